What follows belongs to an exercise in optimizing a design on an open flow for small area, a short achievable clock period and few clock cycles; a production flow would make more cautious choices.
RTL that was checked went through simulation tests only; none was proved equivalent to the original.
Order is by start time. A run may have started before the one above it ended, and the first run may already hold edits.
The series may have gaps, and a smaller design here may also do less where the tests do not look.
No functional check of the RTL was part of runs 15 and 16.
The flow treats the clock pin as an ideal source, which a real chip does not have.

==> design.v <==
package fft_pkg;
    typedef logic [3:0] fp4_t;     
    typedef logic [7:0] cplx_t;    
    typedef logic [5-1:0] addr_t;              
    typedef logic [$clog2(5+1)-1:0] log2n_t;   
    typedef logic [5-2:0] tw_idx_t;            
    typedef enum logic [2:0] {
        IDLE,
        READ_A,
        READ_B,
        COMPUTE,
        WRITE_X,
        WRITE_Y,
        DONE
    } core_state_e;
    typedef enum logic [1:0] {
        LOAD,
        PROCESS,
        READ
    } io_state_e;
endpackage
module sample_memory (
    input  logic    clk,
    input  logic    rst,
    input  logic    core_busy,
    input  fft_pkg::addr_t io_rd_addr,
    output fft_pkg::cplx_t io_rd_data,
    input  logic           io_wr_en,
    input  fft_pkg::addr_t io_wr_addr,
    input  fft_pkg::cplx_t io_wr_data,
    input  fft_pkg::addr_t core_rd_addr,
    output fft_pkg::cplx_t core_rd_data,
    input  logic           core_wr_en,
    input  fft_pkg::addr_t core_wr_addr,
    input  fft_pkg::cplx_t core_wr_data
);
    fft_pkg::cplx_t mem_q [0:32-1];
    fft_pkg::cplx_t rd_q;
    fft_pkg::addr_t rd_addr;
    logic  wr_en;
    fft_pkg::addr_t wr_addr;
    fft_pkg::cplx_t wr_data;
    assign rd_addr = core_busy ? core_rd_addr : io_rd_addr;
    assign wr_en   = core_busy ? core_wr_en   : io_wr_en;
    assign wr_addr = core_busy ? core_wr_addr : io_wr_addr;
    assign wr_data = core_busy ? core_wr_data : io_wr_data;
    always_ff @(posedge clk) begin
        if (wr_en) begin
            mem_q[wr_addr] <= wr_data;
        end
        rd_q <= mem_q[rd_addr];    
    end
    assign io_rd_data   = rd_q;
    assign core_rd_data = rd_q;
endmodule
module fft_agu (
    input logic clk,
    input logic rst,
    input  logic             agu_clear,    
    input  logic             agu_step,     
    input  fft_pkg::log2n_t  agu_log2n,
    output fft_pkg::addr_t   agu_idx_a,
    output fft_pkg::addr_t   agu_idx_b,
    output fft_pkg::tw_idx_t agu_tw_idx,
    output logic             agu_last      
);
    fft_pkg::log2n_t stage_q;    
    fft_pkg::addr_t  bfly_q;     
    fft_pkg::addr_t  half_m1;    
    fft_pkg::addr_t  offset;     
    fft_pkg::addr_t  base;       
    logic   stage_end;
    assign half_m1   = fft_pkg::addr_t'((1 << (agu_log2n - 1)) - 1);
    assign stage_end = (bfly_q == half_m1);
    always_ff @(posedge clk or negedge rst) begin
        if (!rst) begin
            stage_q <= '0;
            bfly_q  <= '0;
        end else if (agu_clear) begin
            stage_q <= '0;
            bfly_q  <= '0;
        end else if (agu_step) begin
            if (stage_end) begin
                stage_q <= stage_q + 1'b1;    
                bfly_q  <= '0;
            end else begin
                bfly_q <= bfly_q + 1'b1;
            end
        end
    end
    assign offset = bfly_q & fft_pkg::addr_t'((1 << stage_q) - 1);
    assign base   = fft_pkg::addr_t'((bfly_q >> stage_q) << (stage_q + 1));   
    assign agu_idx_a  = base | offset;
    assign agu_idx_b  = (base | offset) + fft_pkg::addr_t'(1 << stage_q);
    assign agu_tw_idx = fft_pkg::tw_idx_t'(offset << (5 - 1 - stage_q));
    assign agu_last   = stage_end && (stage_q == fft_pkg::log2n_t'(agu_log2n - 1'b1));
endmodule
module fp4_butterfly (
    input  fft_pkg::cplx_t  a,
    input  fft_pkg::cplx_t  b,
    input  fft_pkg::tw_idx_t tw_idx,
    output fft_pkg::cplx_t  x,
    output fft_pkg::cplx_t  y
);
    fft_pkg::cplx_t w;
    fft_pkg::fp4_t  p_rr, p_ii, p_ri, p_ir;    
    fft_pkg::fp4_t  wb_re, wb_im;
    function automatic logic signed [8:0] to_half(input fft_pkg::fp4_t v);
        logic signed [8:0] mag;
        case (v[2:0])
            3'd0: mag = 9'sd0;
            3'd1: mag = 9'sd1;     
            3'd2: mag = 9'sd2;
            3'd3: mag = 9'sd3;
            3'd4: mag = 9'sd4;
            3'd5: mag = 9'sd6;
            3'd6: mag = 9'sd8;
            default: mag = 9'sd12;  
        endcase
        to_half = v[3] ? -mag : mag;
    endfunction
    function automatic fft_pkg::fp4_t round_q(input logic signed [8:0] q);
        logic [8:0] m;
        logic [2:0] code;
        m = q[8] ? -q : q;
        if (m <= 9'd1)       code = 3'd0;    
        else if (m <= 9'd2)  code = 3'd1;
        else if (m <= 9'd5)  code = 3'd2;    
        else if (m <= 9'd6)  code = 3'd3;
        else if (m <= 9'd10) code = 3'd4;    
        else if (m <= 9'd13) code = 3'd5;
        else if (m <= 9'd20) code = 3'd6;    
        else                 code = 3'd7;    
        round_q = {q[8] && (code != 3'd0), code};   
    endfunction
    function automatic fft_pkg::fp4_t fmul(input fft_pkg::fp4_t p, input fft_pkg::fp4_t q);
        fmul = round_q(to_half(p) * to_half(q));    
    endfunction
    function automatic fft_pkg::fp4_t fadd(input fft_pkg::fp4_t p, input fft_pkg::fp4_t q, input logic sub);
        logic signed [8:0] hp;
        logic signed [8:0] hq;
        hp = to_half(p);
        hq = to_half(q);
        fadd = sub ? round_q((hp + hp) - (hq + hq)) : round_q((hp + hp) + (hq + hq));
    endfunction
    always_comb begin
        case (tw_idx)
            4'd0, 4'd1:         w = 8'h20;    
            4'd2, 4'd3:         w = 8'h29;    
            4'd4:               w = 8'h19;
            4'd5, 4'd6:         w = 8'h1A;
            4'd7, 4'd8, 4'd9:   w = 8'h0A;    
            4'd10, 4'd11:       w = 8'h9A;
            4'd12:              w = 8'h99;
            4'd13, 4'd14:       w = 8'hA9;
            default:            w = 8'hA0;    
        endcase
    end
    assign p_rr = fmul(w[7:4], b[7:4]);
    assign p_ii = fmul(w[3:0], b[3:0]);
    assign p_ri = fmul(w[7:4], b[3:0]);
    assign p_ir = fmul(w[3:0], b[7:4]);
    assign wb_re = fadd(p_rr, p_ii, 1'b1);
    assign wb_im = fadd(p_ri, p_ir, 1'b0);
    assign x = {fadd(a[7:4], wb_re, 1'b0), fadd(a[3:0], wb_im, 1'b0)};
    assign y = {fadd(a[7:4], wb_re, 1'b1), fadd(a[3:0], wb_im, 1'b1)};
endmodule
module fft_core (
    input  logic            clk,
    input  logic            rst,
    input  logic            start,
    input  fft_pkg::log2n_t log2n,
    output logic            core_busy,
    output logic            done,
    output fft_pkg::addr_t  mem_rd_addr,
    input  fft_pkg::cplx_t  mem_rd_data,
    output logic            mem_wr_en,
    output fft_pkg::addr_t  mem_wr_addr,
    output fft_pkg::cplx_t  mem_wr_data,
    output logic            agu_clear,
    output logic            agu_step,
    output fft_pkg::log2n_t agu_log2n,
    input  fft_pkg::addr_t  agu_idx_a,
    input  fft_pkg::addr_t  agu_idx_b,
    input  fft_pkg::tw_idx_t agu_tw_idx,
    input  logic            agu_last
);
    fft_pkg::core_state_e state_q, state_d;
    fft_pkg::cplx_t a_q, b_q;    
    fft_pkg::cplx_t y_q;         
    fft_pkg::cplx_t x_w, y_w;
    fp4_butterfly u_bfly (
        .a      (a_q),
        .b      (b_q),
        .tw_idx (agu_tw_idx),
        .x      (x_w),
        .y      (y_w)
    );
    always_comb begin
        state_d = state_q;
        case (state_q)
            fft_pkg::IDLE:    if (start) state_d = fft_pkg::READ_A;
            fft_pkg::READ_A:  state_d = fft_pkg::READ_B;
            fft_pkg::READ_B:  state_d = fft_pkg::COMPUTE;
            fft_pkg::COMPUTE: state_d = fft_pkg::WRITE_X;
            fft_pkg::WRITE_X: state_d = fft_pkg::WRITE_Y;
            fft_pkg::WRITE_Y: state_d = agu_last ? fft_pkg::DONE : fft_pkg::READ_A;
            default: state_d = fft_pkg::IDLE;    
        endcase
    end
    always_ff @(posedge clk or negedge rst) begin
        if (!rst) state_q <= fft_pkg::IDLE;
        else      state_q <= state_d;
    end
    always_ff @(posedge clk) begin
        if (state_q == fft_pkg::READ_B)  a_q <= mem_rd_data;    
        if (state_q == fft_pkg::COMPUTE) b_q <= mem_rd_data;    
        if (state_q == fft_pkg::WRITE_X) y_q <= y_w;
    end
    assign mem_rd_addr = (state_q == fft_pkg::READ_A) ? agu_idx_a : agu_idx_b;
    assign mem_wr_en   = (state_q == fft_pkg::WRITE_X) || (state_q == fft_pkg::WRITE_Y);
    assign mem_wr_addr = (state_q == fft_pkg::WRITE_X) ? agu_idx_a : agu_idx_b;
    assign mem_wr_data = (state_q == fft_pkg::WRITE_X) ? x_w : y_q;    
    assign agu_clear = start && (state_q == fft_pkg::IDLE);
    assign agu_step  = (state_q == fft_pkg::WRITE_Y) && !agu_last;
    assign agu_log2n = log2n;
    assign core_busy = start || (state_q != fft_pkg::IDLE);    
    assign done      = (state_q == fft_pkg::DONE);
endmodule
module fft_io_ctrl (
    input  logic            clk,
    input  logic            rst,
    input  fft_pkg::log2n_t log2n,
    input  fft_pkg::cplx_t  data_in,
    input  logic            data_in_valid,
    input  logic            core_done,
    output logic            core_start,
    output fft_pkg::log2n_t frame_log2n,
    output logic            fft_ready,
    output logic            error,
    output logic            data_out_valid,
    output fft_pkg::cplx_t  data_out,
    output fft_pkg::addr_t  mem_rd_addr,
    input  fft_pkg::cplx_t  mem_rd_data,
    output logic            mem_wr_en,
    output fft_pkg::addr_t  mem_wr_addr,
    output fft_pkg::cplx_t  mem_wr_data
);
    fft_pkg::io_state_e state_q;
    fft_pkg::addr_t     count_q;     
    fft_pkg::addr_t     n_m1;        
    logic      tail_q;      
    logic      log2n_ok;
    logic      take;
    logic      rd_issue;
    function automatic fft_pkg::addr_t bit_rev(input fft_pkg::addr_t cnt, input fft_pkg::log2n_t nbits);
        fft_pkg::addr_t rev;
        rev = '0;
        for (int i = 0; i < 5; i++) begin
            if (i < nbits) begin
                rev[nbits - 1 - i] = cnt[i];
            end
        end
        bit_rev = rev;
    endfunction
    assign log2n_ok = (log2n != '0) && (log2n <= fft_pkg::log2n_t'(5));
    assign n_m1     = fft_pkg::addr_t'((1 << frame_log2n) - 1);
    assign take     = (state_q == fft_pkg::LOAD) && data_in_valid && (!fft_ready || log2n_ok);
    assign rd_issue = (state_q == fft_pkg::READ) && !tail_q;
    assign mem_wr_en   = take;
    assign mem_wr_addr = bit_rev(count_q, frame_log2n);
    assign mem_wr_data = data_in;
    assign mem_rd_addr = count_q;
    assign data_out    = mem_rd_data;    
    always_ff @(posedge clk or negedge rst) begin
        if (!rst) begin
            state_q        <= fft_pkg::LOAD;
            count_q        <= '0;
            tail_q         <= 1'b0;
            frame_log2n    <= '0;
            fft_ready      <= 1'b1;
            error          <= 1'b0;
            core_start     <= 1'b0;
            data_out_valid <= 1'b0;
        end else begin
            error          <= (state_q == fft_pkg::LOAD) && fft_ready && data_in_valid && !log2n_ok;
            core_start     <= 1'b0;
            data_out_valid <= rd_issue;
            case (state_q)
                fft_pkg::LOAD: if (take) begin
                    if (fft_ready) begin
                        frame_log2n <= log2n;    
                        fft_ready   <= 1'b0;
                    end
                    if (!fft_ready && count_q == n_m1) begin
                        count_q    <= '0;
                        core_start <= 1'b1;
                        state_q    <= fft_pkg::PROCESS;
                    end else begin
                        count_q <= count_q + 1'b1;
                    end
                end
                fft_pkg::PROCESS: if (core_done) state_q <= fft_pkg::READ;
                default: begin    
                    if (tail_q) begin
                        tail_q    <= 1'b0;
                        count_q   <= '0;
                        fft_ready <= 1'b1;
                        state_q   <= fft_pkg::LOAD;
                    end else begin
                        count_q <= count_q + 1'b1;
                        if (count_q == n_m1) tail_q <= 1'b1;
                    end
                end
            endcase
        end
    end
endmodule
module fft_top (
    input  logic       clk,
    input  logic       rst,
    input  logic [2:0] log2n,
    input  logic [7:0] data_in,
    input  logic       data_in_valid,
    output logic       fft_ready,
    output logic       done,
    output logic       error,
    output logic [7:0] data_out,
    output logic       data_out_valid
);
    logic   core_start;
    logic   core_busy;
    fft_pkg::log2n_t frame_log2n;    
    fft_pkg::addr_t   io_rd_addr;
    fft_pkg::cplx_t   io_rd_data;
    logic    io_wr_en;
    fft_pkg::addr_t   io_wr_addr;
    fft_pkg::cplx_t   io_wr_data;
    fft_pkg::addr_t   core_rd_addr;
    fft_pkg::cplx_t   core_rd_data;
    logic    core_wr_en;
    fft_pkg::addr_t   core_wr_addr;
    fft_pkg::cplx_t   core_wr_data;
    logic    agu_clear;
    logic    agu_step;
    fft_pkg::log2n_t  agu_log2n;
    fft_pkg::addr_t   agu_idx_a;
    fft_pkg::addr_t   agu_idx_b;
    fft_pkg::tw_idx_t agu_tw_idx;
    logic    agu_last;
    sample_memory u_mem (
        .clk          (clk),
        .rst          (rst),
        .core_busy    (core_busy),
        .io_rd_addr   (io_rd_addr),
        .io_rd_data   (io_rd_data),
        .io_wr_en     (io_wr_en),
        .io_wr_addr   (io_wr_addr),
        .io_wr_data   (io_wr_data),
        .core_rd_addr (core_rd_addr),
        .core_rd_data (core_rd_data),
        .core_wr_en   (core_wr_en),
        .core_wr_addr (core_wr_addr),
        .core_wr_data (core_wr_data)
    );
    fft_agu u_agu (
        .clk        (clk),
        .rst        (rst),
        .agu_clear  (agu_clear),
        .agu_step   (agu_step),
        .agu_log2n  (agu_log2n),
        .agu_idx_a  (agu_idx_a),
        .agu_idx_b  (agu_idx_b),
        .agu_tw_idx (agu_tw_idx),
        .agu_last   (agu_last)
    );
    fft_core u_core (
        .clk         (clk),
        .rst         (rst),
        .start       (core_start),
        .log2n       (frame_log2n),
        .core_busy   (core_busy),
        .done        (done),
        .mem_rd_addr (core_rd_addr),
        .mem_rd_data (core_rd_data),
        .mem_wr_en   (core_wr_en),
        .mem_wr_addr (core_wr_addr),
        .mem_wr_data (core_wr_data),
        .agu_clear   (agu_clear),
        .agu_step    (agu_step),
        .agu_log2n   (agu_log2n),
        .agu_idx_a   (agu_idx_a),
        .agu_idx_b   (agu_idx_b),
        .agu_tw_idx  (agu_tw_idx),
        .agu_last    (agu_last)
    );
    fft_io_ctrl u_io (
        .clk            (clk),
        .rst            (rst),
        .log2n          (log2n),
        .data_in        (data_in),
        .data_in_valid  (data_in_valid),
        .core_done      (done),
        .core_start     (core_start),
        .frame_log2n    (frame_log2n),
        .fft_ready      (fft_ready),
        .error          (error),
        .data_out_valid (data_out_valid),
        .data_out       (data_out),
        .mem_rd_addr    (io_rd_addr),
        .mem_rd_data    (io_rd_data),
        .mem_wr_en      (io_wr_en),
        .mem_wr_addr    (io_wr_addr),
        .mem_wr_data    (io_wr_data)
    );
endmodule
==> run.sh <==
#!/bin/bash
# synth_recipe.tcl (not shown) runs the flow's synth.tcl, then flattens the netlist and writes it again
# the make line also repeats each setting of config.mk as NAME=value (left out here)
make -C /OpenROAD-flow-scripts/flow DESIGN_CONFIG=/design/flow/config.mk WORK_HOME=/design/flow/orfs CLKGATE_MAP_FILE= SYNTH_SCRIPT=/design/flow/synth_recipe.tcl finish
==> config.mk <==
export PLATFORM = sky130hd
export DESIGN_NAME = fft_top
export DESIGN_NICKNAME = fft_top
export VERILOG_FILES = /design/flow/design.v
export SDC_FILE = /design/flow/constraint.sdc
export NUM_CORES = 4
export LEC_CHECK = 0
export CAP_MARGIN = 20
export CORE_MARGIN = 2
export CORE_UTILIZATION = 40
export SLEW_MARGIN = 20
==> constraint.sdc <==
create_clock -name core_clock -period 15.0 [get_ports {clk}]
set_input_delay 3.0000 -clock core_clock [delete_from_list [all_inputs] [get_ports {clk}]]
set_output_delay 3.0000 -clock core_clock [all_outputs]
set_load 0.01 [all_outputs]
==> impl_results.md, run 1 <==
- Status: complete, no violations
- Hold_sp: u_io.fft_ready
- Overall die area: 66400 um^2
- Data arrival, critical path: between 10 and 15 ns
- Slew headroom: 26.4%
- Register Area: ~9000 um^2
- Crit path from: u_agu.stage_q[1]
- Maxcap violations: 0
- Worst path slowest cell: fa_1
- Synth-to-layout area growth: 14.3%
- Sink Count: 314
- Max incr delay on CP: roughly 0.62 ns
- Mapped Cells: 2805
- Number of global-route vias before repair: 20327
- Leading area contributor after synthesis: edfxtp_1
- Synth Net Count: 3103
- Maximum root-to-sink buffer count: 3
- Overall routing resource usage: slightly below 20%
- ANT nets after route: 0
- Initial Utilization: roughly 40%
- Area of the multi-input gates: roughly 16000 um^2
- Final Skew: between 0.03 and 0.04 ns
- Gpl congestion: slightly above 0.9
- Fin. Hold Viols: 0
- Number of synthesized flops with an enable pin: 280
- Core Region: around 64000 um^2
- CP endpoint kind: flop
- Most frequent cell after synthesis: nand2_1
- Row count: 93
- Port buffer count: 25
- Die H: 258 um
- CTS tree: done
- Period utilization: 95.8%
- # DRC: 0
- CP top delay family: adder cells
- ANT cells: 0
- Final WL: 68.9 mm
- Synth cell count leaders: nand2_1 (458), edfxtp_1 (280), nor2_1 (231)
- Most frequent CP cell: ha_1
- Largest net degree at the start of global routing: 69
- CTS H-Tree Depth: 2
- Startpoint types: flop
- Synth Register Bits: 314
- Worst hold path class: reg -> reg
- Overall die width: approximately 260 um
- Async SR Flop Fraction: 8.28%
- Num CTS Buffers: 35
- Clock latency (worst-skew pair): approximately 0.56 ns
- Global-route wire length before repair: around 110 mm
- Clock slew seen by the registers of the worst setup and hold paths: ~0.06 ns
- Syn Area/Cell: ~9 um^2
- Netlist cell types: about 110
- Pins over their slew limit: 0
- R2R Path Start: u_agu.stage_q[1]
- Least-Margin Pin Slew: roughly 1.1 ns
- Hold buffers post-CTS: 0
- Drt pass-1 iters: 7
- Filler instances: between 6000 and 7000
- Area contributors post-synth: edfxtp_1 (33%), ha_1 (10%), nand2_1 (6.7%)
- Seq/Total Area, Yosys: 35.8%
- Vias: about 21000
- Ys Warns: 5
- Layout cell share with drive strength beyond 1: between 10 and 15%
- Most common flop cell mapped by yosys: edfxtp_1
- CP bufs+invs: 9
- Post-route minimum period: roughly 14 ns
- Fmax: slightly below 70 MHz
- Routed WL per cell: ~18 um
- Initial drt markers: roughly 1400
- Initial antenna violation count: 2
- Endpoints failing setup: 0
- GR Overflow Total: 0
- Critical path data required time: between 15 and 20 ns
- DR vias/cell: ~5.6
- Synth Cell Area: around 26000 um^2
- Dpl hpwl: roughly 47 mm
- CP Max Fanout: 15
- Crit Path Class: reg -> reg
- Finished Core Util: a little under half
- Ports: 26
- Top-area cell type share of the netlist area: between 30% and 40%
- Fin nets: about 3200
- Root Buffer: clkbuf_16
stage by stage:
step	cell area [um^2]	instances	worst slack [ns]	hold WS, ns	TNS (ns)
4_1_cts	28500	3698	0.0188	0.534	0
3_3_place_gp	27200	3630	-0.0506	0.517	-2.13
3_5_place_dp	27200	3630	-0.460	0.524	-57.26
2_1_floorplan	25800	2805	0.00302	0.478	0
6_report	29400	3745	0.631	0.530	0
5_1_grt	29400	3745	-0.103	0.571	-9.86
cell type report:
| class | count | area share, % |
|---|---|---|
| clock inverters | 16 | 0.740 |
| well taps | 855 | 3.63 |
| multi-input cells | 2153 | 54.2 |
| repair buffers | 134 | 3.88 |
| flip-flops and latches | 314 | 31.3 |
| clock buffers | 48 | 3.32 |
| inverters | 225 | 2.87 |
final timing paths:
| path | slack, ns | to | cells after the start |
|---|---|---|---|
| min reg2reg | 0.53 | u_io.error | 2 |
| max in group asynchronous | 11.85 | u_io.fft_ready | 2 |
| min | 0.53 | u_io.error | 2 |
| max | 0.63 | u_mem.mem_q[31][4] | 64 |
| max reg2reg | 0.63 | u_mem.mem_q[31][4] | 64 |
| min in group asynchronous | 2.84 | u_io.error | 2 |
logic make-up (layout without fill, tap and decap cells):
kind of cell,Yosys count,after routing,synth area share (%)
AOI/OAI and AO/OA,545,551,14.7
xor gates and xnor gates,170,171,6.42
adders and majority gates,285,285,16.1
buffers and inverters,345,423,5.11
DFF,314,314,35.8
muxes,54,54,2.20
and+or+nand+nor,1092,1092,19.7
worst reg2reg max path, delay by kind of cell, from the launching register on:
| kind | cells | cell delay, ns |
|---|---|---|
| buffers and inverters | 9 | 1.22 |
| AO/OA/AOI/OAI | 19 | 3.92 |
| multiplexers | 1 | 0.27 |
| adder cells (fa/ha/maj) | 12 | 4.35 |
| AND/OR/NAND/NOR | 15 | 2.47 |
| XOR/XNOR | 8 | 1.47 |
| flip-flops | 1 | 0.38 |
layout by cell type, fill, tap and decap left out, types with 11 or more instances in the layout:
cell             count
clkbuf_16           38
ha_1               201
and2_1              22
inv_1              220
a31oi_1             42
clkdlybuf4s50_1     25
nand3_1            103
nand2_1            456
nor2_1             222
a311oi_1            47
or2_2               12
fa_1                75
mux2_2              13
mux2i_1             35
nor3b_1             12
nor3_1              39
and2_0              12
o31ai_1             19
o21ai_1             12
a21o_1              30
a211oi_1            44
nand4_1             11
nor2b_1             34
buf_4               96
o211ai_1            11
nand2b_1            32
edfxtp_1           280
dfrtp_1             25
a21oi_1            105
xnor2_1             99
xor2_1              44
and3_1              34
nor4_1              11
o21ai_0             87
o22ai_1             11
or3_1               15
flip-flops by register name, indices dropped and copies added (netlist names):
signal / flops
u_mem.mem_q: 256
u_core.a_q: 8
u_core.b_q: 8
u_core.y_q: 8
u_mem.rd_q: 8
u_agu.bfly_q: 5
u_io.count_q: 5
u_agu.stage_q: 3
u_core.state_q: 3
u_io.frame_log2n: 3
u_io.state_q: 2
u_io.core_start: 1
u_io.data_out_valid: 1
u_io.error: 1
u_io.fft_ready: 1
u_io.tail_q: 1
per-layer routing:
layer | part of all wire [%] | track usage, % | routed length, um
met5 | 0.019 | 0 | 13
met2 | 49 | 34.8 | 33900
met4 | 3.1 | 6.97 | 2150
met3 | 4.4 | 2.29 | 3060
met1 | 43 | 24.8 | 29800
what timing repair did:
| action | CTS | global route |
|---|---|---|
| pin swaps | 2 | 29 |
| setup buffers | 4 | 36 |
| resized for setup | 13 | 112 |
| setup endpoints to repair | 256 | 264 |
| gates cloned | 0 | 11 |
Testbench counts, summed over its fixed seeds: cycles 52,955.
Power of run 1 is not shown: the default activity estimate is doubtful for this run.
==> run 2, diff against run 1 <==
==> design.v (replaced) <==
module fp4_sdf_stage #(
    parameter int S = 0
) (
    input  logic       clk,
    input  logic       rst,
    input  logic [7:0] x,         
    input  logic [5:0] tag_in,    
    input  logic [5:0] tag_nx,    
    output logic [7:0] y,         
    output logic [5:0] tag_out,   
    output logic [5:0] tag_onx    
);
    localparam int D = 1 << S;
    localparam logic [5:0] KEEP = 6'b000011 | (6'b111100 & ~((6'b000100 << S) - 6'b000100) & 6'b111100);
    function automatic logic [4:0] hmag(input logic [2:0] c);
        case (c)
            3'd0: hmag = 5'd0;
            3'd1: hmag = 5'd1;
            3'd2: hmag = 5'd2;
            3'd3: hmag = 5'd3;
            3'd4: hmag = 5'd4;
            3'd5: hmag = 5'd6;
            3'd6: hmag = 5'd8;
            default: hmag = 5'd12;
        endcase
    endfunction
    function automatic logic [3:0] fadd(input logic [3:0] p, input logic [3:0] q, input logic sub);
        logic signed [6:0] hp, hq, h;
        logic [5:0] m;
        logic [2:0] c;
        hp = 7'(hmag(p[2:0]));
        hq = 7'(hmag(q[2:0]));
        if (p[3])       hp = -hp;
        if (q[3] ^ sub) hq = -hq;
        h  = hp + hq;
        m  = h[6] ? 6'(-h) : 6'(h);
        if (m == 6'd0)       c = 3'd0;
        else if (m == 6'd1)  c = 3'd1;
        else if (m == 6'd2)  c = 3'd2;
        else if (m == 6'd3)  c = 3'd3;
        else if (m <= 6'd5)  c = 3'd4;
        else if (m == 6'd6)  c = 3'd5;
        else if (m <= 6'd10) c = 3'd6;
        else                 c = 3'd7;
        fadd = {h[6] && (c != 3'd0), c};
    endfunction
    function automatic logic [3:0] fmulw(input logic [3:0] w, input logic [3:0] b);
        logic [2:0] c;
        case (w[2:0])
            3'd0: c = 3'd0;
            3'd1: case (b[2:0])    
                3'd0, 3'd1: c = 3'd0;
                3'd2:       c = 3'd1;
                3'd3, 3'd4: c = 3'd2;
                3'd5:       c = 3'd3;
                3'd6:       c = 3'd4;
                default:    c = 3'd5;
            endcase
            default: c = b[2:0];
        endcase
        fmulw = {(w[3] ^ b[3]) && (c != 3'd0), c};
    endfunction
    function automatic logic [7:0] twiddle(input logic [3:0] k);
        case (k)
            4'd0, 4'd1:       twiddle = 8'h20;
            4'd2, 4'd3:       twiddle = 8'h29;
            4'd4:             twiddle = 8'h19;
            4'd5, 4'd6:       twiddle = 8'h1A;
            4'd7, 4'd8, 4'd9: twiddle = 8'h0A;
            4'd10, 4'd11:     twiddle = 8'h9A;
            4'd12:            twiddle = 8'h99;
            4'd13, 4'd14:     twiddle = 8'hA9;
            default:          twiddle = 8'hA0;
        endcase
    endfunction
    logic [4:0] p_q, p_n;
    logic       bf_q, bf_n;
    logic [3:0] k_q, k_n;
    logic       act_nx;
    assign p_n    = tag_nx[0] ? 5'd0 : p_q + 5'd1;
    assign act_nx = (S == 0) ? tag_nx[1] : (tag_nx[1] & tag_nx[1 + S]);
    assign bf_n   = act_nx & p_n[S];
    assign k_n    = 4'((p_n & 5'((1 << S) - 1)) << (4 - S));
    always_ff @(posedge clk) begin
        p_q <= p_n;
        k_q <= k_n;
    end
    always_ff @(posedge clk or negedge rst) begin
        if (!rst) bf_q <= 1'b0;
        else      bf_q <= bf_n;
    end
    logic [7:0] w;
    logic [3:0] pr, pi, qr, qi;
    logic [7:0] t;
    assign w  = twiddle(k_q);
    assign pr = fmulw(w[7:4], x[7:4]);
    assign pi = fmulw(w[3:0], x[3:0]);
    assign qr = fmulw(w[7:4], x[3:0]);
    assign qi = fmulw(w[3:0], x[7:4]);
    assign t  = {fadd(pr, pi, 1'b1), fadd(qr, qi, 1'b0)};
    logic [7:0] dl [0:D-1];
    logic [5:0] tl [0:D-1];
    logic [7:0] head;
    logic [7:0] sum, dif, out_n, dl_in;
    assign head  = dl[D-1];
    assign sum   = {fadd(head[7:4], t[7:4], 1'b0), fadd(head[3:0], t[3:0], 1'b0)};
    assign dif   = {fadd(head[7:4], t[7:4], 1'b1), fadd(head[3:0], t[3:0], 1'b1)};
    assign out_n = bf_q ? sum : head;
    assign dl_in = bf_q ? dif : x;
    always_ff @(posedge clk) begin
        dl[0] <= dl_in;
        for (int i = 1; i < D; i++) dl[i] <= dl[i-1];
        y <= out_n;
    end
    always_ff @(posedge clk or negedge rst) begin
        if (!rst) begin
            for (int i = 0; i < D; i++) tl[i] <= '0;
            tag_out <= '0;
        end else begin
            tl[0] <= tag_in & KEEP;
            for (int i = 1; i < D; i++) tl[i] <= tl[i-1];
            tag_out <= tl[D-1];
        end
    end
    assign tag_onx = tl[D-1];
endmodule
module fft_top (
    input  logic       clk,
    input  logic       rst,
    input  logic [2:0] log2n,
    input  logic [7:0] data_in,
    input  logic       data_in_valid,
    output logic       fft_ready,
    output logic       done,
    output logic       error,
    output logic [7:0] data_out,
    output logic       data_out_valid
);
    function automatic logic [4:0] perm(input logic [14:0] sel, input logic [4:0] i);
        for (int k = 0; k < 5; k++) perm[k] = i[sel[3*k +: 3]];
    endfunction
    function automatic logic [14:0] rev_after(input logic [14:0] sel, input logic [2:0] l);
        logic [2:0] j;
        for (int k = 0; k < 5; k++) begin
            j = sel[3*k +: 3];
            rev_after[3*k +: 3] = (j < l) ? 3'(l - 3'd1 - j) : j;
        end
    endfunction
    localparam logic [14:0] SEL_ID = {3'd4, 3'd3, 3'd2, 3'd1, 3'd0};
    logic       pend;         
    logic [4:0] rem;          
    logic       log2n_ok, first_acc, loading, take_more, last_take;
    logic       rfree, rsoon, rstart;
    logic       ractive;
    logic [4:0] rcnt, rnm1;
    assign log2n_ok  = (log2n != 3'd0) && (log2n <= 3'd5);
    assign first_acc = data_in_valid && fft_ready && log2n_ok;
    assign loading   = !fft_ready && !pend;
    assign take_more = data_in_valid && loading;
    assign last_take = take_more && (rem == 5'd0);
    assign rfree  = !ractive || (rcnt == rnm1);
    assign rsoon  = rfree || (rcnt == rnm1 - 5'd1);
    assign rstart = pend && rfree;
    logic       in_v, in_first;
    logic [7:0] in_d;
    logic [2:0] in_l;
    always_ff @(posedge clk or negedge rst) begin
        if (!rst) begin
            fft_ready <= 1'b1;
            pend      <= 1'b0;
            error     <= 1'b0;
            in_v      <= 1'b0;
            in_first  <= 1'b0;
        end else begin
            if (fft_ready) fft_ready <= !first_acc;
            else if (pend) fft_ready <= rfree;
            else           fft_ready <= last_take && rsoon;
            pend     <= pend ? !rfree : last_take;
            error    <= fft_ready && data_in_valid && !log2n_ok;
            in_v     <= first_acc || take_more;
            in_first <= first_acc;
        end
    end
    always_ff @(posedge clk) begin
        if (first_acc)      rem <= 5'((6'd1 << log2n) - 6'd2);
        else if (take_more) rem <= rem - 5'd1;
        in_d <= data_in;
        in_l <= log2n;
    end
    logic [7:0]  mem [0:31];
    logic [14:0] wsel, rsel;
    logic [2:0]  wl, rl;
    logic [4:0]  wcnt, waddr, raddr;
    assign waddr = in_first ? 5'd0 : perm(wsel, wcnt);
    always_ff @(posedge clk) begin
        if (in_v) begin
            mem[waddr] <= in_d;
            wcnt       <= in_first ? 5'd1 : wcnt + 5'd1;
        end
    end
    always_ff @(posedge clk or negedge rst) begin
        if (!rst) begin
            wsel <= SEL_ID;
            wl   <= 3'd0;
        end else if (in_v && in_first) begin
            wsel <= rev_after(wsel, wl);
            wl   <= in_l;
        end
    end
    always_ff @(posedge clk or negedge rst) begin
        if (!rst) ractive <= 1'b0;
        else if (rstart) ractive <= 1'b1;
        else if (ractive && rcnt == rnm1) ractive <= 1'b0;
    end
    always_ff @(posedge clk) begin
        if (rstart) begin
            rcnt <= 5'd0;
            rsel <= rev_after(wsel, wl);
            rnm1 <= 5'((6'd1 << wl) - 6'd1);
            rl   <= wl;
        end else if (ractive) begin
            rcnt <= rcnt + 5'd1;
        end
    end
    assign raddr = perm(rsel, rcnt);
    logic [5:0] r_tag_nx, s0_tag;
    logic [7:0] s0_x;
    assign r_tag_nx = {rl > 3'd4, rl > 3'd3, rl > 3'd2, rl > 3'd1, ractive, rcnt == 5'd0};
    always_ff @(posedge clk) s0_x <= mem[raddr];
    always_ff @(posedge clk or negedge rst) begin
        if (!rst) s0_tag <= '0;
        else      s0_tag <= r_tag_nx;
    end
    logic [7:0] x1, x2, x3, x4, x5;
    logic [5:0] t1, t2, t3, t4, t5;
    logic [5:0] n1, n2, n3, n4, n5;
    fp4_sdf_stage #(.S(0)) u_s0 (.clk(clk), .rst(rst), .x(s0_x), .tag_in(s0_tag), .tag_nx(r_tag_nx),
                                 .y(x1), .tag_out(t1), .tag_onx(n1));
    fp4_sdf_stage #(.S(1)) u_s1 (.clk(clk), .rst(rst), .x(x1), .tag_in(t1), .tag_nx(n1),
                                 .y(x2), .tag_out(t2), .tag_onx(n2));
    fp4_sdf_stage #(.S(2)) u_s2 (.clk(clk), .rst(rst), .x(x2), .tag_in(t2), .tag_nx(n2),
                                 .y(x3), .tag_out(t3), .tag_onx(n3));
    fp4_sdf_stage #(.S(3)) u_s3 (.clk(clk), .rst(rst), .x(x3), .tag_in(t3), .tag_nx(n3),
                                 .y(x4), .tag_out(t4), .tag_onx(n4));
    fp4_sdf_stage #(.S(4)) u_s4 (.clk(clk), .rst(rst), .x(x4), .tag_in(t4), .tag_nx(n4),
                                 .y(x5), .tag_out(t5), .tag_onx(n5));
    assign data_out       = x5;
    assign data_out_valid = t5[1];
    always_ff @(posedge clk or negedge rst) begin
        if (!rst) done <= 1'b0;
        else      done <= n5[1] & n5[0];
    end
endmodule
==> run 2 against run 1 <==
  * Global-route usage fell by 2.9 points
  * Via count rose by 66%
  * Flip-flop and latch count rose by 458
  * Setup slack improved by 6.4 ns
  * Sequential share of layout area rose by 6.9 points
  * Cell area rose by 69%
  * Synthesized cell count rose by 72%
  * Maximum frequency rose by 81%
  * Non-clock buffer count fell by 89
  * Area after synthesis rose by 77%
==> impl_results.md, run 2 <==
- Status: complete, no violations
- Hold buffers post-CTS: 0
- Fin. Hold Viols: 0
- Hold_ws: 0.322 ns
- # DRC: 0
- Number of synthesized flops with an enable pin: a little under 300
- Most frequent CP cell: ha_1
- CTS resizes: 0
- Final WL: between 90 and 100 mm
- Fin nets: roughly 5100
- Vias: 34827
- Least-Margin Pin Slew: 0.993 ns
- Gpl congestion: 0.859
- Mux cell area share after synthesis: under 10%
- Setup TNS: 0 ns
- Filler instances: between 10000 and 15000
- Post-CTS setup buffers: 0
- Largest family of logic cells by synthesized area: compound AO/OA/AOI/OAI gates
- Number of flip-flops in the largest register: 256
- Reg-to-Reg End: u_s3.dl[0][5]
- Hold path cells: 0
- Syn Area/Cell: about 9.4 um^2
- XOR/XNOR Fraction of Synth Area: around 5.3%
- Async SR Flop Fraction: a little under a fifth
- Clock latency (worst-skew pair): between 0.6 and 0.7 ns
- Worst path slowest cell: dfxtp_1
- Hold_sp: u_s4.dl[4][6]
- Synth Register Bits: 772
- Routed WL per cell: ~16 um
- Ports: 26
- Leading area contributor after synthesis: edfxtp_1
- Most common flop cell mapped by yosys: dfxtp_1
- Overall routing resource usage: around 17%
- Pins over their slew limit: 0
- CTS H-Tree Depth: 3
- Worst hold path class: reg -> reg
- Netlist cell types: 110
- CP Max Fanout: 19
- Final Skew: about 0.024 ns
- Port buffer count: 25
- Overall die area: 117000 um^2
- Period utilization: a little over half
- GR Overflow Total: 0
- Global-route wire length before repair: 164 mm
- Overall die width: between 300 and 400 um
- Critical path data required time: approximately 16 ns
- Ys Warns: 16
- Commonest non-fill, non-tap cell in the layout: nor2_1
- Crit Path Class: reg -> reg
- Layout cell share with drive strength beyond 1: between 6 and 7%
- ANT cells: 0
- Mapped Cells: 4821
- Endpoint, Worst Hold: u_s4.dl[5][6]
- Core Region: approximately 110000 um^2
- Complex-gate fraction of the synthesized area: 19.4%
- Slew headroom: between 30% and 40%
- Synth Cell Area: between 40000 and 50000 um^2
- Top Registers: mem (256), u_s4.dl (128), u_s3.dl (64)
- Synth Net Count: 5140
- Synthesized-area fraction occupied by adder cells: 8.95%
- Post-route minimum period: 7.95 ns
- Area contributors post-synth: edfxtp_1 (19%), dfxtp_1 (15%), ha_1 (7.5%)
- Commonest non-fill, non-tap cells in the layout: nor2_1 (412), nand2_1 (379), dfxtp_1 (341)
- Data arrival, critical path: 8.52 ns
- CP endpoint kind: flop
- Startpoint types: flop
- Die H: approximately 340 um
- Top-area cell type share of the netlist area: between 10% and 20%
- Initial antenna violation count: 0
- Largest net degree at the start of global routing: between 90 and 100
- Drt pass-1 iters: 6
- Fmax: about 130 MHz
- Reg2reg setup slack: ~7.1 ns
- Setup Slack @ Placement: 7.24 ns
- Unrepaired setup endpoints after global routing: false
- Endpoints failing setup: 0
- CTS tree: done
- Synth cell count leaders: nor2_1 (412), nand2_1 (380), dfxtp_1 (344)
- Worst Reg-to-Reg Cells: 30
- Max incr delay on CP: 0.66 ns
- Number of global-route vias before repair: about 32000
- Initial Utilization: roughly two fifths
- Top reg by flops: mem
- Clock slew seen by the registers of the worst setup and hold paths: 0.06 ns
- Num CTS Buffers: between 80 and 90
- Root Buffer: clkbuf_16
- Dpl hpwl: approximately 70 mm
- Register Area: ~19000 um^2
- PnR worst setup slack: 7.05 ns
- Seq/Total Area, Yosys: a little over two fifths
- Sink Count: approximately 770
- Synth-to-layout area growth: 9.44%
- DR vias/cell: around 5.5
- Maximum root-to-sink buffer count: 3
- Initial drt markers: 2441
- Simple-gate portion of the synthesized area: 16.7%
- Row count: roughly 120
- R2R Path Start: u_s2.y[1]
- Most frequent cell after synthesis: nor2_1
- Area of the multi-input gates: approximately 25000 um^2
- ANT nets after route: 0
- Maxcap violations: 0
==> run 2: cells by family (layout without fill, tap and decap cells) <==
logic type | after synthesis | after routing
compound gates | 1322 | 1322
xor+xnor | 271 | 271
fa+ha+maj | 306 | 306
buf+inv | 461 | 452
flops | 772 | 772
mux | 162 | 162
simple gates | 1527 | 1527
==> run 2: cell type report <==
cell class,instances,share of cell area (%)
clock buffer,102,4.64
inverter,256,1.93
tap,1500,3.77
sequential,772,38.2
multi-input combinational,3588,49.7
clock inverter,49,0.939
timing repair buffer,45,0.831
==> run 2: worst max-delay path: cells and delay by family (launching register included) <==
family          cells  cell delay [ns]
flops               1             0.66
fa+ha+maj           5             1.67
compound gates     10             2.19
buf+inv             3             0.22
simple gates        9             2.44
mux                 1             0.24
xor+xnor            2             0.46
==> run 2: metal layers <==
layer  track usage, %  wire [um]  up-vias
met1             22.8      46900    16476
li1                 -          -    17523
met3             2.14       3970      136
met2             28.0      46600      692
met5                0          0        -
met4             4.63       2310        0
==> run 2: worst max-delay path by stage <==
| stage | startpoint | endpoint | slack, ns | cells after the start |
|---|---|---|---|---|
| 6_report | u_s2.y[1] | u_s3.dl[0][5] | 7.05 | 30 |
| 3_5_place_dp | u_s2.y[1] | u_s3.dl[0][4] | 7.24 | 29 |
| 4_1_cts | u_s2.y[1] | u_s3.dl[0][4] | 7.19 | 29 |
| 2_1_floorplan | u_s3.w[0] | u_s3.dl[0][4] | 7.89 | 31 |
| 5_1_grt | u_s1.y[5] | u_s2.dl[0][4] | 6.32 | 30 |
| 3_3_place_gp | u_s2.y[1] | u_s3.dl[0][4] | 7.40 | 29 |
==> run 2: metrics by stage <==
step                utilization, %  cell area, um^2  cells
floorplan                        -            45500   4821
detailed placement            41.7            47000   6160
finish                        44.2            49800   6312
global route                  44.2            49800   6312
CTS                           44.2            49800   6311
global placement              41.7            47000   6160
Testbench counts for the RTL of run 2, summed over its fixed seeds: cycles 5,541.
Power of run 2 is not shown: default switching activity piles up to over one toggle a cycle in this logic, so the estimate is an artifact.
==> run 3, diff against run 2 <==
==> design.v (replaced) <==
module fp4_sdf_stage #(
    parameter int S = 0
) (
    input  logic       clk,
    input  logic       rst,
    input  logic [7:0] x,         
    input  logic       x_v,       
    input  logic       x_sof,     
    input  logic       nx_sof,    
    output logic [7:0] y,         
    output logic       y_v,
    output logic       y_sof,
    output logic       ny_v,      
    output logic       ny_sof
);
    localparam int D = 1 << S;
    function automatic logic [2:0] cadd(input logic [2:0] a, input logic [2:0] b);
        case ({a, b})
            6'o00: cadd = 3'd0; 6'o01: cadd = 3'd1; 6'o02: cadd = 3'd2; 6'o03: cadd = 3'd3; 6'o04: cadd = 3'd4; 6'o05: cadd = 3'd5; 6'o06: cadd = 3'd6; 6'o07: cadd = 3'd7;
            6'o10: cadd = 3'd1; 6'o11: cadd = 3'd2; 6'o12: cadd = 3'd3; 6'o13: cadd = 3'd4; 6'o14: cadd = 3'd4; 6'o15: cadd = 3'd6; 6'o16: cadd = 3'd6; 6'o17: cadd = 3'd7;
            6'o20: cadd = 3'd2; 6'o21: cadd = 3'd3; 6'o22: cadd = 3'd4; 6'o23: cadd = 3'd4; 6'o24: cadd = 3'd5; 6'o25: cadd = 3'd6; 6'o26: cadd = 3'd6; 6'o27: cadd = 3'd7;
            6'o30: cadd = 3'd3; 6'o31: cadd = 3'd4; 6'o32: cadd = 3'd4; 6'o33: cadd = 3'd5; 6'o34: cadd = 3'd6; 6'o35: cadd = 3'd6; 6'o36: cadd = 3'd7; 6'o37: cadd = 3'd7;
            6'o40: cadd = 3'd4; 6'o41: cadd = 3'd4; 6'o42: cadd = 3'd5; 6'o43: cadd = 3'd6; 6'o44: cadd = 3'd6; 6'o45: cadd = 3'd6; 6'o46: cadd = 3'd7; 6'o47: cadd = 3'd7;
            6'o50: cadd = 3'd5; 6'o51: cadd = 3'd6; 6'o52: cadd = 3'd6; 6'o53: cadd = 3'd6; 6'o54: cadd = 3'd6; 6'o55: cadd = 3'd7; 6'o56: cadd = 3'd7; 6'o57: cadd = 3'd7;
            6'o60: cadd = 3'd6; 6'o61: cadd = 3'd6; 6'o62: cadd = 3'd6; 6'o63: cadd = 3'd7; 6'o64: cadd = 3'd7; 6'o65: cadd = 3'd7; 6'o66: cadd = 3'd7; 6'o67: cadd = 3'd7;
            6'o70: cadd = 3'd7; 6'o71: cadd = 3'd7; 6'o72: cadd = 3'd7; 6'o73: cadd = 3'd7; 6'o74: cadd = 3'd7; 6'o75: cadd = 3'd7; 6'o76: cadd = 3'd7; 6'o77: cadd = 3'd7;
            default: cadd = 3'd0;
        endcase
    endfunction
    function automatic logic [2:0] csub(input logic [2:0] a, input logic [2:0] b);
        case ({a, b})
            6'o00: csub = 3'd0; 6'o01: csub = 3'd1; 6'o02: csub = 3'd2; 6'o03: csub = 3'd3; 6'o04: csub = 3'd4; 6'o05: csub = 3'd5; 6'o06: csub = 3'd6; 6'o07: csub = 3'd7;
            6'o10: csub = 3'd1; 6'o11: csub = 3'd0; 6'o12: csub = 3'd1; 6'o13: csub = 3'd2; 6'o14: csub = 3'd3; 6'o15: csub = 3'd4; 6'o16: csub = 3'd6; 6'o17: csub = 3'd7;
            6'o20: csub = 3'd2; 6'o21: csub = 3'd1; 6'o22: csub = 3'd0; 6'o23: csub = 3'd1; 6'o24: csub = 3'd2; 6'o25: csub = 3'd4; 6'o26: csub = 3'd5; 6'o27: csub = 3'd6;
            6'o30: csub = 3'd3; 6'o31: csub = 3'd2; 6'o32: csub = 3'd1; 6'o33: csub = 3'd0; 6'o34: csub = 3'd1; 6'o35: csub = 3'd3; 6'o36: csub = 3'd4; 6'o37: csub = 3'd6;
            6'o40: csub = 3'd4; 6'o41: csub = 3'd3; 6'o42: csub = 3'd2; 6'o43: csub = 3'd1; 6'o44: csub = 3'd0; 6'o45: csub = 3'd2; 6'o46: csub = 3'd4; 6'o47: csub = 3'd6;
            6'o50: csub = 3'd5; 6'o51: csub = 3'd4; 6'o52: csub = 3'd4; 6'o53: csub = 3'd3; 6'o54: csub = 3'd2; 6'o55: csub = 3'd0; 6'o56: csub = 3'd2; 6'o57: csub = 3'd5;
            6'o60: csub = 3'd6; 6'o61: csub = 3'd6; 6'o62: csub = 3'd5; 6'o63: csub = 3'd4; 6'o64: csub = 3'd4; 6'o65: csub = 3'd2; 6'o66: csub = 3'd0; 6'o67: csub = 3'd4;
            6'o70: csub = 3'd7; 6'o71: csub = 3'd7; 6'o72: csub = 3'd6; 6'o73: csub = 3'd6; 6'o74: csub = 3'd6; 6'o75: csub = 3'd5; 6'o76: csub = 3'd4; 6'o77: csub = 3'd0;
            default: csub = 3'd0;
        endcase
    endfunction
    function automatic logic cgt(input logic [2:0] a, input logic [2:0] b);
        case ({a, b})
            6'o00: cgt = 1'b0;
            6'o01: cgt = 1'b0;
            6'o02: cgt = 1'b0;
            6'o03: cgt = 1'b0;
            6'o04: cgt = 1'b0;
            6'o05: cgt = 1'b0;
            6'o06: cgt = 1'b0;
            6'o07: cgt = 1'b0;
            6'o10: cgt = 1'b1;
            6'o11: cgt = 1'b0;
            6'o12: cgt = 1'b0;
            6'o13: cgt = 1'b0;
            6'o14: cgt = 1'b0;
            6'o15: cgt = 1'b0;
            6'o16: cgt = 1'b0;
            6'o17: cgt = 1'b0;
            6'o20: cgt = 1'b1;
            6'o21: cgt = 1'b1;
            6'o22: cgt = 1'b0;
            6'o23: cgt = 1'b0;
            6'o24: cgt = 1'b0;
            6'o25: cgt = 1'b0;
            6'o26: cgt = 1'b0;
            6'o27: cgt = 1'b0;
            6'o30: cgt = 1'b1;
            6'o31: cgt = 1'b1;
            6'o32: cgt = 1'b1;
            6'o33: cgt = 1'b0;
            6'o34: cgt = 1'b0;
            6'o35: cgt = 1'b0;
            6'o36: cgt = 1'b0;
            6'o37: cgt = 1'b0;
            6'o40: cgt = 1'b1;
            6'o41: cgt = 1'b1;
            6'o42: cgt = 1'b1;
            6'o43: cgt = 1'b1;
            6'o44: cgt = 1'b0;
            6'o45: cgt = 1'b0;
            6'o46: cgt = 1'b0;
            6'o47: cgt = 1'b0;
            6'o50: cgt = 1'b1;
            6'o51: cgt = 1'b1;
            6'o52: cgt = 1'b1;
            6'o53: cgt = 1'b1;
            6'o54: cgt = 1'b1;
            6'o55: cgt = 1'b0;
            6'o56: cgt = 1'b0;
            6'o57: cgt = 1'b0;
            6'o60: cgt = 1'b1;
            6'o61: cgt = 1'b1;
            6'o62: cgt = 1'b1;
            6'o63: cgt = 1'b1;
            6'o64: cgt = 1'b1;
            6'o65: cgt = 1'b1;
            6'o66: cgt = 1'b0;
            6'o67: cgt = 1'b0;
            6'o70: cgt = 1'b1;
            6'o71: cgt = 1'b1;
            6'o72: cgt = 1'b1;
            6'o73: cgt = 1'b1;
            6'o74: cgt = 1'b1;
            6'o75: cgt = 1'b1;
            6'o76: cgt = 1'b1;
            6'o77: cgt = 1'b0;
            default: cgt = 1'b0;
        endcase
    endfunction
    function automatic logic [7:0] fpair(input logic [3:0] p, input logic [3:0] q);
        logic [2:0] ca, cs, c1, c2;
        logic       es, gt, s1, s2;
        ca = cadd(p[2:0], q[2:0]);
        cs = csub(p[2:0], q[2:0]);
        es = p[3] ^ q[3];
        gt = cgt(q[2:0], p[2:0]);
        c1 = es ? cs : ca;
        c2 = es ? ca : cs;
        s1 = (es && gt) ? q[3] : p[3];
        s2 = (!es && gt) ? !q[3] : p[3];
        fpair = {s1 && (c1 != 3'd0), c1, s2 && (c2 != 3'd0), c2};
    endfunction
    function automatic logic [3:0] fadd1(input logic [3:0] p, input logic [3:0] q);
        logic [7:0] r;
        r = fpair(p, q);
        fadd1 = r[7:4];
    endfunction
    function automatic logic [2:0] chalf(input logic [2:0] c);
        case (c)
            3'd0, 3'd1: chalf = 3'd0;
            3'd2:       chalf = 3'd1;
            3'd3, 3'd4: chalf = 3'd2;
            3'd5:       chalf = 3'd3;
            3'd6:       chalf = 3'd4;
            default:    chalf = 3'd5;
        endcase
    endfunction
    function automatic logic [3:0] fmulw(input logic [3:0] w, input logic [3:0] b);
        logic [2:0] c;
        case (w[2:0])
            3'd0:    c = 3'd0;
            3'd1:    c = chalf(b[2:0]);
            default: c = b[2:0];
        endcase
        fmulw = {w[3] ^ b[3], c};
    endfunction
    function automatic logic [7:0] twiddle(input logic [3:0] k);
        case (k)
            4'd0, 4'd1:       twiddle = 8'h20;
            4'd2, 4'd3:       twiddle = 8'h29;
            4'd4:             twiddle = 8'h19;
            4'd5, 4'd6:       twiddle = 8'h1A;
            4'd7, 4'd8, 4'd9: twiddle = 8'h0A;
            4'd10, 4'd11:     twiddle = 8'h9A;
            4'd12:            twiddle = 8'h99;
            4'd13, 4'd14:     twiddle = 8'hA9;
            default:          twiddle = 8'hA0;
        endcase
    endfunction
    localparam int P = (S >= 2) ? 1 : 0;
    localparam int L = D + P;    
    logic [S:0] p_q, p_n;
    logic       bf_q;
    assign p_n = nx_sof ? '0 : p_q + 1'b1;
    always_ff @(posedge clk) begin
        p_q  <= p_n;
        bf_q <= p_n[S];
    end
    logic [7:0] t;
    generate
        if (S == 0) begin : g_w1
            assign t = x;
        end else if (S == 1) begin : g_wj
            assign t = (bf_q && p_q[0]) ? {x[3:0], !x[7], x[6:4]} : x;
        end else begin : g_wn
            logic [S-1:0] k_q;
            always_ff @(posedge clk) k_q <= p_n[S] ? p_n[S-1:0] : '0;
            if (S == 2) begin : g_w4
                logic [7:0] sd;
                assign sd = fpair({x[3], chalf(x[2:0])}, {x[7], chalf(x[6:4])});   
                always_comb begin
                    case (k_q)
                        2'd0:    t = x;
                        2'd1:    t = {sd[7:4], sd[3:0]};
                        2'd2:    t = {x[3:0], !x[7], x[6:4]};
                        default: t = {sd[3:0], !sd[7], sd[6:4]};
                    endcase
                end
            end else begin : g_wg
                logic [7:0] w;
                logic [3:0] pr, pi, qr, qi;
                assign w  = twiddle(4'(k_q) << (4 - S));
                assign pr = fmulw(w[7:4], x[7:4]);
                assign pi = fmulw(w[3:0], x[3:0]);
                assign qr = fmulw(w[7:4], x[3:0]);
                assign qi = fmulw(w[3:0], x[7:4]);
                assign t  = {fadd1(pr, {!pi[3], pi[2:0]}), fadd1(qr, qi)};
            end
        end
    endgenerate
    logic [7:0] b;
    logic       bf;
    generate
        if (P == 1) begin : g_p
            logic [7:0] t_q;
            logic       bf2_q;
            always_ff @(posedge clk) begin
                t_q   <= t;
                bf2_q <= bf_q;
            end
            assign b  = t_q;
            assign bf = bf2_q;
        end else begin : g_np
            assign b  = t;
            assign bf = bf_q;
        end
    endgenerate
    logic [7:0] dl [0:D-1];
    logic [L-1:0] tv, ts;
    logic [7:0] head, pr_re, pr_im, out_n, dl_in;
    assign head  = dl[D-1];
    assign pr_re = fpair(head[7:4], b[7:4]);
    assign pr_im = fpair(head[3:0], b[3:0]);
    assign out_n = bf ? {pr_re[7:4], pr_im[7:4]} : head;
    assign dl_in = bf ? {pr_re[3:0], pr_im[3:0]} : b;
    always_ff @(posedge clk) begin
        dl[0] <= dl_in;
        for (int i = 1; i < D; i++) dl[i] <= dl[i-1];
        y <= out_n;
        ts[0] <= x_sof;
        for (int i = 1; i < L; i++) ts[i] <= ts[i-1];
        y_sof <= ts[L-1];
    end
    always_ff @(posedge clk or negedge rst) begin
        if (!rst) begin
            tv  <= '0;
            y_v <= 1'b0;
        end else begin
            tv[0] <= x_v;
            for (int i = 1; i < L; i++) tv[i] <= tv[i-1];
            y_v <= tv[L-1];
        end
    end
    assign ny_v   = tv[L-1];
    assign ny_sof = ts[L-1];
endmodule
module fft_top (
    input  logic       clk,
    input  logic       rst,
    input  logic [2:0] log2n,
    input  logic [7:0] data_in,
    input  logic       data_in_valid,
    output logic       fft_ready,
    output logic       done,
    output logic       error,
    output logic [7:0] data_out,
    output logic       data_out_valid
);
    function automatic logic [4:0] perm(input logic [14:0] sel, input logic [4:0] i);
        for (int k = 0; k < 5; k++) perm[k] = i[sel[3*k +: 3]];
    endfunction
    function automatic logic [14:0] rev_after(input logic [14:0] sel, input logic [2:0] l);
        logic [2:0] j;
        for (int k = 0; k < 5; k++) begin
            j = sel[3*k +: 3];
            rev_after[3*k +: 3] = (j < l) ? 3'(l - 3'd1 - j) : j;
        end
    endfunction
    localparam logic [14:0] SEL_ID = {3'd4, 3'd3, 3'd2, 3'd1, 3'd0};
    logic       pend;         
    logic [4:0] cnt;          
    logic [2:0] fl;           
    logic       at_last;      
    logic       log2n_ok, first_acc, loading, take_more, last_take;
    logic       rfree, rsoon, rstart;
    logic       ractive;
    logic [4:0] rcnt, rnm1;
    assign log2n_ok  = (log2n != 3'd0) && (log2n <= 3'd5);
    assign first_acc = data_in_valid && fft_ready && log2n_ok;
    assign loading   = !fft_ready && !pend;
    assign take_more = data_in_valid && loading;
    assign at_last   = (cnt == 5'((6'd1 << fl) - 6'd2));
    assign last_take = take_more && at_last;
    assign rfree  = !ractive || (rcnt == rnm1);
    assign rsoon  = rfree || (rcnt == rnm1 - 5'd1);
    assign rstart = pend && rfree;
    logic       in_v, in_first;
    logic [7:0] in_d;
    logic [2:0] in_l;
    always_ff @(posedge clk or negedge rst) begin
        if (!rst) begin
            fft_ready <= 1'b1;
            pend      <= 1'b0;
            error     <= 1'b0;
            in_v      <= 1'b0;
            in_first  <= 1'b0;
        end else begin
            if (fft_ready) fft_ready <= !first_acc;
            else if (pend) fft_ready <= rfree;
            else           fft_ready <= last_take && rsoon;
            pend     <= pend ? !rfree : last_take;
            error    <= fft_ready && data_in_valid && !log2n_ok;
            in_v     <= first_acc || take_more;
            in_first <= first_acc;
        end
    end
    always_ff @(posedge clk) begin
        if (fft_ready) begin
            fl  <= log2n;    
            cnt <= 5'd0;
        end else if (data_in_valid) begin
            cnt <= cnt + 5'd1;
        end
        in_d <= data_in;
        in_l <= log2n;
    end
    logic [7:0]  mem [0:31];
    logic [14:0] wsel, rsel;
    logic [2:0]  wl;
    logic [4:0]  wcnt, waddr, raddr;
    assign waddr = in_first ? 5'd0 : perm(wsel, wcnt);
    always_ff @(posedge clk) begin
        if (in_v) begin
            mem[waddr] <= in_d;
            wcnt       <= in_first ? 5'd1 : wcnt + 5'd1;
        end
    end
    always_ff @(posedge clk or negedge rst) begin
        if (!rst) begin
            wsel <= SEL_ID;
            wl   <= 3'd0;
        end else if (in_v && in_first) begin
            wsel <= rev_after(wsel, wl);
            wl   <= in_l;
        end
    end
    always_ff @(posedge clk or negedge rst) begin
        if (!rst) ractive <= 1'b0;
        else if (rstart) ractive <= 1'b1;
        else if (ractive && rcnt == rnm1) ractive <= 1'b0;
    end
    always_ff @(posedge clk) begin
        if (rstart) begin
            rcnt <= 5'd0;
            rsel <= rev_after(wsel, wl);
            rnm1 <= 5'((6'd1 << wl) - 6'd1);
        end else if (ractive) begin
            rcnt <= rcnt + 5'd1;
        end
    end
    assign raddr = perm(rsel, rcnt);
    logic       r_nx_sof, s0_v, s0_sof;
    logic [7:0] s0_x;
    assign r_nx_sof = !ractive || (rcnt == 5'd0);    
    always_ff @(posedge clk) begin
        s0_x   <= mem[raddr];
        s0_sof <= r_nx_sof;
    end
    always_ff @(posedge clk or negedge rst) begin
        if (!rst) s0_v <= 1'b0;
        else      s0_v <= ractive;
    end
    logic [7:0] x1, x2, x3, x4, x5;
    logic       v1, v2, v3, v4, v5, f1, f2, f3, f4, f5;
    logic       nv1, nv2, nv3, nv4, nv5, nf1, nf2, nf3, nf4, nf5;
    fp4_sdf_stage #(.S(0)) u_s0 (.clk(clk), .rst(rst), .x(s0_x), .x_v(s0_v), .x_sof(s0_sof), .nx_sof(r_nx_sof),
                                 .y(x1), .y_v(v1), .y_sof(f1), .ny_v(nv1), .ny_sof(nf1));
    fp4_sdf_stage #(.S(1)) u_s1 (.clk(clk), .rst(rst), .x(x1), .x_v(v1), .x_sof(f1), .nx_sof(nf1),
                                 .y(x2), .y_v(v2), .y_sof(f2), .ny_v(nv2), .ny_sof(nf2));
    fp4_sdf_stage #(.S(2)) u_s2 (.clk(clk), .rst(rst), .x(x2), .x_v(v2), .x_sof(f2), .nx_sof(nf2),
                                 .y(x3), .y_v(v3), .y_sof(f3), .ny_v(nv3), .ny_sof(nf3));
    fp4_sdf_stage #(.S(3)) u_s3 (.clk(clk), .rst(rst), .x(x3), .x_v(v3), .x_sof(f3), .nx_sof(nf3),
                                 .y(x4), .y_v(v4), .y_sof(f4), .ny_v(nv4), .ny_sof(nf4));
    fp4_sdf_stage #(.S(4)) u_s4 (.clk(clk), .rst(rst), .x(x4), .x_v(v4), .x_sof(f4), .nx_sof(nf4),
                                 .y(x5), .y_v(v5), .y_sof(f5), .ny_v(nv5), .ny_sof(nf5));
    assign data_out       = x5;
    assign data_out_valid = v5;
    always_ff @(posedge clk or negedge rst) begin
        if (!rst) done <= 1'b0;
        else      done <= nv5 & nf5;
    end
endmodule
--- a/config.mk
+++ b/config.mk
@@ -6,4 +6,5 @@
 export NUM_CORES = 4
 export LEC_CHECK = 0
+export ABC_AREA = 1
 export CAP_MARGIN = 20
 export CORE_MARGIN = 2
==> run 3 against run 2 <==
  * Still clean
  * Cell area down 17%
  * Critical path depth down 29
  * Routed wire length down 16%
  * Critical path type is now reg -> out
==> impl_results.md, run 3 <==
- Status: complete, no violations
- Number of synthesized flops with an enable pin: 284
- Gpl congestion: about 0.9
- # DRC: 0
- Fin. Hold Viols: 0
- Crit path to: fft_ready
- Core Region: roughly 93000 um^2
- Row count: 112
- Worst hold path class: reg -> reg
- Synth cell count leaders: nand2_1 (1016), o21ai_0 (461), dfxtp_1 (454)
- Slew headroom: roughly 28%
- Async SR Flop Fraction: 8.09%
- Clock slew seen by the registers of the worst setup and hold paths: approximately 0.060 ns
- Maximum root-to-sink buffer count: 3
- Die H: slightly above 300 um
- Most frequent cell after synthesis: nand2_1
- Largest net degree at the start of global routing: approximately 100
- R2R Path Start: u_s4.genblk1.g_wn.g_wg.w[1]
- Least-Margin Pin Slew: 1.08 ns
- Num CTS Buffers: 86
- ANT cells: 0
- Routed WL per cell: ~15 um
- Worst path slowest cell: dfstp_2
- Top Registers: mem (256), u_s4.dl (128), u_s3.dl (64)
- Layout cell share with drive strength beyond 1: approximately 6.6%
- Pins over their slew limit: 0
- Final WL: around 84 mm
- Dpl hpwl: roughly 54 mm
- Path length in cells of the critical path: 1
- Crit Path Class: reg -> out
- GR Layer Usage met2: 29.1%
- Initial antenna violation count: 0
- Top reg by flops: mem
- CTS resizes: 0
- Mapped Cells: approximately 4400
- Met1 GRT Util: between 20% and 30%
- Synth Register Bits: approximately 800
- Hold buffers post-CTS: 0
- Crit path from: fft_ready
- Area contributors post-synth: dfxtp_1 (24%), edfxtp_1 (23%), nand2_1 (10%)
- Commonest non-fill, non-tap cell in the layout: nand2_1
- Number of flip-flops in the largest register: about 260
- CP top delay family: flip-flops
- ANT nets after route: 0
- Synth Cell Area: between 30000 and 40000 um^2
- CTS H-Tree Depth: 3
- Most common flop cell mapped by yosys: dfxtp_1
- Overall die area: 95800 um^2
- Critical path data required time: 12.00 ns
- Overall routing resource usage: between 10% and 20%
- Top-area cell type share of the netlist area: between 20% and 30%
- Ys Warns: 11
- Filler instances: about 9000
- Overall die width: 310 um
- Initial Utilization: approximately two fifths
- DR vias/cell: slightly above 5
- CP bufs+invs: 1
- Root Buffer: clkbuf_16
- Commonest non-fill, non-tap cells in the layout: nand2_1 (1015), o21ai_0 (461), dfxtp_1 (453)
- Ports: 26
- Max incr delay on CP: 0.63 ns
- Synth Net Count: roughly 4600
- Initial drt markers: approximately 2700
- CP endpoint kind: primary output
- Synth-to-layout area growth: 10.9%
- Final Skew: 0.0380 ns
- Worst Reg-to-Reg Cells: 23
- M3 GR Usage: around 2.4%
- CTS tree: done
- Drt pass-1 iters: 6
- Maxcap violations: 0
- Seq/Total Area, Yosys: 51.5%
- GR Overflow Total: 0
- Setup TNS: 0 ns
- Post-route minimum period: between 4 and 5 ns
- CP Max Fanout: 9
- Worst-path cell chain: clkdlybuf4s50_1
- Global-route wire length before repair: between 100 and 150 mm
- Unrepaired setup endpoints after global routing: false
- Startpoint types: flop
- GRT busiest layer: met2
- Number of global-route vias before repair: approximately 27000
- Post-CTS setup buffers: 0
- Period utilization: 32.4%
- Syn Area/Cell: 8.57 um^2
- Port buffer count: 25
- Clock latency (worst-skew pair): between 0.6 and 0.7 ns
- Vias: approximately 29000
- Reg2reg setup slack: between 10 and 15 ns
- Endpoints failing setup: 0
- Hold_ws: 0.317 ns
- Data arrival, critical path: approximately 1.9 ns
- Finished Core Util: approximately 45%
- Fmax: a little over 200 MHz
- Fin nets: ~4500
- Sink Count: approximately 800
- Leading area contributor after synthesis: dfxtp_1
- Netlist cell types: between 60 and 70
## run 3: cell count changes in the layout (fill, tap and decap cells not counted), moves of 103 or more
| cell | previous run | this run |
|---|---|---|
| a21oi_1 | 325 | 143 |
| dfxtp_1 | 341 | 453 |
| mux2i_1 | 103 | 0 |
| nand2_1 | 379 | 1015 |
| nand3_1 | 95 | 389 |
| o21ai_0 | 233 | 461 |
| xnor2_1 | 166 | 17 |
## run 3: cells by family after synthesis
| group | share of synthesized area, % |
|---|---|
| DFF | 51.5 |
| AOI/OAI and AO/OA | 13.6 |
| muxes | 0.0301 |
| adders and majority gates | 6.10 |
| xor gates and xnor gates | 1.05 |
| buffers and inverters | 6.18 |
| and+or+nand+nor | 21.5 |
## run 3: cell type report
class,instances,area (um^2),area share [%]
flip-flops and latches,803,19300,46.5
multi-input cells,3000,15800,38.2
well taps,1254,1570,3.79
inverters,387,1460,3.52
repair buffers,44,388,0.937
clock inverters,47,573,1.38
clock buffers,112,2360,5.70
## run 3: how the worst min path moves through the flow
stage | slack, ns | cells after the start | endpoint | start
final | 0.32 | 0 | u_s4.dl[10][2] | u_s4.dl[9][2]
after global routing | 0.33 | 0 | u_s4.dl[3][4] | u_s4.dl[2][4]
after CTS | 0.32 | 0 | u_s3.dl[6][3] | u_s3.dl[5][3]
after detailed placement | 0.31 | 0 | u_s3.dl[1][6] | u_s3.dl[0][6]
after global placement | 0.31 | 0 | u_s4.dl[10][6] | u_s4.dl[9][6]
after floorplan | 0.31 | 0 | u_s0.ts | s0_sof
## run 3: metal layers
layer / vias to the layer above / part of all wire [%]
li1: 14655 / -
met1: 13522 / 45
met2: 782 / 47
met3: 152 / 5.0
met4: 0 / 3.0
met5: - / 0
## run 3: metrics by stage
stage	cells	cell area (um^2)	setup slack (ns)
after global routing	5647	41400	10.05
after floorplan	4358	37300	11.13
final	5647	41400	10.14
after detailed placement	5488	38500	10.37
after global placement	5488	38500	10.36
after CTS	5647	41400	10.08
Testbench counts for the RTL of run 3, summed over its fixed seeds: cycles 5,565.
Power of run 3 is not shown: the default activity estimate is doubtful for this run.
==> run 4, diff against run 3 <==
--- a/design.v
+++ b/design.v
@@ -270,21 +270,37 @@
     endfunction
     localparam logic [14:0] SEL_ID = {3'd4, 3'd3, 3'd2, 3'd1, 3'd0};
-    logic       pend;         
+    function automatic logic [2:0] perm3(input logic [5:0] sel, input logic [2:0] i);
+        for (int k = 0; k < 3; k++) perm3[k] = i[sel[2*k +: 2]];
+    endfunction
+    function automatic logic [5:0] rev_after3(input logic [5:0] sel, input logic [1:0] l);
+        logic [1:0] j;
+        for (int k = 0; k < 3; k++) begin
+            j = sel[2*k +: 2];
+            rev_after3[2*k +: 2] = (j < l) ? 2'(l - 2'd1 - j) : j;
+        end
+    endfunction
+    localparam logic [5:0] SEL3_ID = {2'd2, 2'd1, 2'd0};
+    logic       ld;           
+    logic       lb;           
+    logic       pnd_m, pnd_s; 
+    logic       s_old;        
     logic [4:0] cnt;          
     logic [2:0] fl;           
     logic       at_last;      
-    logic       log2n_ok, first_acc, loading, take_more, last_take;
-    logic       rfree, rsoon, rstart;
-    logic       ractive;
+    logic       log2n_ok, first_acc, take_more, last_take;
+    logic       rfree, rsoon, start_m, start_s, side_av, to_side;
+    logic       ractive, rb;
     logic [4:0] rcnt, rnm1;
     assign log2n_ok  = (log2n != 3'd0) && (log2n <= 3'd5);
     assign first_acc = data_in_valid && fft_ready && log2n_ok;
-    assign loading   = !fft_ready && !pend;
-    assign take_more = data_in_valid && loading;
+    assign take_more = data_in_valid && ld;
     assign at_last   = (cnt == 5'((6'd1 << fl) - 6'd2));
     assign last_take = take_more && at_last;
-    assign rfree  = !ractive || (rcnt == rnm1);
-    assign rsoon  = rfree || (rcnt == rnm1 - 5'd1);
-    assign rstart = pend && rfree;
+    assign rfree   = !ractive || (rcnt == rnm1);
+    assign rsoon   = rfree || (rcnt == rnm1 - 5'd1);
+    assign start_m = rfree && pnd_m && !(pnd_s && s_old);
+    assign start_s = rfree && pnd_s && !(pnd_m && !s_old);
+    assign side_av = !pnd_s && !(ld && lb);
+    assign to_side = !log2n[2] && side_av;
     logic       in_v, in_first;
     logic [7:0] in_d;
@@ -293,13 +309,21 @@
         if (!rst) begin
             fft_ready <= 1'b1;
-            pend      <= 1'b0;
+            ld        <= 1'b0;
+            lb        <= 1'b0;
+            pnd_m     <= 1'b0;
+            pnd_s     <= 1'b0;
+            s_old     <= 1'b0;
             error     <= 1'b0;
             in_v      <= 1'b0;
             in_first  <= 1'b0;
         end else begin
-            if (fft_ready) fft_ready <= !first_acc;
-            else if (pend) fft_ready <= rfree;
-            else           fft_ready <= last_take && rsoon;
-            pend     <= pend ? !rfree : last_take;
+            if (fft_ready)      fft_ready <= !first_acc;
+            else if (ld)        fft_ready <= last_take && (lb ? (!pnd_m || start_m) : (rsoon && !pnd_s));
+            else                fft_ready <= !pnd_m || start_m;
+            ld    <= first_acc || (ld && !last_take);
+            if (first_acc) lb <= to_side;
+            pnd_m <= (pnd_m && !start_m) || (last_take && !lb);
+            pnd_s <= (pnd_s && !start_s) || (last_take && lb);
+            if (last_take) s_old <= !lb && pnd_s && !start_s;
             error    <= fft_ready && data_in_valid && !log2n_ok;
             in_v     <= first_acc || take_more;
@@ -318,43 +342,61 @@
     end
     logic [7:0]  mem [0:31];
+    logic [7:0]  smem [0:7];
     logic [14:0] wsel, rsel;
+    logic [5:0]  wsel_s, rsel_s;
     logic [2:0]  wl;
+    logic [1:0]  wl_s;
     logic [4:0]  wcnt, waddr, raddr;
-    assign waddr = in_first ? 5'd0 : perm(wsel, wcnt);
+    logic [2:0]  waddr_s, raddr_s;
+    assign waddr   = in_first ? 5'd0 : perm(wsel, wcnt);
+    assign waddr_s = in_first ? 3'd0 : perm3(wsel_s, wcnt[2:0]);
     always_ff @(posedge clk) begin
-        if (in_v) begin
-            mem[waddr] <= in_d;
-            wcnt       <= in_first ? 5'd1 : wcnt + 5'd1;
-        end
+        if (in_v && !lb) mem[waddr] <= in_d;
+        if (in_v && lb)  smem[waddr_s] <= in_d;
+        if (in_v)        wcnt <= in_first ? 5'd1 : wcnt + 5'd1;
     end
     always_ff @(posedge clk or negedge rst) begin
         if (!rst) begin
-            wsel <= SEL_ID;
-            wl   <= 3'd0;
+            wsel   <= SEL_ID;
+            wl     <= 3'd0;
+            wsel_s <= SEL3_ID;
+            wl_s   <= 2'd0;
         end else if (in_v && in_first) begin
-            wsel <= rev_after(wsel, wl);
-            wl   <= in_l;
+            if (lb) begin
+                wsel_s <= rev_after3(wsel_s, wl_s);
+                wl_s   <= in_l[1:0];
+            end else begin
+                wsel <= rev_after(wsel, wl);
+                wl   <= in_l;
+            end
         end
     end
     always_ff @(posedge clk or negedge rst) begin
         if (!rst) ractive <= 1'b0;
-        else if (rstart) ractive <= 1'b1;
+        else if (start_m || start_s) ractive <= 1'b1;
         else if (ractive && rcnt == rnm1) ractive <= 1'b0;
     end
     always_ff @(posedge clk) begin
-        if (rstart) begin
+        if (start_m) begin
+            rb   <= 1'b0;
             rcnt <= 5'd0;
             rsel <= rev_after(wsel, wl);
             rnm1 <= 5'((6'd1 << wl) - 6'd1);
+        end else if (start_s) begin
+            rb     <= 1'b1;
+            rcnt   <= 5'd0;
+            rsel_s <= rev_after3(wsel_s, wl_s);
+            rnm1   <= 5'((4'd1 << wl_s) - 4'd1);
         end else if (ractive) begin
             rcnt <= rcnt + 5'd1;
         end
     end
-    assign raddr = perm(rsel, rcnt);
+    assign raddr   = perm(rsel, rcnt);
+    assign raddr_s = perm3(rsel_s, rcnt[2:0]);
     logic       r_nx_sof, s0_v, s0_sof;
     logic [7:0] s0_x;
     assign r_nx_sof = !ractive || (rcnt == 5'd0);    
     always_ff @(posedge clk) begin
-        s0_x   <= mem[raddr];
+        s0_x   <= rb ? smem[raddr_s] : mem[raddr];
         s0_sof <= r_nx_sof;
     end
==> run 4 against run 3 <==
  * Still clean
  * First-iteration DRC count grew 3.5%
  * Clock skew shrank 0.0053 ns
  * Cell area grew 12%
  * Via count grew 10%
  * Flip-flop and latch count grew 97
  * Global-route usage grew 0.35 points
  * Synthesized cell count grew 9.6%
  * Sequential share of layout area grew 0.96 points
  * Critical endpoint unchanged
==> impl_results.md, run 4 <==
- Status: complete, no violations
- CP endpoint kind: primary output
- Largest net degree at the start of global routing: slightly below 100
- Synth Cell Area: around 42000 um^2
- Post-route minimum period: roughly 4.9 ns
- ANT nets after route: 0
- CTS resizes: 0
- Sink Count: 900
- Most frequent cell after synthesis: nand2_1
- Top-area cell type share of the netlist area: between 20% and 30%
- CP top delay family: flip-flops
- Worst-path cell chain: clkdlybuf4s50_1
- DP Area: 43000 um^2
- Port buffer count: 25
- CTS tree: done
- Fin nets: approximately 5000
- Seq/Total Area, Yosys: approximately 53%
- Area contributors post-synth: edfxtp_1 (25%), dfxtp_1 (23%), nand2_1 (9.9%)
- Design area: around 46000 um^2
- Async SR Flop Fraction: roughly 8.6%
- Synth Register Bits: 900
- Die H: 327 um
- Commonest non-fill, non-tap cell in the layout: nand2_1
- Unrepaired setup endpoints after global routing: false
- Most common flop cell mapped by yosys: dfxtp_1
- Fmax: roughly 210 MHz
- Final WL: between 90 and 100 mm
- Worst hold path class: reg -> reg
- Netlist cell types: between 70 and 80
- Reg2reg setup slack: a little over 10 ns
- GR Overflow Total: 0
- R2R Path Start: rcnt[1]
- Core Region: approximately 100000 um^2
- Commonest non-fill, non-tap cells in the layout: nand2_1 (1098), o21ai_0 (473), dfxtp_1 (469)
- Clock slew seen by the registers of the worst setup and hold paths: ~0.060 ns
- Top Registers: mem (256), u_s4.dl (128)
- CTS H-Tree Depth: 3
- Vias: 32068
- Maximum root-to-sink buffer count: 3
- # DRC: 0
- Worst path slowest cell: dfstp_2
- Number of flip-flops in the largest register: 256
- Initial Utilization: slightly above 40%
- ANT cells: 0
- Mapped Cells: 4778
- Crit Path Class: reg -> out
- Overall die area: between 100000 and 150000 um^2
- Critical path data required time: roughly 12 ns
- Gpl congestion: approximately 0.9
- Drt pass-1 iters: 5
- Initial drt markers: between 2000 and 3000
- Ports: 26
- Setup TNS: 0 ns
- Area of the multi-input gates: between 15000 and 20000 um^2
- DR vias/cell: around 5.2
- Hold path cells: 0
- CP bufs+invs: 1
- Slew headroom: around 27%
- CP Max Fanout: 8
- Synth Net Count: 4979
- Row count: around 120
- Routed WL per cell: 15.6 um
- Pins over their slew limit: 0
- Fin. Hold Viols: 0
- Synth-to-layout area growth: 11.0%
- Hold_sp: u_s4.dl[7][3]
- Ys Warns: 11
- Worst Reg-to-Reg Cells: 23
- Top reg by flops: mem
- Clock latency (worst-skew pair): just under 0.7 ns
- Maxcap violations: 0
- Register Area: approximately 22000 um^2
- Hold buffers post-CTS: 0
- Endpoints failing setup: 0
- Data arrival, critical path: ~1.9 ns
- Dpl hpwl: ~62 mm
- Syn Area/Cell: approximately 8.7 um^2
- Synth cell count leaders: nand2_1 (1098), o21ai_0 (474), dfxtp_1 (469)
- Layout cell share with drive strength beyond 1: under 10%
- Number of synthesized flops with an enable pin: roughly 350
- Leading area contributor after synthesis: edfxtp_1
- Max incr delay on CP: roughly 0.63 ns
- Num CTS Buffers: 98
- Least-Margin Pin Slew: 1.09 ns
- Post-CTS setup buffers: 0
- Overall routing resource usage: approximately 18%
- Overall die width: approximately 330 um
- Global-route wire length before repair: roughly 160 mm
- Startpoint types: flop
- Initial antenna violation count: 1
- Final Skew: roughly 0.033 ns
- Root Buffer: clkbuf_16
- Number of global-route vias before repair: ~30000
- Filler instances: between 9000 and 10000
- Endpoint, Worst Hold: u_s4.dl[8][3]
- Period utilization: around 32%
[run 4: kinds of logic (layout without fill, tap and decap cells)]
| family | Yosys count | after routing | share of synthesized area [%] |
|---|---|---|---|
| adder cells (fa/ha/maj) | 187 | 187 | 5.70 |
| flip-flops | 900 | 900 | 52.7 |
| multiplexers | 1 | 1 | 0.0270 |
| XOR/XNOR | 45 | 45 | 0.963 |
| AND/OR/NAND/NOR | 2029 | 2029 | 21.0 |
| AO/OA/AOI/OAI | 933 | 933 | 12.9 |
| buffers and inverters | 683 | 741 | 6.73 |
[run 4: area by class of cell]
class                      instances  area share, %
clock buffer                     142           6.23
clock inverter                    43          0.884
inverter                         502           4.08
multi-input combinational       3195           36.6
sequential                       900           47.5
tap                             1380           3.73
timing repair buffer              54           1.01
[run 4: worst max-delay path by stage]
stage                     cells after the start  slack [ns]          start         to
final                                         1       10.13      fft_ready  fft_ready
after global routing                         24        9.82        rcnt[1]       flop
after global placement                       11       10.02  data_in_valid  fft_ready
after detailed placement                     11        9.96  data_in_valid  fft_ready
after floorplan                              10       10.84  data_in_valid  fft_ready
after CTS                                     1       10.06      fft_ready  fft_ready
[run 4: worst reg2reg max path: stages (launching register included)]
cell and delay, ns:
dfxtp_1 0.56, inv_4 0.11, nand2_1 0.09, nand3_2 0.09, nand2_4 0.10, nand2_4 0.16
nand2_4 0.39, buf_4 0.83, nand2_1 0.28, nand3_1 0.12, nand3_1 0.10, nand3_1 0.11
nand3_1 0.12, nand3_1 0.21, nand2_1 0.25, inv_2 0.21, ha_1 0.17, inv_1 0.06
ha_1 0.26, or2_2 0.29, nand3_1 0.08, nand2_1 0.05, nand2_1 0.05, nand2_1 0.05
[run 4: layer usage]
layer | vias to the layer above | global-route usage (%) | share of wire, %
li1 | 16071 | - | -
met5 | - | 0 | 0.013
met3 | 162 | 2.74 | 5.6
met1 | 14898 | 25.1 | 47
met4 | 2 | 5.02 | 2.2
met2 | 935 | 28.6 | 45
[run 4: metrics by stage]
| step | worst slack [ns] | instances | utilization (%) | hold slack (ns) |
|---|---|---|---|---|
| final | 10.13 | 6216 | 44.7 | 0.313 |
| after floorplan | 10.84 | 4778 | - | 0.310 |
| after detailed placement | 9.96 | 6031 | 41.5 | 0.312 |
| after global routing | 9.82 | 6216 | 44.7 | 0.308 |
| after CTS | 10.06 | 6216 | 44.7 | 0.309 |
| after global placement | 10.02 | 6031 | 41.5 | 0.310 |
Testbench counts for the RTL of run 4, summed over its fixed seeds: cycles 4,837.
Power of run 4 is not shown: the default activity estimate is doubtful for this run.
==> run 5, diff against run 4 <==
--- a/design.v
+++ b/design.v
@@ -281,4 +281,6 @@
     endfunction
     localparam logic [5:0] SEL3_ID = {2'd2, 2'd1, 2'd0};
+    logic       rdy;          
+    logic       rdy_n;
     logic       ld;           
     logic       lb;           
@@ -293,5 +295,5 @@
     logic [4:0] rcnt, rnm1;
     assign log2n_ok  = (log2n != 3'd0) && (log2n <= 3'd5);
-    assign first_acc = data_in_valid && fft_ready && log2n_ok;
+    assign first_acc = data_in_valid && rdy && log2n_ok;
     assign take_more = data_in_valid && ld;
     assign at_last   = (cnt == 5'((6'd1 << fl) - 6'd2));
@@ -303,4 +305,13 @@
     assign side_av = !pnd_s && !(ld && lb);
     assign to_side = !log2n[2] && side_av;
+    always_comb begin
+        if (rdy)     rdy_n = !first_acc;
+        else if (ld) rdy_n = last_take && (lb ? (!pnd_m || start_m) : (rsoon && !pnd_s));
+        else         rdy_n = !pnd_m || start_m;
+    end
+    always_ff @(posedge clk or negedge rst) begin
+        if (!rst) fft_ready <= 1'b0;
+        else      fft_ready <= rdy_n;
+    end
     logic       in_v, in_first;
     logic [7:0] in_d;
@@ -308,5 +319,5 @@
     always_ff @(posedge clk or negedge rst) begin
         if (!rst) begin
-            fft_ready <= 1'b1;
+            rdy       <= 1'b1;
             ld        <= 1'b0;
             lb        <= 1'b0;
@@ -318,7 +329,5 @@
             in_first  <= 1'b0;
         end else begin
-            if (fft_ready)      fft_ready <= !first_acc;
-            else if (ld)        fft_ready <= last_take && (lb ? (!pnd_m || start_m) : (rsoon && !pnd_s));
-            else                fft_ready <= !pnd_m || start_m;
+            rdy <= rdy_n;
             ld    <= first_acc || (ld && !last_take);
             if (first_acc) lb <= to_side;
@@ -326,5 +335,5 @@
             pnd_s <= (pnd_s && !start_s) || (last_take && lb);
             if (last_take) s_old <= !lb && pnd_s && !start_s;
-            error    <= fft_ready && data_in_valid && !log2n_ok;
+            error    <= rdy && data_in_valid && !log2n_ok;
             in_v     <= first_acc || take_more;
             in_first <= first_acc;
@@ -332,5 +341,5 @@
     end
     always_ff @(posedge clk) begin
-        if (fft_ready) begin
+        if (rdy) begin
             fl  <= log2n;    
             cnt <= 5'd0;
@@ -422,5 +431,5 @@
     always_ff @(posedge clk or negedge rst) begin
         if (!rst) done <= 1'b0;
-        else      done <= nv5 & nf5;
+        else      done <= start_m || start_s;    
     end
 endmodule
==> run 5 against run 4 <==
  * Global-route usage down 0.27 points
  * Final cell count is essentially flat
  * Cell area is 0.44% lower
  * Setup slack improved by 0.16 ns
  * Via count down 0.37%
  * Sequential share of layout area is 0.52 points lower
  * Area after synthesis decreased by 0.62%
  * Non-clock buffer count down 4
  * Largest cell class unchanged
  * Highest routed layer is now met4
==> impl_results.md, run 5 <==
- Root Buffer: clkbuf_16
- Clock slew seen by the registers of the worst setup and hold paths: 0.06 ns
- Path length in cells of the critical path: 24
- Slew headroom: between 20% and 30%
- Post-route minimum period: 4.71 ns
- Maxcap violations: 0
- Pins over their slew limit: 0
- Design area: around 46000 um^2
- Row count: roughly 120
- Most frequent CP cell: nand2_1
- Filler instances: around 10000
- Async SR Flop Fraction: about 8.8%
- Worst Reg-to-Reg Cells: 24
- Top Registers: mem (256), u_s4.dl (128)
- Setup Slack @ Placement: 9.96 ns
- Unrepaired setup endpoints after global routing: false
- Most frequent cell after synthesis: nand2_1
- Period utilization: between 30% and 40%
- Synth Net Count: between 4000 and 5000
- Synth cell count leaders: nand2_1 (1069), nand3_1 (505), inv_1 (487)
- Final Skew: a little under 0.04 ns
- Fmax: around 210 MHz
- Final WL: roughly 95 mm
- CP bufs+invs: 4
- Mux cell area share after synthesis: less than 1%
- Top reg by flops: mem
- Routed WL per cell: approximately 15 um
- Initial drt markers: 2781
- Dpl hpwl: between 60 and 70 mm
- DP Area: between 40000 and 50000 um^2
- Post-CTS setup buffers: 0
- CP top delay family: simple AND/OR/NAND/NOR gates
- Core Region: 103000 um^2
- Top-area cell type share of the netlist area: between 20% and 30%
- CTS tree: done
- Number of synthesized flops with an enable pin: 354
- Largest family of logic cells by synthesized area: simple AND/OR/NAND/NOR gates
- Maximum root-to-sink buffer count: 3
- Crit Path Class: reg -> reg
- Layout cell share with drive strength beyond 1: just over 6%
- Status: complete, no violations
- Fin nets: 4956
- Netlist cell types: 69
- Overall die width: between 300 and 400 um
- Leading area contributor after synthesis: edfxtp_1
- Seq/Total Area, Yosys: approximately 52%
- Ys Warns: 11
- Port buffer count: 25
- CTS H-Tree Depth: 3
- Ports: 26
- Worst hold path class: reg -> reg
- Hold_sp: u_s3.dl[5][4]
- Fin. Hold Viols: 0
- ANT nets after route: 0
- Num CTS Buffers: 95
- Drt pass-1 iters: 5
- GR Overflow Total: 0
- Overall routing resource usage: 17.6%
- Critical path data required time: approximately 16 ns
- Gpl congestion: around 0.88
- Endpoints failing setup: 0
- Synth-to-layout area growth: 11.2%
- DR vias/cell: 5.14
- # DRC: 0
- Hold buffers post-CTS: 0
- Data arrival, critical path: approximately 5.3 ns
- Crit path from: rcnt[1]
- Initial antenna violation count: 0
- Largest net degree at the start of global routing: approximately 100
- Synth Cell Area: slightly above 40000 um^2
- Commonest non-fill, non-tap cells in the layout: nand2_1 (1069), nand3_1 (505), inv_1 (487)
- Commonest non-fill, non-tap cell in the layout: nand2_1
- Simple-gate portion of the synthesized area: about a fifth
- Least-Margin Pin Slew: 1.11 ns
- Worst path slowest cell: buf_4
- Global-route wire length before repair: 155 mm
- Worst-path cell chain: inv_4, nand2_1, nand3_1, nand2_2, nand2_4, nand2_4, buf_4, nand2_1, o21ai_0, nand2_1, nand3_1, nand3_1, nand3_1, nand3_1, nand2_1, inv_2, ha_1, nand3_1, nand3_1, nand2_1, nand2_1, nand2_1, inv_1, nand2_1
- Syn Area/Cell: just under 9 um^2
- Die H: 326 um
- Area contributors post-synth: edfxtp_1 (26%), dfxtp_1 (22%), nand2_1 (9.7%)
- Vias: 31949
- Overall die area: 106000 um^2
- CP Max Fanout: between 100 and 150
- CP endpoint kind: flop
- XOR/XNOR Fraction of Synth Area: 0.966%
- Number of global-route vias before repair: 29590
- Sink Count: roughly 880
- CTS resizes: 0
- Synth Register Bits: a little under 900
- Mapped Cells: 4788
- Hold path cells: 0
- Setup TNS: 0 ns
- Clock latency (worst-skew pair): 0.68 ns
- R2R Path Start: rcnt[1]
- Startpoint types: flop
- Initial Utilization: 40.2%
- Most common flop cell mapped by yosys: dfxtp_1
- Number of flip-flops in the largest register: 256
- Synthesized-area fraction occupied by adder cells: roughly 5.8%
- Complex-gate fraction of the synthesized area: between 10% and 20%
- Max incr delay on CP: around 0.9 ns
- PnR worst setup slack: around 10 ns
[run 5: cell count changes in the layout (fill, tap and decap cells not counted), sizes merged, moves of 8 or more]
| cell | before | now |
|---|---|---|
| nand3 | 471 | 509 |
| nand2 | 1121 | 1097 |
| inv | 504 | 526 |
| dfxtp | 469 | 451 |
| a21oi | 170 | 161 |
| a31oi | 19 | 11 |
| nor2 | 304 | 312 |
[run 5: cell type report]
cell class / count / area (um^2) / share of cell area (%)
clock buffer: 138 / 2800 / 6.08
multi-input combinational: 3192 / 16900 / 36.7
antenna: 1 / 2.50 / 0.00543
tap: 1380 / 1730 / 3.75
inverter: 533 / 2000 / 4.35
sequential: 883 / 21600 / 46.9
timing repair buffer: 50 / 443 / 0.961
clock inverter: 41 / 571 / 1.24
[run 5: worst paths after layout]
| check | endpoint | slack [ns] |
|---|---|---|
| worst max-delay path | flop | 10.29 |
| worst min-delay path | u_s3.dl[6][4] | 0.29 |
| worst max register to register | flop | 10.29 |
| worst min register to register | u_s3.dl[6][4] | 0.29 |
| max in group asynchronous | u_s4.tv[8] | 11.75 |
| min in group asynchronous | wsel[11] | 2.16 |
[run 5: layer usage]
metal | up-vias | global-route usage (%) | share of wire (%)
met5 | - | 0 | 0
met1 | 14777 | 25.1 | 47
met2 | 946 | 27.6 | 44
met3 | 173 | 2.50 | 5.9
li1 | 16053 | - | -
met4 | 0 | 5.63 | 2.4
[run 5: metrics by stage]
step / hold WS [ns] / utilization [%] / std cells
after floorplan: 0.310 / - / 4788
after global placement: 0.309 / 41.3 / 6037
after detailed placement: 0.312 / 41.4 / 6038
after CTS: 0.290 / 44.6 / 6217
after global routing: 0.295 / 44.6 / 6217
final: 0.294 / 44.6 / 6218
[run 5: cell families (layout without fill, tap and decap cells)]
kind of cell / after synthesis / after routing
AOI/OAI and AO/OA: 916 / 916
DFF: 883 / 883
adders and majority gates: 188 / 188
muxes: 1 / 1
and+or+nand+nor: 2043 / 2043
buffers and inverters: 713 / 762
other: 0 / 1
xor gates and xnor gates: 44 / 44
Testbench counts for the RTL of run 5, summed over its fixed seeds: cycles 4,837.
Power of run 5 is not shown: the default activity estimate is doubtful for this run.
==> run 6, diff against run 5 <==
==> flow/run.sh (new file) <==
#!/bin/bash
# Standard layout, with the resizer asked for more setup slack than the default
# (same clock, same constraints): its repair_timing steps then also speed up
# the port buffers and the register-to-register paths.
set -euo pipefail
export SETUP_SLACK_MARGIN=${MARGIN:-10.4}
bash standard.sh > make_finish.log 2>&1
==> standard.sh (new file) <==
#!/bin/bash
# synth_recipe.tcl (not shown) runs the flow's synth.tcl, then flattens the netlist and writes it again
# the make line also repeats each setting of config.mk as NAME=value (left out here)
make -C /OpenROAD-flow-scripts/flow DESIGN_CONFIG=/design/flow/config.mk WORK_HOME=/design/flow/orfs CLKGATE_MAP_FILE= SYNTH_SCRIPT=/design/flow/synth_recipe.tcl "${@:-finish}"
removed: run.sh
==> run 6 against run 5 <==
  * Setup slack gained 0.18 ns
  * Sequential share of layout area hardly changed
  * Final cell count did not move
  * Worst hold slack better by 0.0024 ns
==> impl_results.md, run 6 <==
- Simple-gate portion of the synthesized area: between 20% and 30%
- XOR/XNOR Fraction of Synth Area: less than 1%
- Area contributors post-synth: edfxtp_1 (26%), dfxtp_1 (22%), nand2_1 (9.7%)
- Data arrival, critical path: 1.53 ns
- Reg2reg setup slack: about 11 ns
- Dpl hpwl: ~62 mm
- Num CTS Buffers: 95
- CP endpoint kind: primary output
- Clock latency (worst-skew pair): roughly 0.68 ns
- Core Region: 103000 um^2
- Leading area contributor after synthesis: edfxtp_1
- # DRC: 0
- Setup TNS: 0 ns
- Status: complete, no violations
- Overall die width: ~330 um
- WL met2: 42.2 mm
- Initial antenna violation count: 0
- Path length in cells of the critical path: 1
- Met3 WL: ~5.6 mm
- Non-filler cells, final: roughly 6200
- Period utilization: 30.2%
- Endpoints failing setup: 0
- CTS tree: done
- Initial Utilization: 40.2%
- Post-route minimum period: between 4 and 5 ns
- Cells after DPL: a little over 6000
- Initial drt markers: roughly 2900
- Startpoint types: flop
- Worst-path cell chain: clkdlybuf4s50_1
- Top reg by flops: mem
- GR Overflow Total: 0
- Routed WL per cell: approximately 15 um
- Ports: 26
- Seq/Total Area, Yosys: between 50% and 60%
- Async SR Flop Fraction: between 8 and 9%
- ANT nets after route: 0
- Synth Cell Area: approximately 41000 um^2
- Critical path data required time: about 12 ns
- Final WL: 94.9 mm
- Ys Warns: 11
- Drt pass-1 iters: 7
- Maximum root-to-sink buffer count: 3
- Synthesized-area fraction occupied by adder cells: around 5.8%
- Crit Path Class: reg -> out
- Max layer used: met4
- Post-CTS setup buffers: 0
- Top Registers: mem (256), u_s4.dl (128)
- Number of synthesized flops with an enable pin: ~350
- Complex-gate fraction of the synthesized area: between 10% and 20%
- Pins over their slew limit: 0
- Largest net degree at the start of global routing: approximately 100
- Final Skew: approximately 0.037 ns
- Hold path cells: 0
- Least-Margin Pin Slew: between 1 and 1.5 ns
- Commonest non-fill, non-tap cell in the layout: nand2_1
- Most common flop cell mapped by yosys: dfxtp_1
- Row count: 118
- Mapped Cells: between 4000 and 5000
- Synth-to-layout area growth: 11.2%
- CP Max Fanout: 1
- Port buffer count: 25
- Gpl congestion: 0.878
- Number of global-route vias before repair: 29589
- CP top delay family: buffers and inverters
- Layout cell share with drive strength beyond 1: under 10%
- Root Buffer: clkbuf_16
- Most frequent cell after synthesis: nand2_1
- Syn Area/Cell: between 8 and 9 um^2
- Unrepaired setup endpoints after global routing: false
- Clock slew seen by the registers of the worst setup and hold paths: ~0.06 ns
- Max incr delay on CP: approximately 0.53 ns
- Number of flip-flops in the largest register: ~260
- Worst hold path class: reg -> reg
- Commonest non-fill, non-tap cells in the layout: nand2_1 (1068), nand3_1 (505), inv_1 (487)
- Fin nets: just under 5000
- Worst Reg-to-Reg Cells: 24
- Hold buffers post-CTS: 0
- Synth cell count leaders: nand2_1 (1069), nand3_1 (505), inv_1 (487)
- Slew headroom: about a third
- Overall die area: 106000 um^2
- Netlist cell types: 69
- Global-route wire length before repair: approximately 150 mm
- CP bufs+invs: 1
- Maxcap violations: 0
- Mux cell area share after synthesis: less than 1%
- Fmax: ~220 MHz
- Synth Net Count: 4989
- Die H: approximately 330 um
- Vias: 32005
- DR vias/cell: approximately 5
- Met1 Wirelength: around 45 mm
- Synth Register Bits: between 800 and 900
- Sink Count: 883
- Top-area cell type share of the netlist area: 25.7%
- Worst path slowest cell: clkdlybuf4s50_1
- Overall routing resource usage: 17.6%
- Fin. Hold Viols: 0
- CTS H-Tree Depth: 3
- Largest family of logic cells by synthesized area: simple AND/OR/NAND/NOR gates
==> run 6: layer usage <==
| metal | vias to the layer above | GRT usage [%] |
|---|---|---|
| met5 | - | 0 |
| met4 | 0 | 5.60 |
| met3 | 168 | 2.50 |
| met2 | 950 | 27.6 |
| met1 | 14817 | 25.1 |
| li1 | 16070 | - |
==> run 6: logic make-up (layout without fill, tap and decap cells) <==
kind of cell    after synthesis  count (layout)
simple gates               2043            2043
compound gates              916             916
flops                       883             883
buf+inv                     713             762
fa+ha+maj                   188             188
xor+xnor                     44              44
mux                           1               1
other cells                   0               1
==> run 6: layout make-up <==
cell class	count	area (um^2)
timing repair buffer	50	455
clock buffer	138	2800
antenna	1	2.50
clock inverter	41	571
inverter	533	2000
multi-input combinational	3192	16900
tap	1380	1730
fill	9875	57100
sequential	883	21600
==> run 6: path summary, 6_finish.rpt <==
check,from,to
max in group asynchronous,rst,u_s4.tv[7]
min in group asynchronous,rst,wsel[11]
hold reg to reg,u_s3.dl[5][4],u_s3.dl[6][4]
hold / removal,u_s3.dl[5][4],u_s3.dl[6][4]
setup reg to reg,u_s1.y[4],flop
setup / recovery,done,done
==> run 6: what timing repair did <==
action,CTS,global route
endpoints found under the setup margin,15,21
resized for setup,7,8
hold endpoints to repair,0,0
cloned,0,0
==> run 6: stage by stage <==
stage	hold slack (ns)	util [%]	setup WS (ns)	cell area (um^2)
final	0.297	44.7	10.47	46100
after global placement	0.309	41.3	9.90	42700
after detailed placement	0.312	41.4	9.96	42700
after global routing	0.295	44.7	10.41	46100
after CTS	0.290	44.6	10.42	46100
after floorplan	0.310	-	10.72	41400
Power of run 6 is not shown: the default activity estimate is doubtful for this run.
==> run 7, diff against run 6 <==
--- a/flow/run.sh
+++ b/flow/run.sh
@@ -4,4 +4,4 @@
 # the port buffers and the register-to-register paths.
 set -euo pipefail
-export SETUP_SLACK_MARGIN=${MARGIN:-10.4}
+export SETUP_SLACK_MARGIN=${MARGIN:-11.5}
 bash standard.sh > make_finish.log 2>&1
==> run 7 against run 6 <==
  * Critical path depth stayed put
  * Routed wire length increased by 7.8%
  * Still clean
  * Sequential share of layout area fell by 2.0 points
  * Synthesized cell count unchanged
  * Cell area rose by 4.6%
  * Non-clock buffer count rose by 124
  * Worst hold slack better by 0.016 ns
  * Critical endpoint is now fft_ready
  * Core utilization rose by 2.1 points
==> impl_results.md, run 7 <==
- Overall die area: approximately 110000 um^2
- Maximum root-to-sink buffer count: 3
- Top Registers: mem (256), u_s4.dl (128)
- Final WL: approximately 100 mm
- Most common flop cell mapped by yosys: dfxtp_1
- Period utilization: 28.1%
- Reg2reg setup slack: roughly 12 ns
- Hold buffers post-CTS: 0
- Synth Register Bits: ~900
- CP endpoint kind: primary output
- Core Region: 103000 um^2
- Endpoints failing setup: 0
- Max incr delay on CP: 0.40 ns
- CTS tree: done
- Worst-path cell chain: buf_6
- Top reg by flops: mem
- Sink Count: slightly below 900
- Mapped Cells: around 4800
- # DRC: 0
- Final Skew: between 0.04 and 0.05 ns
- CP bufs+invs: 1
- PnR worst setup slack: about 11 ns
- Clock slew seen by the registers of the worst setup and hold paths: approximately 0.070 ns
- Synth Cell Area: slightly above 40000 um^2
- Largest net degree at the start of global routing: 68
- Port buffer count: 25
- Async SR Flop Fraction: between 8 and 9%
- Number of flip-flops in the largest register: 256
- Fmax: 237 MHz
- Setup Slack @ Placement: slightly below 10 ns
- Ports: 26
- Seq/Total Area, Yosys: 52.2%
- Synth-to-layout area growth: 16.4%
- Num CTS Buffers: between 90 and 100
- DR vias/cell: roughly 5.2
- Number of synthesized flops with an enable pin: around 350
- Row count: about 120
- Leading area contributor after synthesis: edfxtp_1
- Worst path slowest cell: dfrtp_1
- Fin. Hold Viols: 0
- CTS H-Tree Depth: 3
- Overall die width: about 330 um
- Status: complete, no violations
- Routed WL per cell: 16.1 um
- Filler instances: ~9800
- CP Max Fanout: 1
- Maxcap violations: 0
- Vias: ~33000
- Setup TNS: 0 ns
- Crit Path Class: reg -> out
- GR Overflow Total: 0
- Netlist cell types: approximately 70
- Data arrival, critical path: between 1 and 1.5 ns
- Commonest non-fill, non-tap cell in the layout: nand2_1
- Initial antenna violation count: 0
- Register Area: between 20000 and 25000 um^2
- Least-Margin Pin Slew: 0.936 ns
- Clock latency (worst-skew pair): approximately 0.66 ns
- Synth Net Count: around 5000
- Commonest non-fill, non-tap cells in the layout: nand2_1 (1037), nand3_1 (484), inv_1 (443)
- Unrepaired setup endpoints after global routing: true
- Ys Warns: 11
- ANT nets after route: 0
- DP Area: about 43000 um^2
- Gpl congestion: approximately 0.89
- ANT cells: 0
- Drt pass-1 iters: 8
- Dpl hpwl: approximately 63 mm
- Area of the multi-input gates: about 18000 um^2
- Critical path data required time: ~12 ns
- Initial Utilization: between 40% and 50%
- CP top delay family: flip-flops
- Syn Area/Cell: between 8 and 9 um^2
- Initial drt markers: roughly 3300
- Design area: ~48000 um^2
- Number of global-route vias before repair: 29828
- Overall routing resource usage: 18.3%
- Synth cell count leaders: nand2_1 (1069), nand3_1 (505), inv_1 (487)
- Post-route minimum period: approximately 4.2 ns
- Fin nets: 5089
- Area contributors post-synth: edfxtp_1 (26%), dfxtp_1 (22%), nand2_1 (9.7%)
- Pins over their slew limit: 0
- Most frequent cell after synthesis: nand2_1
- Startpoint types: flop
- Root Buffer: clkbuf_16
- Layout cell share with drive strength beyond 1: 12.3%
- Top-area cell type share of the netlist area: roughly a quarter
- Die H: between 300 and 400 um
- Worst hold path class: reg -> reg
- Slew headroom: ~38%
- Global-route wire length before repair: 160 mm
[run 7: cell type report]
| cell class | count | share of cell area, % |
|---|---|---|
| Sequential cell | 883 | 44.9 |
| Multi-Input combinational cell | 3202 | 37.1 |
| Clock buffer | 127 | 5.47 |
| Inverter | 533 | 4.37 |
| Tap cell | 1380 | 3.58 |
| Timing Repair Buffer | 174 | 3.33 |
| Clock inverter | 45 | 1.22 |
| Timing Repair inverter | 1 | 0.0156 |
[run 7: routing by layer]
metal,wire length (um),GRT usage [%],vias to the layer above
li1,-,-,16344
met1,46700,25.7,15297
met2,46100,29.1,1156
met3,6820,3.15,191
met4,2720,5.21,0
met5,0,0,-
[run 7: path summary, 6_finish.rpt]
path	from	depth (start not counted)	to
min in group asynchronous	rst	1	wsel[6]
min reg2reg	u_s4.dl[8][0]	0	u_s4.dl[9][0]
max reg2reg	u_s1.y[6]	28	flop
max in group asynchronous	rst	2	u_s4.tv[8]
max	fft_ready	1	fft_ready
min	u_s4.dl[8][0]	0	u_s4.dl[9][0]
[run 7: cells by family (layout without fill, tap and decap cells)]
| family | count (synthesis) | after routing | share of synthesized area, % |
|---|---|---|---|
| and+or+nand+nor | 2043 | 2050 | 21.3 |
| AOI/OAI and AO/OA | 916 | 919 | 12.7 |
| DFF | 883 | 883 | 52.2 |
| buffers and inverters | 713 | 880 | 7.07 |
| adders and majority gates | 188 | 188 | 5.76 |
| xor gates and xnor gates | 44 | 44 | 0.966 |
| muxes | 1 | 1 | 0.0272 |
[run 7: repair_timing]
item,4_1_cts,5_1_grt
pin swaps,11,79
gates resized for setup,169,224
hold endpoints to repair,0,0
setup buffers,20,100
gates cloned,8,9
endpoints found under the setup margin,92,76
[run 7: per-stage QoR]
step                      utilization (%)  std cells  hold slack [ns]
after global routing                 46.7       6345            0.313
after global placement               41.4       6036            0.310
after detailed placement             41.4       6036            0.312
after floorplan                         -       4788            0.310
after CTS                            45.1       6236            0.290
final                                46.7       6345            0.313
Power of run 7 is not shown: the default activity estimate is doubtful for this run.
==> run 8, diff against run 7 <==
--- a/flow/run.sh
+++ b/flow/run.sh
@@ -4,4 +4,4 @@
 # the port buffers and the register-to-register paths.
 set -euo pipefail
-export SETUP_SLACK_MARGIN=${MARGIN:-11.5}
+export SETUP_SLACK_MARGIN=${MARGIN:-11.0}
 bash standard.sh > make_finish.log 2>&1
==> run 8 against run 7 <==
  * Area after synthesis unchanged
  * Die area stayed put
  * Setup slack lost 0.012 ns
  * First-iteration DRC count fell by 6.7%
  * Largest cell class unchanged
  * Global-route usage down 0.24 points
  * Final cell count decreased by 1.9%
  * Via count down 2.5%
  * Routed wire length fell by 2.7%
  * Maximum frequency down 0.30%
  * Core utilization fell by 1.9 points
  * Still clean
  * Synthesized cell count stayed put
==> impl_results.md, run 8 <==
- Synth cell count leaders: nand2_1 (1069), nand3_1 (505), inv_1 (487)
- Drt pass-1 iters: 6
- CP top delay family: flip-flops
- Startpoint types: flop
- Worst Reg-to-Reg Cells: 14
- Initial drt markers: approximately 3100
- Root Buffer: clkbuf_16
- Layout cell share with drive strength beyond 1: a little over 7%
- Ys Warns: 11
- Final Skew: 0.0343 ns
- Global-route wire length before repair: around 160 mm
- Critical path data required time: about 12 ns
- Fin nets: 4970
- Seq/Total Area, Yosys: 52.2%
- Crit path to: data_out_valid
- Slew headroom: roughly a third
- Post-route minimum period: about 4.2 ns
- Maxcap violations: 0
- CP bufs+invs: 1
- Vias: ~32000
- Core Region: between 100000 and 150000 um^2
- GR Overflow Total: 0
- Fin. Hold Viols: 0
- Worst-path cell chain: buf_2
- Hold_ws: 0.318 ns
- CTS tree: done
- Row count: about 120
- Die H: 326 um
- Crit path from: u_s4.y_v
- Routed WL per cell: 16.0 um
- DR vias/cell: 5.17
- Gpl congestion: between 0.8 and 0.9
- Port buffer count: 25
- Most frequent cell after synthesis: nand2_1
- Overall die area: between 100000 and 150000 um^2
- Pins over their slew limit: 0
- Period utilization: 28.2%
- Finished Core Util: between 40 and 50%
- CP Max Fanout: 1
- Sink Count: ~900
- WL met2: 45.0 mm
- # DRC: 0
- Setup TNS: 0 ns
- Overall routing resource usage: between 10% and 20%
- CTS H-Tree Depth: 3
- Least-Margin Pin Slew: slightly above 1 ns
- Max incr delay on CP: about 0.41 ns
- Largest net degree at the start of global routing: ~70
- Initial antenna violation count: 1
- Number of flip-flops in the largest register: roughly 260
- Top reg by flops: mem
- Unrepaired setup endpoints after global routing: true
- Num CTS Buffers: 93
- Initial Utilization: between 40 and 50%
- Data arrival, critical path: about 1.2 ns
- Max layer used: met4
- Area contributors post-synth: edfxtp_1 (26%), dfxtp_1 (22%), nand2_1 (9.7%)
- Path length in cells of the critical path: 1
- Commonest non-fill, non-tap cell in the layout: nand2_1
- ANT nets after route: 0
- R2R Path Start: rcnt[4]
- Endpoints failing setup: 0
- Met1 Wirelength: roughly 46 mm
- Syn Area/Cell: approximately 8.7 um^2
- Clock latency (worst-skew pair): 0.68 ns
- Crit Path Class: reg -> out
- Synth-to-layout area growth: 11.6%
- Number of global-route vias before repair: approximately 30000
- Final WL: about 100 mm
- Hold buffers post-CTS: 0
- Worst hold path class: reg -> reg
- Status: complete, no violations
- Top Registers: mem (256), u_s4.dl (128)
- Async SR Flop Fraction: just under 9%
- Top-area cell type share of the netlist area: approximately a quarter
- Reg2reg setup slack: approximately 11 ns
- Synth Register Bits: about 880
- Synth Cell Area: 41400 um^2
- Ports: 26
- Commonest non-fill, non-tap cells in the layout: nand2_1 (1058), nand3_1 (504), inv_1 (482)
- Netlist cell types: roughly 70
- Maximum root-to-sink buffer count: 3
- CP endpoint kind: primary output
- Fmax: between 200 and 250 MHz
- Mapped Cells: between 4000 and 5000
- Synth Net Count: ~5000
- Dpl hpwl: ~64 mm
- Number of synthesized flops with an enable pin: 354
- Most common flop cell mapped by yosys: dfxtp_1
- Overall die width: ~330 um
- Met3 WL: ~6.0 mm
- Leading area contributor after synthesis: edfxtp_1
- Worst path slowest cell: dfrtp_1
- Clock slew seen by the registers of the worst setup and hold paths: around 0.070 ns
[run 8: how the worst min path moves through the flow]
stage	start	end	slack, ns	cells after the start
floorplan	s0_sof	u_s0.ts	0.31	0
global placement	u_s4.dl[7][1]	u_s4.dl[8][1]	0.31	0
detailed placement	u_s2.dl[2][3]	u_s2.dl[3][3]	0.31	0
CTS	u_s4.dl[0][4]	u_s4.dl[1][4]	0.31	0
global route	u_s3.dl[1][6]	u_s3.dl[2][6]	0.32	0
finish	u_s4.dl[0][4]	u_s4.dl[1][4]	0.32	0
[run 8: through the flow]
step / area [um^2] / setup slack [ns] / instances
global placement: 42700 / 10.00 / 6040
CTS: 45900 / 10.71 / 6212
global route: 46300 / 10.71 / 6225
finish: 46300 / 10.78 / 6226
floorplan: 41500 / 10.89 / 4788
detailed placement: 42700 / 9.94 / 6040
[run 8: kinds of logic after synthesis]
group,count (synthesis),synth area share [%]
flip-flops,883,52.2
AND/OR/NAND/NOR,2043,21.3
buffers and inverters,713,7.07
adder cells (fa/ha/maj),188,5.76
AO/OA/AOI/OAI,916,12.7
multiplexers,1,0.0272
XOR/XNOR,44,0.966
[run 8: final cells by class]
class,instances,area (um^2)
sequential,883,21600
timing repair buffer,63,638
fill,9900,56900
multi-input combinational,3195,17100
antenna,1,2.50
clock inverter,43,508
inverter,533,2030
clock buffer,128,2640
tap,1380,1730
[run 8: what timing repair did]
action / 4_1_cts / 5_1_grt
setup endpoints to repair: 49 / 62
gates cloned: 1 / 6
endpoints found under the hold margin: 0 / 0
setup buffers: 0 / 7
pin swaps: 0 / 5
resized for setup: 77 / 59
[run 8: layer usage]
layer	track usage [%]	vias to the layer above
met1	25.1	14928
met4	5.08	0
met3	3.03	158
met2	29.1	983
li1	-	16102
met5	0	-
Power of run 8 is not shown: the default activity estimate is doubtful for this run.
==> run 9, diff against run 8 <==
--- a/flow/run.sh
+++ b/flow/run.sh
@@ -4,4 +4,4 @@
 # the port buffers and the register-to-register paths.
 set -euo pipefail
-export SETUP_SLACK_MARGIN=${MARGIN:-11.0}
+export SETUP_SLACK_MARGIN=${MARGIN:-11.3}
 bash standard.sh > make_finish.log 2>&1
--- a/config.mk
+++ b/config.mk
@@ -10,3 +10,5 @@
 export CORE_MARGIN = 2
 export CORE_UTILIZATION = 40
+export CTS_CLUSTER_DIAMETER = 100
+export CTS_CLUSTER_SIZE = 30
 export SLEW_MARGIN = 20
==> run 9 against run 8 <==
  * Setup slack improved by 0.049 ns
  * Via count decreased by 0.49%
  * Largest cell class unchanged
  * Die area unchanged
  * First-iteration DRC count decreased by 15%
  * Critical path depth unchanged
  * Routed wire length decreased by 1.5%
  * Critical endpoint is now fft_ready
  * Register-to-register slack improved by 0.23 ns
  * Final cell count decreased by 1.0%
  * Clock skew increased by 0.021 ns
  * Area after synthesis unchanged
==> impl_results.md, run 9 <==
- Status: complete, no violations
- CP top delay family: flip-flops
- Port buffer count: 25
- Slew headroom: 34.5%
- Die H: 326 um
- Top Registers: mem (256), u_s4.dl (128)
- Row count: around 120
- XOR/XNOR Fraction of Synth Area: less than 1%
- CP bufs+invs: 1
- Dpl hpwl: about 62 mm
- Final WL: 98.2 mm
- Unrepaired setup endpoints after global routing: true
- Fmax: about 240 MHz
- Synth Register Bits: approximately 880
- Async SR Flop Fraction: under 10%
- Number of synthesized flops with an enable pin: ~350
- Clock latency (worst-skew pair): around 0.65 ns
- Startpoint types: flop
- Least-Margin Pin Slew: just under 1 ns
- Mux cell area share after synthesis: less than 1%
- Filler instances: 10024
- Drt pass-1 iters: 5
- Vias: 32013
- Num CTS Buffers: 39
- ANT nets after route: 0
- Largest net degree at the start of global routing: 71
- Global-route wire length before repair: between 150 and 200 mm
- Final Skew: roughly 0.055 ns
- CTS H-Tree Depth: 2
- # DRC: 0
- Routed WL per cell: ~16 um
- CTS tree: done
- Max incr delay on CP: 0.39 ns
- Data arrival, critical path: 1.17 ns
- Initial antenna violation count: 0
- Crit Path Class: reg -> out
- Maxcap violations: 0
- Number of global-route vias before repair: 29242
- Synth-to-layout area growth: 8.73%
- Root Buffer: clkbuf_16
- Synth Net Count: ~5000
- Ports: 26
- Commonest non-fill, non-tap cells in the layout: nand2_1 (1050), nand3_1 (496), inv_1 (465)
- Most frequent cell after synthesis: nand2_1
- Area of the multi-input gates: 17400 um^2
- Largest family of logic cells by synthesized area: simple AND/OR/NAND/NOR gates
- GR Overflow Total: 0
- Synth Cell Area: about 41000 um^2
- Gpl congestion: between 0.8 and 0.9
- Worst-path cell chain: buf_2
- Overall die width: 326 um
- Hold_ws: 0.314 ns
- DR vias/cell: 5.20
- Initial drt markers: 2646
- Overall die area: ~110000 um^2
- Post-route minimum period: 4.17 ns
- Endpoints failing setup: 0
- Worst hold path class: reg -> reg
- Fin. Hold Viols: 0
- Register Area: around 22000 um^2
- Area contributors post-synth: edfxtp_1 (26%), dfxtp_1 (22%), nand2_1 (9.7%)
- Netlist cell types: 69
- Simple-gate portion of the synthesized area: around a fifth
- CP endpoint kind: primary output
- Top-area cell type share of the netlist area: roughly 26%
- Number of flip-flops in the largest register: 256
- Layout cell share with drive strength beyond 1: around 7.4%
- Pins over their slew limit: 0
- Seq/Total Area, Yosys: 52.2%
- Synthesized-area fraction occupied by adder cells: roughly 5.8%
- Mapped Cells: ~4800
- Commonest non-fill, non-tap cell in the layout: nand2_1
- Leading area contributor after synthesis: edfxtp_1
- Initial Utilization: about 40%
- Core Region: between 100000 and 150000 um^2
- Sink Count: between 800 and 900
- Synth cell count leaders: nand2_1 (1069), nand3_1 (505), inv_1 (487)
- Top reg by flops: mem
- Fin nets: slightly below 5000
- Worst path slowest cell: dfrtp_1
- Ys Warns: 11
- ANT cells: 0
- Most common flop cell mapped by yosys: dfxtp_1
- CP Max Fanout: 1
- Clock slew seen by the registers of the worst setup and hold paths: about 0.11 ns
- Overall routing resource usage: approximately 18%
- Period utilization: 27.8%
- Syn Area/Cell: approximately 8.7 um^2
- Complex-gate fraction of the synthesized area: around an eighth
- Maximum root-to-sink buffer count: 3
- Setup TNS: 0 ns
- Critical path data required time: approximately 12 ns
-- run 9: cell counts after synthesis --
Identical to the previous run, type by type.
-- run 9: kinds of logic (layout without fill, tap and decap cells) --
kind of cell / after synthesis / after routing
DFF: 883 / 883
buffers and inverters: 713 / 701
and+or+nand+nor: 2043 / 2046
muxes: 1 / 1
adders and majority gates: 188 / 188
AOI/OAI and AO/OA: 916 / 918
xor gates and xnor gates: 44 / 44
-- run 9: what timing repair did --
item                       in CTS  in global routing
hold buffers                    0                  0
gates resized for setup       123                107
setup endpoints to repair      81                 77
cloned                          6                  2
pin swaps                       5                 14
setup buffers                   8                 43
-- run 9: cell type report --
class | instances | area share (%)
Sequential cell | 883 | 48.0
Multi-Input combinational cell | 3197 | 38.6
Inverter | 533 | 4.56
Tap cell | 1380 | 3.83
Clock buffer | 51 | 2.38
Timing Repair Buffer | 102 | 2.12
Clock inverter | 15 | 0.511
-- run 9: through the flow --
step	area (um^2)	util, %	worst slack [ns]	std cells
floorplan	41500	-	10.90	4788
global placement	42700	41.4	10.02	6036
global route	45100	43.7	10.76	6161
CTS	44400	43.0	10.77	6116
finish	45100	43.7	10.83	6161
detailed placement	42700	41.4	9.98	6036
-- run 9: final timing paths --
check                      cells past startpoint  slack (ns)           start        endpoint
min                                            0        0.31  u_s4.dl[11][3]  u_s4.dl[12][3]
max                                            1       10.83       fft_ready       fft_ready
min in group asynchronous                      1        2.18             rst         wsel[0]
max in group asynchronous                      2       11.73             rst      u_s4.tv[3]
max reg2reg                                   22       11.48       u_s1.y[6]            flop
min reg2reg                                    0        0.31  u_s4.dl[11][3]  u_s4.dl[12][3]
-- run 9: per-layer routing --
layer	GRT usage [%]	vias to the layer above	wire length (um)
met2	28.7	966	44600
met4	3.26	0	1290
met1	25.7	14957	46200
met3	2.52	82	6160
met5	0	-	0
li1	-	16008	-
Power of run 9 is not shown: the default activity estimate is doubtful for this run.
==> run 10, diff against run 9 <==
--- a/config.mk
+++ b/config.mk
@@ -10,5 +10,5 @@
 export CORE_MARGIN = 2
 export CORE_UTILIZATION = 40
-export CTS_CLUSTER_DIAMETER = 100
-export CTS_CLUSTER_SIZE = 30
+export CTS_CLUSTER_DIAMETER = 90
+export CTS_CLUSTER_SIZE = 25
 export SLEW_MARGIN = 20
==> run 10 against run 9 <==
  * Sequential share of layout area hardly changed
  * Setup slack worse by 0.0094 ns
  * Critical endpoint unchanged
  * Routed wire length about the same
==> impl_results.md, run 10 <==
- CP bufs+invs: 1
- Filler instances: 10000
- Top-area cell type share of the netlist area: roughly 26%
- Max incr delay on CP: 0.39 ns
- PnR worst setup slack: between 10 and 15 ns
- Largest family of logic cells by synthesized area: simple AND/OR/NAND/NOR gates
- Unrepaired setup endpoints after global routing: true
- Drt pass-1 iters: 6
- Clock latency (worst-skew pair): 0.67 ns
- Root Buffer: clkbuf_16
- Period utilization: ~28%
- Final WL: approximately 98 mm
- CP Max Fanout: 1
- CP endpoint kind: primary output
- XOR/XNOR Fraction of Synth Area: less than 1%
- Setup TNS: 0 ns
- Port buffer count: 25
- Endpoint, Worst Hold: u_s4.dl[4][2]
- Leading area contributor after synthesis: edfxtp_1
- Synth-to-layout area growth: 8.83%
- # DRC: 0
- Synth Register Bits: between 800 and 900
- Initial antenna violation count: 0
- Initial drt markers: 2699
- Gpl congestion: 0.862
- ANT cells: 0
- Worst path slowest cell: dfrtp_1
- Top reg by flops: mem
- Overall die width: ~330 um
- Data arrival, critical path: approximately 1.2 ns
- ANT nets after route: 0
- Hold_ws: ~0.32 ns
- Overall die area: ~110000 um^2
- Hold buffers post-CTS: 0
- Synth Net Count: about 5000
- Slew headroom: 34.7%
- Worst-path cell chain: buf_2
- Core Region: between 100000 and 150000 um^2
- Most frequent cell after synthesis: nand2_1
- Number of global-route vias before repair: between 20000 and 30000
- Ys Warns: 11
- Number of synthesized flops with an enable pin: 354
- Crit path from: fft_ready
- Mux cell area share after synthesis: 0.0272%
- DR vias/cell: between 5 and 6
- Routed WL per cell: about 16 um
- Async SR Flop Fraction: under 10%
- GR Overflow Total: 0
- Pins over their slew limit: 0
- R2R Path Start: u_s1.y[4]
- Dpl hpwl: 62.4 mm
- Clock slew seen by the registers of the worst setup and hold paths: approximately 0.09 ns
- Seq/Total Area, Yosys: a little over half
- Mapped Cells: between 4000 and 5000
- Row count: between 100 and 150
- Largest net degree at the start of global routing: around 70
- Area contributors post-synth: edfxtp_1 (26%), dfxtp_1 (22%), nand2_1 (9.7%)
- Maximum root-to-sink buffer count: 3
- Fmax: between 200 and 250 MHz
- Sink Count: about 880
- Reg2reg setup slack: between 10 and 15 ns
- Most common flop cell mapped by yosys: dfxtp_1
- Crit Path Class: reg -> out
- Syn Area/Cell: 8.66 um^2
- Number of flip-flops in the largest register: roughly 260
- Startpoint types: flop
- Area of the multi-input gates: 17400 um^2
- Register Area: 21600 um^2
- Fin nets: roughly 5000
- Maxcap violations: 0
- Top Registers: mem (256), u_s4.dl (128)
- Commonest non-fill, non-tap cells in the layout: nand2_1 (1050), nand3_1 (497), inv_1 (464)
- Synthesized-area fraction occupied by adder cells: between 5 and 6%
- Initial Utilization: 40.2%
- Netlist cell types: 69
- Worst hold path class: reg -> reg
- Complex-gate fraction of the synthesized area: 12.7%
- Worst Reg-to-Reg Cells: 24
- Critical path data required time: 12.00 ns
- Setup Slack @ Placement: between 9 and 10 ns
- Die H: approximately 330 um
- Fin. Hold Viols: 0
- Least-Margin Pin Slew: between 0.9 and 1 ns
- Simple-gate portion of the synthesized area: about a fifth
- Synth Cell Area: around 41000 um^2
- Layout cell share with drive strength beyond 1: 7.48%
- CP top delay family: flip-flops
- Num CTS Buffers: between 40 and 50
- Overall routing resource usage: between 15 and 20%
- Status: complete, no violations
- Endpoints failing setup: 0
- Hold path cells: 0
- Final Skew: approximately 0.052 ns
- Hold_sp: u_s4.dl[3][2]
- CTS tree: done
- Vias: 32084
- Finished Core Util: a little over two fifths
- Post-route minimum period: 4.18 ns
- Synth cell count leaders: nand2_1 (1069), nand3_1 (505), inv_1 (487)
- Commonest non-fill, non-tap cell in the layout: nand2_1
- Ports: 26
- Global-route wire length before repair: between 150 and 200 mm
- CTS H-Tree Depth: 2
==> run 10: area by class of cell <==
type                    count  area share [%]
flip-flops and latches    883            48.0
multi-input cells        3198            38.6
inverters                 533            4.56
well taps                1380            3.83
clock buffers              62            2.66
repair buffers            100            2.04
clock inverters            13           0.352
==> run 10: layer usage <==
metal / routed length, um / global-route usage [%] / vias to the layer above
met4: 1720 / 4.21 / 0
met2: 44200 / 28.3 / 958
li1: - / - / 16028
met3: 6160 / 2.48 / 111
met1: 45900 / 25.4 / 14987
met5: 0 / 0 / -
==> run 10: cell families after synthesis <==
group,Yosys count
DFF,883
AOI/OAI and AO/OA,916
buffers and inverters,713
muxes,1
adders and majority gates,188
and+or+nand+nor,2043
xor gates and xnor gates,44
==> run 10: repair_timing <==
item,4_1_cts,5_1_grt
gates cloned,5,4
setup buffers,7,42
resized for setup,122,109
hold endpoints to repair,0,0
pin swaps,4,14
endpoints found under the setup margin,80,76
==> run 10: worst max-delay path by stage <==
| stage | end | slack (ns) | cells past startpoint |
|---|---|---|---|
| 5_1_grt | fft_ready | 10.76 | 1 |
| 2_1_floorplan | fft_ready | 10.90 | 10 |
| 6_report | fft_ready | 10.82 | 1 |
| 4_1_cts | fft_ready | 10.76 | 1 |
| 3_3_place_gp | fft_ready | 10.02 | 11 |
| 3_5_place_dp | fft_ready | 9.98 | 11 |
==> run 10: stage by stage <==
| step | area [um^2] | instances |
|---|---|---|
| after global placement | 42700 | 6036 |
| after CTS | 44400 | 6123 |
| after floorplan | 41500 | 4788 |
| final | 45100 | 6169 |
| after global routing | 45100 | 6169 |
| after detailed placement | 42700 | 6036 |
Power of run 10 is not shown: the default activity estimate is doubtful for this run.
==> run 11, diff against run 10 <==
--- a/design.v
+++ b/design.v
@@ -305,13 +305,12 @@
     assign side_av = !pnd_s && !(ld && lb);
     assign to_side = !log2n[2] && side_av;
-    always_comb begin
-        if (rdy)     rdy_n = !first_acc;
-        else if (ld) rdy_n = last_take && (lb ? (!pnd_m || start_m) : (rsoon && !pnd_s));
-        else         rdy_n = !pnd_m || start_m;
-    end
-    always_ff @(posedge clk or negedge rst) begin
-        if (!rst) fft_ready <= 1'b0;
-        else      fft_ready <= rdy_n;
-    end
+    logic w_av, l_av, pm_keep, ps_keep;
+    assign w_av    = !pnd_m || start_m;                           
+    assign l_av    = at_last && (lb ? w_av : (rsoon && !pnd_s));   
+    assign pm_keep = pnd_m && !start_m;
+    assign ps_keep = pnd_s && !start_s;
+    assign rdy_n   = data_in_valid ? (rdy ? !log2n_ok : (ld ? l_av : w_av))
+                                   : (rdy || (!ld && w_av));
+    always_ff @(posedge clk) fft_ready <= rdy_n;
     logic       in_v, in_first;
     logic [7:0] in_d;
@@ -329,13 +328,13 @@
             in_first  <= 1'b0;
         end else begin
-            rdy <= rdy_n;
-            ld    <= first_acc || (ld && !last_take);
-            if (first_acc) lb <= to_side;
-            pnd_m <= (pnd_m && !start_m) || (last_take && !lb);
-            pnd_s <= (pnd_s && !start_s) || (last_take && lb);
-            if (last_take) s_old <= !lb && pnd_s && !start_s;
-            error    <= rdy && data_in_valid && !log2n_ok;
-            in_v     <= first_acc || take_more;
-            in_first <= first_acc;
+            rdy      <= rdy_n;
+            ld       <= data_in_valid ? (rdy ? log2n_ok : (ld && !at_last)) : ld;
+            lb       <= (data_in_valid && rdy) ? (log2n_ok ? to_side : lb) : lb;
+            pnd_m    <= (data_in_valid && ld && at_last && !lb) || pm_keep;
+            pnd_s    <= (data_in_valid && ld && at_last && lb) || ps_keep;
+            s_old    <= (data_in_valid && ld && at_last) ? (!lb && ps_keep) : s_old;
+            error    <= data_in_valid && rdy && !log2n_ok;
+            in_v     <= data_in_valid && (rdy ? log2n_ok : ld);
+            in_first <= data_in_valid && rdy && log2n_ok;
         end
     end
==> run 11 against run 10 <==
  * Non-clock buffer count grew 43
  * Critical path depth is the same
  * Area after synthesis shrank 0.70%
  * Largest cell class unchanged
  * Final cell count is essentially flat
  * Setup slack gained 0.013 ns
  * Sequential share of layout area shrank 0.40 points
==> impl_results.md, run 11 <==
- Clock latency (worst-skew pair): 0.66 ns
- Max layer used: met4
- Initial Utilization: around 40%
- CP endpoint kind: primary output
- Filler instances: about 9800
- Maximum root-to-sink buffer count: 3
- Port buffer count: 25
- Row count: roughly 120
- Root Buffer: clkbuf_16
- Ys Warns: 11
- R2R Path Start: u_s3.genblk1.g_wn.g_wg.w[1]
- Met3 WL: between 5 and 6 mm
- Fin nets: 4967
- Hold path cells: 0
- Synth Net Count: ~5000
- Gpl congestion: 0.863
- Dpl hpwl: between 60 and 70 mm
- CP Max Fanout: 1
- Unrepaired setup endpoints after global routing: true
- Worst path slowest cell: dfrtp_1
- Synth cell count leaders: nand2_1 (1091), o21ai_0 (484), inv_1 (479)
- Data arrival, critical path: roughly 1.2 ns
- Met1 Wirelength: 46.5 mm
- Status: complete, no violations
- Critical path data required time: around 12 ns
- Async SR Flop Fraction: just under 9%
- Core Region: between 100000 and 150000 um^2
- Commonest non-fill, non-tap cells in the layout: nand2_1 (1071), o21ai_0 (474), nand3_1 (451)
- CTS H-Tree Depth: 2
- GR Overflow Total: 0
- Startpoint types: flop
- Final Skew: 0.0378 ns
- Overall routing resource usage: between 15 and 20%
- Most common flop cell mapped by yosys: dfxtp_1
- Setup TNS: 0 ns
- Most frequent cell after synthesis: nand2_1
- Top reg by flops: mem
- Sink Count: ~880
- Slew headroom: between 20% and 30%
- DR vias/cell: approximately 5.2
- Hold_sp: u_s1.dl[0][0]
- Commonest non-fill, non-tap cell in the layout: nand2_1
- Seq/Total Area, Yosys: 52.5%
- WL met2: ~45 mm
- Synth Cell Area: 41200 um^2
- CTS tree: done
- Synth-to-layout area growth: 10.5%
- Vias: ~32000
- Clock slew seen by the registers of the worst setup and hold paths: 0.10 ns
- Fmax: 240 MHz
- Global-route wire length before repair: between 150 and 200 mm
- Routed WL per cell: between 15 and 20 um
- Number of flip-flops in the largest register: between 200 and 300
- Netlist cell types: 63
- ANT nets after route: 0
- Fin. Hold Viols: 0
- Die H: 325 um
- Largest net degree at the start of global routing: a little under 80
- Initial drt markers: roughly 2800
- Num CTS Buffers: 46
- Crit Path Class: reg -> out
- Leading area contributor after synthesis: edfxtp_1
- Design area: 45500 um^2
- Top-area cell type share of the netlist area: 25.8%
- Register Area: approximately 22000 um^2
- # DRC: 0
- CP top delay family: flip-flops
- DP Area: 42400 um^2
- Period utilization: 27.8%
- Worst-path cell chain: buf_6
- Post-route minimum period: ~4.2 ns
- Mapped Cells: 4750
- Ports: 26
- Least-Margin Pin Slew: around 1.1 ns
- Drt pass-1 iters: 6
- Reg2reg setup slack: about 12 ns
- Top Registers: mem (256), u_s4.dl (128)
- Overall die width: around 320 um
- Overall die area: approximately 110000 um^2
- Number of synthesized flops with an enable pin: 354
- Max incr delay on CP: between 0.3 and 0.4 ns
- Initial antenna violation count: 1
- Final WL: about 100 mm
- Endpoints failing setup: 0
- Worst hold path class: reg -> reg
- Syn Area/Cell: 8.66 um^2
- CP bufs+invs: 1
- Number of global-route vias before repair: about 30000
- Maxcap violations: 0
- Pins over their slew limit: 0
- Worst Reg-to-Reg Cells: 18
- Endpoint, Worst Hold: u_s1.dl[1][0]
- Layout cell share with drive strength beyond 1: roughly 8.2%
- Area of the multi-input gates: 17200 um^2
- Synth Register Bits: between 800 and 900
- Area contributors post-synth: edfxtp_1 (26%), dfxtp_1 (22%), nand2_1 (10%)
## run 11: worst max path at each step
stage / from / end / slack (ns) / cells after the start
floorplan: log2n[2] / lb / 11.39 / 6
global placement: rcnt[1] / flop / 9.98 / 25
detailed placement: rcnt[1] / flop / 9.89 / 25
CTS: done / done / 10.77 / 1
global route: done / done / 10.77 / 1
finish: done / done / 10.83 / 1
## run 11: kinds of logic (layout without fill, tap and decap cells)
logic type      after synthesis  in the layout  synth area share [%]
simple gates               2013           2017                  20.8
compound gates              930            930                  13.0
flops                       883            883                  52.5
buf+inv                     687            729                  6.82
fa+ha+maj                   187            187                  5.78
xor+xnor                     49             49                  1.04
mux                           1              1                0.0274
other cells                   0              1                     0
## run 11: layout make-up
class / instances / share of cell area [%]
repair buffers: 143 / 3.04
well taps: 1368 / 3.76
multi-input cells: 3184 / 37.9
clock buffers: 63 / 2.88
flip-flops and latches: 883 / 47.6
diodes: 1 / 0.00550
clock inverters: 15 / 0.462
inverters: 508 / 4.34
## run 11: per-layer routing
metal  track usage (%)  vias up
met1              25.7    15281
met3              1.87      108
met4              4.72        0
met2              28.6      937
li1                  -    15997
met5                 0        -
## run 11: timing repair
item / in CTS / in global routing
setup buffers: 4 / 77
pin swaps: 2 / 23
gates resized for setup: 113 / 138
cloned: 5 / 6
hold buffers: 0 / 0
endpoints found under the hold margin: 0 / 0
setup endpoints to repair: 76 / 71
## run 11: through the flow
| step | cells | worst slack, ns | util [%] | hold slack, ns |
|---|---|---|---|---|
| floorplan | 4750 | 11.39 | - | 0.310 |
| CTS | 6080 | 10.77 | 43.4 | 0.324 |
| detailed placement | 5993 | 9.89 | 41.6 | 0.312 |
| global route | 6165 | 10.77 | 44.6 | 0.329 |
| finish | 6165 | 10.83 | 44.6 | 0.318 |
| global placement | 5993 | 9.98 | 41.6 | 0.310 |
Testbench counts for the RTL of run 11, summed over its fixed seeds: cycles 4,837.
Power of run 11 is not shown: the default activity estimate is doubtful for this run.
==> run 12, diff against run 11 <==
--- a/config.mk
+++ b/config.mk
@@ -9,5 +9,5 @@
 export CAP_MARGIN = 20
 export CORE_MARGIN = 2
-export CORE_UTILIZATION = 40
+export CORE_UTILIZATION = 60
 export CTS_CLUSTER_DIAMETER = 90
 export CTS_CLUSTER_SIZE = 25
==> run 12 against run 11 <==
  * Still clean
  * Flip-flop and latch count unchanged
  * Count of clock-buffer cells in the layout decreased by 1
  * Clock skew increased by 0.0030 ns
  * Core utilization increased by 20 points
  * Worst hold slack improved by 0.0017 ns
  * Sequential share of layout area increased by 1.2 points
  * Non-clock buffer count decreased by 25
  * Critical path type unchanged
==> impl_results.md, run 12 <==
- Fin. Hold Viols: 0
- Synth Register Bits: 883
- Top Registers: mem (256), u_s4.dl (128)
- CP endpoint kind: primary output
- Core Region: between 60000 and 70000 um^2
- Critical path data required time: approximately 12 ns
- Overall die area: between 70000 and 80000 um^2
- Seq/Total Area, Yosys: between 50% and 60%
- CP Max Fanout: 1
- Number of global-route vias before repair: between 20000 and 30000
- Fmax: approximately 240 MHz
- Final Skew: between 0.04 and 0.05 ns
- Clock latency (worst-skew pair): around 0.63 ns
- Overall die width: around 270 um
- CP top delay family: flip-flops
- CTS tree: done
- Routed WL per cell: 16.9 um
- Endpoints failing setup: 0
- Commonest non-fill, non-tap cell in the layout: nand2_1
- Status: complete, no violations
- DR vias/cell: 5.67
- Fin nets: a little under 5000
- Data arrival, critical path: approximately 1.1 ns
- Most common flop cell mapped by yosys: dfxtp_1
- Worst-path cell chain: buf_2
- Drt pass-1 iters: 6
- Number of flip-flops in the largest register: between 200 and 300
- Worst path slowest cell: dfrtp_1
- Overall routing resource usage: 26.4%
- Largest net degree at the start of global routing: 78
- Hold buffers post-CTS: 0
- Synth Cell Area: ~41000 um^2
- Top-area cell type share of the netlist area: between 20% and 30%
- GR Overflow Total: 0
- Vias: ~32000
- Initial antenna violation count: 1
- ANT nets after route: 0
- Maxcap violations: 0
- Maximum root-to-sink buffer count: 3
- Register Area: between 20000 and 25000 um^2
- Setup TNS: 0 ns
- Leading area contributor after synthesis: edfxtp_1
- Synth-to-layout area growth: 7.80%
- Mapped Cells: roughly 4800
- Design area: 44400 um^2
- Worst hold path class: reg -> reg
- # DRC: 0
- Num CTS Buffers: 43
- Syn Area/Cell: approximately 8.7 um^2
- Area of the multi-input gates: about 17000 um^2
- Clock slew seen by the registers of the worst setup and hold paths: 0.10 ns
- Slew headroom: 28.9%
- Final WL: 95.3 mm
- Most frequent cell after synthesis: nand2_1
- Die H: 266 um
- Unrepaired setup endpoints after global routing: true
- CTS H-Tree Depth: 2
- Period utilization: around 28%
- Row count: 96
- Synth cell count leaders: nand2_1 (1091), o21ai_0 (484), inv_1 (479)
- Area contributors post-synth: edfxtp_1 (26%), dfxtp_1 (22%), nand2_1 (10%)
- Filler instances: between 5000 and 6000
- Startpoint types: flop
- Number of synthesized flops with an enable pin: between 300 and 400
- Post-route minimum period: 4.13 ns
- Port buffer count: 25
- Async SR Flop Fraction: roughly 8.7%
- CP bufs+invs: 1
- Sink Count: 883
- Commonest non-fill, non-tap cells in the layout: nand2_1 (1071), o21ai_0 (472), inv_1 (455)
- Ports: 26
- Ys Warns: 11
- Root Buffer: clkbuf_16
- Pins over their slew limit: 0
- Global-route wire length before repair: about 150 mm
- Gpl congestion: between 0.9 and 1
- Dpl hpwl: 61.0 mm
- Layout cell share with drive strength beyond 1: 7.01%
- Initial drt markers: about 3200
- ANT cells: 0
- Netlist cell types: 63
- DP Area: between 40000 and 50000 um^2
- Least-Margin Pin Slew: around 1.1 ns
- Crit Path Class: reg -> out
- Synth Net Count: around 5000
- Initial Utilization: around three fifths
- Max incr delay on CP: roughly 0.38 ns
- Top reg by flops: mem
- Finished Core Util: between 60% and 70%
-- run 12: cell counts after synthesis --
No cell type changed its count.
-- run 12: cell families (layout without fill, tap and decap cells) --
group / count (synthesis) / in the layout / synth area share [%]
muxes: 1 / 1 / 0.0274
buffers and inverters: 687 / 698 / 6.82
and+or+nand+nor: 2013 / 2018 / 20.8
DFF: 883 / 883 / 52.5
AOI/OAI and AO/OA: 930 / 930 / 13.0
adders and majority gates: 187 / 187 / 5.78
xor gates and xnor gates: 49 / 49 / 1.04
-- run 12: area by class of cell --
cell class	instances	area share [%]
multi-input cells	3185	38.7
clock inverters	10	0.347
well taps	882	2.49
inverters	508	4.44
flip-flops and latches	883	48.8
clock buffers	62	2.66
repair buffers	118	2.58
-- run 12: per-layer routing --
| metal | vias up | global-route usage [%] | routed length (um) |
|---|---|---|---|
| li1 | 15932 | - | - |
| met1 | 14817 | 36.9 | 42000 |
| met2 | 1112 | 43.7 | 44400 |
| met3 | 145 | 3.08 | 6510 |
| met4 | 0 | 6.86 | 2360 |
| met5 | - | 0 | 0 |
-- run 12: repair_timing --
item | in CTS | in global routing
endpoints found under the setup margin | 70 | 70
setup buffers | 4 | 54
pin swaps | 3 | 17
resized for setup | 112 | 105
cloned | 5 | 4
-- run 12: worst paths after layout --
| kind | endpoint | slack (ns) | from | depth (start not counted) |
|---|---|---|---|---|
| max | data_out_valid | 10.87 | u_s4.y_v | 1 |
| min | u_s4.dl[3][4] | 0.32 | u_s4.dl[2][4] | 0 |
| max reg2reg | flop | 11.49 | u_s1.y[4] | 22 |
| min reg2reg | u_s4.dl[3][4] | 0.32 | u_s4.dl[2][4] | 0 |
| max in group asynchronous | wsel[7] | 12.12 | rst | 2 |
| min in group asynchronous | wsel_s[1] | 2.25 | rst | 1 |
-- run 12: through the flow --
stage	hold slack [ns]	worst slack (ns)	std cells
2_1_floorplan	0.310	11.39	4750
3_3_place_gp	0.310	10.02	5507
3_5_place_dp	0.312	9.87	5508
4_1_cts	0.311	10.84	5589
5_1_grt	0.325	10.82	5648
6_report	0.320	10.87	5648
Power of run 12 is not shown: the default activity estimate is doubtful for this run.
==> run 13, diff against run 12 <==
--- a/design.v
+++ b/design.v
@@ -160,5 +160,5 @@
         endcase
     endfunction
-    localparam int P = (S >= 2) ? 1 : 0;
+    localparam int P = (S >= 3) ? 1 : 0;
     localparam int L = D + P;    
     logic [S:0] p_q, p_n;
@@ -229,21 +229,35 @@
         dl[0] <= dl_in;
         for (int i = 1; i < D; i++) dl[i] <= dl[i-1];
-        y <= out_n;
         ts[0] <= x_sof;
         for (int i = 1; i < L; i++) ts[i] <= ts[i-1];
-        y_sof <= ts[L-1];
     end
     always_ff @(posedge clk or negedge rst) begin
         if (!rst) begin
-            tv  <= '0;
-            y_v <= 1'b0;
+            tv <= '0;
         end else begin
             tv[0] <= x_v;
             for (int i = 1; i < L; i++) tv[i] <= tv[i-1];
-            y_v <= tv[L-1];
         end
     end
-    assign ny_v   = tv[L-1];
-    assign ny_sof = ts[L-1];
+    generate
+        if (S == 0) begin : g_comb_out
+            assign y      = out_n;
+            assign y_v    = tv[L-1];
+            assign y_sof  = ts[L-1];
+            assign ny_v   = x_v;
+            assign ny_sof = x_sof;
+        end else begin : g_reg_out
+            always_ff @(posedge clk) begin
+                y     <= out_n;
+                y_sof <= ts[L-1];
+            end
+            always_ff @(posedge clk or negedge rst) begin
+                if (!rst) y_v <= 1'b0;
+                else      y_v <= tv[L-1];
+            end
+            assign ny_v   = tv[L-1];
+            assign ny_sof = ts[L-1];
+        end
+    endgenerate
 endmodule
 module fft_top (
==> run 13 against run 12 <==
  * Final cell count shrank 1.1%
  * Maximum frequency grew 0.34%
  * First-iteration DRC count is 2.0% higher
==> impl_results.md, run 13 <==
- Status: complete, no violations
- Drt pass-1 iters: 6
- Fin. Hold Viols: 0
- CP Max Fanout: 1
- Top reg by flops: mem
- Ports: 26
- ANT nets after route: 0
- CP bufs+invs: 1
- Num CTS Buffers: 43
- Hold_sp: u_s4.dl[9][1]
- Maxcap violations: 0
- Initial drt markers: 3247
- Overall routing resource usage: between 20% and 30%
- Final WL: around 96 mm
- Ys Warns: 11
- Hold path cells: 0
- Period utilization: 27.4%
- Number of flip-flops in the largest register: 256
- Synth Register Bits: between 800 and 900
- Reg2reg setup slack: 11.47 ns
- Path length in cells of the critical path: 1
- Top-area cell type share of the netlist area: about a quarter
- Area contributors post-synth: edfxtp_1 (26%), dfxtp_1 (21%), nand2_1 (11%)
- Seq/Total Area, Yosys: about 52%
- Global-route wire length before repair: 152 mm
- Row count: 95
- Gpl congestion: around 0.9
- Fmax: between 200 and 250 MHz
- Largest net degree at the start of global routing: 76
- Slew headroom: 26.2%
- Post-route minimum period: 4.11 ns
- PnR worst setup slack: roughly 11 ns
- ANT cells: 0
- Startpoint types: flop
- Most frequent cell after synthesis: nand2_1
- CP endpoint kind: primary output
- Reg-to-Reg End: u_s2.y[3]
- Maximum root-to-sink buffer count: 3
- Syn Area/Cell: 8.61 um^2
- Worst-path cell chain: buf_2
- Final Skew: between 0.04 and 0.05 ns
- Initial antenna violation count: 0
- CP top delay family: flip-flops
- Synth Net Count: slightly below 5000
- Die H: 263 um
- Dpl hpwl: around 60 mm
- Number of global-route vias before repair: between 20000 and 30000
- Endpoint, Worst Hold: u_s4.dl[10][1]
- DR vias/cell: between 5 and 6
- Sink Count: about 850
- # DRC: 0
- Pins over their slew limit: 0
- R2R Path Start: u_s1.y[6]
- Clock slew seen by the registers of the worst setup and hold paths: about 0.10 ns
- Overall die area: 69300 um^2
- Initial Utilization: between 60% and 70%
- Hold buffers post-CTS: 0
- Endpoints failing setup: 0
- CTS H-Tree Depth: 2
- Synth Cell Area: a little over 40000 um^2
- Leading area contributor after synthesis: edfxtp_1
- Worst hold path class: reg -> reg
- Design area: ~44000 um^2
- Top Registers: mem (256), u_s4.dl (128)
- Synth cell count leaders: nand2_1 (1155), nand3_1 (458), inv_1 (425)
- Async SR Flop Fraction: under 10%
- Setup TNS: 0 ns
- GR Overflow Total: 0
- DP Area: between 40000 and 50000 um^2
- Clock latency (worst-skew pair): 0.63 ns
- Number of synthesized flops with an enable pin: 354
- Fin nets: approximately 4900
- Most common flop cell mapped by yosys: dfxtp_1
- Least-Margin Pin Slew: 1.10 ns
- CTS tree: done
- Data arrival, critical path: approximately 1.1 ns
- Setup Slack @ Placement: 10.49 ns
- Overall die width: between 200 and 300 um
- Commonest non-fill, non-tap cells in the layout: nand2_1 (1120), nand3_1 (445), dfxtp_1 (399)
- Critical path data required time: about 12 ns
- Vias: between 30000 and 40000
- Layout cell share with drive strength beyond 1: a little under a tenth
- Max incr delay on CP: between 0.3 and 0.4 ns
- Unrepaired setup endpoints after global routing: true
- Routed WL per cell: around 17 um
- Worst path slowest cell: dfrtp_1
- Mapped Cells: between 4000 and 5000
- Root Buffer: clkbuf_16
- Worst Reg-to-Reg Cells: 26
- Core Region: between 60000 and 70000 um^2
- Commonest non-fill, non-tap cell in the layout: nand2_1
- Crit Path Class: reg -> out
- Synth-to-layout area growth: 8.23%
- Port buffer count: 25
- Netlist cell types: around 70
run 13: worst max path at each step:
stage	start	endpoint
after global placement	rcnt[1]	flop
after floorplan	log2n[2]	lb
final	error	error
after global routing	u_s4.y_v	data_out_valid
after CTS	u_s4.y_v	data_out_valid
after detailed placement	rcnt[1]	flop
run 13: worst register-to-register path: cells and delay by family (launching register included):
family	cells	cell delay, ns
AO/OA/AOI/OAI	2	0.26
flip-flops	1	0.45
buffers and inverters	4	0.38
AND/OR/NAND/NOR	17	1.72
adder cells (fa/ha/maj)	3	0.62
run 13: per-layer routing:
| layer | vias up | global-route usage, % | wire (um) |
|---|---|---|---|
| met1 | 14831 | 38.1 | 42500 |
| met4 | 0 | 7.20 | 2260 |
| met3 | 138 | 2.82 | 6420 |
| met2 | 1223 | 43.7 | 45100 |
| li1 | 15766 | - | - |
| met5 | - | 0 | 0 |
run 13: stage by stage:
step,utilization [%],hold WS [ns],instances
2_1_floorplan,-,0.310,4681
3_3_place_gp,61.2,0.310,5427
3_5_place_dp,61.2,0.312,5427
4_1_cts,63.7,0.328,5519
5_1_grt,65.3,0.335,5585
6_report,65.3,0.318,5585
run 13: logic make-up (layout without fill, tap and decap cells):
| kind of cell | after synthesis | in the layout | synth area share, % |
|---|---|---|---|
| buffers and inverters | 647 | 675 | 6.85 |
| muxes | 2 | 2 | 0.0621 |
| adders and majority gates | 169 | 169 | 5.34 |
| DFF | 848 | 848 | 51.9 |
| AOI/OAI and AO/OA | 898 | 898 | 13.1 |
| and+or+nand+nor | 2069 | 2072 | 21.7 |
| xor gates and xnor gates | 48 | 48 | 1.08 |
run 13: layout make-up:
cell class / count / area [um^2]
fillers: 5511 / 23200
flip-flops and latches: 848 / 20900
multi-input cells: 3189 / 17200
inverters: 471 / 1880
clock buffers: 60 / 1180
repair buffers: 127 / 1170
well taps: 873 / 1090
clock inverters: 16 / 153
repair inverters: 1 / 11.3
run 13: repair_timing:
item	in CTS	in global routing
setup buffers	11	61
gates cloned	5	5
pin swaps	3	34
gates resized for setup	116	148
endpoints found under the hold margin	0	0
endpoints found under the setup margin	83	77
Testbench counts for the RTL of run 13, summed over its fixed seeds: cycles 4,821.
Power of run 13 is not shown: the default activity estimate is doubtful for this run.
==> run 14, diff against run 13 <==
--- a/config.mk
+++ b/config.mk
@@ -9,5 +9,5 @@
 export CAP_MARGIN = 20
 export CORE_MARGIN = 2
-export CORE_UTILIZATION = 60
+export CORE_UTILIZATION = 75
 export CTS_CLUSTER_DIAMETER = 90
 export CTS_CLUSTER_SIZE = 25
==> run 14 against run 13 <==
  * Die area fell by 20%
  * Area after synthesis did not move
  * Global-route usage rose by 7.1 points
  * Count of clock-buffer cells in the layout rose by 1
  * First-iteration DRC count rose by 29%
  * Critical path depth did not move
  * Clock skew fell by 0.023 ns
  * Cell area fell by 0.47%
  * Register-to-register slack got worse by 0.18 ns
  * Largest cell class unchanged
==> impl_results.md, run 14 <==
- Area of the multi-input gates: 17300 um^2
- Final WL: between 100 and 150 mm
- # DRC: 0
- Max incr delay on CP: about 0.37 ns
- CTS tree: done
- Layout cell share with drive strength beyond 1: under 10%
- Overall die area: 55600 um^2
- CP Max Fanout: 1
- Seq/Total Area, Yosys: about 52%
- CTS H-Tree Depth: 2
- Overall routing resource usage: 33.8%
- Critical path data required time: roughly 12 ns
- Overall die width: between 200 and 250 um
- Worst Reg-to-Reg Cells: 24
- Most common flop cell mapped by yosys: dfxtp_1
- ANT cells: 0
- Netlist cell types: ~70
- Port buffer count: 25
- Ys Warns: 11
- CP top delay family: flip-flops
- Fin. Hold Viols: 0
- Root Buffer: clkbuf_16
- Maximum root-to-sink buffer count: 3
- Setup TNS: 0 ns
- Num CTS Buffers: 42
- Worst hold path class: reg -> reg
- Pins over their slew limit: 0
- Least-Margin Pin Slew: between 1 and 1.5 ns
- Synth-to-layout area growth: 7.72%
- Drt pass-1 iters: 7
- Number of synthesized flops with an enable pin: ~350
- Worst-path cell chain: buf_2
- CP bufs+invs: 1
- Path length in cells of the critical path: 1
- Synth Register Bits: 848
- Hold_sp: u_s3.ts[6]
- Clock slew seen by the registers of the worst setup and hold paths: roughly 0.10 ns
- Data arrival, critical path: roughly 1.1 ns
- R2R Path Start: rcnt[0]
- Crit path from: done
- Post-route minimum period: 4.12 ns
- Register Area: about 21000 um^2
- Unrepaired setup endpoints after global routing: true
- Number of flip-flops in the largest register: between 200 and 300
- Initial drt markers: 4195
- Sink Count: approximately 850
- Status: complete, no violations
- Crit path to: done
- Top Registers: mem (256), u_s4.dl (128)
- Commonest non-fill, non-tap cell in the layout: nand2_1
- Initial Utilization: between 70% and 80%
- Most frequent cell after synthesis: nand2_1
- Filler instances: roughly 3200
- Startpoint types: flop
- Synth Net Count: between 4000 and 5000
- Dpl hpwl: 61.7 mm
- Slew headroom: between 20% and 30%
- Period utilization: about 27%
- Synth Cell Area: 40300 um^2
- Fmax: roughly 240 MHz
- Vias: between 30000 and 40000
- Mapped Cells: roughly 4700
- Largest net degree at the start of global routing: between 70 and 80
- Global-route wire length before repair: 154 mm
- Async SR Flop Fraction: 8.84%
- Syn Area/Cell: between 8 and 9 um^2
- Leading area contributor after synthesis: edfxtp_1
- Number of global-route vias before repair: around 30000
- Hold buffers post-CTS: 0
- Maxcap violations: 0
- Clock latency (worst-skew pair): slightly above 0.6 ns
- Endpoints failing setup: 0
- Ports: 26
- Crit Path Class: reg -> out
- DR vias/cell: between 6 and 7
- Die H: approximately 240 um
- Fin nets: between 4000 and 5000
- Worst path slowest cell: dfrtp_1
- Routed WL per cell: around 19 um
- Synth cell count leaders: nand2_1 (1155), nand3_1 (458), inv_1 (425)
- Commonest non-fill, non-tap cells in the layout: nand2_1 (1118), nand3_1 (449), dfxtp_1 (400)
- Area contributors post-synth: edfxtp_1 (26%), dfxtp_1 (21%), nand2_1 (11%)
- CP endpoint kind: primary output
- Core Region: 52900 um^2
- Reg2reg setup slack: 11.29 ns
- Top-area cell type share of the netlist area: approximately a quarter
- GR Overflow Total: 0
- Row count: 84
- Gpl congestion: approximately 0.94
- Initial antenna violation count: 0
- ANT nets after route: 0
- Final Skew: ~0.026 ns
- Top reg by flops: mem
-- run 14: cell counts after synthesis --
Identical to the previous run, type by type.
-- run 14: layer usage --
metal / GRT usage [%] / up-vias / share of wire, %
met5: 0 / - / 0
li1: - / 15763 / -
met2: 55.5 / 2132 / 47
met3: 3.98 / 337 / 10
met1: 47.5 / 15378 / 39
met4: 10.6 / 0 / 3.7
-- run 14: kinds of logic (layout without fill, tap and decap cells) --
family | count (synthesis) | in the layout | synth area share, %
compound gates | 898 | 898 | 13.1
mux | 2 | 2 | 0.0621
fa+ha+maj | 169 | 169 | 5.34
xor+xnor | 48 | 48 | 1.08
buf+inv | 647 | 668 | 6.85
simple gates | 2069 | 2073 | 21.7
flops | 848 | 848 | 51.9
-- run 14: layout make-up --
type	instances	area share [%]
Clock inverter	10	0.363
Multi-Input combinational cell	3190	39.8
Timing Repair Buffer	124	2.57
Sequential cell	848	48.2
Timing Repair inverter	2	0.0375
Inverter	471	4.34
Tap cell	688	1.98
Clock buffer	61	2.73
-- run 14: what timing repair did --
action / 4_1_cts / 5_1_grt
endpoints found under the setup margin: 81 / 84
setup buffers: 4 / 70
cloned: 3 / 8
pin swaps: 4 / 29
gates resized for setup: 102 / 173
-- run 14: how the worst min path moves through the flow --
stage                                 to  cells past startpoint
after floorplan            u_s1.dl[1][0]                      0
after global placement    u_s4.dl[14][0]                      0
after detailed placement   u_s3.dl[7][7]                      0
after CTS                  u_s1.dl[1][7]                      0
after global routing       u_s2.dl[3][7]                      0
final                         u_s3.ts[7]                      0
-- run 14: through the flow --
step                instance area (um^2)  setup slack, ns  hold WS (ns)  util [%]  std cells
finish                             43400            10.88         0.326      82.1       5394
CTS                                42200            10.87         0.327      79.7       5316
detailed placement                 40600            10.39         0.312      76.8       5238
global placement                   40600            10.53         0.310      76.8       5238
global route                       43400            10.85         0.334      82.1       5394
floorplan                          40300            11.31         0.310         -       4681
Power of run 14 is not shown: the default activity estimate is doubtful for this run.
==> run 15, diff against run 14 <==
--- a/design.v
+++ b/design.v
@@ -369,12 +369,11 @@
     logic [2:0]  wl;
     logic [1:0]  wl_s;
-    logic [4:0]  wcnt, waddr, raddr;
+    logic [4:0]  waddr, raddr;
     logic [2:0]  waddr_s, raddr_s;
-    assign waddr   = in_first ? 5'd0 : perm(wsel, wcnt);
-    assign waddr_s = in_first ? 3'd0 : perm3(wsel_s, wcnt[2:0]);
+    assign waddr   = perm(wsel, cnt);
+    assign waddr_s = perm3(wsel_s, cnt[2:0]);
     always_ff @(posedge clk) begin
         if (in_v && !lb) mem[waddr] <= in_d;
         if (in_v && lb)  smem[waddr_s] <= in_d;
-        if (in_v)        wcnt <= in_first ? 5'd1 : wcnt + 5'd1;
     end
     always_ff @(posedge clk or negedge rst) begin
--- a/config.mk
+++ b/config.mk
@@ -9,5 +9,5 @@
 export CAP_MARGIN = 20
 export CORE_MARGIN = 2
-export CORE_UTILIZATION = 75
+export CORE_UTILIZATION = 60
 export CTS_CLUSTER_DIAMETER = 90
 export CTS_CLUSTER_SIZE = 25
==> run 15 against run 14 <==
  * Still clean on timing, DRC and antenna
  * Count of clock-buffer cells in the layout unchanged
  * Setup slack improved by 0.0046 ns
  * Non-clock buffer count decreased by 9
  * Critical path depth stayed put
  * Flip-flop and latch count decreased by 5
  * Area after synthesis fell by 0.95%
==> impl_results.md, run 15 <==
- Initial drt markers: about 3100
- Design area: between 40000 and 50000 um^2
- Data arrival, critical path: roughly 1.1 ns
- Least-Margin Pin Slew: around 1.1 ns
- Most common flop cell mapped by yosys: dfxtp_1
- Slew headroom: a little over a quarter
- CP bufs+invs: 1
- CTS tree: done
- DR vias/cell: 5.71
- GR Overflow Total: 0
- Unrepaired setup endpoints after global routing: true
- Initial antenna violation count: 0
- Post-route minimum period: between 4 and 5 ns
- Number of global-route vias before repair: about 28000
- CP endpoint kind: primary output
- ANT nets after route: 0
- Period utilization: 27.4%
- Status: complete, no violations
- R2R Path Start: u_s1.y[4]
- Leading area contributor after synthesis: edfxtp_1
- Die H: between 200 and 300 um
- Drt pass-1 iters: 6
- CTS H-Tree Depth: 2
- Fin nets: 4845
- Endpoint, Worst Hold: u_s4.dl[5][2]
- DP Area: 40500 um^2
- Netlist cell types: between 60 and 70
- Syn Area/Cell: between 8 and 9 um^2
- Worst path slowest cell: dfrtp_1
- Clock latency (worst-skew pair): between 0.6 and 0.7 ns
- Fin. Hold Viols: 0
- Top Registers: mem (256), u_s4.dl (128)
- Reg-to-Reg End: u_s2.y[3]
- Max incr delay on CP: 0.36 ns
- Overall die width: roughly 260 um
- Root Buffer: clkbuf_16
- Layout cell share with drive strength beyond 1: 8.92%
- Maximum root-to-sink buffer count: 3
- Row count: 94
- Dpl hpwl: approximately 60 mm
- Port buffer count: 25
- Vias: 31707
- Pins over their slew limit: 0
- Reg2reg setup slack: approximately 11 ns
- # DRC: 0
- Endpoints failing setup: 0
- Hold_sp: u_s4.dl[4][2]
- Core Region: about 66000 um^2
- Area contributors post-synth: edfxtp_1 (26%), dfxtp_1 (21%), nand2_1 (11%)
- Async SR Flop Fraction: between 8 and 9%
- Commonest non-fill, non-tap cell in the layout: nand2_1
- Largest net degree at the start of global routing: 76
- Ports: 26
- Commonest non-fill, non-tap cells in the layout: nand2_1 (1101), inv_1 (420), nand3_1 (396), dfxtp_1 (396), o21ai_0 (386)
- Number of synthesized flops with an enable pin: roughly 350
- Fmax: 243 MHz
- Clock slew seen by the registers of the worst setup and hold paths: 0.10 ns
- Num CTS Buffers: between 40 and 50
- Synth-to-layout area growth: 8.37%
- Maxcap violations: 0
- Startpoint types: flop
- Seq/Total Area, Yosys: between 50 and 60%
- CP top delay family: flip-flops
- Crit Path Class: reg -> out
- Worst Reg-to-Reg Cells: 27
- Mapped Cells: between 4000 and 5000
- Critical path data required time: 12.00 ns
- Most frequent cell after synthesis: nand2_1
- Overall die area: around 70000 um^2
- Overall routing resource usage: 26.6%
- Worst-path cell chain: buf_2
- Number of flip-flops in the largest register: between 200 and 300
- Ys Warns: 11
- Synth Register Bits: about 840
- Sink Count: between 800 and 900
- Worst hold path class: reg -> reg
- Routed WL per cell: 17.0 um
- Hold path cells: 0
- Final Skew: between 0.03 and 0.04 ns
- Top-area cell type share of the netlist area: a little over a quarter
- Synth cell count leaders: nand2_1 (1150), inv_1 (448), nand3_1 (425)
- Synth Cell Area: 39900 um^2
- Global-route wire length before repair: about 150 mm
- Initial Utilization: approximately three fifths
- Finished Core Util: around 66%
- Setup TNS: 0 ns
- Top reg by flops: mem
- Final WL: approximately 94 mm
- Gpl congestion: 0.924
- ANT cells: 0
- CP Max Fanout: 1
- Synth Net Count: between 4000 and 5000
-- run 15: area by class of cell --
class                   count  area (um^2)
repair inverters            1         5.00
clock buffers              61         1140
flip-flops and latches    843        20800
well taps                 864         1080
multi-input cells        3169        17200
clock inverters             8         81.3
repair buffers            115         1080
fillers                  5468        22600
inverters                 491         1940
-- run 15: worst max path at each step --
stage | from | to | slack (ns) | cells after the start
3_3_place_gp | rcnt[1] | flop | 10.50 | 25
6_report | error | error | 10.89 | 1
2_1_floorplan | log2n[2] | lb | 11.22 | 7
3_5_place_dp | rcnt[1] | flop | 10.46 | 25
4_1_cts | error | error | 10.86 | 1
5_1_grt | error | error | 10.84 | 1
-- run 15: through the flow --
stage	hold WS, ns	setup WS, ns	std cells
2_1_floorplan	0.310	11.22	4678
3_3_place_gp	0.310	10.50	5410
3_5_place_dp	0.312	10.46	5410
4_1_cts	0.327	10.86	5498
5_1_grt	0.331	10.84	5552
6_report	0.325	10.89	5552
-- run 15: repair_timing --
item                       in CTS  in global routing
hold buffers                    0                  0
setup endpoints to repair      65                 83
pin swaps                       6                 47
cloned                          4                  5
setup buffers                  15                 49
gates resized for setup       124                205
-- run 15: cells by family after synthesis --
logic type	share of synthesized area (%)
flip-flops	52.0
adder cells (fa/ha/maj)	5.39
multiplexers	0.0783
AO/OA/AOI/OAI	13.5
AND/OR/NAND/NOR	21.1
buffers and inverters	6.95
XOR/XNOR	1.02
-- run 15: metal layers --
layer / track usage (%) / vias to the layer above / wire length, um
li1: - / 15701 / -
met1: 39.6 / 14705 / 43600
met2: 41.8 / 1160 / 42300
met3: 2.95 / 141 / 6340
met4: 6.29 / 0 / 1960
met5: 0 / - / 0
Power of run 15 is not shown: the default activity estimate is doubtful for this run.
==> run 16, diff against run 15 <==
--- a/flow/run.sh
+++ b/flow/run.sh
@@ -4,4 +4,4 @@
 # the port buffers and the register-to-register paths.
 set -euo pipefail
-export SETUP_SLACK_MARGIN=${MARGIN:-11.3}
+export SETUP_SLACK_MARGIN=${MARGIN:-11.6}
 bash standard.sh > make_finish.log 2>&1
==> run 16 against run 15 <==
  * Register-to-register slack gained 0.18 ns
  * Core utilization rose by 3.7 points
  * Cell area up 5.7%
  * Flip-flop and latch count unchanged
  * Maximum frequency shrank 0.17%
==> impl_results.md, run 16 <==
- Vias: ~33000
- Sink Count: approximately 840
- Num CTS Buffers: 42
- Worst hold path class: reg -> reg
- CTS H-Tree Depth: 2
- Overall die area: 68600 um^2
- Ports: 26
- Commonest non-fill, non-tap cell in the layout: nand2_1
- Unrepaired setup endpoints after global routing: true
- PnR worst setup slack: ~11 ns
- Commonest non-fill, non-tap cells in the layout: nand2_1 (1070), inv_1 (397), dfxtp_1 (394)
- Worst path slowest cell: dfrtp_1
- Synth Cell Area: approximately 40000 um^2
- Netlist cell types: 66
- DP Area: roughly 41000 um^2
- Top Registers: mem (256), u_s4.dl (128)
- Area contributors post-synth: edfxtp_1 (26%), dfxtp_1 (21%), nand2_1 (11%)
- Mapped Cells: between 4000 and 5000
- Number of global-route vias before repair: ~28000
- Reg-to-Reg End: u_s2.y[7]
- Row count: 94
- Synth-to-layout area growth: 14.5%
- CP endpoint kind: primary output
- Initial drt markers: approximately 3600
- Pins over their slew limit: 0
- Leading area contributor after synthesis: edfxtp_1
- Setup Slack @ Placement: 10.45 ns
- DR vias/cell: between 5 and 6
- Finished Core Util: a little over two thirds
- Gpl congestion: around 0.91
- Ys Warns: 11
- Die H: about 260 um
- Fmax: approximately 240 MHz
- Synth cell count leaders: nand2_1 (1150), inv_1 (448), nand3_1 (425)
- Layout cell share with drive strength beyond 1: between 10% and 20%
- Hold path cells: 0
- Number of synthesized flops with an enable pin: between 300 and 400
- Reg2reg setup slack: roughly 12 ns
- Root Buffer: clkbuf_16
- Max incr delay on CP: between 0.3 and 0.4 ns
- Data arrival, critical path: between 1 and 1.5 ns
- # DRC: 0
- Fin. Hold Viols: 0
- CP top delay family: flip-flops
- Least-Margin Pin Slew: between 0.9 and 1 ns
- Clock latency (worst-skew pair): between 0.6 and 0.7 ns
- Crit Path Class: reg -> out
- Critical path data required time: 12.00 ns
- Overall die width: about 260 um
- Top-area cell type share of the netlist area: around a quarter
- Overall routing resource usage: between 20% and 30%
- Number of flip-flops in the largest register: 256
- CTS tree: done
- Drt pass-1 iters: 8
- Maximum root-to-sink buffer count: 3
- CP bufs+invs: 1
- Initial antenna violation count: 0
- Fin nets: 4975
- Initial Utilization: between 60% and 70%
- Most frequent cell after synthesis: nand2_1
- GR Overflow Total: 0
- Synth Register Bits: around 840
- Maxcap violations: 0
- Port buffer count: 25
- Syn Area/Cell: between 8 and 9 um^2
- Design area: between 40000 and 50000 um^2
- Most common flop cell mapped by yosys: dfxtp_1
- Synth Net Count: between 4000 and 5000
- Clock slew seen by the registers of the worst setup and hold paths: ~0.1 ns
- Post-route minimum period: slightly above 4 ns
- ANT nets after route: 0
- Core Region: between 60000 and 70000 um^2
- Routed WL per cell: between 15 and 20 um
- Seq/Total Area, Yosys: between 50% and 60%
- Endpoint, Worst Hold: u_s1.dl[1][5]
- Async SR Flop Fraction: under 10%
- Startpoint types: flop
- Worst Reg-to-Reg Cells: 28
- Hold_sp: u_s1.dl[0][5]
- R2R Path Start: u_s1.y[6]
- Global-route wire length before repair: 151 mm
- Final WL: slightly above 100 mm
- Endpoints failing setup: 0
- Period utilization: around 27%
- Dpl hpwl: about 61 mm
- ANT cells: 0
- Top reg by flops: mem
- Status: complete, no violations
- Setup TNS: 0 ns
- Final Skew: roughly 0.046 ns
- Worst-path cell chain: buf_6
- Largest net degree at the start of global routing: a little under 70
- Slew headroom: a little under two fifths
- CP Max Fanout: 1
-- run 16: cell counts after synthesis --
Identical to the previous run, type by type.
-- run 16: how the worst max path moves through the flow --
stage             start     to  depth (start not counted)
3_3_place_gp   log2n[2]     lb                          8
5_1_grt           error  error                          1
3_5_place_dp   log2n[2]     lb                          8
6_report          error  error                          1
2_1_floorplan  log2n[0]     lb                          7
4_1_cts           error  error                          1
-- run 16: cell type report --
| class | count | area, um^2 |
|---|---|---|
| repair inverters | 2 | 12.5 |
| flip-flops and latches | 843 | 20800 |
| inverters | 491 | 2000 |
| multi-input cells | 3176 | 18200 |
| fillers | 5103 | 20100 |
| clock inverters | 10 | 115 |
| clock buffers | 62 | 1150 |
| repair buffers | 236 | 2340 |
| well taps | 864 | 1080 |
-- run 16: cells by family (layout without fill, tap and decap cells) --
family | count (synthesis) | count (layout) | synth area share [%]
AO/OA/AOI/OAI | 915 | 916 | 13.5
buffers and inverters | 670 | 801 | 6.95
XOR/XNOR | 45 | 45 | 1.02
flip-flops | 843 | 843 | 52.0
AND/OR/NAND/NOR | 2033 | 2043 | 21.1
adder cells (fa/ha/maj) | 169 | 169 | 5.39
multiplexers | 3 | 3 | 0.0783
-- run 16: layer usage --
metal	wire length (um)	vias to the layer above	GRT usage, %	share of wire [%]
met5	0	-	0	0
met4	2090	0	5.49	2.1
met3	7750	169	3.26	7.7
met2	46300	1352	44.0	46
met1	44700	15310	40.4	44
li1	-	15990	-	-
-- run 16: per-stage QoR --
step	cells	hold slack [ns]
after global placement	5410	0.310
after floorplan	4678	0.310
after detailed placement	5410	0.312
after global routing	5684	0.324
final	5684	0.317
after CTS	5535	0.318
-- run 16: repair_timing --
action	in CTS	in global routing
hold buffers	0	0
endpoints found under the setup margin	103	132
setup buffers	41	138
pin swaps	33	141
resized for setup	238	386
cloned	12	11
Power of run 16 is not shown: the default activity estimate is doubtful for this run.
==> run 17, diff against run 16 <==
==> design.v (replaced) <==
module fp4_sdf_stage #(
    parameter int S = 0
) (
    input  logic       clk,
    input  logic       rst,
    input  logic [7:0] x,         
    input  logic       x_v,       
    input  logic       x_sof,     
    input  logic       nx_sof,    
    output logic [7:0] y,         
    output logic       y_v,
    output logic       y_sof,
    output logic       ny_v,      
    output logic       ny_sof
);
    localparam int D = 1 << S;
    localparam int P = (S >= 3) ? 1 : 0;
    localparam int L = D + P;    
    logic [S:0] p_q, p_n;
    logic       bf_q;
    assign p_n = nx_sof ? '0 : p_q + 1'b1;
    always_ff @(posedge clk) begin
        p_q  <= p_n;
        bf_q <= p_n[S];
    end
    logic [7:0] t;
    generate
        if (S == 0) begin : g_w1
            assign t = x;
        end else if (S == 1) begin : g_wj
            assign t = (bf_q && p_q[0]) ? {x[3:0], !x[7], x[6:4]} : x;
        end else begin : g_wn
            logic [S-1:0] k_q;
            always_ff @(posedge clk) k_q <= p_n[S] ? p_n[S-1:0] : '0;
            if (S == 2) begin : g_w4
                fp4_tmul2 u_t (.k(k_q), .x(x), .t(t));
            end else if (S == 3) begin : g_w8
                fp4_tmul3 u_t (.k(k_q), .x(x), .t(t));
            end else begin : g_w16
                fp4_tmul4 u_t (.k(k_q), .x(x), .t(t));
            end
        end
    endgenerate
    logic [7:0] b;
    logic       bf;
    generate
        if (P == 1) begin : g_p
            logic [7:0] t_q;
            logic       bf2_q;
            always_ff @(posedge clk) begin
                t_q   <= t;
                bf2_q <= bf_q;
            end
            assign b  = t_q;
            assign bf = bf2_q;
        end else begin : g_np
            assign b  = t;
            assign bf = bf_q;
        end
    endgenerate
    logic [7:0] dl [0:D-1];
    logic [L-1:0] tv, ts;
    logic [7:0] head, pr_re, pr_im, out_n, dl_in;
    assign head  = dl[D-1];
    fp4_pair u_re (.p(head[7:4]), .q(b[7:4]), .y(pr_re));
    fp4_pair u_im (.p(head[3:0]), .q(b[3:0]), .y(pr_im));
    assign out_n = bf ? {pr_re[7:4], pr_im[7:4]} : head;
    assign dl_in = bf ? {pr_re[3:0], pr_im[3:0]} : b;
    always_ff @(posedge clk) begin
        dl[0] <= dl_in;
        for (int i = 1; i < D; i++) dl[i] <= dl[i-1];
        ts[0] <= x_sof;
        for (int i = 1; i < L; i++) ts[i] <= ts[i-1];
    end
    always_ff @(posedge clk or negedge rst) begin
        if (!rst) begin
            tv <= '0;
        end else begin
            tv[0] <= x_v;
            for (int i = 1; i < L; i++) tv[i] <= tv[i-1];
        end
    end
    generate
        if (S == 0) begin : g_comb_out
            assign y      = out_n;
            assign y_v    = tv[L-1];
            assign y_sof  = ts[L-1];
            assign ny_v   = x_v;
            assign ny_sof = x_sof;
        end else begin : g_reg_out
            always_ff @(posedge clk) begin
                y     <= out_n;
                y_sof <= ts[L-1];
            end
            always_ff @(posedge clk or negedge rst) begin
                if (!rst) y_v <= 1'b0;
                else      y_v <= tv[L-1];
            end
            assign ny_v   = tv[L-1];
            assign ny_sof = ts[L-1];
        end
    endgenerate
endmodule
module fp4_pair(p, q, y);
  input [3:0] p;
  wire [3:0] p;
  input [3:0] q;
  wire [3:0] q;
  output [7:0] y;
  wire [7:0] y;
  wire _000_;
  wire _001_;
  wire _002_;
  wire _003_;
  wire _004_;
  wire _005_;
  wire _006_;
  wire _007_;
  wire _008_;
  wire _009_;
  wire _010_;
  wire _011_;
  wire _012_;
  wire _013_;
  wire _014_;
  wire _015_;
  wire _016_;
  wire _017_;
  wire _018_;
  wire _019_;
  wire _020_;
  wire _021_;
  wire _022_;
  wire _023_;
  wire _024_;
  wire _025_;
  wire _026_;
  wire _027_;
  wire _028_;
  wire _029_;
  wire _030_;
  wire _031_;
  wire _032_;
  wire _033_;
  wire _034_;
  wire _035_;
  wire _036_;
  wire _037_;
  wire _038_;
  wire _039_;
  wire _040_;
  wire _041_;
  wire _042_;
  wire _043_;
  wire _044_;
  wire _045_;
  wire _046_;
  wire _047_;
  wire _048_;
  wire _049_;
  wire _050_;
  wire _051_;
  wire _052_;
  wire _053_;
  wire _054_;
  wire _055_;
  wire _056_;
  wire _057_;
  wire _058_;
  wire _059_;
  wire _060_;
  wire _061_;
  wire _062_;
  wire _063_;
  wire _064_;
  wire _065_;
  wire _066_;
  wire _067_;
  wire _068_;
  wire _069_;
  wire _070_;
  wire _071_;
  wire _072_;
  wire _073_;
  wire _074_;
  wire _075_;
  wire _076_;
  wire _077_;
  wire _078_;
  wire _079_;
  wire _080_;
  wire _081_;
  wire _082_;
  wire _083_;
  wire _084_;
  wire _085_;
  wire _086_;
  wire _087_;
  wire _088_;
  wire _089_;
  wire _090_;
  wire _091_;
  wire _092_;
  wire _093_;
  wire _094_;
  wire _095_;
  wire _096_;
  wire _097_;
  wire _098_;
  assign _020_ = p[3] ^ q[3];
  assign _021_ = ~_020_;
  assign _022_ = ~(p[0] | q[0]);
  assign _023_ = p[0] & q[0];
  assign _024_ = _023_ | _022_;
  assign _025_ = p[2] | q[2];
  assign _026_ = p[2] & q[2];
  assign _027_ = ~p[1];
  assign _028_ = q[0] & ~(p[0]);
  assign _029_ = _028_ | _027_;
  assign _030_ = p[0] & ~(q[0]);
  assign _031_ = _030_ | ~(_029_);
  assign _032_ = _031_ & ~(q[1]);
  assign _033_ = q[1] & ~(_030_);
  assign _034_ = ~(_033_ | _028_);
  assign _035_ = _027_ & ~(_034_);
  assign _036_ = ~(_035_ | _032_);
  assign _037_ = ~(_036_ | _026_);
  assign _038_ = _025_ & ~(_037_);
  assign _039_ = _038_ | _024_;
  assign _040_ = p[1] & q[1];
  assign _041_ = ~_040_;
  assign _042_ = _022_ & ~(_026_);
  assign _043_ = _042_ | _041_;
  assign _044_ = p[1] | q[1];
  assign _045_ = ~(_040_ | _023_);
  assign _046_ = _045_ | ~(_044_);
  assign _047_ = _046_ | ~(_025_);
  assign _048_ = _043_ & ~(_047_);
  assign _049_ = _039_ & ~(_048_);
  assign _050_ = _049_ | _021_;
  assign _051_ = q[2] | ~(p[0]);
  assign _052_ = q[0] & ~(p[2]);
  assign _053_ = _051_ & ~(_052_);
  assign _054_ = _053_ | _040_;
  assign _055_ = _054_ | _039_;
  assign _056_ = _029_ & ~(_033_);
  assign _057_ = ~(_056_ | _022_);
  assign _058_ = _032_ | ~(q[2]);
  assign _059_ = p[2] & ~(_035_);
  assign _060_ = _059_ | ~(_058_);
  assign _061_ = _060_ & _057_;
  assign _062_ = ~(_044_ | _023_);
  assign _063_ = _026_ & ~(_062_);
  assign _064_ = _040_ & _023_;
  assign _065_ = _064_ | _063_;
  assign _066_ = p[1] | ~(q[1]);
  assign _067_ = _066_ | ~(p[2]);
  assign _068_ = q[1] | ~(p[1]);
  assign _069_ = q[2] & ~(_068_);
  assign _070_ = _067_ & ~(_069_);
  assign _071_ = _022_ & ~(_070_);
  assign _072_ = _071_ | _065_;
  assign _073_ = _072_ | _061_;
  assign _074_ = _055_ & ~(_073_);
  assign _075_ = _021_ & ~(_074_);
  assign y[4] = _075_ | ~(_050_);
  assign _076_ = ~(_071_ | _062_);
  assign _077_ = _076_ | _026_;
  assign _078_ = ~(_046_ | _025_);
  assign _079_ = _077_ & ~(_078_);
  assign _080_ = _079_ & ~(_020_);
  assign _081_ = ~_053_;
  assign _082_ = _065_ | _081_;
  assign _083_ = _082_ | ~(_057_);
  assign _084_ = _081_ & ~(_057_);
  assign _085_ = ~(_062_ | _026_);
  assign _086_ = _024_ & ~(_085_);
  assign _087_ = _025_ & ~(_053_);
  assign _088_ = _040_ & ~(_087_);
  assign _089_ = _088_ | _086_;
  assign _090_ = _089_ | _084_;
  assign _091_ = _083_ & ~(_090_);
  assign _092_ = _091_ & ~(_021_);
  assign y[5] = _092_ | _080_;
  assign _093_ = ~(_049_ & _021_);
  assign _094_ = _074_ & ~(_021_);
  assign y[0] = _093_ & ~(_094_);
  assign _095_ = _079_ | _021_;
  assign _096_ = _021_ & ~(_091_);
  assign y[1] = _095_ & ~(_096_);
  assign _097_ = _025_ | ~(_046_);
  assign _098_ = _024_ & ~(_041_);
  assign _000_ = ~(_098_ | _056_);
  assign _001_ = _026_ & ~(_000_);
  assign _002_ = _060_ & ~(_001_);
  assign _003_ = _020_ & ~(_002_);
  assign y[6] = _097_ & ~(_003_);
  assign _004_ = q[2] & ~(p[2]);
  assign _005_ = q[2] | ~(p[2]);
  assign _006_ = _068_ & ~(p[0]);
  assign _007_ = _066_ & ~(_006_);
  assign _008_ = _005_ & ~(_007_);
  assign _009_ = _008_ | _004_;
  assign _010_ = _009_ & q[3];
  assign _011_ = p[3] & ~(_009_);
  assign _012_ = _011_ | _010_;
  assign _013_ = ~(y[6] | y[5]);
  assign _014_ = _013_ & ~(y[4]);
  assign y[7] = _012_ & ~(_014_);
  assign _015_ = _021_ & ~(_002_);
  assign y[2] = _097_ & ~(_015_);
  assign _016_ = y[2] | y[1];
  assign _017_ = _016_ | y[0];
  assign _018_ = ~(_009_ | p[3]);
  assign _019_ = _018_ | _010_;
  assign y[3] = _017_ & ~(_019_);
endmodule
module fp4_tmul2(k, x, t);
  input [1:0] k;
  wire [1:0] k;
  input [7:0] x;
  wire [7:0] x;
  output [7:0] t;
  wire [7:0] t;
  wire _000_;
  wire _001_;
  wire _002_;
  wire _003_;
  wire _004_;
  wire _005_;
  wire _006_;
  wire _007_;
  wire _008_;
  wire _009_;
  wire _010_;
  wire _011_;
  wire _012_;
  wire _013_;
  wire _014_;
  wire _015_;
  wire _016_;
  wire _017_;
  wire _018_;
  wire _019_;
  wire _020_;
  wire _021_;
  wire _022_;
  wire _023_;
  wire _024_;
  wire _025_;
  wire _026_;
  wire _027_;
  wire _028_;
  wire _029_;
  wire _030_;
  wire _031_;
  wire _032_;
  wire _033_;
  wire _034_;
  wire _035_;
  wire _036_;
  wire _037_;
  wire _038_;
  wire _039_;
  wire _040_;
  wire _041_;
  wire _042_;
  wire _043_;
  wire _044_;
  wire _045_;
  wire _046_;
  wire _047_;
  wire _048_;
  wire _049_;
  wire _050_;
  wire _051_;
  wire _052_;
  wire _053_;
  wire _054_;
  wire _055_;
  wire _056_;
  wire _057_;
  wire _058_;
  wire _059_;
  wire _060_;
  wire _061_;
  wire _062_;
  wire _063_;
  wire _064_;
  wire _065_;
  wire _066_;
  wire _067_;
  wire _068_;
  wire _069_;
  wire _070_;
  wire _071_;
  wire _072_;
  wire _073_;
  wire _074_;
  wire _075_;
  wire _076_;
  wire _077_;
  wire _078_;
  wire _079_;
  wire _080_;
  wire _081_;
  wire _082_;
  wire _083_;
  wire _084_;
  wire _085_;
  wire _086_;
  wire _087_;
  wire _088_;
  wire _089_;
  wire _090_;
  wire _091_;
  wire _092_;
  wire _093_;
  wire _094_;
  wire _095_;
  wire _096_;
  wire _097_;
  wire _098_;
  wire _099_;
  wire _100_;
  wire _101_;
  wire _102_;
  wire _103_;
  wire _104_;
  wire _105_;
  wire _106_;
  wire _107_;
  wire _108_;
  wire _109_;
  wire _110_;
  wire _111_;
  wire _112_;
  wire _113_;
  wire _114_;
  wire _115_;
  wire _116_;
  wire _117_;
  wire _118_;
  wire _119_;
  wire _120_;
  wire _121_;
  wire _122_;
  wire _123_;
  wire _124_;
  wire _125_;
  wire _126_;
  wire _127_;
  wire _128_;
  wire _129_;
  wire _130_;
  wire _131_;
  wire _132_;
  wire _133_;
  wire _134_;
  wire _135_;
  wire _136_;
  wire _137_;
  wire _138_;
  wire _139_;
  wire _140_;
  wire _141_;
  wire _142_;
  wire _143_;
  wire _144_;
  wire _145_;
  wire _146_;
  wire _147_;
  wire _148_;
  wire _149_;
  wire _150_;
  wire _151_;
  wire _152_;
  wire _153_;
  wire _154_;
  wire _155_;
  wire _156_;
  wire _157_;
  wire _158_;
  wire _159_;
  wire _160_;
  wire _161_;
  wire _162_;
  wire _163_;
  wire _164_;
  wire _165_;
  wire _166_;
  wire _167_;
  wire _168_;
  wire _169_;
  wire _170_;
  wire _171_;
  wire _172_;
  wire _173_;
  wire _174_;
  wire _175_;
  assign _088_ = ~k[1];
  assign _095_ = x[3] ^ x[7];
  assign _098_ = k[0] & ~(_095_);
  assign _099_ = ~_098_;
  assign _100_ = ~(x[5] | x[4]);
  assign _101_ = x[6] & ~(_100_);
  assign _102_ = x[6] & x[2];
  assign _103_ = ~x[5];
  assign _104_ = x[2] & x[1];
  assign _105_ = _103_ & ~(_104_);
  assign _106_ = _105_ | ~(_102_);
  assign _107_ = x[4] | x[0];
  assign _108_ = _106_ | ~(_107_);
  assign _109_ = x[2] & x[0];
  assign _110_ = ~x[4];
  assign _111_ = x[6] | x[2];
  assign _112_ = _110_ & ~(_111_);
  assign _113_ = _112_ | _102_;
  assign _114_ = _113_ | _109_;
  assign _115_ = ~(x[5] & x[1]);
  assign _116_ = _114_ & ~(_115_);
  assign _117_ = _108_ & ~(_116_);
  assign _118_ = _117_ | _101_;
  assign _119_ = x[2] | ~(x[6]);
  assign _120_ = x[2] | x[1];
  assign _121_ = x[1] | ~(x[0]);
  assign _122_ = x[6] & ~(_121_);
  assign _123_ = _120_ & ~(_122_);
  assign _124_ = _123_ | ~(_119_);
  assign _125_ = _104_ & ~(x[0]);
  assign _126_ = _125_ | ~(_124_);
  assign _127_ = ~x[6];
  assign _128_ = ~(x[1] & x[0]);
  assign _129_ = _128_ & ~(x[2]);
  assign _130_ = _127_ & ~(_129_);
  assign _131_ = x[5] & x[4];
  assign _132_ = ~_131_;
  assign _133_ = _102_ & ~(_128_);
  assign _134_ = x[1] & ~(x[0]);
  assign _135_ = _134_ & ~(x[6]);
  assign _136_ = _135_ | _133_;
  assign _137_ = _136_ | _132_;
  assign _138_ = ~(_137_ | _130_);
  assign _139_ = _138_ & ~(_126_);
  assign _140_ = ~(x[5] | x[6]);
  assign _141_ = _140_ | ~(_120_);
  assign _142_ = _141_ | _139_;
  assign _143_ = _118_ & ~(_142_);
  assign _144_ = _143_ & ~(_099_);
  assign _145_ = ~x[1];
  assign _146_ = _145_ & ~(_119_);
  assign _147_ = ~(_146_ | _130_);
  assign _148_ = _147_ & ~(_132_);
  assign _149_ = _148_ | ~(_117_);
  assign _150_ = _127_ & ~(_104_);
  assign _151_ = _150_ | _105_;
  assign _152_ = _113_ | _107_;
  assign _153_ = _151_ & ~(_152_);
  assign _154_ = _105_ & ~(_147_);
  assign _155_ = _154_ | _153_;
  assign _156_ = _155_ | _149_;
  assign _157_ = ~(_156_ | _141_);
  assign _158_ = ~(_151_ & k[0]);
  assign _159_ = _158_ | _157_;
  assign _160_ = _159_ & ~(_144_);
  assign _161_ = ~(k[0] | x[2]);
  assign _162_ = _160_ & ~(_161_);
  assign _163_ = _162_ | _088_;
  assign _164_ = ~k[0];
  assign _165_ = _095_ & ~(_164_);
  assign _166_ = ~_165_;
  assign _167_ = _143_ & ~(_166_);
  assign _168_ = _159_ & ~(_167_);
  assign _169_ = ~(k[0] | x[6]);
  assign _170_ = _168_ & ~(_169_);
  assign _171_ = _088_ & ~(_170_);
  assign t[6] = _163_ & ~(_171_);
  assign _172_ = _157_ | _133_;
  assign _173_ = x[5] & ~(x[4]);
  assign _174_ = ~_173_;
  assign _175_ = _172_ & ~(_174_);
  assign _000_ = ~(_149_ | _106_);
  assign _001_ = _126_ & ~(_132_);
  assign _002_ = ~(_119_ | x[0]);
  assign _003_ = _002_ | _133_;
  assign _004_ = x[5] | ~(x[4]);
  assign _005_ = _003_ & ~(_004_);
  assign _006_ = _005_ | _154_;
  assign _007_ = _006_ | _001_;
  assign _008_ = _007_ | _000_;
  assign _009_ = _008_ | _175_;
  assign _010_ = _009_ | _099_;
  assign _011_ = _165_ & ~(_156_);
  assign _012_ = ~(k[0] | x[1]);
  assign _013_ = _012_ | _011_;
  assign _014_ = _010_ & ~(_013_);
  assign _015_ = _014_ | _088_;
  assign _016_ = _009_ | _166_;
  assign _017_ = _098_ & ~(_156_);
  assign _018_ = ~(k[0] | x[5]);
  assign _019_ = _018_ | _017_;
  assign _020_ = _016_ & ~(_019_);
  assign _021_ = _088_ & ~(_020_);
  assign t[5] = _015_ & ~(_021_);
  assign _022_ = _107_ | x[6];
  assign _023_ = _022_ & ~(_122_);
  assign _024_ = x[5] & ~(_023_);
  assign _025_ = ~x[2];
  assign _026_ = _173_ | _121_;
  assign _027_ = _004_ & ~(_026_);
  assign _028_ = _027_ | _025_;
  assign _029_ = _028_ | _024_;
  assign _030_ = _134_ | _109_;
  assign _031_ = _030_ | _174_;
  assign _032_ = _031_ | _146_;
  assign _033_ = x[2] & ~(x[5]);
  assign _034_ = _033_ | _173_;
  assign _035_ = _136_ & ~(_034_);
  assign _036_ = _032_ & ~(_035_);
  assign _037_ = _036_ | x[6];
  assign _038_ = _110_ & ~(_134_);
  assign _039_ = x[6] & ~(_038_);
  assign _040_ = _121_ & ~(_110_);
  assign _041_ = _040_ | ~(_039_);
  assign _042_ = ~(_041_ & _025_);
  assign _043_ = _037_ & ~(_042_);
  assign _044_ = _029_ & ~(_043_);
  assign _045_ = ~(_039_ | _109_);
  assign _046_ = _141_ & ~(_045_);
  assign _047_ = ~(_121_ & x[6]);
  assign _048_ = ~(_047_ | _004_);
  assign _049_ = _048_ & ~(_002_);
  assign _050_ = _049_ | _046_;
  assign _051_ = _050_ | _044_;
  assign _052_ = _051_ | _099_;
  assign _053_ = ~(k[0] | x[0]);
  assign _054_ = _103_ & ~(_041_);
  assign _055_ = _046_ | ~(_036_);
  assign _056_ = ~(_055_ | _054_);
  assign _057_ = _056_ & ~(_166_);
  assign _058_ = _057_ | _053_;
  assign _059_ = _052_ & ~(_058_);
  assign _060_ = _059_ | _088_;
  assign _061_ = _051_ & ~(_166_);
  assign _062_ = _098_ & ~(_056_);
  assign _063_ = x[4] & ~(k[0]);
  assign _064_ = _063_ | _062_;
  assign _065_ = _064_ | _061_;
  assign _066_ = _088_ & ~(_065_);
  assign t[4] = _060_ & ~(_066_);
  assign _067_ = _131_ | _145_;
  assign _068_ = x[2] & ~(x[6]);
  assign _069_ = _068_ | _100_;
  assign _070_ = _067_ & ~(_069_);
  assign _071_ = _119_ & ~(_070_);
  assign _072_ = _071_ & ~(_164_);
  assign _073_ = x[7] & ~(_072_);
  assign _074_ = _072_ & x[3];
  assign _075_ = _074_ | _073_;
  assign _076_ = _051_ | _168_;
  assign _077_ = ~(_076_ | _020_);
  assign _078_ = _075_ & ~(_077_);
  assign _079_ = k[1] & ~(_078_);
  assign _080_ = k[0] & ~(_071_);
  assign _081_ = x[3] & ~(_080_);
  assign _082_ = _080_ & ~(x[7]);
  assign _083_ = ~(_082_ | _081_);
  assign _084_ = _051_ | _160_;
  assign _085_ = ~(_084_ | _014_);
  assign _086_ = ~(_085_ | _083_);
  assign _087_ = _086_ & ~(k[1]);
  assign t[3] = _087_ | _079_;
  assign _089_ = _162_ | k[1];
  assign _090_ = k[1] & ~(_170_);
  assign t[2] = _089_ & ~(_090_);
  assign _091_ = _014_ | k[1];
  assign _092_ = k[1] & ~(_020_);
  assign t[1] = _091_ & ~(_092_);
  assign _093_ = _059_ | k[1];
  assign _094_ = k[1] & ~(_065_);
  assign t[0] = _093_ & ~(_094_);
  assign _096_ = _078_ | k[1];
  assign _097_ = k[1] & ~(_086_);
  assign t[7] = _096_ & ~(_097_);
endmodule
module fp4_tmul3(k, x, t);
  input [2:0] k;
  wire [2:0] k;
  input [7:0] x;
  wire [7:0] x;
  output [7:0] t;
  wire [7:0] t;
  wire _000_;
  wire _001_;
  wire _002_;
  wire _003_;
  wire _004_;
  wire _005_;
  wire _006_;
  wire _007_;
  wire _008_;
  wire _009_;
  wire _010_;
  wire _011_;
  wire _012_;
  wire _013_;
  wire _014_;
  wire _015_;
  wire _016_;
  wire _017_;
  wire _018_;
  wire _019_;
  wire _020_;
  wire _021_;
  wire _022_;
  wire _023_;
  wire _024_;
  wire _025_;
  wire _026_;
  wire _027_;
  wire _028_;
  wire _029_;
  wire _030_;
  wire _031_;
  wire _032_;
  wire _033_;
  wire _034_;
  wire _035_;
  wire _036_;
  wire _037_;
  wire _038_;
  wire _039_;
  wire _040_;
  wire _041_;
  wire _042_;
  wire _043_;
  wire _044_;
  wire _045_;
  wire _046_;
  wire _047_;
  wire _048_;
  wire _049_;
  wire _050_;
  wire _051_;
  wire _052_;
  wire _053_;
  wire _054_;
  wire _055_;
  wire _056_;
  wire _057_;
  wire _058_;
  wire _059_;
  wire _060_;
  wire _061_;
  wire _062_;
  wire _063_;
  wire _064_;
  wire _065_;
  wire _066_;
  wire _067_;
  wire _068_;
  wire _069_;
  wire _070_;
  wire _071_;
  wire _072_;
  wire _073_;
  wire _074_;
  wire _075_;
  wire _076_;
  wire _077_;
  wire _078_;
  wire _079_;
  wire _080_;
  wire _081_;
  wire _082_;
  wire _083_;
  wire _084_;
  wire _085_;
  wire _086_;
  wire _087_;
  wire _088_;
  wire _089_;
  wire _090_;
  wire _091_;
  wire _092_;
  wire _093_;
  wire _094_;
  wire _095_;
  wire _096_;
  wire _097_;
  wire _098_;
  wire _099_;
  wire _100_;
  wire _101_;
  wire _102_;
  wire _103_;
  wire _104_;
  wire _105_;
  wire _106_;
  wire _107_;
  wire _108_;
  wire _109_;
  wire _110_;
  wire _111_;
  wire _112_;
  wire _113_;
  wire _114_;
  wire _115_;
  wire _116_;
  wire _117_;
  wire _118_;
  wire _119_;
  wire _120_;
  wire _121_;
  wire _122_;
  wire _123_;
  wire _124_;
  wire _125_;
  wire _126_;
  wire _127_;
  wire _128_;
  wire _129_;
  wire _130_;
  wire _131_;
  wire _132_;
  wire _133_;
  wire _134_;
  wire _135_;
  wire _136_;
  wire _137_;
  wire _138_;
  wire _139_;
  wire _140_;
  wire _141_;
  wire _142_;
  wire _143_;
  wire _144_;
  wire _145_;
  wire _146_;
  wire _147_;
  wire _148_;
  wire _149_;
  wire _150_;
  wire _151_;
  wire _152_;
  wire _153_;
  wire _154_;
  wire _155_;
  wire _156_;
  wire _157_;
  wire _158_;
  wire _159_;
  wire _160_;
  wire _161_;
  wire _162_;
  wire _163_;
  wire _164_;
  wire _165_;
  wire _166_;
  wire _167_;
  wire _168_;
  wire _169_;
  wire _170_;
  wire _171_;
  wire _172_;
  wire _173_;
  wire _174_;
  wire _175_;
  wire _176_;
  wire _177_;
  wire _178_;
  wire _179_;
  wire _180_;
  wire _181_;
  wire _182_;
  wire _183_;
  wire _184_;
  wire _185_;
  wire _186_;
  wire _187_;
  wire _188_;
  wire _189_;
  wire _190_;
  wire _191_;
  wire _192_;
  wire _193_;
  wire _194_;
  wire _195_;
  wire _196_;
  wire _197_;
  wire _198_;
  wire _199_;
  wire _200_;
  wire _201_;
  wire _202_;
  wire _203_;
  wire _204_;
  wire _205_;
  wire _206_;
  wire _207_;
  wire _208_;
  wire _209_;
  wire _210_;
  wire _211_;
  wire _212_;
  wire _213_;
  wire _214_;
  wire _215_;
  wire _216_;
  wire _217_;
  wire _218_;
  wire _219_;
  wire _220_;
  wire _221_;
  wire _222_;
  wire _223_;
  wire _224_;
  wire _225_;
  wire _226_;
  wire _227_;
  wire _228_;
  wire _229_;
  wire _230_;
  wire _231_;
  wire _232_;
  wire _233_;
  wire _234_;
  wire _235_;
  wire _236_;
  wire _237_;
  wire _238_;
  wire _239_;
  wire _240_;
  wire _241_;
  wire _242_;
  wire _243_;
  wire _244_;
  wire _245_;
  assign _098_ = k[1] | ~(k[2]);
  assign _109_ = k[1] & k[0];
  assign _119_ = _109_ & ~(k[2]);
  assign _130_ = _098_ & ~(_119_);
  assign _140_ = ~(k[1] | k[0]);
  assign _151_ = _140_ | ~(x[5]);
  assign _160_ = ~(_151_ & _130_);
  assign _170_ = ~(_160_ & x[6]);
  assign _174_ = ~x[2];
  assign _175_ = ~x[1];
  assign _176_ = _140_ | _175_;
  assign _177_ = k[1] & ~(k[0]);
  assign _178_ = _177_ | ~(_130_);
  assign _179_ = _178_ & _176_;
  assign _180_ = _179_ | _174_;
  assign _181_ = _180_ & _170_;
  assign _182_ = _178_ | _175_;
  assign _183_ = _176_ | x[2];
  assign _184_ = x[0] & ~(_183_);
  assign _185_ = x[2] & ~(_140_);
  assign _186_ = ~(_185_ & _175_);
  assign _187_ = _178_ & ~(_186_);
  assign _188_ = _187_ | _184_;
  assign _189_ = _182_ & ~(_188_);
  assign _190_ = x[6] & ~(_140_);
  assign _191_ = x[5] | ~(_190_);
  assign _192_ = _191_ | ~(_130_);
  assign _193_ = _151_ | x[6];
  assign _194_ = x[4] & ~(_193_);
  assign _195_ = x[5] & ~(_130_);
  assign _196_ = _195_ | _194_;
  assign _197_ = _192_ & ~(_196_);
  assign _198_ = ~(_197_ | _189_);
  assign _199_ = _197_ & _189_;
  assign _200_ = ~x[0];
  assign _201_ = _178_ & ~(_185_);
  assign _202_ = _201_ | _200_;
  assign _203_ = _183_ | x[0];
  assign _204_ = _178_ & ~(_203_);
  assign _205_ = _202_ & ~(_204_);
  assign _206_ = _130_ & ~(_190_);
  assign _207_ = x[4] & ~(_206_);
  assign _208_ = _193_ | x[4];
  assign _209_ = _130_ & ~(_208_);
  assign _210_ = _209_ | _207_;
  assign _211_ = _210_ & ~(_205_);
  assign _212_ = _211_ & ~(_199_);
  assign _213_ = _212_ | _198_;
  assign _214_ = _213_ | ~(_181_);
  assign _215_ = ~(x[7] ^ k[2]);
  assign _216_ = ~(_215_ ^ x[3]);
  assign _217_ = ~_216_;
  assign _218_ = _214_ & ~(_217_);
  assign _219_ = _205_ & ~(_210_);
  assign _220_ = _197_ ^ _180_;
  assign _221_ = _204_ | ~(_202_);
  assign _222_ = _189_ & ~(_221_);
  assign _223_ = _222_ | _170_;
  assign _224_ = _223_ | _220_;
  assign _225_ = _224_ | ~(_219_);
  assign _226_ = _221_ & ~(_189_);
  assign _227_ = _189_ & _170_;
  assign _228_ = _227_ | _210_;
  assign _229_ = _228_ | _226_;
  assign _230_ = _170_ & ~(_219_);
  assign _231_ = _230_ | _197_;
  assign _232_ = _229_ & ~(_231_);
  assign _233_ = ~(_180_ | _170_);
  assign _234_ = _199_ & ~(_211_);
  assign _235_ = _233_ & ~(_234_);
  assign _236_ = _198_ & ~(_219_);
  assign _237_ = _180_ & ~(_211_);
  assign _238_ = _236_ & ~(_237_);
  assign _239_ = _238_ | _235_;
  assign _240_ = _239_ | _232_;
  assign _241_ = _225_ & ~(_240_);
  assign _242_ = _218_ & ~(_241_);
  assign _243_ = _178_ & ~(_190_);
  assign _244_ = _243_ | ~(x[4]);
  assign _245_ = _178_ & ~(_208_);
  assign _000_ = _244_ & ~(_245_);
  assign _001_ = ~(_000_ | _226_);
  assign _002_ = ~(_001_ | _224_);
  assign _003_ = ~(_189_ ^ _170_);
  assign _004_ = _180_ & ~(_170_);
  assign _005_ = ~(_210_ & _205_);
  assign _006_ = _005_ | _004_;
  assign _007_ = _003_ & ~(_006_);
  assign _008_ = _233_ & _199_;
  assign _009_ = _008_ | _181_;
  assign _010_ = _009_ | _007_;
  assign _011_ = _010_ | _002_;
  assign _012_ = _197_ & ~(_011_);
  assign _013_ = _012_ | ~(_218_);
  assign _014_ = _236_ | _181_;
  assign _015_ = _014_ | ~(_213_);
  assign _016_ = _210_ & _189_;
  assign _017_ = _197_ & ~(_210_);
  assign _018_ = _017_ | _181_;
  assign _019_ = _018_ | _016_;
  assign _020_ = _233_ | _211_;
  assign _021_ = _020_ | _219_;
  assign _022_ = _019_ & ~(_021_);
  assign _023_ = _015_ & ~(_022_);
  assign _024_ = _013_ & ~(_023_);
  assign t[0] = _024_ | _242_;
  assign _025_ = _199_ | ~(_219_);
  assign _026_ = ~(_025_ | t[0]);
  assign _027_ = _210_ | ~(_003_);
  assign _028_ = _211_ & _199_;
  assign _029_ = _205_ & ~(_220_);
  assign _030_ = _029_ | ~(_217_);
  assign _031_ = _030_ | _028_;
  assign _032_ = _027_ & ~(_031_);
  assign _033_ = _216_ & ~(_219_);
  assign _034_ = _033_ & ~(_234_);
  assign _035_ = _034_ | _233_;
  assign _036_ = _035_ | _032_;
  assign _037_ = _036_ | _026_;
  assign _038_ = ~(_218_ | _198_);
  assign _039_ = _181_ & ~(_038_);
  assign _040_ = _130_ & ~(_185_);
  assign _041_ = _040_ | _200_;
  assign _042_ = _130_ & ~(_203_);
  assign _043_ = _041_ & ~(_042_);
  assign _044_ = _043_ | _000_;
  assign _045_ = _043_ & _000_;
  assign _046_ = _044_ & ~(_045_);
  assign _047_ = _046_ | ~(_233_);
  assign _048_ = _038_ & ~(_047_);
  assign _049_ = _048_ | _039_;
  assign t[1] = _037_ & ~(_049_);
  assign _050_ = _178_ & _151_;
  assign _051_ = x[6] & ~(_050_);
  assign _052_ = _191_ | ~(_178_);
  assign _053_ = x[5] & ~(_178_);
  assign _054_ = _053_ | _194_;
  assign _055_ = _052_ & ~(_054_);
  assign _056_ = _045_ & ~(_055_);
  assign _057_ = _056_ | _051_;
  assign _058_ = _176_ & _130_;
  assign _059_ = _058_ | _174_;
  assign _060_ = ~(_055_ | _000_);
  assign _061_ = _059_ & ~(_060_);
  assign _062_ = _061_ & ~(_000_);
  assign _063_ = _186_ | ~(_130_);
  assign _064_ = x[1] & ~(_130_);
  assign _065_ = _064_ | _184_;
  assign _066_ = _063_ & ~(_065_);
  assign _067_ = _066_ | ~(_217_);
  assign _068_ = _067_ & _059_;
  assign _069_ = _055_ & ~(_043_);
  assign _070_ = _069_ & _000_;
  assign _071_ = _070_ | _068_;
  assign _072_ = _071_ | _062_;
  assign _073_ = _057_ & ~(_072_);
  assign _074_ = _066_ & _055_;
  assign _075_ = _074_ | _073_;
  assign _076_ = _066_ | _055_;
  assign _077_ = _076_ & _044_;
  assign _078_ = _059_ | ~(_051_);
  assign _079_ = ~(_078_ & _077_);
  assign _080_ = _075_ & ~(_079_);
  assign _081_ = _217_ & ~(_080_);
  assign _082_ = _059_ | _051_;
  assign _083_ = ~(_059_ & _051_);
  assign _084_ = _066_ | ~(_000_);
  assign _085_ = _000_ | ~(_066_);
  assign _086_ = _085_ & _055_;
  assign _087_ = _084_ & ~(_086_);
  assign _088_ = _083_ & ~(_087_);
  assign _089_ = _082_ & ~(_088_);
  assign _090_ = _055_ | x[0];
  assign _091_ = _090_ | _089_;
  assign _092_ = _083_ | _066_;
  assign _093_ = _066_ & ~(_051_);
  assign _094_ = _093_ | _043_;
  assign _095_ = _092_ & ~(_094_);
  assign _096_ = _000_ & ~(_095_);
  assign _097_ = _044_ & ~(_217_);
  assign _099_ = _076_ & ~(_097_);
  assign _100_ = _099_ | _062_;
  assign _101_ = _100_ | _096_;
  assign _102_ = _091_ & ~(_101_);
  assign _103_ = _217_ & ~(_074_);
  assign _104_ = _103_ | ~(_076_);
  assign _105_ = _074_ | _233_;
  assign _106_ = _105_ | _046_;
  assign _107_ = ~(_106_ | _104_);
  assign _108_ = _107_ | _102_;
  assign _110_ = _108_ | _081_;
  assign _111_ = _051_ | ~(_059_);
  assign _112_ = _111_ | _077_;
  assign _113_ = _104_ & ~(_112_);
  assign t[5] = _110_ & ~(_113_);
  assign _114_ = ~(_082_ | _217_);
  assign _115_ = _083_ & ~(_114_);
  assign _116_ = _085_ | _069_;
  assign _117_ = _069_ | _056_;
  assign _118_ = _087_ | _217_;
  assign _120_ = _117_ & ~(_118_);
  assign _121_ = _116_ & ~(_120_);
  assign _122_ = _121_ | _115_;
  assign _123_ = _044_ & ~(_103_);
  assign _124_ = _045_ & ~(_076_);
  assign _125_ = _074_ & ~(_217_);
  assign _126_ = _125_ | _124_;
  assign _127_ = _126_ | _123_;
  assign _128_ = _073_ & ~(_127_);
  assign _129_ = _060_ & ~(_059_);
  assign _131_ = _129_ | ~(_043_);
  assign _132_ = _067_ | _061_;
  assign _133_ = _131_ & ~(_132_);
  assign _134_ = _133_ | _128_;
  assign _135_ = _134_ | ~(_122_);
  assign _136_ = _051_ | ~(_046_);
  assign _137_ = _072_ & ~(_136_);
  assign t[4] = _137_ | _135_;
  assign _138_ = _077_ | ~(_103_);
  assign _139_ = ~(_104_ | _084_);
  assign _141_ = _051_ & ~(_139_);
  assign _142_ = _138_ & ~(_141_);
  assign _143_ = _122_ & ~(_134_);
  assign _144_ = _069_ & ~(_143_);
  assign _145_ = _144_ | _142_;
  assign _146_ = ~(_143_ & _056_);
  assign _147_ = _135_ & ~(_117_);
  assign _148_ = _147_ | _059_;
  assign _149_ = _146_ & ~(_148_);
  assign _150_ = _149_ | ~(_145_);
  assign _152_ = _060_ | _217_;
  assign _153_ = _152_ | _145_;
  assign _154_ = _149_ & ~(_153_);
  assign t[6] = _150_ & ~(_154_);
  assign _155_ = _218_ | ~(_011_);
  assign _156_ = _218_ | ~(_227_);
  assign _157_ = t[1] & ~(_156_);
  assign t[2] = _155_ & ~(_157_);
  assign _158_ = _089_ & ~(_215_);
  assign _159_ = x[3] & ~(_089_);
  assign _161_ = _159_ | _158_;
  assign _162_ = ~(t[4] | t[5]);
  assign _163_ = _162_ & ~(t[6]);
  assign t[7] = _161_ & ~(_163_);
  assign _164_ = _170_ & ~(_180_);
  assign _165_ = _226_ | _197_;
  assign _166_ = _165_ & ~(_222_);
  assign _167_ = _166_ | _164_;
  assign _168_ = _004_ | ~(_217_);
  assign _169_ = _168_ | ~(_167_);
  assign _171_ = _169_ ^ x[7];
  assign _172_ = _155_ | ~(_023_);
  assign _173_ = ~(_172_ | t[1]);
  assign t[3] = _171_ & ~(_173_);
endmodule
module fp4_tmul4(k, x, t);
  input [3:0] k;
  wire [3:0] k;
  input [7:0] x;
  wire [7:0] x;
  output [7:0] t;
  wire [7:0] t;
  wire _000_;
  wire _001_;
  wire _002_;
  wire _003_;
  wire _004_;
  wire _005_;
  wire _006_;
  wire _007_;
  wire _008_;
  wire _009_;
  wire _010_;
  wire _011_;
  wire _012_;
  wire _013_;
  wire _014_;
  wire _015_;
  wire _016_;
  wire _017_;
  wire _018_;
  wire _019_;
  wire _020_;
  wire _021_;
  wire _022_;
  wire _023_;
  wire _024_;
  wire _025_;
  wire _026_;
  wire _027_;
  wire _028_;
  wire _029_;
  wire _030_;
  wire _031_;
  wire _032_;
  wire _033_;
  wire _034_;
  wire _035_;
  wire _036_;
  wire _037_;
  wire _038_;
  wire _039_;
  wire _040_;
  wire _041_;
  wire _042_;
  wire _043_;
  wire _044_;
  wire _045_;
  wire _046_;
  wire _047_;
  wire _048_;
  wire _049_;
  wire _050_;
  wire _051_;
  wire _052_;
  wire _053_;
  wire _054_;
  wire _055_;
  wire _056_;
  wire _057_;
  wire _058_;
  wire _059_;
  wire _060_;
  wire _061_;
  wire _062_;
  wire _063_;
  wire _064_;
  wire _065_;
  wire _066_;
  wire _067_;
  wire _068_;
  wire _069_;
  wire _070_;
  wire _071_;
  wire _072_;
  wire _073_;
  wire _074_;
  wire _075_;
  wire _076_;
  wire _077_;
  wire _078_;
  wire _079_;
  wire _080_;
  wire _081_;
  wire _082_;
  wire _083_;
  wire _084_;
  wire _085_;
  wire _086_;
  wire _087_;
  wire _088_;
  wire _089_;
  wire _090_;
  wire _091_;
  wire _092_;
  wire _093_;
  wire _094_;
  wire _095_;
  wire _096_;
  wire _097_;
  wire _098_;
  wire _099_;
  wire _100_;
  wire _101_;
  wire _102_;
  wire _103_;
  wire _104_;
  wire _105_;
  wire _106_;
  wire _107_;
  wire _108_;
  wire _109_;
  wire _110_;
  wire _111_;
  wire _112_;
  wire _113_;
  wire _114_;
  wire _115_;
  wire _116_;
  wire _117_;
  wire _118_;
  wire _119_;
  wire _120_;
  wire _121_;
  wire _122_;
  wire _123_;
  wire _124_;
  wire _125_;
  wire _126_;
  wire _127_;
  wire _128_;
  wire _129_;
  wire _130_;
  wire _131_;
  wire _132_;
  wire _133_;
  wire _134_;
  wire _135_;
  wire _136_;
  wire _137_;
  wire _138_;
  wire _139_;
  wire _140_;
  wire _141_;
  wire _142_;
  wire _143_;
  wire _144_;
  wire _145_;
  wire _146_;
  wire _147_;
  wire _148_;
  wire _149_;
  wire _150_;
  wire _151_;
  wire _152_;
  wire _153_;
  wire _154_;
  wire _155_;
  wire _156_;
  wire _157_;
  wire _158_;
  wire _159_;
  wire _160_;
  wire _161_;
  wire _162_;
  wire _163_;
  wire _164_;
  wire _165_;
  wire _166_;
  wire _167_;
  wire _168_;
  wire _169_;
  wire _170_;
  wire _171_;
  wire _172_;
  wire _173_;
  wire _174_;
  wire _175_;
  wire _176_;
  wire _177_;
  wire _178_;
  wire _179_;
  wire _180_;
  wire _181_;
  wire _182_;
  wire _183_;
  wire _184_;
  wire _185_;
  wire _186_;
  wire _187_;
  wire _188_;
  wire _189_;
  wire _190_;
  wire _191_;
  wire _192_;
  wire _193_;
  wire _194_;
  wire _195_;
  wire _196_;
  wire _197_;
  wire _198_;
  wire _199_;
  wire _200_;
  wire _201_;
  wire _202_;
  wire _203_;
  wire _204_;
  wire _205_;
  wire _206_;
  wire _207_;
  wire _208_;
  wire _209_;
  wire _210_;
  wire _211_;
  wire _212_;
  wire _213_;
  wire _214_;
  wire _215_;
  wire _216_;
  wire _217_;
  wire _218_;
  wire _219_;
  wire _220_;
  wire _221_;
  wire _222_;
  wire _223_;
  wire _224_;
  wire _225_;
  wire _226_;
  wire _227_;
  wire _228_;
  wire _229_;
  wire _230_;
  wire _231_;
  wire _232_;
  wire _233_;
  wire _234_;
  wire _235_;
  wire _236_;
  wire _237_;
  wire _238_;
  wire _239_;
  wire _240_;
  wire _241_;
  wire _242_;
  wire _243_;
  wire _244_;
  wire _245_;
  wire _246_;
  wire _247_;
  wire _248_;
  wire _249_;
  wire _250_;
  wire _251_;
  wire _252_;
  wire _253_;
  wire _254_;
  wire _255_;
  wire _256_;
  assign _109_ = k[1] | ~(k[2]);
  assign _120_ = ~(_109_ | k[0]);
  assign _131_ = k[2] ^ k[3];
  assign _141_ = _120_ | ~(_131_);
  assign _151_ = k[2] & k[0];
  assign _162_ = k[1] & ~(_151_);
  assign _170_ = _109_ & ~(_162_);
  assign _180_ = x[5] & ~(_170_);
  assign _186_ = _141_ & ~(_180_);
  assign _187_ = x[6] & ~(_186_);
  assign _188_ = _131_ | _120_;
  assign _189_ = x[1] & ~(_170_);
  assign _190_ = _188_ & ~(_189_);
  assign _191_ = x[2] & ~(_190_);
  assign _192_ = ~_191_;
  assign _193_ = ~x[2];
  assign _194_ = ~(_189_ & _193_);
  assign _195_ = _194_ | ~(_188_);
  assign _196_ = _195_ & ~(x[0]);
  assign _197_ = _170_ | _193_;
  assign _198_ = ~(_197_ & x[0]);
  assign _199_ = _188_ & ~(_198_);
  assign _200_ = _199_ | _196_;
  assign _201_ = _190_ & ~(_197_);
  assign _202_ = x[0] & ~(_194_);
  assign _203_ = x[1] & ~(_188_);
  assign _204_ = _203_ | _202_;
  assign _205_ = _204_ | _201_;
  assign _206_ = _200_ | ~(_205_);
  assign _207_ = ~x[4];
  assign _208_ = x[6] | ~(_180_);
  assign _209_ = _141_ & ~(_208_);
  assign _210_ = _207_ & ~(_209_);
  assign _211_ = x[6] & ~(_170_);
  assign _212_ = _211_ | _207_;
  assign _213_ = _141_ & ~(_212_);
  assign _214_ = _213_ | _210_;
  assign _215_ = _187_ & ~(_214_);
  assign _216_ = _206_ & ~(_215_);
  assign _217_ = _211_ & _186_;
  assign _218_ = x[4] & ~(_208_);
  assign _219_ = x[5] & ~(_141_);
  assign _220_ = _219_ | _218_;
  assign _221_ = _220_ | _217_;
  assign _222_ = _214_ & ~(_187_);
  assign _223_ = _222_ | ~(_221_);
  assign _224_ = ~(_223_ | _216_);
  assign _225_ = ~x[3];
  assign _226_ = x[7] ^ k[3];
  assign _227_ = _226_ ^ _225_;
  assign _228_ = ~_227_;
  assign _229_ = _187_ & ~(_228_);
  assign _230_ = _216_ & ~(_221_);
  assign _231_ = _230_ | _229_;
  assign _232_ = _231_ | _224_;
  assign _233_ = _192_ & ~(_232_);
  assign _234_ = _214_ & ~(_200_);
  assign _235_ = _234_ | ~(_221_);
  assign _236_ = _200_ & ~(_214_);
  assign _237_ = _205_ & ~(_236_);
  assign _238_ = _235_ & ~(_237_);
  assign _239_ = _228_ & _221_;
  assign _240_ = _214_ & ~(_239_);
  assign _241_ = _240_ & _238_;
  assign _242_ = _221_ | _205_;
  assign _243_ = _242_ | ~(_200_);
  assign _244_ = _228_ & ~(_243_);
  assign _245_ = _244_ | _241_;
  assign _246_ = ~(_228_ & _187_);
  assign _247_ = _246_ | _245_;
  assign _248_ = _228_ | _214_;
  assign _249_ = _200_ & ~(_228_);
  assign _250_ = _214_ & ~(_249_);
  assign _251_ = _248_ & ~(_250_);
  assign _252_ = _251_ | _235_;
  assign _253_ = _236_ | _205_;
  assign _254_ = ~(_253_ | _252_);
  assign _255_ = _240_ | _206_;
  assign _256_ = _252_ & ~(_255_);
  assign _000_ = ~(_221_ & _205_);
  assign _001_ = _251_ & ~(_000_);
  assign _002_ = _221_ | _187_;
  assign _003_ = _234_ & ~(_002_);
  assign _004_ = _003_ | _001_;
  assign _005_ = _004_ | _256_;
  assign _006_ = _005_ | _254_;
  assign _007_ = _247_ & ~(_006_);
  assign _008_ = _007_ | _233_;
  assign _009_ = _205_ | ~(_214_);
  assign _010_ = _009_ | _008_;
  assign _011_ = _214_ | _200_;
  assign _012_ = _242_ & ~(_011_);
  assign _013_ = _000_ & ~(_012_);
  assign _014_ = _013_ | ~(_228_);
  assign _015_ = _192_ & ~(_014_);
  assign _016_ = _015_ | _245_;
  assign _017_ = _010_ & ~(_016_);
  assign _018_ = _017_ | _187_;
  assign _019_ = ~(_236_ | _234_);
  assign _020_ = ~(_229_ & _191_);
  assign _021_ = _019_ & ~(_020_);
  assign _022_ = ~(_253_ | _228_);
  assign _023_ = _022_ | _192_;
  assign _024_ = _187_ & ~(_206_);
  assign _025_ = _000_ & ~(_024_);
  assign _026_ = _228_ | _215_;
  assign _027_ = _026_ | _025_;
  assign _028_ = _246_ | ~(_214_);
  assign _029_ = ~(_028_ & _248_);
  assign _030_ = _221_ | ~(_206_);
  assign _031_ = _029_ & ~(_030_);
  assign _032_ = _031_ | ~(_243_);
  assign _033_ = _027_ & ~(_032_);
  assign _034_ = _023_ & ~(_033_);
  assign _035_ = _034_ | _021_;
  assign _036_ = _018_ & ~(_035_);
  assign _037_ = _023_ | ~(_249_);
  assign _038_ = ~(_037_ | _232_);
  assign t[1] = _036_ & ~(_038_);
  assign _039_ = _188_ & ~(_208_);
  assign _040_ = _039_ | x[4];
  assign _041_ = _188_ & ~(_212_);
  assign _042_ = _040_ & ~(_041_);
  assign _043_ = _141_ & ~(_194_);
  assign _044_ = _043_ | x[0];
  assign _045_ = _141_ & ~(_198_);
  assign _046_ = _044_ & ~(_045_);
  assign _047_ = _046_ & _042_;
  assign _048_ = _141_ & ~(_189_);
  assign _049_ = _048_ & ~(_197_);
  assign _050_ = x[1] & ~(_141_);
  assign _051_ = _050_ | _202_;
  assign _052_ = _051_ | _049_;
  assign _053_ = _188_ & ~(_180_);
  assign _054_ = _053_ & _211_;
  assign _055_ = x[5] & ~(_188_);
  assign _056_ = _055_ | _218_;
  assign _057_ = _056_ | _054_;
  assign _058_ = _057_ | _052_;
  assign _059_ = x[2] & ~(_048_);
  assign _060_ = x[6] & ~(_053_);
  assign _061_ = _060_ & _059_;
  assign _062_ = _061_ | _058_;
  assign _063_ = ~(_062_ | _047_);
  assign _064_ = ~(_060_ | _059_);
  assign _065_ = _057_ & _052_;
  assign _066_ = ~(_065_ | _047_);
  assign _067_ = _058_ & ~(_066_);
  assign _068_ = _067_ & _064_;
  assign _069_ = ~(_068_ | _063_);
  assign _070_ = _058_ & ~(_065_);
  assign _071_ = _047_ & ~(_070_);
  assign _072_ = _046_ | _042_;
  assign _073_ = _072_ & ~(_047_);
  assign _074_ = _046_ & ~(_057_);
  assign _075_ = ~(_074_ | _064_);
  assign _076_ = ~(_052_ | _046_);
  assign _077_ = _076_ | ~(_075_);
  assign _078_ = _073_ & ~(_077_);
  assign _079_ = ~(_078_ | _071_);
  assign _080_ = _058_ & ~(_061_);
  assign _081_ = _080_ | _073_;
  assign _082_ = ~_059_;
  assign _083_ = _060_ & _042_;
  assign _084_ = ~(_083_ | _082_);
  assign _085_ = _057_ & ~(_084_);
  assign _086_ = _046_ | ~(_042_);
  assign _087_ = ~(_082_ | _057_);
  assign _088_ = ~(_087_ | _086_);
  assign _089_ = _088_ & ~(_085_);
  assign _090_ = _081_ & ~(_089_);
  assign _091_ = _059_ & ~(_058_);
  assign _092_ = ~(_091_ | _090_);
  assign _093_ = _083_ | ~(_052_);
  assign _094_ = ~(_093_ | _082_);
  assign _095_ = _094_ | _085_;
  assign _096_ = _095_ | _092_;
  assign _097_ = _096_ & ~(_228_);
  assign _098_ = ~_061_;
  assign _099_ = _098_ | _047_;
  assign _100_ = _099_ | _097_;
  assign _101_ = _057_ & ~(_046_);
  assign _102_ = ~(_101_ | _060_);
  assign _103_ = _082_ & ~(_102_);
  assign _104_ = _076_ | _057_;
  assign _105_ = _104_ | _103_;
  assign _106_ = _059_ & ~(_060_);
  assign _107_ = _106_ | _052_;
  assign _108_ = ~(_107_ | _074_);
  assign _110_ = _108_ | _228_;
  assign _111_ = _105_ & ~(_110_);
  assign _112_ = _111_ | ~(_100_);
  assign _113_ = ~(_112_ & _079_);
  assign _114_ = _064_ & ~(_065_);
  assign _115_ = _062_ & ~(_114_);
  assign _116_ = _047_ & ~(_115_);
  assign _117_ = _057_ & ~(_064_);
  assign _118_ = _117_ | _072_;
  assign _119_ = _057_ & _042_;
  assign _121_ = _119_ | ~(_070_);
  assign _122_ = _075_ & ~(_121_);
  assign _123_ = _118_ & ~(_122_);
  assign _124_ = _098_ & ~(_123_);
  assign _125_ = ~(_124_ | _116_);
  assign _126_ = _125_ | _113_;
  assign _127_ = _069_ & ~(_126_);
  assign _128_ = _079_ | _227_;
  assign _129_ = ~(_128_ & _125_);
  assign _130_ = _113_ & ~(_129_);
  assign t[4] = _130_ | _127_;
  assign _132_ = _228_ | _221_;
  assign _133_ = _243_ & ~(_132_);
  assign _134_ = _187_ & ~(_133_);
  assign _135_ = _215_ & _206_;
  assign _136_ = _192_ & ~(_135_);
  assign _137_ = ~(_136_ & _014_);
  assign _138_ = _137_ | _134_;
  assign _139_ = _228_ | _187_;
  assign _140_ = _139_ | _205_;
  assign _142_ = _036_ & ~(_140_);
  assign _143_ = _138_ & ~(_142_);
  assign _144_ = _143_ | _019_;
  assign _145_ = _205_ | ~(_192_);
  assign _146_ = _145_ | ~(_236_);
  assign _147_ = ~(_146_ & _008_);
  assign t[0] = _147_ | ~(_144_);
  assign _148_ = ~(_069_ & _227_);
  assign _149_ = _126_ & ~(_148_);
  assign _150_ = _086_ & ~(_101_);
  assign _152_ = ~(_060_ | _052_);
  assign _153_ = _119_ | ~(_152_);
  assign _154_ = _150_ & ~(_153_);
  assign _155_ = _154_ | ~(_228_);
  assign _156_ = _046_ & _211_;
  assign _157_ = _156_ | _057_;
  assign _158_ = _046_ & ~(_082_);
  assign _159_ = _158_ | _093_;
  assign _160_ = _157_ & ~(_159_);
  assign _161_ = _160_ | _155_;
  assign _163_ = _090_ & ~(_161_);
  assign t[5] = _163_ | _149_;
  assign _164_ = _082_ & ~(_067_);
  assign _165_ = _155_ & ~(_164_);
  assign _166_ = _096_ | _227_;
  assign _167_ = _152_ | _064_;
  assign _168_ = _166_ & ~(_167_);
  assign t[6] = _168_ | _165_;
  assign _169_ = _238_ & ~(_020_);
  assign t[2] = _143_ & ~(_169_);
  assign _171_ = t[6] | t[4];
  assign _172_ = _171_ | t[5];
  assign _173_ = ~(_108_ | _103_);
  assign _174_ = ~(_173_ | _226_);
  assign _175_ = _173_ & ~(x[3]);
  assign _176_ = _175_ | _174_;
  assign t[7] = _172_ & ~(_176_);
  assign _177_ = _206_ & ~(_191_);
  assign _178_ = _177_ | _139_;
  assign _179_ = _187_ & ~(_191_);
  assign _181_ = _133_ & ~(_179_);
  assign _182_ = _178_ & ~(_181_);
  assign _183_ = _182_ ^ x[7];
  assign _184_ = ~(t[2] | t[1]);
  assign _185_ = _184_ & ~(t[0]);
  assign t[3] = _183_ & ~(_185_);
endmodule
module fft_top (
    input  logic       clk,
    input  logic       rst,
    input  logic [2:0] log2n,
    input  logic [7:0] data_in,
    input  logic       data_in_valid,
    output logic       fft_ready,
    output logic       done,
    output logic       error,
    output logic [7:0] data_out,
    output logic       data_out_valid
);
    function automatic logic [4:0] perm(input logic [14:0] sel, input logic [4:0] i);
        for (int k = 0; k < 5; k++) perm[k] = i[sel[3*k +: 3]];
    endfunction
    function automatic logic [14:0] rev_after(input logic [14:0] sel, input logic [2:0] l);
        logic [2:0] j;
        for (int k = 0; k < 5; k++) begin
            j = sel[3*k +: 3];
            rev_after[3*k +: 3] = (j < l) ? 3'(l - 3'd1 - j) : j;
        end
    endfunction
    localparam logic [14:0] SEL_ID = {3'd4, 3'd3, 3'd2, 3'd1, 3'd0};
    function automatic logic [2:0] perm3(input logic [5:0] sel, input logic [2:0] i);
        for (int k = 0; k < 3; k++) perm3[k] = i[sel[2*k +: 2]];
    endfunction
    function automatic logic [5:0] rev_after3(input logic [5:0] sel, input logic [1:0] l);
        logic [1:0] j;
        for (int k = 0; k < 3; k++) begin
            j = sel[2*k +: 2];
            rev_after3[2*k +: 2] = (j < l) ? 2'(l - 2'd1 - j) : j;
        end
    endfunction
    localparam logic [5:0] SEL3_ID = {2'd2, 2'd1, 2'd0};
    logic       rdy;          
    logic       rdy_n;
    logic       ld;           
    logic       lb;           
    logic       pnd_m, pnd_s; 
    logic       s_old;        
    logic [4:0] cnt;          
    logic [2:0] fl;           
    logic       at_last;      
    logic       log2n_ok, first_acc, take_more, last_take;
    logic       rfree, rsoon, start_m, start_s, side_av, to_side;
    logic       ractive, rb;
    logic [4:0] rcnt, rnm1;
    assign log2n_ok  = (log2n != 3'd0) && (log2n <= 3'd5);
    assign first_acc = data_in_valid && rdy && log2n_ok;
    assign take_more = data_in_valid && ld;
    assign at_last   = (cnt == 5'((6'd1 << fl) - 6'd2));
    assign last_take = take_more && at_last;
    assign rfree   = !ractive || (rcnt == rnm1);
    assign rsoon   = rfree || (rcnt == rnm1 - 5'd1);
    assign start_m = rfree && pnd_m && !(pnd_s && s_old);
    assign start_s = rfree && pnd_s && !(pnd_m && !s_old);
    assign side_av = !pnd_s && !(ld && lb);
    assign to_side = !log2n[2] && side_av;
    logic w_av, l_av, pm_keep, ps_keep;
    assign w_av    = !pnd_m || start_m;                           
    assign l_av    = at_last && (lb ? w_av : (rsoon && !pnd_s));   
    assign pm_keep = pnd_m && !start_m;
    assign ps_keep = pnd_s && !start_s;
    assign rdy_n   = data_in_valid ? (rdy ? !log2n_ok : (ld ? l_av : w_av))
                                   : (rdy || (!ld && w_av));
    always_ff @(posedge clk) fft_ready <= rdy_n;
    logic       in_v, in_first;
    logic [7:0] in_d;
    logic [2:0] in_l;
    always_ff @(posedge clk or negedge rst) begin
        if (!rst) begin
            rdy       <= 1'b1;
            ld        <= 1'b0;
            lb        <= 1'b0;
            pnd_m     <= 1'b0;
            pnd_s     <= 1'b0;
            s_old     <= 1'b0;
            error     <= 1'b0;
            in_v      <= 1'b0;
            in_first  <= 1'b0;
        end else begin
            rdy      <= rdy_n;
            ld       <= data_in_valid ? (rdy ? log2n_ok : (ld && !at_last)) : ld;
            lb       <= (data_in_valid && rdy) ? (log2n_ok ? to_side : lb) : lb;
            pnd_m    <= (data_in_valid && ld && at_last && !lb) || pm_keep;
            pnd_s    <= (data_in_valid && ld && at_last && lb) || ps_keep;
            s_old    <= (data_in_valid && ld && at_last) ? (!lb && ps_keep) : s_old;
            error    <= data_in_valid && rdy && !log2n_ok;
            in_v     <= data_in_valid && (rdy ? log2n_ok : ld);
            in_first <= data_in_valid && rdy && log2n_ok;
        end
    end
    always_ff @(posedge clk) begin
        if (rdy) begin
            fl  <= log2n;    
            cnt <= 5'd0;
        end else if (data_in_valid) begin
            cnt <= cnt + 5'd1;
        end
        in_d <= data_in;
        in_l <= log2n;
    end
    logic [7:0]  mem [0:31];
    logic [7:0]  smem [0:7];
    logic [14:0] wsel, rsel;
    logic [5:0]  wsel_s, rsel_s;
    logic [2:0]  wl;
    logic [1:0]  wl_s;
    logic [4:0]  waddr, raddr;
    logic [2:0]  waddr_s, raddr_s;
    assign waddr   = perm(wsel, cnt);
    assign waddr_s = perm3(wsel_s, cnt[2:0]);
    always_ff @(posedge clk) begin
        if (in_v && !lb) mem[waddr] <= in_d;
        if (in_v && lb)  smem[waddr_s] <= in_d;
    end
    always_ff @(posedge clk or negedge rst) begin
        if (!rst) begin
            wsel   <= SEL_ID;
            wl     <= 3'd0;
            wsel_s <= SEL3_ID;
            wl_s   <= 2'd0;
        end else if (in_v && in_first) begin
            if (lb) begin
                wsel_s <= rev_after3(wsel_s, wl_s);
                wl_s   <= in_l[1:0];
            end else begin
                wsel <= rev_after(wsel, wl);
                wl   <= in_l;
            end
        end
    end
    always_ff @(posedge clk or negedge rst) begin
        if (!rst) ractive <= 1'b0;
        else if (start_m || start_s) ractive <= 1'b1;
        else if (ractive && rcnt == rnm1) ractive <= 1'b0;
    end
    always_ff @(posedge clk) begin
        if (start_m) begin
            rb   <= 1'b0;
            rcnt <= 5'd0;
            rsel <= rev_after(wsel, wl);
            rnm1 <= 5'((6'd1 << wl) - 6'd1);
        end else if (start_s) begin
            rb     <= 1'b1;
            rcnt   <= 5'd0;
            rsel_s <= rev_after3(wsel_s, wl_s);
            rnm1   <= 5'((4'd1 << wl_s) - 4'd1);
        end else if (ractive) begin
            rcnt <= rcnt + 5'd1;
        end
    end
    assign raddr   = perm(rsel, rcnt);
    assign raddr_s = perm3(rsel_s, rcnt[2:0]);
    logic       r_nx_sof, s0_v, s0_sof;
    logic [7:0] s0_x;
    assign r_nx_sof = !ractive || (rcnt == 5'd0);    
    always_ff @(posedge clk) begin
        s0_x   <= rb ? smem[raddr_s] : mem[raddr];
        s0_sof <= r_nx_sof;
    end
    always_ff @(posedge clk or negedge rst) begin
        if (!rst) s0_v <= 1'b0;
        else      s0_v <= ractive;
    end
    logic [7:0] x1, x2, x3, x4, x5;
    logic       v1, v2, v3, v4, v5, f1, f2, f3, f4, f5;
    logic       nv1, nv2, nv3, nv4, nv5, nf1, nf2, nf3, nf4, nf5;
    fp4_sdf_stage #(.S(0)) u_s0 (.clk(clk), .rst(rst), .x(s0_x), .x_v(s0_v), .x_sof(s0_sof), .nx_sof(r_nx_sof),
                                 .y(x1), .y_v(v1), .y_sof(f1), .ny_v(nv1), .ny_sof(nf1));
    fp4_sdf_stage #(.S(1)) u_s1 (.clk(clk), .rst(rst), .x(x1), .x_v(v1), .x_sof(f1), .nx_sof(nf1),
                                 .y(x2), .y_v(v2), .y_sof(f2), .ny_v(nv2), .ny_sof(nf2));
    fp4_sdf_stage #(.S(2)) u_s2 (.clk(clk), .rst(rst), .x(x2), .x_v(v2), .x_sof(f2), .nx_sof(nf2),
                                 .y(x3), .y_v(v3), .y_sof(f3), .ny_v(nv3), .ny_sof(nf3));
    fp4_sdf_stage #(.S(3)) u_s3 (.clk(clk), .rst(rst), .x(x3), .x_v(v3), .x_sof(f3), .nx_sof(nf3),
                                 .y(x4), .y_v(v4), .y_sof(f4), .ny_v(nv4), .ny_sof(nf4));
    fp4_sdf_stage #(.S(4)) u_s4 (.clk(clk), .rst(rst), .x(x4), .x_v(v4), .x_sof(f4), .nx_sof(nf4),
                                 .y(x5), .y_v(v5), .y_sof(f5), .ny_v(nv5), .ny_sof(nf5));
    assign data_out       = x5;
    assign data_out_valid = v5;
    always_ff @(posedge clk or negedge rst) begin
        if (!rst) done <= 1'b0;
        else      done <= start_m || start_s;    
    end
endmodule
--- a/flow/run.sh
+++ b/flow/run.sh
@@ -4,4 +4,4 @@
 # the port buffers and the register-to-register paths.
 set -euo pipefail
-export SETUP_SLACK_MARGIN=${MARGIN:-11.6}
+export SETUP_SLACK_MARGIN=${MARGIN:-11.3}
 bash standard.sh > make_finish.log 2>&1
==> run 17 against run 16 <==
  * Synthesized cell count is 22% lower
  * Critical path depth stayed put
  * First-iteration DRC count is 31% lower
  * Flip-flop and latch count is 47 lower
  * Global-route usage is 1.9 points lower
  * Die area is 15% lower
  * Sequential share of layout area is 9.5 points higher
  * Maximum frequency is 0.59% higher
  * Area after synthesis is 15% lower
  * Setup slack better by 0.024 ns
  * Via count is 23% lower
  * Worst hold slack better by 0.0013 ns
  * Critical path type unchanged
==> impl_results.md, run 17 <==
- Status: complete, no violations
- Commonest non-fill, non-tap cells in the layout: nand2_1 (727), nor2_1 (429), o21ai_0 (393)
- Drt pass-1 iters: 8
- ANT nets after route: 0
- Routed WL per cell: roughly 17 um
- Mux cell area share after synthesis: less than 1%
- Synth Cell Area: between 30000 and 40000 um^2
- Period utilization: between 20% and 30%
- Synth Net Count: 3760
- Clock latency (worst-skew pair): ~0.6 ns
- Final Skew: around 0.027 ns
- ANT cells: 0
- Fin. Hold Viols: 0
- Largest family of logic cells by synthesized area: simple AND/OR/NAND/NOR gates
- Max incr delay on CP: 0.37 ns
- Pins over their slew limit: 0
- Top Registers: mem (256), u_s4.dl (128)
- Worst path slowest cell: dfrtp_1
- Synth-to-layout area growth: 6.41%
- Mapped Cells: about 3700
- Startpoint types: flop
- Layout cell share with drive strength beyond 1: approximately 3.8%
- GR Overflow Total: 0
- Core Region: 56100 um^2
- Root Buffer: clkbuf_16
- XOR/XNOR Fraction of Synth Area: under 10%
- Reg2reg setup slack: roughly 12 ns
- Crit Path Class: reg -> out
- Initial drt markers: between 2000 and 2500
- Clock slew seen by the registers of the worst setup and hold paths: 0.10 ns
- Initial Utilization: 60.4%
- Synthesized-area fraction occupied by adder cells: about 3.7%
- Slew headroom: approximately 35%
- Ports: 26
- Seq/Total Area, Yosys: about three fifths
- Worst hold path class: reg -> reg
- CP top delay family: flip-flops
- DR vias/cell: between 5 and 6
- Overall die width: 242 um
- Synth cell count leaders: nand2_1 (729), nor2_1 (430), o21ai_0 (396)
- Die H: around 240 um
- Async SR Flop Fraction: 9.42%
- Num CTS Buffers: 40
- Area contributors post-synth: edfxtp_1 (31%), dfxtp_1 (22%), nand2_1 (8.1%)
- Initial antenna violation count: 0
- Setup TNS: 0 ns
- Most common flop cell mapped by yosys: dfxtp_1
- Final WL: 75.0 mm
- Syn Area/Cell: ~9.3 um^2
- Row count: 87
- Dpl hpwl: 51.1 mm
- Top-area cell type share of the netlist area: between 30 and 40%
- Sink Count: about 800
- Worst-path cell chain: buf_2
- Maxcap violations: 0
- Fin nets: between 3000 and 4000
- Number of flip-flops in the largest register: approximately 260
- Unrepaired setup endpoints after global routing: true
- Filler instances: between 4000 and 5000
- Least-Margin Pin Slew: between 0.9 and 1 ns
- Global-route wire length before repair: ~120 mm
- Post-route minimum period: between 4 and 5 ns
- CP endpoint kind: primary output
- Most frequent cell after synthesis: nand2_1
- Complex-gate fraction of the synthesized area: 13.6%
- Leading area contributor after synthesis: edfxtp_1
- Fmax: 244 MHz
- Overall die area: around 60000 um^2
- Data arrival, critical path: around 1.1 ns
- Simple-gate portion of the synthesized area: between 15 and 20%
- Top reg by flops: mem
- CTS H-Tree Depth: 2
- # DRC: 0
- CP bufs+invs: 1
- Ys Warns: 11
- Port buffer count: 25
- Netlist cell types: between 60 and 70
- Overall routing resource usage: approximately 26%
- Hold buffers post-CTS: 0
- Endpoints failing setup: 0
- Maximum root-to-sink buffer count: 3
- Commonest non-fill, non-tap cell in the layout: nand2_1
- Post-CTS setup buffers: 0
- Gpl congestion: approximately 0.88
- Synth Register Bits: ~800
- Number of synthesized flops with an enable pin: 349
- Critical path data required time: roughly 12 ns
- Largest net degree at the start of global routing: around 110
- CP Max Fanout: 1
- Number of global-route vias before repair: roughly 25000
- Vias: 25297
- CTS tree: done
[run 17: cell types whose count changed in the layout (fill, tap and decap cells not counted), moves of 34 or more]
cell	before	now
buf_4	166	13
nand2_1	1070	727
inv_2	41	7
nand2_4	39	5
nand3_2	70	1
nand2_2	64	6
o211ai_1	132	55
nand3_1	346	173
o21ai_1	78	17
o22ai_1	16	50
nor2_1	338	429
ha_1	132	91
[run 17: area by class of cell]
cell class                      count  area [um^2]  area share, %
Clock inverter                      9          104          0.288
Tap cell                          756          946           2.63
Clock buffer                       58         1090           3.02
Multi-Input combinational cell   2378        12300           34.1
Sequential cell                   796        19800           55.0
Inverter                          385         1450           4.02
Timing Repair Buffer               39          327          0.906
[run 17: repair_timing]
item,4_1_cts,5_1_grt
resized for setup,52,23
cloned,0,0
pin swaps,0,1
setup endpoints to repair,17,36
[run 17: kinds of logic (layout without fill, tap and decap cells)]
logic type               Yosys count  in the layout
multiplexers                       8              8
AND/OR/NAND/NOR                 1440           1440
adder cells (fa/ha/maj)           96             96
AO/OA/AOI/OAI                    786            786
flip-flops                       796            796
XOR/XNOR                          48             48
buffers and inverters            476            491
[run 17: per-stage QoR]
stage	hold slack, ns	area (um^2)	worst slack (ns)	util, %	cells
after floorplan	0.310	33900	11.31	-	3650
final	0.318	36000	10.91	64.3	4421
after global routing	0.319	36000	10.86	64.3	4421
after CTS	0.321	36000	10.86	64.2	4421
after detailed placement	0.312	34800	10.45	62.2	4354
after global placement	0.310	34800	10.52	62.1	4354
[run 17: worst paths after layout]
kind,startpoint,endpoint,cells past startpoint
max,error,error,1
min,u_s2.dl[2][7],u_s2.dl[3][7],0
max reg2reg,rcnt[0],s0_x[1],13
min reg2reg,u_s2.dl[2][7],u_s2.dl[3][7],0
max in group asynchronous,rst,u_s4.tv[9],1
min in group asynchronous,rst,error,1
[run 17: metal layers]
metal / vias to the layer above / track usage [%] / share of wire, % / wire [um]
met4: 0 / 9.10 / 3.1 / 2300
li1: 12349 / - / - / -
met1: 12015 / 31.5 / 41 / 30700
met3: 143 / 2.40 / 5.0 / 3740
met5: - / 0 / 0 / 0
met2: 790 / 46.6 / 51 / 38200
Testbench counts for the RTL of run 17, summed over its fixed seeds: cycles 4,821.
Power of run 17 is not shown: the default activity estimate is doubtful for this run.
==> run 18, diff against run 17 <==
==> design.v (replaced) <==
module fp4_sdf_stage #(
    parameter int S = 0
) (
    input  logic       clk,
    input  logic       rst,
    input  logic [7:0] x,         
    input  logic       x_v,       
    input  logic       x_sof,     
    input  logic       nx_sof,    
    output logic [7:0] y,         
    output logic       y_v,
    output logic       y_sof,
    output logic       ny_v,      
    output logic       ny_sof
);
    localparam int D = 1 << S;
    localparam int P = (S >= 3) ? 1 : 0;
    localparam int L = D + P;    
    logic [S:0] p_q, p_n;
    logic       bf_q;
    assign p_n = nx_sof ? '0 : p_q + 1'b1;
    always_ff @(posedge clk) begin
        p_q  <= p_n;
        bf_q <= p_n[S];
    end
    logic [7:0] t;
    generate
        if (S == 0) begin : g_w1
            assign t = x;
        end else if (S == 1) begin : g_wj
            assign t = (bf_q && p_q[0]) ? {x[3:0], !x[7], x[6:4]} : x;
        end else begin : g_wn
            logic [S-1:0] k_q;
            always_ff @(posedge clk) k_q <= p_n[S] ? p_n[S-1:0] : '0;
            if (S == 2) begin : g_w4
                fp4_tmul2 u_t (.k(k_q), .x(x), .t(t));
            end else if (S == 3) begin : g_w8
                fp4_tmul3 u_t (.k(k_q), .x(x), .t(t));
            end else begin : g_w16
                fp4_tmul4 u_t (.k(k_q), .x(x), .t(t));
            end
        end
    endgenerate
    logic [7:0] b;
    logic       bf;
    generate
        if (P == 1) begin : g_p
            logic [7:0] t_q;
            logic       bf2_q;
            always_ff @(posedge clk) begin
                t_q   <= t;
                bf2_q <= bf_q;
            end
            assign b  = t_q;
            assign bf = bf2_q;
        end else begin : g_np
            assign b  = t;
            assign bf = bf_q;
        end
    endgenerate
    logic [7:0] dl [0:D-1];
    logic [L-1:0] tv, ts;
    logic [7:0] head, pr_re, pr_im, out_n, dl_in;
    assign head  = dl[D-1];
    fp4_pair u_re (.p(head[7:4]), .q(b[7:4]), .y(pr_re));
    fp4_pair u_im (.p(head[3:0]), .q(b[3:0]), .y(pr_im));
    assign out_n = bf ? {pr_re[7:4], pr_im[7:4]} : head;
    assign dl_in = bf ? {pr_re[3:0], pr_im[3:0]} : b;
    always_ff @(posedge clk) begin
        dl[0] <= dl_in;
        for (int i = 1; i < D; i++) dl[i] <= dl[i-1];
        ts[0] <= x_sof;
        for (int i = 1; i < L; i++) ts[i] <= ts[i-1];
    end
    always_ff @(posedge clk or negedge rst) begin
        if (!rst) begin
            tv <= '0;
        end else begin
            tv[0] <= x_v;
            for (int i = 1; i < L; i++) tv[i] <= tv[i-1];
        end
    end
    generate
        if (S == 0) begin : g_comb_out
            assign y      = out_n;
            assign y_v    = tv[L-1];
            assign y_sof  = ts[L-1];
            assign ny_v   = x_v;
            assign ny_sof = x_sof;
        end else begin : g_reg_out
            always_ff @(posedge clk) begin
                y     <= out_n;
                y_sof <= ts[L-1];
            end
            always_ff @(posedge clk or negedge rst) begin
                if (!rst) y_v <= 1'b0;
                else      y_v <= tv[L-1];
            end
            assign ny_v   = tv[L-1];
            assign ny_sof = ts[L-1];
        end
    endgenerate
endmodule
module fp4_pair(p, q, y);
  input [3:0] p;
  wire [3:0] p;
  input [3:0] q;
  wire [3:0] q;
  output [7:0] y;
  wire [7:0] y;
  wire _000_;
  wire _001_;
  wire _002_;
  wire _003_;
  wire _004_;
  wire _005_;
  wire _006_;
  wire _007_;
  wire _008_;
  wire _009_;
  wire _010_;
  wire _011_;
  wire _012_;
  wire _013_;
  wire _014_;
  wire _015_;
  wire _016_;
  wire _017_;
  wire _018_;
  wire _019_;
  wire _020_;
  wire _021_;
  wire _022_;
  wire _023_;
  wire _024_;
  wire _025_;
  wire _026_;
  wire _027_;
  wire _028_;
  wire _029_;
  wire _030_;
  wire _031_;
  wire _032_;
  wire _033_;
  wire _034_;
  wire _035_;
  wire _036_;
  wire _037_;
  wire _038_;
  wire _039_;
  wire _040_;
  wire _041_;
  wire _042_;
  wire _043_;
  wire _044_;
  wire _045_;
  wire _046_;
  wire _047_;
  wire _048_;
  wire _049_;
  wire _050_;
  wire _051_;
  wire _052_;
  wire _053_;
  wire _054_;
  wire _055_;
  wire _056_;
  wire _057_;
  wire _058_;
  wire _059_;
  wire _060_;
  wire _061_;
  wire _062_;
  wire _063_;
  wire _064_;
  wire _065_;
  wire _066_;
  wire _067_;
  wire _068_;
  wire _069_;
  wire _070_;
  wire _071_;
  wire _072_;
  wire _073_;
  wire _074_;
  wire _075_;
  wire _076_;
  wire _077_;
  wire _078_;
  wire _079_;
  wire _080_;
  wire _081_;
  wire _082_;
  wire _083_;
  wire _084_;
  wire _085_;
  wire _086_;
  wire _087_;
  wire _088_;
  wire _089_;
  wire _090_;
  wire _091_;
  wire _092_;
  wire _093_;
  assign _015_ = p[3] ^ q[3];
  assign _016_ = ~(p[0] | q[0]);
  assign _017_ = ~(p[1] | q[1]);
  assign _018_ = ~(p[1] & q[1]);
  assign _019_ = p[0] & q[0];
  assign _020_ = _018_ & ~(_019_);
  assign _021_ = _020_ | _017_;
  assign _022_ = q[1] & ~(p[0]);
  assign _023_ = ~(q[1] | q[0]);
  assign _024_ = _023_ & p[1];
  assign _025_ = _024_ | _022_;
  assign _026_ = _021_ & ~(_025_);
  assign _027_ = _026_ | _016_;
  assign _028_ = _022_ | q[0];
  assign _029_ = p[0] & ~(q[1]);
  assign _030_ = _029_ | p[1];
  assign _031_ = _028_ & ~(_030_);
  assign _032_ = _031_ | ~(p[2]);
  assign _033_ = q[0] & ~(p[1]);
  assign _034_ = _033_ | ~(_029_);
  assign _035_ = _024_ | ~(q[2]);
  assign _036_ = _034_ & ~(_035_);
  assign _037_ = _036_ | ~(_032_);
  assign _038_ = _027_ | ~(_037_);
  assign _039_ = ~(p[0] & q[0]);
  assign _040_ = ~(_039_ & _017_);
  assign _041_ = p[1] | ~(p[2]);
  assign _042_ = q[2] & ~(q[1]);
  assign _043_ = _041_ & ~(_042_);
  assign _044_ = _016_ & ~(_043_);
  assign _045_ = p[2] & q[2];
  assign _046_ = _019_ & ~(_018_);
  assign _047_ = ~(_046_ | _045_);
  assign _048_ = _047_ & ~(_044_);
  assign _049_ = _040_ & ~(_048_);
  assign _050_ = _038_ & ~(_049_);
  assign _051_ = q[2] | ~(p[0]);
  assign _052_ = q[0] & ~(p[2]);
  assign _053_ = _051_ & ~(_052_);
  assign _054_ = _018_ & ~(_053_);
  assign _055_ = p[2] | q[2];
  assign _056_ = _033_ | _023_;
  assign _057_ = _055_ & ~(_056_);
  assign _058_ = _019_ | _016_;
  assign _059_ = _058_ | _045_;
  assign _060_ = _059_ | _057_;
  assign _061_ = _054_ & ~(_060_);
  assign _062_ = _050_ & ~(_061_);
  assign _063_ = _015_ | ~(_062_);
  assign _064_ = _050_ | _018_;
  assign _065_ = _021_ | ~(_055_);
  assign _066_ = _064_ & ~(_065_);
  assign _067_ = _066_ | ~(_060_);
  assign _068_ = _015_ & ~(_067_);
  assign y[4] = _063_ & ~(_068_);
  assign _069_ = _054_ | _027_;
  assign _070_ = _069_ | _037_;
  assign _071_ = _027_ & ~(_053_);
  assign _072_ = _053_ & ~(_018_);
  assign _073_ = _040_ & ~(_045_);
  assign _074_ = _058_ & ~(_073_);
  assign _075_ = _074_ | _072_;
  assign _076_ = _075_ | _071_;
  assign _077_ = _070_ & ~(_076_);
  assign _078_ = _077_ | ~(_015_);
  assign _079_ = _055_ | _021_;
  assign _080_ = _044_ | ~(_040_);
  assign _081_ = _079_ & ~(_080_);
  assign _082_ = _081_ | _045_;
  assign _083_ = ~(_082_ | _015_);
  assign y[5] = _078_ & ~(_083_);
  assign _084_ = _067_ & ~(_015_);
  assign _085_ = _015_ & ~(_062_);
  assign y[0] = _085_ | _084_;
  assign _086_ = _077_ | _015_;
  assign _087_ = _015_ & ~(_082_);
  assign y[1] = _086_ & ~(_087_);
  assign _088_ = _021_ & ~(_055_);
  assign _089_ = _058_ & ~(_018_);
  assign _090_ = ~(_089_ | _026_);
  assign _091_ = _045_ & ~(_090_);
  assign _092_ = _037_ & ~(_091_);
  assign _093_ = _092_ | ~(_015_);
  assign y[6] = _093_ & ~(_088_);
  assign _000_ = y[6] | y[5];
  assign _001_ = _000_ | y[4];
  assign _002_ = p[2] | ~(q[2]);
  assign _003_ = q[2] | ~(p[2]);
  assign _004_ = _030_ & ~(_022_);
  assign _005_ = _003_ & ~(_004_);
  assign _006_ = _002_ & ~(_005_);
  assign _007_ = ~(_006_ | q[3]);
  assign _008_ = _006_ & ~(p[3]);
  assign _009_ = _008_ | _007_;
  assign y[7] = _001_ & ~(_009_);
  assign _010_ = _015_ & ~(_088_);
  assign y[2] = _010_ | _092_;
  assign _011_ = y[2] | y[1];
  assign _012_ = _011_ | y[0];
  assign _013_ = q[3] & ~(_006_);
  assign _014_ = _013_ | _008_;
  assign y[3] = _012_ & ~(_014_);
endmodule
module fp4_tmul2(k, x, t);
  input [1:0] k;
  wire [1:0] k;
  input [7:0] x;
  wire [7:0] x;
  output [7:0] t;
  wire [7:0] t;
  wire _000_;
  wire _001_;
  wire _002_;
  wire _003_;
  wire _004_;
  wire _005_;
  wire _006_;
  wire _007_;
  wire _008_;
  wire _009_;
  wire _010_;
  wire _011_;
  wire _012_;
  wire _013_;
  wire _014_;
  wire _015_;
  wire _016_;
  wire _017_;
  wire _018_;
  wire _019_;
  wire _020_;
  wire _021_;
  wire _022_;
  wire _023_;
  wire _024_;
  wire _025_;
  wire _026_;
  wire _027_;
  wire _028_;
  wire _029_;
  wire _030_;
  wire _031_;
  wire _032_;
  wire _033_;
  wire _034_;
  wire _035_;
  wire _036_;
  wire _037_;
  wire _038_;
  wire _039_;
  wire _040_;
  wire _041_;
  wire _042_;
  wire _043_;
  wire _044_;
  wire _045_;
  wire _046_;
  wire _047_;
  wire _048_;
  wire _049_;
  wire _050_;
  wire _051_;
  wire _052_;
  wire _053_;
  wire _054_;
  wire _055_;
  wire _056_;
  wire _057_;
  wire _058_;
  wire _059_;
  wire _060_;
  wire _061_;
  wire _062_;
  wire _063_;
  wire _064_;
  wire _065_;
  wire _066_;
  wire _067_;
  wire _068_;
  wire _069_;
  wire _070_;
  wire _071_;
  wire _072_;
  wire _073_;
  wire _074_;
  wire _075_;
  wire _076_;
  wire _077_;
  wire _078_;
  wire _079_;
  wire _080_;
  wire _081_;
  wire _082_;
  wire _083_;
  wire _084_;
  wire _085_;
  wire _086_;
  wire _087_;
  wire _088_;
  wire _089_;
  wire _090_;
  wire _091_;
  wire _092_;
  wire _093_;
  wire _094_;
  wire _095_;
  wire _096_;
  wire _097_;
  wire _098_;
  wire _099_;
  wire _100_;
  wire _101_;
  wire _102_;
  wire _103_;
  wire _104_;
  wire _105_;
  wire _106_;
  wire _107_;
  wire _108_;
  wire _109_;
  wire _110_;
  wire _111_;
  wire _112_;
  wire _113_;
  wire _114_;
  wire _115_;
  wire _116_;
  wire _117_;
  wire _118_;
  wire _119_;
  wire _120_;
  wire _121_;
  wire _122_;
  wire _123_;
  wire _124_;
  wire _125_;
  wire _126_;
  wire _127_;
  wire _128_;
  wire _129_;
  wire _130_;
  wire _131_;
  wire _132_;
  wire _133_;
  wire _134_;
  wire _135_;
  wire _136_;
  wire _137_;
  wire _138_;
  wire _139_;
  wire _140_;
  wire _141_;
  wire _142_;
  wire _143_;
  wire _144_;
  wire _145_;
  wire _146_;
  wire _147_;
  wire _148_;
  assign _069_ = ~k[0];
  assign _070_ = x[3] ^ x[7];
  assign _071_ = _070_ | _069_;
  assign _072_ = x[2] & x[6];
  assign _073_ = ~(x[1] | x[5]);
  assign _074_ = ~(x[1] & x[5]);
  assign _075_ = _074_ & ~(_073_);
  assign _076_ = ~(x[4] | x[0]);
  assign _077_ = ~_076_;
  assign _078_ = _075_ & ~(_077_);
  assign _079_ = ~(x[2] | x[6]);
  assign _080_ = ~(x[4] & x[0]);
  assign _081_ = _080_ | _079_;
  assign _082_ = _075_ & ~(_081_);
  assign _083_ = ~(_082_ | _078_);
  assign _084_ = _072_ & ~(_083_);
  assign _085_ = _079_ | _073_;
  assign _086_ = _079_ | _072_;
  assign _087_ = x[0] & x[1];
  assign _088_ = x[4] & x[5];
  assign _089_ = ~(_088_ | _087_);
  assign _090_ = _074_ & ~(_089_);
  assign _091_ = _086_ & ~(_090_);
  assign _092_ = _085_ & ~(_091_);
  assign _093_ = x[1] & x[5];
  assign _094_ = x[4] & ~(x[0]);
  assign _095_ = _094_ | _093_;
  assign _096_ = x[2] | ~(x[6]);
  assign _097_ = _096_ | _088_;
  assign _098_ = _095_ & ~(_097_);
  assign _099_ = x[0] & ~(x[4]);
  assign _100_ = _099_ | _093_;
  assign _101_ = x[6] | ~(x[2]);
  assign _102_ = _101_ | _087_;
  assign _103_ = _100_ & ~(_102_);
  assign _104_ = _103_ | _098_;
  assign _105_ = _104_ | _092_;
  assign _106_ = _105_ | _084_;
  assign _107_ = _096_ | x[5];
  assign _108_ = ~(_101_ | x[1]);
  assign _109_ = _107_ & ~(_108_);
  assign _110_ = _091_ | ~(_109_);
  assign _111_ = _110_ | _106_;
  assign _112_ = _076_ & ~(_109_);
  assign _113_ = _112_ | _085_;
  assign _114_ = _093_ & ~(_080_);
  assign _115_ = _114_ | _072_;
  assign _116_ = _113_ & ~(_115_);
  assign _117_ = _111_ & ~(_116_);
  assign _118_ = _076_ & ~(_074_);
  assign _119_ = _073_ | ~(_080_);
  assign _120_ = _119_ | _118_;
  assign _121_ = _120_ | _090_;
  assign _122_ = _121_ | _074_;
  assign _123_ = _117_ & ~(_122_);
  assign _124_ = _123_ | _106_;
  assign _125_ = _071_ | ~(_124_);
  assign _126_ = _070_ & ~(_069_);
  assign _127_ = _117_ | _074_;
  assign _128_ = _078_ | ~(_072_);
  assign _129_ = ~(_128_ | _073_);
  assign _130_ = _112_ | _092_;
  assign _131_ = _130_ | _129_;
  assign _132_ = _127_ & ~(_131_);
  assign _133_ = _126_ & ~(_132_);
  assign _134_ = x[1] & ~(k[0]);
  assign _135_ = _134_ | _133_;
  assign _136_ = _125_ & ~(_135_);
  assign _137_ = k[1] & ~(_136_);
  assign _138_ = ~k[1];
  assign _139_ = _132_ | _071_;
  assign _140_ = _126_ & _124_;
  assign _141_ = x[5] & ~(k[0]);
  assign _142_ = _141_ | _140_;
  assign _143_ = _139_ & ~(_142_);
  assign _144_ = _138_ & ~(_143_);
  assign t[5] = _144_ | _137_;
  assign _145_ = ~_070_;
  assign _146_ = _116_ & ~(_121_);
  assign _147_ = x[0] & ~(x[5]);
  assign _148_ = _147_ & ~(_101_);
  assign _000_ = x[4] & ~(x[1]);
  assign _001_ = _000_ & ~(_096_);
  assign _002_ = _001_ | _069_;
  assign _003_ = _002_ | _148_;
  assign _004_ = _003_ | _146_;
  assign _005_ = ~(_080_ | _075_);
  assign _006_ = ~(_005_ | _128_);
  assign _007_ = _123_ | _072_;
  assign _008_ = _007_ & ~(_006_);
  assign _009_ = _008_ | _004_;
  assign _010_ = _009_ | _145_;
  assign _011_ = ~(_089_ & _077_);
  assign _012_ = _006_ & ~(_011_);
  assign _013_ = _118_ & ~(_086_);
  assign _014_ = _013_ | _082_;
  assign _015_ = _014_ | _012_;
  assign _016_ = _015_ | _004_;
  assign _017_ = _145_ & ~(_016_);
  assign _018_ = ~(k[0] | x[0]);
  assign _019_ = _018_ | _017_;
  assign _020_ = _010_ & ~(_019_);
  assign _021_ = _020_ | _138_;
  assign _022_ = _009_ | ~(_145_);
  assign _023_ = ~(k[0] | x[4]);
  assign _024_ = _070_ & ~(_016_);
  assign _025_ = _024_ | _023_;
  assign _026_ = _022_ & ~(_025_);
  assign _027_ = _138_ & ~(_026_);
  assign t[4] = _021_ & ~(_027_);
  assign _028_ = x[4] | ~(x[1]);
  assign _029_ = ~(_028_ & x[5]);
  assign _030_ = _000_ | ~(_096_);
  assign _031_ = _029_ & ~(_030_);
  assign _032_ = _101_ & ~(_031_);
  assign _033_ = _032_ & ~(_069_);
  assign _034_ = x[3] & ~(_033_);
  assign _035_ = _033_ & ~(x[7]);
  assign _036_ = _035_ | _034_;
  assign _037_ = _070_ & ~(_116_);
  assign _038_ = _037_ | ~(_111_);
  assign _039_ = _038_ | _016_;
  assign _040_ = _136_ & ~(_039_);
  assign _041_ = _036_ & ~(_040_);
  assign _042_ = _041_ | k[1];
  assign _043_ = k[0] & ~(_032_);
  assign _044_ = x[7] & ~(_043_);
  assign _045_ = _043_ & x[3];
  assign _046_ = ~(_045_ | _044_);
  assign _047_ = _145_ & ~(_116_);
  assign _048_ = _047_ | ~(_111_);
  assign _049_ = _048_ | _016_;
  assign _050_ = _143_ & ~(_049_);
  assign _051_ = ~(_050_ | _046_);
  assign _052_ = _051_ & ~(_138_);
  assign t[3] = _042_ & ~(_052_);
  assign _053_ = ~(_048_ & k[0]);
  assign _054_ = x[6] & ~(k[0]);
  assign _055_ = _053_ & ~(_054_);
  assign _056_ = k[1] & ~(_055_);
  assign _057_ = ~(_038_ & k[0]);
  assign _058_ = x[2] & ~(k[0]);
  assign _059_ = _057_ & ~(_058_);
  assign _060_ = _138_ & ~(_059_);
  assign t[2] = _060_ | _056_;
  assign _061_ = _138_ & ~(_136_);
  assign _062_ = k[1] & ~(_143_);
  assign t[1] = _062_ | _061_;
  assign _063_ = _020_ | k[1];
  assign _064_ = k[1] & ~(_026_);
  assign t[0] = _063_ & ~(_064_);
  assign _065_ = _041_ | _138_;
  assign _066_ = _138_ & ~(_051_);
  assign t[7] = _065_ & ~(_066_);
  assign _067_ = k[1] & ~(_059_);
  assign _068_ = _138_ & ~(_055_);
  assign t[6] = _068_ | _067_;
endmodule
module fp4_tmul3(k, x, t);
  input [2:0] k;
  wire [2:0] k;
  input [7:0] x;
  wire [7:0] x;
  output [7:0] t;
  wire [7:0] t;
  wire _000_;
  wire _001_;
  wire _002_;
  wire _003_;
  wire _004_;
  wire _005_;
  wire _006_;
  wire _007_;
  wire _008_;
  wire _009_;
  wire _010_;
  wire _011_;
  wire _012_;
  wire _013_;
  wire _014_;
  wire _015_;
  wire _016_;
  wire _017_;
  wire _018_;
  wire _019_;
  wire _020_;
  wire _021_;
  wire _022_;
  wire _023_;
  wire _024_;
  wire _025_;
  wire _026_;
  wire _027_;
  wire _028_;
  wire _029_;
  wire _030_;
  wire _031_;
  wire _032_;
  wire _033_;
  wire _034_;
  wire _035_;
  wire _036_;
  wire _037_;
  wire _038_;
  wire _039_;
  wire _040_;
  wire _041_;
  wire _042_;
  wire _043_;
  wire _044_;
  wire _045_;
  wire _046_;
  wire _047_;
  wire _048_;
  wire _049_;
  wire _050_;
  wire _051_;
  wire _052_;
  wire _053_;
  wire _054_;
  wire _055_;
  wire _056_;
  wire _057_;
  wire _058_;
  wire _059_;
  wire _060_;
  wire _061_;
  wire _062_;
  wire _063_;
  wire _064_;
  wire _065_;
  wire _066_;
  wire _067_;
  wire _068_;
  wire _069_;
  wire _070_;
  wire _071_;
  wire _072_;
  wire _073_;
  wire _074_;
  wire _075_;
  wire _076_;
  wire _077_;
  wire _078_;
  wire _079_;
  wire _080_;
  wire _081_;
  wire _082_;
  wire _083_;
  wire _084_;
  wire _085_;
  wire _086_;
  wire _087_;
  wire _088_;
  wire _089_;
  wire _090_;
  wire _091_;
  wire _092_;
  wire _093_;
  wire _094_;
  wire _095_;
  wire _096_;
  wire _097_;
  wire _098_;
  wire _099_;
  wire _100_;
  wire _101_;
  wire _102_;
  wire _103_;
  wire _104_;
  wire _105_;
  wire _106_;
  wire _107_;
  wire _108_;
  wire _109_;
  wire _110_;
  wire _111_;
  wire _112_;
  wire _113_;
  wire _114_;
  wire _115_;
  wire _116_;
  wire _117_;
  wire _118_;
  wire _119_;
  wire _120_;
  wire _121_;
  wire _122_;
  wire _123_;
  wire _124_;
  wire _125_;
  wire _126_;
  wire _127_;
  wire _128_;
  wire _129_;
  wire _130_;
  wire _131_;
  wire _132_;
  wire _133_;
  wire _134_;
  wire _135_;
  wire _136_;
  wire _137_;
  wire _138_;
  wire _139_;
  wire _140_;
  wire _141_;
  wire _142_;
  wire _143_;
  wire _144_;
  wire _145_;
  wire _146_;
  wire _147_;
  wire _148_;
  wire _149_;
  wire _150_;
  wire _151_;
  wire _152_;
  wire _153_;
  wire _154_;
  wire _155_;
  wire _156_;
  wire _157_;
  wire _158_;
  wire _159_;
  wire _160_;
  wire _161_;
  wire _162_;
  wire _163_;
  wire _164_;
  wire _165_;
  wire _166_;
  wire _167_;
  wire _168_;
  wire _169_;
  wire _170_;
  wire _171_;
  wire _172_;
  wire _173_;
  wire _174_;
  wire _175_;
  wire _176_;
  wire _177_;
  wire _178_;
  wire _179_;
  wire _180_;
  wire _181_;
  wire _182_;
  wire _183_;
  wire _184_;
  wire _185_;
  wire _186_;
  wire _187_;
  wire _188_;
  wire _189_;
  wire _190_;
  wire _191_;
  wire _192_;
  wire _193_;
  wire _194_;
  wire _195_;
  wire _196_;
  wire _197_;
  wire _198_;
  wire _199_;
  wire _200_;
  wire _201_;
  wire _202_;
  wire _203_;
  wire _204_;
  wire _205_;
  wire _206_;
  wire _207_;
  wire _208_;
  wire _209_;
  wire _210_;
  wire _211_;
  wire _212_;
  wire _213_;
  wire _214_;
  wire _215_;
  wire _216_;
  wire _217_;
  wire _218_;
  wire _219_;
  wire _220_;
  wire _221_;
  wire _222_;
  wire _223_;
  wire _224_;
  wire _225_;
  wire _226_;
  wire _227_;
  wire _228_;
  assign _099_ = k[0] | ~(k[1]);
  assign _109_ = ~(k[2] ^ k[1]);
  assign _119_ = ~(_109_ & _099_);
  assign _129_ = ~(k[1] | k[0]);
  assign _138_ = _119_ & ~(_129_);
  assign _148_ = x[5] | ~(x[6]);
  assign _155_ = _138_ & ~(_148_);
  assign _156_ = x[6] | ~(x[5]);
  assign _157_ = x[4] & ~(_129_);
  assign _158_ = _157_ & ~(_156_);
  assign _159_ = x[5] & ~(_119_);
  assign _160_ = _159_ | _158_;
  assign _161_ = _160_ | _155_;
  assign _162_ = k[1] | k[0];
  assign _163_ = ~(_162_ & x[6]);
  assign _164_ = x[5] & ~(_163_);
  assign _165_ = x[6] & ~(_119_);
  assign _166_ = _165_ | _164_;
  assign _167_ = ~(_166_ | _161_);
  assign _168_ = _099_ & ~(_109_);
  assign _169_ = _162_ & ~(_168_);
  assign _170_ = x[1] | ~(x[2]);
  assign _171_ = _169_ & ~(_170_);
  assign _172_ = _109_ | ~(_099_);
  assign _173_ = x[1] & ~(_172_);
  assign _174_ = x[2] | ~(x[1]);
  assign _175_ = ~x[0];
  assign _176_ = _129_ | _175_;
  assign _177_ = ~(_176_ | _174_);
  assign _178_ = _177_ | _173_;
  assign _179_ = _178_ | _171_;
  assign _180_ = x[2] & ~(_129_);
  assign _181_ = _180_ & x[1];
  assign _182_ = ~(_168_ & x[2]);
  assign _183_ = _182_ & ~(_181_);
  assign _184_ = _183_ & ~(_179_);
  assign _185_ = _184_ | _167_;
  assign _186_ = _172_ & ~(_180_);
  assign _187_ = _186_ | _175_;
  assign _188_ = _174_ | x[0];
  assign _189_ = _169_ & ~(_188_);
  assign _190_ = _187_ & ~(_189_);
  assign _191_ = _163_ & _119_;
  assign _192_ = x[4] & ~(_191_);
  assign _193_ = _156_ | x[4];
  assign _194_ = _138_ & ~(_193_);
  assign _195_ = _194_ | _192_;
  assign _196_ = _195_ & ~(_190_);
  assign _197_ = ~(_166_ & _161_);
  assign _198_ = _179_ & ~(_183_);
  assign _199_ = _197_ & ~(_198_);
  assign _200_ = _196_ & ~(_199_);
  assign _201_ = _185_ & ~(_200_);
  assign _202_ = ~(x[3] ^ k[2]);
  assign _203_ = _202_ ^ x[7];
  assign _204_ = _179_ & _161_;
  assign _205_ = _196_ & ~(_204_);
  assign _206_ = ~(_205_ | _203_);
  assign _207_ = ~(_206_ | _201_);
  assign _208_ = _183_ | ~(_166_);
  assign _209_ = ~_208_;
  assign _210_ = ~(_209_ | _196_);
  assign _211_ = _190_ & ~(_195_);
  assign _212_ = _183_ & ~(_166_);
  assign _213_ = _204_ & ~(_212_);
  assign _214_ = _213_ | _211_;
  assign _215_ = _189_ | ~(_187_);
  assign _216_ = _161_ & ~(_215_);
  assign _217_ = _179_ & ~(_195_);
  assign _218_ = _217_ & _216_;
  assign _219_ = _214_ & ~(_218_);
  assign _220_ = _219_ | ~(_210_);
  assign _221_ = _220_ & _207_;
  assign _222_ = ~_211_;
  assign _223_ = _166_ & ~(_195_);
  assign _224_ = _215_ & ~(_223_);
  assign _225_ = _183_ & ~(_215_);
  assign _226_ = _225_ | _224_;
  assign _227_ = _222_ & ~(_226_);
  assign _228_ = ~(_179_ | _161_);
  assign _000_ = _196_ & ~(_228_);
  assign _001_ = _217_ | _216_;
  assign _002_ = ~(_001_ | _000_);
  assign _003_ = _002_ | _209_;
  assign _004_ = _003_ & ~(_227_);
  assign _005_ = ~(_004_ | _203_);
  assign _006_ = ~_212_;
  assign _007_ = ~(_000_ | _204_);
  assign _008_ = _007_ & ~(_006_);
  assign _009_ = ~(_008_ | _005_);
  assign _010_ = _009_ | ~(_199_);
  assign _011_ = _208_ | _203_;
  assign _012_ = _002_ & ~(_011_);
  assign _013_ = _012_ | ~(_010_);
  assign _014_ = _215_ & ~(_161_);
  assign _015_ = _228_ | _216_;
  assign _016_ = _015_ | _014_;
  assign _017_ = _016_ | _013_;
  assign _018_ = _220_ | _207_;
  assign _019_ = _017_ & ~(_018_);
  assign _020_ = _019_ | _221_;
  assign _021_ = _226_ | ~(_228_);
  assign _022_ = _138_ & ~(_170_);
  assign _023_ = x[1] & ~(_119_);
  assign _024_ = _023_ | _022_;
  assign _025_ = ~(_024_ | _177_);
  assign _026_ = _169_ & ~(_148_);
  assign _027_ = x[5] & ~(_172_);
  assign _028_ = _027_ | _158_;
  assign _029_ = _028_ | _026_;
  assign _030_ = _025_ | ~(_029_);
  assign _031_ = x[6] & ~(_172_);
  assign _032_ = _031_ | _164_;
  assign _033_ = x[2] & ~(_119_);
  assign _034_ = _033_ | _181_;
  assign _035_ = _034_ | _032_;
  assign _036_ = _035_ | _030_;
  assign _037_ = ~_032_;
  assign _038_ = _119_ & ~(_180_);
  assign _039_ = x[0] & ~(_038_);
  assign _040_ = _138_ & ~(_188_);
  assign _041_ = _040_ | _039_;
  assign _042_ = _163_ & ~(_168_);
  assign _043_ = _042_ | ~(x[4]);
  assign _044_ = _169_ & ~(_193_);
  assign _045_ = _044_ | ~(_043_);
  assign _046_ = _045_ & _041_;
  assign _047_ = _025_ & ~(_029_);
  assign _048_ = _046_ | ~(_047_);
  assign _049_ = _037_ & ~(_048_);
  assign _050_ = _049_ | _203_;
  assign _051_ = ~(_037_ & _025_);
  assign _052_ = _041_ & ~(_029_);
  assign _053_ = _045_ & ~(_052_);
  assign _054_ = _029_ & ~(_041_);
  assign _055_ = _054_ | _053_;
  assign _056_ = _055_ | _051_;
  assign _057_ = ~(_034_ | _029_);
  assign _058_ = _057_ & _053_;
  assign _059_ = _058_ | ~(_203_);
  assign _060_ = _056_ & ~(_059_);
  assign _061_ = _045_ | _041_;
  assign _062_ = _061_ & ~(_046_);
  assign _063_ = _208_ & ~(_047_);
  assign _064_ = ~(_063_ | _062_);
  assign _065_ = _064_ & _030_;
  assign _066_ = _032_ & ~(_041_);
  assign _067_ = _034_ & ~(_045_);
  assign _068_ = _067_ | _066_;
  assign _069_ = _062_ & ~(_068_);
  assign _070_ = _037_ | _025_;
  assign _071_ = _034_ & _029_;
  assign _072_ = _071_ | _046_;
  assign _073_ = _070_ & ~(_072_);
  assign _074_ = _069_ & ~(_073_);
  assign _075_ = ~(_061_ | _030_);
  assign _076_ = _075_ | _074_;
  assign _077_ = _076_ | _065_;
  assign _078_ = _060_ & ~(_077_);
  assign _079_ = _050_ & ~(_078_);
  assign _080_ = _036_ & ~(_079_);
  assign _081_ = _080_ & _000_;
  assign _082_ = _021_ & ~(_081_);
  assign _083_ = _082_ | ~(_203_);
  assign _084_ = ~(_211_ | _196_);
  assign _085_ = _007_ | _006_;
  assign _086_ = _228_ & _210_;
  assign _087_ = _086_ | ~(_203_);
  assign _088_ = _085_ & ~(_087_);
  assign _089_ = _227_ | _212_;
  assign _090_ = _209_ | _201_;
  assign _091_ = _089_ & ~(_090_);
  assign _092_ = _005_ & ~(_091_);
  assign _093_ = _092_ | _088_;
  assign _094_ = ~(_093_ | _084_);
  assign _095_ = ~(_094_ & _013_);
  assign _096_ = ~(_095_ & _083_);
  assign t[4] = _020_ & ~(_096_);
  assign _097_ = ~(_211_ & _208_);
  assign _098_ = _020_ & ~(_097_);
  assign t[5] = _093_ & ~(_098_);
  assign _100_ = _047_ | ~(_046_);
  assign _101_ = _100_ | _032_;
  assign _102_ = ~(_101_ & _048_);
  assign _103_ = _060_ | _034_;
  assign _104_ = _102_ & ~(_103_);
  assign _105_ = _051_ & ~(_057_);
  assign _106_ = _105_ | ~(_061_);
  assign _107_ = _073_ | _203_;
  assign _108_ = _107_ | _075_;
  assign _110_ = _106_ & ~(_108_);
  assign _111_ = _110_ & ~(_105_);
  assign _112_ = _111_ | _104_;
  assign t[1] = _080_ & ~(_112_);
  assign _113_ = _035_ | ~(_030_);
  assign _114_ = _100_ & ~(_113_);
  assign _115_ = ~(_114_ | _060_);
  assign _116_ = _034_ & ~(_066_);
  assign _117_ = _116_ & _024_;
  assign _118_ = _029_ & ~(_116_);
  assign _120_ = _118_ | _117_;
  assign _121_ = _120_ | _064_;
  assign _122_ = _047_ & _034_;
  assign _123_ = _122_ | ~(_035_);
  assign _124_ = _121_ & ~(_123_);
  assign t[2] = _124_ | _115_;
  assign _125_ = _069_ & ~(t[2]);
  assign _126_ = _100_ | ~(_030_);
  assign _127_ = _126_ & ~(_075_);
  assign _128_ = _088_ & ~(_127_);
  assign _130_ = ~(_068_ & _061_);
  assign _131_ = _201_ & ~(_130_);
  assign _132_ = _131_ | _110_;
  assign _133_ = _132_ | _128_;
  assign t[0] = _133_ | _125_;
  assign t[6] = ~_013_;
  assign _134_ = _183_ & _166_;
  assign _135_ = _216_ | ~(_179_);
  assign _136_ = _135_ & ~(_014_);
  assign _137_ = _136_ | _134_;
  assign _139_ = ~(_183_ | _166_);
  assign _140_ = _139_ | _203_;
  assign _141_ = _140_ | ~(_137_);
  assign _142_ = _141_ ^ x[3];
  assign t[7] = _095_ & ~(_142_);
  assign _143_ = t[2] | _080_;
  assign _144_ = _143_ | t[0];
  assign _145_ = _034_ | ~(_032_);
  assign _146_ = _032_ | ~(_034_);
  assign _147_ = _052_ | ~(_025_);
  assign _149_ = _147_ & ~(_054_);
  assign _150_ = _146_ & ~(_149_);
  assign _151_ = _145_ & ~(_150_);
  assign _152_ = _151_ | x[7];
  assign _153_ = _151_ & ~(_202_);
  assign _154_ = _152_ & ~(_153_);
  assign t[3] = _144_ & ~(_154_);
endmodule
module fp4_tmul4(k, x, t);
  input [3:0] k;
  wire [3:0] k;
  input [7:0] x;
  wire [7:0] x;
  output [7:0] t;
  wire [7:0] t;
  wire _000_;
  wire _001_;
  wire _002_;
  wire _003_;
  wire _004_;
  wire _005_;
  wire _006_;
  wire _007_;
  wire _008_;
  wire _009_;
  wire _010_;
  wire _011_;
  wire _012_;
  wire _013_;
  wire _014_;
  wire _015_;
  wire _016_;
  wire _017_;
  wire _018_;
  wire _019_;
  wire _020_;
  wire _021_;
  wire _022_;
  wire _023_;
  wire _024_;
  wire _025_;
  wire _026_;
  wire _027_;
  wire _028_;
  wire _029_;
  wire _030_;
  wire _031_;
  wire _032_;
  wire _033_;
  wire _034_;
  wire _035_;
  wire _036_;
  wire _037_;
  wire _038_;
  wire _039_;
  wire _040_;
  wire _041_;
  wire _042_;
  wire _043_;
  wire _044_;
  wire _045_;
  wire _046_;
  wire _047_;
  wire _048_;
  wire _049_;
  wire _050_;
  wire _051_;
  wire _052_;
  wire _053_;
  wire _054_;
  wire _055_;
  wire _056_;
  wire _057_;
  wire _058_;
  wire _059_;
  wire _060_;
  wire _061_;
  wire _062_;
  wire _063_;
  wire _064_;
  wire _065_;
  wire _066_;
  wire _067_;
  wire _068_;
  wire _069_;
  wire _070_;
  wire _071_;
  wire _072_;
  wire _073_;
  wire _074_;
  wire _075_;
  wire _076_;
  wire _077_;
  wire _078_;
  wire _079_;
  wire _080_;
  wire _081_;
  wire _082_;
  wire _083_;
  wire _084_;
  wire _085_;
  wire _086_;
  wire _087_;
  wire _088_;
  wire _089_;
  wire _090_;
  wire _091_;
  wire _092_;
  wire _093_;
  wire _094_;
  wire _095_;
  wire _096_;
  wire _097_;
  wire _098_;
  wire _099_;
  wire _100_;
  wire _101_;
  wire _102_;
  wire _103_;
  wire _104_;
  wire _105_;
  wire _106_;
  wire _107_;
  wire _108_;
  wire _109_;
  wire _110_;
  wire _111_;
  wire _112_;
  wire _113_;
  wire _114_;
  wire _115_;
  wire _116_;
  wire _117_;
  wire _118_;
  wire _119_;
  wire _120_;
  wire _121_;
  wire _122_;
  wire _123_;
  wire _124_;
  wire _125_;
  wire _126_;
  wire _127_;
  wire _128_;
  wire _129_;
  wire _130_;
  wire _131_;
  wire _132_;
  wire _133_;
  wire _134_;
  wire _135_;
  wire _136_;
  wire _137_;
  wire _138_;
  wire _139_;
  wire _140_;
  wire _141_;
  wire _142_;
  wire _143_;
  wire _144_;
  wire _145_;
  wire _146_;
  wire _147_;
  wire _148_;
  wire _149_;
  wire _150_;
  wire _151_;
  wire _152_;
  wire _153_;
  wire _154_;
  wire _155_;
  wire _156_;
  wire _157_;
  wire _158_;
  wire _159_;
  wire _160_;
  wire _161_;
  wire _162_;
  wire _163_;
  wire _164_;
  wire _165_;
  wire _166_;
  wire _167_;
  wire _168_;
  wire _169_;
  wire _170_;
  wire _171_;
  wire _172_;
  wire _173_;
  wire _174_;
  wire _175_;
  wire _176_;
  wire _177_;
  wire _178_;
  wire _179_;
  wire _180_;
  wire _181_;
  wire _182_;
  wire _183_;
  wire _184_;
  wire _185_;
  wire _186_;
  wire _187_;
  wire _188_;
  wire _189_;
  wire _190_;
  wire _191_;
  wire _192_;
  wire _193_;
  wire _194_;
  wire _195_;
  wire _196_;
  wire _197_;
  wire _198_;
  wire _199_;
  wire _200_;
  wire _201_;
  wire _202_;
  wire _203_;
  wire _204_;
  wire _205_;
  wire _206_;
  wire _207_;
  wire _208_;
  wire _209_;
  wire _210_;
  wire _211_;
  wire _212_;
  wire _213_;
  wire _214_;
  wire _215_;
  wire _216_;
  wire _217_;
  wire _218_;
  wire _219_;
  wire _220_;
  wire _221_;
  wire _222_;
  wire _223_;
  wire _224_;
  wire _225_;
  wire _226_;
  wire _227_;
  wire _228_;
  wire _229_;
  wire _230_;
  wire _231_;
  wire _232_;
  wire _233_;
  wire _234_;
  wire _235_;
  assign _109_ = ~x[2];
  assign _118_ = k[1] | ~(k[2]);
  assign _127_ = ~(_118_ | k[0]);
  assign _138_ = ~(k[2] ^ k[3]);
  assign _148_ = _127_ | ~(_138_);
  assign _158_ = ~x[1];
  assign _163_ = k[2] & k[0];
  assign _164_ = k[1] & ~(_163_);
  assign _165_ = _118_ & ~(_164_);
  assign _166_ = _165_ | _158_;
  assign _167_ = _166_ & _148_;
  assign _168_ = _167_ | _109_;
  assign _169_ = _138_ | _127_;
  assign _170_ = ~x[5];
  assign _171_ = x[6] & ~(_165_);
  assign _172_ = ~(_171_ & _170_);
  assign _173_ = _172_ | ~(_169_);
  assign _174_ = ~x[4];
  assign _175_ = _165_ | _170_;
  assign _176_ = ~(_175_ | x[6]);
  assign _177_ = _176_ & ~(_174_);
  assign _178_ = x[5] & ~(_169_);
  assign _179_ = _178_ | _177_;
  assign _180_ = _179_ | ~(_173_);
  assign _181_ = ~(_180_ ^ _168_);
  assign _182_ = _175_ & _169_;
  assign _183_ = x[6] & ~(_182_);
  assign _184_ = _168_ & ~(_183_);
  assign _185_ = x[2] & ~(_165_);
  assign _186_ = _148_ & ~(_185_);
  assign _187_ = x[0] & ~(_186_);
  assign _188_ = _109_ & ~(_166_);
  assign _189_ = x[1] & ~(_148_);
  assign _190_ = _188_ & x[0];
  assign _191_ = ~(_185_ & _158_);
  assign _192_ = _148_ & ~(_191_);
  assign _193_ = _192_ | _190_;
  assign _194_ = _193_ | _189_;
  assign _195_ = _188_ & ~(_194_);
  assign _196_ = _195_ | _187_;
  assign _197_ = _169_ & ~(_171_);
  assign _198_ = x[4] & ~(_197_);
  assign _199_ = _176_ & ~(_180_);
  assign _200_ = ~(_199_ | _198_);
  assign _201_ = _200_ & _196_;
  assign _202_ = _200_ | _196_;
  assign _203_ = _202_ & ~(_201_);
  assign _204_ = _194_ & _180_;
  assign _205_ = _200_ & ~(_196_);
  assign _206_ = _204_ & ~(_205_);
  assign _207_ = _203_ & ~(_206_);
  assign _208_ = _207_ | _184_;
  assign _209_ = _194_ | _180_;
  assign _210_ = _169_ & _166_;
  assign _211_ = _210_ | _109_;
  assign _212_ = _175_ & _148_;
  assign _213_ = x[6] & ~(_212_);
  assign _214_ = _213_ & ~(_211_);
  assign _215_ = _214_ | _204_;
  assign _216_ = _209_ & ~(_215_);
  assign _217_ = _208_ & ~(_216_);
  assign _218_ = _217_ | _181_;
  assign _219_ = _202_ | _183_;
  assign _220_ = _219_ | _218_;
  assign _221_ = ~(_202_ | _194_);
  assign _222_ = _194_ | _183_;
  assign _223_ = _201_ & ~(_222_);
  assign _224_ = _223_ | _221_;
  assign _225_ = _220_ & ~(_224_);
  assign _226_ = _225_ | ~(_168_);
  assign _227_ = x[7] ^ k[3];
  assign _228_ = _227_ ^ x[3];
  assign _229_ = _184_ | ~(_205_);
  assign _230_ = ~(_229_ | _218_);
  assign _231_ = _228_ & ~(_230_);
  assign _232_ = _196_ & ~(_200_);
  assign _233_ = ~(_232_ | _204_);
  assign _234_ = _233_ | ~(_209_);
  assign _235_ = _169_ & ~(_191_);
  assign _000_ = x[1] & ~(_169_);
  assign _001_ = _000_ | _190_;
  assign _002_ = _001_ | _235_;
  assign _003_ = _148_ & ~(_172_);
  assign _004_ = x[5] & ~(_148_);
  assign _005_ = _004_ | _177_;
  assign _006_ = _005_ | _003_;
  assign _007_ = ~(_006_ | _002_);
  assign _008_ = ~_007_;
  assign _009_ = _148_ & ~(_171_);
  assign _010_ = _009_ | _174_;
  assign _011_ = _176_ & ~(_006_);
  assign _012_ = _011_ | ~(_010_);
  assign _013_ = _169_ & ~(_185_);
  assign _014_ = x[0] & ~(_013_);
  assign _015_ = _188_ & ~(_001_);
  assign _016_ = _015_ | _014_;
  assign _017_ = ~(_016_ & _012_);
  assign _018_ = _214_ | ~(_017_);
  assign _019_ = ~(_018_ | _008_);
  assign _020_ = _211_ & ~(_213_);
  assign _021_ = _010_ & ~(_011_);
  assign _022_ = _021_ & ~(_016_);
  assign _023_ = _002_ | _213_;
  assign _024_ = _211_ & ~(_006_);
  assign _025_ = _023_ & ~(_024_);
  assign _026_ = _022_ & ~(_025_);
  assign _027_ = _026_ | _020_;
  assign _028_ = _027_ | _019_;
  assign _029_ = _012_ | _002_;
  assign _030_ = ~(_016_ | _006_);
  assign _031_ = _029_ & ~(_030_);
  assign _032_ = _031_ | _214_;
  assign _033_ = ~(_032_ | _028_);
  assign _034_ = _033_ & ~(_234_);
  assign _035_ = _184_ & ~(_203_);
  assign _036_ = _206_ & ~(_035_);
  assign _037_ = ~_180_;
  assign _038_ = ~(_201_ & _037_);
  assign _039_ = ~(_038_ | _183_);
  assign _040_ = _183_ & ~(_168_);
  assign _041_ = _040_ | _039_;
  assign _042_ = _041_ | _036_;
  assign _043_ = ~(_042_ | _034_);
  assign _044_ = ~(_043_ & _231_);
  assign _045_ = _044_ | ~(_226_);
  assign _046_ = ~(_019_ | _228_);
  assign _047_ = _012_ & ~(_016_);
  assign _048_ = _047_ | _213_;
  assign _049_ = _211_ & ~(_016_);
  assign _050_ = _211_ & ~(_021_);
  assign _051_ = _050_ | _049_;
  assign _052_ = _048_ & ~(_051_);
  assign _053_ = ~(_031_ | _022_);
  assign _054_ = _008_ & ~(_053_);
  assign _055_ = ~(_054_ | _052_);
  assign _056_ = _214_ & _203_;
  assign _057_ = _006_ & _002_;
  assign _058_ = _057_ | _052_;
  assign _059_ = _016_ | ~(_006_);
  assign _060_ = _059_ | _213_;
  assign _061_ = ~(_012_ & _213_);
  assign _062_ = ~(_002_ & _211_);
  assign _063_ = _061_ & ~(_062_);
  assign _064_ = _060_ & ~(_063_);
  assign _065_ = _058_ & ~(_064_);
  assign _066_ = _065_ | _056_;
  assign _067_ = ~(_066_ | _055_);
  assign _068_ = _067_ | _046_;
  assign _069_ = _017_ | _007_;
  assign _070_ = ~_020_;
  assign _071_ = _057_ | _070_;
  assign _072_ = _069_ & ~(_071_);
  assign _073_ = _072_ | _228_;
  assign _074_ = _028_ & ~(_073_);
  assign _075_ = _074_ | ~(_068_);
  assign _076_ = _234_ | _206_;
  assign _077_ = _076_ | _075_;
  assign _078_ = _221_ | ~(_038_);
  assign _079_ = _078_ & ~(_040_);
  assign _080_ = ~(_232_ | _209_);
  assign _081_ = _228_ & ~(_080_);
  assign _082_ = _081_ | _035_;
  assign _083_ = _082_ | _079_;
  assign _084_ = _077_ & ~(_083_);
  assign t[0] = _045_ & ~(_084_);
  assign _085_ = ~_073_;
  assign _086_ = _070_ & ~(_069_);
  assign _087_ = _018_ & ~(_086_);
  assign _088_ = _087_ | _022_;
  assign _089_ = _055_ | _025_;
  assign _090_ = _214_ & ~(_054_);
  assign _091_ = _090_ | _020_;
  assign _092_ = _089_ & ~(_091_);
  assign _093_ = _092_ | ~(_088_);
  assign _094_ = ~(_050_ | _228_);
  assign _095_ = _057_ & ~(_094_);
  assign _096_ = _232_ & _213_;
  assign _097_ = _096_ | _008_;
  assign _098_ = _057_ | ~(_094_);
  assign _099_ = _097_ & ~(_098_);
  assign _100_ = ~(_099_ | _095_);
  assign _101_ = _100_ | _088_;
  assign _102_ = _092_ & ~(_101_);
  assign _103_ = _093_ & ~(_102_);
  assign _104_ = _103_ | _085_;
  assign _105_ = _088_ | _073_;
  assign _106_ = ~(_105_ | _092_);
  assign _107_ = _100_ & _088_;
  assign _108_ = _107_ | _033_;
  assign _110_ = _108_ | _106_;
  assign t[4] = _104_ & ~(_110_);
  assign t[5] = ~_075_;
  assign _111_ = _184_ & ~(_234_);
  assign _112_ = _080_ & ~(_040_);
  assign _113_ = _112_ | _111_;
  assign _114_ = _231_ & ~(_113_);
  assign _115_ = _168_ & ~(_180_);
  assign _116_ = _115_ & ~(_202_);
  assign _117_ = _228_ | _223_;
  assign _119_ = _117_ | _116_;
  assign _120_ = _119_ | _217_;
  assign _121_ = ~(_193_ & x[6]);
  assign _122_ = _201_ & ~(_121_);
  assign _123_ = _122_ | _120_;
  assign _124_ = _220_ & ~(_123_);
  assign t[1] = _124_ | _114_;
  assign t[6] = _092_ | _085_;
  assign _125_ = _218_ | ~(_202_);
  assign _126_ = ~(_202_ & _189_);
  assign _128_ = _180_ | _168_;
  assign _129_ = _126_ & ~(_128_);
  assign _130_ = _125_ & ~(_129_);
  assign _131_ = ~(_130_ | _228_);
  assign _132_ = _183_ & ~(_131_);
  assign _133_ = _120_ | _189_;
  assign _134_ = ~(_183_ | _168_);
  assign _135_ = _234_ | ~(_228_);
  assign _136_ = _135_ & ~(_134_);
  assign _137_ = _133_ & ~(_136_);
  assign t[2] = _137_ | _132_;
  assign _139_ = _093_ | _068_;
  assign _140_ = _213_ | _211_;
  assign _141_ = ~(_213_ & _211_);
  assign _142_ = _006_ | ~(_016_);
  assign _143_ = _059_ & _002_;
  assign _144_ = _142_ & ~(_143_);
  assign _145_ = _141_ & ~(_144_);
  assign _146_ = _140_ & ~(_145_);
  assign _147_ = ~(_146_ | x[3]);
  assign _149_ = _146_ & ~(_227_);
  assign _150_ = _149_ | _147_;
  assign t[7] = _139_ & ~(_150_);
  assign _151_ = ~(_200_ | _194_);
  assign _152_ = _037_ & ~(_151_);
  assign _153_ = _194_ & ~(_198_);
  assign _154_ = _153_ | _134_;
  assign _155_ = _154_ | _152_;
  assign _156_ = _183_ & _168_;
  assign _157_ = _156_ | _228_;
  assign _159_ = _157_ | ~(_155_);
  assign _160_ = _159_ ^ x[7];
  assign _161_ = ~(t[2] | t[1]);
  assign _162_ = _161_ & ~(t[0]);
  assign t[3] = _160_ & ~(_162_);
endmodule
module fft_top (
    input  logic       clk,
    input  logic       rst,
    input  logic [2:0] log2n,
    input  logic [7:0] data_in,
    input  logic       data_in_valid,
    output logic       fft_ready,
    output logic       done,
    output logic       error,
    output logic [7:0] data_out,
    output logic       data_out_valid
);
    function automatic logic [4:0] perm(input logic [14:0] sel, input logic [4:0] i);
        for (int k = 0; k < 5; k++) perm[k] = i[sel[3*k +: 3]];
    endfunction
    function automatic logic [14:0] rev_after(input logic [14:0] sel, input logic [2:0] l);
        logic [2:0] j;
        for (int k = 0; k < 5; k++) begin
            j = sel[3*k +: 3];
            rev_after[3*k +: 3] = (j < l) ? 3'(l - 3'd1 - j) : j;
        end
    endfunction
    localparam logic [14:0] SEL_ID = {3'd4, 3'd3, 3'd2, 3'd1, 3'd0};
    function automatic logic [2:0] perm3(input logic [5:0] sel, input logic [2:0] i);
        for (int k = 0; k < 3; k++) perm3[k] = i[sel[2*k +: 2]];
    endfunction
    function automatic logic [5:0] rev_after3(input logic [5:0] sel, input logic [1:0] l);
        logic [1:0] j;
        for (int k = 0; k < 3; k++) begin
            j = sel[2*k +: 2];
            rev_after3[2*k +: 2] = (j < l) ? 2'(l - 2'd1 - j) : j;
        end
    endfunction
    localparam logic [5:0] SEL3_ID = {2'd2, 2'd1, 2'd0};
    logic       rdy;          
    logic       rdy_n;
    logic       ld;           
    logic       lb;           
    logic       pnd_m, pnd_s; 
    logic       s_old;        
    logic [4:0] cnt;          
    logic [2:0] fl;           
    logic       at_last;      
    logic       log2n_ok, first_acc, take_more, last_take;
    logic       rfree, rsoon, start_m, start_s, side_av, to_side;
    logic       ractive, rb;
    logic [4:0] rcnt, rnm1;
    assign log2n_ok  = (log2n != 3'd0) && (log2n <= 3'd5);
    assign first_acc = data_in_valid && rdy && log2n_ok;
    assign take_more = data_in_valid && ld;
    assign at_last   = (cnt == 5'((6'd1 << fl) - 6'd2));
    assign last_take = take_more && at_last;
    assign rfree   = !ractive || (rcnt == rnm1);
    assign rsoon   = rfree || (rcnt == rnm1 - 5'd1);
    assign start_m = rfree && pnd_m && !(pnd_s && s_old);
    assign start_s = rfree && pnd_s && !(pnd_m && !s_old);
    assign side_av = !pnd_s && !(ld && lb);
    assign to_side = !log2n[2] && side_av;
    logic w_av, l_av, pm_keep, ps_keep;
    assign w_av    = !pnd_m || start_m;                           
    assign l_av    = at_last && (lb ? w_av : (rsoon && !pnd_s));   
    assign pm_keep = pnd_m && !start_m;
    assign ps_keep = pnd_s && !start_s;
    assign rdy_n   = data_in_valid ? (rdy ? !log2n_ok : (ld ? l_av : w_av))
                                   : (rdy || (!ld && w_av));
    always_ff @(posedge clk) fft_ready <= rdy_n;
    logic       in_v, in_first;
    logic [7:0] in_d;
    logic [2:0] in_l;
    always_ff @(posedge clk or negedge rst) begin
        if (!rst) begin
            rdy       <= 1'b1;
            ld        <= 1'b0;
            lb        <= 1'b0;
            pnd_m     <= 1'b0;
            pnd_s     <= 1'b0;
            s_old     <= 1'b0;
            error     <= 1'b0;
            in_v      <= 1'b0;
            in_first  <= 1'b0;
        end else begin
            rdy      <= rdy_n;
            ld       <= data_in_valid ? (rdy ? log2n_ok : (ld && !at_last)) : ld;
            lb       <= (data_in_valid && rdy) ? (log2n_ok ? to_side : lb) : lb;
            pnd_m    <= (data_in_valid && ld && at_last && !lb) || pm_keep;
            pnd_s    <= (data_in_valid && ld && at_last && lb) || ps_keep;
            s_old    <= (data_in_valid && ld && at_last) ? (!lb && ps_keep) : s_old;
            error    <= data_in_valid && rdy && !log2n_ok;
            in_v     <= data_in_valid && (rdy ? log2n_ok : ld);
            in_first <= data_in_valid && rdy && log2n_ok;
        end
    end
    always_ff @(posedge clk) begin
        if (rdy) begin
            fl  <= log2n;    
            cnt <= 5'd0;
        end else if (data_in_valid) begin
            cnt <= cnt + 5'd1;
        end
        in_d <= data_in;
        in_l <= log2n;
    end
    logic [7:0]  mem [0:31];
    logic [7:0]  smem [0:7];
    logic [14:0] wsel, rsel;
    logic [5:0]  wsel_s, rsel_s;
    logic [2:0]  wl;
    logic [1:0]  wl_s;
    logic [4:0]  waddr, raddr;
    logic [2:0]  waddr_s, raddr_s;
    assign waddr   = perm(wsel, cnt);
    assign waddr_s = perm3(wsel_s, cnt[2:0]);
    always_ff @(posedge clk) begin
        if (in_v && !lb) mem[waddr] <= in_d;
        if (in_v && lb)  smem[waddr_s] <= in_d;
    end
    always_ff @(posedge clk or negedge rst) begin
        if (!rst) begin
            wsel   <= SEL_ID;
            wl     <= 3'd0;
            wsel_s <= SEL3_ID;
            wl_s   <= 2'd0;
        end else if (in_v && in_first) begin
            if (lb) begin
                wsel_s <= rev_after3(wsel_s, wl_s);
                wl_s   <= in_l[1:0];
            end else begin
                wsel <= rev_after(wsel, wl);
                wl   <= in_l;
            end
        end
    end
    always_ff @(posedge clk or negedge rst) begin
        if (!rst) ractive <= 1'b0;
        else if (start_m || start_s) ractive <= 1'b1;
        else if (ractive && rcnt == rnm1) ractive <= 1'b0;
    end
    always_ff @(posedge clk) begin
        if (start_m) begin
            rb   <= 1'b0;
            rcnt <= 5'd0;
            rsel <= rev_after(wsel, wl);
            rnm1 <= 5'((6'd1 << wl) - 6'd1);
        end else if (start_s) begin
            rb     <= 1'b1;
            rcnt   <= 5'd0;
            rsel_s <= rev_after3(wsel_s, wl_s);
            rnm1   <= 5'((4'd1 << wl_s) - 4'd1);
        end else if (ractive) begin
            rcnt <= rcnt + 5'd1;
        end
    end
    assign raddr   = perm(rsel, rcnt);
    assign raddr_s = perm3(rsel_s, rcnt[2:0]);
    logic       r_nx_sof, s0_v, s0_sof;
    logic [7:0] s0_x;
    assign r_nx_sof = !ractive || (rcnt == 5'd0);    
    always_ff @(posedge clk) begin
        s0_x   <= rb ? smem[raddr_s] : mem[raddr];
        s0_sof <= r_nx_sof;
    end
    always_ff @(posedge clk or negedge rst) begin
        if (!rst) s0_v <= 1'b0;
        else      s0_v <= ractive;
    end
    logic [7:0] x1, x2, x3, x4, x5;
    logic       v1, v2, v3, v4, v5, f1, f2, f3, f4, f5;
    logic       nv1, nv2, nv3, nv4, nv5, nf1, nf2, nf3, nf4, nf5;
    fp4_sdf_stage #(.S(0)) u_s0 (.clk(clk), .rst(rst), .x(s0_x), .x_v(s0_v), .x_sof(s0_sof), .nx_sof(r_nx_sof),
                                 .y(x1), .y_v(v1), .y_sof(f1), .ny_v(nv1), .ny_sof(nf1));
    fp4_sdf_stage #(.S(1)) u_s1 (.clk(clk), .rst(rst), .x(x1), .x_v(v1), .x_sof(f1), .nx_sof(nf1),
                                 .y(x2), .y_v(v2), .y_sof(f2), .ny_v(nv2), .ny_sof(nf2));
    fp4_sdf_stage #(.S(2)) u_s2 (.clk(clk), .rst(rst), .x(x2), .x_v(v2), .x_sof(f2), .nx_sof(nf2),
                                 .y(x3), .y_v(v3), .y_sof(f3), .ny_v(nv3), .ny_sof(nf3));
    fp4_sdf_stage #(.S(3)) u_s3 (.clk(clk), .rst(rst), .x(x3), .x_v(v3), .x_sof(f3), .nx_sof(nf3),
                                 .y(x4), .y_v(v4), .y_sof(f4), .ny_v(nv4), .ny_sof(nf4));
    fp4_sdf_stage #(.S(4)) u_s4 (.clk(clk), .rst(rst), .x(x4), .x_v(v4), .x_sof(f4), .nx_sof(nf4),
                                 .y(x5), .y_v(v5), .y_sof(f5), .ny_v(nv5), .ny_sof(nf5));
    assign data_out       = x5;
    assign data_out_valid = v5;
    always_ff @(posedge clk or negedge rst) begin
        if (!rst) done <= 1'b0;
        else      done <= start_m || start_s;    
    end
endmodule
==> run 18 against run 17 <==
  * Register-to-register slack better by 0.11 ns
  * Critical path type unchanged
  * Worst hold slack better by 0.00069 ns
  * Die area is 1.3% lower
==> impl_results.md, run 18 <==
- Number of synthesized flops with an enable pin: 349
- Async SR Flop Fraction: 9.42%
- Number of flip-flops in the largest register: 256
- CP top delay family: flip-flops
- CP bufs+invs: 1
- # DRC: 0
- Hold buffers post-CTS: 0
- Hold_sp: u_s2.dl[0][3]
- CP Max Fanout: 1
- Worst hold path class: reg -> reg
- Fmax: about 240 MHz
- Initial drt markers: slightly below 2000
- Commonest non-fill, non-tap cell in the layout: nand2_1
- Mapped Cells: between 3000 and 4000
- Top-area cell type share of the netlist area: between 30% and 40%
- Hold path cells: 0
- Simple-gate portion of the synthesized area: 16.2%
- GR Overflow Total: 0
- Design area: 35600 um^2
- Endpoint, Worst Hold: u_s2.dl[1][3]
- Sink Count: around 800
- Dpl hpwl: between 40 and 50 mm
- Synth-to-layout area growth: 6.60%
- CTS H-Tree Depth: 2
- Core Region: roughly 55000 um^2
- Gpl congestion: a little under 0.9
- Fin. Hold Viols: 0
- Initial antenna violation count: 0
- CP endpoint kind: primary output
- Most frequent cell after synthesis: nand2_1
- Worst Reg-to-Reg Cells: 21
- ANT nets after route: 0
- Period utilization: a little over a quarter
- Overall routing resource usage: between 20% and 30%
- Overall die width: about 240 um
- Least-Margin Pin Slew: around 1.1 ns
- Crit Path Class: reg -> out
- Initial Utilization: 60.6%
- Synthesized-area fraction occupied by adder cells: ~3.2%
- DP Area: between 30000 and 40000 um^2
- Synth Net Count: ~3600
- Ports: 26
- Commonest non-fill, non-tap cells in the layout: nand2_1 (646), nor2_1 (434), o21ai_0 (375)
- Endpoints failing setup: 0
- XOR/XNOR Fraction of Synth Area: 1.43%
- Netlist cell types: 63
- Final WL: between 70 and 80 mm
- Final Skew: 0.0427 ns
- Clock slew seen by the registers of the worst setup and hold paths: approximately 0.10 ns
- Path length in cells of the critical path: 1
- Post-route minimum period: just over 4 ns
- Slew headroom: 29.5%
- Global-route wire length before repair: between 100 and 150 mm
- Status: complete, no violations
- Top Registers: mem (256), u_s4.dl (128)
- Num CTS Buffers: 39
- Reg2reg setup slack: about 12 ns
- Top reg by flops: mem
- Clock latency (worst-skew pair): around 0.62 ns
- Startpoint types: flop
- Synth Register Bits: roughly 800
- Worst-path cell chain: buf_2
- Layout cell share with drive strength beyond 1: 5.96%
- Port buffer count: 25
- Root Buffer: clkbuf_16
- Critical path data required time: 12.00 ns
- Ys Warns: 11
- Die H: ~240 um
- Unrepaired setup endpoints after global routing: true
- R2R Path Start: u_s4.genblk1.g_wn.k_q[2]
- Seq/Total Area, Yosys: between 50% and 60%
- Complex-gate fraction of the synthesized area: approximately 14%
- Vias: 24392
- Leading area contributor after synthesis: edfxtp_1
- Maxcap violations: 0
- Max incr delay on CP: 0.37 ns
- CTS tree: done
- Row count: 86
- Mux cell area share after synthesis: less than 1%
- Worst path slowest cell: dfrtp_1
- Syn Area/Cell: between 9 and 10 um^2
- Synth Cell Area: around 33000 um^2
- Maximum root-to-sink buffer count: 3
- Area contributors post-synth: edfxtp_1 (31%), dfxtp_1 (22%), nand2_1 (7.3%)
- Fin nets: between 3000 and 4000
- Drt pass-1 iters: 6
- Setup TNS: 0 ns
- DR vias/cell: approximately 5.7
- Reg-to-Reg End: u_s4.g_p.t_q[3]
- ANT cells: 0
- Largest family of logic cells by synthesized area: simple AND/OR/NAND/NOR gates
- Data arrival, critical path: approximately 1.1 ns
- Number of global-route vias before repair: roughly 24000
- Pins over their slew limit: 0
- Most common flop cell mapped by yosys: dfxtp_1
- Synth cell count leaders: nand2_1 (648), nor2_1 (437), o21ai_0 (378)
- Overall die area: between 50000 and 60000 um^2
- Largest net degree at the start of global routing: about 130
- Routed WL per cell: approximately 17 um
[run 18: cell count changes after synthesis, moves of 18 or more]
cell,before,now
nand2_1,729,648
nand3_1,173,104
a21oi_1,133,110
o21ai_1,15,34
inv_2,8,26
o21ai_0,396,378
[run 18: worst max-delay path by stage]
stage / from / to / slack [ns]
after floorplan: log2n[2] / lb / 11.39
after global placement: log2n[2] / in_v / 10.74
after detailed placement: log2n[2] / lb / 10.70
after CTS: u_s4.y_v / data_out_valid / 10.86
after global routing: done / done / 10.85
final: done / done / 10.89
[run 18: per-stage QoR]
step	utilization, %	hold slack, ns	cells	setup slack, ns
final	64.7	0.319	4304	10.89
after global routing	64.7	0.324	4304	10.85
after CTS	64.5	0.316	4300	10.86
after detailed placement	62.4	0.312	4235	10.70
after global placement	62.4	0.310	4235	10.74
after floorplan	-	0.310	3535	11.39
[run 18: cell type report]
cell class,count,area (um^2)
Clock buffer,58,1070
Clock inverter,7,115
Fill cell,4476,19500
Inverter,389,1470
Multi-Input combinational cell,2262,11900
Sequential cell,796,19800
Tap cell,748,936
Timing Repair Buffer,44,348
[run 18: per-layer routing]
| metal | vias up | track usage (%) | part of all wire, % |
|---|---|---|---|
| met3 | 165 | 2.51 | 4.5 |
| met2 | 704 | 44.7 | 50 |
| li1 | 11992 | - | - |
| met1 | 11531 | 31.6 | 42 |
| met4 | 0 | 10.3 | 3.7 |
| met5 | - | 0 | 0 |
[run 18: worst reg2reg max path: cells and delay by family, from the launching register on]
kind | cells | cell delay, ns
DFF | 1 | 0.38
adders and majority gates | 1 | 0.23
buffers and inverters | 4 | 0.37
and+or+nand+nor | 12 | 1.52
AOI/OAI and AO/OA | 4 | 0.72
[run 18: timing repair]
item,4_1_cts,5_1_grt
pin swaps,0,2
resized for setup,49,27
setup buffers,0,4
hold endpoints to repair,0,0
endpoints found under the setup margin,12,43
[run 18: cells by family (layout without fill, tap and decap cells)]
group                      count (synthesis)  count (layout)
buffers and inverters                    477             498
muxes                                      1               1
adders and majority gates                 82              82
and+or+nand+nor                         1315            1315
xor gates and xnor gates                  51              51
AOI/OAI and AO/OA                        813             813
DFF                                      796             796
Testbench counts for the RTL of run 18, summed over its fixed seeds: cycles 4,821.
Power of run 18 is not shown: the default activity estimate is doubtful for this run.
==> run 19, diff against run 18 <==
--- a/design.v
+++ b/design.v
@@ -1648,7 +1648,6 @@
                                    : (rdy || (!ld && w_av));
     always_ff @(posedge clk) fft_ready <= rdy_n;
-    logic       in_v, in_first;
+    logic       in_v;
     logic [7:0] in_d;
-    logic [2:0] in_l;
     always_ff @(posedge clk or negedge rst) begin
         if (!rst) begin
@@ -1661,5 +1660,4 @@
             error     <= 1'b0;
             in_v      <= 1'b0;
-            in_first  <= 1'b0;
         end else begin
             rdy      <= rdy_n;
@@ -1671,5 +1669,4 @@
             error    <= data_in_valid && rdy && !log2n_ok;
             in_v     <= data_in_valid && (rdy ? log2n_ok : ld);
-            in_first <= data_in_valid && rdy && log2n_ok;
         end
     end
@@ -1682,5 +1679,4 @@
         end
         in_d <= data_in;
-        in_l <= log2n;
     end
     logic [7:0]  mem [0:31];
@@ -1704,11 +1700,11 @@
             wsel_s <= SEL3_ID;
             wl_s   <= 2'd0;
-        end else if (in_v && in_first) begin
+        end else if (in_v && cnt == 5'd0) begin    
             if (lb) begin
                 wsel_s <= rev_after3(wsel_s, wl_s);
-                wl_s   <= in_l[1:0];
+                wl_s   <= fl[1:0];
             end else begin
                 wsel <= rev_after(wsel, wl);
-                wl   <= in_l;
+                wl   <= fl;
             end
         end
--- a/flow/run.sh
+++ b/flow/run.sh
@@ -4,4 +4,4 @@
 # the port buffers and the register-to-register paths.
 set -euo pipefail
-export SETUP_SLACK_MARGIN=${MARGIN:-11.3}
+export SETUP_SLACK_MARGIN=${MARGIN:-11.1}
 bash standard.sh > make_finish.log 2>&1
==> run 19 against run 18 <==
  * Count of clock-buffer cells in the layout shrank 2
  * Routed wire length shrank 0.43%
  * Core utilization shrank 0.30 points
  * Maximum frequency grew 0.13%
  * Non-clock buffer count shrank 1
  * Synthesized cell count shrank 0.57%
  * Die area shrank 0.12%
  * First-iteration DRC count grew 8.2%
  * Cell area shrank 0.46%
  * Flip-flop and latch count shrank 4
  * Clock skew shrank 0.022 ns
==> impl_results.md, run 19 <==
- Area contributors post-synth: edfxtp_1 (31%), dfxtp_1 (22%), nand2_1 (7.2%)
- Ys Warns: 11
- # DRC: 0
- Maxcap violations: 0
- Post-route minimum period: between 4 and 5 ns
- Reg2reg setup slack: approximately 11 ns
- Final WL: just over 70 mm
- Slew headroom: a little under a third
- Number of flip-flops in the largest register: around 260
- Number of global-route vias before repair: roughly 23000
- Reg-to-Reg End: s0_x[1]
- Global-route wire length before repair: 117 mm
- Netlist cell types: 61
- Filler instances: ~4400
- Maximum root-to-sink buffer count: 3
- Clock slew seen by the registers of the worst setup and hold paths: roughly 0.1 ns
- Routed WL per cell: around 17 um
- Fin nets: approximately 3600
- Async SR Flop Fraction: approximately a tenth
- Vias: 24431
- Final Skew: approximately 0.021 ns
- Initial antenna violation count: 0
- Crit Path Class: reg -> out
- Number of synthesized flops with an enable pin: roughly 350
- Synth Cell Area: approximately 33000 um^2
- Core Region: 55100 um^2
- Data arrival, critical path: approximately 1.1 ns
- Worst-path cell chain: buf_2
- Syn Area/Cell: ~9.5 um^2
- Overall routing resource usage: 25.2%
- Fin. Hold Viols: 0
- Synth Net Count: roughly 3600
- ANT nets after route: 0
- Period utilization: a little over a quarter
- Top-area cell type share of the netlist area: 31.4%
- CTS resizes: 52
- GR Overflow Total: 0
- Leading area contributor after synthesis: edfxtp_1
- Setup TNS: 0 ns
- R2R Path Start: rcnt[1]
- Unrepaired setup endpoints after global routing: true
- Hold buffers post-CTS: 0
- Die H: roughly 240 um
- CP Max Fanout: 1
- Worst hold path class: reg -> reg
- Clock latency (worst-skew pair): about 0.6 ns
- Hold_sp: u_s4.dl[13][0]
- Max incr delay on CP: 0.38 ns
- Top Registers: mem (256), u_s4.dl (128)
- Initial drt markers: ~2100
- Port buffer count: 25
- CTS H-Tree Depth: 2
- Met1 GRT Util: a little under a third
- Synth-to-layout area growth: 6.24%
- Layout cell share with drive strength beyond 1: approximately 5.3%
- Commonest non-fill, non-tap cell in the layout: nand2_1
- CP bufs+invs: 1
- Endpoint, Worst Hold: u_s4.dl[14][0]
- Num CTS Buffers: 38
- Fmax: between 200 and 250 MHz
- M3 GR Usage: roughly 2.7%
- DR vias/cell: roughly 5.7
- Mapped Cells: roughly 3500
- Drt pass-1 iters: 5
- GR Layer Usage met2: approximately 45%
- Commonest non-fill, non-tap cells in the layout: nand2_1 (638), nor2_1 (427), o21ai_0 (370)
- Top reg by flops: mem
- Startpoint types: flop
- CP endpoint kind: primary output
- Endpoints failing setup: 0
- Largest net degree at the start of global routing: 84
- Most common flop cell mapped by yosys: dfxtp_1
- Overall die area: between 50000 and 60000 um^2
- Seq/Total Area, Yosys: ~59%
- Dpl hpwl: about 49 mm
- Worst path slowest cell: dfrtp_1
- ANT cells: 0
- Overall die width: between 200 and 250 um
- Critical path data required time: 12.00 ns
- Initial Utilization: just over 60%
- Root Buffer: clkbuf_16
- Hold path cells: 0
- GRT busiest layer: met2
- CTS tree: done
- Synth cell count leaders: nand2_1 (639), nor2_1 (427), o21ai_0 (372)
- Worst Reg-to-Reg Cells: 13
- Most frequent cell after synthesis: nand2_1
- Synth Register Bits: ~800
- Least-Margin Pin Slew: between 1 and 1.5 ns
- Gpl congestion: a little over 0.9
- CP top delay family: flip-flops
- Pins over their slew limit: 0
- Crit path from: done
- Row count: 86
- Post-CTS setup buffers: 0
- Sink Count: approximately 790
- Status: complete, no violations
- Ports: 26
## run 19: changes by cell type after synthesis, sizes merged, moves of 3 or more
cell,before,now
nand3,116,132
inv,386,373
nor2,455,443
nand2,667,659
nor3,32,39
o21ai,416,409
o32ai,11,16
nand4,19,15
a31oi,25,22
dfxtp,372,369
o21bai,8,11
o22ai,66,69
or2,4,1
## run 19: area by class of cell
type | count | area (um^2) | share of cell area, %
clock inverter | 8 | 77.6 | 0.219
timing repair buffer | 43 | 339 | 0.956
clock buffer | 56 | 1030 | 2.90
inverter | 378 | 1420 | 4.02
multi-input combinational | 2258 | 11900 | 33.6
sequential | 792 | 19700 | 55.7
tap | 748 | 936 | 2.64
## run 19: per-layer routing
layer | vias up | wire (um)
li1 | 11975 | -
met2 | 737 | 35700
met5 | - | 0
met4 | 0 | 2610
met1 | 11572 | 30400
met3 | 147 | 3520
## run 19: cell families (layout without fill, tap and decap cells)
logic type,Yosys count,count (layout),synth area share (%)
compound gates,809,809,14.4
flops,792,792,59.1
fa+ha+maj,83,83,3.22
buf+inv,465,485,5.26
simple gates,1312,1312,16.4
xor+xnor,54,54,1.61
## run 19: worst max-delay path by stage
stage | depth (start not counted) | to | slack (ns)
2_1_floorplan | 5 | lb | 11.42
3_3_place_gp | 5 | fft_ready | 10.67
5_1_grt | 1 | done | 10.85
6_report | 1 | done | 10.90
4_1_cts | 1 | done | 10.87
3_5_place_dp | 5 | fft_ready | 10.63
## run 19: metrics by stage
stage	setup WS [ns]	utilization [%]	instance area (um^2)	hold WS, ns	cells
after floorplan	11.42	-	33400	0.310	3515
after global placement	10.67	62.4	34400	0.310	4219
after detailed placement	10.63	62.4	34400	0.312	4219
after CTS	10.87	64.3	35400	0.327	4283
after global routing	10.85	64.4	35500	0.337	4283
final	10.90	64.4	35500	0.325	4283
Testbench counts for the RTL of run 19, summed over its fixed seeds: cycles 4,821.
Power of run 19 is not shown: the default activity estimate is doubtful for this run.
==> run 20, diff against run 19 <==
==> flow/run.sh (replaced) <==
#!/bin/bash
# Standard layout, with the resizer asked for more setup slack than the default
# (same clock, same constraints): its repair_timing steps then also speed up
# the port buffers and the register-to-register paths. After clock tree
# synthesis, flow/post_cts.tcl strengthens the output flip-flops and port buffers.
set -euo pipefail
export SETUP_SLACK_MARGIN=11.3
export POST_CTS_TCL=$PWD/flow/post_cts.tcl
bash standard.sh > make_finish.log 2>&1
==> flow/post_cts.tcl (new file) <==
# After clock tree synthesis: give the flip-flops that drive output ports, and
# the port buffers after them, a stronger drive (same cell types otherwise).
set changed 0
foreach port [get_ports -filter "direction == output"] {
  set net [get_nets -of_objects $port]
  foreach drv [get_pins -of_objects $net -filter "direction == output"] {
    set buf [get_cells -of_objects $drv]
    set bref [get_property $buf ref_name]
    if { [regexp {^sky130_fd_sc_hd__(buf|clkbuf|clkdlybuf4s50|dlygate4sd3)_[0-9]+$} $bref] } {
      replace_cell $buf sky130_fd_sc_hd__buf_4
      incr changed
      foreach ipin [get_pins -of_objects $buf -filter "direction == input"] {
        foreach src [get_pins -of_objects [get_nets -of_objects $ipin] -filter "direction == output"] {
          set ff [get_cells -of_objects $src]
          set fref [get_property $ff ref_name]
          if { [regexp {^(sky130_fd_sc_hd__df[a-z]+)_[0-9]+$} $fref -> base] } {
            if { [llength [get_lib_cells ${base}_2]] > 0 } {
              replace_cell $ff ${base}_2
              incr changed
            }
          }
        }
      }
    }
  }
}
puts "post_cts: resized $changed cells"
detailed_placement
check_placement -verbose
==> run 20 against run 19 <==
  * Synthesized cell count unchanged
  * Area after synthesis unchanged
  * The run now fails in clock tree synthesis (4_1_cts)
==> impl_results.md, run 20 <==
- Synth Register Bits: about 790
- Most frequent cell after synthesis: nand2_1
- Sink Count: between 700 and 800
- Stopped at: clock tree synthesis (4_1_cts)
- Leading area contributor after synthesis: edfxtp_1
- Async SR Flop Fraction: roughly a tenth
- Synth Cell Area: approximately 33000 um^2
- Dpl hpwl: 48.8 mm
- Synth Net Count: 3612
- Gpl congestion: approximately 0.91
- Number of synthesized flops with an enable pin: around 350
- Area contributors post-synth: edfxtp_1 (31%), dfxtp_1 (22%), nand2_1 (7.2%)
- Die H: about 240 um
- Netlist cell types: 61
- Overall die width: approximately 240 um
- Status: stopped before the end
- Synth cell count leaders: nand2_1 (639), nor2_1 (427), o21ai_0 (372)
- Most common flop cell mapped by yosys: dfxtp_1
- Seq/Total Area, Yosys: 59.1%
- Syn Area/Cell: about 9.5 um^2
- Initial Utilization: approximately three fifths
- Row count: 86
- Top-area cell type share of the netlist area: a little under a third
- Ports: 26
- Stop Error: [ERROR STA-0100] unsupported object type Port.
- Port buffer count: 25
- Mapped Cells: 3515
- Ys Warns: 11
## run 20: through the flow
| step | util, % | worst slack (ns) | cells | instance area, um^2 | hold slack, ns |
|---|---|---|---|---|---|
| floorplan | - | 11.42 | 3515 | 33400 | 0.310 |
| global placement | 62.4 | 10.67 | 4219 | 34400 | 0.310 |
| detailed placement | 62.4 | 10.63 | 4219 | 34400 | 0.312 |
## run 20: logic make-up after synthesis
logic type | after synthesis | synth area share (%)
and+or+nand+nor | 1312 | 16.4
AOI/OAI and AO/OA | 809 | 14.4
DFF | 792 | 59.1
xor gates and xnor gates | 54 | 1.61
buffers and inverters | 465 | 5.26
adders and majority gates | 83 | 3.22
## run 20: worst min-delay path by stage
stage | depth (start not counted) | slack [ns] | to
after floorplan | 0 | 0.31 | u_s1.dl[1][0]
after global placement | 0 | 0.31 | u_s3.dl[7][6]
after detailed placement | 0 | 0.31 | u_s4.dl[5][5]
==> run 21, diff against run 20 <==
--- a/flow/post_cts.tcl
+++ b/flow/post_cts.tcl
@@ -3,5 +3,5 @@
 set changed 0
 foreach port [get_ports -filter "direction == output"] {
-  set net [get_nets -of_objects $port]
+  set net [get_nets [get_full_name $port]]
   foreach drv [get_pins -of_objects $net -filter "direction == output"] {
     set buf [get_cells -of_objects $drv]
==> run 21 against run 20 <==
  * Now clean on timing, DRC and antenna
  * Synthesized cell count did not move
  * Area after synthesis did not move
==> impl_results.md, run 21 <==
- Number of global-route vias before repair: approximately 23000
- Drt pass-1 iters: 7
- Leading area contributor after synthesis: edfxtp_1
- Critical path data required time: around 12 ns
- Setup TNS: 0 ns
- Top reg by flops: mem
- GR Overflow Total: 0
- Clock slew seen by the registers of the worst setup and hold paths: around 0.1 ns
- Post-route minimum period: around 4.1 ns
- Layout cell share with drive strength beyond 1: under 10%
- Die H: 240 um
- Area of the multi-input gates: 11900 um^2
- Dpl hpwl: 48.8 mm
- Ports: 26
- Initial antenna violation count: 0
- Crit Path Class: reg -> out
- Clock latency (worst-skew pair): about 0.6 ns
- Synth-to-layout area growth: 6.62%
- Syn Area/Cell: ~9.5 um^2
- Least-Margin Pin Slew: around 1 ns
- Top-area cell type share of the netlist area: about a third
- Core Region: between 50000 and 60000 um^2
- ANT nets after route: 0
- Synth cell count leaders: nand2_1 (639), nor2_1 (427), o21ai_0 (372)
- Worst hold path class: reg -> reg
- Number of flip-flops in the largest register: ~260
- Number of synthesized flops with an enable pin: 349
- DR vias/cell: roughly 5.7
- Overall routing resource usage: about a quarter
- Commonest non-fill, non-tap cells in the layout: nand2_1 (638), nor2_1 (427), o21ai_0 (368)
- Overall die area: 57500 um^2
- ANT cells: 0
- Most frequent cell after synthesis: nand2_1
- Fmax: approximately 240 MHz
- Ys Warns: 11
- Synth Cell Area: around 33000 um^2
- Endpoints failing setup: 0
- Area contributors post-synth: edfxtp_1 (31%), dfxtp_1 (22%), nand2_1 (7.2%)
- Data arrival, critical path: 1.12 ns
- Cells after DPL: 4219
- Netlist cell types: 61
- Max incr delay on CP: just over 0.4 ns
- Unrepaired setup endpoints after global routing: true
- Fin nets: 3610
- Seq/Total Area, Yosys: between 50% and 60%
- Initial drt markers: between 2000 and 2500
- Slew headroom: between 30% and 40%
- Async SR Flop Fraction: under 10%
- Initial Utilization: ~61%
- Synth Register Bits: about 790
- Port buffer count: 25
- Gpl congestion: 0.907
- Row count: 86
- Final WL: 72.3 mm
- Final Skew: roughly 0.017 ns
- Status: complete, no violations
- Filler instances: between 4000 and 5000
- Most common flop cell mapped by yosys: dfxtp_1
- # DRC: 0
- Finished Core Util: ~65%
- Sink Count: ~790
- Mapped Cells: between 3000 and 4000
- Fin. Hold Viols: 0
- CP top delay family: flip-flops
- CP endpoint kind: primary output
- Routed WL per cell: between 15 and 20 um
- Register Area: 19800 um^2
- CTS tree: done
- Maxcap violations: 0
- Largest net degree at the start of global routing: 84
- Global-route wire length before repair: around 120 mm
- CP bufs+invs: 1
- CP Max Fanout: 1
- Synth Net Count: around 3600
- Worst path slowest cell: dfrtp_2
- Non-filler cells, final: approximately 4300
- Period utilization: between 20% and 30%
- Worst-path cell chain: buf_6
- Top Registers: mem (256), u_s4.dl (128)
- Commonest non-fill, non-tap cell in the layout: nand2_1
- Startpoint types: flop
- Pins over their slew limit: 0
- Vias: between 20000 and 25000
- Overall die width: 240 um
[run 21: cell counts after synthesis]
No cell type changed its count.
[run 21: cell families (layout without fill, tap and decap cells)]
kind of cell	count (synthesis)	count (layout)	share of synthesized area (%)
compound gates	809	809	14.4
xor+xnor	54	54	1.61
fa+ha+maj	83	83	3.22
buf+inv	465	487	5.26
flops	792	792	59.1
simple gates	1312	1312	16.4
[run 21: final timing paths]
| check | startpoint | to | slack [ns] | cells after the start |
|---|---|---|---|---|
| worst max-delay path | done | done | 10.88 | 1 |
| worst min-delay path | u_s4.dl[13][0] | u_s4.dl[14][0] | 0.33 | 0 |
| worst max register to register | u_s1.y[2] | u_s2.y[7] | 11.63 | 30 |
| worst min register to register | u_s4.dl[13][0] | u_s4.dl[14][0] | 0.33 | 0 |
| max in group asynchronous | rst | u_s4.y_v | 11.79 | 1 |
| min in group asynchronous | rst | wsel[11] | 2.53 | 1 |
[run 21: metrics by stage]
stage	setup WS (ns)	hold slack, ns	instance area [um^2]
floorplan	11.42	0.310	33400
global placement	10.67	0.310	34400
detailed placement	10.63	0.312	34400
global route	10.84	0.337	35600
finish	10.88	0.325	35600
[run 21: area by class of cell]
class                   count  share of cell area [%]
multi-input cells        2258                    33.6
flip-flops and latches    792                    55.5
clock inverters             8                   0.218
inverters                 378                    4.00
well taps                 748                    2.63
clock buffers              56                    2.89
repair buffers             45                    1.17
[run 21: metal layers]
layer	GRT usage, %	up-vias	share of wire, %
li1	-	11970	-
met1	31.6	11595	42
met2	44.6	717	50
met3	2.72	151	4.9
met4	10.1	0	3.7
met5	0	-	0
Power of run 21 is not shown: the default activity estimate is doubtful for this run.
==> run 22, diff against run 21 <==
==> flow/run.sh (replaced) <==
#!/bin/bash
# Standard layout, with the resizer asked for more setup slack than the default
# (same clock, same constraints): its repair_timing steps then also speed up
# the port buffers and the register-to-register paths.
set -euo pipefail
export SETUP_SLACK_MARGIN=${MARGIN:-11.3}
bash standard.sh > make_finish.log 2>&1
removed: flow/post_cts.tcl
==> run 22 against run 21 <==
  * Routed wire length is essentially flat
  * Die area unchanged
  * Via count is essentially flat
  * Final cell count is the same
  * Cell area down 0.21%
  * Register-to-register slack is essentially flat
  * First-iteration DRC count up 7.1%
  * Worst hold slack barely moved
  * Setup slack improved by 0.016 ns
  * Critical path type unchanged
  * Largest cell class unchanged
==> impl_results.md, run 22 <==
- Status: complete, no violations
- Fin. Hold Viols: 0
- Top Registers: mem (256), u_s4.dl (128)
- Number of synthesized flops with an enable pin: between 300 and 400
- Netlist cell types: 61
- Period utilization: about 27%
- Area contributors post-synth: edfxtp_1 (31%), dfxtp_1 (22%), nand2_1 (7.2%)
- Most frequent cell after synthesis: nand2_1
- Synth Net Count: 3612
- Overall routing resource usage: 25.2%
- Synth Register Bits: around 790
- Clock slew seen by the registers of the worst setup and hold paths: 0.10 ns
- Initial Utilization: 60.6%
- PnR worst setup slack: 10.89 ns
- Mapped Cells: 3515
- Data arrival, critical path: between 1 and 1.5 ns
- CP Max Fanout: 1
- Initial drt markers: ~2300
- Row count: 86
- Reg2reg setup slack: 11.62 ns
- Syn Area/Cell: around 9.5 um^2
- Routed WL per cell: roughly 17 um
- Pins over their slew limit: 0
- Sink Count: between 700 and 800
- Least-Margin Pin Slew: around 1.0 ns
- Crit Path Class: reg -> out
- R2R Path Start: rcnt[1]
- ANT nets after route: 0
- Ports: 26
- Worst hold path class: reg -> reg
- Reg-to-Reg End: s0_x[1]
- Filler instances: 4435
- CP bufs+invs: 1
- Top-area cell type share of the netlist area: between 30% and 40%
- CP top delay family: flip-flops
- Core Region: around 55000 um^2
- Synth Cell Area: approximately 33000 um^2
- Maxcap violations: 0
- Post-route minimum period: between 4 and 5 ns
- Max incr delay on CP: about 0.38 ns
- Num CTS Buffers: 38
- Synth-to-layout area growth: 6.39%
- Fin nets: ~3600
- Initial antenna violation count: 0
- Dpl hpwl: between 40 and 50 mm
- Leading area contributor after synthesis: edfxtp_1
- Vias: between 20000 and 25000
- CTS H-Tree Depth: 2
- Async SR Flop Fraction: 9.34%
- Slew headroom: between 30 and 40%
- Worst path slowest cell: dfrtp_1
- Endpoint, Worst Hold: u_s4.dl[14][0]
- Most common flop cell mapped by yosys: dfxtp_1
- DR vias/cell: between 5 and 6
- Fmax: ~240 MHz
- Gpl congestion: between 0.9 and 1
- Hold_sp: u_s4.dl[13][0]
- Number of flip-flops in the largest register: around 260
- Worst Reg-to-Reg Cells: 13
- Overall die width: 240 um
- Drt pass-1 iters: 6
- Critical path data required time: about 12 ns
- Commonest non-fill, non-tap cell in the layout: nand2_1
- Global-route wire length before repair: about 120 mm
- Final WL: 72.3 mm
- Final Skew: 0.0167 ns
- Startpoint types: flop
- Synth cell count leaders: nand2_1 (639), nor2_1 (427), o21ai_0 (372)
- Setup Slack @ Placement: 10.63 ns
- Hold buffers post-CTS: 0
- Overall die area: roughly 58000 um^2
- CP endpoint kind: primary output
- GR Overflow Total: 0
- Port buffer count: 25
- Number of global-route vias before repair: ~23000
- Seq/Total Area, Yosys: between 50% and 60%
- Maximum root-to-sink buffer count: 3
- CTS tree: done
- Top reg by flops: mem
- Layout cell share with drive strength beyond 1: around 5.8%
- Commonest non-fill, non-tap cells in the layout: nand2_1 (638), nor2_1 (427), o21ai_0 (368)
- Worst-path cell chain: buf_2
- Clock latency (worst-skew pair): ~0.60 ns
- Root Buffer: clkbuf_16
- # DRC: 0
- Largest net degree at the start of global routing: 84
- Ys Warns: 11
- Path length in cells of the critical path: 1
- Endpoints failing setup: 0
- Hold path cells: 0
- Unrepaired setup endpoints after global routing: true
- Die H: 240 um
- Setup TNS: 0 ns
- ANT cells: 0
==> run 22: cell types whose count changed in the layout (fill, tap and decap cells not counted) <==
cell,previous run,this run
dfxtp_1,351,358
buf_2,0,10
dfrtp_1,63,66
dfrtp_2,3,0
buf_6,13,3
dfxtp_2,17,10
==> run 22: cell type report <==
class | count | area (um^2) | area share (%)
Multi-Input combinational cell | 2258 | 11900 | 33.6
Sequential cell | 792 | 19700 | 55.6
Clock buffer | 56 | 1030 | 2.90
Tap cell | 748 | 936 | 2.64
Clock inverter | 8 | 77.6 | 0.218
Timing Repair Buffer | 45 | 353 | 0.994
Inverter | 378 | 1420 | 4.01
==> run 22: worst max-delay path by stage <==
stage / start / end / slack, ns
floorplan: log2n[2] / lb / 11.42
global placement: data_in_valid / fft_ready / 10.67
detailed placement: data_in_valid / fft_ready / 10.63
CTS: done / done / 10.87
global route: done / done / 10.85
finish: done / done / 10.89
==> run 22: stage by stage <==
stage / area [um^2] / hold slack (ns) / instances / utilization, %
after global placement: 34400 / 0.310 / 4219 / 62.4
after CTS: 35400 / 0.327 / 4283 / 64.3
after floorplan: 33400 / 0.310 / 3515 / -
final: 35500 / 0.325 / 4285 / 64.4
after global routing: 35500 / 0.337 / 4285 / 64.4
after detailed placement: 34400 / 0.312 / 4219 / 62.4
==> run 22: cells by family (layout without fill, tap and decap cells) <==
kind of cell,count (synthesis),in the layout,synth area share [%]
AO/OA/AOI/OAI,809,809,14.4
XOR/XNOR,54,54,1.61
adder cells (fa/ha/maj),83,83,3.22
buffers and inverters,465,487,5.26
flip-flops,792,792,59.1
AND/OR/NAND/NOR,1312,1312,16.4
==> run 22: metal layers <==
metal / share of wire, % / track usage, % / vias up
met3: 4.7 / 2.72 / 149
met4: 3.7 / 10.1 / 0
met2: 49 / 44.6 / 737
met1: 42 / 31.6 / 11582
met5: 0 / 0 / -
li1: - / - / 11968
==> run 22: repair_timing <==
| item | CTS | global route |
|---|---|---|
| setup buffers | 0 | 2 |
| pin swaps | 0 | 1 |
| endpoints found under the setup margin | 22 | 46 |
| gates resized for setup | 54 | 20 |
Power of run 22 is not shown: the default activity estimate is doubtful for this run.
==> run 23, diff against run 22 <==
--- a/design.v
+++ b/design.v
@@ -1626,5 +1626,7 @@
     logic       at_last;      
     logic       log2n_ok, first_acc, take_more, last_take;
-    logic       rfree, rsoon, start_m, start_s, side_av, to_side;
+    logic       rfree, rsoon, rlast1, start_m, start_s, side_av, to_side;
+    logic       lt_now, start_now, go, r_side;
+    logic       wfirst;       
     logic       ractive, rb;
     logic [4:0] rcnt, rnm1;
@@ -1635,11 +1637,16 @@
     assign last_take = take_more && at_last;
     assign rfree   = !ractive || (rcnt == rnm1);
-    assign rsoon   = rfree || (rcnt == rnm1 - 5'd1);
+    assign rlast1  = ractive && (rcnt == rnm1 - 5'd1);         
+    assign rsoon   = rfree || rlast1;
     assign start_m = rfree && pnd_m && !(pnd_s && s_old);
     assign start_s = rfree && pnd_s && !(pnd_m && !s_old);
     assign side_av = !pnd_s && !(ld && lb);
     assign to_side = !log2n[2] && side_av;
+    assign lt_now    = data_in_valid && ld && at_last;
+    assign start_now = lt_now && rfree && !pnd_m && !pnd_s && !wfirst;
+    assign go        = rfree && (pnd_m || pnd_s || (lt_now && !wfirst));
+    assign r_side    = (pnd_m || pnd_s) ? (pnd_s && !(pnd_m && !s_old)) : lb;
     logic w_av, l_av, pm_keep, ps_keep;
-    assign w_av    = !pnd_m || start_m;                           
+    assign w_av    = !pnd_m || start_m || (!(pnd_s && s_old) && rlast1);
     assign l_av    = at_last && (lb ? w_av : (rsoon && !pnd_s));   
     assign pm_keep = pnd_m && !start_m;
@@ -1649,4 +1656,5 @@
     always_ff @(posedge clk) fft_ready <= rdy_n;
     logic       in_v;
+    assign wfirst = in_v && cnt == 5'd0;    
     logic [7:0] in_d;
     always_ff @(posedge clk or negedge rst) begin
@@ -1664,6 +1672,6 @@
             ld       <= data_in_valid ? (rdy ? log2n_ok : (ld && !at_last)) : ld;
             lb       <= (data_in_valid && rdy) ? (log2n_ok ? to_side : lb) : lb;
-            pnd_m    <= (data_in_valid && ld && at_last && !lb) || pm_keep;
-            pnd_s    <= (data_in_valid && ld && at_last && lb) || ps_keep;
+            pnd_m    <= (lt_now && !lb && !start_now) || pm_keep;
+            pnd_s    <= (lt_now && lb && !start_now) || ps_keep;
             s_old    <= (data_in_valid && ld && at_last) ? (!lb && ps_keep) : s_old;
             error    <= data_in_valid && rdy && !log2n_ok;
@@ -1700,5 +1708,5 @@
             wsel_s <= SEL3_ID;
             wl_s   <= 2'd0;
-        end else if (in_v && cnt == 5'd0) begin    
+        end else if (wfirst) begin
             if (lb) begin
                 wsel_s <= rev_after3(wsel_s, wl_s);
@@ -1712,18 +1720,14 @@
     always_ff @(posedge clk or negedge rst) begin
         if (!rst) ractive <= 1'b0;
-        else if (start_m || start_s) ractive <= 1'b1;
+        else if (go) ractive <= 1'b1;
         else if (ractive && rcnt == rnm1) ractive <= 1'b0;
     end
     always_ff @(posedge clk) begin
-        if (start_m) begin
-            rb   <= 1'b0;
+        if (rfree) begin    
+            rb   <= r_side;
             rcnt <= 5'd0;
-            rsel <= rev_after(wsel, wl);
-            rnm1 <= 5'((6'd1 << wl) - 6'd1);
-        end else if (start_s) begin
-            rb     <= 1'b1;
-            rcnt   <= 5'd0;
-            rsel_s <= rev_after3(wsel_s, wl_s);
-            rnm1   <= 5'((4'd1 << wl_s) - 4'd1);
+            rnm1 <= r_side ? 5'((4'd1 << wl_s) - 4'd1) : 5'((6'd1 << wl) - 6'd1);
+            if (r_side) rsel_s <= rev_after3(wsel_s, wl_s);
+            else        rsel   <= rev_after(wsel, wl);
         end else if (ractive) begin
             rcnt <= rcnt + 5'd1;
@@ -1760,5 +1764,5 @@
     always_ff @(posedge clk or negedge rst) begin
         if (!rst) done <= 1'b0;
-        else      done <= start_m || start_s;    
+        else      done <= go;    
     end
 endmodule
==> run 23 against run 22 <==
  * Still clean on timing, DRC and antenna
  * Cell area increased by 0.31%
  * Die area fell by 0.22%
  * Synthesized cell count increased by 0.51%
  * Worst hold slack got worse by 0.017 ns
  * First-iteration DRC count shrank 19%
  * Area after synthesis is 0.22% lower
  * Critical endpoint unchanged
==> impl_results.md, run 23 <==
- Pins over their slew limit: 0
- Clock latency (worst-skew pair): approximately 0.61 ns
- Setup TNS: 0 ns
- Drt pass-1 iters: 6
- Number of synthesized flops with an enable pin: 350
- Vias: ~24000
- CP top delay family: flip-flops
- Routed WL per cell: between 15 and 20 um
- Maximum root-to-sink buffer count: 3
- Gpl congestion: around 0.9
- Die H: ~240 um
- Setup Slack @ Placement: approximately 10 ns
- Area contributors post-synth: edfxtp_1 (32%), dfxtp_1 (22%), nand2_1 (7.3%)
- Overall routing resource usage: roughly a quarter
- Final WL: ~72 mm
- Synth cell count leaders: nand2_1 (647), nor2_1 (441), o21ai_0 (376)
- Layout cell share with drive strength beyond 1: 6.12%
- Top-area cell type share of the netlist area: a little under a third
- M3 GR Usage: between 3 and 4%
- Worst hold path class: reg -> reg
- Filler instances: 4373
- Initial antenna violation count: 0
- Finished Core Util: 64.8%
- Number of global-route vias before repair: 23454
- Port buffer count: 25
- Most common flop cell mapped by yosys: dfxtp_1
- CP Max Fanout: 1
- Most frequent cell after synthesis: nand2_1
- Post-route minimum period: 4.14 ns
- Top reg by flops: mem
- Dpl hpwl: about 50 mm
- Commonest non-fill, non-tap cell in the layout: nand2_1
- Final Skew: 0.0415 ns
- Synth Cell Area: roughly 33000 um^2
- Max incr delay on CP: roughly 0.4 ns
- Unrepaired setup endpoints after global routing: true
- Row count: 86
- Initial Utilization: roughly three fifths
- CTS tree: done
- Synth Register Bits: approximately 800
- Startpoint types: flop
- Design area: 35600 um^2
- Async SR Flop Fraction: 9.34%
- GR Layer Usage met2: approximately 44%
- # DRC: 0
- Met1 GRT Util: 32.5%
- GRT busiest layer: met2
- Fin. Hold Viols: 0
- Slew headroom: between 30 and 40%
- Critical path data required time: 12.00 ns
- Clock slew seen by the registers of the worst setup and hold paths: roughly 0.1 ns
- Leading area contributor after synthesis: edfxtp_1
- Root Buffer: clkbuf_16
- Overall die area: between 50000 and 60000 um^2
- ANT nets after route: 0
- Ys Warns: 11
- Data arrival, critical path: roughly 1.1 ns
- Initial drt markers: roughly 1900
- Ports: 26
- Worst-path cell chain: buf_2
- Netlist cell types: 62
- ANT cells: 0
- Period utilization: 27.6%
- Maxcap violations: 0
- Register Area: between 15000 and 20000 um^2
- Sink Count: roughly 800
- DR vias/cell: between 5 and 6
- Global-route wire length before repair: 117 mm
- Endpoints failing setup: 0
- CTS H-Tree Depth: 2
- Seq/Total Area, Yosys: roughly three fifths
- Top Registers: mem (256), u_s4.dl (128)
- Largest net degree at the start of global routing: 97
- Overall die width: between 200 and 250 um
- DP Area: about 34000 um^2
- Core Region: roughly 55000 um^2
- Synth-to-layout area growth: 6.96%
- CP bufs+invs: 1
- Mapped Cells: 3533
- Fin nets: 3633
- Fmax: between 200 and 250 MHz
- Num CTS Buffers: 40
- Commonest non-fill, non-tap cells in the layout: nand2_1 (645), nor2_1 (438), o21ai_0 (374)
- Worst path slowest cell: dfrtp_1
- GR Overflow Total: 0
- Syn Area/Cell: around 9.4 um^2
- Status: complete, no violations
- Synth Net Count: roughly 3600
- Least-Margin Pin Slew: 1.03 ns
- PnR worst setup slack: ~11 ns
- Area of the multi-input gates: 11900 um^2
- Number of flip-flops in the largest register: 256
- Crit Path Class: reg -> out
- CP endpoint kind: primary output
==> run 23: cell count changes after synthesis, moves of 5 or more <==
cell,previous run,this run
a21oi_1,112,105
nand2_1,639,647
nand2_2,17,23
nand3_1,113,130
nand3_2,19,9
nand4_1,15,20
nor2_1,427,441
o211ai_1,74,66
==> run 23: worst paths after layout <==
check	start	slack (ns)	endpoint	depth (start not counted)
worst min-delay path	u_s3.dl[0][7]	0.31	u_s3.dl[1][7]	0
worst min register to register	u_s3.dl[0][7]	0.31	u_s3.dl[1][7]	0
worst max-delay path	done	10.86	done	1
worst max register to register	u_s4.genblk1.g_wn.k_q[2]	11.57	u_s4.g_p.t_q[3]	19
max in group asynchronous	rst	11.85	u_s4.y_v	1
min in group asynchronous	rst	2.53	error	1
==> run 23: area by class of cell <==
class                      instances  share of cell area [%]
sequential                       792                    55.5
inverter                         377                    3.99
multi-input combinational       2275                    33.3
clock buffer                      62                    3.13
clock inverter                     9                   0.302
tap                              748                    2.63
timing repair buffer              50                    1.20
==> run 23: stage by stage <==
stage	std cells	hold WS, ns
after floorplan	3533	0.310
after global placement	4234	0.310
after detailed placement	4235	0.312
after CTS	4306	0.323
after global routing	4313	0.316
final	4313	0.308
==> run 23: cells by family (layout without fill, tap and decap cells) <==
logic type	after synthesis	in the layout	synth area share [%]
buf+inv	466	498	5.30
fa+ha+maj	83	83	3.23
xor+xnor	50	50	1.34
flops	792	792	59.3
compound gates	792	792	14.1
simple gates	1349	1349	16.8
mux	1	1	0.0301
==> run 23: per-layer routing <==
layer  vias up  part of all wire [%]
met5         -                     0
met4         0                   3.1
met3       142                   5.1
met2       745                    49
met1     11487                    43
li1      12029                     -
==> run 23: repair_timing <==
item / CTS / global route
hold buffers: 0 / 0
setup buffers: 0 / 6
resized for setup: 56 / 23
pin swaps: 0 / 5
setup endpoints to repair: 20 / 37
cloned: 0 / 0
Testbench counts for the RTL of run 23, summed over its fixed seeds: cycles 4,773.
Power of run 23 is not shown: the default activity estimate is doubtful for this run.
==> run 24, diff against run 23 <==
--- a/config.mk
+++ b/config.mk
@@ -9,5 +9,5 @@
 export CAP_MARGIN = 20
 export CORE_MARGIN = 2
-export CORE_UTILIZATION = 60
+export CORE_UTILIZATION = 80
 export CTS_CLUSTER_DIAMETER = 90
 export CTS_CLUSTER_SIZE = 25
==> run 24 against run 23 <==
  * Setup slack lost 0.0064 ns
  * Area after synthesis is the same
  * First-iteration DRC count grew 130%
  * Register-to-register slack lost 0.14 ns
  * Clock skew grew 0.0052 ns
  * Maximum frequency shrank 0.15%
  * Final cell count shrank 5.2%
  * Still clean on timing, DRC and antenna
  * Global-route usage grew 15 points
  * Count of clock-buffer cells in the layout shrank 6
==> impl_results.md, run 24 <==
- CTS tree: done
- Overall die width: about 210 um
- Vias: roughly 27000
- Top reg by flops: mem
- ANT cells: 0
- Core Region: 40900 um^2
- Ys Warns: 11
- CP endpoint kind: primary output
- XOR/XNOR Fraction of Synth Area: about 1.3%
- Port buffer count: 25
- Clock slew seen by the registers of the worst setup and hold paths: about 0.1 ns
- Mux cell area share after synthesis: less than 1%
- Fin nets: about 3600
- Clock latency (worst-skew pair): roughly 0.64 ns
- Leading area contributor after synthesis: edfxtp_1
- # DRC: 0
- CP bufs+invs: 1
- Finished Core Util: ~86%
- Gpl congestion: roughly 0.96
- Complex-gate fraction of the synthesized area: ~14%
- Die H: approximately 210 um
- Fmax: 241 MHz
- CP Max Fanout: 1
- Post-route minimum period: slightly above 4 ns
- Num CTS Buffers: 38
- Synthesized-area fraction occupied by adder cells: around 3.2%
- Fin. Hold Viols: 0
- Synth Cell Area: 33300 um^2
- Simple-gate portion of the synthesized area: between 10% and 20%
- Maximum root-to-sink buffer count: 3
- Maxcap violations: 0
- Top-area cell type share of the netlist area: around a third
- GR Overflow Total: 0
- Startpoint types: flop
- Design area: approximately 35000 um^2
- Top Registers: mem (256), u_s4.dl (128)
- Global-route wire length before repair: ~140 mm
- Initial Utilization: 81.4%
- Number of synthesized flops with an enable pin: 350
- DR vias/cell: ~6.7
- Largest family of logic cells by synthesized area: simple AND/OR/NAND/NOR gates
- DP Area: approximately 34000 um^2
- Worst hold path class: reg -> reg
- Number of global-route vias before repair: about 26000
- Endpoints failing setup: 0
- Setup TNS: 0 ns
- Worst path slowest cell: dfrtp_1
- Commonest non-fill, non-tap cell in the layout: nand2_1
- Area contributors post-synth: edfxtp_1 (32%), dfxtp_1 (22%), nand2_1 (7.3%)
- Commonest non-fill, non-tap cells in the layout: nand2_1 (645), nor2_1 (433), o21ai_0 (373)
- Worst-path cell chain: buf_6
- Synth-to-layout area growth: 5.84%
- Synth cell count leaders: nand2_1 (647), nor2_1 (441), o21ai_0 (376)
- Setup Slack @ Placement: 10.40 ns
- CP top delay family: flip-flops
- Initial drt markers: around 4200
- Netlist cell types: 62
- Overall routing resource usage: around 40%
- Routed WL per cell: around 21 um
- Drt pass-1 iters: 10
- ANT nets after route: 0
- Largest net degree at the start of global routing: ~120
- Slew headroom: between 20 and 30%
- Mapped Cells: between 3000 and 4000
- Unrepaired setup endpoints after global routing: true
- CTS H-Tree Depth: 2
- Data arrival, critical path: 1.14 ns
- Most frequent cell after synthesis: nand2_1
- Max incr delay on CP: 0.39 ns
- Root Buffer: clkbuf_16
- Dpl hpwl: 54.5 mm
- Hold buffers post-CTS: 0
- Overall die area: between 40000 and 50000 um^2
- Crit Path Class: reg -> out
- PnR worst setup slack: around 11 ns
- Most common flop cell mapped by yosys: dfxtp_1
- Filler instances: between 1500 and 2000
- Async SR Flop Fraction: a little under a tenth
- Final WL: ~87 mm
- Seq/Total Area, Yosys: approximately 60%
- Initial antenna violation count: 0
- Synth Net Count: roughly 3600
- Ports: 26
- Row count: between 70 and 80
- Least-Margin Pin Slew: slightly above 1 ns
- Number of flip-flops in the largest register: between 200 and 300
- Final Skew: 0.0467 ns
- Period utilization: 27.6%
- Synth Register Bits: about 790
- Status: complete, no violations
- Pins over their slew limit: 0
- Critical path data required time: about 12 ns
- Sink Count: 792
- Syn Area/Cell: between 9 and 10 um^2
- Layout cell share with drive strength beyond 1: about 6.2%
## run 24: cell counts after synthesis
Identical to the previous run, type by type.
## run 24: timing repair
action	in CTS	in global routing
setup buffers	0	7
cloned	0	0
pin swaps	1	6
endpoints found under the setup margin	24	70
gates resized for setup	61	38
## run 24: routing by layer
metal  part of all wire (%)  vias to the layer above  routed length, um  track usage (%)
li1                       -                    12003                  -                -
met1                     34                    12538              29200             47.9
met2                     49                     2279              42400             68.2
met3                     11                      543               9790             8.21
met4                    6.7                        0               5880             21.9
met5                      0                        -                  0                0
## run 24: logic make-up (layout without fill, tap and decap cells)
logic type | after synthesis | in the layout
xor gates and xnor gates | 50 | 50
buffers and inverters | 466 | 488
muxes | 1 | 1
and+or+nand+nor | 1349 | 1349
AOI/OAI and AO/OA | 792 | 792
adders and majority gates | 83 | 83
DFF | 792 | 792
## run 24: final timing paths
kind | start | slack (ns) | cells past startpoint | end
hold / removal | u_s4.dl[6][6] | 0.33 | 0 | u_s4.dl[7][6]
hold reg to reg | u_s4.dl[6][6] | 0.33 | 0 | u_s4.dl[7][6]
setup reg to reg | rcnt[0] | 11.43 | 13 | s0_x[2]
min in group asynchronous | rst | 2.54 | 1 | u_s1.tv[1]
setup / recovery | done | 10.86 | 1 | done
max in group asynchronous | rst | 11.83 | 1 | u_s2.tv[1]
## run 24: area by class of cell
type / instances / area, um^2 / share of cell area (%)
inverter: 377 / 1420 / 4.03
multi-input combinational: 2275 / 11900 / 33.8
sequential: 792 / 19800 / 56.1
timing repair buffer: 48 / 400 / 1.14
clock buffer: 56 / 1020 / 2.89
clock inverter: 7 / 77.6 / 0.220
tap: 532 / 666 / 1.89
## run 24: per-stage QoR
stage / hold WS [ns] / instances
6_report: 0.329 / 4087
5_1_grt: 0.336 / 4087
4_1_cts: 0.333 / 4080
3_5_place_dp: 0.312 / 4017
3_3_place_gp: 0.310 / 4017
2_1_floorplan: 0.310 / 3533
Power of run 24 is not shown: the default activity estimate is doubtful for this run.
==> run 25, diff against run 24 <==
--- a/config.mk
+++ b/config.mk
@@ -9,6 +9,7 @@
 export CAP_MARGIN = 20
 export CORE_MARGIN = 2
-export CORE_UTILIZATION = 80
+export CORE_UTILIZATION = 60
 export CTS_CLUSTER_DIAMETER = 90
 export CTS_CLUSTER_SIZE = 25
+export GPL_TIMING_DRIVEN = 0
 export SLEW_MARGIN = 20
==> run 25 against run 24 <==
  * Routed wire length fell by 13%
  * Clock skew is 0.016 ns lower
  * Area after synthesis did not move
  * Via count down 7.8%
  * Register-to-register slack improved by 0.04 ns
  * Core utilization is 21 points lower
  * Die area rose by 33%
  * Critical endpoint unchanged
==> impl_results.md, run 25 <==
- Status: complete, no violations
- Mapped Cells: 3533
- DP Area: 34700 um^2
- Reg-to-Reg End: s0_x[1]
- # DRC: 0
- Routed WL per cell: 17.4 um
- CP bufs+invs: 1
- Area contributors post-synth: edfxtp_1 (32%), dfxtp_1 (22%), nand2_1 (7.3%)
- Initial Utilization: 60.6%
- Max incr delay on CP: approximately 0.37 ns
- GRT busiest layer: met2
- Drt pass-1 iters: 5
- CTS H-Tree Depth: 2
- Row count: 86
- GR Layer Usage met2: around 46%
- Clock slew seen by the registers of the worst setup and hold paths: around 0.1 ns
- Worst path slowest cell: dfrtp_1
- Netlist cell types: 62
- Root Buffer: clkbuf_16
- Pins over their slew limit: 0
- Synth Net Count: between 3000 and 4000
- Initial drt markers: roughly 2100
- Period utilization: 27.2%
- Num CTS Buffers: 38
- Synth-to-layout area growth: 7.60%
- Number of flip-flops in the largest register: ~260
- Leading area contributor after synthesis: edfxtp_1
- Hold path cells: 0
- Startpoint types: flop
- Worst hold path class: reg -> reg
- Least-Margin Pin Slew: 1.06 ns
- Largest net degree at the start of global routing: 60
- Sink Count: roughly 790
- Top-area cell type share of the netlist area: a little under a third
- R2R Path Start: rcnt[1]
- Commonest non-fill, non-tap cells in the layout: nand2_1 (647), nor2_1 (439), o21ai_0 (374)
- Port buffer count: 25
- Most frequent cell after synthesis: nand2_1
- Top reg by flops: mem
- Ys Warns: 11
- DR vias/cell: around 5.8
- Fin. Hold Viols: 0
- Maxcap violations: 0
- Unrepaired setup endpoints after global routing: true
- Async SR Flop Fraction: 9.34%
- Hold_sp: u_s2.dl[1][5]
- Reg2reg setup slack: around 11 ns
- PnR worst setup slack: between 10 and 15 ns
- Worst-path cell chain: buf_2
- Finished Core Util: between 60% and 70%
- ANT nets after route: 0
- Worst Reg-to-Reg Cells: 15
- Synth Cell Area: around 33000 um^2
- Maximum root-to-sink buffer count: 3
- Overall routing resource usage: between 20% and 30%
- M3 GR Usage: between 3 and 4%
- Top Registers: mem (256), u_s4.dl (128)
- CTS tree: done
- CP top delay family: flip-flops
- Syn Area/Cell: between 9 and 10 um^2
- Gpl congestion: just over 0.9
- Data arrival, critical path: approximately 1.1 ns
- Synth Register Bits: a little under 800
- Final Skew: between 0.03 and 0.04 ns
- Commonest non-fill, non-tap cell in the layout: nand2_1
- Synth cell count leaders: nand2_1 (647), nor2_1 (441), o21ai_0 (376)
- Final WL: roughly 76 mm
- Number of synthesized flops with an enable pin: 350
- Setup TNS: 0 ns
- Setup Slack @ Placement: ~10 ns
- CP endpoint kind: primary output
- Seq/Total Area, Yosys: between 50% and 60%
- Endpoints failing setup: 0
- Die H: about 240 um
- Fmax: about 240 MHz
- Vias: 25219
- Core Region: 55000 um^2
- Slew headroom: 28.7%
- Layout cell share with drive strength beyond 1: 5.75%
- Endpoint, Worst Hold: u_s2.dl[2][5]
- Global-route wire length before repair: approximately 120 mm
- Met1 GRT Util: 34.1%
- GR Overflow Total: 0
- Most common flop cell mapped by yosys: dfxtp_1
- CP Max Fanout: 1
- Number of global-route vias before repair: roughly 24000
- Initial antenna violation count: 0
- Critical path data required time: ~12 ns
- Overall die area: roughly 57000 um^2
- ANT cells: 0
- Overall die width: roughly 240 um
- Clock latency (worst-skew pair): 0.62 ns
- Post-route minimum period: 4.09 ns
- Fin nets: 3707
- Crit Path Class: reg -> out
- Ports: 26
- Design area: 35800 um^2
- Dpl hpwl: between 50 and 60 mm
## run 25: layout make-up
type | count | area (um^2)
Clock inverter | 7 | 78.8
Buffer | 89 | 353
Timing Repair Buffer | 37 | 430
Tap cell | 748 | 936
Multi-Input combinational cell | 2275 | 11800
Fill cell | 4423 | 19200
Sequential cell | 792 | 19800
Inverter | 377 | 1420
Clock buffer | 55 | 1040
## run 25: through the flow
step | hold slack, ns | cells
final | 0.324 | 4380
after global placement | 0.310 | 4306
after detailed placement | 0.312 | 4313
after floorplan | 0.310 | 3533
after global routing | 0.328 | 4380
after CTS | 0.315 | 4375
## run 25: cell families (layout without fill, tap and decap cells)
family | count (synthesis) | in the layout | share of synthesized area [%]
xor gates and xnor gates | 50 | 50 | 1.34
AOI/OAI and AO/OA | 792 | 792 | 14.1
muxes | 1 | 1 | 0.0301
buffers and inverters | 466 | 565 | 5.30
adders and majority gates | 83 | 83 | 3.23
and+or+nand+nor | 1349 | 1349 | 16.8
DFF | 792 | 792 | 59.3
## run 25: how the worst max path moves through the flow
| stage | startpoint | end | slack [ns] | cells after the start |
|---|---|---|---|---|
| finish | done | done | 10.91 | 1 |
| global route | done | done | 10.86 | 1 |
| CTS | done | done | 10.87 | 1 |
| detailed placement | data_in_valid | pnd_s | 10.35 | 6 |
| global placement | rst | u_s4.y_v | 8.56 | 1 |
| floorplan | data_in_valid | pnd_s | 11.25 | 5 |
## run 25: what timing repair did
| item | CTS | global route |
|---|---|---|
| setup endpoints to repair | 20 | 40 |
| hold buffers | 0 | 0 |
| pin swaps | 1 | 2 |
| setup buffers | 0 | 5 |
| gates resized for setup | 56 | 21 |
## run 25: metal layers
layer / vias to the layer above / part of all wire [%]
met4: 0 / 3.6
met1: 11975 / 42
met2: 880 / 49
met5: - / 0
met3: 198 / 5.8
li1: 12166 / -
Power of run 25 is not shown: the default activity estimate is doubtful for this run.
==> run 26, diff against run 25 <==
--- a/config.mk
+++ b/config.mk
@@ -12,4 +12,4 @@
 export CTS_CLUSTER_DIAMETER = 90
 export CTS_CLUSTER_SIZE = 25
-export GPL_TIMING_DRIVEN = 0
+export GPL_ROUTABILITY_DRIVEN = 0
 export SLEW_MARGIN = 20
==> run 26 against run 25 <==
  * Clock skew decreased by 0.015 ns
  * First-iteration DRC count shrank 0.80%
  * Core utilization fell by 0.63 points
  * Count of clock-buffer cells in the layout is 3 higher
  * Critical endpoint unchanged
  * Still clean
  * Critical path type unchanged
  * Die area unchanged
  * Cell area shrank 0.97%
  * Final cell count is 1.7% lower
==> impl_results.md, run 26 <==
- Status: complete, no violations
- GR Overflow Total: 0
- Num CTS Buffers: 37
- Number of global-route vias before repair: 23212
- Pins over their slew limit: 0
- GRT busiest layer: met2
- Overall die width: between 200 and 250 um
- Die H: around 240 um
- Synth Net Count: between 3000 and 4000
- Synth cell count leaders: nand2_1 (647), nor2_1 (441), o21ai_0 (376)
- Hold_ws: approximately 0.32 ns
- Async SR Flop Fraction: 9.34%
- Startpoint types: flop
- Reg-to-Reg End: s0_x[5]
- Core Region: about 55000 um^2
- Layout cell share with drive strength beyond 1: under 10%
- Overall die area: ~57000 um^2
- Row count: 86
- Vias: roughly 24000
- Fin. Hold Viols: 0
- Syn Area/Cell: about 9.4 um^2
- Maximum root-to-sink buffer count: 3
- Top Registers: mem (256), u_s4.dl (128)
- DR vias/cell: between 5 and 6
- CTS H-Tree Depth: 2
- Root Buffer: clkbuf_16
- Commonest non-fill, non-tap cells in the layout: nand2_1 (645), nor2_1 (439), o21ai_0 (373)
- Setup TNS: 0 ns
- Seq/Total Area, Yosys: about three fifths
- Data arrival, critical path: 1.14 ns
- GR Layer Usage met2: 43.2%
- Final Skew: approximately 0.016 ns
- Clock latency (worst-skew pair): around 0.59 ns
- Critical path data required time: 12.00 ns
- Number of synthesized flops with an enable pin: 350
- Crit Path Class: reg -> out
- Mapped Cells: about 3500
- Worst path slowest cell: dfrtp_1
- Commonest non-fill, non-tap cell in the layout: nand2_1
- Number of flip-flops in the largest register: approximately 260
- Top-area cell type share of the netlist area: 31.6%
- Synth Register Bits: 792
- Synth-to-layout area growth: 6.55%
- CTS tree: done
- Ports: 26
- Max incr delay on CP: 0.40 ns
- M3 GR Usage: 2.65%
- Final WL: just over 70 mm
- Routed WL per cell: around 17 um
- CP Max Fanout: 1
- Hold buffers post-CTS: 0
- Slew headroom: ~23%
- Netlist cell types: 62
- Overall routing resource usage: approximately a quarter
- Endpoints failing setup: 0
- CP bufs+invs: 1
- ANT cells: 0
- Clock slew seen by the registers of the worst setup and hold paths: approximately 0.10 ns
- Path length in cells of the critical path: 1
- Met1 GRT Util: 33.7%
- Leading area contributor after synthesis: edfxtp_1
- Period utilization: around 28%
- Worst hold path class: reg -> reg
- Crit path from: done
- R2R Path Start: rcnt[0]
- Least-Margin Pin Slew: roughly 1.1 ns
- Fin nets: between 3000 and 4000
- Fmax: between 200 and 250 MHz
- Maxcap violations: 0
- Worst Reg-to-Reg Cells: 13
- Port buffer count: 25
- CP top delay family: flip-flops
- Post-route minimum period: about 4.1 ns
- Synth Cell Area: 33300 um^2
- Filler instances: between 4000 and 5000
- Global-route wire length before repair: 117 mm
- Worst-path cell chain: buf_2
- CP endpoint kind: primary output
- Top reg by flops: mem
- Crit path to: done
- Ys Warns: 11
- Initial Utilization: a little over 60%
- Most common flop cell mapped by yosys: dfxtp_1
- Initial drt markers: roughly 2100
- Most frequent cell after synthesis: nand2_1
- # DRC: 0
- ANT nets after route: 0
- Initial antenna violation count: 0
- Reg2reg setup slack: between 10 and 15 ns
- Drt pass-1 iters: 6
- Area contributors post-synth: edfxtp_1 (32%), dfxtp_1 (22%), nand2_1 (7.3%)
- Largest net degree at the start of global routing: around 130
- Sink Count: ~800
- Unrepaired setup endpoints after global routing: true
- Dpl hpwl: slightly below 50 mm
-- run 26: cell types whose count changed in the layout (fill, tap and decap cells not counted), sizes merged --
cell	change
inv	-1
clkinv	-4
dlygate4sd2	+1
buf	-2
clkbuf	-70
-- run 26: layout make-up --
class                           instances  area (um^2)  area share (%)
Inverter                              377         1420            4.00
Timing Repair Buffer                   52          434            1.22
Clock buffer                           58         1040            2.92
Sequential cell                       792        19800            55.7
Clock inverter                          2         23.8          0.0670
Tap cell                              748          936            2.64
Multi-Input combinational cell       2275        11900            33.5
-- run 26: worst min-delay path by stage --
stage	from	endpoint	cells after the start
global placement	u_s4.dl[11][1]	u_s4.dl[12][1]	0
CTS	u_s4.dl[13][0]	u_s4.dl[14][0]	0
floorplan	u_s1.dl[0][0]	u_s1.dl[1][0]	0
detailed placement	u_s3.dl[5][4]	u_s3.dl[6][4]	0
global route	u_s1.dl[0][3]	u_s1.dl[1][3]	0
finish	u_s4.dl[13][0]	u_s4.dl[14][0]	0
-- run 26: metal layers --
metal  wire (um)  share of wire [%]
met5           0                  0
met4        1860                2.6
met3        3660                5.1
met2       34500                 48
met1       31900                 44
-- run 26: cells by family after synthesis --
| kind of cell | share of synthesized area (%) |
|---|---|
| AOI/OAI and AO/OA | 14.1 |
| muxes | 0.0301 |
| buffers and inverters | 5.30 |
| xor gates and xnor gates | 1.34 |
| and+or+nand+nor | 16.8 |
| adders and majority gates | 3.23 |
| DFF | 59.3 |
-- run 26: per-stage QoR --
stage,instance area (um^2),util [%],worst slack [ns],instances
global route,35500,64.5,10.82,4304
finish,35500,64.5,10.86,4304
global placement,34300,62.4,10.46,4235
floorplan,33300,-,11.25,3533
CTS,35300,64.2,10.83,4296
detailed placement,34300,62.4,10.41,4235
-- run 26: repair_timing --
item	4_1_cts	5_1_grt
setup buffers	1	8
gates resized for setup	54	31
pin swaps	2	3
setup endpoints to repair	19	44
hold endpoints to repair	0	0
cloned	0	0
Power of run 26 is not shown: the default activity estimate is doubtful for this run.

==> port drivers added, routing unchanged <==
In the flow no input, the clock included, has a driving cell. The finished layouts below were timed again as built, in two steps.
Step 1: set_driving_cell puts a clkbuf_16 on clk and a buf_2 on each other input, an assumption about the parent block.
Step 2 moves the port delays by t, midway between the first and last clock arrival at a register: inputs arrive t later, outputs are due t later. That takes back most of the time a late clock gives input paths.
Three values: no drivers, after step 1, after step 2; two values: the first two.
run	shift t [ns]	setup slack, ns	hold slack, ns	worst setup path at the end
run 1	0.599	0.631 / 0.631 / 0.631	0.530 / 0.530 / 0.530	register to register
run 2	0.711	7.054 / 7.054 / 7.054	0.322 / 0.322 / 0.322	register to register
run 3	0.710	10.139 / 10.071 / 10.362	0.317 / 0.317 / 0.317	input to register
run 4	0.724	10.129 / 10.063 / 9.984	0.313 / 0.313 / 0.313	input to register
run 5	0.728	10.287 / 10.287 / 9.932	0.294 / 0.294 / 0.294	input to register
run 6	0.728	10.466 / 10.403 / 9.933	0.297 / 0.297 / 0.297	input to register
run 7	0.722	10.789 / 10.719 / 10.703	0.313 / 0.313 / 0.313	input to register
run 8	0.729	10.776 / 10.710 / 10.485	0.318 / 0.318 / 0.318	input to register
run 9	0.683	10.826 / 10.760 / 10.637	0.314 / 0.314 / 0.314	input to register
run 10	0.701	10.816 / 10.751 / 10.618	0.322 / 0.322 / 0.322	input to register
run 11	0.712	10.830 / 10.758 / 10.745	0.318 / 0.318 / 0.318	input to register
run 12	0.677	10.874 / 10.805 / 10.756	0.320 / 0.320 / 0.320	input to register
run 13	0.678	10.888 / 10.820 / 10.858	0.318 / 0.318 / 0.318	input to register
run 14	0.664	10.883 / 10.820 / 10.851	0.326 / 0.326 / 0.326	input to register
run 15	0.665	10.888 / 10.821 / 10.815	0.325 / 0.325 / 0.325	input to register
run 16	0.666	10.881 / 10.814 / 11.022	0.317 / 0.317 / 0.317	input to register
run 17	0.645	10.905 / 10.842 / 10.758	0.318 / 0.318 / 0.318	input to register
run 18	0.655	10.891 / 10.833 / 10.744	0.319 / 0.319 / 0.319	input to register
run 19	0.651	10.896 / 10.838 / 10.587	0.325 / 0.325 / 0.325	input to register
run 21	0.651	10.877 / 10.818 / 10.775	0.325 / 0.325 / 0.325	input to register
run 22	0.651	10.893 / 10.834 / 10.782	0.325 / 0.325 / 0.325	input to register
run 23	0.647	10.865 / 10.807 / 10.772	0.308 / 0.308 / 0.308	input to register
run 24	0.672	10.858 / 10.797 / 10.729	0.329 / 0.329 / 0.329	input to register
run 25	0.657	10.913 / 10.849 / 10.765	0.324 / 0.324 / 0.324	input to register
run 26	0.643	10.861 / 10.800 / 10.800	0.325 / 0.325 / 0.325	input to register
After both steps every run listed still meets setup and hold. For run 6, which loses most, drivers alone change the setup slack by -0.063 ns; drivers and shift together by -0.533 ns.
